This design comes from an exercise in tuning for small area, a short achievable clock period and few clock cycles per item on the open sky130 flow, not from production work.
Where RTL was checked, it was by simulation tests only, not by an equivalence proof against the original.
Runs are listed by start time; runs that overlapped did not see each other's results, and the first one shown may already differ from the original design.
The series may have gaps, and a smaller design here may also do less where the tests do not look.
The RTL of runs 2 and 3 was laid out without a check of its function.
Power is estimated from default activity; no workload was simulated.

## flow/run.sh

```bash
#!/bin/bash
# synth_recipe.tcl (not shown) runs the flow's synth.tcl, then flattens the netlist and writes it again
# the make line also repeats each setting of config.mk as NAME=value (left out here)
make -C /OpenROAD-flow-scripts/flow DESIGN_CONFIG=/design/flow/config.mk WORK_HOME=/design/flow/orfs CLKGATE_MAP_FILE= SYNTH_SCRIPT=/design/flow/synth_recipe.tcl finish
```

## flow/config.mk

```make
export PLATFORM = sky130hd
export DESIGN_NAME = motor_speed_pid
export DESIGN_NICKNAME = motor_speed_pid
export VERILOG_FILES = /design/flow/design.v
export SDC_FILE = /design/flow/constraint.sdc
export NUM_CORES = 4
export LEC_CHECK = 0
export CAP_MARGIN = 20
export CORE_MARGIN = 2
export CORE_UTILIZATION = 40
export SLEW_MARGIN = 20
```

## flow/constraint.sdc

```tcl
create_clock -name core_clock -period 9.0 [get_ports {clk}]
set_input_delay 1.8000 -clock core_clock [delete_from_list [all_inputs] [get_ports {clk}]]
set_output_delay 1.8000 -clock core_clock [all_outputs]
set_load 0.01 [all_outputs]
```

## flow/design.v

```verilog
`timescale 1ns / 1ps
package msp_pkg;
  localparam int SPEED_BITS     = 16;
  localparam int GAIN_FRAC_BITS = 8;
  localparam int GAIN_W         = 16;
  localparam int DUTY_W         = 8;
  localparam int DUTY_MAX       = 255;
  localparam int ERR_W   = SPEED_BITS + 2;
  localparam int PROD_W  = GAIN_W + ERR_W;
  localparam int ACC_W   = PROD_W + 2;
  localparam int INTEG_W = DUTY_W + GAIN_FRAC_BITS;
  localparam logic [INTEG_W-1:0] SUM_MAX = INTEG_W'(DUTY_MAX * (1 << GAIN_FRAC_BITS));
  localparam int QUEUE_DEPTH = 2;
  localparam int QPTR_W      = $clog2(QUEUE_DEPTH);
  localparam int QCNT_W      = $clog2(QUEUE_DEPTH + 1);
  localparam int ADDR_W     = 4;
  localparam int CFG_DATA_W = 32;
  typedef enum logic [1:0] {
    REG_PROP  = 2'd0,
    REG_INTEG = 2'd1,
    REG_DERIV = 2'd2
  } reg_idx_t;
  typedef struct packed {
    logic                    restart;
    logic                    direction;
    logic signed [ERR_W-1:0] error;
    logic signed [ERR_W-1:0] dspeed;
  } msp_item_t;
  typedef struct packed {
    logic signed [GAIN_W-1:0] kp;
    logic signed [GAIN_W-1:0] ki;
    logic signed [GAIN_W-1:0] kd;
  } msp_gains_t;
endpackage
`timescale 1ns / 1ps
module msp_front (
  input  logic                            clk,
  input  logic                            rst_n,
  input  logic                            push,
  input  logic                            cfg_clear,
  input  logic signed [msp_pkg::SPEED_BITS-1:0] speed_command,
  input  logic [msp_pkg::SPEED_BITS-1:0]  measured_speed,
  input  logic                            restart,
  output msp_pkg::msp_item_t              item
);
  logic [msp_pkg::SPEED_BITS-1:0] prev_speed_r;
  logic [msp_pkg::SPEED_BITS-1:0] prev_speed_nxt;
  logic [msp_pkg::SPEED_BITS-1:0] mag;
  logic [msp_pkg::SPEED_BITS-1:0] setpoint;
  always_comb begin
    mag = speed_command[msp_pkg::SPEED_BITS-1] ? (~speed_command + 1'b1) : speed_command;
    setpoint = mag[msp_pkg::SPEED_BITS-1] ? {1'b0, {(msp_pkg::SPEED_BITS-1){1'b1}}} : mag;
  end
  always_comb begin
    item.restart   = restart;
    item.direction = ~speed_command[msp_pkg::SPEED_BITS-1];
    item.error     = $signed({2'b00, setpoint}) - $signed({2'b00, measured_speed});
    item.dspeed    = $signed({2'b00, measured_speed}) - $signed({2'b00, prev_speed_r});
  end
  always_comb begin
    prev_speed_nxt = prev_speed_r;
    if (cfg_clear) begin
      prev_speed_nxt = '0;
    end else if (push) begin
      prev_speed_nxt = restart ? '0 : measured_speed;
    end
  end
  always_ff @(posedge clk) begin
    if (!rst_n) begin
      prev_speed_r <= '0;
    end else begin
      prev_speed_r <= prev_speed_nxt;
    end
  end
endmodule
`timescale 1ns / 1ps
module msp_queue (
  input  logic               clk,
  input  logic               rst_n,
  input  logic               push,
  input  msp_pkg::msp_item_t push_item,
  input  logic               pop,
  output logic               full,
  output logic               not_empty,
  output msp_pkg::msp_item_t head
);
  localparam int ITEM_W = 2 + 2 * msp_pkg::ERR_W;
  logic [ITEM_W-1:0]   entry_r [msp_pkg::QUEUE_DEPTH];
  logic [msp_pkg::QPTR_W-1:0]   wr_ptr_r, wr_ptr_nxt;
  logic [msp_pkg::QPTR_W-1:0]   rd_ptr_r, rd_ptr_nxt;
  logic [msp_pkg::QCNT_W-1:0]   count_r, count_nxt;
  logic                do_push;
  logic                do_pop;
  assign full      = (count_r == msp_pkg::QCNT_W'(msp_pkg::QUEUE_DEPTH));
  assign not_empty = (count_r != '0);
  assign do_push   = push && !full;
  assign do_pop    = pop && not_empty;
  assign head      = entry_r[rd_ptr_r];
  always_comb begin
    wr_ptr_nxt = wr_ptr_r;
    rd_ptr_nxt = rd_ptr_r;
    count_nxt  = count_r;
    if (do_push) begin
      wr_ptr_nxt = (wr_ptr_r == msp_pkg::QPTR_W'(msp_pkg::QUEUE_DEPTH - 1)) ? '0 : wr_ptr_r + 1'b1;
    end
    if (do_pop) begin
      rd_ptr_nxt = (rd_ptr_r == msp_pkg::QPTR_W'(msp_pkg::QUEUE_DEPTH - 1)) ? '0 : rd_ptr_r + 1'b1;
    end
    if (do_push && !do_pop) begin
      count_nxt = count_r + 1'b1;
    end else if (do_pop && !do_push) begin
      count_nxt = count_r - 1'b1;
    end
  end
  always_ff @(posedge clk) begin
    if (!rst_n) begin
      wr_ptr_r <= '0;
      rd_ptr_r <= '0;
      count_r  <= '0;
    end else begin
      wr_ptr_r <= wr_ptr_nxt;
      rd_ptr_r <= rd_ptr_nxt;
      count_r  <= count_nxt;
    end
  end
  always_ff @(posedge clk) begin
    if (do_push) begin
      entry_r[wr_ptr_r] <= push_item;
    end
  end
endmodule
`timescale 1ns / 1ps
module msp_back (
  input  logic                          clk,
  input  logic                          rst_n,
  input  logic                          cfg_clear,
  input  msp_pkg::msp_gains_t           gains,
  input  logic                          q_valid,
  input  msp_pkg::msp_item_t            q_item,
  output logic                          q_pop,
  output logic                          out_valid,
  input  logic                          out_stall,
  output logic                          out_direction,
  output logic [msp_pkg::DUTY_W-1:0]    out_duty
);
  logic                     prod_valid_r, prod_valid_nxt;
  logic                     prod_restart_r;
  logic                     prod_dir_r;
  logic signed [msp_pkg::PROD_W-1:0] kp_err_r;
  logic signed [msp_pkg::PROD_W-1:0] ki_err_r;
  logic signed [msp_pkg::PROD_W-1:0] kd_d_r;
  logic [msp_pkg::INTEG_W-1:0]       integ_r, integ_nxt;
  logic                     out_valid_r, out_valid_nxt;
  logic                     out_dir_r;
  logic [msp_pkg::DUTY_W-1:0]        out_duty_r;
  logic [msp_pkg::DUTY_W-1:0]        duty_nxt;
  logic                     out_free;
  logic                     prod_free;
  logic                     prod_move;
  logic signed [msp_pkg::ACC_W-1:0]  sum_raw;
  logic signed [msp_pkg::ACC_W-1:0]  acc;
  logic [msp_pkg::ACC_W-1:0]         acc_int;
  assign out_free  = !out_valid_r || !out_stall;
  assign prod_free = !prod_valid_r || out_free;
  assign q_pop     = q_valid && prod_free;
  assign prod_move = prod_valid_r && out_free;
  assign out_valid     = out_valid_r;
  assign out_direction = out_dir_r;
  assign out_duty      = out_duty_r;
  always_comb begin
    prod_valid_nxt = prod_free ? q_valid : prod_valid_r;
    out_valid_nxt  = out_free ? prod_valid_r : out_valid_r;
  end
  always_ff @(posedge clk) begin
    if (q_pop) begin
      prod_restart_r <= q_item.restart;
      prod_dir_r     <= q_item.direction;
      kp_err_r       <= q_item.error * gains.kp;
      ki_err_r       <= q_item.error * gains.ki;
      kd_d_r         <= q_item.dspeed * gains.kd;
    end
  end
  always_comb begin
    sum_raw = $signed({{(msp_pkg::ACC_W - msp_pkg::INTEG_W){1'b0}}, integ_r}) + msp_pkg::ACC_W'(ki_err_r);
    if (sum_raw < 0) begin
      integ_nxt = '0;
    end else if (sum_raw > $signed({{(msp_pkg::ACC_W - msp_pkg::INTEG_W){1'b0}}, msp_pkg::SUM_MAX})) begin
      integ_nxt = msp_pkg::SUM_MAX;
    end else begin
      integ_nxt = sum_raw[msp_pkg::INTEG_W-1:0];
    end
    acc = msp_pkg::ACC_W'(kp_err_r) + $signed({{(msp_pkg::ACC_W - msp_pkg::INTEG_W){1'b0}}, integ_nxt})
          - msp_pkg::ACC_W'(kd_d_r);
    acc_int = acc >>> msp_pkg::GAIN_FRAC_BITS;
    if (acc[msp_pkg::ACC_W-1] || acc == '0) begin
      duty_nxt = '0;
    end else if (acc_int[msp_pkg::ACC_W-1:msp_pkg::DUTY_W] != '0) begin
      duty_nxt = msp_pkg::DUTY_W'(msp_pkg::DUTY_MAX);
    end else begin
      duty_nxt = acc_int[msp_pkg::DUTY_W-1:0];
    end
  end
  always_ff @(posedge clk) begin
    if (!rst_n) begin
      prod_valid_r <= 1'b0;
      out_valid_r  <= 1'b0;
      integ_r      <= '0;
    end else begin
      prod_valid_r <= prod_valid_nxt;
      out_valid_r  <= out_valid_nxt;
      if (cfg_clear) begin
        integ_r <= '0;
      end else if (prod_move) begin
        integ_r <= prod_restart_r ? '0 : integ_nxt;
      end
    end
  end
  always_ff @(posedge clk) begin
    if (prod_move) begin
      out_dir_r  <= prod_restart_r ? 1'b1 : prod_dir_r;
      out_duty_r <= prod_restart_r ? '0 : duty_nxt;
    end
  end
endmodule
`timescale 1ns / 1ps
module motor_speed_pid (
  input  logic                                  clk,
  input  logic                                  rst_n,
  input  logic                                  in_valid,
  output logic                                  in_stall,
  input  logic signed [msp_pkg::SPEED_BITS-1:0] in_speed_command,
  input  logic [msp_pkg::SPEED_BITS-1:0]        in_measured_speed,
  input  logic                                  in_restart,
  output logic                                  out_valid,
  input  logic                                  out_stall,
  output logic                                  out_direction,
  output logic [msp_pkg::DUTY_W-1:0]            out_duty,
  input  logic                                  psel,
  input  logic                                  penable,
  input  logic                                  pwrite,
  input  logic [msp_pkg::ADDR_W-1:0]            paddr,
  input  logic [msp_pkg::CFG_DATA_W-1:0]        pwdata,
  output logic [msp_pkg::CFG_DATA_W-1:0]        prdata,
  output logic                                  pready
);
  msp_pkg::msp_gains_t gains_r, gains_nxt;
  logic       cfg_wr;
  logic       cfg_clear;
  msp_pkg::reg_idx_t   cfg_idx;
  logic       in_push;
  logic       q_full;
  logic       q_not_empty;
  logic       q_pop;
  msp_pkg::msp_item_t  front_item;
  msp_pkg::msp_item_t  q_head;
  assign pready  = 1'b1;
  assign cfg_wr  = psel && penable && pwrite;
  assign cfg_idx = msp_pkg::reg_idx_t'(paddr[3:2]);
  always_comb begin
    gains_nxt = gains_r;
    cfg_clear = 1'b0;
    if (cfg_wr) begin
      case (cfg_idx)
        msp_pkg::REG_PROP: begin
          gains_nxt.kp = pwdata[msp_pkg::GAIN_W-1:0];
          cfg_clear    = 1'b1;
        end
        msp_pkg::REG_INTEG: begin
          gains_nxt.ki = pwdata[msp_pkg::GAIN_W-1:0];
          cfg_clear    = 1'b1;
        end
        msp_pkg::REG_DERIV: begin
          gains_nxt.kd = pwdata[msp_pkg::GAIN_W-1:0];
          cfg_clear    = 1'b1;
        end
        default: begin
          cfg_clear = 1'b0;
        end
      endcase
    end
  end
  always_ff @(posedge clk) begin
    if (!rst_n) begin
      gains_r <= '0;
    end else begin
      gains_r <= gains_nxt;
    end
  end
  always_comb begin
    case (cfg_idx)
      msp_pkg::REG_PROP:  prdata = {{(msp_pkg::CFG_DATA_W - msp_pkg::GAIN_W){gains_r.kp[msp_pkg::GAIN_W-1]}}, gains_r.kp};
      msp_pkg::REG_INTEG: prdata = {{(msp_pkg::CFG_DATA_W - msp_pkg::GAIN_W){gains_r.ki[msp_pkg::GAIN_W-1]}}, gains_r.ki};
      msp_pkg::REG_DERIV: prdata = {{(msp_pkg::CFG_DATA_W - msp_pkg::GAIN_W){gains_r.kd[msp_pkg::GAIN_W-1]}}, gains_r.kd};
      default:   prdata = '0;
    endcase
  end
  assign in_stall = q_full;
  assign in_push  = in_valid && !q_full;
  msp_front u_front (
    .clk            (clk),
    .rst_n          (rst_n),
    .push           (in_push),
    .cfg_clear      (cfg_clear),
    .speed_command  (in_speed_command),
    .measured_speed (in_measured_speed),
    .restart        (in_restart),
    .item           (front_item)
  );
  msp_queue u_queue (
    .clk       (clk),
    .rst_n     (rst_n),
    .push      (in_push),
    .push_item (front_item),
    .pop       (q_pop),
    .full      (q_full),
    .not_empty (q_not_empty),
    .head      (q_head)
  );
  msp_back u_back (
    .clk           (clk),
    .rst_n         (rst_n),
    .cfg_clear     (cfg_clear),
    .gains         (gains_r),
    .q_valid       (q_not_empty),
    .q_item        (q_head),
    .q_pop         (q_pop),
    .out_valid     (out_valid),
    .out_stall     (out_stall),
    .out_direction (out_direction),
    .out_duty      (out_duty)
  );
endmodule
```

==> impl_results.md, run 1 <==
- Status: timing/DRC/antenna clean
- Full die area: 120,000 sq um
- Worst VDD drop: 0.227 mV
- Area growth from synthesis to layout: 7.55%
- Slew headroom: 0.238
- Share of synthesized registers carrying an async set or reset: 0
- CP cell instances: ha_1, a211oi_2, o21bai_1, a2111oi_4, nor2_1, xnor2_2, a41oi_1, and4_1, or4_1, or2_1, nor2_1, fa_1, ha_1, a2111oi_1, a211oi_1, o41a_1, a2111o_1, a31oi_1, nor3_1, a41o_1, nor3_1, buf_4, a31oi_1
- DR iter-0 viols: 1,879
- Vias in the first global route: 35,800
- Starting Density: 0.404
- Hold buffer count at cts: 0
- CTS sink cnt: 272
- Routed WL: 123,000 microns
- Global-route usage over all layers: 0.210
- Fill cells: 11,300
- Area leader, netlist: fa_1
- CTS tree: done
- Final setup fails: 0
- Vias per cell: 5.16
- Mapped cell area: 47,100 sq um
- Root buf cell: clkbuf_16
- Max Slew Vio Count: 0
- Remaining Overflow, GRT: 0
- Worst Hold Margin: 0.471 ns
- #FFs+latches synth: 272
- Routed length per instance: 18.7 microns
- Sw frac: 0.478
- Switching power: 0.00391 W
- CP peak stage delay: 0.75 ns
- Top area cells in the synthesized netlist: fa_1 (37%), edfxtp_1 (12%), ha_1 (9.5%)
- CP max stage cell: or4_1
- Routability congestion estimate: 0.864
- Post-DP HPWL: 102,000 microns
- Synth warn: 4
- Largest net degree at the start of global routing: 60
- Inst Count DP: 6,500
- Reg2reg path depth: 23
- Hold Crit Depth: 2
- First-pass GRT wire length: 199,000 microns
- Post-synth EDFFs: 185
- Crit path max fanout: 17
- CTS H-tree depth: 2
- Clk latency of the worst-skew pair: 0.58 ns
- Fmax: 125 MHz
- Port buffer count: 100
- Gate power share: 0.576
- Setup Skew: 0.0375 ns
- Cells after synthesis: 5,054
- ANT nets after route: 0
- Netlist cell types: 84
- Lkg Pwr: 21.4 nW
- HP Class: register to register
- Post-synth top area share: 0.367
- Sequential power share: 0.253
- Hold Fails Final Rpt: 0
- Arrival time at the worst endpoint: 8.26 ns
- Final min period: 7.99 ns
- Syn avg cell area: 9.31 sq um
- Number of antenna violations at the first check in global routing: 3
- Residual DRC count: 0
- Crit start category: register
- Core area: 117,000 sq um
- Seq/Total Area, Yosys: 0.155
- CP Capture Type: register
- # rows: 125
- Pint: 0.00427 W
- Post-CTS setup buffers: 0
- Fraction of layout cells with a size suffix above 1: 0.0379
- Clk buf depth: 3
- Syn Nets: 6,350
- Multi-input logic area: 35,000 sq um
- Max_cap viols: 0
- WS Path Type: register to register
- Primary FF master, synth: edfxtp_1
- Sequential cell area: 7300 sq um
- Fin crit share: 0.888
- Clock power share: 0.171
- Ports: 120
- Setup TNS: 0 ns
- Power Total: 0.00818 W
- Vias: 33,900
- Worst-path clk slew: 0.06 ns
- Resize count post-CTS: 0
- Num CTS Buffers: 34
- Finished Layout Cells: 6,564
- Unrepaired setup endpoints after global routing: no
- Die height: 347 microns
- Die Width: 347 microns
- CP required: 9.27 ns
- Final nets: 6,308
- Pwr Density: 162 nW/um^2
- Drt pass-1 iters: 6
- Worst Tran Pin Value: 1.14 ns
## kinds of logic (layout without fill, tap and decap cells)
group	count (synthesis)	count (layout)	share of synthesized area
other cells	1	3	0.0000797
mux	66	66	0.0150
xor+xnor	165	165	0.0309
compound gates	617	617	0.0890
fa+ha+maj	1220	1220	0.462
flops	272	272	0.155
buf+inv	1268	1252	0.103
simple gates	1445	1445	0.145
## through the flow
step	setup WS, ns	util	cell area [sq um]
6_report	1.01	0.434	50600
5_1_grt	0.435	0.434	50600
4_1_cts	0.956	0.434	50600
3_5_place_dp	1.00	0.425	49500
3_3_place_gp	1.03	0.424	49500
2_1_floorplan	1.47	-	47100
## power groups by stage
stage	clock, W	combinational (W)	sequential [W]
6_report	0.00140	0.00472	0.00207
5_1_grt	0.00147	0.00525	0.00210
4_1_cts	0.00143	0.00471	0.00207
3_5_place_dp	0	0.00467	0.00210
3_3_place_gp	0	0.00464	0.00209
2_1_floorplan	0	0.00336	0.00194
## layer usage
metal  up-vias  GRT usage  part of all wire
li1      15700          -                 -
met5         -          0          0.000057
met4         2     0.0545             0.025
met2       825      0.352              0.47
met1     17300      0.287              0.45
met3       147     0.0287             0.060
## path summary, 6_finish.rpt
path / end / slack (ns) / startpoint
max: u_back.out_duty_r[0] / 1.01 / u_back.ki_err_r[1]
min reg2reg: u_back.integ_r[14] / 0.47 / u_back.integ_r[14]
max reg2reg: u_back.out_duty_r[0] / 1.01 / u_back.ki_err_r[1]
min: u_back.integ_r[14] / 0.47 / u_back.integ_r[14]
## layout by cell type, fill, tap and decap left out, drive strengths merged, types with 28 or more instances in the layout
| cell type | instances |
|---|---|
| fa | 862 |
| xor2 | 56 |
| mux2 | 38 |
| clkdlybuf4s50 | 99 |
| o21a | 37 |
| inv | 1039 |
| buf | 57 |
| a31oi | 29 |
| a21o | 47 |
| a21oi | 139 |
| nand2 | 718 |
| nor3 | 64 |
| ha | 358 |
| nor2 | 143 |
| dfxtp | 87 |
| nand3 | 41 |
| a21boi | 59 |
| and2 | 323 |
| xnor2 | 109 |
| clkbuf | 41 |
| mux2i | 28 |
| nor2b | 30 |
| edfxtp | 185 |
| o21ai | 120 |
## area by class of cell
cell class,count,area share
Clock inverter,21,0.00438
Antenna cell,2,0.0000989
Sequential cell,272,0.144
Multi-Input combinational cell,3514,0.691
Tap cell,1524,0.0377
Clock buffer,41,0.0173
Timing Repair Buffer,156,0.0286
Inverter,1034,0.0767
## sequential cells by signal, indices dropped and copies added, names as in the netlist, 2 cells and up, named ones only
register,count
u_queue.entry_r,72
gains_r,48
u_back.kd_d_r,34
u_back.ki_err_r,34
u_back.kp_err_r,34
u_back.integ_r,16
u_front.prev_speed_r,16
u_back.out_duty_r,8
u_queue.count_r,2
## synthesized netlist by cell type, drive strengths merged, types with 29 or more instances
cell / count
nand2: 718
and2: 323
clkbuf: 173
nor3: 64
buf: 61
a21o: 47
fa: 862
xor2: 56
ha: 358
nand3: 41
inv: 1034
nor2: 143
o21ai: 120
a31oi: 29
a21oi: 139
mux2: 38
o21a: 37
nor2b: 30
xnor2: 109
a21boi: 59
dfxtp: 87
edfxtp: 185
## worst max-delay path, delay by kind of cell (launching register included)
kind	cells	cell delay, ns
flops	1	0.40
simple gates	7	2.36
compound gates	11	3.34
buf+inv	1	0.24
fa+ha+maj	3	1.10
xor+xnor	1	0.26
Testbench counts, summed over its fixed seeds: cycles 16,024, items 16,000.
==> run 2: changes to the inputs <==
==> flow/design.v (replaced) <==
`timescale 1ns / 1ps
package msp_pkg;
  localparam int SPEED_BITS = 16;
  localparam int GAIN_W     = 16;
  localparam int DUTY_W     = 8;
  localparam int ERR_W      = 17;    
  localparam int ACC_W      = 34;    
  localparam int INTEG_W    = 16;
  localparam logic [INTEG_W-1:0] SUM_MAX = 16'hff00;
endpackage
`timescale 1ns / 1ps
module msp_front (
  input  logic [15:0] speed_command,
  input  logic [15:0] measured_speed,
  input  logic [15:0] prev_speed,
  output logic [16:0] error,
  output logic [16:0] nspeed_change
);
  logic [14:0] mag_base;
  logic        mag_inc;
  assign mag_base = speed_command[14:0] ^ {15{speed_command[15]}};
  assign mag_inc  = speed_command[15] & (speed_command[14:0] != '0);
  assign error = {2'b00, mag_base} + ~{1'b0, measured_speed} + {15'd0, mag_inc, ~mag_inc};
  assign nspeed_change = {1'b0, prev_speed} - {1'b0, measured_speed};
endmodule
`timescale 1ns / 1ps
module msp_fa (
  input  logic a,
  input  logic b,
  input  logic c,
  output logic s,
  output logic co
);
  assign s  = a ^ b ^ c;
  assign co = (a & b) | (c & (a ^ b));
endmodule
module msp_ha (
  input  logic a,
  input  logic b,
  output logic s,
  output logic co
);
  assign s  = a ^ b;
  assign co = a & b;
endmodule
`timescale 1ns / 1ps
module msp_mul_t (
  input  logic [16:0] e,
  input  logic [16:0] nd,
  input  logic [15:0] kp,
  input  logic [15:0] kd,
  output logic [33:0] t
);
  logic t0;
  logic t1;
  logic t2;
  logic t3;
  logic t4;
  logic t5;
  logic t6;
  logic t7;
  logic t8;
  logic t9;
  logic t10;
  logic t11;
  logic t12;
  logic t13;
  logic t14;
  logic t15;
  logic t16;
  logic t17;
  logic t18;
  logic t19;
  logic t20;
  logic t21;
  logic t22;
  logic t23;
  logic t24;
  logic t25;
  logic t26;
  logic t27;
  logic t28;
  logic t29;
  logic t30;
  logic t31;
  logic t32;
  logic t33;
  logic t34;
  logic t35;
  logic t36;
  logic t37;
  logic t38;
  logic t39;
  logic t40;
  logic t41;
  logic t42;
  logic t43;
  logic t44;
  logic t45;
  logic t46;
  logic t47;
  logic t48;
  logic t49;
  logic t50;
  logic t51;
  logic t52;
  logic t53;
  logic t54;
  logic t55;
  logic t56;
  logic t57;
  logic t58;
  logic t59;
  logic t60;
  logic t61;
  logic t62;
  logic t63;
  logic t64;
  logic t65;
  logic t66;
  logic t67;
  logic t68;
  logic t69;
  logic t70;
  logic t71;
  logic t72;
  logic t73;
  logic t74;
  logic t75;
  logic t76;
  logic t77;
  logic t78;
  logic t79;
  logic t80;
  logic t81;
  logic t82;
  logic t83;
  logic t84;
  logic t85;
  logic t86;
  logic t87;
  logic t88;
  logic t89;
  logic t90;
  logic t91;
  logic t92;
  logic t93;
  logic t94;
  logic t95;
  logic t96;
  logic t97;
  logic t98;
  logic t99;
  logic t100;
  logic t101;
  logic t102;
  logic t103;
  logic t104;
  logic t105;
  logic t106;
  logic t107;
  logic t108;
  logic t109;
  logic t110;
  logic t111;
  logic t112;
  logic t113;
  logic t114;
  logic t115;
  logic t116;
  logic t117;
  logic t118;
  logic t119;
  logic t120;
  logic t121;
  logic t122;
  logic t123;
  logic t124;
  logic t125;
  logic t126;
  logic t127;
  logic t128;
  logic t129;
  logic t130;
  logic t131;
  logic t132;
  logic t133;
  logic t134;
  logic t135;
  logic t136;
  logic t137;
  logic t138;
  logic t139;
  logic t140;
  logic t141;
  logic t142;
  logic t143;
  logic t144;
  logic t145;
  logic t146;
  logic t147;
  logic t148;
  logic t149;
  logic t150;
  logic t151;
  logic t152;
  logic t153;
  logic t154;
  logic t155;
  logic t156;
  logic t157;
  logic t158;
  logic t159;
  logic t160;
  logic t161;
  logic t162;
  logic t163;
  logic t164;
  logic t165;
  logic t166;
  logic t167;
  logic t168;
  logic t169;
  logic t170;
  logic t171;
  logic t172;
  logic t173;
  logic t174;
  logic t175;
  logic t176;
  logic t177;
  logic t178;
  logic t179;
  logic t180;
  logic t181;
  logic t182;
  logic t183;
  logic t184;
  logic t185;
  logic t186;
  logic t187;
  logic t188;
  logic t189;
  logic t190;
  logic t191;
  logic t192;
  logic t193;
  logic t194;
  logic t195;
  logic t196;
  logic t197;
  logic t198;
  logic t199;
  logic t200;
  logic t201;
  logic t202;
  logic t203;
  logic t204;
  logic t205;
  logic t206;
  logic t207;
  logic t208;
  logic t209;
  logic t210;
  logic t211;
  logic t212;
  logic t213;
  logic t214;
  logic t215;
  logic t216;
  logic t217;
  logic t218;
  logic t219;
  logic t220;
  logic t221;
  logic t222;
  logic t223;
  logic t224;
  logic t225;
  logic t226;
  logic t227;
  logic t228;
  logic t229;
  logic t230;
  logic t231;
  logic t232;
  logic t233;
  logic t234;
  logic t235;
  logic t236;
  logic t237;
  logic t238;
  logic t239;
  logic t240;
  logic t241;
  logic t242;
  logic t243;
  logic t244;
  logic t245;
  logic t246;
  logic t247;
  logic t248;
  logic t249;
  logic t250;
  logic t251;
  logic t252;
  logic t253;
  logic t254;
  logic t255;
  logic t256;
  logic t257;
  logic t258;
  logic t259;
  logic t260;
  logic t261;
  logic t262;
  logic t263;
  logic t264;
  logic t265;
  logic t266;
  logic t267;
  logic t268;
  logic t269;
  logic t270;
  logic t271;
  logic t272;
  logic t273;
  logic t274;
  logic t275;
  logic t276;
  logic t277;
  logic t278;
  logic t279;
  logic t280;
  logic t281;
  logic t282;
  logic t283;
  logic t284;
  logic t285;
  logic t286;
  logic t287;
  logic t288;
  logic t289;
  logic t290;
  logic t291;
  logic t292;
  logic t293;
  logic t294;
  logic t295;
  logic t296;
  logic t297;
  logic t298;
  logic t299;
  logic t300;
  logic t301;
  logic t302;
  logic t303;
  logic t304;
  logic t305;
  logic t306;
  logic t307;
  logic t308;
  logic t309;
  logic t310;
  logic t311;
  logic t312;
  logic t313;
  logic t314;
  logic t315;
  logic t316;
  logic t317;
  logic t318;
  logic t319;
  logic t320;
  logic t321;
  logic t322;
  logic t323;
  logic t324;
  logic t325;
  logic t326;
  logic t327;
  logic t328;
  logic t329;
  logic t330;
  logic t331;
  logic t332;
  logic t333;
  logic t334;
  logic t335;
  logic t336;
  logic t337;
  logic t338;
  logic t339;
  logic t340;
  logic t341;
  logic t342;
  logic t343;
  logic t344;
  logic t345;
  logic t346;
  logic t347;
  logic t348;
  logic t349;
  logic t350;
  logic t351;
  logic t352;
  logic t353;
  logic t354;
  logic t355;
  logic t356;
  logic t357;
  logic t358;
  logic t359;
  logic t360;
  logic t361;
  logic t362;
  logic t363;
  logic t364;
  logic t365;
  logic t366;
  logic t367;
  logic t368;
  logic t369;
  logic t370;
  logic t371;
  logic t372;
  logic t373;
  logic t374;
  logic t375;
  logic t376;
  logic t377;
  logic t378;
  logic t379;
  logic t380;
  logic t381;
  logic t382;
  logic t383;
  logic t384;
  logic t385;
  logic t386;
  logic t387;
  logic t388;
  logic t389;
  logic t390;
  logic t391;
  logic t392;
  logic t393;
  logic t394;
  logic t395;
  logic t396;
  logic t397;
  logic t398;
  logic t399;
  logic t400;
  logic t401;
  logic t402;
  logic t403;
  logic t404;
  logic t405;
  logic t406;
  logic t407;
  logic t408;
  logic t409;
  logic t410;
  logic t411;
  logic t412;
  logic t413;
  logic t414;
  logic t415;
  logic t416;
  logic t417;
  logic t418;
  logic t419;
  logic t420;
  logic t421;
  logic t422;
  logic t423;
  logic t424;
  logic t425;
  logic t426;
  logic t427;
  logic t428;
  logic t429;
  logic t430;
  logic t431;
  logic t432;
  logic t433;
  logic t434;
  logic t435;
  logic t436;
  logic t437;
  logic t438;
  logic t439;
  logic t440;
  logic t441;
  logic t442;
  logic t443;
  logic t444;
  logic t445;
  logic t446;
  logic t447;
  logic t448;
  logic t449;
  logic t450;
  logic t451;
  logic t452;
  logic t453;
  logic t454;
  logic t455;
  logic t456;
  logic t457;
  logic t458;
  logic t459;
  logic t460;
  logic t461;
  logic t462;
  logic t463;
  logic t464;
  logic t465;
  logic t466;
  logic t467;
  logic t468;
  logic t469;
  logic t470;
  logic t471;
  logic t472;
  logic t473;
  logic t474;
  logic t475;
  logic t476;
  logic t477;
  logic t478;
  logic t479;
  logic t480;
  logic t481;
  logic t482;
  logic t483;
  logic t484;
  logic t485;
  logic t486;
  logic t487;
  logic t488;
  logic t489;
  logic t490;
  logic t491;
  logic t492;
  logic t493;
  logic t494;
  logic t495;
  logic t496;
  logic t497;
  logic t498;
  logic t499;
  logic t500;
  logic t501;
  logic t502;
  logic t503;
  logic t504;
  logic t505;
  logic t506;
  logic t507;
  logic t508;
  logic t509;
  logic t510;
  logic t511;
  logic t512;
  logic t513;
  logic t514;
  logic t515;
  logic t516;
  logic t517;
  logic t518;
  logic t519;
  logic t520;
  logic t521;
  logic t522;
  logic t523;
  logic t524;
  logic t525;
  logic t526;
  logic t527;
  logic t528;
  logic t529;
  logic t530;
  logic t531;
  logic t532;
  logic t533;
  logic t534;
  logic t535;
  logic t536;
  logic t537;
  logic t538;
  logic t539;
  logic t540;
  logic t541;
  logic t542;
  logic t543;
  logic t544;
  logic t545;
  logic t546;
  logic t547;
  logic t548;
  logic t549;
  logic t550;
  logic t551;
  logic t552;
  logic t553;
  logic t554;
  logic t555;
  logic t556;
  logic t557;
  logic t558;
  logic t559;
  logic t560;
  logic t561;
  logic t562;
  logic t563;
  logic t564;
  logic t565;
  logic t566;
  logic t567;
  logic t568;
  logic t569;
  logic t570;
  logic t571;
  logic t572;
  logic t573;
  logic t574;
  logic t575;
  logic t576;
  logic t577;
  logic t578;
  logic t579;
  logic t580;
  logic t581;
  logic t582;
  logic t583;
  logic t584;
  logic t585;
  logic t586;
  logic t587;
  logic t588;
  logic t589;
  logic t590;
  logic t591;
  logic t592;
  logic t593;
  logic t594;
  logic t595;
  logic t596;
  logic t597;
  logic t598;
  logic t599;
  logic t600;
  logic t601;
  logic t602;
  logic t603;
  logic t604;
  logic t605;
  logic t606;
  logic t607;
  logic t608;
  logic t609;
  logic t610;
  logic t611;
  logic t612;
  logic t613;
  logic t614;
  logic t615;
  logic t616;
  logic t617;
  logic t618;
  logic t619;
  logic t620;
  logic t621;
  logic t622;
  logic t623;
  logic t624;
  logic t625;
  logic t626;
  logic t627;
  logic t628;
  logic t629;
  logic t630;
  logic t631;
  logic t632;
  logic t633;
  logic t634;
  logic t635;
  logic t636;
  logic t637;
  logic t638;
  logic t639;
  logic t640;
  logic t641;
  logic t642;
  logic t643;
  logic t644;
  logic t645;
  logic t646;
  logic t647;
  logic t648;
  logic t649;
  logic t650;
  logic t651;
  logic t652;
  logic t653;
  logic t654;
  logic t655;
  logic t656;
  logic t657;
  logic t658;
  logic t659;
  logic t660;
  logic t661;
  logic t662;
  logic t663;
  logic t664;
  logic t665;
  logic t666;
  logic t667;
  logic t668;
  logic t669;
  logic t670;
  logic t671;
  logic t672;
  logic t673;
  logic t674;
  logic t675;
  logic t676;
  logic t677;
  logic t678;
  logic t679;
  logic t680;
  logic t681;
  logic t682;
  logic t683;
  logic t684;
  logic t685;
  logic t686;
  logic t687;
  logic t688;
  logic t689;
  logic t690;
  logic t691;
  logic t692;
  logic t693;
  logic t694;
  logic t695;
  logic t696;
  logic t697;
  logic t698;
  logic t699;
  logic t700;
  logic t701;
  logic t702;
  logic t703;
  logic t704;
  logic t705;
  logic t706;
  logic t707;
  logic t708;
  logic t709;
  logic t710;
  logic t711;
  logic t712;
  logic t713;
  logic t714;
  logic t715;
  logic t716;
  logic t717;
  logic t718;
  logic t719;
  logic t720;
  logic t721;
  logic t722;
  logic t723;
  logic t724;
  logic t725;
  logic t726;
  logic t727;
  logic t728;
  logic t729;
  logic t730;
  logic t731;
  logic t732;
  logic t733;
  logic t734;
  logic t735;
  logic t736;
  logic t737;
  logic t738;
  logic t739;
  logic t740;
  logic t741;
  logic t742;
  logic t743;
  logic t744;
  logic t745;
  logic t746;
  logic t747;
  logic t748;
  logic t749;
  logic t750;
  logic t751;
  logic t752;
  logic t753;
  logic t754;
  logic t755;
  logic t756;
  logic t757;
  logic t758;
  logic t759;
  logic t760;
  logic t761;
  logic t762;
  logic t763;
  logic t764;
  logic t765;
  logic t766;
  logic t767;
  logic t768;
  logic t769;
  logic t770;
  logic t771;
  logic t772;
  logic t773;
  logic t774;
  logic t775;
  logic t776;
  logic t777;
  logic t778;
  logic t779;
  logic t780;
  logic t781;
  logic t782;
  logic t783;
  logic t784;
  logic t785;
  logic t786;
  logic t787;
  logic t788;
  logic t789;
  logic t790;
  logic t791;
  logic t792;
  logic t793;
  logic t794;
  logic t795;
  logic t796;
  logic t797;
  logic t798;
  logic t799;
  logic t800;
  logic t801;
  logic t802;
  logic t803;
  logic t804;
  logic t805;
  logic t806;
  logic t807;
  logic t808;
  logic t809;
  logic t810;
  logic t811;
  logic t812;
  logic t813;
  logic t814;
  logic t815;
  logic t816;
  logic t817;
  logic t818;
  logic t819;
  logic t820;
  logic t821;
  logic t822;
  logic t823;
  logic t824;
  logic t825;
  logic t826;
  logic t827;
  logic t828;
  logic t829;
  logic t830;
  logic t831;
  logic t832;
  logic t833;
  logic t834;
  logic t835;
  logic t836;
  logic t837;
  logic t838;
  logic t839;
  logic t840;
  logic t841;
  logic t842;
  logic t843;
  logic t844;
  logic t845;
  logic t846;
  logic t847;
  logic t848;
  logic t849;
  logic t850;
  logic t851;
  logic t852;
  logic t853;
  logic t854;
  logic t855;
  logic t856;
  logic t857;
  logic t858;
  logic t859;
  logic t860;
  logic t861;
  assign t0 = kp[0] ^ 1'b0;
  assign t1 = (kp[1] & ~kp[0] & ~1'b0) | (~kp[1] & kp[0] & 1'b0);
  assign t2 = (t0 & e[0]) ^ kp[1];
  assign t3 = ((t0 & e[1]) | (t1 & e[0])) ^ kp[1];
  assign t4 = ((t0 & e[2]) | (t1 & e[1])) ^ kp[1];
  assign t5 = ((t0 & e[3]) | (t1 & e[2])) ^ kp[1];
  assign t6 = ((t0 & e[4]) | (t1 & e[3])) ^ kp[1];
  assign t7 = ((t0 & e[5]) | (t1 & e[4])) ^ kp[1];
  assign t8 = ((t0 & e[6]) | (t1 & e[5])) ^ kp[1];
  assign t9 = ((t0 & e[7]) | (t1 & e[6])) ^ kp[1];
  assign t10 = ((t0 & e[8]) | (t1 & e[7])) ^ kp[1];
  assign t11 = ((t0 & e[9]) | (t1 & e[8])) ^ kp[1];
  assign t12 = ((t0 & e[10]) | (t1 & e[9])) ^ kp[1];
  assign t13 = ((t0 & e[11]) | (t1 & e[10])) ^ kp[1];
  assign t14 = ((t0 & e[12]) | (t1 & e[11])) ^ kp[1];
  assign t15 = ((t0 & e[13]) | (t1 & e[12])) ^ kp[1];
  assign t16 = ((t0 & e[14]) | (t1 & e[13])) ^ kp[1];
  assign t17 = ((t0 & e[15]) | (t1 & e[14])) ^ kp[1];
  assign t18 = ((t0 & e[16]) | (t1 & e[15])) ^ kp[1];
  assign t19 = ((t0 & e[16]) | (t1 & e[16])) ^ kp[1];
  assign t20 = kp[2] ^ kp[1];
  assign t21 = (kp[3] & ~kp[2] & ~kp[1]) | (~kp[3] & kp[2] & kp[1]);
  assign t22 = (t20 & e[0]) ^ kp[3];
  assign t23 = ((t20 & e[1]) | (t21 & e[0])) ^ kp[3];
  assign t24 = ((t20 & e[2]) | (t21 & e[1])) ^ kp[3];
  assign t25 = ((t20 & e[3]) | (t21 & e[2])) ^ kp[3];
  assign t26 = ((t20 & e[4]) | (t21 & e[3])) ^ kp[3];
  assign t27 = ((t20 & e[5]) | (t21 & e[4])) ^ kp[3];
  assign t28 = ((t20 & e[6]) | (t21 & e[5])) ^ kp[3];
  assign t29 = ((t20 & e[7]) | (t21 & e[6])) ^ kp[3];
  assign t30 = ((t20 & e[8]) | (t21 & e[7])) ^ kp[3];
  assign t31 = ((t20 & e[9]) | (t21 & e[8])) ^ kp[3];
  assign t32 = ((t20 & e[10]) | (t21 & e[9])) ^ kp[3];
  assign t33 = ((t20 & e[11]) | (t21 & e[10])) ^ kp[3];
  assign t34 = ((t20 & e[12]) | (t21 & e[11])) ^ kp[3];
  assign t35 = ((t20 & e[13]) | (t21 & e[12])) ^ kp[3];
  assign t36 = ((t20 & e[14]) | (t21 & e[13])) ^ kp[3];
  assign t37 = ((t20 & e[15]) | (t21 & e[14])) ^ kp[3];
  assign t38 = ((t20 & e[16]) | (t21 & e[15])) ^ kp[3];
  assign t39 = ((t20 & e[16]) | (t21 & e[16])) ^ kp[3];
  assign t40 = kp[4] ^ kp[3];
  assign t41 = (kp[5] & ~kp[4] & ~kp[3]) | (~kp[5] & kp[4] & kp[3]);
  assign t42 = (t40 & e[0]) ^ kp[5];
  assign t43 = ((t40 & e[1]) | (t41 & e[0])) ^ kp[5];
  assign t44 = ((t40 & e[2]) | (t41 & e[1])) ^ kp[5];
  assign t45 = ((t40 & e[3]) | (t41 & e[2])) ^ kp[5];
  assign t46 = ((t40 & e[4]) | (t41 & e[3])) ^ kp[5];
  assign t47 = ((t40 & e[5]) | (t41 & e[4])) ^ kp[5];
  assign t48 = ((t40 & e[6]) | (t41 & e[5])) ^ kp[5];
  assign t49 = ((t40 & e[7]) | (t41 & e[6])) ^ kp[5];
  assign t50 = ((t40 & e[8]) | (t41 & e[7])) ^ kp[5];
  assign t51 = ((t40 & e[9]) | (t41 & e[8])) ^ kp[5];
  assign t52 = ((t40 & e[10]) | (t41 & e[9])) ^ kp[5];
  assign t53 = ((t40 & e[11]) | (t41 & e[10])) ^ kp[5];
  assign t54 = ((t40 & e[12]) | (t41 & e[11])) ^ kp[5];
  assign t55 = ((t40 & e[13]) | (t41 & e[12])) ^ kp[5];
  assign t56 = ((t40 & e[14]) | (t41 & e[13])) ^ kp[5];
  assign t57 = ((t40 & e[15]) | (t41 & e[14])) ^ kp[5];
  assign t58 = ((t40 & e[16]) | (t41 & e[15])) ^ kp[5];
  assign t59 = ((t40 & e[16]) | (t41 & e[16])) ^ kp[5];
  assign t60 = kp[6] ^ kp[5];
  assign t61 = (kp[7] & ~kp[6] & ~kp[5]) | (~kp[7] & kp[6] & kp[5]);
  assign t62 = (t60 & e[0]) ^ kp[7];
  assign t63 = ((t60 & e[1]) | (t61 & e[0])) ^ kp[7];
  assign t64 = ((t60 & e[2]) | (t61 & e[1])) ^ kp[7];
  assign t65 = ((t60 & e[3]) | (t61 & e[2])) ^ kp[7];
  assign t66 = ((t60 & e[4]) | (t61 & e[3])) ^ kp[7];
  assign t67 = ((t60 & e[5]) | (t61 & e[4])) ^ kp[7];
  assign t68 = ((t60 & e[6]) | (t61 & e[5])) ^ kp[7];
  assign t69 = ((t60 & e[7]) | (t61 & e[6])) ^ kp[7];
  assign t70 = ((t60 & e[8]) | (t61 & e[7])) ^ kp[7];
  assign t71 = ((t60 & e[9]) | (t61 & e[8])) ^ kp[7];
  assign t72 = ((t60 & e[10]) | (t61 & e[9])) ^ kp[7];
  assign t73 = ((t60 & e[11]) | (t61 & e[10])) ^ kp[7];
  assign t74 = ((t60 & e[12]) | (t61 & e[11])) ^ kp[7];
  assign t75 = ((t60 & e[13]) | (t61 & e[12])) ^ kp[7];
  assign t76 = ((t60 & e[14]) | (t61 & e[13])) ^ kp[7];
  assign t77 = ((t60 & e[15]) | (t61 & e[14])) ^ kp[7];
  assign t78 = ((t60 & e[16]) | (t61 & e[15])) ^ kp[7];
  assign t79 = ((t60 & e[16]) | (t61 & e[16])) ^ kp[7];
  assign t80 = kp[8] ^ kp[7];
  assign t81 = (kp[9] & ~kp[8] & ~kp[7]) | (~kp[9] & kp[8] & kp[7]);
  assign t82 = (t80 & e[0]) ^ kp[9];
  assign t83 = ((t80 & e[1]) | (t81 & e[0])) ^ kp[9];
  assign t84 = ((t80 & e[2]) | (t81 & e[1])) ^ kp[9];
  assign t85 = ((t80 & e[3]) | (t81 & e[2])) ^ kp[9];
  assign t86 = ((t80 & e[4]) | (t81 & e[3])) ^ kp[9];
  assign t87 = ((t80 & e[5]) | (t81 & e[4])) ^ kp[9];
  assign t88 = ((t80 & e[6]) | (t81 & e[5])) ^ kp[9];
  assign t89 = ((t80 & e[7]) | (t81 & e[6])) ^ kp[9];
  assign t90 = ((t80 & e[8]) | (t81 & e[7])) ^ kp[9];
  assign t91 = ((t80 & e[9]) | (t81 & e[8])) ^ kp[9];
  assign t92 = ((t80 & e[10]) | (t81 & e[9])) ^ kp[9];
  assign t93 = ((t80 & e[11]) | (t81 & e[10])) ^ kp[9];
  assign t94 = ((t80 & e[12]) | (t81 & e[11])) ^ kp[9];
  assign t95 = ((t80 & e[13]) | (t81 & e[12])) ^ kp[9];
  assign t96 = ((t80 & e[14]) | (t81 & e[13])) ^ kp[9];
  assign t97 = ((t80 & e[15]) | (t81 & e[14])) ^ kp[9];
  assign t98 = ((t80 & e[16]) | (t81 & e[15])) ^ kp[9];
  assign t99 = ((t80 & e[16]) | (t81 & e[16])) ^ kp[9];
  assign t100 = kp[10] ^ kp[9];
  assign t101 = (kp[11] & ~kp[10] & ~kp[9]) | (~kp[11] & kp[10] & kp[9]);
  assign t102 = (t100 & e[0]) ^ kp[11];
  assign t103 = ((t100 & e[1]) | (t101 & e[0])) ^ kp[11];
  assign t104 = ((t100 & e[2]) | (t101 & e[1])) ^ kp[11];
  assign t105 = ((t100 & e[3]) | (t101 & e[2])) ^ kp[11];
  assign t106 = ((t100 & e[4]) | (t101 & e[3])) ^ kp[11];
  assign t107 = ((t100 & e[5]) | (t101 & e[4])) ^ kp[11];
  assign t108 = ((t100 & e[6]) | (t101 & e[5])) ^ kp[11];
  assign t109 = ((t100 & e[7]) | (t101 & e[6])) ^ kp[11];
  assign t110 = ((t100 & e[8]) | (t101 & e[7])) ^ kp[11];
  assign t111 = ((t100 & e[9]) | (t101 & e[8])) ^ kp[11];
  assign t112 = ((t100 & e[10]) | (t101 & e[9])) ^ kp[11];
  assign t113 = ((t100 & e[11]) | (t101 & e[10])) ^ kp[11];
  assign t114 = ((t100 & e[12]) | (t101 & e[11])) ^ kp[11];
  assign t115 = ((t100 & e[13]) | (t101 & e[12])) ^ kp[11];
  assign t116 = ((t100 & e[14]) | (t101 & e[13])) ^ kp[11];
  assign t117 = ((t100 & e[15]) | (t101 & e[14])) ^ kp[11];
  assign t118 = ((t100 & e[16]) | (t101 & e[15])) ^ kp[11];
  assign t119 = ((t100 & e[16]) | (t101 & e[16])) ^ kp[11];
  assign t120 = kp[12] ^ kp[11];
  assign t121 = (kp[13] & ~kp[12] & ~kp[11]) | (~kp[13] & kp[12] & kp[11]);
  assign t122 = (t120 & e[0]) ^ kp[13];
  assign t123 = ((t120 & e[1]) | (t121 & e[0])) ^ kp[13];
  assign t124 = ((t120 & e[2]) | (t121 & e[1])) ^ kp[13];
  assign t125 = ((t120 & e[3]) | (t121 & e[2])) ^ kp[13];
  assign t126 = ((t120 & e[4]) | (t121 & e[3])) ^ kp[13];
  assign t127 = ((t120 & e[5]) | (t121 & e[4])) ^ kp[13];
  assign t128 = ((t120 & e[6]) | (t121 & e[5])) ^ kp[13];
  assign t129 = ((t120 & e[7]) | (t121 & e[6])) ^ kp[13];
  assign t130 = ((t120 & e[8]) | (t121 & e[7])) ^ kp[13];
  assign t131 = ((t120 & e[9]) | (t121 & e[8])) ^ kp[13];
  assign t132 = ((t120 & e[10]) | (t121 & e[9])) ^ kp[13];
  assign t133 = ((t120 & e[11]) | (t121 & e[10])) ^ kp[13];
  assign t134 = ((t120 & e[12]) | (t121 & e[11])) ^ kp[13];
  assign t135 = ((t120 & e[13]) | (t121 & e[12])) ^ kp[13];
  assign t136 = ((t120 & e[14]) | (t121 & e[13])) ^ kp[13];
  assign t137 = ((t120 & e[15]) | (t121 & e[14])) ^ kp[13];
  assign t138 = ((t120 & e[16]) | (t121 & e[15])) ^ kp[13];
  assign t139 = ((t120 & e[16]) | (t121 & e[16])) ^ kp[13];
  assign t140 = kp[14] ^ kp[13];
  assign t141 = (kp[15] & ~kp[14] & ~kp[13]) | (~kp[15] & kp[14] & kp[13]);
  assign t142 = (t140 & e[0]) ^ kp[15];
  assign t143 = ((t140 & e[1]) | (t141 & e[0])) ^ kp[15];
  assign t144 = ((t140 & e[2]) | (t141 & e[1])) ^ kp[15];
  assign t145 = ((t140 & e[3]) | (t141 & e[2])) ^ kp[15];
  assign t146 = ((t140 & e[4]) | (t141 & e[3])) ^ kp[15];
  assign t147 = ((t140 & e[5]) | (t141 & e[4])) ^ kp[15];
  assign t148 = ((t140 & e[6]) | (t141 & e[5])) ^ kp[15];
  assign t149 = ((t140 & e[7]) | (t141 & e[6])) ^ kp[15];
  assign t150 = ((t140 & e[8]) | (t141 & e[7])) ^ kp[15];
  assign t151 = ((t140 & e[9]) | (t141 & e[8])) ^ kp[15];
  assign t152 = ((t140 & e[10]) | (t141 & e[9])) ^ kp[15];
  assign t153 = ((t140 & e[11]) | (t141 & e[10])) ^ kp[15];
  assign t154 = ((t140 & e[12]) | (t141 & e[11])) ^ kp[15];
  assign t155 = ((t140 & e[13]) | (t141 & e[12])) ^ kp[15];
  assign t156 = ((t140 & e[14]) | (t141 & e[13])) ^ kp[15];
  assign t157 = ((t140 & e[15]) | (t141 & e[14])) ^ kp[15];
  assign t158 = ((t140 & e[16]) | (t141 & e[15])) ^ kp[15];
  assign t159 = ((t140 & e[16]) | (t141 & e[16])) ^ kp[15];
  assign t160 = kd[0] ^ 1'b0;
  assign t161 = (kd[1] & ~kd[0] & ~1'b0) | (~kd[1] & kd[0] & 1'b0);
  assign t162 = (t160 & nd[0]) ^ kd[1];
  assign t163 = ((t160 & nd[1]) | (t161 & nd[0])) ^ kd[1];
  assign t164 = ((t160 & nd[2]) | (t161 & nd[1])) ^ kd[1];
  assign t165 = ((t160 & nd[3]) | (t161 & nd[2])) ^ kd[1];
  assign t166 = ((t160 & nd[4]) | (t161 & nd[3])) ^ kd[1];
  assign t167 = ((t160 & nd[5]) | (t161 & nd[4])) ^ kd[1];
  assign t168 = ((t160 & nd[6]) | (t161 & nd[5])) ^ kd[1];
  assign t169 = ((t160 & nd[7]) | (t161 & nd[6])) ^ kd[1];
  assign t170 = ((t160 & nd[8]) | (t161 & nd[7])) ^ kd[1];
  assign t171 = ((t160 & nd[9]) | (t161 & nd[8])) ^ kd[1];
  assign t172 = ((t160 & nd[10]) | (t161 & nd[9])) ^ kd[1];
  assign t173 = ((t160 & nd[11]) | (t161 & nd[10])) ^ kd[1];
  assign t174 = ((t160 & nd[12]) | (t161 & nd[11])) ^ kd[1];
  assign t175 = ((t160 & nd[13]) | (t161 & nd[12])) ^ kd[1];
  assign t176 = ((t160 & nd[14]) | (t161 & nd[13])) ^ kd[1];
  assign t177 = ((t160 & nd[15]) | (t161 & nd[14])) ^ kd[1];
  assign t178 = ((t160 & nd[16]) | (t161 & nd[15])) ^ kd[1];
  assign t179 = ((t160 & nd[16]) | (t161 & nd[16])) ^ kd[1];
  assign t180 = kd[2] ^ kd[1];
  assign t181 = (kd[3] & ~kd[2] & ~kd[1]) | (~kd[3] & kd[2] & kd[1]);
  assign t182 = (t180 & nd[0]) ^ kd[3];
  assign t183 = ((t180 & nd[1]) | (t181 & nd[0])) ^ kd[3];
  assign t184 = ((t180 & nd[2]) | (t181 & nd[1])) ^ kd[3];
  assign t185 = ((t180 & nd[3]) | (t181 & nd[2])) ^ kd[3];
  assign t186 = ((t180 & nd[4]) | (t181 & nd[3])) ^ kd[3];
  assign t187 = ((t180 & nd[5]) | (t181 & nd[4])) ^ kd[3];
  assign t188 = ((t180 & nd[6]) | (t181 & nd[5])) ^ kd[3];
  assign t189 = ((t180 & nd[7]) | (t181 & nd[6])) ^ kd[3];
  assign t190 = ((t180 & nd[8]) | (t181 & nd[7])) ^ kd[3];
  assign t191 = ((t180 & nd[9]) | (t181 & nd[8])) ^ kd[3];
  assign t192 = ((t180 & nd[10]) | (t181 & nd[9])) ^ kd[3];
  assign t193 = ((t180 & nd[11]) | (t181 & nd[10])) ^ kd[3];
  assign t194 = ((t180 & nd[12]) | (t181 & nd[11])) ^ kd[3];
  assign t195 = ((t180 & nd[13]) | (t181 & nd[12])) ^ kd[3];
  assign t196 = ((t180 & nd[14]) | (t181 & nd[13])) ^ kd[3];
  assign t197 = ((t180 & nd[15]) | (t181 & nd[14])) ^ kd[3];
  assign t198 = ((t180 & nd[16]) | (t181 & nd[15])) ^ kd[3];
  assign t199 = ((t180 & nd[16]) | (t181 & nd[16])) ^ kd[3];
  assign t200 = kd[4] ^ kd[3];
  assign t201 = (kd[5] & ~kd[4] & ~kd[3]) | (~kd[5] & kd[4] & kd[3]);
  assign t202 = (t200 & nd[0]) ^ kd[5];
  assign t203 = ((t200 & nd[1]) | (t201 & nd[0])) ^ kd[5];
  assign t204 = ((t200 & nd[2]) | (t201 & nd[1])) ^ kd[5];
  assign t205 = ((t200 & nd[3]) | (t201 & nd[2])) ^ kd[5];
  assign t206 = ((t200 & nd[4]) | (t201 & nd[3])) ^ kd[5];
  assign t207 = ((t200 & nd[5]) | (t201 & nd[4])) ^ kd[5];
  assign t208 = ((t200 & nd[6]) | (t201 & nd[5])) ^ kd[5];
  assign t209 = ((t200 & nd[7]) | (t201 & nd[6])) ^ kd[5];
  assign t210 = ((t200 & nd[8]) | (t201 & nd[7])) ^ kd[5];
  assign t211 = ((t200 & nd[9]) | (t201 & nd[8])) ^ kd[5];
  assign t212 = ((t200 & nd[10]) | (t201 & nd[9])) ^ kd[5];
  assign t213 = ((t200 & nd[11]) | (t201 & nd[10])) ^ kd[5];
  assign t214 = ((t200 & nd[12]) | (t201 & nd[11])) ^ kd[5];
  assign t215 = ((t200 & nd[13]) | (t201 & nd[12])) ^ kd[5];
  assign t216 = ((t200 & nd[14]) | (t201 & nd[13])) ^ kd[5];
  assign t217 = ((t200 & nd[15]) | (t201 & nd[14])) ^ kd[5];
  assign t218 = ((t200 & nd[16]) | (t201 & nd[15])) ^ kd[5];
  assign t219 = ((t200 & nd[16]) | (t201 & nd[16])) ^ kd[5];
  assign t220 = kd[6] ^ kd[5];
  assign t221 = (kd[7] & ~kd[6] & ~kd[5]) | (~kd[7] & kd[6] & kd[5]);
  assign t222 = (t220 & nd[0]) ^ kd[7];
  assign t223 = ((t220 & nd[1]) | (t221 & nd[0])) ^ kd[7];
  assign t224 = ((t220 & nd[2]) | (t221 & nd[1])) ^ kd[7];
  assign t225 = ((t220 & nd[3]) | (t221 & nd[2])) ^ kd[7];
  assign t226 = ((t220 & nd[4]) | (t221 & nd[3])) ^ kd[7];
  assign t227 = ((t220 & nd[5]) | (t221 & nd[4])) ^ kd[7];
  assign t228 = ((t220 & nd[6]) | (t221 & nd[5])) ^ kd[7];
  assign t229 = ((t220 & nd[7]) | (t221 & nd[6])) ^ kd[7];
  assign t230 = ((t220 & nd[8]) | (t221 & nd[7])) ^ kd[7];
  assign t231 = ((t220 & nd[9]) | (t221 & nd[8])) ^ kd[7];
  assign t232 = ((t220 & nd[10]) | (t221 & nd[9])) ^ kd[7];
  assign t233 = ((t220 & nd[11]) | (t221 & nd[10])) ^ kd[7];
  assign t234 = ((t220 & nd[12]) | (t221 & nd[11])) ^ kd[7];
  assign t235 = ((t220 & nd[13]) | (t221 & nd[12])) ^ kd[7];
  assign t236 = ((t220 & nd[14]) | (t221 & nd[13])) ^ kd[7];
  assign t237 = ((t220 & nd[15]) | (t221 & nd[14])) ^ kd[7];
  assign t238 = ((t220 & nd[16]) | (t221 & nd[15])) ^ kd[7];
  assign t239 = ((t220 & nd[16]) | (t221 & nd[16])) ^ kd[7];
  assign t240 = kd[8] ^ kd[7];
  assign t241 = (kd[9] & ~kd[8] & ~kd[7]) | (~kd[9] & kd[8] & kd[7]);
  assign t242 = (t240 & nd[0]) ^ kd[9];
  assign t243 = ((t240 & nd[1]) | (t241 & nd[0])) ^ kd[9];
  assign t244 = ((t240 & nd[2]) | (t241 & nd[1])) ^ kd[9];
  assign t245 = ((t240 & nd[3]) | (t241 & nd[2])) ^ kd[9];
  assign t246 = ((t240 & nd[4]) | (t241 & nd[3])) ^ kd[9];
  assign t247 = ((t240 & nd[5]) | (t241 & nd[4])) ^ kd[9];
  assign t248 = ((t240 & nd[6]) | (t241 & nd[5])) ^ kd[9];
  assign t249 = ((t240 & nd[7]) | (t241 & nd[6])) ^ kd[9];
  assign t250 = ((t240 & nd[8]) | (t241 & nd[7])) ^ kd[9];
  assign t251 = ((t240 & nd[9]) | (t241 & nd[8])) ^ kd[9];
  assign t252 = ((t240 & nd[10]) | (t241 & nd[9])) ^ kd[9];
  assign t253 = ((t240 & nd[11]) | (t241 & nd[10])) ^ kd[9];
  assign t254 = ((t240 & nd[12]) | (t241 & nd[11])) ^ kd[9];
  assign t255 = ((t240 & nd[13]) | (t241 & nd[12])) ^ kd[9];
  assign t256 = ((t240 & nd[14]) | (t241 & nd[13])) ^ kd[9];
  assign t257 = ((t240 & nd[15]) | (t241 & nd[14])) ^ kd[9];
  assign t258 = ((t240 & nd[16]) | (t241 & nd[15])) ^ kd[9];
  assign t259 = ((t240 & nd[16]) | (t241 & nd[16])) ^ kd[9];
  assign t260 = kd[10] ^ kd[9];
  assign t261 = (kd[11] & ~kd[10] & ~kd[9]) | (~kd[11] & kd[10] & kd[9]);
  assign t262 = (t260 & nd[0]) ^ kd[11];
  assign t263 = ((t260 & nd[1]) | (t261 & nd[0])) ^ kd[11];
  assign t264 = ((t260 & nd[2]) | (t261 & nd[1])) ^ kd[11];
  assign t265 = ((t260 & nd[3]) | (t261 & nd[2])) ^ kd[11];
  assign t266 = ((t260 & nd[4]) | (t261 & nd[3])) ^ kd[11];
  assign t267 = ((t260 & nd[5]) | (t261 & nd[4])) ^ kd[11];
  assign t268 = ((t260 & nd[6]) | (t261 & nd[5])) ^ kd[11];
  assign t269 = ((t260 & nd[7]) | (t261 & nd[6])) ^ kd[11];
  assign t270 = ((t260 & nd[8]) | (t261 & nd[7])) ^ kd[11];
  assign t271 = ((t260 & nd[9]) | (t261 & nd[8])) ^ kd[11];
  assign t272 = ((t260 & nd[10]) | (t261 & nd[9])) ^ kd[11];
  assign t273 = ((t260 & nd[11]) | (t261 & nd[10])) ^ kd[11];
  assign t274 = ((t260 & nd[12]) | (t261 & nd[11])) ^ kd[11];
  assign t275 = ((t260 & nd[13]) | (t261 & nd[12])) ^ kd[11];
  assign t276 = ((t260 & nd[14]) | (t261 & nd[13])) ^ kd[11];
  assign t277 = ((t260 & nd[15]) | (t261 & nd[14])) ^ kd[11];
  assign t278 = ((t260 & nd[16]) | (t261 & nd[15])) ^ kd[11];
  assign t279 = ((t260 & nd[16]) | (t261 & nd[16])) ^ kd[11];
  assign t280 = kd[12] ^ kd[11];
  assign t281 = (kd[13] & ~kd[12] & ~kd[11]) | (~kd[13] & kd[12] & kd[11]);
  assign t282 = (t280 & nd[0]) ^ kd[13];
  assign t283 = ((t280 & nd[1]) | (t281 & nd[0])) ^ kd[13];
  assign t284 = ((t280 & nd[2]) | (t281 & nd[1])) ^ kd[13];
  assign t285 = ((t280 & nd[3]) | (t281 & nd[2])) ^ kd[13];
  assign t286 = ((t280 & nd[4]) | (t281 & nd[3])) ^ kd[13];
  assign t287 = ((t280 & nd[5]) | (t281 & nd[4])) ^ kd[13];
  assign t288 = ((t280 & nd[6]) | (t281 & nd[5])) ^ kd[13];
  assign t289 = ((t280 & nd[7]) | (t281 & nd[6])) ^ kd[13];
  assign t290 = ((t280 & nd[8]) | (t281 & nd[7])) ^ kd[13];
  assign t291 = ((t280 & nd[9]) | (t281 & nd[8])) ^ kd[13];
  assign t292 = ((t280 & nd[10]) | (t281 & nd[9])) ^ kd[13];
  assign t293 = ((t280 & nd[11]) | (t281 & nd[10])) ^ kd[13];
  assign t294 = ((t280 & nd[12]) | (t281 & nd[11])) ^ kd[13];
  assign t295 = ((t280 & nd[13]) | (t281 & nd[12])) ^ kd[13];
  assign t296 = ((t280 & nd[14]) | (t281 & nd[13])) ^ kd[13];
  assign t297 = ((t280 & nd[15]) | (t281 & nd[14])) ^ kd[13];
  assign t298 = ((t280 & nd[16]) | (t281 & nd[15])) ^ kd[13];
  assign t299 = ((t280 & nd[16]) | (t281 & nd[16])) ^ kd[13];
  assign t300 = kd[14] ^ kd[13];
  assign t301 = (kd[15] & ~kd[14] & ~kd[13]) | (~kd[15] & kd[14] & kd[13]);
  assign t302 = (t300 & nd[0]) ^ kd[15];
  assign t303 = ((t300 & nd[1]) | (t301 & nd[0])) ^ kd[15];
  assign t304 = ((t300 & nd[2]) | (t301 & nd[1])) ^ kd[15];
  assign t305 = ((t300 & nd[3]) | (t301 & nd[2])) ^ kd[15];
  assign t306 = ((t300 & nd[4]) | (t301 & nd[3])) ^ kd[15];
  assign t307 = ((t300 & nd[5]) | (t301 & nd[4])) ^ kd[15];
  assign t308 = ((t300 & nd[6]) | (t301 & nd[5])) ^ kd[15];
  assign t309 = ((t300 & nd[7]) | (t301 & nd[6])) ^ kd[15];
  assign t310 = ((t300 & nd[8]) | (t301 & nd[7])) ^ kd[15];
  assign t311 = ((t300 & nd[9]) | (t301 & nd[8])) ^ kd[15];
  assign t312 = ((t300 & nd[10]) | (t301 & nd[9])) ^ kd[15];
  assign t313 = ((t300 & nd[11]) | (t301 & nd[10])) ^ kd[15];
  assign t314 = ((t300 & nd[12]) | (t301 & nd[11])) ^ kd[15];
  assign t315 = ((t300 & nd[13]) | (t301 & nd[12])) ^ kd[15];
  assign t316 = ((t300 & nd[14]) | (t301 & nd[13])) ^ kd[15];
  assign t317 = ((t300 & nd[15]) | (t301 & nd[14])) ^ kd[15];
  assign t318 = ((t300 & nd[16]) | (t301 & nd[15])) ^ kd[15];
  assign t319 = ((t300 & nd[16]) | (t301 & nd[16])) ^ kd[15];
  msp_ha u_t320 (.a(t12), .b(t30), .s(t320), .co(t321));
  msp_fa u_t322 (.a(t14), .b(t32), .c(t50), .s(t322), .co(t323));
  msp_ha u_t324 (.a(t68), .b(t86), .s(t324), .co(t325));
  msp_fa u_t326 (.a(t15), .b(t33), .c(t51), .s(t326), .co(t327));
  msp_ha u_t328 (.a(t69), .b(t87), .s(t328), .co(t329));
  msp_fa u_t330 (.a(t16), .b(t34), .c(t52), .s(t330), .co(t331));
  msp_fa u_t332 (.a(t70), .b(t88), .c(t106), .s(t332), .co(t333));
  msp_fa u_t334 (.a(t124), .b(t142), .c(kp[15]), .s(t334), .co(t335));
  msp_ha u_t336 (.a(t176), .b(t194), .s(t336), .co(t337));
  msp_fa u_t338 (.a(t17), .b(t35), .c(t53), .s(t338), .co(t339));
  msp_fa u_t340 (.a(t71), .b(t89), .c(t107), .s(t340), .co(t341));
  msp_fa u_t342 (.a(t125), .b(t143), .c(t177), .s(t342), .co(t343));
  msp_ha u_t344 (.a(t195), .b(t213), .s(t344), .co(t345));
  msp_fa u_t346 (.a(t18), .b(t36), .c(t54), .s(t346), .co(t347));
  msp_fa u_t348 (.a(t72), .b(t90), .c(t108), .s(t348), .co(t349));
  msp_fa u_t350 (.a(t126), .b(t144), .c(t178), .s(t350), .co(t351));
  msp_ha u_t352 (.a(t196), .b(t214), .s(t352), .co(t353));
  msp_fa u_t354 (.a(~t19), .b(t37), .c(t55), .s(t354), .co(t355));
  msp_fa u_t356 (.a(t73), .b(t91), .c(t109), .s(t356), .co(t357));
  msp_fa u_t358 (.a(t127), .b(t145), .c(~t179), .s(t358), .co(t359));
  msp_ha u_t360 (.a(t197), .b(t215), .s(t360), .co(t361));
  msp_fa u_t362 (.a(t38), .b(t56), .c(t74), .s(t362), .co(t363));
  msp_fa u_t364 (.a(t92), .b(t110), .c(t128), .s(t364), .co(t365));
  msp_fa u_t366 (.a(t146), .b(t198), .c(t216), .s(t366), .co(t367));
  msp_fa u_t368 (.a(~t39), .b(t57), .c(t75), .s(t368), .co(t369));
  msp_fa u_t370 (.a(t93), .b(t111), .c(t129), .s(t370), .co(t371));
  msp_ha u_t372 (.a(t147), .b(~t199), .s(t372), .co(t373));
  msp_fa u_t374 (.a(t58), .b(t76), .c(t94), .s(t374), .co(t375));
  msp_ha u_t376 (.a(~t59), .b(t77), .s(t376), .co(t377));
  msp_ha u_t378 (.a(t8), .b(t26), .s(t378), .co(t379));
  msp_fa u_t380 (.a(t10), .b(t28), .c(t46), .s(t380), .co(t381));
  msp_ha u_t382 (.a(t64), .b(t82), .s(t382), .co(t383));
  msp_fa u_t384 (.a(t11), .b(t29), .c(t47), .s(t384), .co(t385));
  msp_ha u_t386 (.a(t65), .b(t83), .s(t386), .co(t387));
  msp_fa u_t388 (.a(t48), .b(t66), .c(t84), .s(t388), .co(t389));
  msp_fa u_t390 (.a(t102), .b(kp[11]), .c(t172), .s(t390), .co(t391));
  msp_fa u_t392 (.a(t190), .b(t208), .c(t226), .s(t392), .co(t393));
  msp_fa u_t394 (.a(t13), .b(t31), .c(t49), .s(t394), .co(t395));
  msp_fa u_t396 (.a(t67), .b(t85), .c(t103), .s(t396), .co(t397));
  msp_fa u_t398 (.a(t173), .b(t191), .c(t209), .s(t398), .co(t399));
  msp_ha u_t400 (.a(t227), .b(t245), .s(t400), .co(t401));
  msp_fa u_t402 (.a(t104), .b(t122), .c(kp[13]), .s(t402), .co(t403));
  msp_fa u_t404 (.a(t174), .b(t192), .c(t210), .s(t404), .co(t405));
  msp_fa u_t406 (.a(t228), .b(t246), .c(t264), .s(t406), .co(t407));
  msp_fa u_t408 (.a(t282), .b(kd[13]), .c(t322), .s(t408), .co(t409));
  msp_fa u_t410 (.a(t105), .b(t123), .c(t175), .s(t410), .co(t411));
  msp_fa u_t412 (.a(t193), .b(t211), .c(t229), .s(t412), .co(t413));
  msp_fa u_t414 (.a(t247), .b(t265), .c(t283), .s(t414), .co(t415));
  msp_fa u_t416 (.a(t323), .b(t325), .c(t326), .s(t416), .co(t417));
  msp_fa u_t418 (.a(t212), .b(t230), .c(t248), .s(t418), .co(t419));
  msp_fa u_t420 (.a(t266), .b(t284), .c(t302), .s(t420), .co(t421));
  msp_fa u_t422 (.a(kd[15]), .b(t327), .c(t329), .s(t422), .co(t423));
  msp_fa u_t424 (.a(t330), .b(t332), .c(t334), .s(t424), .co(t425));
  msp_fa u_t426 (.a(t231), .b(t249), .c(t267), .s(t426), .co(t427));
  msp_fa u_t428 (.a(t285), .b(t303), .c(t331), .s(t428), .co(t429));
  msp_fa u_t430 (.a(t333), .b(t335), .c(t337), .s(t430), .co(t431));
  msp_fa u_t432 (.a(t338), .b(t340), .c(t342), .s(t432), .co(t433));
  msp_fa u_t434 (.a(t232), .b(t250), .c(t268), .s(t434), .co(t435));
  msp_fa u_t436 (.a(t286), .b(t304), .c(t339), .s(t436), .co(t437));
  msp_fa u_t438 (.a(t341), .b(t343), .c(t345), .s(t438), .co(t439));
  msp_fa u_t440 (.a(t346), .b(t348), .c(t350), .s(t440), .co(t441));
  msp_fa u_t442 (.a(t233), .b(t251), .c(t269), .s(t442), .co(t443));
  msp_fa u_t444 (.a(t287), .b(t305), .c(t347), .s(t444), .co(t445));
  msp_fa u_t446 (.a(t349), .b(t351), .c(t353), .s(t446), .co(t447));
  msp_fa u_t448 (.a(t354), .b(t356), .c(t358), .s(t448), .co(t449));
  msp_fa u_t450 (.a(t234), .b(t252), .c(t270), .s(t450), .co(t451));
  msp_fa u_t452 (.a(t288), .b(t306), .c(1'b1), .s(t452), .co(t453));
  msp_fa u_t454 (.a(t355), .b(t357), .c(t359), .s(t454), .co(t455));
  msp_fa u_t456 (.a(t361), .b(t362), .c(t364), .s(t456), .co(t457));
  msp_fa u_t458 (.a(t217), .b(t235), .c(t253), .s(t458), .co(t459));
  msp_fa u_t460 (.a(t271), .b(t289), .c(t307), .s(t460), .co(t461));
  msp_fa u_t462 (.a(1'b1), .b(t363), .c(t365), .s(t462), .co(t463));
  msp_fa u_t464 (.a(t367), .b(t368), .c(t370), .s(t464), .co(t465));
  msp_fa u_t466 (.a(t112), .b(t130), .c(t148), .s(t466), .co(t467));
  msp_fa u_t468 (.a(t218), .b(t236), .c(t254), .s(t468), .co(t469));
  msp_fa u_t470 (.a(t272), .b(t290), .c(t308), .s(t470), .co(t471));
  msp_fa u_t472 (.a(t369), .b(t371), .c(t373), .s(t472), .co(t473));
  msp_fa u_t474 (.a(t95), .b(t113), .c(t131), .s(t474), .co(t475));
  msp_fa u_t476 (.a(t149), .b(~t219), .c(t237), .s(t476), .co(t477));
  msp_fa u_t478 (.a(t255), .b(t273), .c(t291), .s(t478), .co(t479));
  msp_fa u_t480 (.a(t309), .b(1'b1), .c(t375), .s(t480), .co(t481));
  msp_fa u_t482 (.a(t78), .b(t96), .c(t114), .s(t482), .co(t483));
  msp_fa u_t484 (.a(t132), .b(t150), .c(t238), .s(t484), .co(t485));
  msp_fa u_t486 (.a(t256), .b(t274), .c(t292), .s(t486), .co(t487));
  msp_fa u_t488 (.a(~t79), .b(t97), .c(t115), .s(t488), .co(t489));
  msp_fa u_t490 (.a(t133), .b(t151), .c(~t239), .s(t490), .co(t491));
  msp_ha u_t492 (.a(t257), .b(t275), .s(t492), .co(t493));
  msp_fa u_t494 (.a(t98), .b(t116), .c(t134), .s(t494), .co(t495));
  msp_ha u_t496 (.a(~t99), .b(t117), .s(t496), .co(t497));
  msp_fa u_t498 (.a(t6), .b(t24), .c(t42), .s(t498), .co(t499));
  msp_ha u_t500 (.a(t7), .b(t25), .s(t500), .co(t501));
  msp_fa u_t502 (.a(t44), .b(t62), .c(kp[7]), .s(t502), .co(t503));
  msp_fa u_t504 (.a(t168), .b(t186), .c(t204), .s(t504), .co(t505));
  msp_fa u_t506 (.a(t9), .b(t27), .c(t45), .s(t506), .co(t507));
  msp_fa u_t508 (.a(t63), .b(t169), .c(t187), .s(t508), .co(t509));
  msp_ha u_t510 (.a(t205), .b(t223), .s(t510), .co(t511));
  msp_fa u_t512 (.a(kp[9]), .b(t170), .c(t188), .s(t512), .co(t513));
  msp_fa u_t514 (.a(t206), .b(t224), .c(t242), .s(t514), .co(t515));
  msp_fa u_t516 (.a(kd[9]), .b(t380), .c(t382), .s(t516), .co(t517));
  msp_fa u_t518 (.a(t171), .b(t189), .c(t207), .s(t518), .co(t519));
  msp_fa u_t520 (.a(t225), .b(t243), .c(t381), .s(t520), .co(t521));
  msp_fa u_t522 (.a(t383), .b(t384), .c(t386), .s(t522), .co(t523));
  msp_fa u_t524 (.a(t244), .b(t262), .c(kd[11]), .s(t524), .co(t525));
  msp_fa u_t526 (.a(t320), .b(t385), .c(t387), .s(t526), .co(t527));
  msp_fa u_t528 (.a(t388), .b(t390), .c(t392), .s(t528), .co(t529));
  msp_fa u_t530 (.a(t263), .b(t321), .c(t389), .s(t530), .co(t531));
  msp_fa u_t532 (.a(t391), .b(t393), .c(t394), .s(t532), .co(t533));
  msp_fa u_t534 (.a(t396), .b(t398), .c(t400), .s(t534), .co(t535));
  msp_fa u_t536 (.a(t324), .b(t395), .c(t397), .s(t536), .co(t537));
  msp_fa u_t538 (.a(t399), .b(t401), .c(t402), .s(t538), .co(t539));
  msp_fa u_t540 (.a(t404), .b(t406), .c(t408), .s(t540), .co(t541));
  msp_fa u_t542 (.a(t328), .b(t403), .c(t405), .s(t542), .co(t543));
  msp_fa u_t544 (.a(t407), .b(t409), .c(t410), .s(t544), .co(t545));
  msp_fa u_t546 (.a(t412), .b(t414), .c(t416), .s(t546), .co(t547));
  msp_fa u_t548 (.a(t336), .b(t411), .c(t413), .s(t548), .co(t549));
  msp_fa u_t550 (.a(t415), .b(t417), .c(t418), .s(t550), .co(t551));
  msp_fa u_t552 (.a(t420), .b(t422), .c(t424), .s(t552), .co(t553));
  msp_fa u_t554 (.a(t344), .b(t419), .c(t421), .s(t554), .co(t555));
  msp_fa u_t556 (.a(t423), .b(t425), .c(t426), .s(t556), .co(t557));
  msp_fa u_t558 (.a(t428), .b(t430), .c(t432), .s(t558), .co(t559));
  msp_fa u_t560 (.a(t352), .b(t427), .c(t429), .s(t560), .co(t561));
  msp_fa u_t562 (.a(t431), .b(t433), .c(t434), .s(t562), .co(t563));
  msp_fa u_t564 (.a(t436), .b(t438), .c(t440), .s(t564), .co(t565));
  msp_fa u_t566 (.a(t360), .b(t435), .c(t437), .s(t566), .co(t567));
  msp_fa u_t568 (.a(t439), .b(t441), .c(t442), .s(t568), .co(t569));
  msp_fa u_t570 (.a(t444), .b(t446), .c(t448), .s(t570), .co(t571));
  msp_fa u_t572 (.a(t366), .b(t443), .c(t445), .s(t572), .co(t573));
  msp_fa u_t574 (.a(t447), .b(t449), .c(t450), .s(t574), .co(t575));
  msp_fa u_t576 (.a(t452), .b(t454), .c(t456), .s(t576), .co(t577));
  msp_fa u_t578 (.a(t372), .b(t451), .c(t453), .s(t578), .co(t579));
  msp_fa u_t580 (.a(t455), .b(t457), .c(t458), .s(t580), .co(t581));
  msp_fa u_t582 (.a(t460), .b(t462), .c(t464), .s(t582), .co(t583));
  msp_fa u_t584 (.a(t374), .b(t459), .c(t461), .s(t584), .co(t585));
  msp_fa u_t586 (.a(t463), .b(t465), .c(t466), .s(t586), .co(t587));
  msp_fa u_t588 (.a(t468), .b(t470), .c(t472), .s(t588), .co(t589));
  msp_fa u_t590 (.a(t376), .b(t467), .c(t469), .s(t590), .co(t591));
  msp_fa u_t592 (.a(t471), .b(t473), .c(t474), .s(t592), .co(t593));
  msp_fa u_t594 (.a(t476), .b(t478), .c(t480), .s(t594), .co(t595));
  msp_fa u_t596 (.a(t310), .b(t377), .c(t475), .s(t596), .co(t597));
  msp_fa u_t598 (.a(t477), .b(t479), .c(t481), .s(t598), .co(t599));
  msp_fa u_t600 (.a(t482), .b(t484), .c(t486), .s(t600), .co(t601));
  msp_fa u_t602 (.a(t293), .b(t311), .c(1'b1), .s(t602), .co(t603));
  msp_fa u_t604 (.a(t483), .b(t485), .c(t487), .s(t604), .co(t605));
  msp_fa u_t606 (.a(t488), .b(t490), .c(t492), .s(t606), .co(t607));
  msp_fa u_t608 (.a(t152), .b(t258), .c(t276), .s(t608), .co(t609));
  msp_fa u_t610 (.a(t294), .b(t312), .c(t489), .s(t610), .co(t611));
  msp_fa u_t612 (.a(t491), .b(t493), .c(t494), .s(t612), .co(t613));
  msp_fa u_t614 (.a(t135), .b(t153), .c(~t259), .s(t614), .co(t615));
  msp_fa u_t616 (.a(t277), .b(t295), .c(t313), .s(t616), .co(t617));
  msp_fa u_t618 (.a(1'b1), .b(t495), .c(t496), .s(t618), .co(t619));
  msp_fa u_t620 (.a(t118), .b(t136), .c(t154), .s(t620), .co(t621));
  msp_fa u_t622 (.a(t278), .b(t296), .c(t314), .s(t622), .co(t623));
  msp_fa u_t624 (.a(~t119), .b(t137), .c(t155), .s(t624), .co(t625));
  msp_ha u_t626 (.a(~t279), .b(t297), .s(t626), .co(t627));
  msp_fa u_t628 (.a(t4), .b(t22), .c(kp[3]), .s(t628), .co(t629));
  msp_ha u_t630 (.a(t5), .b(t23), .s(t630), .co(t631));
  msp_fa u_t632 (.a(kp[5]), .b(t166), .c(t184), .s(t632), .co(t633));
  msp_ha u_t634 (.a(t202), .b(kd[5]), .s(t634), .co(t635));
  msp_fa u_t636 (.a(t43), .b(t167), .c(t185), .s(t636), .co(t637));
  msp_fa u_t638 (.a(t203), .b(t499), .c(t500), .s(t638), .co(t639));
  msp_fa u_t640 (.a(t222), .b(kd[7]), .c(t378), .s(t640), .co(t641));
  msp_fa u_t642 (.a(t501), .b(t502), .c(t504), .s(t642), .co(t643));
  msp_fa u_t644 (.a(t379), .b(t503), .c(t505), .s(t644), .co(t645));
  msp_fa u_t646 (.a(t506), .b(t508), .c(t510), .s(t646), .co(t647));
  msp_fa u_t648 (.a(t507), .b(t509), .c(t511), .s(t648), .co(t649));
  msp_fa u_t650 (.a(t512), .b(t514), .c(t516), .s(t650), .co(t651));
  msp_fa u_t652 (.a(t513), .b(t515), .c(t517), .s(t652), .co(t653));
  msp_fa u_t654 (.a(t518), .b(t520), .c(t522), .s(t654), .co(t655));
  msp_fa u_t656 (.a(t519), .b(t521), .c(t523), .s(t656), .co(t657));
  msp_fa u_t658 (.a(t524), .b(t526), .c(t528), .s(t658), .co(t659));
  msp_fa u_t660 (.a(t525), .b(t527), .c(t529), .s(t660), .co(t661));
  msp_fa u_t662 (.a(t530), .b(t532), .c(t534), .s(t662), .co(t663));
  msp_fa u_t664 (.a(t531), .b(t533), .c(t535), .s(t664), .co(t665));
  msp_fa u_t666 (.a(t536), .b(t538), .c(t540), .s(t666), .co(t667));
  msp_fa u_t668 (.a(t537), .b(t539), .c(t541), .s(t668), .co(t669));
  msp_fa u_t670 (.a(t542), .b(t544), .c(t546), .s(t670), .co(t671));
  msp_fa u_t672 (.a(t543), .b(t545), .c(t547), .s(t672), .co(t673));
  msp_fa u_t674 (.a(t548), .b(t550), .c(t552), .s(t674), .co(t675));
  msp_fa u_t676 (.a(t549), .b(t551), .c(t553), .s(t676), .co(t677));
  msp_fa u_t678 (.a(t554), .b(t556), .c(t558), .s(t678), .co(t679));
  msp_fa u_t680 (.a(t555), .b(t557), .c(t559), .s(t680), .co(t681));
  msp_fa u_t682 (.a(t560), .b(t562), .c(t564), .s(t682), .co(t683));
  msp_fa u_t684 (.a(t561), .b(t563), .c(t565), .s(t684), .co(t685));
  msp_fa u_t686 (.a(t566), .b(t568), .c(t570), .s(t686), .co(t687));
  msp_fa u_t688 (.a(t567), .b(t569), .c(t571), .s(t688), .co(t689));
  msp_fa u_t690 (.a(t572), .b(t574), .c(t576), .s(t690), .co(t691));
  msp_fa u_t692 (.a(t573), .b(t575), .c(t577), .s(t692), .co(t693));
  msp_fa u_t694 (.a(t578), .b(t580), .c(t582), .s(t694), .co(t695));
  msp_fa u_t696 (.a(t579), .b(t581), .c(t583), .s(t696), .co(t697));
  msp_fa u_t698 (.a(t584), .b(t586), .c(t588), .s(t698), .co(t699));
  msp_fa u_t700 (.a(t585), .b(t587), .c(t589), .s(t700), .co(t701));
  msp_fa u_t702 (.a(t590), .b(t592), .c(t594), .s(t702), .co(t703));
  msp_fa u_t704 (.a(t591), .b(t593), .c(t595), .s(t704), .co(t705));
  msp_fa u_t706 (.a(t596), .b(t598), .c(t600), .s(t706), .co(t707));
  msp_fa u_t708 (.a(t597), .b(t599), .c(t601), .s(t708), .co(t709));
  msp_fa u_t710 (.a(t602), .b(t604), .c(t606), .s(t710), .co(t711));
  msp_fa u_t712 (.a(t603), .b(t605), .c(t607), .s(t712), .co(t713));
  msp_fa u_t714 (.a(t608), .b(t610), .c(t612), .s(t714), .co(t715));
  msp_fa u_t716 (.a(t609), .b(t611), .c(t613), .s(t716), .co(t717));
  msp_fa u_t718 (.a(t614), .b(t616), .c(t618), .s(t718), .co(t719));
  msp_fa u_t720 (.a(t497), .b(t615), .c(t617), .s(t720), .co(t721));
  msp_fa u_t722 (.a(t619), .b(t620), .c(t622), .s(t722), .co(t723));
  msp_fa u_t724 (.a(t315), .b(1'b1), .c(t621), .s(t724), .co(t725));
  msp_fa u_t726 (.a(t623), .b(t624), .c(t626), .s(t726), .co(t727));
  msp_fa u_t728 (.a(t138), .b(t156), .c(t298), .s(t728), .co(t729));
  msp_fa u_t730 (.a(t316), .b(t625), .c(t627), .s(t730), .co(t731));
  msp_fa u_t732 (.a(~t139), .b(t157), .c(~t299), .s(t732), .co(t733));
  msp_ha u_t734 (.a(t317), .b(1'b1), .s(t734), .co(t735));
  msp_ha u_t736 (.a(t2), .b(kp[1]), .s(t736), .co(t737));
  msp_ha u_t738 (.a(t164), .b(t182), .s(t738), .co(t739));
  msp_fa u_t740 (.a(t165), .b(t183), .c(t629), .s(t740), .co(t741));
  msp_fa u_t742 (.a(t498), .b(t631), .c(t632), .s(t742), .co(t743));
  msp_fa u_t744 (.a(t633), .b(t635), .c(t636), .s(t744), .co(t745));
  msp_fa u_t746 (.a(t637), .b(t639), .c(t640), .s(t746), .co(t747));
  msp_fa u_t748 (.a(t641), .b(t643), .c(t644), .s(t748), .co(t749));
  msp_fa u_t750 (.a(t645), .b(t647), .c(t648), .s(t750), .co(t751));
  msp_fa u_t752 (.a(t649), .b(t651), .c(t652), .s(t752), .co(t753));
  msp_fa u_t754 (.a(t653), .b(t655), .c(t656), .s(t754), .co(t755));
  msp_fa u_t756 (.a(t657), .b(t659), .c(t660), .s(t756), .co(t757));
  msp_fa u_t758 (.a(t661), .b(t663), .c(t664), .s(t758), .co(t759));
  msp_fa u_t760 (.a(t665), .b(t667), .c(t668), .s(t760), .co(t761));
  msp_fa u_t762 (.a(t669), .b(t671), .c(t672), .s(t762), .co(t763));
  msp_fa u_t764 (.a(t673), .b(t675), .c(t676), .s(t764), .co(t765));
  msp_fa u_t766 (.a(t677), .b(t679), .c(t680), .s(t766), .co(t767));
  msp_fa u_t768 (.a(t681), .b(t683), .c(t684), .s(t768), .co(t769));
  msp_fa u_t770 (.a(t685), .b(t687), .c(t688), .s(t770), .co(t771));
  msp_fa u_t772 (.a(t689), .b(t691), .c(t692), .s(t772), .co(t773));
  msp_fa u_t774 (.a(t693), .b(t695), .c(t696), .s(t774), .co(t775));
  msp_fa u_t776 (.a(t697), .b(t699), .c(t700), .s(t776), .co(t777));
  msp_fa u_t778 (.a(t701), .b(t703), .c(t704), .s(t778), .co(t779));
  msp_fa u_t780 (.a(t705), .b(t707), .c(t708), .s(t780), .co(t781));
  msp_fa u_t782 (.a(t709), .b(t711), .c(t712), .s(t782), .co(t783));
  msp_fa u_t784 (.a(t713), .b(t715), .c(t716), .s(t784), .co(t785));
  msp_fa u_t786 (.a(t717), .b(t719), .c(t720), .s(t786), .co(t787));
  msp_fa u_t788 (.a(t721), .b(t723), .c(t724), .s(t788), .co(t789));
  msp_fa u_t790 (.a(t725), .b(t727), .c(t728), .s(t790), .co(t791));
  msp_fa u_t792 (.a(t729), .b(t731), .c(t732), .s(t792), .co(t793));
  msp_fa u_t794 (.a(t158), .b(t318), .c(t733), .s(t794), .co(t795));
  msp_ha u_t796 (.a(~t159), .b(~t319), .s(t796), .co(t797));
  msp_ha u_t798 (.a(t162), .b(kd[1]), .s(t798), .co(t799));
  msp_fa u_t800 (.a(t3), .b(t163), .c(t737), .s(t800), .co(t801));
  msp_fa u_t802 (.a(kd[3]), .b(t628), .c(t738), .s(t802), .co(t803));
  msp_fa u_t804 (.a(t630), .b(t739), .c(t740), .s(t804), .co(t805));
  msp_fa u_t806 (.a(t634), .b(t741), .c(t742), .s(t806), .co(t807));
  msp_fa u_t808 (.a(t638), .b(t743), .c(t744), .s(t808), .co(t809));
  msp_fa u_t810 (.a(t642), .b(t745), .c(t746), .s(t810), .co(t811));
  msp_fa u_t812 (.a(t646), .b(t747), .c(t748), .s(t812), .co(t813));
  msp_fa u_t814 (.a(t650), .b(t749), .c(t750), .s(t814), .co(t815));
  msp_fa u_t816 (.a(t654), .b(t751), .c(t752), .s(t816), .co(t817));
  msp_fa u_t818 (.a(t658), .b(t753), .c(t754), .s(t818), .co(t819));
  msp_fa u_t820 (.a(t662), .b(t755), .c(t756), .s(t820), .co(t821));
  msp_fa u_t822 (.a(t666), .b(t757), .c(t758), .s(t822), .co(t823));
  msp_fa u_t824 (.a(t670), .b(t759), .c(t760), .s(t824), .co(t825));
  msp_fa u_t826 (.a(t674), .b(t761), .c(t762), .s(t826), .co(t827));
  msp_fa u_t828 (.a(t678), .b(t763), .c(t764), .s(t828), .co(t829));
  msp_fa u_t830 (.a(t682), .b(t765), .c(t766), .s(t830), .co(t831));
  msp_fa u_t832 (.a(t686), .b(t767), .c(t768), .s(t832), .co(t833));
  msp_fa u_t834 (.a(t690), .b(t769), .c(t770), .s(t834), .co(t835));
  msp_fa u_t836 (.a(t694), .b(t771), .c(t772), .s(t836), .co(t837));
  msp_fa u_t838 (.a(t698), .b(t773), .c(t774), .s(t838), .co(t839));
  msp_fa u_t840 (.a(t702), .b(t775), .c(t776), .s(t840), .co(t841));
  msp_fa u_t842 (.a(t706), .b(t777), .c(t778), .s(t842), .co(t843));
  msp_fa u_t844 (.a(t710), .b(t779), .c(t780), .s(t844), .co(t845));
  msp_fa u_t846 (.a(t714), .b(t781), .c(t782), .s(t846), .co(t847));
  msp_fa u_t848 (.a(t718), .b(t783), .c(t784), .s(t848), .co(t849));
  msp_fa u_t850 (.a(t722), .b(t785), .c(t786), .s(t850), .co(t851));
  msp_fa u_t852 (.a(t726), .b(t787), .c(t788), .s(t852), .co(t853));
  msp_fa u_t854 (.a(t730), .b(t789), .c(t790), .s(t854), .co(t855));
  msp_fa u_t856 (.a(t734), .b(t791), .c(t792), .s(t856), .co(t857));
  msp_fa u_t858 (.a(t735), .b(t793), .c(t794), .s(t858), .co(t859));
  msp_fa u_t860 (.a(1'b1), .b(t795), .c(t796), .s(t860), .co(t861));
  assign t = {1'b1, t797, t859, t857, t855, t853, t851, t849, t847, t845, t843, t841, t839, t837, t835, t833, t831, t829, t827, t825, t823, t821, t819, t817, t815, t813, t811, t809, t807, t805, t803, t801, t799, t736} + {1'b0, t861, t860, t858, t856, t854, t852, t850, t848, t846, t844, t842, t840, t838, t836, t834, t832, t830, t828, t826, t824, t822, t820, t818, t816, t814, t812, t810, t808, t806, t804, t802, t800, t798};
endmodule
module msp_mul_i (
  input  logic [16:0] e,
  input  logic [15:0] ki,
  output logic [16:0] ps
);
  logic p0;
  logic p1;
  logic p2;
  logic p3;
  logic p4;
  logic p5;
  logic p6;
  logic p7;
  logic p8;
  logic p9;
  logic p10;
  logic p11;
  logic p12;
  logic p13;
  logic p14;
  logic p15;
  logic p16;
  logic p17;
  logic p18;
  logic p19;
  logic p20;
  logic p21;
  logic p22;
  logic p23;
  logic p24;
  logic p25;
  logic p26;
  logic p27;
  logic p28;
  logic p29;
  logic p30;
  logic p31;
  logic p32;
  logic p33;
  logic p34;
  logic p35;
  logic p36;
  logic p37;
  logic p38;
  logic p39;
  logic p40;
  logic p41;
  logic p42;
  logic p43;
  logic p44;
  logic p45;
  logic p46;
  logic p47;
  logic p48;
  logic p49;
  logic p50;
  logic p51;
  logic p52;
  logic p53;
  logic p54;
  logic p55;
  logic p56;
  logic p57;
  logic p58;
  logic p59;
  logic p60;
  logic p61;
  logic p62;
  logic p63;
  logic p64;
  logic p65;
  logic p66;
  logic p67;
  logic p68;
  logic p69;
  logic p70;
  logic p71;
  logic p72;
  logic p73;
  logic p74;
  logic p75;
  logic p76;
  logic p77;
  logic p78;
  logic p79;
  logic p80;
  logic p81;
  logic p82;
  logic p83;
  logic p84;
  logic p85;
  logic p86;
  logic p87;
  logic p88;
  logic p89;
  logic p90;
  logic p91;
  logic p92;
  logic p93;
  logic p94;
  logic p95;
  logic p96;
  logic p97;
  logic p98;
  logic p99;
  logic p100;
  logic p101;
  logic p102;
  logic p103;
  logic p104;
  logic p105;
  logic p106;
  logic p107;
  logic p108;
  logic p109;
  logic p110;
  logic p111;
  logic p112;
  logic p113;
  logic p114;
  logic p115;
  logic p116;
  logic p117;
  logic p118;
  logic p119;
  logic p120;
  logic p121;
  logic p122;
  logic p123;
  logic p124;
  logic p125;
  logic p126;
  logic p127;
  logic p128;
  logic p129;
  logic p130;
  logic p131;
  logic p132;
  logic p133;
  logic p134;
  logic p135;
  logic p136;
  logic p137;
  logic p138;
  logic p139;
  logic p140;
  logic p141;
  logic p142;
  logic p143;
  logic p144;
  logic p145;
  logic p146;
  logic p147;
  logic p148;
  logic p149;
  logic p150;
  logic p151;
  logic p152;
  logic p153;
  logic p154;
  logic p155;
  logic p156;
  logic p157;
  logic p158;
  logic p159;
  logic p160;
  logic p161;
  logic p162;
  logic p163;
  logic p164;
  logic p165;
  logic p166;
  logic p167;
  logic p168;
  logic p169;
  logic p170;
  logic p171;
  logic p172;
  logic p173;
  logic p174;
  logic p175;
  logic p176;
  logic p177;
  logic p178;
  logic p179;
  logic p180;
  logic p181;
  logic p182;
  logic p183;
  logic p184;
  logic p185;
  logic p186;
  logic p187;
  logic p188;
  logic p189;
  logic p190;
  logic p191;
  logic p192;
  logic p193;
  logic p194;
  logic p195;
  logic p196;
  logic p197;
  logic p198;
  logic p199;
  logic p200;
  logic p201;
  logic p202;
  logic p203;
  logic p204;
  logic p205;
  logic p206;
  logic p207;
  logic p208;
  logic p209;
  logic p210;
  logic p211;
  logic p212;
  logic p213;
  logic p214;
  logic p215;
  logic p216;
  logic p217;
  logic p218;
  logic p219;
  logic p220;
  logic p221;
  logic p222;
  logic p223;
  logic p224;
  logic p225;
  logic p226;
  logic p227;
  logic p228;
  logic p229;
  logic p230;
  logic p231;
  logic p232;
  logic p233;
  logic p234;
  logic p235;
  logic p236;
  logic p237;
  logic p238;
  logic p239;
  logic p240;
  logic p241;
  logic p242;
  logic p243;
  logic p244;
  logic p245;
  logic p246;
  logic p247;
  logic p248;
  logic p249;
  logic p250;
  logic p251;
  logic p252;
  logic p253;
  logic p254;
  logic p255;
  logic p256;
  logic p257;
  logic p258;
  logic p259;
  logic p260;
  logic p261;
  logic p262;
  logic p263;
  logic p264;
  logic p265;
  logic p266;
  logic p267;
  logic p268;
  logic p269;
  logic p270;
  logic p271;
  logic p272;
  logic p273;
  logic p274;
  logic p275;
  logic p276;
  logic p277;
  logic p278;
  logic p279;
  logic p280;
  logic p281;
  logic p282;
  logic p283;
  logic p284;
  logic p285;
  logic p286;
  logic p287;
  logic p288;
  logic p289;
  logic p290;
  logic p291;
  logic p292;
  logic p293;
  logic p294;
  logic p295;
  logic p296;
  logic p297;
  logic p298;
  logic p299;
  logic p300;
  logic p301;
  logic p302;
  logic p303;
  logic p304;
  logic p305;
  logic p306;
  logic p307;
  logic p308;
  logic p309;
  logic p310;
  logic p311;
  logic p312;
  logic p313;
  logic p314;
  logic p315;
  logic p316;
  logic p317;
  logic p318;
  logic p319;
  logic p320;
  logic p321;
  logic p322;
  logic p323;
  logic p324;
  logic p325;
  logic p326;
  logic p327;
  logic p328;
  logic p329;
  logic p330;
  logic p331;
  logic p332;
  logic p333;
  logic p334;
  logic p335;
  logic p336;
  logic p337;
  logic p338;
  logic p339;
  logic p340;
  logic p341;
  logic p342;
  logic p343;
  logic p344;
  logic p345;
  logic p346;
  logic p347;
  logic p348;
  logic p349;
  logic p350;
  logic p351;
  logic p352;
  logic p353;
  logic p354;
  logic p355;
  logic p356;
  logic p357;
  logic p358;
  logic p359;
  logic p360;
  logic p361;
  logic p362;
  logic p363;
  logic p364;
  logic p365;
  logic p366;
  logic p367;
  logic p368;
  logic p369;
  logic p370;
  logic p371;
  logic p372;
  logic p373;
  logic p374;
  logic p375;
  logic p376;
  logic p377;
  logic p378;
  logic p379;
  logic p380;
  logic p381;
  logic p382;
  logic p383;
  logic p384;
  logic p385;
  logic p386;
  logic p387;
  logic p388;
  logic p389;
  logic p390;
  logic p391;
  logic p392;
  logic p393;
  logic p394;
  logic p395;
  logic p396;
  logic p397;
  assign p0 = ki[0] ^ 1'b0;
  assign p1 = (ki[1] & ~ki[0] & ~1'b0) | (~ki[1] & ki[0] & 1'b0);
  assign p2 = (p0 & e[0]) ^ ki[1];
  assign p3 = ((p0 & e[1]) | (p1 & e[0])) ^ ki[1];
  assign p4 = ((p0 & e[2]) | (p1 & e[1])) ^ ki[1];
  assign p5 = ((p0 & e[3]) | (p1 & e[2])) ^ ki[1];
  assign p6 = ((p0 & e[4]) | (p1 & e[3])) ^ ki[1];
  assign p7 = ((p0 & e[5]) | (p1 & e[4])) ^ ki[1];
  assign p8 = ((p0 & e[6]) | (p1 & e[5])) ^ ki[1];
  assign p9 = ((p0 & e[7]) | (p1 & e[6])) ^ ki[1];
  assign p10 = ((p0 & e[8]) | (p1 & e[7])) ^ ki[1];
  assign p11 = ((p0 & e[9]) | (p1 & e[8])) ^ ki[1];
  assign p12 = ((p0 & e[10]) | (p1 & e[9])) ^ ki[1];
  assign p13 = ((p0 & e[11]) | (p1 & e[10])) ^ ki[1];
  assign p14 = ((p0 & e[12]) | (p1 & e[11])) ^ ki[1];
  assign p15 = ((p0 & e[13]) | (p1 & e[12])) ^ ki[1];
  assign p16 = ((p0 & e[14]) | (p1 & e[13])) ^ ki[1];
  assign p17 = ((p0 & e[15]) | (p1 & e[14])) ^ ki[1];
  assign p18 = ((p0 & e[16]) | (p1 & e[15])) ^ ki[1];
  assign p19 = ((p0 & e[16]) | (p1 & e[16])) ^ ki[1];
  assign p20 = ki[2] ^ ki[1];
  assign p21 = (ki[3] & ~ki[2] & ~ki[1]) | (~ki[3] & ki[2] & ki[1]);
  assign p22 = (p20 & e[0]) ^ ki[3];
  assign p23 = ((p20 & e[1]) | (p21 & e[0])) ^ ki[3];
  assign p24 = ((p20 & e[2]) | (p21 & e[1])) ^ ki[3];
  assign p25 = ((p20 & e[3]) | (p21 & e[2])) ^ ki[3];
  assign p26 = ((p20 & e[4]) | (p21 & e[3])) ^ ki[3];
  assign p27 = ((p20 & e[5]) | (p21 & e[4])) ^ ki[3];
  assign p28 = ((p20 & e[6]) | (p21 & e[5])) ^ ki[3];
  assign p29 = ((p20 & e[7]) | (p21 & e[6])) ^ ki[3];
  assign p30 = ((p20 & e[8]) | (p21 & e[7])) ^ ki[3];
  assign p31 = ((p20 & e[9]) | (p21 & e[8])) ^ ki[3];
  assign p32 = ((p20 & e[10]) | (p21 & e[9])) ^ ki[3];
  assign p33 = ((p20 & e[11]) | (p21 & e[10])) ^ ki[3];
  assign p34 = ((p20 & e[12]) | (p21 & e[11])) ^ ki[3];
  assign p35 = ((p20 & e[13]) | (p21 & e[12])) ^ ki[3];
  assign p36 = ((p20 & e[14]) | (p21 & e[13])) ^ ki[3];
  assign p37 = ((p20 & e[15]) | (p21 & e[14])) ^ ki[3];
  assign p38 = ((p20 & e[16]) | (p21 & e[15])) ^ ki[3];
  assign p39 = ((p20 & e[16]) | (p21 & e[16])) ^ ki[3];
  assign p40 = ki[4] ^ ki[3];
  assign p41 = (ki[5] & ~ki[4] & ~ki[3]) | (~ki[5] & ki[4] & ki[3]);
  assign p42 = (p40 & e[0]) ^ ki[5];
  assign p43 = ((p40 & e[1]) | (p41 & e[0])) ^ ki[5];
  assign p44 = ((p40 & e[2]) | (p41 & e[1])) ^ ki[5];
  assign p45 = ((p40 & e[3]) | (p41 & e[2])) ^ ki[5];
  assign p46 = ((p40 & e[4]) | (p41 & e[3])) ^ ki[5];
  assign p47 = ((p40 & e[5]) | (p41 & e[4])) ^ ki[5];
  assign p48 = ((p40 & e[6]) | (p41 & e[5])) ^ ki[5];
  assign p49 = ((p40 & e[7]) | (p41 & e[6])) ^ ki[5];
  assign p50 = ((p40 & e[8]) | (p41 & e[7])) ^ ki[5];
  assign p51 = ((p40 & e[9]) | (p41 & e[8])) ^ ki[5];
  assign p52 = ((p40 & e[10]) | (p41 & e[9])) ^ ki[5];
  assign p53 = ((p40 & e[11]) | (p41 & e[10])) ^ ki[5];
  assign p54 = ((p40 & e[12]) | (p41 & e[11])) ^ ki[5];
  assign p55 = ((p40 & e[13]) | (p41 & e[12])) ^ ki[5];
  assign p56 = ((p40 & e[14]) | (p41 & e[13])) ^ ki[5];
  assign p57 = ((p40 & e[15]) | (p41 & e[14])) ^ ki[5];
  assign p58 = ((p40 & e[16]) | (p41 & e[15])) ^ ki[5];
  assign p59 = ((p40 & e[16]) | (p41 & e[16])) ^ ki[5];
  assign p60 = ki[6] ^ ki[5];
  assign p61 = (ki[7] & ~ki[6] & ~ki[5]) | (~ki[7] & ki[6] & ki[5]);
  assign p62 = (p60 & e[0]) ^ ki[7];
  assign p63 = ((p60 & e[1]) | (p61 & e[0])) ^ ki[7];
  assign p64 = ((p60 & e[2]) | (p61 & e[1])) ^ ki[7];
  assign p65 = ((p60 & e[3]) | (p61 & e[2])) ^ ki[7];
  assign p66 = ((p60 & e[4]) | (p61 & e[3])) ^ ki[7];
  assign p67 = ((p60 & e[5]) | (p61 & e[4])) ^ ki[7];
  assign p68 = ((p60 & e[6]) | (p61 & e[5])) ^ ki[7];
  assign p69 = ((p60 & e[7]) | (p61 & e[6])) ^ ki[7];
  assign p70 = ((p60 & e[8]) | (p61 & e[7])) ^ ki[7];
  assign p71 = ((p60 & e[9]) | (p61 & e[8])) ^ ki[7];
  assign p72 = ((p60 & e[10]) | (p61 & e[9])) ^ ki[7];
  assign p73 = ((p60 & e[11]) | (p61 & e[10])) ^ ki[7];
  assign p74 = ((p60 & e[12]) | (p61 & e[11])) ^ ki[7];
  assign p75 = ((p60 & e[13]) | (p61 & e[12])) ^ ki[7];
  assign p76 = ((p60 & e[14]) | (p61 & e[13])) ^ ki[7];
  assign p77 = ((p60 & e[15]) | (p61 & e[14])) ^ ki[7];
  assign p78 = ((p60 & e[16]) | (p61 & e[15])) ^ ki[7];
  assign p79 = ((p60 & e[16]) | (p61 & e[16])) ^ ki[7];
  assign p80 = ki[8] ^ ki[7];
  assign p81 = (ki[9] & ~ki[8] & ~ki[7]) | (~ki[9] & ki[8] & ki[7]);
  assign p82 = (p80 & e[0]) ^ ki[9];
  assign p83 = ((p80 & e[1]) | (p81 & e[0])) ^ ki[9];
  assign p84 = ((p80 & e[2]) | (p81 & e[1])) ^ ki[9];
  assign p85 = ((p80 & e[3]) | (p81 & e[2])) ^ ki[9];
  assign p86 = ((p80 & e[4]) | (p81 & e[3])) ^ ki[9];
  assign p87 = ((p80 & e[5]) | (p81 & e[4])) ^ ki[9];
  assign p88 = ((p80 & e[6]) | (p81 & e[5])) ^ ki[9];
  assign p89 = ((p80 & e[7]) | (p81 & e[6])) ^ ki[9];
  assign p90 = ((p80 & e[8]) | (p81 & e[7])) ^ ki[9];
  assign p91 = ((p80 & e[9]) | (p81 & e[8])) ^ ki[9];
  assign p92 = ((p80 & e[10]) | (p81 & e[9])) ^ ki[9];
  assign p93 = ((p80 & e[11]) | (p81 & e[10])) ^ ki[9];
  assign p94 = ((p80 & e[12]) | (p81 & e[11])) ^ ki[9];
  assign p95 = ((p80 & e[13]) | (p81 & e[12])) ^ ki[9];
  assign p96 = ((p80 & e[14]) | (p81 & e[13])) ^ ki[9];
  assign p97 = ((p80 & e[15]) | (p81 & e[14])) ^ ki[9];
  assign p98 = ((p80 & e[16]) | (p81 & e[15])) ^ ki[9];
  assign p99 = ((p80 & e[16]) | (p81 & e[16])) ^ ki[9];
  assign p100 = ki[10] ^ ki[9];
  assign p101 = (ki[11] & ~ki[10] & ~ki[9]) | (~ki[11] & ki[10] & ki[9]);
  assign p102 = (p100 & e[0]) ^ ki[11];
  assign p103 = ((p100 & e[1]) | (p101 & e[0])) ^ ki[11];
  assign p104 = ((p100 & e[2]) | (p101 & e[1])) ^ ki[11];
  assign p105 = ((p100 & e[3]) | (p101 & e[2])) ^ ki[11];
  assign p106 = ((p100 & e[4]) | (p101 & e[3])) ^ ki[11];
  assign p107 = ((p100 & e[5]) | (p101 & e[4])) ^ ki[11];
  assign p108 = ((p100 & e[6]) | (p101 & e[5])) ^ ki[11];
  assign p109 = ((p100 & e[7]) | (p101 & e[6])) ^ ki[11];
  assign p110 = ((p100 & e[8]) | (p101 & e[7])) ^ ki[11];
  assign p111 = ((p100 & e[9]) | (p101 & e[8])) ^ ki[11];
  assign p112 = ((p100 & e[10]) | (p101 & e[9])) ^ ki[11];
  assign p113 = ((p100 & e[11]) | (p101 & e[10])) ^ ki[11];
  assign p114 = ((p100 & e[12]) | (p101 & e[11])) ^ ki[11];
  assign p115 = ((p100 & e[13]) | (p101 & e[12])) ^ ki[11];
  assign p116 = ((p100 & e[14]) | (p101 & e[13])) ^ ki[11];
  assign p117 = ((p100 & e[15]) | (p101 & e[14])) ^ ki[11];
  assign p118 = ((p100 & e[16]) | (p101 & e[15])) ^ ki[11];
  assign p119 = ((p100 & e[16]) | (p101 & e[16])) ^ ki[11];
  assign p120 = ki[12] ^ ki[11];
  assign p121 = (ki[13] & ~ki[12] & ~ki[11]) | (~ki[13] & ki[12] & ki[11]);
  assign p122 = (p120 & e[0]) ^ ki[13];
  assign p123 = ((p120 & e[1]) | (p121 & e[0])) ^ ki[13];
  assign p124 = ((p120 & e[2]) | (p121 & e[1])) ^ ki[13];
  assign p125 = ((p120 & e[3]) | (p121 & e[2])) ^ ki[13];
  assign p126 = ((p120 & e[4]) | (p121 & e[3])) ^ ki[13];
  assign p127 = ((p120 & e[5]) | (p121 & e[4])) ^ ki[13];
  assign p128 = ((p120 & e[6]) | (p121 & e[5])) ^ ki[13];
  assign p129 = ((p120 & e[7]) | (p121 & e[6])) ^ ki[13];
  assign p130 = ((p120 & e[8]) | (p121 & e[7])) ^ ki[13];
  assign p131 = ((p120 & e[9]) | (p121 & e[8])) ^ ki[13];
  assign p132 = ((p120 & e[10]) | (p121 & e[9])) ^ ki[13];
  assign p133 = ((p120 & e[11]) | (p121 & e[10])) ^ ki[13];
  assign p134 = ((p120 & e[12]) | (p121 & e[11])) ^ ki[13];
  assign p135 = ((p120 & e[13]) | (p121 & e[12])) ^ ki[13];
  assign p136 = ((p120 & e[14]) | (p121 & e[13])) ^ ki[13];
  assign p137 = ((p120 & e[15]) | (p121 & e[14])) ^ ki[13];
  assign p138 = ((p120 & e[16]) | (p121 & e[15])) ^ ki[13];
  assign p139 = ((p120 & e[16]) | (p121 & e[16])) ^ ki[13];
  assign p140 = ki[14] ^ ki[13];
  assign p141 = (ki[15] & ~ki[14] & ~ki[13]) | (~ki[15] & ki[14] & ki[13]);
  assign p142 = (p140 & e[0]) ^ ki[15];
  assign p143 = ((p140 & e[1]) | (p141 & e[0])) ^ ki[15];
  assign p144 = ((p140 & e[2]) | (p141 & e[1])) ^ ki[15];
  assign p145 = ((p140 & e[3]) | (p141 & e[2])) ^ ki[15];
  assign p146 = ((p140 & e[4]) | (p141 & e[3])) ^ ki[15];
  assign p147 = ((p140 & e[5]) | (p141 & e[4])) ^ ki[15];
  assign p148 = ((p140 & e[6]) | (p141 & e[5])) ^ ki[15];
  assign p149 = ((p140 & e[7]) | (p141 & e[6])) ^ ki[15];
  assign p150 = ((p140 & e[8]) | (p141 & e[7])) ^ ki[15];
  assign p151 = ((p140 & e[9]) | (p141 & e[8])) ^ ki[15];
  assign p152 = ((p140 & e[10]) | (p141 & e[9])) ^ ki[15];
  assign p153 = ((p140 & e[11]) | (p141 & e[10])) ^ ki[15];
  assign p154 = ((p140 & e[12]) | (p141 & e[11])) ^ ki[15];
  assign p155 = ((p140 & e[13]) | (p141 & e[12])) ^ ki[15];
  assign p156 = ((p140 & e[14]) | (p141 & e[13])) ^ ki[15];
  assign p157 = ((p140 & e[15]) | (p141 & e[14])) ^ ki[15];
  assign p158 = ((p140 & e[16]) | (p141 & e[15])) ^ ki[15];
  assign p159 = ((p140 & e[16]) | (p141 & e[16])) ^ ki[15];
  msp_ha u_p160 (.a(p12), .b(p30), .s(p160), .co(p161));
  msp_ha u_p162 (.a(p13), .b(p31), .s(p162), .co(p163));
  msp_fa u_p164 (.a(p14), .b(p32), .c(p50), .s(p164), .co(p165));
  msp_ha u_p166 (.a(p68), .b(p86), .s(p166), .co(p167));
  msp_fa u_p168 (.a(p15), .b(p33), .c(p51), .s(p168), .co(p169));
  msp_ha u_p170 (.a(p69), .b(p87), .s(p170), .co(p171));
  msp_fa u_p172 (.a(p16), .b(p34), .c(p52), .s(p172), .co(p173));
  msp_fa u_p174 (.a(p70), .b(p88), .c(p106), .s(p174), .co(p175));
  msp_ha u_p176 (.a(p124), .b(p142), .s(p176), .co(p177));
  msp_fa u_p178 (.a(p17), .b(p35), .c(p53), .s(p178), .co(p179));
  msp_fa u_p180 (.a(p71), .b(p89), .c(p107), .s(p180), .co(p181));
  msp_ha u_p182 (.a(p125), .b(p143), .s(p182), .co(p183));
  msp_fa u_p184 (.a(p18), .b(p36), .c(p54), .s(p184), .co(p185));
  msp_fa u_p186 (.a(p72), .b(p90), .c(p108), .s(p186), .co(p187));
  msp_ha u_p188 (.a(p126), .b(p144), .s(p188), .co(p189));
  msp_fa u_p190 (.a(~p19), .b(p37), .c(p55), .s(p190), .co(p191));
  msp_fa u_p192 (.a(p73), .b(p91), .c(p109), .s(p192), .co(p193));
  msp_fa u_p194 (.a(p127), .b(p145), .c(1'b1), .s(p194), .co(p195));
  msp_fa u_p196 (.a(p38), .b(p56), .c(p74), .s(p196), .co(p197));
  msp_fa u_p198 (.a(p92), .b(p110), .c(p128), .s(p198), .co(p199));
  msp_ha u_p200 (.a(p146), .b(1'b1), .s(p200), .co(p201));
  msp_fa u_p202 (.a(~p39), .b(p57), .c(p75), .s(p202), .co(p203));
  msp_fa u_p204 (.a(p93), .b(p111), .c(p129), .s(p204), .co(p205));
  msp_fa u_p206 (.a(p58), .b(p76), .c(p94), .s(p206), .co(p207));
  msp_ha u_p208 (.a(p112), .b(p130), .s(p208), .co(p209));
  msp_fa u_p210 (.a(~p59), .b(p77), .c(p95), .s(p210), .co(p211));
  msp_ha u_p212 (.a(p78), .b(p96), .s(p212), .co(p213));
  msp_ha u_p214 (.a(p8), .b(p26), .s(p214), .co(p215));
  msp_ha u_p216 (.a(p9), .b(p27), .s(p216), .co(p217));
  msp_fa u_p218 (.a(p10), .b(p28), .c(p46), .s(p218), .co(p219));
  msp_ha u_p220 (.a(p64), .b(p82), .s(p220), .co(p221));
  msp_fa u_p222 (.a(p11), .b(p29), .c(p47), .s(p222), .co(p223));
  msp_ha u_p224 (.a(p65), .b(p83), .s(p224), .co(p225));
  msp_fa u_p226 (.a(p48), .b(p66), .c(p84), .s(p226), .co(p227));
  msp_fa u_p228 (.a(p102), .b(ki[11]), .c(p160), .s(p228), .co(p229));
  msp_fa u_p230 (.a(p49), .b(p67), .c(p85), .s(p230), .co(p231));
  msp_fa u_p232 (.a(p103), .b(p161), .c(p162), .s(p232), .co(p233));
  msp_fa u_p234 (.a(p104), .b(p122), .c(ki[13]), .s(p234), .co(p235));
  msp_fa u_p236 (.a(p163), .b(p164), .c(p166), .s(p236), .co(p237));
  msp_fa u_p238 (.a(p105), .b(p123), .c(p165), .s(p238), .co(p239));
  msp_fa u_p240 (.a(p167), .b(p168), .c(p170), .s(p240), .co(p241));
  msp_fa u_p242 (.a(ki[15]), .b(p169), .c(p171), .s(p242), .co(p243));
  msp_fa u_p244 (.a(p172), .b(p174), .c(p176), .s(p244), .co(p245));
  msp_fa u_p246 (.a(p173), .b(p175), .c(p177), .s(p246), .co(p247));
  msp_fa u_p248 (.a(p178), .b(p180), .c(p182), .s(p248), .co(p249));
  msp_fa u_p250 (.a(p179), .b(p181), .c(p183), .s(p250), .co(p251));
  msp_fa u_p252 (.a(p184), .b(p186), .c(p188), .s(p252), .co(p253));
  msp_fa u_p254 (.a(p185), .b(p187), .c(p189), .s(p254), .co(p255));
  msp_fa u_p256 (.a(p190), .b(p192), .c(p194), .s(p256), .co(p257));
  msp_fa u_p258 (.a(p191), .b(p193), .c(p195), .s(p258), .co(p259));
  msp_fa u_p260 (.a(p196), .b(p198), .c(p200), .s(p260), .co(p261));
  msp_fa u_p262 (.a(p147), .b(p197), .c(p199), .s(p262), .co(p263));
  msp_fa u_p264 (.a(p201), .b(p202), .c(p204), .s(p264), .co(p265));
  msp_fa u_p266 (.a(p148), .b(1'b1), .c(p203), .s(p266), .co(p267));
  msp_fa u_p268 (.a(p205), .b(p206), .c(p208), .s(p268), .co(p269));
  msp_fa u_p270 (.a(p113), .b(p131), .c(p149), .s(p270), .co(p271));
  msp_fa u_p272 (.a(p207), .b(p209), .c(p210), .s(p272), .co(p273));
  msp_fa u_p274 (.a(p114), .b(p132), .c(p150), .s(p274), .co(p275));
  msp_fa u_p276 (.a(1'b1), .b(p211), .c(p212), .s(p276), .co(p277));
  msp_fa u_p278 (.a(~p79), .b(p97), .c(p115), .s(p278), .co(p279));
  msp_fa u_p280 (.a(p133), .b(p151), .c(p213), .s(p280), .co(p281));
  msp_fa u_p282 (.a(p98), .b(p116), .c(p134), .s(p282), .co(p283));
  msp_ha u_p284 (.a(p152), .b(1'b1), .s(p284), .co(p285));
  msp_fa u_p286 (.a(~p99), .b(p117), .c(p135), .s(p286), .co(p287));
  msp_ha u_p288 (.a(p118), .b(p136), .s(p288), .co(p289));
  msp_ha u_p290 (.a(p6), .b(p24), .s(p290), .co(p291));
  msp_ha u_p292 (.a(p7), .b(p25), .s(p292), .co(p293));
  msp_fa u_p294 (.a(p44), .b(p62), .c(ki[7]), .s(p294), .co(p295));
  msp_fa u_p296 (.a(p45), .b(p63), .c(p215), .s(p296), .co(p297));
  msp_fa u_p298 (.a(ki[9]), .b(p217), .c(p218), .s(p298), .co(p299));
  msp_fa u_p300 (.a(p219), .b(p221), .c(p222), .s(p300), .co(p301));
  msp_fa u_p302 (.a(p223), .b(p225), .c(p226), .s(p302), .co(p303));
  msp_fa u_p304 (.a(p227), .b(p229), .c(p230), .s(p304), .co(p305));
  msp_fa u_p306 (.a(p231), .b(p233), .c(p234), .s(p306), .co(p307));
  msp_fa u_p308 (.a(p235), .b(p237), .c(p238), .s(p308), .co(p309));
  msp_fa u_p310 (.a(p239), .b(p241), .c(p242), .s(p310), .co(p311));
  msp_fa u_p312 (.a(p243), .b(p245), .c(p246), .s(p312), .co(p313));
  msp_fa u_p314 (.a(p247), .b(p249), .c(p250), .s(p314), .co(p315));
  msp_fa u_p316 (.a(p251), .b(p253), .c(p254), .s(p316), .co(p317));
  msp_fa u_p318 (.a(p255), .b(p257), .c(p258), .s(p318), .co(p319));
  msp_fa u_p320 (.a(p259), .b(p261), .c(p262), .s(p320), .co(p321));
  msp_fa u_p322 (.a(p263), .b(p265), .c(p266), .s(p322), .co(p323));
  msp_fa u_p324 (.a(p267), .b(p269), .c(p270), .s(p324), .co(p325));
  msp_fa u_p326 (.a(p271), .b(p273), .c(p274), .s(p326), .co(p327));
  msp_fa u_p328 (.a(p275), .b(p277), .c(p278), .s(p328), .co(p329));
  msp_fa u_p330 (.a(p279), .b(p281), .c(p282), .s(p330), .co(p331));
  msp_fa u_p332 (.a(p153), .b(p283), .c(p285), .s(p332), .co(p333));
  msp_fa u_p334 (.a(p154), .b(1'b1), .c(p287), .s(p334), .co(p335));
  msp_fa u_p336 (.a(~p119), .b(p137), .c(p155), .s(p336), .co(p337));
  msp_ha u_p338 (.a(p138), .b(p156), .s(p338), .co(p339));
  msp_ha u_p340 (.a(p4), .b(p22), .s(p340), .co(p341));
  msp_ha u_p342 (.a(p5), .b(p23), .s(p342), .co(p343));
  msp_fa u_p344 (.a(p42), .b(ki[5]), .c(p290), .s(p344), .co(p345));
  msp_fa u_p346 (.a(p43), .b(p291), .c(p292), .s(p346), .co(p347));
  msp_fa u_p348 (.a(p214), .b(p293), .c(p294), .s(p348), .co(p349));
  msp_fa u_p350 (.a(p216), .b(p295), .c(p296), .s(p350), .co(p351));
  msp_fa u_p352 (.a(p220), .b(p297), .c(p298), .s(p352), .co(p353));
  msp_fa u_p354 (.a(p224), .b(p299), .c(p300), .s(p354), .co(p355));
  msp_fa u_p356 (.a(p228), .b(p301), .c(p302), .s(p356), .co(p357));
  msp_fa u_p358 (.a(p232), .b(p303), .c(p304), .s(p358), .co(p359));
  msp_fa u_p360 (.a(p236), .b(p305), .c(p306), .s(p360), .co(p361));
  msp_fa u_p362 (.a(p240), .b(p307), .c(p308), .s(p362), .co(p363));
  msp_fa u_p364 (.a(p244), .b(p309), .c(p310), .s(p364), .co(p365));
  msp_fa u_p366 (.a(p248), .b(p311), .c(p312), .s(p366), .co(p367));
  msp_fa u_p368 (.a(p252), .b(p313), .c(p314), .s(p368), .co(p369));
  msp_fa u_p370 (.a(p256), .b(p315), .c(p316), .s(p370), .co(p371));
  msp_fa u_p372 (.a(p260), .b(p317), .c(p318), .s(p372), .co(p373));
  msp_fa u_p374 (.a(p264), .b(p319), .c(p320), .s(p374), .co(p375));
  msp_fa u_p376 (.a(p268), .b(p321), .c(p322), .s(p376), .co(p377));
  msp_fa u_p378 (.a(p272), .b(p323), .c(p324), .s(p378), .co(p379));
  msp_fa u_p380 (.a(p276), .b(p325), .c(p326), .s(p380), .co(p381));
  msp_fa u_p382 (.a(p280), .b(p327), .c(p328), .s(p382), .co(p383));
  msp_fa u_p384 (.a(p284), .b(p329), .c(p330), .s(p384), .co(p385));
  msp_fa u_p386 (.a(p286), .b(p331), .c(p332), .s(p386), .co(p387));
  msp_fa u_p388 (.a(p288), .b(p333), .c(p334), .s(p388), .co(p389));
  msp_fa u_p390 (.a(p289), .b(p335), .c(p336), .s(p390), .co(p391));
  msp_fa u_p392 (.a(1'b1), .b(p337), .c(p338), .s(p392), .co(p393));
  msp_fa u_p394 (.a(~p139), .b(p157), .c(p339), .s(p394), .co(p395));
  msp_ha u_p396 (.a(p158), .b(1'b1), .s(p396), .co(p397));
  logic [32:0] p;
  assign p = {1'b1, ~p159, p395, p393, p391, p389, p387, p385, p383, p381, p379, p377, p375, p373, p371, p369, p367, p365, p363, p361, p359, p357, p355, p353, p351, p349, p347, p345, p343, p341, ki[3], p3, p2} + {1'b0, p397, p396, p394, p392, p390, p388, p386, p384, p382, p380, p378, p376, p374, p372, p370, p368, p366, p364, p362, p360, p358, p356, p354, p352, p350, p348, p346, p344, p342, p340, 1'b0, ki[1]};
  always_comb begin
    if (p[32:16] == '0 || p[32:16] == '1) ps = p[16:0];
    else ps = p[32] ? 17'h10000 : 17'h0ffff;
  end
endmodule
`timescale 1ns / 1ps
module motor_speed_pid (
  input  logic                                  clk,
  input  logic                                  rst_n,
  input  logic                                  in_valid,
  output logic                                  in_stall,
  input  logic signed [msp_pkg::SPEED_BITS-1:0] in_speed_command,
  input  logic [msp_pkg::SPEED_BITS-1:0]        in_measured_speed,
  input  logic                                  in_restart,
  output logic                                  out_valid,
  input  logic                                  out_stall,
  output logic                                  out_direction,
  output logic [msp_pkg::DUTY_W-1:0]            out_duty,
  input  logic                                  psel,
  input  logic                                  penable,
  input  logic                                  pwrite,
  input  logic [3:0]                            paddr,
  input  logic [31:0]                           pwdata,
  output logic [31:0]                           prdata,
  output logic                                  pready
);
  logic [15:0] kp_r, ki_r, kd_r;
  logic        cfg_wr;
  logic        cfg_clear;
  logic [1:0]  cfg_idx;
  logic [15:0] rd_gain;
  assign pready    = 1'b1;
  assign cfg_wr    = psel && penable && pwrite;
  assign cfg_idx   = paddr[3:2];
  assign cfg_clear = cfg_wr && (cfg_idx != 2'd3);
  always_ff @(posedge clk) begin
    if (!rst_n) begin
      kp_r <= '0;
      ki_r <= '0;
      kd_r <= '0;
    end else if (cfg_wr) begin
      case (cfg_idx)
        2'd0:    kp_r <= pwdata[15:0];
        2'd1:    ki_r <= pwdata[15:0];
        2'd2:    kd_r <= pwdata[15:0];
        default: ;
      endcase
    end
  end
  always_comb begin
    case (cfg_idx)
      2'd0:    rd_gain = kp_r;
      2'd1:    rd_gain = ki_r;
      2'd2:    rd_gain = kd_r;
      default: rd_gain = '0;
    endcase
    prdata = {{16{rd_gain[15]}}, rd_gain};
  end
  logic hold;        
  logic take;        
  logic v1_r, v2_r, v3_r;
  assign hold     = v3_r && out_stall;
  assign in_stall = hold;
  assign take     = in_valid && !hold;
  always_ff @(posedge clk) begin
    if (!rst_n) begin
      v1_r <= 1'b0;
      v2_r <= 1'b0;
      v3_r <= 1'b0;
    end else if (!hold) begin
      v1_r <= take;
      v2_r <= v1_r;
      v3_r <= v2_r;
    end
  end
  logic [15:0] prev_speed_r;
  logic [16:0] err_in, nds_in;
  logic [16:0] err1_r, nds1_r;
  logic        dir1_r, rs1_r;
  msp_front u_front (
    .speed_command  (in_speed_command),
    .measured_speed (in_measured_speed),
    .prev_speed     (prev_speed_r),
    .error          (err_in),
    .nspeed_change  (nds_in)
  );
  always_ff @(posedge clk) begin
    if (!rst_n || cfg_clear) begin
      prev_speed_r <= '0;
    end else if (take) begin
      prev_speed_r <= in_restart ? '0 : in_measured_speed;
    end
  end
  always_ff @(posedge clk) begin
    if (!hold) begin
      err1_r <= err_in;
      nds1_r <= nds_in;
      dir1_r <= ~in_speed_command[15];
      rs1_r  <= in_restart;
    end
  end
  logic [33:0] t_prod;
  logic [16:0] i_step;
  logic [33:0] t2_r;
  logic [16:0] is2_r;
  logic        dir2_r, rs2_r;
  msp_mul_t u_mul_t (
    .e  (err1_r),
    .nd (nds1_r),
    .kp (kp_r),
    .kd (kd_r),
    .t  (t_prod)
  );
  msp_mul_i u_mul_i (
    .e  (err1_r),
    .ki (ki_r),
    .ps (i_step)
  );
  always_ff @(posedge clk) begin
    if (!hold) begin
      t2_r   <= t_prod;
      is2_r  <= i_step;
      dir2_r <= dir1_r;
      rs2_r  <= rs1_r;
    end
  end
  logic [15:0] integ_r;
  logic [17:0] isum;
  logic [15:0] integ_nxt;
  logic [33:0] acc;
  logic [7:0]  duty_nxt;
  logic        dir3_r;
  logic [7:0]  duty3_r;
  always_comb begin
    isum = {2'b00, integ_r} + {is2_r[16], is2_r};
    if (isum[17]) begin
      integ_nxt = '0;
    end else if (isum[16:0] > {1'b0, msp_pkg::SUM_MAX}) begin
      integ_nxt = msp_pkg::SUM_MAX;
    end else begin
      integ_nxt = isum[15:0];
    end
    acc = t2_r + {18'd0, integ_nxt};
    if (acc[33]) begin
      duty_nxt = '0;
    end else if (acc[32:16] != '0) begin
      duty_nxt = 8'hff;
    end else begin
      duty_nxt = acc[15:8];
    end
  end
  always_ff @(posedge clk) begin
    if (!rst_n || cfg_clear) begin
      integ_r <= '0;
    end else if (v2_r && !hold) begin
      integ_r <= rs2_r ? '0 : integ_nxt;
    end
  end
  always_ff @(posedge clk) begin
    if (!hold) begin
      dir3_r  <= rs2_r ? 1'b1 : dir2_r;
      duty3_r <= rs2_r ? 8'd0 : duty_nxt;
    end
  end
  assign out_valid     = v3_r;
  assign out_direction = dir3_r;
  assign out_duty      = duty3_r;
endmodule
--- a/flow/config.mk
+++ b/flow/config.mk
@@ -6,6 +6,9 @@
 export NUM_CORES = 4
 export LEC_CHECK = 0
+export ABC_AREA = 1
+export ABC_CLOCK_PERIOD_IN_PS = 4500
 export CAP_MARGIN = 20
 export CORE_MARGIN = 2
 export CORE_UTILIZATION = 40
+export SETUP_SLACK_MARGIN = 4.5
 export SLEW_MARGIN = 20
==> run 2 against run 1 <==
Net effect: largest cell class unchanged; total power grew 39%; sequential cell count is 91 lower; critical path type unchanged; fmax increased by 33%; clock skew shrank 0.015 ns; via count shrank 16%; utilization is 8.5 points higher; register-to-register slack gained 2.0 ns; critical path depth is 2 higher.
==> impl_results.md, run 2 <==
- Status: timing/DRC/antenna clean
- Min-Delay Startpoint: rs1_r
- Final min period: 6.03 ns
- Worst Tran Pin Value: 0.895 ns
- Most common cell in the netlist: inv_1
- Syn avg cell area: 7.94 sq um
- WS Path Type: register to register
- HP Class: register to register
- Clk latency of the worst-skew pair: 0.51 ns
- Core area: 74,700 sq um
- Arrival time at the worst endpoint: 6.32 ns
- Cells after synthesis: 3,812
- Starting Density: 0.405
- Met1 usage: 0.349
- Multi-input logic area: 25,200 sq um
- Met2 Usage GRT: 0.422
- Routed length per instance: 20.8 microns
- R2r startpoint: kp_r[3]
- Unrepaired setup endpoints after global routing: yes
- Crit path buf inv count: 6
- Max_cap viols: 0
- Vias per cell: 5.63
- CP peak stage delay: 0.61 ns
- CTS H-tree depth: 4
- Root buf cell: clkbuf_16
- Setup TNS: 0 ns
- Worst flop-to-flop path endpoint: t2_r[30]
- Worst Hold Path EP: rs2_r
- Vias: 28,600
- CTS sink cnt: 181
- Top area cells in the synthesized netlist: fa_1 (22%), xor2_1 (14%), edfxtp_1 (9.7%)
- Global-route usage over all layers: 0.266
- # rows: 100
- Lkg Pwr: 18.9 nW
- First-pass GRT wire length: 160,000 microns
- ANT nets after route: 0
- Synth warn: 2
- Setup Skew: 0.0227 ns
- Cell family with most CP delay: adder cells
- Pwr Density: 293 nW/um^2
- Residual DRC count: 0
- Worst-path clk slew: 0.08 ns
- Fill cells: 6,860
- Die Width: 279 microns
- CP required: 9.29 ns
- Most Crowded Layer GR: met2
- Post-synth EDFFs: 98
- Number of antenna violations at the first check in global routing: 1
- Mapped cell area: 30,300 sq um
- Max reg flops: 34
- Largest Register: t2_r
- Met3 Use GR: 0.0510
- Max Slew Vio Count: 0
- Post-synth top area share: 0.215
- Crit path max fanout: 5
- Worst VDD drop: 0.349 mV
- Worst Hold Margin: 0.433 ns
- Post-DP HPWL: 74,700 microns
- Routability congestion estimate: 0.913
- Synth top cells by count: inv_1 (606), xor2_1 (475), nand2_1 (463), o22ai_1 (379), fa_1 (325)
- Die height: 279 microns
- CTS tree: done
- Final nets: 4,701
- Crit start category: register
- Sequential cell area: 4660 sq um
- Share of synthesized registers carrying an async set or reset: 0
- Remaining Overflow, GRT: 0
- Num CTS Buffers: 17
- Commonest non-fill, non-tap cell in the layout: inv_1
- Netlist cell types: 71
- Fmax: 166 MHz
- #FFs+latches synth: 181
- Area leader, netlist: fa_1
- CP Capture Type: register
- Hold Crit Depth: 0
- Drt pass-1 iters: 5
- CP max stage cell: fa_1
- Routed WL: 106,000 microns
- Seq/Total Area, Yosys: 0.152
- Largest net degree at the start of global routing: 52
- Flop2flop setup slack: 2.97 ns
- Commonest cells after routing, fill and taps aside: inv_1 (535), xor2_1 (461), nand2_1 (366)
- Fin crit share: 0.670
- Vias in the first global route: 27,800
- Full die area: 77,800 sq um
- Fraction of layout cells with a size suffix above 1: 0.258
- DR iter-0 viols: 2,851
- Port buffer count: 100
- Reg2reg path depth: 25
- Clk buf depth: 2
- Ports: 120
- Slew headroom: 0.401
- Area growth from synthesis to layout: 28.3%
- Ant diodes: 0
- Final setup fails: 0
- Primary FF master, synth: edfxtp_1
- Hold Fails Final Rpt: 0
- Syn Nets: 4,408
- Critical Path Most Common Cell: fa_1
-- run 2: changes by cell type in the layout (fill, tap and decap cells not counted), moves of 76 or more --
cell / previous run / this run
and2_1: 323 / 1
fa_1: 862 / 289
o22ai_1: 7 / 347
xor2_1: 56 / 461
nand2_2: 0 / 94
ha_1: 358 / 146
edfxtp_1: 185 / 98
buf_6: 1 / 77
buf_4: 53 / 290
nand2_1: 718 / 366
xnor2_1: 108 / 28
inv_1: 1033 / 535
-- run 2: final cells by class --
class | count | share of cell area
Clock buffer | 23 | 0.0122
Timing Repair Buffer | 480 | 0.118
Timing Repair inverter | 2 | 0.000484
Multi-Input combinational cell | 2796 | 0.650
Tap cell | 969 | 0.0312
Inverter | 627 | 0.0668
Sequential cell | 181 | 0.120
Clock inverter | 9 | 0.00184
-- run 2: metal layers --
layer	wire [microns]	part of all wire	vias up
met5	0	0	-
met4	5520	0.052	0
met3	8850	0.084	311
met2	47900	0.45	1418
met1	43400	0.41	13800
li1	-	-	13100
-- run 2: power breakdown --
part / internal (W) / total (W) / leakage, nW / switching [W]
clock network: 0.000376 / 0.000746 / 0.271 / 0.000370
logic: 0.00388 / 0.00917 / 16.9 / 0.00529
registers: 0.00127 / 0.00145 / 1.74 / 0.000182
total: 0.00553 / 0.0114 / 18.9 / 0.00585
-- run 2: kinds of logic (layout without fill, tap and decap cells) --
group,after synthesis,count (layout),synth area share
AO/OA/AOI/OAI,843,843,0.166
XOR/XNOR,508,508,0.147
adder cells (fa/ha/maj),520,520,0.296
buffers and inverters,840,1141,0.107
flip-flops,181,181,0.152
multiplexers,3,3,0.000993
other,1,1,0.000124
AND/OR/NAND/NOR,916,921,0.130
-- run 2: what timing repair did --
action,in CTS,in global routing
gates resized for setup,659,230
pin swaps,177,156
cloned,10,3
setup buffers,250,74
hold buffers,0,0
endpoints found under the setup margin,100,93
-- run 2: worst max path at each step --
stage / from / slack, ns / cells after the start / end
4_1_cts: kp_r[7] / 3.02 / 27 / t2_r[31]
5_1_grt: kp_r[7] / 2.81 / 27 / t2_r[30]
2_1_floorplan: kp_r[9] / 3.16 / 27 / t2_r[31]
3_5_place_dp: ki_r[11] / 1.65 / 21 / is2_r[5]
6_report: kp_r[3] / 2.97 / 25 / t2_r[30]
3_3_place_gp: ki_r[11] / 1.72 / 21 / is2_r[4]
-- run 2: through the flow --
step	instances	power, W	setup slack, ns	util	area [sq um]
floorplan	3812	0.00633	3.16	-	31400
global placement	4718	0.00811	1.72	0.438	32700
detailed placement	4718	0.00816	1.65	0.438	32700
CTS	5010	0.0103	3.02	0.498	37200
global route	5087	0.0122	2.81	0.519	38800
finish	5087	0.0114	2.97	0.519	38800
==> run 3: changes to the inputs <==
--- a/flow/config.mk
+++ b/flow/config.mk
@@ -6,5 +6,4 @@
 export NUM_CORES = 4
 export LEC_CHECK = 0
-export ABC_AREA = 1
 export ABC_CLOCK_PERIOD_IN_PS = 4500
 export CAP_MARGIN = 20
==> run 3 against run 2 <==
Net effect: sequential share of layout area decreased by 1.8 points; clock-buffer cell count decreased by 6; setup slack got worse by 0.80 ns; total power shrank 40%; via count is 36% higher; register-to-register slack worse by 0.80 ns; non-clock buffer count up 134.
==> impl_results.md, run 3 <==
- CP required: 9.25 ns
- Reg2reg path depth: 23
- Clk buf depth: 2
- Largest Register: t2_r
- Final nets: 5,867
- Worst flop-to-flop path endpoint: t2_r[27]
- Crit path buf inv count: 4
- CTS H-tree depth: 4
- Vias: 38,800
- Post-synth EDFFs: 98
- Post-DP HPWL: 94,900 microns
- DR iter-0 viols: 4,518
- Primary FF master, synth: edfxtp_1
- Number of antenna violations at the first check in global routing: 4
- Routed WL: 140,000 microns
- Root buf cell: clkbuf_16
- Top area cells in the synthesized netlist: fa_1 (18%), nand2_1 (8.3%), edfxtp_1 (8.0%)
- Cell family with most CP delay: adder cells
- Area growth from synthesis to layout: 24.8%
- Vias per cell: 6.00
- Setup WS post-layout: 2.17 ns
- Arrival time at the worst endpoint: 7.08 ns
- Routed length per instance: 21.6 microns
- Share of synthesized registers carrying an async set or reset: 0
- Full die area: 95,000 sq um
- Setup TNS: 0 ns
- Commonest cells after routing, fill and taps aside: nand2_1 (788), a21oi_1 (462), nor2_1 (446)
- Cells after synthesis: 5,176
- Worst Setup EP: t2_r[27]
- Compound-Gate Fraction of Synth Area: 0.271
- Syn Nets: 5,772
- Worst-path clk slew: 0.08 ns
- Die height: 308 microns
- Hold Fails Final Rpt: 0
- Finished Layout Cells: 6,472
- Starting Density: 0.404
- CP max stage cell: fa_2
- Fraction of layout cells with a size suffix above 1: 0.204
- Global-route usage over all layers: 0.280
- Post-synthesis xor/xnor area fraction: 0.0419
- Critical Path Stages: 23
- Crit start category: register
- Synth top cells by count: nand2_1 (815), a21oi_1 (497), nor2_1 (467), clkbuf_1 (436), inv_1 (430)
- # rows: 111
- CP Capture Type: register
- Clk latency of the worst-skew pair: 0.51 ns
- Drt pass-1 iters: 7
- Worst VDD drop: 0.213 mV
- Unrepaired setup endpoints after global routing: yes
- Syn avg cell area: 7.15 sq um
- Status: timing/DRC/antenna clean
- Largest net degree at the start of global routing: 76
- CTS sink cnt: 181
- ANT nets after route: 0
- Fmax: 146 MHz
- R2r startpoint: kp_r[4]
- Adder-Cell Fraction of Synth Area: 0.274
- Pwr Density: 148 nW/um^2
- Setup WS pre-CTS: 1.17 ns
- Most common cell in the netlist: nand2_1
- Num CTS Buffers: 17
- Post-synthesis simple-gate area fraction: 0.174
- Worst Tran Pin Value: 1.06 ns
- Synth warn: 2
- Residual DRC count: 0
- Remaining Overflow, GRT: 0
- WS Path Type: register to register
- Core area: 91,700 sq um
- Mapped cell area: 37,000 sq um
- Mux contribution to synthesized area: 0.0136
- Fill cells: 8,644
- Crit path max fanout: 7
- Vias in the first global route: 34,300
- Die Width: 308 microns
- Final setup fails: 0
- Flop2flop setup slack: 2.17 ns
- Setup Skew: 0.0181 ns
- Inst Count DP: 6,045
- Max reg flops: 34
- Commonest non-fill, non-tap cell in the layout: nand2_1
- Hold buffer count at cts: 0
- CP cell instances: buf_8, xor2_2, and2_4, a221oi_4, fa_1, fa_2, fa_2, inv_2, fa_2, fa_1, inv_2, fa_2, ha_4, a21o_1, a21o_1, a2111oi_4, o21a_1, o21ai_2, o31a_1, a211oi_4, buf_6, o21bai_1, xor2_1
- Seq/Total Area, Yosys: 0.124
- Lkg Pwr: 19.2 nW
- #FFs+latches synth: 181
- Max Slew Vio Count: 0
- Slew headroom: 0.292
- Critical Path Most Common Cell: fa_2
- Final core occ: 0.504
- CP startpoint: kp_r[4]
- First-pass GRT wire length: 207,000 microns
- CP peak stage delay: 0.64 ns
- HP Class: register to register
- Area leader, netlist: fa_1
- Max_cap viols: 0
- Ports: 120
- Power Total: 0.00683 W
- Final min period: 6.83 ns
- Fin crit share: 0.759
- Netlist cell types: 82
- Routability congestion estimate: 0.933
- Main combinational cell family by area after synthesis: adder cells
- Post-synth top area share: 0.176
- CTS tree: done
- Port buffer count: 100
-- run 3: cell types whose count changed after synthesis, sizes merged, moves of 186 or more --
cell,delta
a21oi,+311
clkbuf,+284
inv,-186
nand2,+313
nor2,+208
o21ai,+191
o22ai,-230
xor2,-385
-- run 3: where the power goes --
| part | switching [W] | total, W | internal (W) |
|---|---|---|---|
| logic | 0.00279 | 0.00485 | 0.00206 |
| clock network | 0.000386 | 0.000750 | 0.000365 |
| registers | 0.000147 | 0.00123 | 0.00108 |
-- run 3: what timing repair did --
item | 4_1_cts | 5_1_grt
endpoints found under the setup margin | 105 | 98
resized for setup | 736 | 291
cloned | 24 | 11
pin swaps | 159 | 147
setup buffers | 252 | 106
-- run 3: stage by stage --
step,area [sq um],hold slack [ns]
3_3_place_gp,38900,0.401
6_report,46200,0.426
2_1_floorplan,37800,0.400
5_1_grt,46200,0.436
4_1_cts,44000,0.425
3_5_place_dp,38900,0.406
-- run 3: final cells by class --
class	count	area, sq um	share of cell area
Inverter	431	1640	0.0356
Clock inverter	15	141	0.00306
Timing Repair Buffer	614	6740	0.146
Antenna cell	2	5.00	0.000108
Sequential cell	181	4730	0.102
Clock buffer	17	425	0.00921
Multi-Input combinational cell	4026	31000	0.671
Tap cell	1186	1480	0.0321
-- run 3: worst min-delay path by stage --
stage	from	endpoint	slack, ns	cells past startpoint
after floorplan	dir1_r	dir2_r	0.40	0
after global placement	rs1_r	rs2_r	0.40	0
after detailed placement	dir1_r	dir2_r	0.41	0
after CTS	dir1_r	dir2_r	0.43	0
after global routing	dir1_r	dir2_r	0.44	0
final	dir1_r	dir2_r	0.43	0
-- run 3: routing by layer --
layer / up-vias / wire, microns / part of all wire / global-route usage
li1: 18000 / - / - / -
met1: 18500 / 58100 / 0.42 / 0.390
met2: 1949 / 60100 / 0.43 / 0.422
met3: 336 / 14100 / 0.10 / 0.0515
met4: 2 / 7250 / 0.052 / 0.119
met5: - / 12 / 0.000086 / 0
-- run 3: logic make-up after synthesis --
kind of cell | count (synthesis)
simple gates | 1555
other cells | 1
xor+xnor | 177
flops | 181
mux | 49
fa+ha+maj | 639
buf+inv | 976
compound gates | 1598
==> run 4: changes to the inputs <==
--- a/flow/design.v
+++ b/flow/design.v
@@ -50,5 +50,6 @@
   input  logic [15:0] kp,
   input  logic [15:0] kd,
-  output logic [33:0] t
+  output logic [33:0] ta,
+  output logic [33:0] tb
 );
   logic t0;
@@ -1505,5 +1506,6 @@
   msp_fa u_t858 (.a(t735), .b(t793), .c(t794), .s(t858), .co(t859));
   msp_fa u_t860 (.a(1'b1), .b(t795), .c(t796), .s(t860), .co(t861));
-  assign t = {1'b1, t797, t859, t857, t855, t853, t851, t849, t847, t845, t843, t841, t839, t837, t835, t833, t831, t829, t827, t825, t823, t821, t819, t817, t815, t813, t811, t809, t807, t805, t803, t801, t799, t736} + {1'b0, t861, t860, t858, t856, t854, t852, t850, t848, t846, t844, t842, t840, t838, t836, t834, t832, t830, t828, t826, t824, t822, t820, t818, t816, t814, t812, t810, t808, t806, t804, t802, t800, t798};
+  assign ta = {1'b1, t797, t859, t857, t855, t853, t851, t849, t847, t845, t843, t841, t839, t837, t835, t833, t831, t829, t827, t825, t823, t821, t819, t817, t815, t813, t811, t809, t807, t805, t803, t801, t799, t736};
+  assign tb = {1'b0, t861, t860, t858, t856, t854, t852, t850, t848, t846, t844, t842, t840, t838, t836, t834, t832, t830, t828, t826, t824, t822, t820, t818, t816, t814, t812, t810, t808, t806, t804, t802, t800, t798};
 endmodule
 module msp_mul_i (
@@ -1812,102 +1814,4 @@
   logic p298;
   logic p299;
-  logic p300;
-  logic p301;
-  logic p302;
-  logic p303;
-  logic p304;
-  logic p305;
-  logic p306;
-  logic p307;
-  logic p308;
-  logic p309;
-  logic p310;
-  logic p311;
-  logic p312;
-  logic p313;
-  logic p314;
-  logic p315;
-  logic p316;
-  logic p317;
-  logic p318;
-  logic p319;
-  logic p320;
-  logic p321;
-  logic p322;
-  logic p323;
-  logic p324;
-  logic p325;
-  logic p326;
-  logic p327;
-  logic p328;
-  logic p329;
-  logic p330;
-  logic p331;
-  logic p332;
-  logic p333;
-  logic p334;
-  logic p335;
-  logic p336;
-  logic p337;
-  logic p338;
-  logic p339;
-  logic p340;
-  logic p341;
-  logic p342;
-  logic p343;
-  logic p344;
-  logic p345;
-  logic p346;
-  logic p347;
-  logic p348;
-  logic p349;
-  logic p350;
-  logic p351;
-  logic p352;
-  logic p353;
-  logic p354;
-  logic p355;
-  logic p356;
-  logic p357;
-  logic p358;
-  logic p359;
-  logic p360;
-  logic p361;
-  logic p362;
-  logic p363;
-  logic p364;
-  logic p365;
-  logic p366;
-  logic p367;
-  logic p368;
-  logic p369;
-  logic p370;
-  logic p371;
-  logic p372;
-  logic p373;
-  logic p374;
-  logic p375;
-  logic p376;
-  logic p377;
-  logic p378;
-  logic p379;
-  logic p380;
-  logic p381;
-  logic p382;
-  logic p383;
-  logic p384;
-  logic p385;
-  logic p386;
-  logic p387;
-  logic p388;
-  logic p389;
-  logic p390;
-  logic p391;
-  logic p392;
-  logic p393;
-  logic p394;
-  logic p395;
-  logic p396;
-  logic p397;
   assign p0 = ki[0] ^ 1'b0;
   assign p1 = (ki[1] & ~ki[0] & ~1'b0) | (~ki[1] & ki[0] & 1'b0);
@@ -2088,111 +1992,73 @@
   msp_fa u_p192 (.a(p73), .b(p91), .c(p109), .s(p192), .co(p193));
   msp_fa u_p194 (.a(p127), .b(p145), .c(1'b1), .s(p194), .co(p195));
-  msp_fa u_p196 (.a(p38), .b(p56), .c(p74), .s(p196), .co(p197));
-  msp_fa u_p198 (.a(p92), .b(p110), .c(p128), .s(p198), .co(p199));
-  msp_ha u_p200 (.a(p146), .b(1'b1), .s(p200), .co(p201));
-  msp_fa u_p202 (.a(~p39), .b(p57), .c(p75), .s(p202), .co(p203));
-  msp_fa u_p204 (.a(p93), .b(p111), .c(p129), .s(p204), .co(p205));
-  msp_fa u_p206 (.a(p58), .b(p76), .c(p94), .s(p206), .co(p207));
-  msp_ha u_p208 (.a(p112), .b(p130), .s(p208), .co(p209));
-  msp_fa u_p210 (.a(~p59), .b(p77), .c(p95), .s(p210), .co(p211));
-  msp_ha u_p212 (.a(p78), .b(p96), .s(p212), .co(p213));
-  msp_ha u_p214 (.a(p8), .b(p26), .s(p214), .co(p215));
-  msp_ha u_p216 (.a(p9), .b(p27), .s(p216), .co(p217));
-  msp_fa u_p218 (.a(p10), .b(p28), .c(p46), .s(p218), .co(p219));
-  msp_ha u_p220 (.a(p64), .b(p82), .s(p220), .co(p221));
-  msp_fa u_p222 (.a(p11), .b(p29), .c(p47), .s(p222), .co(p223));
-  msp_ha u_p224 (.a(p65), .b(p83), .s(p224), .co(p225));
-  msp_fa u_p226 (.a(p48), .b(p66), .c(p84), .s(p226), .co(p227));
-  msp_fa u_p228 (.a(p102), .b(ki[11]), .c(p160), .s(p228), .co(p229));
-  msp_fa u_p230 (.a(p49), .b(p67), .c(p85), .s(p230), .co(p231));
-  msp_fa u_p232 (.a(p103), .b(p161), .c(p162), .s(p232), .co(p233));
-  msp_fa u_p234 (.a(p104), .b(p122), .c(ki[13]), .s(p234), .co(p235));
-  msp_fa u_p236 (.a(p163), .b(p164), .c(p166), .s(p236), .co(p237));
-  msp_fa u_p238 (.a(p105), .b(p123), .c(p165), .s(p238), .co(p239));
-  msp_fa u_p240 (.a(p167), .b(p168), .c(p170), .s(p240), .co(p241));
-  msp_fa u_p242 (.a(ki[15]), .b(p169), .c(p171), .s(p242), .co(p243));
-  msp_fa u_p244 (.a(p172), .b(p174), .c(p176), .s(p244), .co(p245));
-  msp_fa u_p246 (.a(p173), .b(p175), .c(p177), .s(p246), .co(p247));
-  msp_fa u_p248 (.a(p178), .b(p180), .c(p182), .s(p248), .co(p249));
-  msp_fa u_p250 (.a(p179), .b(p181), .c(p183), .s(p250), .co(p251));
-  msp_fa u_p252 (.a(p184), .b(p186), .c(p188), .s(p252), .co(p253));
-  msp_fa u_p254 (.a(p185), .b(p187), .c(p189), .s(p254), .co(p255));
-  msp_fa u_p256 (.a(p190), .b(p192), .c(p194), .s(p256), .co(p257));
-  msp_fa u_p258 (.a(p191), .b(p193), .c(p195), .s(p258), .co(p259));
-  msp_fa u_p260 (.a(p196), .b(p198), .c(p200), .s(p260), .co(p261));
-  msp_fa u_p262 (.a(p147), .b(p197), .c(p199), .s(p262), .co(p263));
-  msp_fa u_p264 (.a(p201), .b(p202), .c(p204), .s(p264), .co(p265));
-  msp_fa u_p266 (.a(p148), .b(1'b1), .c(p203), .s(p266), .co(p267));
-  msp_fa u_p268 (.a(p205), .b(p206), .c(p208), .s(p268), .co(p269));
-  msp_fa u_p270 (.a(p113), .b(p131), .c(p149), .s(p270), .co(p271));
-  msp_fa u_p272 (.a(p207), .b(p209), .c(p210), .s(p272), .co(p273));
-  msp_fa u_p274 (.a(p114), .b(p132), .c(p150), .s(p274), .co(p275));
-  msp_fa u_p276 (.a(1'b1), .b(p211), .c(p212), .s(p276), .co(p277));
-  msp_fa u_p278 (.a(~p79), .b(p97), .c(p115), .s(p278), .co(p279));
-  msp_fa u_p280 (.a(p133), .b(p151), .c(p213), .s(p280), .co(p281));
-  msp_fa u_p282 (.a(p98), .b(p116), .c(p134), .s(p282), .co(p283));
-  msp_ha u_p284 (.a(p152), .b(1'b1), .s(p284), .co(p285));
-  msp_fa u_p286 (.a(~p99), .b(p117), .c(p135), .s(p286), .co(p287));
-  msp_ha u_p288 (.a(p118), .b(p136), .s(p288), .co(p289));
-  msp_ha u_p290 (.a(p6), .b(p24), .s(p290), .co(p291));
-  msp_ha u_p292 (.a(p7), .b(p25), .s(p292), .co(p293));
-  msp_fa u_p294 (.a(p44), .b(p62), .c(ki[7]), .s(p294), .co(p295));
-  msp_fa u_p296 (.a(p45), .b(p63), .c(p215), .s(p296), .co(p297));
-  msp_fa u_p298 (.a(ki[9]), .b(p217), .c(p218), .s(p298), .co(p299));
-  msp_fa u_p300 (.a(p219), .b(p221), .c(p222), .s(p300), .co(p301));
-  msp_fa u_p302 (.a(p223), .b(p225), .c(p226), .s(p302), .co(p303));
-  msp_fa u_p304 (.a(p227), .b(p229), .c(p230), .s(p304), .co(p305));
-  msp_fa u_p306 (.a(p231), .b(p233), .c(p234), .s(p306), .co(p307));
-  msp_fa u_p308 (.a(p235), .b(p237), .c(p238), .s(p308), .co(p309));
-  msp_fa u_p310 (.a(p239), .b(p241), .c(p242), .s(p310), .co(p311));
-  msp_fa u_p312 (.a(p243), .b(p245), .c(p246), .s(p312), .co(p313));
-  msp_fa u_p314 (.a(p247), .b(p249), .c(p250), .s(p314), .co(p315));
-  msp_fa u_p316 (.a(p251), .b(p253), .c(p254), .s(p316), .co(p317));
-  msp_fa u_p318 (.a(p255), .b(p257), .c(p258), .s(p318), .co(p319));
-  msp_fa u_p320 (.a(p259), .b(p261), .c(p262), .s(p320), .co(p321));
-  msp_fa u_p322 (.a(p263), .b(p265), .c(p266), .s(p322), .co(p323));
-  msp_fa u_p324 (.a(p267), .b(p269), .c(p270), .s(p324), .co(p325));
-  msp_fa u_p326 (.a(p271), .b(p273), .c(p274), .s(p326), .co(p327));
-  msp_fa u_p328 (.a(p275), .b(p277), .c(p278), .s(p328), .co(p329));
-  msp_fa u_p330 (.a(p279), .b(p281), .c(p282), .s(p330), .co(p331));
-  msp_fa u_p332 (.a(p153), .b(p283), .c(p285), .s(p332), .co(p333));
-  msp_fa u_p334 (.a(p154), .b(1'b1), .c(p287), .s(p334), .co(p335));
-  msp_fa u_p336 (.a(~p119), .b(p137), .c(p155), .s(p336), .co(p337));
-  msp_ha u_p338 (.a(p138), .b(p156), .s(p338), .co(p339));
-  msp_ha u_p340 (.a(p4), .b(p22), .s(p340), .co(p341));
-  msp_ha u_p342 (.a(p5), .b(p23), .s(p342), .co(p343));
-  msp_fa u_p344 (.a(p42), .b(ki[5]), .c(p290), .s(p344), .co(p345));
-  msp_fa u_p346 (.a(p43), .b(p291), .c(p292), .s(p346), .co(p347));
-  msp_fa u_p348 (.a(p214), .b(p293), .c(p294), .s(p348), .co(p349));
-  msp_fa u_p350 (.a(p216), .b(p295), .c(p296), .s(p350), .co(p351));
-  msp_fa u_p352 (.a(p220), .b(p297), .c(p298), .s(p352), .co(p353));
-  msp_fa u_p354 (.a(p224), .b(p299), .c(p300), .s(p354), .co(p355));
-  msp_fa u_p356 (.a(p228), .b(p301), .c(p302), .s(p356), .co(p357));
-  msp_fa u_p358 (.a(p232), .b(p303), .c(p304), .s(p358), .co(p359));
-  msp_fa u_p360 (.a(p236), .b(p305), .c(p306), .s(p360), .co(p361));
-  msp_fa u_p362 (.a(p240), .b(p307), .c(p308), .s(p362), .co(p363));
-  msp_fa u_p364 (.a(p244), .b(p309), .c(p310), .s(p364), .co(p365));
-  msp_fa u_p366 (.a(p248), .b(p311), .c(p312), .s(p366), .co(p367));
-  msp_fa u_p368 (.a(p252), .b(p313), .c(p314), .s(p368), .co(p369));
-  msp_fa u_p370 (.a(p256), .b(p315), .c(p316), .s(p370), .co(p371));
-  msp_fa u_p372 (.a(p260), .b(p317), .c(p318), .s(p372), .co(p373));
-  msp_fa u_p374 (.a(p264), .b(p319), .c(p320), .s(p374), .co(p375));
-  msp_fa u_p376 (.a(p268), .b(p321), .c(p322), .s(p376), .co(p377));
-  msp_fa u_p378 (.a(p272), .b(p323), .c(p324), .s(p378), .co(p379));
-  msp_fa u_p380 (.a(p276), .b(p325), .c(p326), .s(p380), .co(p381));
-  msp_fa u_p382 (.a(p280), .b(p327), .c(p328), .s(p382), .co(p383));
-  msp_fa u_p384 (.a(p284), .b(p329), .c(p330), .s(p384), .co(p385));
-  msp_fa u_p386 (.a(p286), .b(p331), .c(p332), .s(p386), .co(p387));
-  msp_fa u_p388 (.a(p288), .b(p333), .c(p334), .s(p388), .co(p389));
-  msp_fa u_p390 (.a(p289), .b(p335), .c(p336), .s(p390), .co(p391));
-  msp_fa u_p392 (.a(1'b1), .b(p337), .c(p338), .s(p392), .co(p393));
-  msp_fa u_p394 (.a(~p139), .b(p157), .c(p339), .s(p394), .co(p395));
-  msp_ha u_p396 (.a(p158), .b(1'b1), .s(p396), .co(p397));
-  logic [32:0] p;
-  assign p = {1'b1, ~p159, p395, p393, p391, p389, p387, p385, p383, p381, p379, p377, p375, p373, p371, p369, p367, p365, p363, p361, p359, p357, p355, p353, p351, p349, p347, p345, p343, p341, ki[3], p3, p2} + {1'b0, p397, p396, p394, p392, p390, p388, p386, p384, p382, p380, p378, p376, p374, p372, p370, p368, p366, p364, p362, p360, p358, p356, p354, p352, p350, p348, p346, p344, p342, p340, 1'b0, ki[1]};
+  msp_ha u_p196 (.a(p8), .b(p26), .s(p196), .co(p197));
+  msp_ha u_p198 (.a(p9), .b(p27), .s(p198), .co(p199));
+  msp_fa u_p200 (.a(p10), .b(p28), .c(p46), .s(p200), .co(p201));
+  msp_ha u_p202 (.a(p64), .b(p82), .s(p202), .co(p203));
+  msp_fa u_p204 (.a(p11), .b(p29), .c(p47), .s(p204), .co(p205));
+  msp_ha u_p206 (.a(p65), .b(p83), .s(p206), .co(p207));
+  msp_fa u_p208 (.a(p48), .b(p66), .c(p84), .s(p208), .co(p209));
+  msp_fa u_p210 (.a(p102), .b(ki[11]), .c(p160), .s(p210), .co(p211));
+  msp_fa u_p212 (.a(p49), .b(p67), .c(p85), .s(p212), .co(p213));
+  msp_fa u_p214 (.a(p103), .b(p161), .c(p162), .s(p214), .co(p215));
+  msp_fa u_p216 (.a(p104), .b(p122), .c(ki[13]), .s(p216), .co(p217));
+  msp_fa u_p218 (.a(p163), .b(p164), .c(p166), .s(p218), .co(p219));
+  msp_fa u_p220 (.a(p105), .b(p123), .c(p165), .s(p220), .co(p221));
+  msp_fa u_p222 (.a(p167), .b(p168), .c(p170), .s(p222), .co(p223));
+  msp_fa u_p224 (.a(ki[15]), .b(p169), .c(p171), .s(p224), .co(p225));
+  msp_fa u_p226 (.a(p172), .b(p174), .c(p176), .s(p226), .co(p227));
+  msp_fa u_p228 (.a(p173), .b(p175), .c(p177), .s(p228), .co(p229));
+  msp_fa u_p230 (.a(p178), .b(p180), .c(p182), .s(p230), .co(p231));
+  msp_fa u_p232 (.a(p179), .b(p181), .c(p183), .s(p232), .co(p233));
+  msp_fa u_p234 (.a(p184), .b(p186), .c(p188), .s(p234), .co(p235));
+  msp_fa u_p236 (.a(p185), .b(p187), .c(p189), .s(p236), .co(p237));
+  msp_fa u_p238 (.a(p190), .b(p192), .c(p194), .s(p238), .co(p239));
+  msp_ha u_p240 (.a(p6), .b(p24), .s(p240), .co(p241));
+  msp_ha u_p242 (.a(p7), .b(p25), .s(p242), .co(p243));
+  msp_fa u_p244 (.a(p44), .b(p62), .c(ki[7]), .s(p244), .co(p245));
+  msp_fa u_p246 (.a(p45), .b(p63), .c(p197), .s(p246), .co(p247));
+  msp_fa u_p248 (.a(ki[9]), .b(p199), .c(p200), .s(p248), .co(p249));
+  msp_fa u_p250 (.a(p201), .b(p203), .c(p204), .s(p250), .co(p251));
+  msp_fa u_p252 (.a(p205), .b(p207), .c(p208), .s(p252), .co(p253));
+  msp_fa u_p254 (.a(p209), .b(p211), .c(p212), .s(p254), .co(p255));
+  msp_fa u_p256 (.a(p213), .b(p215), .c(p216), .s(p256), .co(p257));
+  msp_fa u_p258 (.a(p217), .b(p219), .c(p220), .s(p258), .co(p259));
+  msp_fa u_p260 (.a(p221), .b(p223), .c(p224), .s(p260), .co(p261));
+  msp_fa u_p262 (.a(p225), .b(p227), .c(p228), .s(p262), .co(p263));
+  msp_fa u_p264 (.a(p229), .b(p231), .c(p232), .s(p264), .co(p265));
+  msp_fa u_p266 (.a(p233), .b(p235), .c(p236), .s(p266), .co(p267));
+  msp_ha u_p268 (.a(p4), .b(p22), .s(p268), .co(p269));
+  msp_ha u_p270 (.a(p5), .b(p23), .s(p270), .co(p271));
+  msp_fa u_p272 (.a(p42), .b(ki[5]), .c(p240), .s(p272), .co(p273));
+  msp_fa u_p274 (.a(p43), .b(p241), .c(p242), .s(p274), .co(p275));
+  msp_fa u_p276 (.a(p196), .b(p243), .c(p244), .s(p276), .co(p277));
+  msp_fa u_p278 (.a(p198), .b(p245), .c(p246), .s(p278), .co(p279));
+  msp_fa u_p280 (.a(p202), .b(p247), .c(p248), .s(p280), .co(p281));
+  msp_fa u_p282 (.a(p206), .b(p249), .c(p250), .s(p282), .co(p283));
+  msp_fa u_p284 (.a(p210), .b(p251), .c(p252), .s(p284), .co(p285));
+  msp_fa u_p286 (.a(p214), .b(p253), .c(p254), .s(p286), .co(p287));
+  msp_fa u_p288 (.a(p218), .b(p255), .c(p256), .s(p288), .co(p289));
+  msp_fa u_p290 (.a(p222), .b(p257), .c(p258), .s(p290), .co(p291));
+  msp_fa u_p292 (.a(p226), .b(p259), .c(p260), .s(p292), .co(p293));
+  msp_fa u_p294 (.a(p230), .b(p261), .c(p262), .s(p294), .co(p295));
+  msp_fa u_p296 (.a(p234), .b(p263), .c(p264), .s(p296), .co(p297));
+  msp_fa u_p298 (.a(p238), .b(p265), .c(p266), .s(p298), .co(p299));
+  logic [17:0] pl;
+  logic [15:0] fe;
+  logic [14:0] fk;
+  logic [14:0] gk;
+  logic        big, sgn, fits;
+  assign pl = {p297, p295, p293, p291, p289, p287, p285, p283, p281, p279, p277, p275, p273, p271, p269, ki[3], p3, p2} + {p298, p296, p294, p292, p290, p288, p286, p284, p282, p280, p278, p276, p274, p272, p270, p268, 1'b0, ki[1]};
+  assign fe = e[15:0] ^ {16{e[16]}};
+  assign fk = ki[14:0] ^ {15{ki[15]}};
   always_comb begin
-    if (p[32:16] == '0 || p[32:16] == '1) ps = p[16:0];
-    else ps = p[32] ? 17'h10000 : 17'h0ffff;
+    gk[14] = fk[14];
+    for (int t = 13; t >= 0; t--) gk[t] = gk[t+1] | fk[t];
+    big = 1'b0;
+    for (int i = 2; i <= 15; i++) big = big | (fe[i] & gk[16-i]);
   end
+  assign sgn  = (e[16] ^ ki[15]) & (|e) & (|ki);
+  assign fits = !big && (pl[17] == sgn) && (pl[16] == sgn);
+  assign ps   = fits ? pl[16:0] : (sgn ? 17'h10000 : 17'h0ffff);
 endmodule
 `timescale 1ns / 1ps
@@ -2292,7 +2158,7 @@
     end
   end
-  logic [33:0] t_prod;
+  logic [33:0] t_a, t_b;
   logic [16:0] i_step;
-  logic [33:0] t2_r;
+  logic [33:0] ta2_r, tb2_r;
   logic [16:0] is2_r;
   logic        dir2_r, rs2_r;
@@ -2302,5 +2168,6 @@
     .kp (kp_r),
     .kd (kd_r),
-    .t  (t_prod)
+    .ta (t_a),
+    .tb (t_b)
   );
   msp_mul_i u_mul_i (
@@ -2311,5 +2178,6 @@
   always_ff @(posedge clk) begin
     if (!hold) begin
-      t2_r   <= t_prod;
+      ta2_r  <= t_a;
+      tb2_r  <= t_b;
       is2_r  <= i_step;
       dir2_r <= dir1_r;
@@ -2320,5 +2188,8 @@
   logic [17:0] isum;
   logic [15:0] integ_nxt;
-  logic [33:0] acc;
+  logic [33:0] t_sum;
+  logic [16:0] acc_lo;
+  logic        hi_neg, hi_m1, hi_zero;
+  logic        acc_neg, acc_big;
   logic [7:0]  duty_nxt;
   logic        dir3_r;
@@ -2333,11 +2204,17 @@
       integ_nxt = isum[15:0];
     end
-    acc = t2_r + {18'd0, integ_nxt};
-    if (acc[33]) begin
+    t_sum   = ta2_r + tb2_r;
+    hi_neg  = t_sum[33];
+    hi_m1   = (t_sum[33:16] == '1);
+    hi_zero = (t_sum[33:16] == '0);
+    acc_lo  = {1'b0, t_sum[15:0]} + {1'b0, integ_nxt};
+    acc_neg = hi_neg && !(hi_m1 && acc_lo[16]);
+    acc_big = (!hi_neg && !hi_zero) || (hi_zero && acc_lo[16]);
+    if (acc_neg) begin
       duty_nxt = '0;
-    end else if (acc[32:16] != '0) begin
+    end else if (acc_big) begin
       duty_nxt = 8'hff;
     end else begin
-      duty_nxt = acc[15:8];
+      duty_nxt = acc_lo[15:8];
     end
   end
--- a/flow/config.mk
+++ b/flow/config.mk
@@ -6,4 +6,5 @@
 export NUM_CORES = 4
 export LEC_CHECK = 0
+export ABC_AREA = 1
 export ABC_CLOCK_PERIOD_IN_PS = 4500
 export CAP_MARGIN = 20
==> run 4 against run 3 <==
Net effect: still clean; critical path depth shrank 1; combinational power increased by 4%; worst hold slack lost 0.0049 ns; setup slack better by 1.8 ns; critical path type unchanged; critical endpoint is now is2_r[5]; largest power group unchanged.
==> impl_results.md, run 4 <==
- Global-route usage over all layers: 0.254
- Setup Skew: 0.0293 ns
- Hold buffer count at cts: 0
- Drt pass-1 iters: 6
- Routed WL: 92,200 microns
- Crit path max fanout: 4
- Core area: 68,900 sq um
- Routability congestion estimate: 0.929
- Final setup fails: 0
- Full die area: 72,000 sq um
- Syn Nets: 3,943
- Top Registers: ta2_r (33), tb2_r (33)
- Reg2reg path depth: 22
- Max Slew Vio Count: 0
- Seq/Total Area, Yosys: 0.199
- CTS tree: done
- Final nets: 4,095
- Share of synthesized registers carrying an async set or reset: 0
- Fraction of layout cells with a size suffix above 1: 0.174
- ANT nets after route: 0
- Remaining Overflow, GRT: 0
- CTS H-tree depth: 1
- Area growth from synthesis to layout: 21.5%
- Final min period: 5.02 ns
- Hold Crit Depth: 0
- Worst-path clk slew: 0.06 ns
- Fin crit share: 0.558
- CP peak stage delay: 0.50 ns
- Routed length per instance: 20.4 microns
- Die height: 268 microns
- Vias: 25,100
- Residual DRC count: 0
- DR iter-0 viols: 2,353
- Largest net degree at the start of global routing: 60
- CP Capture Type: register
- Port buffer count: 100
- Starting Density: 0.406
- Cells after synthesis: 3,412
- Num CTS Buffers: 27
- Area leader, netlist: fa_1
- Root buf cell: clkbuf_16
- Multi-input logic area: 21,000 sq um
- Synth top cells by count: inv_1 (495), nand2_1 (451), xor2_1 (412), o22ai_1 (331), fa_1 (281)
- Post-DP HPWL: 65,300 microns
- CTS sink cnt: 213
- Fill cells: 6,635
- Fmax: 199 MHz
- Syn avg cell area: 8.20 sq um
- Ant diodes: 0
- Most common cell in the netlist: inv_1
- Setup WS post-layout: 3.98 ns
- Hold Fails Final Rpt: 0
- Sequential cell area: 5660 sq um
- Setup WS pre-CTS: 2.88 ns
- Cell family with most CP delay: adder cells
- Commonest cells after routing, fill and taps aside: inv_1 (457), xor2_1 (404), nand2_1 (383)
- # rows: 96
- Ports: 120
- Arrival time at the worst endpoint: 5.33 ns
- Setup TNS: 0 ns
- Worst Tran Pin Value: 1.03 ns
- Vias per cell: 5.55
- First-pass GRT wire length: 141,000 microns
- Max_cap viols: 0
- Pwr Density: 225 nW/um^2
- Slew headroom: 0.312
- Synth warn: 2
- Netlist cell types: 55
- Die Width: 268 microns
- Number of antenna violations at the first check in global routing: 2
- Mapped cell area: 28,000 sq um
- Crit path buf inv count: 5
- WS Path Type: register to register
- Primary FF master, synth: edfxtp_1
- Top area cells in the synthesized netlist: fa_1 (20%), edfxtp_1 (14%), xor2_1 (13%)
- Post-synth EDFFs: 130
- HP Class: register to register
- Commonest non-fill, non-tap cell in the layout: inv_1
- Worst VDD drop: 0.181 mV
- Critical Path Stages: 22
- CP max stage cell: fa_1
- Clk buf depth: 3
- Post-synth top area share: 0.201
- Unrepaired setup endpoints after global routing: yes
- Status: timing/DRC/antenna clean
- Lkg Pwr: 15.0 nW
- Vias in the first global route: 24,500
- #FFs+latches synth: 213
- CP cell instances: clkinvlp_4, buf_6, o22ai_4, xor2_2, fa_2, fa_2, fa_1, inv_1, fa_2, xnor2_2, xnor2_1, xor2_1, xor2_1, xnor2_2, nand3_2, nand2_2, nand2_2, nand2_2, a31oi_2, inv_2, clkbuf_16, o21ai_2
- Crit start category: register
- CP required: 9.31 ns
- Flop2flop setup slack: 3.98 ns
- Clk latency of the worst-skew pair: 0.58 ns
[run 4: cell types whose count changed after synthesis, moves of 65 or more]
cell	before	now
a21oi_1	497	183
a221oi_1	153	2
a22oi_1	103	0
clkbuf_1	436	139
inv_1	430	495
maj3_1	119	0
nand2_1	815	451
nor2_1	467	199
o21ai_0	371	174
o22ai_1	149	331
xor2_1	91	412
[run 4: through the flow]
stage	area, sq um	util	std cells	power [W]	hold slack (ns)
floorplan	28400	-	3412	0.00469	0.400
global placement	29800	0.432	4281	0.00585	0.401
detailed placement	29800	0.432	4281	0.00587	0.407
CTS	32900	0.477	4477	0.00741	0.424
global route	34000	0.493	4516	0.00834	0.434
finish	34000	0.493	4516	0.00766	0.421
[run 4: worst paths after layout]
check / start / endpoint
max: err1_r[11] / is2_r[5]
min: rs1_r / rs2_r
max reg2reg: err1_r[11] / is2_r[5]
min reg2reg: rs1_r / rs2_r
[run 4: cell type report]
type | instances | area share
Timing Repair Buffer | 309 | 0.0897
Sequential cell | 213 | 0.166
Clock buffer | 34 | 0.0213
Timing Repair inverter | 6 | 0.00121
Tap cell | 931 | 0.0343
Clock inverter | 16 | 0.00593
Inverter | 520 | 0.0635
Multi-Input combinational cell | 2487 | 0.618
[run 4: logic make-up after synthesis]
| kind of cell | Yosys count | share of synthesized area |
|---|---|---|
| buffers and inverters | 714 | 0.0991 |
| adder cells (fa/ha/maj) | 455 | 0.279 |
| multiplexers | 4 | 0.00143 |
| flip-flops | 213 | 0.199 |
| other | 1 | 0.000134 |
| XOR/XNOR | 452 | 0.142 |
| AO/OA/AOI/OAI | 798 | 0.167 |
| AND/OR/NAND/NOR | 775 | 0.112 |
[run 4: per-layer routing]
metal	GRT usage	vias to the layer above	routed length, microns
li1	-	11600	-
met1	0.333	11900	37400
met2	0.404	1254	41100
met3	0.0507	311	8300
met4	0.118	2	5360
met5	0	-	12
[run 4: worst reg2reg max path, delay by kind of cell (launching register included)]
kind	cells	cell delay [ns]
and+or+nand+nor	4	0.43
adders and majority gates	4	1.69
xor gates and xnor gates	6	1.21
buffers and inverters	5	0.71
DFF	1	0.39
AOI/OAI and AO/OA	3	0.32
[run 4: what timing repair did]
| item | 4_1_cts | 5_1_grt |
|---|---|---|
| setup endpoints to repair | 108 | 90 |
| cloned | 13 | 2 |
| resized for setup | 474 | 194 |
| pin swaps | 64 | 84 |
| setup buffers | 133 | 37 |
[run 4: where the power goes]
group	switching (W)	internal [W]
clock network	0.000453	0.000687
logic	0.00313	0.00189
registers	0.000116	0.00139
Testbench counts for the RTL of run 4, summed over its fixed seeds: cycles 16,024, items 16,000.
==> run 5: changes to the inputs <==
--- a/flow/config.mk
+++ b/flow/config.mk
@@ -13,2 +13,3 @@
 export SETUP_SLACK_MARGIN = 4.5
 export SLEW_MARGIN = 20
+export TNS_END_PERCENT = 0
==> run 5 against run 4 <==
Net effect: still clean on timing, DRC and antenna; combinational power is 6.6% lower; via count is 2.9% lower; sequential power about the same; total power is 5.5% lower; design area fell by 5.4%; sequential share of layout area increased by 0.85 points.
==> impl_results.md, run 5 <==
- Core area: 68,900 sq um
- Remaining Overflow, GRT: 0
- Flop2flop setup slack: 4.00 ns
- CP required: 7.20 ns
- Routed length per instance: 20.2 microns
- Crit path buf inv count: 4
- Max_cap viols: 0
- Die Width: 268 microns
- Power Total: 0.00724 W
- Die height: 268 microns
- Switching power: 0.00356 W
- Netlist cell types: 55
- Gate power share: 0.648
- Vias per cell: 5.52
- Starting Density: 0.406
- Ant diodes: 0
- Fraction of layout cells with a size suffix above 1: 0.104
- Fill cells: 6,807
- Setup Skew: 0.0605 ns
- Root buf cell: clkbuf_16
- CTS H-tree depth: 1
- Primary FF master, synth: edfxtp_1
- CP max stage cell: o211ai_1
- Area leader, netlist: fa_1
- Cell family with most CP delay: buffers and inverters
- Syn avg cell area: 8.20 sq um
- Final setup fails: 0
- Sw frac: 0.491
- Worst-path clk slew: 0.06 ns
- Worst Hold Margin: 0.420 ns
- Residual DRC count: 0
- Largest net degree at the start of global routing: 63
- First-pass GRT wire length: 136,000 microns
- Pwr Density: 225 nW/um^2
- Slew headroom: 0.350
- Top area cells in the synthesized netlist: fa_1 (20%), edfxtp_1 (14%), xor2_1 (13%)
- Synth warn: 2
- Worst Tran Pin Value: 0.974 ns
- CP cell instances: clkdlybuf4s15_2, inv_1, nor2_4, inv_1, o211ai_1, dlygate4sd2_1
- Syn Nets: 3,943
- Fin crit share: 0.559
- Vias in the first global route: 23,900
- Full die area: 72,000 sq um
- Routability congestion estimate: 0.932
- Commonest non-fill, non-tap cell in the layout: inv_1
- Max Slew Vio Count: 0
- Lkg Pwr: 14.2 nW
- Port buffer count: 100
- Number of antenna violations at the first check in global routing: 0
- Status: timing/DRC/antenna clean
- Hold Fails Final Rpt: 0
- Worst VDD drop: 0.193 mV
- Critical Path Most Common Cell: inv_1
- Unrepaired setup endpoints after global routing: yes
- Seq/Total Area, Yosys: 0.199
- WS Path Type: input port to primary output
- Mapped cell area: 28,000 sq um
- Commonest cells after routing, fill and taps aside: inv_1 (471), nand2_1 (413), xor2_1 (406)
- HP Class: register to register
- Post-synth top area share: 0.201
- ANT nets after route: 0
- Clock power share: 0.145
- Final min period: 5.03 ns
- Share of synthesized registers carrying an async set or reset: 0
- Post-DP HPWL: 65,600 microns
- Setup TNS: 0 ns
- Clk latency of the worst-skew pair: 0.62 ns
- CTS tree: done
- # rows: 96
- CTS sink cnt: 213
- DP Area: 29,700 sq um
- Cells after synthesis: 3,412
- Pint: 0.00368 W
- CP Capture Type: primary output
- Num CTS Buffers: 26
- Crit path max fanout: 7
- Ports: 120
- Drt pass-1 iters: 6
- Post-synth EDFFs: 130
- DR iter-0 viols: 2,279
- Final nets: 3,990
- Synth top cells by count: inv_1 (495), nand2_1 (451), xor2_1 (412), o22ai_1 (331), fa_1 (281)
- #FFs+latches synth: 213
- Most common cell in the netlist: inv_1
- Routed WL: 88,900 microns
- Crit start category: input port
- Top Registers: ta2_r (33), tb2_r (33)
- Sequential power share: 0.208
- Final Cell Area: 32,100 sq um
- Clk buf depth: 3
- Vias: 24,300
- Arrival time at the worst endpoint: 3.23 ns
- CP peak stage delay: 0.39 ns
- Area growth from synthesis to layout: 15.0%
- Fmax: 199 MHz
- Global-route usage over all layers: 0.243
run 5: cell counts after synthesis:
No cell type changed its count.
run 5: area by class of cell:
class | count | area (sq um) | area share
multi-input combinational | 2486 | 20400 | 0.633
sequential | 213 | 5620 | 0.175
timing repair buffer | 211 | 2090 | 0.0651
inverter | 520 | 2070 | 0.0643
tap | 931 | 1160 | 0.0362
clock buffer | 34 | 681 | 0.0212
clock inverter | 14 | 153 | 0.00475
timing repair inverter | 1 | 5.00 | 0.000156
run 5: repair_timing:
action	CTS	global route
setup endpoints to repair	103	99
cloned	3	3
hold buffers	0	0
pin swaps	43	51
resized for setup	220	121
setup buffers	41	26
run 5: metal layers:
metal  wire length (microns)  vias to the layer above  track usage
met2                   39900                     1154        0.392
met3                    7500                      252       0.0430
met4                    4530                        0        0.103
met1                   37000                    11600        0.322
met5                       0                        -            0
li1                        -                    11400            -
run 5: final timing paths:
check / startpoint / to / cells past startpoint
min: rs1_r / rs2_r / 0
min reg2reg: rs1_r / rs2_r / 0
max reg2reg: ki_r[1] / is2_r[15] / 25
max: paddr[2] / prdata[2] / 6
run 5: metrics by stage:
step,instances,utilization,setup WS (ns)
3_5_place_dp,4289,0.430,2.61
2_1_floorplan,3412,-,3.79
6_report,4410,0.466,3.97
4_1_cts,4381,0.455,4.02
5_1_grt,4410,0.466,3.79
3_3_place_gp,4289,0.430,2.62
run 5: logic make-up after synthesis:
family                     share of synthesized area
AOI/OAI and AO/OA                              0.167
and+or+nand+nor                                0.112
buffers and inverters                         0.0991
adders and majority gates                      0.279
xor gates and xnor gates                       0.142
DFF                                            0.199
muxes                                        0.00143
other                                       0.000134
run 5: power groups by stage:
stage	clock [W]	combinational (W)	sequential [W]
2_1_floorplan	0	0.00313	0.00147
3_3_place_gp	0	0.00427	0.00151
5_1_grt	0.00110	0.00525	0.00153
3_5_place_dp	0	0.00431	0.00152
6_report	0.00105	0.00469	0.00150
4_1_cts	0.00107	0.00448	0.00150
==> run 6: changes to the inputs <==
==> flow/flow/run.sh (new file) <==
#!/bin/bash
# Layout: the standard flow (standard.sh, unchanged synthesis and steps), with plain
# sky130_fd_sc_hd__buf_2 cells as the input and output port buffers in place of the cell
# buffer_ports picks by default. Every port still gets its own buffer.
set -euo pipefail
export BUFFER_PORTS_ARGS="-buffer_cell sky130_fd_sc_hd__buf_2"
bash standard.sh > standard_flow.log 2>&1
==> flow/standard.sh (new file) <==
#!/bin/bash
# synth_recipe.tcl (not shown) runs the flow's synth.tcl, then flattens the netlist and writes it again
# the make line also repeats each setting of config.mk as NAME=value (left out here)
make -C /OpenROAD-flow-scripts/flow DESIGN_CONFIG=/design/flow/config.mk WORK_HOME=/design/flow/orfs CLKGATE_MAP_FILE= SYNTH_SCRIPT=/design/flow/synth_recipe.tcl "${@:-finish}"
--- a/flow/config.mk
+++ b/flow/config.mk
@@ -7,8 +7,8 @@
 export LEC_CHECK = 0
 export ABC_AREA = 1
-export ABC_CLOCK_PERIOD_IN_PS = 4500
 export CAP_MARGIN = 20
 export CORE_MARGIN = 2
-export CORE_UTILIZATION = 40
+export CORE_UTILIZATION = 60
+export CTS_BUF_LIST = sky130_fd_sc_hd__clkbuf_8
 export SETUP_SLACK_MARGIN = 4.5
 export SLEW_MARGIN = 20
removed: flow/run.sh
==> run 6 against run 5 <==
Net effect: utilization rose by 20 points; critical path depth decreased by 1; register-to-register slack got worse by 0.04 ns; final cell count down 7.1%; total power decreased by 0.99%; still clean on timing, DRC and antenna; fmax shrank 0.61%; clock power decreased by 13%; global-route usage is 12 points higher; setup slack got worse by 0.031 ns; sequential power is essentially flat.
==> impl_results.md, run 6 <==
- Switching power: 0.00366 W
- CTS H-tree depth: 2
- Commonest cells after routing, fill and taps aside: inv_1 (488), nand2_1 (415), xor2_1 (407)
- Remaining Overflow, GRT: 0
- WS Path Type: input port to primary output
- Seq/Total Area, Yosys: 0.199
- Worst Tran Pin Value: 0.975 ns
- Lkg Pwr: 14.1 nW
- Inst Count DP: 3,953
- Worst Hold Path EP: rs2_r
- First-pass GRT wire length: 135,000 microns
- Residual DRC count: 0
- Fmax: 198 MHz
- Drt pass-1 iters: 6
- Arrival time at the worst endpoint: 3.26 ns
- Unrepaired setup endpoints after global routing: yes
- Vias in the first global route: 24,500
- Netlist cell types: 55
- Gate power share: 0.663
- Flop2flop setup slack: 3.96 ns
- Vias per cell: 6.16
- Clock power share: 0.128
- Synth top cells by count: inv_1 (495), nand2_1 (451), xor2_1 (412), o22ai_1 (331), fa_1 (281)
- CP startpoint: paddr[3]
- Port buffer count: 100
- Top area cells in the synthesized netlist: fa_1 (20%), edfxtp_1 (14%), xor2_1 (13%)
- Min-Delay Startpoint: rs1_r
- Crit start category: input port
- Commonest non-fill, non-tap cell in the layout: inv_1
- DR iter-0 viols: 2,661
- Setup WS pre-CTS: 2.18 ns
- CP required: 7.20 ns
- Clk latency of the worst-skew pair: 0.67 ns
- Status: timing/DRC/antenna clean
- # rows: 79
- Pint: 0.00351 W
- Sequential power share: 0.209
- Area leader, netlist: fa_1
- Final setup fails: 0
- Finished Layout Cells: 4,099
- Post-synth EDFFs: 130
- Largest net degree at the start of global routing: 70
- Die Width: 220 microns
- Post-DP HPWL: 65,300 microns
- Setup TNS: 0 ns
- Starting Density: 0.605
- Sw frac: 0.510
- Number of antenna violations at the first check in global routing: 3
- Ports: 120
- Slew headroom: 0.348
- Routed length per instance: 21.8 microns
- Worst VDD drop: 0.297 mV
- Routed WL: 89,300 microns
- CTS tree: done
- Syn Nets: 3,943
- CTS sink cnt: 213
- Cells after synthesis: 3,412
- Syn avg cell area: 8.20 sq um
- Routability congestion estimate: 0.939
- Top Registers: ta2_r (33), tb2_r (33)
- Hold Crit Depth: 0
- Mapped cell area: 28,000 sq um
- Area growth from synthesis to layout: 10.5%
- Share of synthesized registers carrying an async set or reset: 0
- #FFs+latches synth: 213
- Vias: 25,300
- Setup Skew: 0.0765 ns
- Max_cap viols: 0
- Max Slew Vio Count: 0
- Crit path max fanout: 11
- Post-synth top area share: 0.201
- Setup WS post-layout: 3.94 ns
- Worst flop-to-flop path endpoint: tb2_r[20]
- Final min period: 5.06 ns
- Die height: 220 microns
- Synth warn: 2
- Fraction of layout cells with a size suffix above 1: 0.129
- Final nets: 3,993
- Root buf cell: clkbuf_8
- Primary FF master, synth: edfxtp_1
- Num CTS Buffers: 37
- Global-route usage over all layers: 0.367
- Clk buf depth: 3
- R2r startpoint: kd_r[3]
- Worst-path clk slew: 0.06 ns
- Pwr Density: 232 nW/um^2
- Reg2reg path depth: 14
- Fill cells: 3,854
- Core area: 46,300 sq um
- HP Class: register to register
- Full die area: 48,400 sq um
- Hold buffer count at cts: 0
- Fin crit share: 0.562
- Most common cell in the netlist: inv_1
- CP Capture Type: primary output
- Power Total: 0.00717 W
- Hold Fails Final Rpt: 0
- ANT nets after route: 0
-- run 6: changes by cell type in the layout (fill, tap and decap cells not counted), moves of 6 or more --
cell             change
buf_2               +97
clkdlybuf4s50_1     -53
clkbuf_8            +42
dlygate4sd2_1       -32
clkbuf_16           -28
inv_1               +17
clkbuf_1             -8
dlymetal6s2s_1       -7
o221ai_1             +7
buf_6                -6
-- run 6: final cells by class --
cell class,count,area [sq um],area share
Tap cell,607,759,0.0246
Clock inverter,25,170,0.00551
Sequential cell,213,5630,0.182
Antenna cell,2,5.00,0.000162
Multi-Input combinational cell,2486,20200,0.655
Inverter,520,2070,0.0669
Clock buffer,42,578,0.0187
Timing Repair Buffer,197,1410,0.0456
Timing Repair inverter,7,38.8,0.00126
-- run 6: worst max path at each step --
stage | end | slack, ns
finish | prdata[5] | 3.94
global route | err1_r[15] | 3.76
CTS | err1_r[15] | 4.04
detailed placement | is2_r[0] | 2.18
global placement | is2_r[0] | 2.33
floorplan | err1_r[15] | 3.79
-- run 6: layer usage --
| layer | vias up | global-route usage | part of all wire |
|---|---|---|---|
| li1 | 11400 | - | - |
| met1 | 11900 | 0.462 | 0.38 |
| met2 | 1523 | 0.578 | 0.45 |
| met3 | 379 | 0.0703 | 0.10 |
| met4 | 0 | 0.239 | 0.076 |
| met5 | - | 0 | 0 |
-- run 6: kinds of logic (layout without fill, tap and decap cells) --
logic type,after synthesis,in the layout,share of synthesized area
AO/OA/AOI/OAI,798,798,0.167
AND/OR/NAND/NOR,775,776,0.112
buffers and inverters,714,791,0.0991
adder cells (fa/ha/maj),455,455,0.279
XOR/XNOR,452,452,0.142
flip-flops,213,213,0.199
multiplexers,4,4,0.00143
other,1,3,0.000134
-- run 6: through the flow --
step           hold WS (ns)  cell area [sq um]   util
5_1_grt               0.441              30900  0.668
3_5_place_dp          0.415              28700  0.619
2_1_floorplan         0.400              28000      -
4_1_cts               0.428              30500  0.658
6_report              0.424              30900  0.668
3_3_place_gp          0.405              28600  0.619
-- run 6: timing repair --
item / in CTS / in global routing
setup buffers: 48 / 19
resized for setup: 169 / 71
endpoints found under the setup margin: 107 / 98
cloned: 9 / 1
pin swaps: 32 / 43
-- run 6: worst max-delay path, cell delays in order --
cell and delay [ns]:
buf_2 0.14, nor2_2 0.29, inv_1 0.31, o221ai_1 0.49, buf_2 0.23
-- run 6: power by group through the flow --
stage | clock network [W] | logic, W | registers [W]
final | 0.000915 | 0.00475 | 0.00150
after global routing | 0.000967 | 0.00523 | 0.00152
after CTS | 0.000931 | 0.00456 | 0.00150
after detailed placement | 0 | 0.00432 | 0.00152
after global placement | 0 | 0.00422 | 0.00151
after floorplan | 0 | 0.00313 | 0.00147
==> run 7: changes to the inputs <==
--- a/flow/design.v
+++ b/flow/design.v
@@ -19,7 +19,10 @@
   logic [14:0] mag_base;
   logic        mag_inc;
+  logic [16:0] err_base, err_inc;
   assign mag_base = speed_command[14:0] ^ {15{speed_command[15]}};
   assign mag_inc  = speed_command[15] & (speed_command[14:0] != '0);
-  assign error = {2'b00, mag_base} + ~{1'b0, measured_speed} + {15'd0, mag_inc, ~mag_inc};
+  assign err_base = {2'b00, mag_base} - {1'b0, measured_speed};
+  assign err_inc  = {2'b00, mag_base} - {1'b0, measured_speed} + 17'd1;
+  assign error    = mag_inc ? err_inc : err_base;
   assign nspeed_change = {1'b0, prev_speed} - {1'b0, measured_speed};
 endmodule
@@ -1235,275 +1238,546 @@
   assign t318 = ((t300 & nd[16]) | (t301 & nd[15])) ^ kd[15];
   assign t319 = ((t300 & nd[16]) | (t301 & nd[16])) ^ kd[15];
-  msp_ha u_t320 (.a(t12), .b(t30), .s(t320), .co(t321));
-  msp_fa u_t322 (.a(t14), .b(t32), .c(t50), .s(t322), .co(t323));
-  msp_ha u_t324 (.a(t68), .b(t86), .s(t324), .co(t325));
-  msp_fa u_t326 (.a(t15), .b(t33), .c(t51), .s(t326), .co(t327));
-  msp_ha u_t328 (.a(t69), .b(t87), .s(t328), .co(t329));
-  msp_fa u_t330 (.a(t16), .b(t34), .c(t52), .s(t330), .co(t331));
-  msp_fa u_t332 (.a(t70), .b(t88), .c(t106), .s(t332), .co(t333));
-  msp_fa u_t334 (.a(t124), .b(t142), .c(kp[15]), .s(t334), .co(t335));
-  msp_ha u_t336 (.a(t176), .b(t194), .s(t336), .co(t337));
-  msp_fa u_t338 (.a(t17), .b(t35), .c(t53), .s(t338), .co(t339));
-  msp_fa u_t340 (.a(t71), .b(t89), .c(t107), .s(t340), .co(t341));
-  msp_fa u_t342 (.a(t125), .b(t143), .c(t177), .s(t342), .co(t343));
-  msp_ha u_t344 (.a(t195), .b(t213), .s(t344), .co(t345));
-  msp_fa u_t346 (.a(t18), .b(t36), .c(t54), .s(t346), .co(t347));
-  msp_fa u_t348 (.a(t72), .b(t90), .c(t108), .s(t348), .co(t349));
-  msp_fa u_t350 (.a(t126), .b(t144), .c(t178), .s(t350), .co(t351));
-  msp_ha u_t352 (.a(t196), .b(t214), .s(t352), .co(t353));
-  msp_fa u_t354 (.a(~t19), .b(t37), .c(t55), .s(t354), .co(t355));
-  msp_fa u_t356 (.a(t73), .b(t91), .c(t109), .s(t356), .co(t357));
-  msp_fa u_t358 (.a(t127), .b(t145), .c(~t179), .s(t358), .co(t359));
-  msp_ha u_t360 (.a(t197), .b(t215), .s(t360), .co(t361));
-  msp_fa u_t362 (.a(t38), .b(t56), .c(t74), .s(t362), .co(t363));
-  msp_fa u_t364 (.a(t92), .b(t110), .c(t128), .s(t364), .co(t365));
-  msp_fa u_t366 (.a(t146), .b(t198), .c(t216), .s(t366), .co(t367));
-  msp_fa u_t368 (.a(~t39), .b(t57), .c(t75), .s(t368), .co(t369));
-  msp_fa u_t370 (.a(t93), .b(t111), .c(t129), .s(t370), .co(t371));
-  msp_ha u_t372 (.a(t147), .b(~t199), .s(t372), .co(t373));
-  msp_fa u_t374 (.a(t58), .b(t76), .c(t94), .s(t374), .co(t375));
-  msp_ha u_t376 (.a(~t59), .b(t77), .s(t376), .co(t377));
-  msp_ha u_t378 (.a(t8), .b(t26), .s(t378), .co(t379));
-  msp_fa u_t380 (.a(t10), .b(t28), .c(t46), .s(t380), .co(t381));
-  msp_ha u_t382 (.a(t64), .b(t82), .s(t382), .co(t383));
-  msp_fa u_t384 (.a(t11), .b(t29), .c(t47), .s(t384), .co(t385));
-  msp_ha u_t386 (.a(t65), .b(t83), .s(t386), .co(t387));
-  msp_fa u_t388 (.a(t48), .b(t66), .c(t84), .s(t388), .co(t389));
-  msp_fa u_t390 (.a(t102), .b(kp[11]), .c(t172), .s(t390), .co(t391));
-  msp_fa u_t392 (.a(t190), .b(t208), .c(t226), .s(t392), .co(t393));
-  msp_fa u_t394 (.a(t13), .b(t31), .c(t49), .s(t394), .co(t395));
-  msp_fa u_t396 (.a(t67), .b(t85), .c(t103), .s(t396), .co(t397));
-  msp_fa u_t398 (.a(t173), .b(t191), .c(t209), .s(t398), .co(t399));
-  msp_ha u_t400 (.a(t227), .b(t245), .s(t400), .co(t401));
-  msp_fa u_t402 (.a(t104), .b(t122), .c(kp[13]), .s(t402), .co(t403));
-  msp_fa u_t404 (.a(t174), .b(t192), .c(t210), .s(t404), .co(t405));
-  msp_fa u_t406 (.a(t228), .b(t246), .c(t264), .s(t406), .co(t407));
-  msp_fa u_t408 (.a(t282), .b(kd[13]), .c(t322), .s(t408), .co(t409));
-  msp_fa u_t410 (.a(t105), .b(t123), .c(t175), .s(t410), .co(t411));
-  msp_fa u_t412 (.a(t193), .b(t211), .c(t229), .s(t412), .co(t413));
-  msp_fa u_t414 (.a(t247), .b(t265), .c(t283), .s(t414), .co(t415));
-  msp_fa u_t416 (.a(t323), .b(t325), .c(t326), .s(t416), .co(t417));
-  msp_fa u_t418 (.a(t212), .b(t230), .c(t248), .s(t418), .co(t419));
-  msp_fa u_t420 (.a(t266), .b(t284), .c(t302), .s(t420), .co(t421));
-  msp_fa u_t422 (.a(kd[15]), .b(t327), .c(t329), .s(t422), .co(t423));
-  msp_fa u_t424 (.a(t330), .b(t332), .c(t334), .s(t424), .co(t425));
-  msp_fa u_t426 (.a(t231), .b(t249), .c(t267), .s(t426), .co(t427));
-  msp_fa u_t428 (.a(t285), .b(t303), .c(t331), .s(t428), .co(t429));
-  msp_fa u_t430 (.a(t333), .b(t335), .c(t337), .s(t430), .co(t431));
-  msp_fa u_t432 (.a(t338), .b(t340), .c(t342), .s(t432), .co(t433));
-  msp_fa u_t434 (.a(t232), .b(t250), .c(t268), .s(t434), .co(t435));
-  msp_fa u_t436 (.a(t286), .b(t304), .c(t339), .s(t436), .co(t437));
-  msp_fa u_t438 (.a(t341), .b(t343), .c(t345), .s(t438), .co(t439));
-  msp_fa u_t440 (.a(t346), .b(t348), .c(t350), .s(t440), .co(t441));
-  msp_fa u_t442 (.a(t233), .b(t251), .c(t269), .s(t442), .co(t443));
-  msp_fa u_t444 (.a(t287), .b(t305), .c(t347), .s(t444), .co(t445));
-  msp_fa u_t446 (.a(t349), .b(t351), .c(t353), .s(t446), .co(t447));
-  msp_fa u_t448 (.a(t354), .b(t356), .c(t358), .s(t448), .co(t449));
-  msp_fa u_t450 (.a(t234), .b(t252), .c(t270), .s(t450), .co(t451));
-  msp_fa u_t452 (.a(t288), .b(t306), .c(1'b1), .s(t452), .co(t453));
-  msp_fa u_t454 (.a(t355), .b(t357), .c(t359), .s(t454), .co(t455));
-  msp_fa u_t456 (.a(t361), .b(t362), .c(t364), .s(t456), .co(t457));
-  msp_fa u_t458 (.a(t217), .b(t235), .c(t253), .s(t458), .co(t459));
-  msp_fa u_t460 (.a(t271), .b(t289), .c(t307), .s(t460), .co(t461));
-  msp_fa u_t462 (.a(1'b1), .b(t363), .c(t365), .s(t462), .co(t463));
-  msp_fa u_t464 (.a(t367), .b(t368), .c(t370), .s(t464), .co(t465));
-  msp_fa u_t466 (.a(t112), .b(t130), .c(t148), .s(t466), .co(t467));
-  msp_fa u_t468 (.a(t218), .b(t236), .c(t254), .s(t468), .co(t469));
-  msp_fa u_t470 (.a(t272), .b(t290), .c(t308), .s(t470), .co(t471));
-  msp_fa u_t472 (.a(t369), .b(t371), .c(t373), .s(t472), .co(t473));
-  msp_fa u_t474 (.a(t95), .b(t113), .c(t131), .s(t474), .co(t475));
-  msp_fa u_t476 (.a(t149), .b(~t219), .c(t237), .s(t476), .co(t477));
-  msp_fa u_t478 (.a(t255), .b(t273), .c(t291), .s(t478), .co(t479));
-  msp_fa u_t480 (.a(t309), .b(1'b1), .c(t375), .s(t480), .co(t481));
-  msp_fa u_t482 (.a(t78), .b(t96), .c(t114), .s(t482), .co(t483));
-  msp_fa u_t484 (.a(t132), .b(t150), .c(t238), .s(t484), .co(t485));
-  msp_fa u_t486 (.a(t256), .b(t274), .c(t292), .s(t486), .co(t487));
-  msp_fa u_t488 (.a(~t79), .b(t97), .c(t115), .s(t488), .co(t489));
-  msp_fa u_t490 (.a(t133), .b(t151), .c(~t239), .s(t490), .co(t491));
-  msp_ha u_t492 (.a(t257), .b(t275), .s(t492), .co(t493));
-  msp_fa u_t494 (.a(t98), .b(t116), .c(t134), .s(t494), .co(t495));
-  msp_ha u_t496 (.a(~t99), .b(t117), .s(t496), .co(t497));
-  msp_fa u_t498 (.a(t6), .b(t24), .c(t42), .s(t498), .co(t499));
-  msp_ha u_t500 (.a(t7), .b(t25), .s(t500), .co(t501));
-  msp_fa u_t502 (.a(t44), .b(t62), .c(kp[7]), .s(t502), .co(t503));
-  msp_fa u_t504 (.a(t168), .b(t186), .c(t204), .s(t504), .co(t505));
-  msp_fa u_t506 (.a(t9), .b(t27), .c(t45), .s(t506), .co(t507));
-  msp_fa u_t508 (.a(t63), .b(t169), .c(t187), .s(t508), .co(t509));
-  msp_ha u_t510 (.a(t205), .b(t223), .s(t510), .co(t511));
-  msp_fa u_t512 (.a(kp[9]), .b(t170), .c(t188), .s(t512), .co(t513));
-  msp_fa u_t514 (.a(t206), .b(t224), .c(t242), .s(t514), .co(t515));
-  msp_fa u_t516 (.a(kd[9]), .b(t380), .c(t382), .s(t516), .co(t517));
-  msp_fa u_t518 (.a(t171), .b(t189), .c(t207), .s(t518), .co(t519));
-  msp_fa u_t520 (.a(t225), .b(t243), .c(t381), .s(t520), .co(t521));
-  msp_fa u_t522 (.a(t383), .b(t384), .c(t386), .s(t522), .co(t523));
-  msp_fa u_t524 (.a(t244), .b(t262), .c(kd[11]), .s(t524), .co(t525));
-  msp_fa u_t526 (.a(t320), .b(t385), .c(t387), .s(t526), .co(t527));
-  msp_fa u_t528 (.a(t388), .b(t390), .c(t392), .s(t528), .co(t529));
-  msp_fa u_t530 (.a(t263), .b(t321), .c(t389), .s(t530), .co(t531));
-  msp_fa u_t532 (.a(t391), .b(t393), .c(t394), .s(t532), .co(t533));
-  msp_fa u_t534 (.a(t396), .b(t398), .c(t400), .s(t534), .co(t535));
-  msp_fa u_t536 (.a(t324), .b(t395), .c(t397), .s(t536), .co(t537));
-  msp_fa u_t538 (.a(t399), .b(t401), .c(t402), .s(t538), .co(t539));
-  msp_fa u_t540 (.a(t404), .b(t406), .c(t408), .s(t540), .co(t541));
-  msp_fa u_t542 (.a(t328), .b(t403), .c(t405), .s(t542), .co(t543));
-  msp_fa u_t544 (.a(t407), .b(t409), .c(t410), .s(t544), .co(t545));
-  msp_fa u_t546 (.a(t412), .b(t414), .c(t416), .s(t546), .co(t547));
-  msp_fa u_t548 (.a(t336), .b(t411), .c(t413), .s(t548), .co(t549));
-  msp_fa u_t550 (.a(t415), .b(t417), .c(t418), .s(t550), .co(t551));
-  msp_fa u_t552 (.a(t420), .b(t422), .c(t424), .s(t552), .co(t553));
-  msp_fa u_t554 (.a(t344), .b(t419), .c(t421), .s(t554), .co(t555));
-  msp_fa u_t556 (.a(t423), .b(t425), .c(t426), .s(t556), .co(t557));
-  msp_fa u_t558 (.a(t428), .b(t430), .c(t432), .s(t558), .co(t559));
-  msp_fa u_t560 (.a(t352), .b(t427), .c(t429), .s(t560), .co(t561));
-  msp_fa u_t562 (.a(t431), .b(t433), .c(t434), .s(t562), .co(t563));
-  msp_fa u_t564 (.a(t436), .b(t438), .c(t440), .s(t564), .co(t565));
-  msp_fa u_t566 (.a(t360), .b(t435), .c(t437), .s(t566), .co(t567));
-  msp_fa u_t568 (.a(t439), .b(t441), .c(t442), .s(t568), .co(t569));
-  msp_fa u_t570 (.a(t444), .b(t446), .c(t448), .s(t570), .co(t571));
-  msp_fa u_t572 (.a(t366), .b(t443), .c(t445), .s(t572), .co(t573));
-  msp_fa u_t574 (.a(t447), .b(t449), .c(t450), .s(t574), .co(t575));
-  msp_fa u_t576 (.a(t452), .b(t454), .c(t456), .s(t576), .co(t577));
-  msp_fa u_t578 (.a(t372), .b(t451), .c(t453), .s(t578), .co(t579));
-  msp_fa u_t580 (.a(t455), .b(t457), .c(t458), .s(t580), .co(t581));
-  msp_fa u_t582 (.a(t460), .b(t462), .c(t464), .s(t582), .co(t583));
-  msp_fa u_t584 (.a(t374), .b(t459), .c(t461), .s(t584), .co(t585));
-  msp_fa u_t586 (.a(t463), .b(t465), .c(t466), .s(t586), .co(t587));
-  msp_fa u_t588 (.a(t468), .b(t470), .c(t472), .s(t588), .co(t589));
-  msp_fa u_t590 (.a(t376), .b(t467), .c(t469), .s(t590), .co(t591));
-  msp_fa u_t592 (.a(t471), .b(t473), .c(t474), .s(t592), .co(t593));
-  msp_fa u_t594 (.a(t476), .b(t478), .c(t480), .s(t594), .co(t595));
-  msp_fa u_t596 (.a(t310), .b(t377), .c(t475), .s(t596), .co(t597));
-  msp_fa u_t598 (.a(t477), .b(t479), .c(t481), .s(t598), .co(t599));
-  msp_fa u_t600 (.a(t482), .b(t484), .c(t486), .s(t600), .co(t601));
-  msp_fa u_t602 (.a(t293), .b(t311), .c(1'b1), .s(t602), .co(t603));
-  msp_fa u_t604 (.a(t483), .b(t485), .c(t487), .s(t604), .co(t605));
-  msp_fa u_t606 (.a(t488), .b(t490), .c(t492), .s(t606), .co(t607));
-  msp_fa u_t608 (.a(t152), .b(t258), .c(t276), .s(t608), .co(t609));
-  msp_fa u_t610 (.a(t294), .b(t312), .c(t489), .s(t610), .co(t611));
-  msp_fa u_t612 (.a(t491), .b(t493), .c(t494), .s(t612), .co(t613));
-  msp_fa u_t614 (.a(t135), .b(t153), .c(~t259), .s(t614), .co(t615));
-  msp_fa u_t616 (.a(t277), .b(t295), .c(t313), .s(t616), .co(t617));
-  msp_fa u_t618 (.a(1'b1), .b(t495), .c(t496), .s(t618), .co(t619));
-  msp_fa u_t620 (.a(t118), .b(t136), .c(t154), .s(t620), .co(t621));
-  msp_fa u_t622 (.a(t278), .b(t296), .c(t314), .s(t622), .co(t623));
-  msp_fa u_t624 (.a(~t119), .b(t137), .c(t155), .s(t624), .co(t625));
-  msp_ha u_t626 (.a(~t279), .b(t297), .s(t626), .co(t627));
-  msp_fa u_t628 (.a(t4), .b(t22), .c(kp[3]), .s(t628), .co(t629));
-  msp_ha u_t630 (.a(t5), .b(t23), .s(t630), .co(t631));
-  msp_fa u_t632 (.a(kp[5]), .b(t166), .c(t184), .s(t632), .co(t633));
-  msp_ha u_t634 (.a(t202), .b(kd[5]), .s(t634), .co(t635));
-  msp_fa u_t636 (.a(t43), .b(t167), .c(t185), .s(t636), .co(t637));
-  msp_fa u_t638 (.a(t203), .b(t499), .c(t500), .s(t638), .co(t639));
-  msp_fa u_t640 (.a(t222), .b(kd[7]), .c(t378), .s(t640), .co(t641));
-  msp_fa u_t642 (.a(t501), .b(t502), .c(t504), .s(t642), .co(t643));
-  msp_fa u_t644 (.a(t379), .b(t503), .c(t505), .s(t644), .co(t645));
-  msp_fa u_t646 (.a(t506), .b(t508), .c(t510), .s(t646), .co(t647));
-  msp_fa u_t648 (.a(t507), .b(t509), .c(t511), .s(t648), .co(t649));
-  msp_fa u_t650 (.a(t512), .b(t514), .c(t516), .s(t650), .co(t651));
-  msp_fa u_t652 (.a(t513), .b(t515), .c(t517), .s(t652), .co(t653));
-  msp_fa u_t654 (.a(t518), .b(t520), .c(t522), .s(t654), .co(t655));
-  msp_fa u_t656 (.a(t519), .b(t521), .c(t523), .s(t656), .co(t657));
-  msp_fa u_t658 (.a(t524), .b(t526), .c(t528), .s(t658), .co(t659));
-  msp_fa u_t660 (.a(t525), .b(t527), .c(t529), .s(t660), .co(t661));
-  msp_fa u_t662 (.a(t530), .b(t532), .c(t534), .s(t662), .co(t663));
-  msp_fa u_t664 (.a(t531), .b(t533), .c(t535), .s(t664), .co(t665));
-  msp_fa u_t666 (.a(t536), .b(t538), .c(t540), .s(t666), .co(t667));
-  msp_fa u_t668 (.a(t537), .b(t539), .c(t541), .s(t668), .co(t669));
-  msp_fa u_t670 (.a(t542), .b(t544), .c(t546), .s(t670), .co(t671));
-  msp_fa u_t672 (.a(t543), .b(t545), .c(t547), .s(t672), .co(t673));
-  msp_fa u_t674 (.a(t548), .b(t550), .c(t552), .s(t674), .co(t675));
-  msp_fa u_t676 (.a(t549), .b(t551), .c(t553), .s(t676), .co(t677));
-  msp_fa u_t678 (.a(t554), .b(t556), .c(t558), .s(t678), .co(t679));
-  msp_fa u_t680 (.a(t555), .b(t557), .c(t559), .s(t680), .co(t681));
-  msp_fa u_t682 (.a(t560), .b(t562), .c(t564), .s(t682), .co(t683));
-  msp_fa u_t684 (.a(t561), .b(t563), .c(t565), .s(t684), .co(t685));
-  msp_fa u_t686 (.a(t566), .b(t568), .c(t570), .s(t686), .co(t687));
-  msp_fa u_t688 (.a(t567), .b(t569), .c(t571), .s(t688), .co(t689));
-  msp_fa u_t690 (.a(t572), .b(t574), .c(t576), .s(t690), .co(t691));
-  msp_fa u_t692 (.a(t573), .b(t575), .c(t577), .s(t692), .co(t693));
-  msp_fa u_t694 (.a(t578), .b(t580), .c(t582), .s(t694), .co(t695));
-  msp_fa u_t696 (.a(t579), .b(t581), .c(t583), .s(t696), .co(t697));
-  msp_fa u_t698 (.a(t584), .b(t586), .c(t588), .s(t698), .co(t699));
-  msp_fa u_t700 (.a(t585), .b(t587), .c(t589), .s(t700), .co(t701));
-  msp_fa u_t702 (.a(t590), .b(t592), .c(t594), .s(t702), .co(t703));
-  msp_fa u_t704 (.a(t591), .b(t593), .c(t595), .s(t704), .co(t705));
-  msp_fa u_t706 (.a(t596), .b(t598), .c(t600), .s(t706), .co(t707));
-  msp_fa u_t708 (.a(t597), .b(t599), .c(t601), .s(t708), .co(t709));
-  msp_fa u_t710 (.a(t602), .b(t604), .c(t606), .s(t710), .co(t711));
-  msp_fa u_t712 (.a(t603), .b(t605), .c(t607), .s(t712), .co(t713));
-  msp_fa u_t714 (.a(t608), .b(t610), .c(t612), .s(t714), .co(t715));
-  msp_fa u_t716 (.a(t609), .b(t611), .c(t613), .s(t716), .co(t717));
-  msp_fa u_t718 (.a(t614), .b(t616), .c(t618), .s(t718), .co(t719));
-  msp_fa u_t720 (.a(t497), .b(t615), .c(t617), .s(t720), .co(t721));
-  msp_fa u_t722 (.a(t619), .b(t620), .c(t622), .s(t722), .co(t723));
-  msp_fa u_t724 (.a(t315), .b(1'b1), .c(t621), .s(t724), .co(t725));
-  msp_fa u_t726 (.a(t623), .b(t624), .c(t626), .s(t726), .co(t727));
-  msp_fa u_t728 (.a(t138), .b(t156), .c(t298), .s(t728), .co(t729));
-  msp_fa u_t730 (.a(t316), .b(t625), .c(t627), .s(t730), .co(t731));
-  msp_fa u_t732 (.a(~t139), .b(t157), .c(~t299), .s(t732), .co(t733));
-  msp_ha u_t734 (.a(t317), .b(1'b1), .s(t734), .co(t735));
-  msp_ha u_t736 (.a(t2), .b(kp[1]), .s(t736), .co(t737));
-  msp_ha u_t738 (.a(t164), .b(t182), .s(t738), .co(t739));
-  msp_fa u_t740 (.a(t165), .b(t183), .c(t629), .s(t740), .co(t741));
-  msp_fa u_t742 (.a(t498), .b(t631), .c(t632), .s(t742), .co(t743));
-  msp_fa u_t744 (.a(t633), .b(t635), .c(t636), .s(t744), .co(t745));
-  msp_fa u_t746 (.a(t637), .b(t639), .c(t640), .s(t746), .co(t747));
-  msp_fa u_t748 (.a(t641), .b(t643), .c(t644), .s(t748), .co(t749));
-  msp_fa u_t750 (.a(t645), .b(t647), .c(t648), .s(t750), .co(t751));
-  msp_fa u_t752 (.a(t649), .b(t651), .c(t652), .s(t752), .co(t753));
-  msp_fa u_t754 (.a(t653), .b(t655), .c(t656), .s(t754), .co(t755));
-  msp_fa u_t756 (.a(t657), .b(t659), .c(t660), .s(t756), .co(t757));
-  msp_fa u_t758 (.a(t661), .b(t663), .c(t664), .s(t758), .co(t759));
-  msp_fa u_t760 (.a(t665), .b(t667), .c(t668), .s(t760), .co(t761));
-  msp_fa u_t762 (.a(t669), .b(t671), .c(t672), .s(t762), .co(t763));
-  msp_fa u_t764 (.a(t673), .b(t675), .c(t676), .s(t764), .co(t765));
-  msp_fa u_t766 (.a(t677), .b(t679), .c(t680), .s(t766), .co(t767));
-  msp_fa u_t768 (.a(t681), .b(t683), .c(t684), .s(t768), .co(t769));
-  msp_fa u_t770 (.a(t685), .b(t687), .c(t688), .s(t770), .co(t771));
-  msp_fa u_t772 (.a(t689), .b(t691), .c(t692), .s(t772), .co(t773));
-  msp_fa u_t774 (.a(t693), .b(t695), .c(t696), .s(t774), .co(t775));
-  msp_fa u_t776 (.a(t697), .b(t699), .c(t700), .s(t776), .co(t777));
-  msp_fa u_t778 (.a(t701), .b(t703), .c(t704), .s(t778), .co(t779));
-  msp_fa u_t780 (.a(t705), .b(t707), .c(t708), .s(t780), .co(t781));
-  msp_fa u_t782 (.a(t709), .b(t711), .c(t712), .s(t782), .co(t783));
-  msp_fa u_t784 (.a(t713), .b(t715), .c(t716), .s(t784), .co(t785));
-  msp_fa u_t786 (.a(t717), .b(t719), .c(t720), .s(t786), .co(t787));
-  msp_fa u_t788 (.a(t721), .b(t723), .c(t724), .s(t788), .co(t789));
-  msp_fa u_t790 (.a(t725), .b(t727), .c(t728), .s(t790), .co(t791));
-  msp_fa u_t792 (.a(t729), .b(t731), .c(t732), .s(t792), .co(t793));
-  msp_fa u_t794 (.a(t158), .b(t318), .c(t733), .s(t794), .co(t795));
-  msp_ha u_t796 (.a(~t159), .b(~t319), .s(t796), .co(t797));
-  msp_ha u_t798 (.a(t162), .b(kd[1]), .s(t798), .co(t799));
-  msp_fa u_t800 (.a(t3), .b(t163), .c(t737), .s(t800), .co(t801));
-  msp_fa u_t802 (.a(kd[3]), .b(t628), .c(t738), .s(t802), .co(t803));
-  msp_fa u_t804 (.a(t630), .b(t739), .c(t740), .s(t804), .co(t805));
-  msp_fa u_t806 (.a(t634), .b(t741), .c(t742), .s(t806), .co(t807));
-  msp_fa u_t808 (.a(t638), .b(t743), .c(t744), .s(t808), .co(t809));
-  msp_fa u_t810 (.a(t642), .b(t745), .c(t746), .s(t810), .co(t811));
-  msp_fa u_t812 (.a(t646), .b(t747), .c(t748), .s(t812), .co(t813));
-  msp_fa u_t814 (.a(t650), .b(t749), .c(t750), .s(t814), .co(t815));
-  msp_fa u_t816 (.a(t654), .b(t751), .c(t752), .s(t816), .co(t817));
-  msp_fa u_t818 (.a(t658), .b(t753), .c(t754), .s(t818), .co(t819));
-  msp_fa u_t820 (.a(t662), .b(t755), .c(t756), .s(t820), .co(t821));
-  msp_fa u_t822 (.a(t666), .b(t757), .c(t758), .s(t822), .co(t823));
-  msp_fa u_t824 (.a(t670), .b(t759), .c(t760), .s(t824), .co(t825));
-  msp_fa u_t826 (.a(t674), .b(t761), .c(t762), .s(t826), .co(t827));
-  msp_fa u_t828 (.a(t678), .b(t763), .c(t764), .s(t828), .co(t829));
-  msp_fa u_t830 (.a(t682), .b(t765), .c(t766), .s(t830), .co(t831));
-  msp_fa u_t832 (.a(t686), .b(t767), .c(t768), .s(t832), .co(t833));
-  msp_fa u_t834 (.a(t690), .b(t769), .c(t770), .s(t834), .co(t835));
-  msp_fa u_t836 (.a(t694), .b(t771), .c(t772), .s(t836), .co(t837));
-  msp_fa u_t838 (.a(t698), .b(t773), .c(t774), .s(t838), .co(t839));
-  msp_fa u_t840 (.a(t702), .b(t775), .c(t776), .s(t840), .co(t841));
-  msp_fa u_t842 (.a(t706), .b(t777), .c(t778), .s(t842), .co(t843));
-  msp_fa u_t844 (.a(t710), .b(t779), .c(t780), .s(t844), .co(t845));
-  msp_fa u_t846 (.a(t714), .b(t781), .c(t782), .s(t846), .co(t847));
-  msp_fa u_t848 (.a(t718), .b(t783), .c(t784), .s(t848), .co(t849));
-  msp_fa u_t850 (.a(t722), .b(t785), .c(t786), .s(t850), .co(t851));
-  msp_fa u_t852 (.a(t726), .b(t787), .c(t788), .s(t852), .co(t853));
-  msp_fa u_t854 (.a(t730), .b(t789), .c(t790), .s(t854), .co(t855));
-  msp_fa u_t856 (.a(t734), .b(t791), .c(t792), .s(t856), .co(t857));
-  msp_fa u_t858 (.a(t735), .b(t793), .c(t794), .s(t858), .co(t859));
-  msp_fa u_t860 (.a(1'b1), .b(t795), .c(t796), .s(t860), .co(t861));
+  assign t320 = t12 ^ t30;
+  assign t321 = t12 & t30;
+  assign t322 = t14 ^ t32 ^ t50;
+  assign t323 = (t14 & t32) | (t50 & (t14 ^ t32));
+  assign t324 = t68 ^ t86;
+  assign t325 = t68 & t86;
+  assign t326 = t15 ^ t33 ^ t51;
+  assign t327 = (t15 & t33) | (t51 & (t15 ^ t33));
+  assign t328 = t69 ^ t87;
+  assign t329 = t69 & t87;
+  assign t330 = t16 ^ t34 ^ t52;
+  assign t331 = (t16 & t34) | (t52 & (t16 ^ t34));
+  assign t332 = t70 ^ t88 ^ t106;
+  assign t333 = (t70 & t88) | (t106 & (t70 ^ t88));
+  assign t334 = t124 ^ t142 ^ kp[15];
+  assign t335 = (t124 & t142) | (kp[15] & (t124 ^ t142));
+  assign t336 = t176 ^ t194;
+  assign t337 = t176 & t194;
+  assign t338 = t17 ^ t35 ^ t53;
+  assign t339 = (t17 & t35) | (t53 & (t17 ^ t35));
+  assign t340 = t71 ^ t89 ^ t107;
+  assign t341 = (t71 & t89) | (t107 & (t71 ^ t89));
+  assign t342 = t125 ^ t143 ^ t177;
+  assign t343 = (t125 & t143) | (t177 & (t125 ^ t143));
+  assign t344 = t195 ^ t213;
+  assign t345 = t195 & t213;
+  assign t346 = t18 ^ t36 ^ t54;
+  assign t347 = (t18 & t36) | (t54 & (t18 ^ t36));
+  assign t348 = t72 ^ t90 ^ t108;
+  assign t349 = (t72 & t90) | (t108 & (t72 ^ t90));
+  assign t350 = t126 ^ t144 ^ t178;
+  assign t351 = (t126 & t144) | (t178 & (t126 ^ t144));
+  assign t352 = t196 ^ t214;
+  assign t353 = t196 & t214;
+  assign t354 = ~t19 ^ t37 ^ t55;
+  assign t355 = (~t19 & t37) | (t55 & (~t19 ^ t37));
+  assign t356 = t73 ^ t91 ^ t109;
+  assign t357 = (t73 & t91) | (t109 & (t73 ^ t91));
+  assign t358 = t127 ^ t145 ^ ~t179;
+  assign t359 = (t127 & t145) | (~t179 & (t127 ^ t145));
+  assign t360 = t197 ^ t215;
+  assign t361 = t197 & t215;
+  assign t362 = t38 ^ t56 ^ t74;
+  assign t363 = (t38 & t56) | (t74 & (t38 ^ t56));
+  assign t364 = t92 ^ t110 ^ t128;
+  assign t365 = (t92 & t110) | (t128 & (t92 ^ t110));
+  assign t366 = t146 ^ t198 ^ t216;
+  assign t367 = (t146 & t198) | (t216 & (t146 ^ t198));
+  assign t368 = ~t39 ^ t57 ^ t75;
+  assign t369 = (~t39 & t57) | (t75 & (~t39 ^ t57));
+  assign t370 = t93 ^ t111 ^ t129;
+  assign t371 = (t93 & t111) | (t129 & (t93 ^ t111));
+  assign t372 = t147 ^ ~t199;
+  assign t373 = t147 & ~t199;
+  assign t374 = t58 ^ t76 ^ t94;
+  assign t375 = (t58 & t76) | (t94 & (t58 ^ t76));
+  assign t376 = ~t59 ^ t77;
+  assign t377 = ~t59 & t77;
+  assign t378 = t8 ^ t26;
+  assign t379 = t8 & t26;
+  assign t380 = t10 ^ t28 ^ t46;
+  assign t381 = (t10 & t28) | (t46 & (t10 ^ t28));
+  assign t382 = t64 ^ t82;
+  assign t383 = t64 & t82;
+  assign t384 = t11 ^ t29 ^ t47;
+  assign t385 = (t11 & t29) | (t47 & (t11 ^ t29));
+  assign t386 = t65 ^ t83;
+  assign t387 = t65 & t83;
+  assign t388 = t48 ^ t66 ^ t84;
+  assign t389 = (t48 & t66) | (t84 & (t48 ^ t66));
+  assign t390 = t102 ^ kp[11] ^ t172;
+  assign t391 = (t102 & kp[11]) | (t172 & (t102 ^ kp[11]));
+  assign t392 = t190 ^ t208 ^ t226;
+  assign t393 = (t190 & t208) | (t226 & (t190 ^ t208));
+  assign t394 = t13 ^ t31 ^ t49;
+  assign t395 = (t13 & t31) | (t49 & (t13 ^ t31));
+  assign t396 = t67 ^ t85 ^ t103;
+  assign t397 = (t67 & t85) | (t103 & (t67 ^ t85));
+  assign t398 = t173 ^ t191 ^ t209;
+  assign t399 = (t173 & t191) | (t209 & (t173 ^ t191));
+  assign t400 = t227 ^ t245;
+  assign t401 = t227 & t245;
+  assign t402 = t104 ^ t122 ^ kp[13];
+  assign t403 = (t104 & t122) | (kp[13] & (t104 ^ t122));
+  assign t404 = t174 ^ t192 ^ t210;
+  assign t405 = (t174 & t192) | (t210 & (t174 ^ t192));
+  assign t406 = t228 ^ t246 ^ t264;
+  assign t407 = (t228 & t246) | (t264 & (t228 ^ t246));
+  assign t408 = t282 ^ kd[13] ^ t322;
+  assign t409 = (t282 & kd[13]) | (t322 & (t282 ^ kd[13]));
+  assign t410 = t105 ^ t123 ^ t175;
+  assign t411 = (t105 & t123) | (t175 & (t105 ^ t123));
+  assign t412 = t193 ^ t211 ^ t229;
+  assign t413 = (t193 & t211) | (t229 & (t193 ^ t211));
+  assign t414 = t247 ^ t265 ^ t283;
+  assign t415 = (t247 & t265) | (t283 & (t247 ^ t265));
+  assign t416 = t323 ^ t325 ^ t326;
+  assign t417 = (t323 & t325) | (t326 & (t323 ^ t325));
+  assign t418 = t212 ^ t230 ^ t248;
+  assign t419 = (t212 & t230) | (t248 & (t212 ^ t230));
+  assign t420 = t266 ^ t284 ^ t302;
+  assign t421 = (t266 & t284) | (t302 & (t266 ^ t284));
+  assign t422 = kd[15] ^ t327 ^ t329;
+  assign t423 = (kd[15] & t327) | (t329 & (kd[15] ^ t327));
+  assign t424 = t330 ^ t332 ^ t334;
+  assign t425 = (t330 & t332) | (t334 & (t330 ^ t332));
+  assign t426 = t231 ^ t249 ^ t267;
+  assign t427 = (t231 & t249) | (t267 & (t231 ^ t249));
+  assign t428 = t285 ^ t303 ^ t331;
+  assign t429 = (t285 & t303) | (t331 & (t285 ^ t303));
+  assign t430 = t333 ^ t335 ^ t337;
+  assign t431 = (t333 & t335) | (t337 & (t333 ^ t335));
+  assign t432 = t338 ^ t340 ^ t342;
+  assign t433 = (t338 & t340) | (t342 & (t338 ^ t340));
+  assign t434 = t232 ^ t250 ^ t268;
+  assign t435 = (t232 & t250) | (t268 & (t232 ^ t250));
+  assign t436 = t286 ^ t304 ^ t339;
+  assign t437 = (t286 & t304) | (t339 & (t286 ^ t304));
+  assign t438 = t341 ^ t343 ^ t345;
+  assign t439 = (t341 & t343) | (t345 & (t341 ^ t343));
+  assign t440 = t346 ^ t348 ^ t350;
+  assign t441 = (t346 & t348) | (t350 & (t346 ^ t348));
+  assign t442 = t233 ^ t251 ^ t269;
+  assign t443 = (t233 & t251) | (t269 & (t233 ^ t251));
+  assign t444 = t287 ^ t305 ^ t347;
+  assign t445 = (t287 & t305) | (t347 & (t287 ^ t305));
+  assign t446 = t349 ^ t351 ^ t353;
+  assign t447 = (t349 & t351) | (t353 & (t349 ^ t351));
+  assign t448 = t354 ^ t356 ^ t358;
+  assign t449 = (t354 & t356) | (t358 & (t354 ^ t356));
+  assign t450 = t234 ^ t252 ^ t270;
+  assign t451 = (t234 & t252) | (t270 & (t234 ^ t252));
+  assign t452 = t288 ^ t306 ^ 1'b1;
+  assign t453 = (t288 & t306) | (1'b1 & (t288 ^ t306));
+  assign t454 = t355 ^ t357 ^ t359;
+  assign t455 = (t355 & t357) | (t359 & (t355 ^ t357));
+  assign t456 = t361 ^ t362 ^ t364;
+  assign t457 = (t361 & t362) | (t364 & (t361 ^ t362));
+  assign t458 = t217 ^ t235 ^ t253;
+  assign t459 = (t217 & t235) | (t253 & (t217 ^ t235));
+  assign t460 = t271 ^ t289 ^ t307;
+  assign t461 = (t271 & t289) | (t307 & (t271 ^ t289));
+  assign t462 = 1'b1 ^ t363 ^ t365;
+  assign t463 = (1'b1 & t363) | (t365 & (1'b1 ^ t363));
+  assign t464 = t367 ^ t368 ^ t370;
+  assign t465 = (t367 & t368) | (t370 & (t367 ^ t368));
+  assign t466 = t112 ^ t130 ^ t148;
+  assign t467 = (t112 & t130) | (t148 & (t112 ^ t130));
+  assign t468 = t218 ^ t236 ^ t254;
+  assign t469 = (t218 & t236) | (t254 & (t218 ^ t236));
+  assign t470 = t272 ^ t290 ^ t308;
+  assign t471 = (t272 & t290) | (t308 & (t272 ^ t290));
+  assign t472 = t369 ^ t371 ^ t373;
+  assign t473 = (t369 & t371) | (t373 & (t369 ^ t371));
+  assign t474 = t95 ^ t113 ^ t131;
+  assign t475 = (t95 & t113) | (t131 & (t95 ^ t113));
+  assign t476 = t149 ^ ~t219 ^ t237;
+  assign t477 = (t149 & ~t219) | (t237 & (t149 ^ ~t219));
+  assign t478 = t255 ^ t273 ^ t291;
+  assign t479 = (t255 & t273) | (t291 & (t255 ^ t273));
+  assign t480 = t309 ^ 1'b1 ^ t375;
+  assign t481 = (t309 & 1'b1) | (t375 & (t309 ^ 1'b1));
+  assign t482 = t78 ^ t96 ^ t114;
+  assign t483 = (t78 & t96) | (t114 & (t78 ^ t96));
+  assign t484 = t132 ^ t150 ^ t238;
+  assign t485 = (t132 & t150) | (t238 & (t132 ^ t150));
+  assign t486 = t256 ^ t274 ^ t292;
+  assign t487 = (t256 & t274) | (t292 & (t256 ^ t274));
+  assign t488 = ~t79 ^ t97 ^ t115;
+  assign t489 = (~t79 & t97) | (t115 & (~t79 ^ t97));
+  assign t490 = t133 ^ t151 ^ ~t239;
+  assign t491 = (t133 & t151) | (~t239 & (t133 ^ t151));
+  assign t492 = t257 ^ t275;
+  assign t493 = t257 & t275;
+  assign t494 = t98 ^ t116 ^ t134;
+  assign t495 = (t98 & t116) | (t134 & (t98 ^ t116));
+  assign t496 = ~t99 ^ t117;
+  assign t497 = ~t99 & t117;
+  assign t498 = t6 ^ t24 ^ t42;
+  assign t499 = (t6 & t24) | (t42 & (t6 ^ t24));
+  assign t500 = t7 ^ t25;
+  assign t501 = t7 & t25;
+  assign t502 = t44 ^ t62 ^ kp[7];
+  assign t503 = (t44 & t62) | (kp[7] & (t44 ^ t62));
+  assign t504 = t168 ^ t186 ^ t204;
+  assign t505 = (t168 & t186) | (t204 & (t168 ^ t186));
+  assign t506 = t9 ^ t27 ^ t45;
+  assign t507 = (t9 & t27) | (t45 & (t9 ^ t27));
+  assign t508 = t63 ^ t169 ^ t187;
+  assign t509 = (t63 & t169) | (t187 & (t63 ^ t169));
+  assign t510 = t205 ^ t223;
+  assign t511 = t205 & t223;
+  assign t512 = kp[9] ^ t170 ^ t188;
+  assign t513 = (kp[9] & t170) | (t188 & (kp[9] ^ t170));
+  assign t514 = t206 ^ t224 ^ t242;
+  assign t515 = (t206 & t224) | (t242 & (t206 ^ t224));
+  assign t516 = kd[9] ^ t380 ^ t382;
+  assign t517 = (kd[9] & t380) | (t382 & (kd[9] ^ t380));
+  assign t518 = t171 ^ t189 ^ t207;
+  assign t519 = (t171 & t189) | (t207 & (t171 ^ t189));
+  assign t520 = t225 ^ t243 ^ t381;
+  assign t521 = (t225 & t243) | (t381 & (t225 ^ t243));
+  assign t522 = t383 ^ t384 ^ t386;
+  assign t523 = (t383 & t384) | (t386 & (t383 ^ t384));
+  assign t524 = t244 ^ t262 ^ kd[11];
+  assign t525 = (t244 & t262) | (kd[11] & (t244 ^ t262));
+  assign t526 = t320 ^ t385 ^ t387;
+  assign t527 = (t320 & t385) | (t387 & (t320 ^ t385));
+  assign t528 = t388 ^ t390 ^ t392;
+  assign t529 = (t388 & t390) | (t392 & (t388 ^ t390));
+  assign t530 = t263 ^ t321 ^ t389;
+  assign t531 = (t263 & t321) | (t389 & (t263 ^ t321));
+  assign t532 = t391 ^ t393 ^ t394;
+  assign t533 = (t391 & t393) | (t394 & (t391 ^ t393));
+  assign t534 = t396 ^ t398 ^ t400;
+  assign t535 = (t396 & t398) | (t400 & (t396 ^ t398));
+  assign t536 = t324 ^ t395 ^ t397;
+  assign t537 = (t324 & t395) | (t397 & (t324 ^ t395));
+  assign t538 = t399 ^ t401 ^ t402;
+  assign t539 = (t399 & t401) | (t402 & (t399 ^ t401));
+  assign t540 = t404 ^ t406 ^ t408;
+  assign t541 = (t404 & t406) | (t408 & (t404 ^ t406));
+  assign t542 = t328 ^ t403 ^ t405;
+  assign t543 = (t328 & t403) | (t405 & (t328 ^ t403));
+  assign t544 = t407 ^ t409 ^ t410;
+  assign t545 = (t407 & t409) | (t410 & (t407 ^ t409));
+  assign t546 = t412 ^ t414 ^ t416;
+  assign t547 = (t412 & t414) | (t416 & (t412 ^ t414));
+  assign t548 = t336 ^ t411 ^ t413;
+  assign t549 = (t336 & t411) | (t413 & (t336 ^ t411));
+  assign t550 = t415 ^ t417 ^ t418;
+  assign t551 = (t415 & t417) | (t418 & (t415 ^ t417));
+  assign t552 = t420 ^ t422 ^ t424;
+  assign t553 = (t420 & t422) | (t424 & (t420 ^ t422));
+  assign t554 = t344 ^ t419 ^ t421;
+  assign t555 = (t344 & t419) | (t421 & (t344 ^ t419));
+  assign t556 = t423 ^ t425 ^ t426;
+  assign t557 = (t423 & t425) | (t426 & (t423 ^ t425));
+  assign t558 = t428 ^ t430 ^ t432;
+  assign t559 = (t428 & t430) | (t432 & (t428 ^ t430));
+  assign t560 = t352 ^ t427 ^ t429;
+  assign t561 = (t352 & t427) | (t429 & (t352 ^ t427));
+  assign t562 = t431 ^ t433 ^ t434;
+  assign t563 = (t431 & t433) | (t434 & (t431 ^ t433));
+  assign t564 = t436 ^ t438 ^ t440;
+  assign t565 = (t436 & t438) | (t440 & (t436 ^ t438));
+  assign t566 = t360 ^ t435 ^ t437;
+  assign t567 = (t360 & t435) | (t437 & (t360 ^ t435));
+  assign t568 = t439 ^ t441 ^ t442;
+  assign t569 = (t439 & t441) | (t442 & (t439 ^ t441));
+  assign t570 = t444 ^ t446 ^ t448;
+  assign t571 = (t444 & t446) | (t448 & (t444 ^ t446));
+  assign t572 = t366 ^ t443 ^ t445;
+  assign t573 = (t366 & t443) | (t445 & (t366 ^ t443));
+  assign t574 = t447 ^ t449 ^ t450;
+  assign t575 = (t447 & t449) | (t450 & (t447 ^ t449));
+  assign t576 = t452 ^ t454 ^ t456;
+  assign t577 = (t452 & t454) | (t456 & (t452 ^ t454));
+  assign t578 = t372 ^ t451 ^ t453;
+  assign t579 = (t372 & t451) | (t453 & (t372 ^ t451));
+  assign t580 = t455 ^ t457 ^ t458;
+  assign t581 = (t455 & t457) | (t458 & (t455 ^ t457));
+  assign t582 = t460 ^ t462 ^ t464;
+  assign t583 = (t460 & t462) | (t464 & (t460 ^ t462));
+  assign t584 = t374 ^ t459 ^ t461;
+  assign t585 = (t374 & t459) | (t461 & (t374 ^ t459));
+  assign t586 = t463 ^ t465 ^ t466;
+  assign t587 = (t463 & t465) | (t466 & (t463 ^ t465));
+  assign t588 = t468 ^ t470 ^ t472;
+  assign t589 = (t468 & t470) | (t472 & (t468 ^ t470));
+  assign t590 = t376 ^ t467 ^ t469;
+  assign t591 = (t376 & t467) | (t469 & (t376 ^ t467));
+  assign t592 = t471 ^ t473 ^ t474;
+  assign t593 = (t471 & t473) | (t474 & (t471 ^ t473));
+  assign t594 = t476 ^ t478 ^ t480;
+  assign t595 = (t476 & t478) | (t480 & (t476 ^ t478));
+  assign t596 = t310 ^ t377 ^ t475;
+  assign t597 = (t310 & t377) | (t475 & (t310 ^ t377));
+  assign t598 = t477 ^ t479 ^ t481;
+  assign t599 = (t477 & t479) | (t481 & (t477 ^ t479));
+  assign t600 = t482 ^ t484 ^ t486;
+  assign t601 = (t482 & t484) | (t486 & (t482 ^ t484));
+  assign t602 = t293 ^ t311 ^ 1'b1;
+  assign t603 = (t293 & t311) | (1'b1 & (t293 ^ t311));
+  assign t604 = t483 ^ t485 ^ t487;
+  assign t605 = (t483 & t485) | (t487 & (t483 ^ t485));
+  assign t606 = t488 ^ t490 ^ t492;
+  assign t607 = (t488 & t490) | (t492 & (t488 ^ t490));
+  assign t608 = t152 ^ t258 ^ t276;
+  assign t609 = (t152 & t258) | (t276 & (t152 ^ t258));
+  assign t610 = t294 ^ t312 ^ t489;
+  assign t611 = (t294 & t312) | (t489 & (t294 ^ t312));
+  assign t612 = t491 ^ t493 ^ t494;
+  assign t613 = (t491 & t493) | (t494 & (t491 ^ t493));
+  assign t614 = t135 ^ t153 ^ ~t259;
+  assign t615 = (t135 & t153) | (~t259 & (t135 ^ t153));
+  assign t616 = t277 ^ t295 ^ t313;
+  assign t617 = (t277 & t295) | (t313 & (t277 ^ t295));
+  assign t618 = 1'b1 ^ t495 ^ t496;
+  assign t619 = (1'b1 & t495) | (t496 & (1'b1 ^ t495));
+  assign t620 = t118 ^ t136 ^ t154;
+  assign t621 = (t118 & t136) | (t154 & (t118 ^ t136));
+  assign t622 = t278 ^ t296 ^ t314;
+  assign t623 = (t278 & t296) | (t314 & (t278 ^ t296));
+  assign t624 = ~t119 ^ t137 ^ t155;
+  assign t625 = (~t119 & t137) | (t155 & (~t119 ^ t137));
+  assign t626 = ~t279 ^ t297;
+  assign t627 = ~t279 & t297;
+  assign t628 = t4 ^ t22 ^ kp[3];
+  assign t629 = (t4 & t22) | (kp[3] & (t4 ^ t22));
+  assign t630 = t5 ^ t23;
+  assign t631 = t5 & t23;
+  assign t632 = kp[5] ^ t166 ^ t184;
+  assign t633 = (kp[5] & t166) | (t184 & (kp[5] ^ t166));
+  assign t634 = t202 ^ kd[5];
+  assign t635 = t202 & kd[5];
+  assign t636 = t43 ^ t167 ^ t185;
+  assign t637 = (t43 & t167) | (t185 & (t43 ^ t167));
+  assign t638 = t203 ^ t499 ^ t500;
+  assign t639 = (t203 & t499) | (t500 & (t203 ^ t499));
+  assign t640 = t222 ^ kd[7] ^ t378;
+  assign t641 = (t222 & kd[7]) | (t378 & (t222 ^ kd[7]));
+  assign t642 = t501 ^ t502 ^ t504;
+  assign t643 = (t501 & t502) | (t504 & (t501 ^ t502));
+  assign t644 = t379 ^ t503 ^ t505;
+  assign t645 = (t379 & t503) | (t505 & (t379 ^ t503));
+  assign t646 = t506 ^ t508 ^ t510;
+  assign t647 = (t506 & t508) | (t510 & (t506 ^ t508));
+  assign t648 = t507 ^ t509 ^ t511;
+  assign t649 = (t507 & t509) | (t511 & (t507 ^ t509));
+  assign t650 = t512 ^ t514 ^ t516;
+  assign t651 = (t512 & t514) | (t516 & (t512 ^ t514));
+  assign t652 = t513 ^ t515 ^ t517;
+  assign t653 = (t513 & t515) | (t517 & (t513 ^ t515));
+  assign t654 = t518 ^ t520 ^ t522;
+  assign t655 = (t518 & t520) | (t522 & (t518 ^ t520));
+  assign t656 = t519 ^ t521 ^ t523;
+  assign t657 = (t519 & t521) | (t523 & (t519 ^ t521));
+  assign t658 = t524 ^ t526 ^ t528;
+  assign t659 = (t524 & t526) | (t528 & (t524 ^ t526));
+  assign t660 = t525 ^ t527 ^ t529;
+  assign t661 = (t525 & t527) | (t529 & (t525 ^ t527));
+  assign t662 = t530 ^ t532 ^ t534;
+  assign t663 = (t530 & t532) | (t534 & (t530 ^ t532));
+  assign t664 = t531 ^ t533 ^ t535;
+  assign t665 = (t531 & t533) | (t535 & (t531 ^ t533));
+  assign t666 = t536 ^ t538 ^ t540;
+  assign t667 = (t536 & t538) | (t540 & (t536 ^ t538));
+  assign t668 = t537 ^ t539 ^ t541;
+  assign t669 = (t537 & t539) | (t541 & (t537 ^ t539));
+  assign t670 = t542 ^ t544 ^ t546;
+  assign t671 = (t542 & t544) | (t546 & (t542 ^ t544));
+  assign t672 = t543 ^ t545 ^ t547;
+  assign t673 = (t543 & t545) | (t547 & (t543 ^ t545));
+  assign t674 = t548 ^ t550 ^ t552;
+  assign t675 = (t548 & t550) | (t552 & (t548 ^ t550));
+  assign t676 = t549 ^ t551 ^ t553;
+  assign t677 = (t549 & t551) | (t553 & (t549 ^ t551));
+  assign t678 = t554 ^ t556 ^ t558;
+  assign t679 = (t554 & t556) | (t558 & (t554 ^ t556));
+  assign t680 = t555 ^ t557 ^ t559;
+  assign t681 = (t555 & t557) | (t559 & (t555 ^ t557));
+  assign t682 = t560 ^ t562 ^ t564;
+  assign t683 = (t560 & t562) | (t564 & (t560 ^ t562));
+  assign t684 = t561 ^ t563 ^ t565;
+  assign t685 = (t561 & t563) | (t565 & (t561 ^ t563));
+  assign t686 = t566 ^ t568 ^ t570;
+  assign t687 = (t566 & t568) | (t570 & (t566 ^ t568));
+  assign t688 = t567 ^ t569 ^ t571;
+  assign t689 = (t567 & t569) | (t571 & (t567 ^ t569));
+  assign t690 = t572 ^ t574 ^ t576;
+  assign t691 = (t572 & t574) | (t576 & (t572 ^ t574));
+  assign t692 = t573 ^ t575 ^ t577;
+  assign t693 = (t573 & t575) | (t577 & (t573 ^ t575));
+  assign t694 = t578 ^ t580 ^ t582;
+  assign t695 = (t578 & t580) | (t582 & (t578 ^ t580));
+  assign t696 = t579 ^ t581 ^ t583;
+  assign t697 = (t579 & t581) | (t583 & (t579 ^ t581));
+  assign t698 = t584 ^ t586 ^ t588;
+  assign t699 = (t584 & t586) | (t588 & (t584 ^ t586));
+  assign t700 = t585 ^ t587 ^ t589;
+  assign t701 = (t585 & t587) | (t589 & (t585 ^ t587));
+  assign t702 = t590 ^ t592 ^ t594;
+  assign t703 = (t590 & t592) | (t594 & (t590 ^ t592));
+  assign t704 = t591 ^ t593 ^ t595;
+  assign t705 = (t591 & t593) | (t595 & (t591 ^ t593));
+  assign t706 = t596 ^ t598 ^ t600;
+  assign t707 = (t596 & t598) | (t600 & (t596 ^ t598));
+  assign t708 = t597 ^ t599 ^ t601;
+  assign t709 = (t597 & t599) | (t601 & (t597 ^ t599));
+  assign t710 = t602 ^ t604 ^ t606;
+  assign t711 = (t602 & t604) | (t606 & (t602 ^ t604));
+  assign t712 = t603 ^ t605 ^ t607;
+  assign t713 = (t603 & t605) | (t607 & (t603 ^ t605));
+  assign t714 = t608 ^ t610 ^ t612;
+  assign t715 = (t608 & t610) | (t612 & (t608 ^ t610));
+  assign t716 = t609 ^ t611 ^ t613;
+  assign t717 = (t609 & t611) | (t613 & (t609 ^ t611));
+  assign t718 = t614 ^ t616 ^ t618;
+  assign t719 = (t614 & t616) | (t618 & (t614 ^ t616));
+  assign t720 = t497 ^ t615 ^ t617;
+  assign t721 = (t497 & t615) | (t617 & (t497 ^ t615));
+  assign t722 = t619 ^ t620 ^ t622;
+  assign t723 = (t619 & t620) | (t622 & (t619 ^ t620));
+  assign t724 = t315 ^ 1'b1 ^ t621;
+  assign t725 = (t315 & 1'b1) | (t621 & (t315 ^ 1'b1));
+  assign t726 = t623 ^ t624 ^ t626;
+  assign t727 = (t623 & t624) | (t626 & (t623 ^ t624));
+  assign t728 = t138 ^ t156 ^ t298;
+  assign t729 = (t138 & t156) | (t298 & (t138 ^ t156));
+  assign t730 = t316 ^ t625 ^ t627;
+  assign t731 = (t316 & t625) | (t627 & (t316 ^ t625));
+  assign t732 = ~t139 ^ t157 ^ ~t299;
+  assign t733 = (~t139 & t157) | (~t299 & (~t139 ^ t157));
+  assign t734 = t317 ^ 1'b1;
+  assign t735 = t317 & 1'b1;
+  assign t736 = t2 ^ kp[1];
+  assign t737 = t2 & kp[1];
+  assign t738 = t164 ^ t182;
+  assign t739 = t164 & t182;
+  assign t740 = t165 ^ t183 ^ t629;
+  assign t741 = (t165 & t183) | (t629 & (t165 ^ t183));
+  assign t742 = t498 ^ t631 ^ t632;
+  assign t743 = (t498 & t631) | (t632 & (t498 ^ t631));
+  assign t744 = t633 ^ t635 ^ t636;
+  assign t745 = (t633 & t635) | (t636 & (t633 ^ t635));
+  assign t746 = t637 ^ t639 ^ t640;
+  assign t747 = (t637 & t639) | (t640 & (t637 ^ t639));
+  assign t748 = t641 ^ t643 ^ t644;
+  assign t749 = (t641 & t643) | (t644 & (t641 ^ t643));
+  assign t750 = t645 ^ t647 ^ t648;
+  assign t751 = (t645 & t647) | (t648 & (t645 ^ t647));
+  assign t752 = t649 ^ t651 ^ t652;
+  assign t753 = (t649 & t651) | (t652 & (t649 ^ t651));
+  assign t754 = t653 ^ t655 ^ t656;
+  assign t755 = (t653 & t655) | (t656 & (t653 ^ t655));
+  assign t756 = t657 ^ t659 ^ t660;
+  assign t757 = (t657 & t659) | (t660 & (t657 ^ t659));
+  assign t758 = t661 ^ t663 ^ t664;
+  assign t759 = (t661 & t663) | (t664 & (t661 ^ t663));
+  assign t760 = t665 ^ t667 ^ t668;
+  assign t761 = (t665 & t667) | (t668 & (t665 ^ t667));
+  assign t762 = t669 ^ t671 ^ t672;
+  assign t763 = (t669 & t671) | (t672 & (t669 ^ t671));
+  assign t764 = t673 ^ t675 ^ t676;
+  assign t765 = (t673 & t675) | (t676 & (t673 ^ t675));
+  assign t766 = t677 ^ t679 ^ t680;
+  assign t767 = (t677 & t679) | (t680 & (t677 ^ t679));
+  assign t768 = t681 ^ t683 ^ t684;
+  assign t769 = (t681 & t683) | (t684 & (t681 ^ t683));
+  assign t770 = t685 ^ t687 ^ t688;
+  assign t771 = (t685 & t687) | (t688 & (t685 ^ t687));
+  assign t772 = t689 ^ t691 ^ t692;
+  assign t773 = (t689 & t691) | (t692 & (t689 ^ t691));
+  assign t774 = t693 ^ t695 ^ t696;
+  assign t775 = (t693 & t695) | (t696 & (t693 ^ t695));
+  assign t776 = t697 ^ t699 ^ t700;
+  assign t777 = (t697 & t699) | (t700 & (t697 ^ t699));
+  assign t778 = t701 ^ t703 ^ t704;
+  assign t779 = (t701 & t703) | (t704 & (t701 ^ t703));
+  assign t780 = t705 ^ t707 ^ t708;
+  assign t781 = (t705 & t707) | (t708 & (t705 ^ t707));
+  assign t782 = t709 ^ t711 ^ t712;
+  assign t783 = (t709 & t711) | (t712 & (t709 ^ t711));
+  assign t784 = t713 ^ t715 ^ t716;
+  assign t785 = (t713 & t715) | (t716 & (t713 ^ t715));
+  assign t786 = t717 ^ t719 ^ t720;
+  assign t787 = (t717 & t719) | (t720 & (t717 ^ t719));
+  assign t788 = t721 ^ t723 ^ t724;
+  assign t789 = (t721 & t723) | (t724 & (t721 ^ t723));
+  assign t790 = t725 ^ t727 ^ t728;
+  assign t791 = (t725 & t727) | (t728 & (t725 ^ t727));
+  assign t792 = t729 ^ t731 ^ t732;
+  assign t793 = (t729 & t731) | (t732 & (t729 ^ t731));
+  assign t794 = t158 ^ t318 ^ t733;
+  assign t795 = (t158 & t318) | (t733 & (t158 ^ t318));
+  assign t796 = ~t159 ^ ~t319;
+  assign t797 = ~t159 & ~t319;
+  assign t798 = t162 ^ kd[1];
+  assign t799 = t162 & kd[1];
+  assign t800 = t3 ^ t163 ^ t737;
+  assign t801 = (t3 & t163) | (t737 & (t3 ^ t163));
+  assign t802 = kd[3] ^ t628 ^ t738;
+  assign t803 = (kd[3] & t628) | (t738 & (kd[3] ^ t628));
+  assign t804 = t630 ^ t739 ^ t740;
+  assign t805 = (t630 & t739) | (t740 & (t630 ^ t739));
+  assign t806 = t634 ^ t741 ^ t742;
+  assign t807 = (t634 & t741) | (t742 & (t634 ^ t741));
+  assign t808 = t638 ^ t743 ^ t744;
+  assign t809 = (t638 & t743) | (t744 & (t638 ^ t743));
+  assign t810 = t642 ^ t745 ^ t746;
+  assign t811 = (t642 & t745) | (t746 & (t642 ^ t745));
+  assign t812 = t646 ^ t747 ^ t748;
+  assign t813 = (t646 & t747) | (t748 & (t646 ^ t747));
+  assign t814 = t650 ^ t749 ^ t750;
+  assign t815 = (t650 & t749) | (t750 & (t650 ^ t749));
+  assign t816 = t654 ^ t751 ^ t752;
+  assign t817 = (t654 & t751) | (t752 & (t654 ^ t751));
+  assign t818 = t658 ^ t753 ^ t754;
+  assign t819 = (t658 & t753) | (t754 & (t658 ^ t753));
+  assign t820 = t662 ^ t755 ^ t756;
+  assign t821 = (t662 & t755) | (t756 & (t662 ^ t755));
+  assign t822 = t666 ^ t757 ^ t758;
+  assign t823 = (t666 & t757) | (t758 & (t666 ^ t757));
+  assign t824 = t670 ^ t759 ^ t760;
+  assign t825 = (t670 & t759) | (t760 & (t670 ^ t759));
+  assign t826 = t674 ^ t761 ^ t762;
+  assign t827 = (t674 & t761) | (t762 & (t674 ^ t761));
+  assign t828 = t678 ^ t763 ^ t764;
+  assign t829 = (t678 & t763) | (t764 & (t678 ^ t763));
+  assign t830 = t682 ^ t765 ^ t766;
+  assign t831 = (t682 & t765) | (t766 & (t682 ^ t765));
+  assign t832 = t686 ^ t767 ^ t768;
+  assign t833 = (t686 & t767) | (t768 & (t686 ^ t767));
+  assign t834 = t690 ^ t769 ^ t770;
+  assign t835 = (t690 & t769) | (t770 & (t690 ^ t769));
+  assign t836 = t694 ^ t771 ^ t772;
+  assign t837 = (t694 & t771) | (t772 & (t694 ^ t771));
+  assign t838 = t698 ^ t773 ^ t774;
+  assign t839 = (t698 & t773) | (t774 & (t698 ^ t773));
+  assign t840 = t702 ^ t775 ^ t776;
+  assign t841 = (t702 & t775) | (t776 & (t702 ^ t775));
+  assign t842 = t706 ^ t777 ^ t778;
+  assign t843 = (t706 & t777) | (t778 & (t706 ^ t777));
+  assign t844 = t710 ^ t779 ^ t780;
+  assign t845 = (t710 & t779) | (t780 & (t710 ^ t779));
+  assign t846 = t714 ^ t781 ^ t782;
+  assign t847 = (t714 & t781) | (t782 & (t714 ^ t781));
+  assign t848 = t718 ^ t783 ^ t784;
+  assign t849 = (t718 & t783) | (t784 & (t718 ^ t783));
+  assign t850 = t722 ^ t785 ^ t786;
+  assign t851 = (t722 & t785) | (t786 & (t722 ^ t785));
+  assign t852 = t726 ^ t787 ^ t788;
+  assign t853 = (t726 & t787) | (t788 & (t726 ^ t787));
+  assign t854 = t730 ^ t789 ^ t790;
+  assign t855 = (t730 & t789) | (t790 & (t730 ^ t789));
+  assign t856 = t734 ^ t791 ^ t792;
+  assign t857 = (t734 & t791) | (t792 & (t734 ^ t791));
+  assign t858 = t735 ^ t793 ^ t794;
+  assign t859 = (t735 & t793) | (t794 & (t735 ^ t793));
+  assign t860 = 1'b1 ^ t795 ^ t796;
+  assign t861 = (1'b1 & t795) | (t796 & (1'b1 ^ t795));
   assign ta = {1'b1, t797, t859, t857, t855, t853, t851, t849, t847, t845, t843, t841, t839, t837, t835, t833, t831, t829, t827, t825, t823, t821, t819, t817, t815, t813, t811, t809, t807, t805, t803, t801, t799, t736};
   assign tb = {1'b0, t861, t860, t858, t856, t854, t852, t850, t848, t846, t844, t842, t840, t838, t836, t834, t832, t830, t828, t826, t824, t822, t820, t818, t816, t814, t812, t810, t808, t806, t804, t802, t800, t798};
@@ -1512,5 +1786,8 @@
   input  logic [16:0] e,
   input  logic [15:0] ki,
-  output logic [16:0] ps
+  output logic [16:0] pl,
+  output logic [2:0]  pt,
+  output logic        big,
+  output logic        sgn
 );
   logic p0;
@@ -1974,80 +2251,151 @@
   assign p158 = ((p140 & e[16]) | (p141 & e[15])) ^ ki[15];
   assign p159 = ((p140 & e[16]) | (p141 & e[16])) ^ ki[15];
-  msp_ha u_p160 (.a(p12), .b(p30), .s(p160), .co(p161));
-  msp_ha u_p162 (.a(p13), .b(p31), .s(p162), .co(p163));
-  msp_fa u_p164 (.a(p14), .b(p32), .c(p50), .s(p164), .co(p165));
-  msp_ha u_p166 (.a(p68), .b(p86), .s(p166), .co(p167));
-  msp_fa u_p168 (.a(p15), .b(p33), .c(p51), .s(p168), .co(p169));
-  msp_ha u_p170 (.a(p69), .b(p87), .s(p170), .co(p171));
-  msp_fa u_p172 (.a(p16), .b(p34), .c(p52), .s(p172), .co(p173));
-  msp_fa u_p174 (.a(p70), .b(p88), .c(p106), .s(p174), .co(p175));
-  msp_ha u_p176 (.a(p124), .b(p142), .s(p176), .co(p177));
-  msp_fa u_p178 (.a(p17), .b(p35), .c(p53), .s(p178), .co(p179));
-  msp_fa u_p180 (.a(p71), .b(p89), .c(p107), .s(p180), .co(p181));
-  msp_ha u_p182 (.a(p125), .b(p143), .s(p182), .co(p183));
-  msp_fa u_p184 (.a(p18), .b(p36), .c(p54), .s(p184), .co(p185));
-  msp_fa u_p186 (.a(p72), .b(p90), .c(p108), .s(p186), .co(p187));
-  msp_ha u_p188 (.a(p126), .b(p144), .s(p188), .co(p189));
-  msp_fa u_p190 (.a(~p19), .b(p37), .c(p55), .s(p190), .co(p191));
-  msp_fa u_p192 (.a(p73), .b(p91), .c(p109), .s(p192), .co(p193));
-  msp_fa u_p194 (.a(p127), .b(p145), .c(1'b1), .s(p194), .co(p195));
-  msp_ha u_p196 (.a(p8), .b(p26), .s(p196), .co(p197));
-  msp_ha u_p198 (.a(p9), .b(p27), .s(p198), .co(p199));
-  msp_fa u_p200 (.a(p10), .b(p28), .c(p46), .s(p200), .co(p201));
-  msp_ha u_p202 (.a(p64), .b(p82), .s(p202), .co(p203));
-  msp_fa u_p204 (.a(p11), .b(p29), .c(p47), .s(p204), .co(p205));
-  msp_ha u_p206 (.a(p65), .b(p83), .s(p206), .co(p207));
-  msp_fa u_p208 (.a(p48), .b(p66), .c(p84), .s(p208), .co(p209));
-  msp_fa u_p210 (.a(p102), .b(ki[11]), .c(p160), .s(p210), .co(p211));
-  msp_fa u_p212 (.a(p49), .b(p67), .c(p85), .s(p212), .co(p213));
-  msp_fa u_p214 (.a(p103), .b(p161), .c(p162), .s(p214), .co(p215));
-  msp_fa u_p216 (.a(p104), .b(p122), .c(ki[13]), .s(p216), .co(p217));
-  msp_fa u_p218 (.a(p163), .b(p164), .c(p166), .s(p218), .co(p219));
-  msp_fa u_p220 (.a(p105), .b(p123), .c(p165), .s(p220), .co(p221));
-  msp_fa u_p222 (.a(p167), .b(p168), .c(p170), .s(p222), .co(p223));
-  msp_fa u_p224 (.a(ki[15]), .b(p169), .c(p171), .s(p224), .co(p225));
-  msp_fa u_p226 (.a(p172), .b(p174), .c(p176), .s(p226), .co(p227));
-  msp_fa u_p228 (.a(p173), .b(p175), .c(p177), .s(p228), .co(p229));
-  msp_fa u_p230 (.a(p178), .b(p180), .c(p182), .s(p230), .co(p231));
-  msp_fa u_p232 (.a(p179), .b(p181), .c(p183), .s(p232), .co(p233));
-  msp_fa u_p234 (.a(p184), .b(p186), .c(p188), .s(p234), .co(p235));
-  msp_fa u_p236 (.a(p185), .b(p187), .c(p189), .s(p236), .co(p237));
-  msp_fa u_p238 (.a(p190), .b(p192), .c(p194), .s(p238), .co(p239));
-  msp_ha u_p240 (.a(p6), .b(p24), .s(p240), .co(p241));
-  msp_ha u_p242 (.a(p7), .b(p25), .s(p242), .co(p243));
-  msp_fa u_p244 (.a(p44), .b(p62), .c(ki[7]), .s(p244), .co(p245));
-  msp_fa u_p246 (.a(p45), .b(p63), .c(p197), .s(p246), .co(p247));
-  msp_fa u_p248 (.a(ki[9]), .b(p199), .c(p200), .s(p248), .co(p249));
-  msp_fa u_p250 (.a(p201), .b(p203), .c(p204), .s(p250), .co(p251));
-  msp_fa u_p252 (.a(p205), .b(p207), .c(p208), .s(p252), .co(p253));
-  msp_fa u_p254 (.a(p209), .b(p211), .c(p212), .s(p254), .co(p255));
-  msp_fa u_p256 (.a(p213), .b(p215), .c(p216), .s(p256), .co(p257));
-  msp_fa u_p258 (.a(p217), .b(p219), .c(p220), .s(p258), .co(p259));
-  msp_fa u_p260 (.a(p221), .b(p223), .c(p224), .s(p260), .co(p261));
-  msp_fa u_p262 (.a(p225), .b(p227), .c(p228), .s(p262), .co(p263));
-  msp_fa u_p264 (.a(p229), .b(p231), .c(p232), .s(p264), .co(p265));
-  msp_fa u_p266 (.a(p233), .b(p235), .c(p236), .s(p266), .co(p267));
-  msp_ha u_p268 (.a(p4), .b(p22), .s(p268), .co(p269));
-  msp_ha u_p270 (.a(p5), .b(p23), .s(p270), .co(p271));
-  msp_fa u_p272 (.a(p42), .b(ki[5]), .c(p240), .s(p272), .co(p273));
-  msp_fa u_p274 (.a(p43), .b(p241), .c(p242), .s(p274), .co(p275));
-  msp_fa u_p276 (.a(p196), .b(p243), .c(p244), .s(p276), .co(p277));
-  msp_fa u_p278 (.a(p198), .b(p245), .c(p246), .s(p278), .co(p279));
-  msp_fa u_p280 (.a(p202), .b(p247), .c(p248), .s(p280), .co(p281));
-  msp_fa u_p282 (.a(p206), .b(p249), .c(p250), .s(p282), .co(p283));
-  msp_fa u_p284 (.a(p210), .b(p251), .c(p252), .s(p284), .co(p285));
-  msp_fa u_p286 (.a(p214), .b(p253), .c(p254), .s(p286), .co(p287));
-  msp_fa u_p288 (.a(p218), .b(p255), .c(p256), .s(p288), .co(p289));
-  msp_fa u_p290 (.a(p222), .b(p257), .c(p258), .s(p290), .co(p291));
-  msp_fa u_p292 (.a(p226), .b(p259), .c(p260), .s(p292), .co(p293));
-  msp_fa u_p294 (.a(p230), .b(p261), .c(p262), .s(p294), .co(p295));
-  msp_fa u_p296 (.a(p234), .b(p263), .c(p264), .s(p296), .co(p297));
-  msp_fa u_p298 (.a(p238), .b(p265), .c(p266), .s(p298), .co(p299));
-  logic [17:0] pl;
+  assign p160 = p12 ^ p30;
+  assign p161 = p12 & p30;
+  assign p162 = p13 ^ p31;
+  assign p163 = p13 & p31;
+  assign p164 = p14 ^ p32 ^ p50;
+  assign p165 = (p14 & p32) | (p50 & (p14 ^ p32));
+  assign p166 = p68 ^ p86;
+  assign p167 = p68 & p86;
+  assign p168 = p15 ^ p33 ^ p51;
+  assign p169 = (p15 & p33) | (p51 & (p15 ^ p33));
+  assign p170 = p69 ^ p87;
+  assign p171 = p69 & p87;
+  assign p172 = p16 ^ p34 ^ p52;
+  assign p173 = (p16 & p34) | (p52 & (p16 ^ p34));
+  assign p174 = p70 ^ p88 ^ p106;
+  assign p175 = (p70 & p88) | (p106 & (p70 ^ p88));
+  assign p176 = p124 ^ p142;
+  assign p177 = p124 & p142;
+  assign p178 = p17 ^ p35 ^ p53;
+  assign p179 = (p17 & p35) | (p53 & (p17 ^ p35));
+  assign p180 = p71 ^ p89 ^ p107;
+  assign p181 = (p71 & p89) | (p107 & (p71 ^ p89));
+  assign p182 = p125 ^ p143;
+  assign p183 = p125 & p143;
+  assign p184 = p18 ^ p36 ^ p54;
+  assign p185 = (p18 & p36) | (p54 & (p18 ^ p36));
+  assign p186 = p72 ^ p90 ^ p108;
+  assign p187 = (p72 & p90) | (p108 & (p72 ^ p90));
+  assign p188 = p126 ^ p144;
+  assign p189 = p126 & p144;
+  assign p190 = ~p19 ^ p37 ^ p55;
+  assign p191 = (~p19 & p37) | (p55 & (~p19 ^ p37));
+  assign p192 = p73 ^ p91 ^ p109;
+  assign p193 = (p73 & p91) | (p109 & (p73 ^ p91));
+  assign p194 = p127 ^ p145 ^ 1'b1;
+  assign p195 = (p127 & p145) | (1'b1 & (p127 ^ p145));
+  assign p196 = p8 ^ p26;
+  assign p197 = p8 & p26;
+  assign p198 = p9 ^ p27;
+  assign p199 = p9 & p27;
+  assign p200 = p10 ^ p28 ^ p46;
+  assign p201 = (p10 & p28) | (p46 & (p10 ^ p28));
+  assign p202 = p64 ^ p82;
+  assign p203 = p64 & p82;
+  assign p204 = p11 ^ p29 ^ p47;
+  assign p205 = (p11 & p29) | (p47 & (p11 ^ p29));
+  assign p206 = p65 ^ p83;
+  assign p207 = p65 & p83;
+  assign p208 = p48 ^ p66 ^ p84;
+  assign p209 = (p48 & p66) | (p84 & (p48 ^ p66));
+  assign p210 = p102 ^ ki[11] ^ p160;
+  assign p211 = (p102 & ki[11]) | (p160 & (p102 ^ ki[11]));
+  assign p212 = p49 ^ p67 ^ p85;
+  assign p213 = (p49 & p67) | (p85 & (p49 ^ p67));
+  assign p214 = p103 ^ p161 ^ p162;
+  assign p215 = (p103 & p161) | (p162 & (p103 ^ p161));
+  assign p216 = p104 ^ p122 ^ ki[13];
+  assign p217 = (p104 & p122) | (ki[13] & (p104 ^ p122));
+  assign p218 = p163 ^ p164 ^ p166;
+  assign p219 = (p163 & p164) | (p166 & (p163 ^ p164));
+  assign p220 = p105 ^ p123 ^ p165;
+  assign p221 = (p105 & p123) | (p165 & (p105 ^ p123));
+  assign p222 = p167 ^ p168 ^ p170;
+  assign p223 = (p167 & p168) | (p170 & (p167 ^ p168));
+  assign p224 = ki[15] ^ p169 ^ p171;
+  assign p225 = (ki[15] & p169) | (p171 & (ki[15] ^ p169));
+  assign p226 = p172 ^ p174 ^ p176;
+  assign p227 = (p172 & p174) | (p176 & (p172 ^ p174));
+  assign p228 = p173 ^ p175 ^ p177;
+  assign p229 = (p173 & p175) | (p177 & (p173 ^ p175));
+  assign p230 = p178 ^ p180 ^ p182;
+  assign p231 = (p178 & p180) | (p182 & (p178 ^ p180));
+  assign p232 = p179 ^ p181 ^ p183;
+  assign p233 = (p179 & p181) | (p183 & (p179 ^ p181));
+  assign p234 = p184 ^ p186 ^ p188;
+  assign p235 = (p184 & p186) | (p188 & (p184 ^ p186));
+  assign p236 = p185 ^ p187 ^ p189;
+  assign p237 = (p185 & p187) | (p189 & (p185 ^ p187));
+  assign p238 = p190 ^ p192 ^ p194;
+  assign p239 = (p190 & p192) | (p194 & (p190 ^ p192));
+  assign p240 = p6 ^ p24;
+  assign p241 = p6 & p24;
+  assign p242 = p7 ^ p25;
+  assign p243 = p7 & p25;
+  assign p244 = p44 ^ p62 ^ ki[7];
+  assign p245 = (p44 & p62) | (ki[7] & (p44 ^ p62));
+  assign p246 = p45 ^ p63 ^ p197;
+  assign p247 = (p45 & p63) | (p197 & (p45 ^ p63));
+  assign p248 = ki[9] ^ p199 ^ p200;
+  assign p249 = (ki[9] & p199) | (p200 & (ki[9] ^ p199));
+  assign p250 = p201 ^ p203 ^ p204;
+  assign p251 = (p201 & p203) | (p204 & (p201 ^ p203));
+  assign p252 = p205 ^ p207 ^ p208;
+  assign p253 = (p205 & p207) | (p208 & (p205 ^ p207));
+  assign p254 = p209 ^ p211 ^ p212;
+  assign p255 = (p209 & p211) | (p212 & (p209 ^ p211));
+  assign p256 = p213 ^ p215 ^ p216;
+  assign p257 = (p213 & p215) | (p216 & (p213 ^ p215));
+  assign p258 = p217 ^ p219 ^ p220;
+  assign p259 = (p217 & p219) | (p220 & (p217 ^ p219));
+  assign p260 = p221 ^ p223 ^ p224;
+  assign p261 = (p221 & p223) | (p224 & (p221 ^ p223));
+  assign p262 = p225 ^ p227 ^ p228;
+  assign p263 = (p225 & p227) | (p228 & (p225 ^ p227));
+  assign p264 = p229 ^ p231 ^ p232;
+  assign p265 = (p229 & p231) | (p232 & (p229 ^ p231));
+  assign p266 = p233 ^ p235 ^ p236;
+  assign p267 = (p233 & p235) | (p236 & (p233 ^ p235));
+  assign p268 = p4 ^ p22;
+  assign p269 = p4 & p22;
+  assign p270 = p5 ^ p23;
+  assign p271 = p5 & p23;
+  assign p272 = p42 ^ ki[5] ^ p240;
+  assign p273 = (p42 & ki[5]) | (p240 & (p42 ^ ki[5]));
+  assign p274 = p43 ^ p241 ^ p242;
+  assign p275 = (p43 & p241) | (p242 & (p43 ^ p241));
+  assign p276 = p196 ^ p243 ^ p244;
+  assign p277 = (p196 & p243) | (p244 & (p196 ^ p243));
+  assign p278 = p198 ^ p245 ^ p246;
+  assign p279 = (p198 & p245) | (p246 & (p198 ^ p245));
+  assign p280 = p202 ^ p247 ^ p248;
+  assign p281 = (p202 & p247) | (p248 & (p202 ^ p247));
+  assign p282 = p206 ^ p249 ^ p250;
+  assign p283 = (p206 & p249) | (p250 & (p206 ^ p249));
+  assign p284 = p210 ^ p251 ^ p252;
+  assign p285 = (p210 & p251) | (p252 & (p210 ^ p251));
+  assign p286 = p214 ^ p253 ^ p254;
+  assign p287 = (p214 & p253) | (p254 & (p214 ^ p253));
+  assign p288 = p218 ^ p255 ^ p256;
+  assign p289 = (p218 & p255) | (p256 & (p218 ^ p255));
+  assign p290 = p222 ^ p257 ^ p258;
+  assign p291 = (p222 & p257) | (p258 & (p222 ^ p257));
+  assign p292 = p226 ^ p259 ^ p260;
+  assign p293 = (p226 & p259) | (p260 & (p226 ^ p259));
+  assign p294 = p230 ^ p261 ^ p262;
+  assign p295 = (p230 & p261) | (p262 & (p230 ^ p261));
+  assign p296 = p234 ^ p263 ^ p264;
+  assign p297 = (p234 & p263) | (p264 & (p234 ^ p263));
+  assign p298 = p238 ^ p265 ^ p266;
+  assign p299 = (p238 & p265) | (p266 & (p238 ^ p265));
   logic [15:0] fe;
   logic [14:0] fk;
   logic [14:0] gk;
-  logic        big, sgn, fits;
-  assign pl = {p297, p295, p293, p291, p289, p287, p285, p283, p281, p279, p277, p275, p273, p271, p269, ki[3], p3, p2} + {p298, p296, p294, p292, p290, p288, p286, p284, p282, p280, p278, p276, p274, p272, p270, p268, 1'b0, ki[1]};
+  logic [17:0] lo;
+  assign lo = {1'b0, {p295, p293, p291, p289, p287, p285, p283, p281, p279, p277, p275, p273, p271, p269, ki[3], p3, p2}} + {1'b0, {p296, p294, p292, p290, p288, p286, p284, p282, p280, p278, p276, p274, p272, p270, p268, 1'b0, ki[1]}};
+  assign pl = lo[16:0];
+  assign pt = {p297, p298, lo[17]};
   assign fe = e[15:0] ^ {16{e[16]}};
   assign fk = ki[14:0] ^ {15{ki[15]}};
@@ -2058,7 +2406,5 @@
     for (int i = 2; i <= 15; i++) big = big | (fe[i] & gk[16-i]);
   end
-  assign sgn  = (e[16] ^ ki[15]) & (|e) & (|ki);
-  assign fits = !big && (pl[17] == sgn) && (pl[16] == sgn);
-  assign ps   = fits ? pl[16:0] : (sgn ? 17'h10000 : 17'h0ffff);
+  assign sgn = (e[16] ^ ki[15]) & (|e) & (|ki);
 endmodule
 `timescale 1ns / 1ps
@@ -2159,7 +2505,11 @@
   end
   logic [33:0] t_a, t_b;
-  logic [16:0] i_step;
+  logic [16:0] i_lo;
+  logic [2:0]  i_p17;
+  logic        i_big, i_sgn;
   logic [33:0] ta2_r, tb2_r;
-  logic [16:0] is2_r;
+  logic [16:0] pl2_r;
+  logic [2:0]  p17_2_r;
+  logic        big2_r, sgn2_r;
   logic        dir2_r, rs2_r;
   msp_mul_t u_mul_t (
@@ -2173,6 +2523,9 @@
   msp_mul_i u_mul_i (
     .e  (err1_r),
-    .ki (ki_r),
-    .ps (i_step)
+    .ki  (ki_r),
+    .pl  (i_lo),
+    .pt  (i_p17),
+    .big (i_big),
+    .sgn (i_sgn)
   );
   always_ff @(posedge clk) begin
@@ -2180,5 +2533,8 @@
       ta2_r  <= t_a;
       tb2_r  <= t_b;
-      is2_r  <= i_step;
+      pl2_r  <= i_lo;
+      p17_2_r <= i_p17;
+      big2_r <= i_big;
+      sgn2_r <= i_sgn;
       dir2_r <= dir1_r;
       rs2_r  <= rs1_r;
@@ -2186,5 +2542,7 @@
   end
   logic [15:0] integ_r;
+  logic        fits;
   logic [17:0] isum;
+  logic        lo_cl, hi_cl;
   logic [15:0] integ_nxt;
   logic [33:0] t_sum;
@@ -2196,8 +2554,12 @@
   logic [7:0]  duty3_r;
   always_comb begin
-    isum = {2'b00, integ_r} + {is2_r[16], is2_r};
-    if (isum[17]) begin
+    fits  = !big2_r && ((^p17_2_r) == sgn2_r) && (pl2_r[16] == sgn2_r);
+    isum  = {2'b00, integ_r} + {pl2_r[16], pl2_r[16:0]};
+    lo_cl = fits ? isum[17] : sgn2_r;
+    hi_cl = fits ? (!isum[17] && (isum[16] || (isum[15:8] == 8'hff && isum[7:0] != '0)))
+                 : !sgn2_r;
+    if (lo_cl) begin
       integ_nxt = '0;
-    end else if (isum[16:0] > {1'b0, msp_pkg::SUM_MAX}) begin
+    end else if (hi_cl) begin
       integ_nxt = msp_pkg::SUM_MAX;
     end else begin
==> run 7 against run 6 <==
Net effect: clock-buffer cell count rose by 5; largest power group unchanged; worst hold slack got worse by 0.0012 ns; utilization fell by 0.35 points; register-to-register slack improved by 0.35 ns; setup slack improved by 0.35 ns; sequential share of layout area rose by 0.093 points; critical endpoint is now prdata[28]; via count rose by 3.3%; global-route usage rose by 0.28 points; sequential power rose by 4%; clock skew fell by 0.018 ns; combinational power fell by 9.7%; design area rose by 2.2%.
==> impl_results.md, run 7 <==
- First-pass GRT wire length: 142,000 microns
- Max Slew Vio Count: 0
- Min-Delay Startpoint: dir1_r
- Vias in the first global route: 25,800
- Sequential power share: 0.229
- Clk buf depth: 3
- Lkg Pwr: 14.6 nW
- CP max stage cell: o221ai_4
- Cells after synthesis: 3,536
- Setup TNS: 0 ns
- Hold Fails Final Rpt: 0
- DP Area: 29,400 sq um
- Routed WL: 92,200 microns
- Status: timing/DRC/antenna clean
- Worst flop-to-flop path endpoint: tb2_r[21]
- Pint: 0.00336 W
- CTS tree: done
- Fin crit share: 0.523
- Hold buffer count at cts: 0
- CP startpoint: paddr[3]
- Power Total: 0.00681 W
- Critical Path Most Common Cell: buf_6
- Seq/Total Area, Yosys: 0.199
- Worst-path clk slew: 0.05 ns
- HP Class: register to register
- Crit path max fanout: 8
- Worst Tran Pin Value: 1.02 ns
- #FFs+latches synth: 218
- Ports: 120
- Starting Density: 0.605
- Hold Crit Depth: 0
- Worst Hold Path EP: dir2_r
- Port buffer count: 100
- Syn avg cell area: 8.13 sq um
- Commonest non-fill, non-tap cell in the layout: inv_1
- Final min period: 4.71 ns
- Final Cell Area: 31,600 sq um
- Area leader, netlist: fa_1
- CP Capture Type: primary output
- Sw frac: 0.506
- Core area: 47,500 sq um
- Primary FF master, synth: edfxtp_1
- Syn Nets: 4,053
- Clk latency of the worst-skew pair: 0.65 ns
- Synth warn: 2
- Fraction of layout cells with a size suffix above 1: 0.125
- Vias: 26,100
- Die height: 223 microns
- WS Path Type: input port to primary output
- Synth top cells by count: inv_1 (533), xor2_1 (448), nand2_1 (447), o22ai_1 (331), fa_1 (279)
- Commonest cells after routing, fill and taps aside: inv_1 (532), xor2_1 (447), nand2_1 (429)
- Final nets: 4,106
- Vias per cell: 6.15
- Cell family with most CP delay: buffers and inverters
- Largest net degree at the start of global routing: 62
- Crit start category: input port
- Remaining Overflow, GRT: 0
- Die Width: 223 microns
- CTS H-tree depth: 2
- Switching power: 0.00344 W
- R2r startpoint: kd_r[9]
- Post-synth top area share: 0.194
- DR iter-0 viols: 2,763
- # rows: 80
- Area growth from synthesis to layout: 9.89%
- Post-synth EDFFs: 135
- Arrival time at the worst endpoint: 2.91 ns
- Routed length per instance: 21.8 microns
- Slew headroom: 0.315
- Num CTS Buffers: 42
- Critical Path Stages: 8
- Top area cells in the synthesized netlist: fa_1 (19%), edfxtp_1 (14%), xor2_1 (14%)
- CTS sink cnt: 218
- Unrepaired setup endpoints after global routing: yes
- Most common cell in the netlist: inv_1
- Flop2flop setup slack: 4.31 ns
- Mapped cell area: 28,800 sq um
- CP peak stage delay: 0.18 ns
- Global-route usage over all layers: 0.370
- Number of antenna violations at the first check in global routing: 6
- CP cell instances: buf_8, nor2_4, clkinvlp_4, buf_6, o221ai_4, buf_6, buf_16, buf_6
- Gate power share: 0.630
- Setup Skew: 0.0590 ns
- Drt pass-1 iters: 8
- Setup WS pre-CTS: 3.05 ns
- Crit path buf inv count: 6
- Final setup fails: 0
- Pwr Density: 216 nW/um^2
- Clock power share: 0.141
- Root buf cell: clkbuf_8
- ANT nets after route: 0
- Reg2reg path depth: 14
- Setup WS post-layout: 4.29 ns
- Share of synthesized registers carrying an async set or reset: 0
- Residual DRC count: 0
- Netlist cell types: 55
- Max_cap viols: 0
- Worst VDD drop: 0.143 mV
- Fmax: 212 MHz
- Post-DP HPWL: 67,800 microns
- CP required: 7.20 ns
- Full die area: 49,700 sq um
- Routability congestion estimate: 1.04
- Top Registers: ta2_r (33), tb2_r (33)
[run 7: cell count changes in the layout (fill, tap and decap cells not counted), moves of 7 or more]
cell	change
buf_4	-7
nand3_1	+7
o21ai_2	-15
buf_6	+15
nand2_1	+14
nand4_1	+15
buf_2	-10
inv_1	+44
fa_2	-8
xor2_1	+40
ha_1	-11
o21bai_1	-11
nor2_2	+13
o22ai_1	+7
[run 7: power groups by stage]
stage | combinational [W] | sequential (W) | clock (W)
after global placement | 0.00393 | 0.00157 | 0
after CTS | 0.00410 | 0.00157 | 0.000980
after global routing | 0.00472 | 0.00158 | 0.00102
after detailed placement | 0.00400 | 0.00157 | 0
final | 0.00429 | 0.00156 | 0.000958
after floorplan | 0.00290 | 0.00150 | 0
[run 7: cell type report]
class	instances	area [sq um]
repair inverters	8	47.5
fillers	3992	16000
diodes	4	10.0
multi-input cells	2562	20600
inverters	569	2270
flip-flops and latches	218	5780
repair buffers	188	1350
clock inverters	28	156
well taps	615	769
clock buffers	47	647
[run 7: routing by layer]
| metal | vias to the layer above | share of wire | track usage |
|---|---|---|---|
| met4 | 2 | 0.072 | 0.229 |
| met5 | - | 0.00013 | 0 |
| met3 | 430 | 0.098 | 0.0790 |
| met1 | 12300 | 0.39 | 0.473 |
| li1 | 11800 | - | - |
| met2 | 1539 | 0.44 | 0.576 |
[run 7: cells by family (layout without fill, tap and decap cells)]
logic type / after synthesis / in the layout / synth area share
and+or+nand+nor: 849 / 850 / 0.126
AOI/OAI and AO/OA: 781 / 781 / 0.159
buffers and inverters: 757 / 840 / 0.102
xor gates and xnor gates: 485 / 485 / 0.148
adders and majority gates: 441 / 441 / 0.265
DFF: 218 / 218 / 0.199
muxes: 4 / 4 / 0.00139
other: 1 / 5 / 0.000130
[run 7: worst max path at each step]
stage                       endpoint  slack (ns)
after floorplan            tb2_r[18]        4.18
after global placement     pl2_r[14]        3.21
after detailed placement   pl2_r[14]        3.05
after CTS                 prdata[21]        4.38
after global routing      duty3_r[5]        4.26
final                     prdata[28]        4.29
[run 7: stage by stage]
stage	hold WS (ns)	utilization	std cells
finish	0.423	0.665	4239
global route	0.437	0.664	4237
CTS	0.423	0.656	4222
detailed placement	0.410	0.619	4086
global placement	0.403	0.619	4086
floorplan	0.400	-	3536
[run 7: timing repair]
| item | CTS | global route |
|---|---|---|
| endpoints found under the setup margin | 96 | 80 |
| setup buffers | 52 | 11 |
| pin swaps | 8 | 11 |
| resized for setup | 150 | 72 |
| cloned | 9 | 2 |
Testbench counts for the RTL of run 7, summed over its fixed seeds: cycles 16,024, items 16,000.
==> run 8: changes to the inputs <==
--- a/flow/config.mk
+++ b/flow/config.mk
@@ -9,6 +9,8 @@
 export CAP_MARGIN = 20
 export CORE_MARGIN = 2
-export CORE_UTILIZATION = 60
+export CORE_UTILIZATION = 70
 export CTS_BUF_LIST = sky130_fd_sc_hd__clkbuf_8
+export CTS_CLUSTER_DIAMETER = 60
+export CTS_CLUSTER_SIZE = 15
 export SETUP_SLACK_MARGIN = 4.5
 export SLEW_MARGIN = 20
==> run 8 against run 7 <==
Net effect: largest cell class unchanged; fmax is essentially flat; highest routed layer unchanged; sequential cell count is the same; utilization increased by 10 points.
==> impl_results.md, run 8 <==
- Status: timing/DRC/antenna clean
- Post-synth top area share: 0.194
- Die Width: 207 microns
- Routed length per instance: 22.4 microns
- Starting Density: 0.707
- Switching power: 0.00342 W
- Routed WL: 92,500 microns
- Remaining Overflow, GRT: 0
- Crit start category: input port
- Vias per cell: 6.50
- Vias in the first global route: 26,100
- WS Path Type: input port to primary output
- Finished Layout Cells: 4,134
- Commonest cells after routing, fill and taps aside: inv_1 (525), xor2_1 (447), nand2_1 (426)
- Hold buffer count at cts: 0
- Fin crit share: 0.523
- Crit path max fanout: 7
- Slew headroom: 0.286
- CTS sink cnt: 218
- Netlist cell types: 55
- Area leader, netlist: fa_1
- Residual DRC count: 0
- CP peak stage delay: 0.25 ns
- Port buffer count: 100
- ANT nets after route: 0
- Drt pass-1 iters: 10
- Ports: 120
- Root buf cell: clkbuf_8
- Cells after synthesis: 3,536
- Hold Fails Final Rpt: 0
- Post-DP HPWL: 66,200 microns
- Setup Skew: 0.0291 ns
- Clk buf depth: 3
- Arrival time at the worst endpoint: 2.91 ns
- Fraction of layout cells with a size suffix above 1: 0.121
- Post-synth EDFFs: 135
- Max_cap viols: 0
- Core area: 40,600 sq um
- Top area cells in the synthesized netlist: fa_1 (19%), edfxtp_1 (14%), xor2_1 (14%)
- Full die area: 42,700 sq um
- Primary FF master, synth: edfxtp_1
- Pwr Density: 212 nW/um^2
- First-pass GRT wire length: 141,000 microns
- Commonest non-fill, non-tap cell in the layout: inv_1
- CP cell instances: buf_6, nor2_4, clkinvlp_4, buf_12, buf_4, o221ai_2, buf_2
- Die height: 207 microns
- Clock power share: 0.115
- Max Slew Vio Count: 0
- Lkg Pwr: 14.5 nW
- HP Class: register to register
- Number of antenna violations at the first check in global routing: 4
- CP max stage cell: o221ai_2
- Routability congestion estimate: 1.01
- Gate power share: 0.648
- DP Area: 29,300 sq um
- Share of synthesized registers carrying an async set or reset: 0
- Syn Nets: 4,053
- #FFs+latches synth: 218
- Worst Tran Pin Value: 1.07 ns
- Seq/Total Area, Yosys: 0.199
- Worst VDD drop: 0.168 mV
- Unrepaired setup endpoints after global routing: yes
- Global-route usage over all layers: 0.430
- Pint: 0.00320 W
- Largest net degree at the start of global routing: 82
- CTS H-tree depth: 1
- Final setup fails: 0
- Mapped cell area: 28,800 sq um
- Synth top cells by count: inv_1 (533), xor2_1 (448), nand2_1 (447), o22ai_1 (331), fa_1 (279)
- Top Registers: ta2_r (33), tb2_r (33)
- Most common cell in the netlist: inv_1
- Final nets: 4,097
- Synth warn: 2
- Num CTS Buffers: 25
- Clk latency of the worst-skew pair: 0.65 ns
- Final Cell Area: 31,200 sq um
- Setup TNS: 0 ns
- Sw frac: 0.517
- # rows: 74
- CTS tree: done
- CP required: 7.20 ns
- DR iter-0 viols: 3,481
- CP Capture Type: primary output
- Vias: 26,900
- Inst Count DP: 4,004
- Syn avg cell area: 8.13 sq um
- Area growth from synthesis to layout: 8.39%
- Sequential power share: 0.237
- Fmax: 212 MHz
- Final min period: 4.71 ns
- Worst-path clk slew: 0.09 ns
## run 8: area by class of cell
type	count	area (sq um)
timing repair buffer	197	1370
fill	2830	9480
timing repair inverter	7	40.0
inverter	569	2250
clock inverter	19	198
antenna	4	10.0
clock buffer	26	358
tap	532	666
sequential	218	5790
multi-input combinational	2562	20500
## run 8: cells by family (layout without fill, tap and decap cells)
kind of cell,Yosys count,in the layout,synth area share
simple gates,849,850,0.126
compound gates,781,781,0.159
buf+inv,757,818,0.102
xor+xnor,485,485,0.148
fa+ha+maj,441,441,0.265
flops,218,218,0.199
mux,4,4,0.00139
other cells,1,5,0.000130
## run 8: worst paths after layout
path / start / endpoint / slack, ns / cells past startpoint
worst max register to register: kd_r[7] / tb2_r[21] / 4.32 / 14
worst min-delay path: dir1_r / dir2_r / 0.42 / 0
worst min register to register: dir1_r / dir2_r / 0.42 / 0
worst max-delay path: paddr[2] / prdata[1] / 4.29 / 7
## run 8: worst max-delay path: cells and delay by family
kind	cells	cell delay, ns
AO/OA/AOI/OAI	1	0.25
buffers and inverters	5	0.75
AND/OR/NAND/NOR	1	0.12
## run 8: through the flow
step           worst slack [ns]   util  total power, W  hold slack, ns
3_5_place_dp               3.04  0.722         0.00557           0.405
6_report                   4.29  0.767         0.00661           0.424
5_1_grt                    4.20  0.766         0.00707           0.439
3_3_place_gp               3.24  0.722         0.00542           0.404
4_1_cts                    4.37  0.756         0.00639           0.426
2_1_floorplan              4.18      -         0.00440           0.400
## run 8: power by group through the flow
| stage | Combinational, W | Sequential [W] | Clock (W) |
|---|---|---|---|
| floorplan | 0.00290 | 0.00150 | 0 |
| global placement | 0.00386 | 0.00157 | 0 |
| detailed placement | 0.00400 | 0.00157 | 0 |
| CTS | 0.00406 | 0.00156 | 0.000762 |
| global route | 0.00469 | 0.00158 | 0.000800 |
| finish | 0.00428 | 0.00157 | 0.000762 |
## run 8: routing by layer
metal  global-route usage  part of all wire  vias to the layer above
met5               0.0380            0.0026                        -
met4                0.264             0.076                        6
met2                0.682              0.44                     2061
met3                0.120              0.13                      594
li1                     -                 -                    11800
met1                0.519              0.35                    12500
## run 8: repair_timing
item,4_1_cts,5_1_grt
setup buffers,42,30
pin swaps,7,3
setup endpoints to repair,95,81
gates cloned,6,3
resized for setup,139,59
==> run 9: changes to the inputs <==
--- a/flow/design.v
+++ b/flow/design.v
@@ -2461,19 +2461,19 @@
     prdata = {{16{rd_gain[15]}}, rd_gain};
   end
-  logic hold;        
-  logic take;        
-  logic v1_r, v2_r, v3_r;
-  assign hold     = v3_r && out_stall;
-  assign in_stall = hold;
-  assign take     = in_valid && !hold;
+  logic       take;        
+  logic       xfer;        
+  logic       v1_r, v2_r;
+  logic [1:0] count_r;
+  assign in_stall = (count_r == 2'd3) && !xfer;
+  assign take     = in_valid && !in_stall;
   always_ff @(posedge clk) begin
     if (!rst_n) begin
-      v1_r <= 1'b0;
-      v2_r <= 1'b0;
-      v3_r <= 1'b0;
-    end else if (!hold) begin
-      v1_r <= take;
-      v2_r <= v1_r;
-      v3_r <= v2_r;
+      v1_r    <= 1'b0;
+      v2_r    <= 1'b0;
+      count_r <= '0;
+    end else begin
+      v1_r    <= take;
+      v2_r    <= v1_r;
+      count_r <= count_r + 2'(take) - 2'(xfer);
     end
   end
@@ -2497,5 +2497,5 @@
   end
   always_ff @(posedge clk) begin
-    if (!hold) begin
+    begin
       err1_r <= err_in;
       nds1_r <= nds_in;
@@ -2530,5 +2530,5 @@
   );
   always_ff @(posedge clk) begin
-    if (!hold) begin
+    begin
       ta2_r  <= t_a;
       tb2_r  <= t_b;
@@ -2551,6 +2551,4 @@
   logic        acc_neg, acc_big;
   logic [7:0]  duty_nxt;
-  logic        dir3_r;
-  logic [7:0]  duty3_r;
   always_comb begin
     fits  = !big2_r && ((^p17_2_r) == sgn2_r) && (pl2_r[16] == sgn2_r);
@@ -2584,16 +2582,39 @@
     if (!rst_n || cfg_clear) begin
       integ_r <= '0;
-    end else if (v2_r && !hold) begin
+    end else if (v2_r) begin
       integ_r <= rs2_r ? '0 : integ_nxt;
     end
   end
+  logic       res_dir;
+  logic [7:0] res_duty;
+  logic [2:0] q_v_r;
+  logic       q_dir_r [3];
+  logic [7:0] q_duty_r [3];
+  logic [2:0] left;        
+  assign res_dir  = rs2_r ? 1'b1 : dir2_r;
+  assign res_duty = rs2_r ? 8'd0 : duty_nxt;
+  assign xfer     = q_v_r[0] && !out_stall;
+  assign left     = xfer ? {1'b0, q_v_r[2:1]} : q_v_r;
   always_ff @(posedge clk) begin
-    if (!hold) begin
-      dir3_r  <= rs2_r ? 1'b1 : dir2_r;
-      duty3_r <= rs2_r ? 8'd0 : duty_nxt;
+    if (!rst_n) begin
+      q_v_r <= '0;
+    end else begin
+      q_v_r <= left | ({3{v2_r}} & ~left & {left[1:0], 1'b1});
+    end
+  end
+  always_ff @(posedge clk) begin
+    for (int i = 0; i < 2; i++) begin
+      if (xfer || !q_v_r[i]) begin
+        q_dir_r[i]  <= (xfer && q_v_r[i+1]) ? q_dir_r[i+1] : res_dir;
+        q_duty_r[i] <= (xfer && q_v_r[i+1]) ? q_duty_r[i+1] : res_duty;
+      end
+    end
+    if (xfer || !q_v_r[2]) begin
+      q_dir_r[2]  <= res_dir;
+      q_duty_r[2] <= res_duty;
     end
   end
-  assign out_valid     = v3_r;
-  assign out_direction = dir3_r;
-  assign out_duty      = duty3_r;
+  assign out_valid     = q_v_r[0];
+  assign out_direction = q_dir_r[0];
+  assign out_duty      = q_duty_r[0];
 endmodule
==> run 9 against run 8 <==
Net effect: still clean on timing, DRC and antenna; global-route usage grew 0.082 points; clock power grew 9.7%; non-clock buffer count grew 6; largest power group unchanged.
==> impl_results.md, run 9 <==
- Residual DRC count: 0
- Met1 WL: 31,900 microns
- Cells after synthesis: 3,593
- Routed WL: 92,400 microns
- Reg2reg path depth: 15
- Area leader, netlist: fa_1
- Hold Fails Final Rpt: 0
- Share of synthesized registers carrying an async set or reset: 0
- Netlist cell types: 58
- Seq/Total Area, Yosys: 0.180
- Remaining Overflow, GRT: 0
- WS Path Type: register to register
- Die Width: 205 microns
- Port buffer count: 100
- Syn avg cell area: 7.85 sq um
- CTS H-tree depth: 1
- Mapped cell area: 28,200 sq um
- Clk latency of the worst-skew pair: 0.65 ns
- Worst Hold Margin: 0.365 ns
- Max_cap viols: 0
- HP Class: register to register
- Drt pass-1 iters: 8
- Syn Nets: 4,112
- # rows: 73
- Fraction of layout cells with a size suffix above 1: 0.118
- Area growth from synthesis to layout: 9.16%
- WL met2: 39,700 microns
- Setup Skew: 0.0400 ns
- Routability congestion estimate: 1.01
- Final min period: 4.66 ns
- Primary FF master, synth: dfxtp_1
- Power Total: 0.00641 W
- Final nets: 4,159
- Top Layer Used: met5
- Ports: 120
- CTS sink cnt: 240
- Post-DP HPWL: 66,300 microns
- Number of antenna violations at the first check in global routing: 7
- CP required: 9.49 ns
- Starting Density: 0.710
- Synth top cells by count: inv_1 (538), nand2_1 (526), xor2_1 (432), o22ai_1 (331), fa_1 (279)
- Worst Tran Pin Value: 1.05 ns
- Largest net degree at the start of global routing: 53
- Unrepaired setup endpoints after global routing: yes
- Setup WS post-layout: 4.34 ns
- Met3 WL: 12,500 microns
- CTS tree: done
- Vias per cell: 6.45
- Crit path max fanout: 16
- Top area cells in the synthesized netlist: fa_1 (20%), dfxtp_1 (15%), xor2_1 (13%)
- Worst VDD drop: 0.177 mV
- CP Capture Type: register
- Vias: 27,000
- Synth warn: 4
- Core area: 39,700 sq um
- Arrival time at the worst endpoint: 5.15 ns
- Post-synth EDFFs: 27
- Status: timing/DRC/antenna clean
- #FFs+latches synth: 240
- ANT nets after route: 0
- Commonest non-fill, non-tap cell in the layout: inv_1
- Fin crit share: 0.518
- Full die area: 41,900 sq um
- Slew headroom: 0.298
- Num CTS Buffers: 25
- Global-route usage over all layers: 0.431
- Post-synth top area share: 0.198
- Clk buf depth: 3
- Root buf cell: clkbuf_8
- Commonest cells after routing, fill and taps aside: inv_1 (526), nand2_1 (497), xor2_1 (432)
- Top Registers: ta2_r (33), tb2_r (33), q_duty_r (24)
- Setup WS pre-CTS: 3.19 ns
- First-pass GRT wire length: 139,000 microns
- Hold buffer count at cts: 0
- Max Slew Vio Count: 0
- Worst-path clk slew: 0.10 ns
- Routed length per instance: 22.1 microns
- Hold Crit Depth: 0
- Vias in the first global route: 26,600
- Die height: 205 microns
- Lkg Pwr: 14.3 nW
- DR iter-0 viols: 3,663
- Pwr Density: 208 nW/um^2
- Final setup fails: 0
- Crit start category: register
- Fmax: 215 MHz
- Setup TNS: 0 ns
- Most common cell in the netlist: inv_1
-- run 9: changes by cell type in the layout (fill, tap and decap cells not counted), sizes merged, moves of 21 or more --
cell,before,now
dfxtp,83,213
edfxtp,135,27
nand2,473,537
o21ai,189,158
nor2,216,194
a21oi,189,210
-- run 9: final timing paths --
| path | slack, ns | end | startpoint |
|---|---|---|---|
| max reg2reg | 4.34 | tb2_r[21] | kd_r[3] |
| min | 0.36 | dir2_r | dir1_r |
| min reg2reg | 0.36 | dir2_r | dir1_r |
| max | 4.34 | tb2_r[21] | kd_r[3] |
-- run 9: stage by stage --
step | std cells | util | cell area, sq um
after floorplan | 3593 | - | 28200
after global placement | 4053 | 0.724 | 28800
after detailed placement | 4053 | 0.724 | 28800
after CTS | 4139 | 0.759 | 30200
after global routing | 4181 | 0.774 | 30800
final | 4188 | 0.775 | 30800
-- run 9: final cells by class --
class                   instances  area [sq um]
diodes                          8          20.0
fillers                      2845          8950
well taps                     525           657
clock inverters                17           234
flip-flops and latches        240          5150
multi-input cells            2596         20700
inverters                     568          2250
repair buffers                203          1420
clock buffers                  25           344
repair inverters                6          37.5
-- run 9: cells by family (layout without fill, tap and decap cells) --
family,after synthesis,after routing,share of synthesized area
and+or+nand+nor,887,889,0.131
DFF,240,240,0.180
muxes,4,4,0.00142
AOI/OAI and AO/OA,783,783,0.164
other,1,9,0.000133
buffers and inverters,759,819,0.104
xor gates and xnor gates,476,476,0.148
adders and majority gates,443,443,0.271
-- run 9: repair_timing --
item,CTS,global route
cloned,5,5
endpoints found under the setup margin,107,88
resized for setup,135,78
pin swaps,11,11
setup buffers,39,36
-- run 9: metal layers --
metal  vias up  global-route usage
li1      11800                   -
met1     12400               0.514
met2      2097               0.676
met3       661               0.121
met4         6               0.289
met5         -              0.0202
-- run 9: critical path, cell delays in order, from the launching register on --
cell and delay (ns):
dfxtp_4 0.56, nand2_1 0.24, nand2_1 0.15, o21ai_2 0.07, buf_4 0.24, o22ai_1 0.17, xor2_1 0.12, fa_1 0.42
fa_1 0.45, fa_1 0.58, inv_1 0.09, fa_1 0.42, inv_1 0.09, fa_1 0.41, inv_1 0.07, fa_1 0.42
-- run 9: report_power, final --
| group | internal (W) | switching [W] | total [W] | leakage (nW) |
|---|---|---|---|---|
| combinational | 0.00142 | 0.00265 | 0.00408 | 11.9 |
| clock | 0.000393 | 0.000443 | 0.000836 | 0.298 |
| sequential | 0.00135 | 0.000149 | 0.00149 | 2.09 |
Testbench counts for the RTL of run 9, summed over its fixed seeds: cycles 16,024, items 16,000.
==> run 10: changes to the inputs <==
--- a/flow/design.v
+++ b/flow/design.v
@@ -28,23 +28,4 @@
 endmodule
 `timescale 1ns / 1ps
-module msp_fa (
-  input  logic a,
-  input  logic b,
-  input  logic c,
-  output logic s,
-  output logic co
-);
-  assign s  = a ^ b ^ c;
-  assign co = (a & b) | (c & (a ^ b));
-endmodule
-module msp_ha (
-  input  logic a,
-  input  logic b,
-  output logic s,
-  output logic co
-);
-  assign s  = a ^ b;
-  assign co = a & b;
-endmodule
 `timescale 1ns / 1ps
 module msp_mul_t (
==> run 10 against run 9 <==
Net effect: clock skew fell by 0.014 ns; largest cell class unchanged; routed wire length fell by 2.3%; synthesized cell count is 0.97% higher; total power down 2.3%; worst hold slack got worse by 0.035 ns; sequential share of layout area up 0.31 points; highest routed layer unchanged; clock power fell by 11%; fmax is 1.8% lower; synthesized area rose by 0.12%; setup slack got worse by 0.084 ns; still clean; utilization down 1.8 points; critical path depth is 2 lower.
==> impl_results.md, run 10 <==
- Sw frac: 0.514
- Post-synth EDFFs: 27
- CP cell instances: clkinvlp_2, o22ai_1, xor2_1, fa_1, inv_1, fa_1, inv_1, fa_1, inv_1, fa_1, ha_1, a21oi_1, o221ai_1
- Routed WL: 90,200 microns
- Switching power: 0.00322 W
- Number of antenna violations at the first check in global routing: 5
- Setup Skew: 0.0259 ns
- Commonest non-fill, non-tap cell in the layout: inv_1
- Met3 Use GR: 0.101
- Vias per cell: 6.39
- Remaining Overflow, GRT: 0
- Worst VDD drop: 0.186 mV
- Clk buf depth: 3
- Final nets: 4,151
- CP Capture Type: register
- Worst-path clk slew: 0.11 ns
- Netlist cell types: 53
- Status: timing/DRC/antenna clean
- Drt pass-1 iters: 6
- Mapped cell area: 28,200 sq um
- Gate power share: 0.644
- Final setup fails: 0
- Final min period: 4.75 ns
- Routed length per instance: 21.6 microns
- Core area: 39,700 sq um
- DR iter-0 viols: 3,560
- Synth warn: 4
- Clock power share: 0.119
- Setup TNS: 0 ns
- Synth top cells by count: inv_1 (558), nand2_1 (535), xor2_1 (434), o22ai_1 (332), fa_1 (279)
- Clk latency of the worst-skew pair: 0.62 ns
- Global-route usage over all layers: 0.426
- Most common cell in the netlist: inv_1
- Port buffer count: 100
- CTS H-tree depth: 1
- Primary FF master, synth: dfxtp_1
- Num CTS Buffers: 24
- Max Slew Vio Count: 0
- Max_cap viols: 0
- Post-synth top area share: 0.198
- Most Crowded Layer GR: met2
- Die Width: 205 microns
- Fin crit share: 0.527
- Share of synthesized registers carrying an async set or reset: 0
- Root buf cell: clkbuf_8
- Largest net degree at the start of global routing: 53
- Crit start category: register
- Vias: 26,600
- Post-DP HPWL: 66,900 microns
- Top area cells in the synthesized netlist: fa_1 (20%), dfxtp_1 (15%), xor2_1 (13%)
- Pint: 0.00304 W
- CTS tree: done
- Cells after synthesis: 3,628
- Unrepaired setup endpoints after global routing: yes
- # rows: 73
- Pwr Density: 208 nW/um^2
- Slew headroom: 0.306
- #FFs+latches synth: 240
- Syn avg cell area: 7.78 sq um
- Crit path max fanout: 12
- Area leader, netlist: fa_1
- CTS sink cnt: 240
- Syn Nets: 4,147
- Flop2flop setup slack: 4.25 ns
- Worst Tran Pin Value: 1.04 ns
- Hold Fails Final Rpt: 0
- Fraction of layout cells with a size suffix above 1: 0.0924
- Arrival time at the worst endpoint: 5.21 ns
- Fill cells: 2,982
- Residual DRC count: 0
- Power Total: 0.00626 W
- WS Path Type: register to register
- CP required: 9.46 ns
- Routability congestion estimate: 1.00
- Die height: 205 microns
- HP Class: register to register
- Met1 usage: 0.529
- Area growth from synthesis to layout: 6.55%
- CP peak stage delay: 0.78 ns
- Starting Density: 0.710
- Lkg Pwr: 14.3 nW
- CP max stage cell: clkinvlp_2
- Seq/Total Area, Yosys: 0.180
- Vias in the first global route: 25,900
- Ports: 120
- Met2 Usage GRT: 0.671
- First-pass GRT wire length: 138,000 microns
- Fmax: 211 MHz
- Top Registers: ta2_r (33), tb2_r (33), q_duty_r (24)
- Commonest cells after routing, fill and taps aside: inv_1 (553), nand2_1 (515), xor2_1 (433)
- Sequential power share: 0.237
- ANT nets after route: 0
- Critical Path Most Common Cell: fa_1
- Full die area: 41,900 sq um
[run 10: changes by cell type after synthesis, sizes merged, moves of 4 or more]
cell    change
nand3      +14
buf         +7
o211ai      -4
o21ai       -9
a21o        +5
nand2      +13
o21bai      -9
a21boi      -5
nand4       +7
inv        +18
xnor2       -7
clkbuf      -5
nor2        -4
a21oi       +8
[run 10: power by group through the flow]
stage / sequential [W] / combinational [W] / clock [W]
after global routing: 0.00150 / 0.00443 / 0.000786
final: 0.00149 / 0.00403 / 0.000745
after floorplan: 0.00145 / 0.00276 / 0
after detailed placement: 0.00150 / 0.00381 / 0
after global placement: 0.00149 / 0.00364 / 0
after CTS: 0.00147 / 0.00385 / 0.000750
[run 10: logic make-up after synthesis]
family / share of synthesized area
other: 0.000133
adders and majority gates: 0.271
and+or+nand+nor: 0.135
xor gates and xnor gates: 0.146
buffers and inverters: 0.107
AOI/OAI and AO/OA: 0.160
DFF: 0.180
muxes: 0.00142
[run 10: path summary, 6_finish.rpt]
kind | start | end | cells past startpoint
setup reg to reg | err1_r[11] | p17_2_r[0] | 13
setup / recovery | err1_r[11] | p17_2_r[0] | 13
hold / removal | dir1_r | dir2_r | 0
hold reg to reg | dir1_r | dir2_r | 0
[run 10: repair_timing]
action | CTS | global route
endpoints found under the setup margin | 109 | 94
setup buffers | 21 | 22
pin swaps | 6 | 5
hold buffers | 0 | 0
endpoints found under the hold margin | 0 | 0
cloned | 1 | 2
gates resized for setup | 72 | 51
[run 10: layer usage]
layer / part of all wire / wire (microns)
met5: 0.00030 / 27
met4: 0.076 / 6890
met3: 0.13 / 11500
met2: 0.44 / 39400
met1: 0.36 / 32500
[run 10: critical path, delay by kind of cell, from the launching register on]
family,cells,cell delay (ns)
xor gates and xnor gates,1,0.12
buffers and inverters,4,1.02
DFF,1,0.52
AOI/OAI and AO/OA,3,0.76
adders and majority gates,5,2.19
[run 10: final cells by class]
cell class,instances,area (sq um),share of cell area
antenna,1,2.50,0.0000832
clock buffer,27,372,0.0124
clock inverter,13,123,0.00408
inverter,588,2270,0.0754
multi-input combinational,2607,20400,0.680
sequential,240,5130,0.170
tap,525,657,0.0218
timing repair buffer,168,1060,0.0354
timing repair inverter,3,15.0,0.000499
[run 10: per-stage QoR]
step | hold slack, ns | setup slack [ns] | util | instance area, sq um | cells
floorplan | 0.310 | 4.43 | - | 28300 | 3628
global placement | 0.322 | 3.19 | 0.725 | 28800 | 4085
detailed placement | 0.345 | 3.11 | 0.725 | 28800 | 4085
CTS | 0.344 | 4.34 | 0.748 | 29700 | 4147
global route | 0.353 | 4.21 | 0.757 | 30100 | 4172
finish | 0.330 | 4.25 | 0.757 | 30100 | 4172
Testbench counts for the RTL of run 10, summed over its fixed seeds: cycles 16,024, items 16,000.
==> run 11: changes to the inputs <==
--- a/flow/design.v
+++ b/flow/design.v
@@ -35,5 +35,6 @@
   input  logic [15:0] kd,
   output logic [33:0] ta,
-  output logic [33:0] tb
+  output logic [33:0] tb,
+  output logic [33:0] tc
 );
   logic t0;
@@ -835,68 +836,4 @@
   logic t796;
   logic t797;
-  logic t798;
-  logic t799;
-  logic t800;
-  logic t801;
-  logic t802;
-  logic t803;
-  logic t804;
-  logic t805;
-  logic t806;
-  logic t807;
-  logic t808;
-  logic t809;
-  logic t810;
-  logic t811;
-  logic t812;
-  logic t813;
-  logic t814;
-  logic t815;
-  logic t816;
-  logic t817;
-  logic t818;
-  logic t819;
-  logic t820;
-  logic t821;
-  logic t822;
-  logic t823;
-  logic t824;
-  logic t825;
-  logic t826;
-  logic t827;
-  logic t828;
-  logic t829;
-  logic t830;
-  logic t831;
-  logic t832;
-  logic t833;
-  logic t834;
-  logic t835;
-  logic t836;
-  logic t837;
-  logic t838;
-  logic t839;
-  logic t840;
-  logic t841;
-  logic t842;
-  logic t843;
-  logic t844;
-  logic t845;
-  logic t846;
-  logic t847;
-  logic t848;
-  logic t849;
-  logic t850;
-  logic t851;
-  logic t852;
-  logic t853;
-  logic t854;
-  logic t855;
-  logic t856;
-  logic t857;
-  logic t858;
-  logic t859;
-  logic t860;
-  logic t861;
   assign t0 = kp[0] ^ 1'b0;
   assign t1 = (kp[1] & ~kp[0] & ~1'b0) | (~kp[1] & kp[0] & 1'b0);
@@ -1697,70 +1634,7 @@
   assign t796 = ~t159 ^ ~t319;
   assign t797 = ~t159 & ~t319;
-  assign t798 = t162 ^ kd[1];
-  assign t799 = t162 & kd[1];
-  assign t800 = t3 ^ t163 ^ t737;
-  assign t801 = (t3 & t163) | (t737 & (t3 ^ t163));
-  assign t802 = kd[3] ^ t628 ^ t738;
-  assign t803 = (kd[3] & t628) | (t738 & (kd[3] ^ t628));
-  assign t804 = t630 ^ t739 ^ t740;
-  assign t805 = (t630 & t739) | (t740 & (t630 ^ t739));
-  assign t806 = t634 ^ t741 ^ t742;
-  assign t807 = (t634 & t741) | (t742 & (t634 ^ t741));
-  assign t808 = t638 ^ t743 ^ t744;
-  assign t809 = (t638 & t743) | (t744 & (t638 ^ t743));
-  assign t810 = t642 ^ t745 ^ t746;
-  assign t811 = (t642 & t745) | (t746 & (t642 ^ t745));
-  assign t812 = t646 ^ t747 ^ t748;
-  assign t813 = (t646 & t747) | (t748 & (t646 ^ t747));
-  assign t814 = t650 ^ t749 ^ t750;
-  assign t815 = (t650 & t749) | (t750 & (t650 ^ t749));
-  assign t816 = t654 ^ t751 ^ t752;
-  assign t817 = (t654 & t751) | (t752 & (t654 ^ t751));
-  assign t818 = t658 ^ t753 ^ t754;
-  assign t819 = (t658 & t753) | (t754 & (t658 ^ t753));
-  assign t820 = t662 ^ t755 ^ t756;
-  assign t821 = (t662 & t755) | (t756 & (t662 ^ t755));
-  assign t822 = t666 ^ t757 ^ t758;
-  assign t823 = (t666 & t757) | (t758 & (t666 ^ t757));
-  assign t824 = t670 ^ t759 ^ t760;
-  assign t825 = (t670 & t759) | (t760 & (t670 ^ t759));
-  assign t826 = t674 ^ t761 ^ t762;
-  assign t827 = (t674 & t761) | (t762 & (t674 ^ t761));
-  assign t828 = t678 ^ t763 ^ t764;
-  assign t829 = (t678 & t763) | (t764 & (t678 ^ t763));
-  assign t830 = t682 ^ t765 ^ t766;
-  assign t831 = (t682 & t765) | (t766 & (t682 ^ t765));
-  assign t832 = t686 ^ t767 ^ t768;
-  assign t833 = (t686 & t767) | (t768 & (t686 ^ t767));
-  assign t834 = t690 ^ t769 ^ t770;
-  assign t835 = (t690 & t769) | (t770 & (t690 ^ t769));
-  assign t836 = t694 ^ t771 ^ t772;
-  assign t837 = (t694 & t771) | (t772 & (t694 ^ t771));
-  assign t838 = t698 ^ t773 ^ t774;
-  assign t839 = (t698 & t773) | (t774 & (t698 ^ t773));
-  assign t840 = t702 ^ t775 ^ t776;
-  assign t841 = (t702 & t775) | (t776 & (t702 ^ t775));
-  assign t842 = t706 ^ t777 ^ t778;
-  assign t843 = (t706 & t777) | (t778 & (t706 ^ t777));
-  assign t844 = t710 ^ t779 ^ t780;
-  assign t845 = (t710 & t779) | (t780 & (t710 ^ t779));
-  assign t846 = t714 ^ t781 ^ t782;
-  assign t847 = (t714 & t781) | (t782 & (t714 ^ t781));
-  assign t848 = t718 ^ t783 ^ t784;
-  assign t849 = (t718 & t783) | (t784 & (t718 ^ t783));
-  assign t850 = t722 ^ t785 ^ t786;
-  assign t851 = (t722 & t785) | (t786 & (t722 ^ t785));
-  assign t852 = t726 ^ t787 ^ t788;
-  assign t853 = (t726 & t787) | (t788 & (t726 ^ t787));
-  assign t854 = t730 ^ t789 ^ t790;
-  assign t855 = (t730 & t789) | (t790 & (t730 ^ t789));
-  assign t856 = t734 ^ t791 ^ t792;
-  assign t857 = (t734 & t791) | (t792 & (t734 ^ t791));
-  assign t858 = t735 ^ t793 ^ t794;
-  assign t859 = (t735 & t793) | (t794 & (t735 ^ t793));
-  assign t860 = 1'b1 ^ t795 ^ t796;
-  assign t861 = (1'b1 & t795) | (t796 & (1'b1 ^ t795));
-  assign ta = {1'b1, t797, t859, t857, t855, t853, t851, t849, t847, t845, t843, t841, t839, t837, t835, t833, t831, t829, t827, t825, t823, t821, t819, t817, t815, t813, t811, t809, t807, t805, t803, t801, t799, t736};
-  assign tb = {1'b0, t861, t860, t858, t856, t854, t852, t850, t848, t846, t844, t842, t840, t838, t836, t834, t832, t830, t828, t826, t824, t822, t820, t818, t816, t814, t812, t810, t808, t806, t804, t802, t800, t798};
+  assign ta = {1'b1, t797, 1'b1, t735, t734, t730, t726, t722, t718, t714, t710, t706, t702, t698, t694, t690, t686, t682, t678, t674, t670, t666, t662, t658, t654, t650, t646, t642, t638, t634, t630, kd[3], t3, t162};
+  assign tb = {1'b0, 1'b0, t795, t793, t791, t789, t787, t785, t783, t781, t779, t777, t775, t773, t771, t769, t767, t765, t763, t761, t759, t757, t755, t753, t751, t749, t747, t745, t743, t741, t739, t628, t163, kd[1]};
+  assign tc = {1'b0, 1'b0, t796, t794, t792, t790, t788, t786, t784, t782, t780, t778, t776, t774, t772, t770, t768, t766, t764, t762, t760, t758, t756, t754, t752, t750, t748, t746, t744, t742, t740, t738, t737, t736};
 endmodule
 module msp_mul_i (
@@ -2485,9 +2359,9 @@
     end
   end
-  logic [33:0] t_a, t_b;
+  logic [33:0] t_a, t_b, t_c;
   logic [16:0] i_lo;
   logic [2:0]  i_p17;
   logic        i_big, i_sgn;
-  logic [33:0] ta2_r, tb2_r;
+  logic [33:0] ta2_r, tb2_r, tc2_r;
   logic [16:0] pl2_r;
   logic [2:0]  p17_2_r;
@@ -2500,5 +2374,6 @@
     .kd (kd_r),
     .ta (t_a),
-    .tb (t_b)
+    .tb (t_b),
+    .tc (t_c)
   );
   msp_mul_i u_mul_i (
@@ -2514,4 +2389,5 @@
       ta2_r  <= t_a;
       tb2_r  <= t_b;
+      tc2_r  <= t_c;
       pl2_r  <= i_lo;
       p17_2_r <= i_p17;
@@ -2545,5 +2421,5 @@
       integ_nxt = isum[15:0];
     end
-    t_sum   = ta2_r + tb2_r;
+    t_sum   = ta2_r + tb2_r + tc2_r;
     hi_neg  = t_sum[33];
     hi_m1   = (t_sum[33:16] == '1);
==> run 11 against run 10 <==
Net effect: still clean on timing, DRC and antenna; critical path depth is 5 lower; design area grew 2.5%; global-route usage is 0.67 points higher; sequential power up about 10%; final cell count is 0.72% lower; combinational power increased by 15%; routed wire length rose by 2.5%; utilization is 1.3 points higher; non-clock buffer count is 15 higher; critical endpoint is now prdata[0]; highest routed layer unchanged.
==> impl_results.md, run 11 <==
- Vias per cell: 6.47
- First-pass GRT wire length: 141,000 microns
- Routed length per instance: 22.3 microns
- Crit start category: input port
- CTS H-tree depth: 1
- Worst Tran Pin Value: 1.07 ns
- Fin crit share: 0.512
- Vias in the first global route: 26,600
- Fmax: 217 MHz
- Top Registers: ta2_r (32), tb2_r (32), tc2_r (32)
- #FFs+latches synth: 270
- Crit path max fanout: 7
- Fraction of layout cells with a size suffix above 1: 0.108
- Routed WL: 92,500 microns
- Worst VDD drop: 0.317 mV
- WS Path Type: input port to primary output
- Share of synthesized registers carrying an async set or reset: 0
- Cells after synthesis: 3,578
- DR iter-0 viols: 3,391
- Final nets: 4,118
- Seq/Total Area, Yosys: 0.199
- Num CTS Buffers: 26
- Multi-input logic area: 20,500 sq um
- Clock power share: 0.117
- Top area cells in the synthesized netlist: fa_1 (20%), dfxtp_1 (17%), xor2_1 (14%)
- Gate power share: 0.652
- Ports: 120
- Netlist cell types: 51
- Max Slew Vio Count: 0
- CTS tree: done
- Hold buffer count at cts: 0
- Starting Density: 0.713
- DP Area: 29,100 sq um
- Synth top cells by count: inv_1 (513), nand2_1 (509), xor2_1 (440), o22ai_1 (331), fa_1 (280)
- Clk buf depth: 3
- Max_cap viols: 0
- Most common cell in the netlist: inv_1
- CP required: 7.20 ns
- Die height: 206 microns
- Post-synth EDFFs: 27
- Slew headroom: 0.285
- Worst-path clk slew: 0.10 ns
- Pwr Density: 230 nW/um^2
- ANT nets after route: 0
- Sequential power share: 0.232
- Area leader, netlist: fa_1
- Largest net degree at the start of global routing: 53
- Clk latency of the worst-skew pair: 0.63 ns
- Post-synth top area share: 0.197
- Final min period: 4.61 ns
- Switching power: 0.00365 W
- HP Class: register to register
- CP cell instances: buf_6, inv_6, nor2_4, buf_4, buf_6, nand2_1, o221ai_1, buf_2
- Drt pass-1 iters: 9
- Fill cells: 2,785
- Syn avg cell area: 7.97 sq um
- Root buf cell: clkbuf_8
- Status: timing/DRC/antenna clean
- Commonest cells after routing, fill and taps aside: inv_1 (501), nand2_1 (489), xor2_1 (439)
- Crit path buf inv count: 5
- # rows: 73
- Sw frac: 0.513
- Core area: 40,000 sq um
- Final Cell Area: 30,800 sq um
- Primary FF master, synth: dfxtp_1
- Die Width: 206 microns
- Port buffer count: 100
- CP peak stage delay: 0.22 ns
- Post-DP HPWL: 67,700 microns
- Residual DRC count: 0
- Synth warn: 4
- CP max stage cell: buf_2
- Syn Nets: 4,096
- Unrepaired setup endpoints after global routing: yes
- Arrival time at the worst endpoint: 2.81 ns
- Hold Fails Final Rpt: 0
- Global-route usage over all layers: 0.433
- Setup TNS: 0 ns
- Routability congestion estimate: 0.974
- Lkg Pwr: 14.8 nW
- Area growth from synthesis to layout: 8.08%
- Critical Path Most Common Cell: buf_6
- Final setup fails: 0
- Commonest non-fill, non-tap cell in the layout: inv_1
- CTS sink cnt: 270
- CP Capture Type: primary output
- Sequential cell area: 5710 sq um
- Remaining Overflow, GRT: 0
- Vias: 26,800
- Full die area: 42,400 sq um
- Setup Skew: 0.0224 ns
- Pint: 0.00345 W
- Cell family with most CP delay: buffers and inverters
- Number of antenna violations at the first check in global routing: 2
- Mapped cell area: 28,500 sq um
## run 11: repair_timing
action / 4_1_cts / 5_1_grt
endpoints found under the hold margin: 0 / 0
gates resized for setup: 84 / 90
setup endpoints to repair: 101 / 80
cloned: 2 / 4
setup buffers: 23 / 28
pin swaps: 13 / 20
## run 11: path summary, 6_finish.rpt
check	from	to	slack, ns	cells past startpoint
max	paddr[3]	prdata[0]	4.39	8
min	dir1_r	dir2_r	0.34	0
max reg2reg	kp_r[3]	tc2_r[16]	4.43	12
min reg2reg	dir1_r	dir2_r	0.34	0
## run 11: area by class of cell
cell class	count	share of cell area
clock buffer	29	0.0130
multi-input combinational	2572	0.666
tap	525	0.0213
sequential	270	0.185
antenna	1	0.0000812
timing repair inverter	2	0.000325
timing repair buffer	183	0.0407
inverter	545	0.0680
clock inverter	15	0.00512
## run 11: kinds of logic (layout without fill, tap and decap cells)
kind of cell    after synthesis  in the layout  synth area share
simple gates                873            874             0.126
flops                       270            270             0.199
xor+xnor                    481            481             0.148
mux                           4              4           0.00140
buf+inv                     737            774             0.100
other cells                   1              2          0.000132
compound gates              770            770             0.157
fa+ha+maj                   442            442             0.268
## run 11: stage by stage
step | hold slack, ns | setup WS, ns | instances | util | total power [W]
CTS | 0.346 | 4.44 | 4109 | 0.753 | 0.00673
floorplan | 0.310 | 4.44 | 3578 | - | 0.00466
global placement | 0.316 | 3.32 | 4040 | 0.727 | 0.00565
finish | 0.341 | 4.39 | 4142 | 0.770 | 0.00710
detailed placement | 0.339 | 3.18 | 4040 | 0.727 | 0.00585
global route | 0.353 | 4.25 | 4141 | 0.770 | 0.00760
## run 11: power groups by stage
stage / sequential (W) / clock [W] / combinational, W
floorplan: 0.00162 / 0 / 0.00304
global placement: 0.00165 / 0 / 0.00400
detailed placement: 0.00166 / 0 / 0.00418
CTS: 0.00164 / 0.000827 / 0.00427
global route: 0.00167 / 0.000874 / 0.00506
finish: 0.00164 / 0.000828 / 0.00463
## run 11: worst reg2reg max path, cell delays in order (launching register included)
cell and delay [ns]:
dfxtp_1 0.66, inv_2 0.35, nand2_1 0.24, o21ai_4 0.12, buf_4 0.18, o22ai_1 0.13, xor2_1 0.22, fa_1 0.52
fa_1 0.50, fa_1 0.56, inv_1 0.07, fa_1 0.42, fa_1 0.47
## run 11: layer usage
layer | wire [microns] | vias to the layer above | global-route usage
met5 | 23 | - | 0
met4 | 7920 | 4 | 0.295
met3 | 10500 | 599 | 0.0971
met2 | 42300 | 1969 | 0.710
met1 | 31800 | 12500 | 0.506
li1 | - | 11700 | -
Testbench counts for the RTL of run 11, summed over its fixed seeds: cycles 16,024, items 16,000.

[what the ideal ports hide]
In the flow no input, the clock included, has a driving cell. The finished layouts below were timed again as built, in two steps.
Step 1 (the two cells are an assumption about what drives the block):
set clk [get_ports {clk}]
set_driving_cell -lib_cell sky130_fd_sc_hd__clkbuf_16 $clk
set_driving_cell -lib_cell sky130_fd_sc_hd__buf_2 [delete_from_list [all_inputs] $clk]
Step 2, shift: input delay + t, output delay - t, t = (earliest + latest rising clock arrival at the registers) / 2. This alone moves slack from input paths to output paths.
Three values: no drivers, after step 1, after step 2; two values: the first two.
| run | t, ns | setup WS [ns] | worst setup path after step 2 | clock arrival spread, ns | cell pins on the clock port's net |
|---|---|---|---|---|---|
| run 1 | 0.639 | 1.007 / 1.007 / 1.007 | register to register | 0.038 / 0.037 | 1 |
| run 2 | 0.561 | 2.971 / 2.971 / 2.971 | register to register | 0.026 / 0.027 | 1 |
| run 3 | 0.562 | 2.170 / 2.170 / 2.170 | register to register | 0.018 / 0.019 | 1 |
| run 4 | 0.625 | 3.981 / 3.981 / 3.494 | input to register | 0.029 / 0.029 | 1 |
| run 5 | 0.645 | 3.969 / 3.939 / 3.491 | input to register | 0.062 / 0.062 | 1 |
| run 6 | 0.684 | 3.939 / 3.918 / 3.330 | input to register | 0.078 / 0.079 | 1 |
| run 7 | 0.686 | 4.290 / 4.244 / 3.878 | input to register | 0.065 / 0.064 | 1 |
| run 8 | 0.686 | 4.290 / 4.250 / 3.997 | input to register | 0.029 / 0.030 | 1 |
| run 9 | 0.689 | 4.339 / 4.339 / 4.168 | input to register | 0.040 / 0.040 | 1 |
| run 10 | 0.663 | 4.255 / 4.229 / 4.100 | input to register | 0.027 / 0.027 | 1 |
| run 11 | 0.675 | 4.392 / 4.359 / 4.120 | input to register | 0.022 / 0.022 | 1 |
After both steps setup and hold are still met in every run listed. For run 6, which loses most, drivers alone change the setup slack by -0.021 ns; drivers and shift together by -0.609 ns.
